From an optimization exercise on the open Yosys and OpenROAD flow, aimed at small area, a short achievable clock period and few clock cycles; shortcuts taken in it are not production practice.
Where RTL was checked, it was by simulation tests only, not by an equivalence proof against the original.
Order is by start time. A run may have started before the one above it ended, and the first run may already hold edits.
Not every run is shown, and edits may drop behaviour that the tests do not exercise.
For runs 3 to 11, 14, 24 to 26, 30 and 32, only the layout was checked, not whether the RTL still works.
Power and IR drop assume default switching activity.

$ cat config.mk
export PLATFORM = sky130hd
export DESIGN_NAME = nice_core_top
export DESIGN_NICKNAME = nice_core_top
export VERILOG_FILES = /design/flow/design.v
export SDC_FILE = /design/flow/constraint.sdc
export NUM_CORES = 4
export LEC_CHECK = 0
export CAP_MARGIN = 20
export CORE_MARGIN = 2
export CORE_UTILIZATION = 40
export SLEW_MARGIN = 20
$ cat constraint.sdc
create_clock -name core_clock -period 7.5 [get_ports {custom_mem_op}]
set_input_delay 1.5000 -clock core_clock [delete_from_list [all_inputs] [get_ports {custom_mem_op}]]
set_output_delay 1.5000 -clock core_clock [all_outputs]
set_load 0.01 [all_outputs]
$ cat design.v
package nice_pkg;
   typedef struct packed {
      logic [6:0] func7;
      logic [4:0] rs2;
      logic [4:0] rs1;
      logic [2:0] func3;
      logic [4:0] rd;
      logic [6:0] opcode;
   } nice_rtype_t;
   typedef union packed {
      logic [32-1:0] raw;
      nice_rtype_t           r;
   } nice_insn_u;
   typedef enum logic [2:0] {
      OP_NONE   = 3'd0,
      OP_LOAD_A = 3'd1,
      OP_LOAD_B = 3'd2,
      OP_LOAD_P = 3'd3,
      OP_STORE  = 3'd4,
      OP_WORK   = 3'd5
   } nice_op_e;
   typedef enum logic [2:0] {
      ST_IDLE = 3'd0,
      ST_MEM  = 3'd1,
      ST_WORK = 3'd2,
      ST_RESP = 3'd3
   } nice_state_e;
endpackage
`timescale 1ns/100ps
module nice_ctrl
(
   input  logic                  custom_mem_op,
   input  logic                  nice_rst_n,
   input  logic                  nice_req_valid,
   output logic                  nice_req_ready,
   input  nice_pkg::nice_insn_u            nice_req_inst,
   input  logic [32-1:0] nice_req_rs1,
   output logic                  nice_rsp_valid,
   input  logic                  nice_rsp_ready,
   output logic [32-1:0] nice_rsp_rdat,
   output logic                  nice_rsp_err,
   output logic                  nice_active,
   output logic                  nice_mem_holdup,
   output nice_pkg::nice_op_e              cur_op,
   output logic [32-1:0] base_addr,
   output logic                  seq_start,
   input  logic                  seq_done,
   input  logic                  seq_err,
   output logic                  work_start,
   input  logic                  work_done,
   input  logic [32-1:0] result_last
);
   nice_pkg::nice_state_e state;
   nice_pkg::nice_op_e    dec_op;
   logic        req_hs;
   always_comb begin
      dec_op = nice_pkg::OP_NONE;
      if (nice_req_inst.r.opcode == 7'b1111011) begin
         if (nice_req_inst.r.func3 == 3'b010) begin
            case (nice_req_inst.r.func7)
               7'd1: dec_op = nice_pkg::OP_LOAD_A;
               7'd2: dec_op = nice_pkg::OP_LOAD_B;
               7'd3: dec_op = nice_pkg::OP_LOAD_P;
               7'd4:  dec_op = nice_pkg::OP_STORE;
               default:         dec_op = nice_pkg::OP_NONE;
            endcase
         end else if (nice_req_inst.r.func3 == 3'b000 &&
                      nice_req_inst.r.func7 == 7'd5) begin
            dec_op = nice_pkg::OP_WORK;
         end
      end
   end
   assign req_hs = nice_req_valid & nice_req_ready;
   assign seq_start  = req_hs & (dec_op != nice_pkg::OP_NONE) & (dec_op != nice_pkg::OP_WORK);
   assign work_start = req_hs & (dec_op == nice_pkg::OP_WORK);
   always_ff @(posedge custom_mem_op) begin
      if (!nice_rst_n) begin
         state  <= nice_pkg::ST_IDLE;
         cur_op <= nice_pkg::OP_NONE;
      end else begin
         case (state)
            nice_pkg::ST_IDLE: begin
               if (req_hs) begin
                  cur_op <= dec_op;
                  if (dec_op == nice_pkg::OP_NONE) begin
                     state <= nice_pkg::ST_RESP;
                  end else if (dec_op == nice_pkg::OP_WORK) begin
                     state <= nice_pkg::ST_WORK;
                  end else begin
                     state <= nice_pkg::ST_MEM;
                  end
               end
            end
            nice_pkg::ST_MEM:  if (seq_done) state <= nice_pkg::ST_RESP;
            nice_pkg::ST_WORK: if (work_done) state <= nice_pkg::ST_RESP;
            nice_pkg::ST_RESP: if (nice_rsp_ready) state <= nice_pkg::ST_IDLE;
            default: state <= nice_pkg::ST_IDLE;
         endcase
      end
   end
   always_ff @(posedge custom_mem_op) begin
      if (req_hs) begin
         base_addr     <= nice_req_rs1;
         nice_rsp_rdat <= '0;
         nice_rsp_err  <= (dec_op == nice_pkg::OP_NONE);
      end
      if (state == nice_pkg::ST_MEM && seq_done) begin
         nice_rsp_err <= seq_err;
      end
      if (state == nice_pkg::ST_WORK && work_done) begin
         nice_rsp_rdat <= result_last;
      end
   end
   assign nice_req_ready  = (state == nice_pkg::ST_IDLE);
   assign nice_rsp_valid  = (state == nice_pkg::ST_RESP);
   assign nice_mem_holdup = (state == nice_pkg::ST_MEM);
   assign nice_active     = (state != nice_pkg::ST_IDLE) | nice_req_valid;
endmodule
`timescale 1ns/100ps
module mem_sequencer
(
   input  logic                   custom_mem_op,
   input  logic                   nice_rst_n,
   input  logic                   seq_start,
   input  nice_pkg::nice_op_e               cur_op,
   input  logic [32-1:0]  base_addr,
   output logic                   nice_icb_cmd_valid,
   input  logic                   nice_icb_cmd_ready,
   output logic [32-1:0]  nice_icb_cmd_addr,
   output logic                   nice_icb_cmd_read,
   output logic [32-1:0]  nice_icb_cmd_wdata,
   output logic [1:0]             nice_icb_cmd_size,
   input  logic                   nice_icb_rsp_valid,
   output logic                   nice_icb_rsp_ready,
   input  logic [32-1:0]  nice_icb_rsp_rdata,
   input  logic                   nice_icb_rsp_err,
   output logic [2:0]             load_we,
   output logic [3-1:0] load_idx,
   output logic [32-1:0]  load_data,
   output logic [3-1:0] store_idx,
   input  logic [32-1:0]  store_data,
   output logic                   seq_done,
   output logic                   seq_err
);
   localparam int CNT_W = 3 + 1;
   localparam logic [CNT_W-1:0] CNT_FULL = CNT_W'(8);
   localparam logic [CNT_W-1:0] CNT_LAST = CNT_W'(8 - 1);
   logic                  busy;
   logic [CNT_W-1:0]      cmd_cnt;
   logic [CNT_W-1:0]      rsp_cnt;
   logic [32-1:0] addr_off;
   logic                  err_q;
   logic                  cmd_hs;
   logic                  rsp_hs;
   logic                  is_load;
   assign cmd_hs  = nice_icb_cmd_valid & nice_icb_cmd_ready;
   assign rsp_hs  = busy & nice_icb_rsp_valid & nice_icb_rsp_ready;
   assign is_load = (cur_op == nice_pkg::OP_LOAD_A) | (cur_op == nice_pkg::OP_LOAD_B) | (cur_op == nice_pkg::OP_LOAD_P);
   assign nice_icb_cmd_valid = busy & (cmd_cnt != CNT_FULL);
   assign nice_icb_cmd_addr  = base_addr + addr_off;
   assign nice_icb_cmd_read  = is_load;
   assign nice_icb_cmd_wdata = is_load ? '0 : store_data;
   assign nice_icb_cmd_size  = 2'b10;
   assign store_idx          = cmd_cnt[3-1:0];
   assign nice_icb_rsp_ready = 1'b1;
   assign load_idx           = rsp_cnt[3-1:0];
   assign load_data          = nice_icb_rsp_rdata;
   assign seq_done           = rsp_hs & (rsp_cnt == CNT_LAST);
   assign seq_err = err_q | (rsp_hs & nice_icb_rsp_err);
   always_comb begin
      load_we = 3'b000;
      if (rsp_hs) begin
         case (cur_op)
            nice_pkg::OP_LOAD_A: load_we[0] = 1'b1;
            nice_pkg::OP_LOAD_B: load_we[1] = 1'b1;
            nice_pkg::OP_LOAD_P: load_we[2] = 1'b1;
            default:   load_we = 3'b000;
         endcase
      end
   end
   always_ff @(posedge custom_mem_op) begin
      if (!nice_rst_n) begin
         busy     <= 1'b0;
         cmd_cnt  <= '0;
         rsp_cnt  <= '0;
         addr_off <= '0;
         err_q    <= 1'b0;
      end else if (seq_start) begin
         busy     <= 1'b1;
         cmd_cnt  <= '0;
         rsp_cnt  <= '0;
         addr_off <= '0;
         err_q    <= 1'b0;
      end else if (busy) begin
         if (cmd_hs) begin
            cmd_cnt  <= cmd_cnt + 1'b1;
            addr_off <= addr_off + 32'(4);
         end
         if (rsp_hs) begin
            rsp_cnt <= rsp_cnt + 1'b1;
            if (nice_icb_rsp_err) err_q <= 1'b1;
         end
         if (seq_done) busy <= 1'b0;
      end
   end
endmodule
`timescale 1ns/100ps
module row_buffer (
   input  logic                   custom_mem_op,
   input  logic                   nice_rst_n,
   input  logic                   wr_en,
   input  logic [3-1:0] wr_idx,
   input  logic [32-1:0]  wr_data,
   input  logic [3-1:0] rd_idx,
   output logic [32-1:0]  rd_data
);
   logic [32-1:0] row [8];
   always_ff @(posedge custom_mem_op) begin
      if (!nice_rst_n) begin
         for (int i = 0; i < 8; i++) begin
            row[i] <= '0;
         end
      end else if (wr_en) begin
         row[wr_idx] <= wr_data;
      end
   end
   assign rd_data = row[rd_idx];
endmodule
`timescale 1ns/100ps
module modadd_unit (
   input  logic                   custom_mem_op,
   input  logic                   nice_rst_n,
   input  logic                   work_start,
   output logic [3-1:0] rd_idx,
   input  logic [32-1:0]  a_data,
   input  logic [32-1:0]  b_data,
   input  logic [32-1:0]  p_data,
   input  logic [3-1:0] store_idx,
   output logic [32-1:0]  store_data,
   output logic                   work_done,
   output logic [32-1:0]  result_last
);
   localparam int IDX_W = 3;
   localparam logic [IDX_W-1:0] IDX_LAST = IDX_W'(8 - 1);
   logic                  busy;
   logic [IDX_W-1:0]      idx;
   logic [32:0]   sum_w;
   logic [32:0]   diff_w;
   logic                  ge_p;
   logic [32-1:0] mod_w;
   logic [32-1:0] res_row [8];
   assign sum_w  = {1'b0, a_data} + {1'b0, b_data};
   assign diff_w = sum_w - {1'b0, p_data};
   assign ge_p   = (sum_w >= {1'b0, p_data});
   assign mod_w = ge_p ? diff_w[32-1:0] : sum_w[32-1:0];
   assign rd_idx      = idx;
   assign work_done   = busy & (idx == IDX_LAST);
   assign result_last = mod_w;
   always_ff @(posedge custom_mem_op) begin
      if (!nice_rst_n) begin
         busy <= 1'b0;
         idx  <= '0;
      end else if (work_start) begin
         busy <= 1'b1;
         idx  <= '0;
      end else if (busy) begin
         idx <= idx + 1'b1;
         if (work_done) busy <= 1'b0;
      end
   end
   always_ff @(posedge custom_mem_op) begin
      if (busy) begin
         res_row[idx] <= mod_w;
      end
   end
   assign store_data = res_row[store_idx];
endmodule
`timescale 1ns/100ps
module nice_core_top (
   input  logic                  custom_mem_op,
   input  logic                  nice_rst_n,
   output logic                  nice_active,
   output logic                  nice_mem_holdup,
   input  logic                  nice_req_valid,
   output logic                  nice_req_ready,
   input  logic [32-1:0] nice_req_inst,
   input  logic [32-1:0] nice_req_rs1,
   input  logic [32-1:0] nice_req_rs2,
   output logic                  nice_rsp_valid,
   input  logic                  nice_rsp_ready,
   output logic [32-1:0] nice_rsp_rdat,
   output logic                  nice_rsp_err,
   output logic                  nice_icb_cmd_valid,
   input  logic                  nice_icb_cmd_ready,
   output logic [32-1:0] nice_icb_cmd_addr,
   output logic                  nice_icb_cmd_read,
   output logic [32-1:0] nice_icb_cmd_wdata,
   output logic [1:0]            nice_icb_cmd_size,
   input  logic                  nice_icb_rsp_valid,
   output logic                  nice_icb_rsp_ready,
   input  logic [32-1:0] nice_icb_rsp_rdata,
   input  logic                  nice_icb_rsp_err
);
   nice_pkg::nice_op_e                cur_op;
   logic [32-1:0]   base_addr;
   logic                    seq_start;
   logic                    seq_done;
   logic                    seq_err;
   logic                    work_start;
   logic                    work_done;
   logic [32-1:0]   result_last;
   logic [2:0]              load_we;
   logic [3-1:0]  load_idx;
   logic [32-1:0]   load_data;
   logic [3-1:0]  rd_idx;
   logic [3-1:0]  store_idx;
   logic [32-1:0]   store_data;
   logic [32-1:0]   row_rd_data_a;
   logic [32-1:0]   row_rd_data_b;
   logic [32-1:0]   row_rd_data_p;
   nice_ctrl u_ctrl (
      .custom_mem_op   (custom_mem_op),
      .nice_rst_n      (nice_rst_n),
      .nice_req_valid  (nice_req_valid),
      .nice_req_ready  (nice_req_ready),
      .nice_req_inst   (nice_req_inst),
      .nice_req_rs1    (nice_req_rs1),
      .nice_rsp_valid  (nice_rsp_valid),
      .nice_rsp_ready  (nice_rsp_ready),
      .nice_rsp_rdat   (nice_rsp_rdat),
      .nice_rsp_err    (nice_rsp_err),
      .nice_active     (nice_active),
      .nice_mem_holdup (nice_mem_holdup),
      .cur_op          (cur_op),
      .base_addr       (base_addr),
      .seq_start       (seq_start),
      .seq_done        (seq_done),
      .seq_err         (seq_err),
      .work_start      (work_start),
      .work_done       (work_done),
      .result_last     (result_last)
   );
   mem_sequencer u_seq (
      .custom_mem_op      (custom_mem_op),
      .nice_rst_n         (nice_rst_n),
      .seq_start          (seq_start),
      .cur_op             (cur_op),
      .base_addr          (base_addr),
      .nice_icb_cmd_valid (nice_icb_cmd_valid),
      .nice_icb_cmd_ready (nice_icb_cmd_ready),
      .nice_icb_cmd_addr  (nice_icb_cmd_addr),
      .nice_icb_cmd_read  (nice_icb_cmd_read),
      .nice_icb_cmd_wdata (nice_icb_cmd_wdata),
      .nice_icb_cmd_size  (nice_icb_cmd_size),
      .nice_icb_rsp_valid (nice_icb_rsp_valid),
      .nice_icb_rsp_ready (nice_icb_rsp_ready),
      .nice_icb_rsp_rdata (nice_icb_rsp_rdata),
      .nice_icb_rsp_err   (nice_icb_rsp_err),
      .load_we            (load_we),
      .load_idx           (load_idx),
      .load_data          (load_data),
      .store_idx          (store_idx),
      .store_data         (store_data),
      .seq_done           (seq_done),
      .seq_err            (seq_err)
   );
   row_buffer u_row_a (
      .custom_mem_op (custom_mem_op),
      .nice_rst_n    (nice_rst_n),
      .wr_en         (load_we[0]),
      .wr_idx        (load_idx),
      .wr_data       (load_data),
      .rd_idx        (rd_idx),
      .rd_data       (row_rd_data_a)
   );
   row_buffer u_row_b (
      .custom_mem_op (custom_mem_op),
      .nice_rst_n    (nice_rst_n),
      .wr_en         (load_we[1]),
      .wr_idx        (load_idx),
      .wr_data       (load_data),
      .rd_idx        (rd_idx),
      .rd_data       (row_rd_data_b)
   );
   row_buffer u_row_p (
      .custom_mem_op (custom_mem_op),
      .nice_rst_n    (nice_rst_n),
      .wr_en         (load_we[2]),
      .wr_idx        (load_idx),
      .wr_data       (load_data),
      .rd_idx        (rd_idx),
      .rd_data       (row_rd_data_p)
   );
   modadd_unit u_add (
      .custom_mem_op (custom_mem_op),
      .nice_rst_n    (nice_rst_n),
      .work_start    (work_start),
      .rd_idx        (rd_idx),
      .a_data        (row_rd_data_a),
      .b_data        (row_rd_data_b),
      .p_data        (row_rd_data_p),
      .store_idx     (store_idx),
      .store_data    (store_data),
      .work_done     (work_done),
      .result_last   (result_last)
   );
endmodule
$ cat run.sh
#!/bin/bash
# synth_recipe.tcl (not shown) runs the flow's synth.tcl, then flattens the netlist and writes it again
# the make line also repeats each setting of config.mk as NAME=value (left out here)
make -C /OpenROAD-flow-scripts/flow DESIGN_CONFIG=/design/flow/config.mk WORK_HOME=/design/flow/orfs CLKGATE_MAP_FILE= SYNTH_SCRIPT=/design/flow/synth_recipe.tcl finish
==> results of run 1 <==
==> cell usage in the layout (no fill, tap or decap), types with 44 or more instances in the layout <==
cell             count
clkdlybuf4s50_1    189
nor2_1             133
xor2_1              44
clkbuf_16          120
and2_1             779
edfxtp_1          1089
mux2i_1             70
mux2_2              77
mux4_2             256
xnor2_1             62
nand2_1             76
buf_4              126
dfxtp_1             49
a21oi_1             80
ha_1               103
inv_1               54
==> cell families after synthesis <==
family	after synthesis
other cells	2
mux	416
simple gates	1201
compound gates	308
flops	1144
xor+xnor	107
fa+ha+maj	106
buf+inv	304
==> final cells by class <==
| cell class | count | area [sq um] |
|---|---|---|
| clock inverter | 84 | 1010 |
| timing repair buffer | 323 | 2980 |
| multi-input combinational | 2141 | 19200 |
| clock buffer | 139 | 3070 |
| antenna | 2 | 5.00 |
| sequential | 1144 | 33800 |
| inverter | 54 | 203 |
| tap | 1768 | 2210 |
| fill | 11570 | 70900 |
==> critical path, delay by kind of cell (launching register included) <==
family / cells / cell delay [ns]
muxes: 3 / 1.31
adders and majority gates: 2 / 0.61
AOI/OAI and AO/OA: 11 / 2.49
DFF: 1 / 0.44
xor gates and xnor gates: 1 / 0.38
and+or+nand+nor: 4 / 0.54
buffers and inverters: 5 / 1.05
==> stage by stage <==
| step | util, % | instances | instance area, sq um | worst slack (ns) |
|---|---|---|---|---|
| 2_1_floorplan | - | 3589 | 53800 | 0.741 |
| 3_3_place_gp | 43.8 | 5430 | 58400 | 0.354 |
| 3_5_place_dp | 43.8 | 5430 | 58400 | 0.300 |
| 4_1_cts | 46.8 | 5653 | 62500 | 0.265 |
| 5_1_grt | 46.9 | 5653 | 62500 | -0.00140 |
| 6_report | 46.9 | 5655 | 62500 | 0.378 |
==> what timing repair did <==
item / 4_1_cts / 5_1_grt
setup endpoints to repair: 0 / 143
hold buffers: 0 / 0
setup buffers: 0 / 0
gates resized for setup: 0 / 4
==> state kept, by name, summed over array words and instances, names as in the netlist, named ones only <==
signal	count
u_ctrl.state	2
u_seq.addr_off	30
u_seq.busy	1
u_seq.err_q	1
u_ctrl.nice_rsp_err	1
u_add.idx	3
u_ctrl.base_addr	32
u_add.res_row	256
u_row_b.row	256
u_row_a.row	256
u_ctrl.nice_rsp_rdat	32
u_seq.cmd_cnt	4
u_row_p.row	256
u_ctrl.cur_op	3
u_add.busy	1
u_seq.rsp_cnt	4
==> per-layer routing <==
metal	track usage (%)	share of wire, %	vias up
met5	0	0.0081	-
met4	6.03	2.4	2
met3	2.27	4.5	156
met2	34.2	50	715
met1	26.2	43	15328
li1	-	-	13789
==> power by group <==
part,internal [uW],leakage (uW),switching [uW]
Sequential,7410,0.0108,96.6
Clock,3650,0.00196,2510
Combinational,614,0.00868,868
Total,11700,0.0214,3470
==> Yosys cell counts (all sizes together) (42+ instances only) <==
| cell type | number | area share [%] |
|---|---|---|
| a21oi | 82 | 0.77 |
| and2 | 779 | 9.1 |
| clkbuf | 209 | 1.5 |
| dfxtp | 55 | 2.0 |
| edfxtp | 1089 | 61 |
| ha | 103 | 2.4 |
| inv | 54 | 0.38 |
| mux2 | 90 | 2.0 |
| mux2i | 70 | 1.3 |
| mux4 | 256 | 11 |
| nand2 | 78 | 0.55 |
| nand3 | 42 | 0.39 |
| nor2 | 164 | 1.1 |
| o21ai | 71 | 0.67 |
| xnor2 | 62 | 1.0 |
| xor2 | 45 | 0.73 |
==> worst paths after layout <==
check	startpoint	end	slack, ns	depth (start not counted)
setup / recovery	flop	u_ctrl.nice_rsp_rdat[9]	0.38	26
hold / removal	u_seq.err_q	u_seq.err_q	0.49	2
hold reg to reg	u_seq.err_q	u_seq.err_q	0.49	2
setup reg to reg	flop	u_ctrl.nice_rsp_rdat[9]	0.38	26
==> qor.yml, run 1 <==
cells_and_area:
  layout.nets: 4023
  drive_gt1_share_pct: 18.9
  syn_to_final_growth_pct: 16.2
cts:
  numCtsBuffers: 118
  htree_num_levels: 3
  tritoncts: "done"
  cts_buffer_depth: 3
  clk_pin_slew_worst_paths_ns: 0.06
  root_buffer: "clkbuf_16"
  clk_latency_ns: 0.74
  clock-sinks: 1144
synthesis:
  synthAdderAreaFrac_pct: 2.51
  ys.flop_type: "edfxtp_1"
  synth-edff-count: 1089
  yosysSeqAreaShare_pct: 62.8
  synth_compound_area_share_pct: 3.83
  syn_area_per_cell_sq_um: 15.0
  yosys.area_share.simple_pct: 12.9
  syn_area_sq_mm: 0.0538
  ys_types: 82
  synth_comb_area_leader: "multiplexers"
  yosys_warnings: 4
  synth_seq_cells: 1144
  synth_cells: 3588
  muxShareOfSynthArea_pct: 14.0
  synth_xor_area_share_pct: 1.74
  postSynth.asyncResetShare_pct: 0
grt:
  grt_use_total_pct: 19.8
  antenna_found_initial: 5
  grt_overflow: 0
  grt_pass1_vias: 30999
  grt_max_degree: 42
  grt_pass1_wl_um: 202000
floorplanning:
  fp.dieH_um: 371
  rows: 134
  start_util_pct: 40.3
  dieArea_sq_mm: 0.137
  pin_count: 241
  core_area_sq_mm: 0.133
  die_w_um: 371
sta:
  slew_violations: 0
  period_minus_slack_ns: 7.12
  period_share_pct: 95.0
  relSlewSlack_pct: 28.8
  whs_ns: 0.486
  hold_violations: 0
  setup-tns-final_ns: 0
  skew_ns: 0.0362
  setup_viol: 0
  max_freq_ghz: 0.140
  tightest_slew_ns: 1.07
routing:
  final_antenna_net_count: 0
  firstDrtPassIters: 5
  drc: 0
  first_iter_violations: 2458
  routed_wirelength_um: 136000
  wl_per_cell_um: 24.0
  vias_per_cell: 5.30
  num_vias: 29990
critical_path:
  cp.arrival_ns: 7.59
  crit_slowest_cell: "mux4_2"
  crit_required_ns: 7.97
  crit_path_start_kind: "flop"
  crit_type: "flop to flop"
  worstPathMaxFanout: 26
  max_stage_delay_ns: 0.57
  end_kind: "flop"
outcome:
  outcome: "no timing/DRC/antenna violations"
power_and_ir_drop:
  total_power_uw: 15200
  peakVddDrop_mv: 0.225
  powerDensity_mw_per_mm2: 242
  p_leak_uw: 0.0214
place:
  place_congestion: 0.825
  hpwlAfterDp_um: 81700
  io_buffer_count: 190
worst_hold_path:
  worstHoldPathType: "flop to flop"
job:
  drv_cap: 0
Testbench counts, summed over its fixed seeds: cycles 19,038.
==> inputs of run 2 (changes only) <==
==> design.v (replaced) <==
package nice_pkg;
   typedef struct packed {
      logic [6:0] func7;
      logic [4:0] rs2;
      logic [4:0] rs1;
      logic [2:0] func3;
      logic [4:0] rd;
      logic [6:0] opcode;
   } nice_rtype_t;
   typedef union packed {
      logic [32-1:0] raw;
      nice_rtype_t           r;
   } nice_insn_u;
   typedef enum logic [2:0] {
      OP_NONE   = 3'd0,
      OP_LOAD_A = 3'd1,
      OP_LOAD_B = 3'd2,
      OP_LOAD_P = 3'd3,
      OP_STORE  = 3'd4,
      OP_WORK   = 3'd5
   } nice_op_e;
   typedef enum logic [2:0] {
      ST_IDLE = 3'd0,
      ST_MEM  = 3'd1,
      ST_WORK = 3'd2,
      ST_RESP = 3'd3
   } nice_state_e;
endpackage
`timescale 1ns/100ps
module row_buffer (
   input  logic                  custom_mem_op,
   input  logic                  wr_en,      
   input  logic [32-1:0] wr_data,
   output logic [32-1:0] head,       
   output logic [32-1:0] tap6        
);
   logic [32-1:0] w [8];
   always_ff @(posedge custom_mem_op) begin
      for (int j = 1; j < 8 - 1; j++) w[j] <= w[j+1];
      w[8-1] <= w[0];
      w[0] <= wr_en ? wr_data : w[1];
   end
   assign head = w[0];
   assign tap6 = w[6];
endmodule
`timescale 1ns/100ps
module modadd_unit (
   input  logic [32-1:0] a,
   input  logic [32-1:0] b,
   input  logic [32-1:0] p,
   output logic [32-1:0] r
);
   logic [32:0]   sum;
   logic [32+1:0] diff;
   assign sum  = {1'b0, a} + {1'b0, b};
   assign diff = {1'b0, sum} - {2'b00, p};
   assign r    = diff[32+1] ? sum[32-1:0] : diff[32-1:0];
endmodule
`timescale 1ns/100ps
module nice_core_top (
   input  logic                  custom_mem_op,
   input  logic                  nice_rst_n,
   output logic                  nice_active,
   output logic                  nice_mem_holdup,
   input  logic                  nice_req_valid,
   output logic                  nice_req_ready,
   input  logic [32-1:0] nice_req_inst,
   input  logic [32-1:0] nice_req_rs1,
   input  logic [32-1:0] nice_req_rs2,
   output logic                  nice_rsp_valid,
   input  logic                  nice_rsp_ready,
   output logic [32-1:0] nice_rsp_rdat,
   output logic                  nice_rsp_err,
   output logic                  nice_icb_cmd_valid,
   input  logic                  nice_icb_cmd_ready,
   output logic [32-1:0] nice_icb_cmd_addr,
   output logic                  nice_icb_cmd_read,
   output logic [32-1:0] nice_icb_cmd_wdata,
   output logic [1:0]            nice_icb_cmd_size,
   input  logic                  nice_icb_rsp_valid,
   output logic                  nice_icb_rsp_ready,
   input  logic [32-1:0] nice_icb_rsp_rdata,
   input  logic                  nice_icb_rsp_err
);
   localparam logic [2:0] K_LA = 3'd0, K_LB = 3'd1, K_LP = 3'd2, K_ST = 3'd3, K_WK = 3'd4;
   localparam logic [1:0] Q_ILL = 2'd0, Q_MEM = 2'd1, Q_WK = 2'd2;
   logic [2:0] ph;
   logic       zact;
   logic [2:0] zcnt;
   logic       zero_w;
   always_ff @(posedge custom_mem_op) begin
      if (!nice_rst_n) ph <= 3'd0;
      else             ph <= ph + 3'd1;
   end
   always_ff @(posedge custom_mem_op) begin
      if (!nice_rst_n) begin
         zact <= 1'b1;
         zcnt <= 3'd0;
      end else if (zact) begin
         zcnt <= zcnt + 3'd1;
         if (zcnt == 3'd6) zact <= 1'b0;
      end
   end
   assign zero_w = ~nice_rst_n | zact;
   logic [6:0] d_opc, d_f7;
   logic [2:0] d_f3;
   logic       d_mem, d_wk, d_ill;
   logic [2:0] d_kind;
   assign d_opc  = nice_req_inst[6:0];
   assign d_f3   = nice_req_inst[14:12];
   assign d_f7   = nice_req_inst[31:25];
   assign d_mem  = (d_opc == 7'b1111011) && (d_f3 == 3'b010) &&
                   (d_f7 >= 7'd1) && (d_f7 <= 7'd4);
   assign d_wk   = (d_opc == 7'b1111011) && (d_f3 == 3'b000) &&
                   (d_f7 == 7'd5);
   assign d_ill  = ~d_mem & ~d_wk;
   assign d_kind = d_wk ? K_WK : (d_f7[2:0] - 3'd1);
   logic                  n_v;
   logic [2:0]            n_k;
   logic [32-1:0] n_rs1;
   logic [1:0]            n_idx;
   logic [1:0]            rob_k [4];
   logic                  rob_d [4];
   logic                  rob_e [4];
   logic [1:0]            rob_hd, rob_tl;
   logic [2:0]            rob_n;
   logic                  rob_push, rob_pop, head_done;
   logic                  q0_v, q1_v;
   logic [1:0]            q0_k, q1_k, q0_i, q1_i;
   logic [2:0]            rcnt;
   logic                  rerr;
   logic                  iss_act;
   logic [2:0]            icnt;
   logic [1:0]            iss_k;
   logic                  cmd_v, cmd_rd;
   logic [32-1:0] cmd_a, cmd_wd;
   logic                  busy, wdone, wres_p;
   logic [2:0]            wcnt;
   logic [2:0]            r_off;
   logic [32-1:0] wres;
   logic                  rsp_v, rsp_e, rsp_w;
   logic                  req_hs;
   logic                  slot_free, st_now, phase_ok, work_ok, cont, start, fire;
   logic [2:0]            lane;
   logic                  rsp_rdy, take, q0_done;
   logic                  handoff, raw_ok, lane_go;
   logic [32-1:0] a_head, b_head, p_head, r_tap6, mod_r, din;
   logic                  we_a, we_b, we_p;
   assign nice_req_ready = ~n_v & ~rob_n[2];
   assign req_hs         = nice_req_valid & nice_req_ready;
   always_ff @(posedge custom_mem_op) begin
      if (!nice_rst_n)               n_v <= 1'b0;
      else if (req_hs & ~d_ill)      n_v <= 1'b1;
      else if (start | handoff)      n_v <= 1'b0;
   end
   always_ff @(posedge custom_mem_op) begin
      if (req_hs) begin
         n_k   <= d_kind;
         n_rs1 <= nice_req_rs1;
         n_idx <= rob_tl;
      end
   end
   assign slot_free = ~cmd_v | nice_icb_cmd_ready;
   assign lane      = iss_act ? icnt : 3'd0;
   assign st_now    = iss_act ? (iss_k == K_ST[1:0]) : (n_k == K_ST);
   assign phase_ok  = (ph == (lane + 3'd3 + (st_now ? r_off : 3'd0)));
   assign work_ok   = ~busy | (wcnt > lane);
   assign cont      = iss_act & slot_free & phase_ok & (~st_now | work_ok);
   assign start     = ~iss_act & n_v & ~n_k[2] & ~q1_v & slot_free & phase_ok &
                      (st_now ? work_ok : ~busy);
   assign fire      = cont | start;
   always_ff @(posedge custom_mem_op) begin
      if (!nice_rst_n) begin
         cmd_v   <= 1'b0;
         iss_act <= 1'b0;
      end else begin
         if (fire)                    cmd_v <= 1'b1;
         else if (nice_icb_cmd_ready) cmd_v <= 1'b0;
         if (fire) begin
            icnt    <= lane + 3'd1;
            iss_act <= (lane != 3'd7);
         end
         if (start) iss_k <= n_k[1:0];
      end
   end
   always_ff @(posedge custom_mem_op) begin
      if (fire) begin
         cmd_a  <= start ? n_rs1 : cmd_a + 32'(4);
         cmd_rd <= ~st_now;
         cmd_wd <= r_tap6;
      end
   end
   assign nice_icb_cmd_valid = cmd_v;
   assign nice_icb_cmd_addr  = cmd_a;
   assign nice_icb_cmd_read  = cmd_rd;
   assign nice_icb_cmd_wdata = cmd_wd;
   assign nice_icb_cmd_size  = 2'b10;
   assign rsp_rdy = q0_v & ((q0_k == K_ST[1:0]) | (((ph + 3'd1) == rcnt) & ~zact));
   assign take    = nice_icb_rsp_valid & rsp_rdy;
   assign q0_done = take & (rcnt == 3'd7);
   assign nice_icb_rsp_ready = rsp_rdy;
   always_ff @(posedge custom_mem_op) begin
      if (!nice_rst_n) begin
         q0_v <= 1'b0;
         q1_v <= 1'b0;
         rcnt <= 3'd0;
         rerr <= 1'b0;
      end else begin
         if (take) begin
            rcnt <= rcnt + 3'd1;
            rerr <= (rerr | nice_icb_rsp_err) & ~q0_done;
         end
         if (start & ~q0_done) begin
            if (!q0_v) begin
               q0_v <= 1'b1;
               q0_k <= n_k[1:0];
               q0_i <= n_idx;
            end else begin
               q1_v <= 1'b1;
               q1_k <= n_k[1:0];
               q1_i <= n_idx;
            end
         end else if (start & q0_done) begin
            q0_k <= n_k[1:0];
            q0_i <= n_idx;
         end else if (q0_done) begin
            q0_v <= q1_v;
            q0_k <= q1_k;
            q0_i <= q1_i;
            q1_v <= 1'b0;
         end
      end
   end
   assign din  = zero_w ? '0 : nice_icb_rsp_rdata;
   assign we_a = zero_w | (take & (q0_k == K_LA[1:0]));
   assign we_b = zero_w | (take & (q0_k == K_LB[1:0]));
   assign we_p = zero_w | (take & (q0_k == K_LP[1:0]));
   row_buffer u_row_a (.custom_mem_op(custom_mem_op), .wr_en(we_a), .wr_data(din),
                       .head(a_head), .tap6());
   row_buffer u_row_b (.custom_mem_op(custom_mem_op), .wr_en(we_b), .wr_data(din),
                       .head(b_head), .tap6());
   row_buffer u_row_p (.custom_mem_op(custom_mem_op), .wr_en(we_p), .wr_data(din),
                       .head(p_head), .tap6());
   row_buffer u_row_r (.custom_mem_op(custom_mem_op), .wr_en(lane_go), .wr_data(mod_r),
                       .head(), .tap6(r_tap6));
   modadd_unit u_add (.a(a_head), .b(b_head), .p(p_head), .r(mod_r));
   assign handoff = n_v & (n_k == K_WK) & ~busy & ~wres_p & ~(iss_act & (iss_k == K_ST[1:0]));
   assign raw_ok  = ~(q1_v & (q1_k != K_ST[1:0])) &
                    ~(q0_v & (q0_k != K_ST[1:0]) & (rcnt <= wcnt));
   assign lane_go = busy & (ph == wcnt) & raw_ok;
   always_ff @(posedge custom_mem_op) begin
      if (!nice_rst_n) begin
         busy   <= 1'b0;
         wdone  <= 1'b0;
         wres_p <= 1'b0;
      end else begin
         if (handoff) begin
            busy <= 1'b1;
            wcnt <= 3'd0;
         end else if (lane_go) begin
            wcnt <= wcnt + 3'd1;
            if (wcnt == 3'd7) begin
               busy   <= 1'b0;
               wdone  <= 1'b1;
               wres_p <= 1'b1;
            end
         end
         if (rob_pop & (rob_k[rob_hd] == Q_WK))    wdone  <= 1'b0;
         if (rsp_v & nice_rsp_ready & rsp_w)       wres_p <= 1'b0;
      end
   end
   always_ff @(posedge custom_mem_op) begin
      if (lane_go & (wcnt == 3'd7)) wres <= mod_r;
   end
   always_ff @(posedge custom_mem_op) begin
      if (!nice_rst_n)  r_off <= r_off - ph - 3'd1;
      else if (handoff) r_off <= 3'd0;
   end
   assign rob_push  = req_hs;
   assign head_done = (rob_k[rob_hd] == Q_WK) ? wdone : rob_d[rob_hd];
   assign rob_pop   = (rob_n != 3'd0) & head_done & (~rsp_v | nice_rsp_ready);
   always_ff @(posedge custom_mem_op) begin
      if (!nice_rst_n) begin
         rob_hd <= 2'd0;
         rob_tl <= 2'd0;
         rob_n  <= 3'd0;
      end else begin
         if (rob_push) rob_tl <= rob_tl + 2'd1;
         if (rob_pop)  rob_hd <= rob_hd + 2'd1;
         rob_n <= rob_n + {2'b00, rob_push} - {2'b00, rob_pop};
      end
   end
   always_ff @(posedge custom_mem_op) begin
      if (rob_push) begin
         rob_k[rob_tl] <= d_ill ? Q_ILL : (d_wk ? Q_WK : Q_MEM);
         rob_d[rob_tl] <= d_ill;
         rob_e[rob_tl] <= d_ill;
      end
      if (q0_done) begin
         rob_d[q0_i] <= 1'b1;
         rob_e[q0_i] <= rerr | nice_icb_rsp_err;
      end
   end
   always_ff @(posedge custom_mem_op) begin
      if (!nice_rst_n) begin
         rsp_v <= 1'b0;
      end else if (rob_pop) begin
         rsp_v <= 1'b1;
         rsp_e <= rob_e[rob_hd] & (rob_k[rob_hd] != Q_WK);
         rsp_w <= (rob_k[rob_hd] == Q_WK);
      end else if (nice_rsp_ready) begin
         rsp_v <= 1'b0;
      end
   end
   assign nice_rsp_valid = rsp_v;
   assign nice_rsp_err   = rsp_e;
   assign nice_rsp_rdat  = wres & {32{rsp_w}};
   assign nice_active     = nice_req_valid | (rob_n != 3'd0) | rsp_v;
   assign nice_mem_holdup = (n_v & ~n_k[2]) | q0_v;
endmodule
==> run 2 against run 1 <==
Power decreased by 14%. Sequential power fell by about 10%. Synthesized cell count fell by 24%. Clock skew shrank 0.00067 ns. Cell count down 25%. Non-clock buffer count decreased by 113. Clock-buffer cell count is 18 higher. Highest routed layer is now met4.
==> qor.yml, run 2 <==
sta:
  tightest_slew_ns: 1.02  # -0.0434 ns
  setup_viol: 0  # unchanged
  period_minus_slack_ns: 6.03  # -1.09 ns
  relSlewSlack_pct: 31.6  # +2.8 points
  max_freq_ghz: 0.166  # +18%
  rsz0062_at_grt: "no"
  slew_violations: 0  # unchanged
  skew_ns: 0.0355  # -0.000674 ns
  setup-tns-final_ns: 0  # unchanged
  period_share_pct: 80.4  # -15 points
  hold_violations: 0  # unchanged
routing:
  drc: 0  # unchanged
  num_vias: 19822  # -34%
  routed_wirelength_um: 73900  # -46%
  firstDrtPassIters: 7  # +2
  wl_per_cell_um: 17.5  # -27%
  final_antenna_net_count: 0  # unchanged
  first_iter_violations: 1089  # -56%
  vias_per_cell: 4.70  # -11%
grt:
  grt_use_total_pct: 16.4  # -3.4 points
  antenna_found_initial: 4  # -1
  grt_overflow: 0  # unchanged
  grt_pass1_wl_um: 115000  # -43%
  grt_pass1_vias: 20238  # -35%
  grt_max_degree: 60  # +43%
synthesis:
  synth_area_leaders: "dfxtp_1, edfxtp_1, ha_1"
  synth_top_area_share_pct: 60.7  # about the same
  postSynth.asyncResetShare_pct: 0  # unchanged
  synth.most_common_cell: "dfxtp_1"
  ys_types: 73  # -11%
  yosys-top-cells-count: "dfxtp_1, nand2_1, a21oi_1, edfxtp_1, nor2_1"
  synth_cells: 2723  # -24%
  synth-edff-count: 167  # -85%
  yosys_warnings: 3  # -1
  syn_area_sq_mm: 0.0348  # -35%
  syn_area_per_cell_sq_um: 12.8  # -15%
  synth_top_cell_by_area: "dfxtp_1"
  yosysSeqAreaShare_pct: 75.1  # +12 points
  synth_seq_cells: 1224  # +7.0%
  ys.flop_type: "dfxtp_1"
power_and_ir_drop:
  switchingPower_uw: 2640  # -24%
  pwr-share-comb_pct: 2.0  # -7.8 points
  p_sw_share_pct: 20.2  # -2.7 points
  clockPowerShare_pct: 46.3  # +5.7 points
  total_power_uw: 13100  # -14%
  sequentialPowerShare_pct: 51.7  # +2.1 points
  peakVddDrop_mv: 0.236  # +5.0%
  p_leak_uw: 0.0164  # -23%
  powerDensity_mw_per_mm2: 310  # +28%
  power.internal_uw: 10400  # -11%
cells_and_area:
  drive_gt1_share_pct: 7.97  # -11 points
  final_common_cell: "dfxtp_1"
  fin_util_pct: 48.7  # +1.9 points
  final_cell_count_no_fill: 4218  # -25%
  syn_to_final_growth_pct: 21.1
  mostFrequentLayoutCells: "dfxtp_1, nand2_1, a21oi_1"
  layout.nets: 3203  # -20%
critical_path:
  max_stage_delay_ns: 0.74  # +0.17 ns
  end_kind: "flop"
  crit_path_start_kind: "flop"
  worstPathMaxFanout: 34  # +31%
  crit_chain: "ha_1, fa_1, a21oi_1, o221ai_1, a211oi_1, o21ai_0, a21oi_1, xnor2_1, ha_1, and3_1, nor3b_1, nand2_1, a211o_1, a21o_1, a21bo_2, a2111o_1, a31oi_1"
  cp.arrival_ns: 6.61  # -0.98 ns
  crit_slowest_cell: "a211oi_1"
  crit_required_ns: 8.08  # +0.11 ns
  crit_type: "flop to flop"
cts:
  cts_buffer_depth: 3  # unchanged
  cts_setup_buffers: 0  # unchanged
  root_buffer: "clkbuf_16"
  clk_latency_ns: 0.69  # -0.05 ns
  tritoncts: "done"
  htree_num_levels: 3  # unchanged
  ctsResizeCount: 0  # unchanged
  clock-sinks: 1224  # +7.0%
  cts_hold_buf: 0  # unchanged
  numCtsBuffers: 113  # -4.2%
  clk_pin_slew_worst_paths_ns: 0.06  # about the same
job:
  drv_cap: 0  # unchanged
place:
  hpwlAfterDp_um: 49500  # -39%
  dp_cells: 4007  # -26%
  place_congestion: 0.875  # +6.1%
  io_buffer_count: 191  # +0.53%
floorplanning:
  pin_count: 241  # unchanged
  core_area_sq_mm: 0.0866  # -35%
  start_util_pct: 40.2  # -0.083 points
  rows: 108  # -19%
  fp.dieH_um: 299  # -19%
  die_w_um: 299  # -19%
  dieArea_sq_mm: 0.0895  # -35%
outcome:
  outcome: "no timing/DRC/antenna violations"
worst_hold_path:
  worstHoldPathType: "flop to flop"
-- run 2: worst paths after layout --
kind                         start               end  slack (ns)  cells past startpoint
setup reg to reg   u_row_a.w[0][0]  u_row_r.w[0][28]        1.47                     17
hold reg to reg   u_row_p.w[6][28]  u_row_p.w[5][28]        0.30                      0
setup / recovery   u_row_a.w[0][0]  u_row_r.w[0][28]        1.47                     17
hold / removal    u_row_p.w[6][28]  u_row_p.w[5][28]        0.30                      0
-- run 2: final cells by class --
type | instances | area [sq um]
clock inverters | 52 | 699
repair buffers | 210 | 2100
flip-flops and latches | 1224 | 26200
inverters | 93 | 349
clock buffers | 157 | 3420
fillers | 7534 | 44400
diodes | 1 | 2.50
well taps | 1155 | 1450
multi-input cells | 1326 | 8030
-- run 2: layer usage --
layer	global-route usage [%]	share of wire [%]	vias up
met5	0	0	-
met4	5.70	3.0	0
li1	-	-	9672
met1	22.1	46	9506
met2	26.4	46	502
met3	3.18	4.6	142
-- run 2: logic make-up (layout without fill, tap and decap cells) --
kind of cell	after synthesis	count (layout)	synth area share, %
flops	1224	1224	75.1
simple gates	679	679	8.58
compound gates	431	431	7.54
buf+inv	173	512	2.01
fa+ha+maj	100	100	3.68
xor+xnor	100	100	2.51
mux	14	14	0.546
other cells	2	3	0.0215
-- run 2: worst max-delay path, delay by kind of cell (launching register included) --
kind / cells / cell delay [ns]
compound gates: 10 / 3.70
xor+xnor: 1 / 0.16
fa+ha+maj: 3 / 1.06
flops: 1 / 0.31
simple gates: 3 / 0.70
-- run 2: power by group through the flow --
stage / clock (uW) / sequential, uW / combinational (uW)
global route: 6460 / 6770 / 296
floorplan: 0 / 6890 / 150
detailed placement: 0 / 6910 / 264
global placement: 0 / 6910 / 255
finish: 6060 / 6760 / 262
CTS: 6200 / 6760 / 265
-- run 2: stage by stage --
step	hold slack [ns]	setup slack, ns	instance area (sq um)
6_report	0.301	1.47	42200
5_1_grt	0.301	0.887	42200
4_1_cts	0.296	1.50	42200
3_5_place_dp	0.312	1.57	38100
3_3_place_gp	0.310	1.61	38000
2_1_floorplan	0.310	1.05	34800
Testbench counts for the RTL of run 2, summed over its fixed seeds: cycles 9,915.
==> inputs of run 3 (changes only) <==
--- a/design.v
+++ b/design.v
@@ -50,11 +50,17 @@
    input  logic [32-1:0] p,
    output logic [32-1:0] r
 );
+   localparam int W = 32 + 2;
+   logic [W-1:0]          xa, xb, xp, cs_s, cs_c, diff;
    logic [32:0]   sum;
-   logic [32+1:0] diff;
+   assign xa   = {2'b00, a};
+   assign xb   = {2'b00, b};
+   assign xp   = {2'b11, ~p};
+   assign cs_s = xa ^ xb ^ xp;
+   assign cs_c = {(xa[W-2:0] & xb[W-2:0]) | (xa[W-2:0] & xp[W-2:0]) | (xb[W-2:0] & xp[W-2:0]), 1'b1};
+   assign diff = cs_s + cs_c;
    assign sum  = {1'b0, a} + {1'b0, b};
-   assign diff = {1'b0, sum} - {2'b00, p};
-   assign r    = diff[32+1] ? sum[32-1:0] : diff[32-1:0];
+   assign r    = diff[W-1] ? sum[32-1:0] : diff[32-1:0];
 endmodule
 `timescale 1ns/100ps
 module nice_core_top (
@@ -115,10 +121,8 @@
                    (d_f7 == 7'd5);
    assign d_ill  = ~d_mem & ~d_wk;
    assign d_kind = d_wk ? K_WK : (d_f7[2:0] - 3'd1);
-   logic                  n_v;
-   logic [2:0]            n_k;
-   logic [32-1:0] n_rs1;
-   logic [1:0]            n_idx;
+   logic                  pk_v, pk_mem, pk_wk, pk_ill;
+   logic [1:0]            pk_k;
    logic [1:0]            rob_k [4];
    logic                  rob_d [4];
    logic                  rob_e [4];
@@ -128,6 +132,7 @@
    logic                  q0_v, q1_v;
    logic [1:0]            q0_k, q1_k, q0_i, q1_i;
    logic [2:0]            rcnt;
+   logic [2:0]            rslot;
    logic                  rerr;
    logic                  iss_act;
    logic [2:0]            icnt;
@@ -141,33 +146,35 @@
    logic                  rsp_v, rsp_e, rsp_w;
    logic                  req_hs;
    logic                  slot_free, st_now, phase_ok, work_ok, cont, start, fire;
+   logic                  st0, can_start, can_work;
    logic [2:0]            lane;
    logic                  rsp_rdy, take, q0_done;
    logic                  handoff, raw_ok, lane_go;
    logic [32-1:0] a_head, b_head, p_head, r_tap6, mod_r, din;
    logic                  we_a, we_b, we_p;
-   assign nice_req_ready = ~n_v & ~rob_n[2];
-   assign req_hs         = nice_req_valid & nice_req_ready;
    always_ff @(posedge custom_mem_op) begin
-      if (!nice_rst_n)               n_v <= 1'b0;
-      else if (req_hs & ~d_ill)      n_v <= 1'b1;
-      else if (start | handoff)      n_v <= 1'b0;
-   end
-   always_ff @(posedge custom_mem_op) begin
-      if (req_hs) begin
-         n_k   <= d_kind;
-         n_rs1 <= nice_req_rs1;
-         n_idx <= rob_tl;
-      end
-   end
+      if (!nice_rst_n) pk_v <= 1'b0;
+      else             pk_v <= nice_req_valid & ~req_hs;
+      pk_mem <= d_mem;
+      pk_wk  <= d_wk;
+      pk_ill <= d_ill;
+      pk_k   <= d_kind[1:0];
+   end
+   assign st0       = (pk_k == K_ST[1:0]);
+   assign can_start = pk_mem & ~iss_act & ~q1_v &
+                      (ph == (3'd3 + (st0 ? r_off : 3'd0))) &
+                      (st0 ? (~busy | (wcnt != 3'd0)) : ~busy);
+   assign can_work  = pk_wk & ~busy & ~wres_p & ~(iss_act & (iss_k == K_ST[1:0]));
+   assign nice_req_ready = pk_v & ~rob_n[2] & (pk_ill | can_work | (can_start & slot_free));
+   assign req_hs    = nice_req_valid & nice_req_ready;
+   assign start     = req_hs & pk_mem;
+   assign handoff   = req_hs & pk_wk;
    assign slot_free = ~cmd_v | nice_icb_cmd_ready;
    assign lane      = iss_act ? icnt : 3'd0;
-   assign st_now    = iss_act ? (iss_k == K_ST[1:0]) : (n_k == K_ST);
+   assign st_now    = iss_act ? (iss_k == K_ST[1:0]) : st0;
    assign phase_ok  = (ph == (lane + 3'd3 + (st_now ? r_off : 3'd0)));
    assign work_ok   = ~busy | (wcnt > lane);
    assign cont      = iss_act & slot_free & phase_ok & (~st_now | work_ok);
-   assign start     = ~iss_act & n_v & ~n_k[2] & ~q1_v & slot_free & phase_ok &
-                      (st_now ? work_ok : ~busy);
    assign fire      = cont | start;
    always_ff @(posedge custom_mem_op) begin
       if (!nice_rst_n) begin
@@ -180,12 +187,12 @@
             icnt    <= lane + 3'd1;
             iss_act <= (lane != 3'd7);
          end
-         if (start) iss_k <= n_k[1:0];
+         if (start) iss_k <= pk_k;
       end
    end
    always_ff @(posedge custom_mem_op) begin
       if (fire) begin
-         cmd_a  <= start ? n_rs1 : cmd_a + 32'(4);
+         cmd_a  <= start ? nice_req_rs1 : cmd_a + 32'(4);
          cmd_rd <= ~st_now;
          cmd_wd <= r_tap6;
       end
@@ -195,17 +202,19 @@
    assign nice_icb_cmd_read  = cmd_rd;
    assign nice_icb_cmd_wdata = cmd_wd;
    assign nice_icb_cmd_size  = 2'b10;
-   assign rsp_rdy = q0_v & ((q0_k == K_ST[1:0]) | (((ph + 3'd1) == rcnt) & ~zact));
+   assign rsp_rdy = q0_v & ((q0_k == K_ST[1:0]) | ((rslot == 3'd0) & ~zact));
    assign take    = nice_icb_rsp_valid & rsp_rdy;
    assign q0_done = take & (rcnt == 3'd7);
    assign nice_icb_rsp_ready = rsp_rdy;
    always_ff @(posedge custom_mem_op) begin
       if (!nice_rst_n) begin
+         rslot <= 3'd1;
          q0_v <= 1'b0;
          q1_v <= 1'b0;
          rcnt <= 3'd0;
          rerr <= 1'b0;
       end else begin
+         rslot <= rslot + 3'd1 - {2'b00, take};
          if (take) begin
             rcnt <= rcnt + 3'd1;
             rerr <= (rerr | nice_icb_rsp_err) & ~q0_done;
@@ -213,16 +222,16 @@
          if (start & ~q0_done) begin
             if (!q0_v) begin
                q0_v <= 1'b1;
-               q0_k <= n_k[1:0];
-               q0_i <= n_idx;
+               q0_k <= pk_k;
+               q0_i <= rob_tl;
             end else begin
                q1_v <= 1'b1;
-               q1_k <= n_k[1:0];
-               q1_i <= n_idx;
+               q1_k <= pk_k;
+               q1_i <= rob_tl;
             end
          end else if (start & q0_done) begin
-            q0_k <= n_k[1:0];
-            q0_i <= n_idx;
+            q0_k <= pk_k;
+            q0_i <= rob_tl;
          end else if (q0_done) begin
             q0_v <= q1_v;
             q0_k <= q1_k;
@@ -244,7 +253,6 @@
    row_buffer u_row_r (.custom_mem_op(custom_mem_op), .wr_en(lane_go), .wr_data(mod_r),
                        .head(), .tap6(r_tap6));
    modadd_unit u_add (.a(a_head), .b(b_head), .p(p_head), .r(mod_r));
-   assign handoff = n_v & (n_k == K_WK) & ~busy & ~wres_p & ~(iss_act & (iss_k == K_ST[1:0]));
    assign raw_ok  = ~(q1_v & (q1_k != K_ST[1:0])) &
                     ~(q0_v & (q0_k != K_ST[1:0]) & (rcnt <= wcnt));
    assign lane_go = busy & (ph == wcnt) & raw_ok;
@@ -292,9 +300,9 @@
    end
    always_ff @(posedge custom_mem_op) begin
       if (rob_push) begin
-         rob_k[rob_tl] <= d_ill ? Q_ILL : (d_wk ? Q_WK : Q_MEM);
-         rob_d[rob_tl] <= d_ill;
-         rob_e[rob_tl] <= d_ill;
+         rob_k[rob_tl] <= pk_ill ? Q_ILL : (pk_wk ? Q_WK : Q_MEM);
+         rob_d[rob_tl] <= pk_ill;
+         rob_e[rob_tl] <= pk_ill;
       end
       if (q0_done) begin
          rob_d[q0_i] <= 1'b1;
@@ -316,5 +324,5 @@
    assign nice_rsp_err   = rsp_e;
    assign nice_rsp_rdat  = wres & {32{rsp_w}};
    assign nice_active     = nice_req_valid | (rob_n != 3'd0) | rsp_v;
-   assign nice_mem_holdup = (n_v & ~n_k[2]) | q0_v;
+   assign nice_mem_holdup = q0_v;
 endmodule
--- a/config.mk
+++ b/config.mk
@@ -8,4 +8,5 @@
 export CAP_MARGIN = 20
 export CORE_MARGIN = 2
 export CORE_UTILIZATION = 40
+export SETUP_SLACK_MARGIN = 4.0
 export SLEW_MARGIN = 20
==> run 3 against run 2 <==
Clock-buffer cell count is 6 higher. Clock skew hardly changed. Fmax increased by 48%. Sequential share of layout area decreased by 4.4 points. Clock power is 6.9% lower. Non-clock buffer count grew 91. Critical path depth is 10 lower. Critical path type is now input pin to output port. Critical endpoint is now nice_req_ready.
==> qor.yml, run 3 <==
sta:
  max_freq_ghz: 0.245  # +48%
  layout_setup_ws_ns: 3.41  # +1.94 ns
  skew_ns: 0.0359  # +0.000384 ns
  setup-tns-final_ns: 0  # unchanged
  period_share_pct: 54.5  # -26 points
  setup_viol: 0  # unchanged
  slew_violations: 0  # unchanged
  hold_violations: 0  # unchanged
  relSlewSlack_pct: 32.6  # +1.0 points
  period_minus_slack_ns: 4.09  # -1.94 ns
  rsz0062_at_grt: "yes"
  tightest_slew_ns: 1.01  # -0.0115 ns
synthesis:
  synth_top_cell_by_area: "dfxtp_1"
  postSynth.asyncResetShare_pct: 0  # unchanged
  synth_area_leaders: "dfxtp_1, edfxtp_1, nand2_1"
  syn_area_per_cell_sq_um: 12.7  # -0.50%
  synth.most_common_cell: "dfxtp_1"
  yosys_warnings: 3  # unchanged
  ys_types: 75  # +2.7%
  synth_top_area_share_pct: 61.4  # +0.70 points
  ys.flop_type: "dfxtp_1"
  synth-edff-count: 130  # -22%
  yosysSeqAreaShare_pct: 72.7  # -2.4 points
  yosys-top-cells-count: "dfxtp_1, nand2_1, a21oi_1, inv_1, edfxtp_1"
  syn_area_sq_mm: 0.0347  # -0.39%
  synth_seq_cells: 1195  # -2.4%
  synth_cells: 2726  # +0.11%
cells_and_area:
  final_common_cell: "dfxtp_1"
  fin_util_pct: 50.8  # +2.1 points
  syn_to_final_growth_pct: 26.5
  layout.nets: 3344  # +4.4%
  drive_gt1_share_pct: 16.6  # +8.6 points
  mostFrequentLayoutCells: "dfxtp_1, nand2_1, a21oi_1"
critical_path:
  worstPathMaxFanout: 2  # -94%
  crit_path_start_kind: "input pin"
  cp.arrival_ns: 2.59  # -4.02 ns
  crit_type: "input pin to output port"
  end_kind: "output port"
  rr_startpoint: "u_row_b.w[0][14]"
  crit_required_ns: 6.00  # -2.08 ns
  critPathLaunch: "nice_icb_cmd_ready"
place:
  io_buffer_count: 191  # unchanged
  hpwlAfterDp_um: 47600  # -3.8%
  place_ws_ns: 2.55  # +0.976 ns
  place_congestion: 0.904  # +3.3%
routing:
  routed_wirelength_um: 77800  # +5.3%
  drc: 0  # unchanged
  firstDrtPassIters: 5  # -2
  wl_per_cell_um: 18.0  # +2.7%
  vias_per_cell: 4.66  # -0.89%
  first_iter_violations: 1232  # +13%
  num_vias: 20157  # +1.7%
  final_antenna_net_count: 0  # unchanged
cts:
  cts_buffer_depth: 3  # unchanged
  tritoncts: "done"
  clk_pin_slew_worst_paths_ns: 0.07  # about the same
  clk_latency_ns: 0.68  # about the same
  root_buffer: "clkbuf_16"
  htree_num_levels: 3  # unchanged
  clock-sinks: 1195  # -2.4%
  numCtsBuffers: 113  # unchanged
worst_hold_path:
  worstHoldStart: "u_row_r.w[2][22]"
  worstHoldPathType: "flop to flop"
floorplanning:
  fp.dieH_um: 299  # -0.19%
  start_util_pct: 40.2  # about the same
  die_w_um: 299  # -0.19%
  rows: 108  # unchanged
  dieArea_sq_mm: 0.0892  # -0.39%
  core_area_sq_mm: 0.0863  # -0.31%
  pin_count: 241  # unchanged
grt:
  grt_pass1_wl_um: 118000  # +3.0%
  grt_overflow: 0  # unchanged
  grt_max_degree: 73  # +22%
  grt_pass1_vias: 20231  # -0.035%
  antenna_found_initial: 3  # -1
  grt_use_total_pct: 17.1  # +0.74 points
outcome:
  outcome: "no timing/DRC/antenna violations"
power_and_ir_drop:
  powerDensity_mw_per_mm2: 283  # -8.6%
  peakVddDrop_mv: 0.221  # -6.3%
  p_leak_uw: 0.0175  # +6.7%
job:
  drv_cap: 0  # unchanged
## run 3: cell types whose count changed after synthesis, sizes merged, moves of 11 or more
cell | previous run | this run
inv | 92 | 164
nor2 | 149 | 90
edfxtp | 167 | 130
mux2 | 5 | 40
fa | 4 | 36
a21oi | 210 | 183
o21ai | 62 | 83
nor3 | 35 | 15
nand2 | 319 | 335
o21a | 6 | 18
o31ai | 17 | 5
a31oi | 22 | 11
clkbuf | 62 | 51
## run 3: final timing paths
kind / slack (ns) / cells after the start / to
worst max-delay path: 3.41 / 7 / nice_req_ready
worst min-delay path: 0.30 / 0 / u_row_r.w[1][22]
worst max register to register: 3.66 / 16 / u_row_r.w[0][13]
worst min register to register: 0.30 / 0 / u_row_r.w[1][22]
## run 3: cell families (layout without fill, tap and decap cells)
kind of cell	Yosys count	in the layout	share of synthesized area, %
AOI/OAI and AO/OA	388	394	6.78
buffers and inverters	239	678	2.75
adders and majority gates	134	134	5.61
other	2	4	0.0216
DFF	1195	1195	72.7
and+or+nand+nor	613	613	7.86
muxes	49	49	1.63
xor gates and xnor gates	106	106	2.67
## run 3: area by class of cell
cell class	count	area, sq um
Antenna cell	2	5.00
Clock buffer	163	3340
Clock inverter	48	434
Fill cell	7318	42400
Inverter	165	633
Multi-Input combinational cell	1298	9680
Sequential cell	1195	25300
Tap cell	1155	1450
Timing Repair Buffer	301	3080
Timing Repair inverter	1	7.51
## run 3: routing by layer
metal | share of wire [%] | GRT usage (%)
met5 | 0 | 0
met4 | 3.0 | 5.93
met3 | 5.5 | 3.78
met2 | 45 | 26.8
met1 | 46 | 23.5
## run 3: metrics by stage
| step | power [uW] | cell area [sq um] | hold WS, ns | instances |
|---|---|---|---|---|
| 2_1_floorplan | 6780 | 34800 | 0.310 | 2726 |
| 3_3_place_gp | 6880 | 37900 | 0.310 | 4014 |
| 3_5_place_dp | 6890 | 37900 | 0.312 | 4014 |
| 4_1_cts | 12500 | 43200 | 0.299 | 4300 |
| 5_1_grt | 12900 | 43900 | 0.304 | 4327 |
| 6_report | 12400 | 43900 | 0.295 | 4328 |
## run 3: power by group
group	switching, uW	internal [uW]
Combinational	132	160
Sequential	32.5	6470
Clock	2410	3230
## run 3: critical path, cell delays in order
cell and delay [ns]:
buf_6 0.06, nand2b_4 0.11, nand4_1 0.10, o31ai_2 0.26, a21oi_2 0.10, nor3b_2 0.27
buf_2 0.18
## run 3: what timing repair did
item | 4_1_cts | 5_1_grt
setup buffers | 64 | 24
gates resized for setup | 258 | 109
hold buffers | 0 | 0
pin swaps | 30 | 39
setup endpoints to repair | 214 | 158
cloned | 11 | 2
==> inputs of run 4 (changes only) <==
--- a/config.mk
+++ b/config.mk
@@ -8,5 +8,4 @@
 export CAP_MARGIN = 20
 export CORE_MARGIN = 2
 export CORE_UTILIZATION = 40
-export SETUP_SLACK_MARGIN = 4.0
 export SLEW_MARGIN = 20
==> run 4 against run 3 <==
First-iteration DRC count shrank 12%. Utilization shrank 2.8 points. Critical endpoint unchanged. Fmax shrank 17%. Clock-buffer cell count shrank 1. Area after synthesis is the same. Clock skew shrank 0.012 ns. Global-route usage shrank 0.99 points. Still clean on timing, DRC and antenna. Synthesized cell count is the same. Via count shrank 3.5%. Sequential power is essentially flat. Final area shrank 5.4%. Non-clock buffer count shrank 95.
==> qor.yml, run 4 <==
outcome:
  outcome: "no timing/DRC/antenna violations"
cells_and_area:
  fillers: 7515  # +2.7%
  final_cell_count_no_fill: 4214  # -2.6%
  drive_gt1_share_pct: 8.47  # -8.1 points
  mostFrequentLayoutCells: "dfxtp_1, nand2_1, clkdlybuf4s50_1"
  diodes: 0  # -2
  ff_latch_area_sq_mm: 0.0252  # -0.19%
  multi_input_area_sq_mm: 0.00856  # -12%
  syn_to_final_growth_pct: 19.6
  design_area_sq_mm: 0.0415  # -5.4%
  layout.nets: 3239  # -3.1%
  final_common_cell: "dfxtp_1"
grt:
  met1_usage_pct: 21.9  # -1.6 points
  grt.busiest_layer: "met2"
  global_route.usage.met2_pct: 25.5  # -1.3 points
  grt_max_degree: 83  # +14%
  antenna_found_initial: 1  # -2
  grt_pass1_vias: 19829  # -2.0%
  grt_use_met3_pct: 3.38  # -0.40 points
  grt_pass1_wl_um: 112000  # -4.8%
  grt_use_total_pct: 16.2  # -0.99 points
  grt_overflow: 0  # unchanged
synthesis:
  synth_top_cell_by_area: "dfxtp_1"
  ys.flop_type: "dfxtp_1"
  synth.most_common_cell: "dfxtp_1"
  yosysSeqAreaShare_pct: 72.7  # unchanged
  synth_seq_cells: 1195  # unchanged
  syn_area_per_cell_sq_um: 12.7  # unchanged
  synth_area_leaders: "dfxtp_1, edfxtp_1, nand2_1"
  ys_types: 75  # unchanged
  yosys_warnings: 3  # unchanged
  synth_top_area_share_pct: 61.4  # unchanged
  postSynth.asyncResetShare_pct: 0  # unchanged
  synth-edff-count: 130  # unchanged
  syn_area_sq_mm: 0.0347  # unchanged
  yosys-top-cells-count: "dfxtp_1, nand2_1, a21oi_1, inv_1, edfxtp_1"
  synth_cells: 2726  # unchanged
routing:
  wl_per_cell_um: 17.1  # -5.0%
  vias_per_cell: 4.61  # -0.93%
  first_iter_violations: 1087  # -12%
  drc: 0  # unchanged
  num_vias: 19443  # -3.5%
  routed_wirelength_um: 72000  # -7.5%
  final_antenna_net_count: 0  # unchanged
  firstDrtPassIters: 5  # unchanged
critical_path:
  cpMostUsedCell: "clkdlybuf4s50_1"
  max_stage_delay_ns: 0.58  # +0.31 ns
  end_kind: "output port"
  crit_cells: 7  # unchanged
  crit_chain: "clkdlybuf4s50_1, nand2b_1, nand4_1, o31ai_1, a21oi_1, nor3b_2, clkdlybuf4s50_1"
  ff2ff_path_depth: 12  # -4
  rr_startpoint: "u_row_a.w[0][1]"
  critPathLaunch: "nice_icb_cmd_ready"
  crit_required_ns: 6.00  # about the same
  cp.arrival_ns: 3.43  # +0.84 ns
  crit_path_start_kind: "input pin"
  crit_type: "input pin to output port"
  crit_family: "buffers and inverters"
  critPathCapture: "nice_req_ready"
  r2r-end: "u_row_r.w[0][22]"
  reg2reg_slack_ns: 2.76  # -0.90 ns
  critPathBufInv: 2  # unchanged
  crit_slowest_cell: "clkdlybuf4s50_1"
  worstPathMaxFanout: 3  # +1
power_and_ir_drop:
  clockPowerShare_pct: 44.7  # -0.6 points
  pwr-share-comb_pct: 1.9  # -0.5 points
  sequentialPowerShare_pct: 53.4  # +1.1 points
  peakVddDrop_mv: 0.205  # -7.6%
  p_leak_uw: 0.0165  # -6.2%
  p_sw_share_pct: 20.2  # -0.50 points
  power.internal_uw: 9730  # -1.4%
  switchingPower_uw: 2460  # -4.4%
  powerDensity_mw_per_mm2: 293  # +3.6%
sta:
  period_share_pct: 65.7  # +11 points
  hold_violations: 0  # unchanged
  layout_setup_ws_ns: 2.57  # -0.842 ns
  whs_ns: 0.314  # +0.0187 ns
  tightest_slew_ns: 1.08  # +0.0673 ns
  setup_viol: 0  # unchanged
  period_minus_slack_ns: 4.93  # +0.842 ns
  max_freq_ghz: 0.203  # -17%
  setup-tns-final_ns: 0  # unchanged
  rsz0062_at_grt: "no"
  skew_ns: 0.0234  # -0.0125 ns
  relSlewSlack_pct: 28.1  # -4.5 points
  slew_violations: 0  # unchanged
cts:
  tritoncts: "done"
  clk_latency_ns: 0.66  # -0.02 ns
  root_buffer: "clkbuf_16"
  cts_hold_buf: 0  # unchanged
  cts_setup_buffers: 0  # -100%
  htree_num_levels: 3  # unchanged
  clock-sinks: 1195  # unchanged
  cts_buffer_depth: 3  # unchanged
  ctsResizeCount: 0  # -100%
  clk_pin_slew_worst_paths_ns: 0.06  # about the same
  numCtsBuffers: 110  # -2.7%
place:
  dp_cells: 4013  # -0.025%
  placed_area_sq_mm: 0.0379  # -0.15%
  hpwlAfterDp_um: 47900  # +0.65%
  place_congestion: 0.913  # +0.97%
  place_ws_ns: 2.03  # -0.512 ns
  io_buffer_count: 191  # unchanged
floorplanning:
  die_w_um: 299  # unchanged
  start_util_pct: 40.2  # unchanged
  pin_count: 241  # unchanged
  rows: 108  # unchanged
  fp.dieH_um: 299  # unchanged
  core_area_sq_mm: 0.0863  # unchanged
  dieArea_sq_mm: 0.0892  # unchanged
worst_hold_path:
  worstHoldPathType: "flop to flop"
job:
  drv_cap: 0  # unchanged
## run 4: changes by cell type in the layout (fill, tap and decap cells not counted), sizes merged, moves of 2 or more
cell and delta:
diode -2, dlymetal6s2s -2, clkbuf -2, bufbuf -3, inv -6, dlygate4sd2 -23
buf -96, a41o -6, clkinvlp -2, clkdlybuf4s15 -7, clkdlybuf4s50 +37
## run 4: area by class of cell
cell class,instances,share of cell area [%]
clock buffers,162,7.96
inverters,165,1.49
clock inverters,39,0.784
repair buffers,206,4.91
flip-flops and latches,1195,60.8
well taps,1155,3.48
multi-input cells,1292,20.6
## run 4: worst min-delay path by stage
stage,slack (ns),cells after the start,from,endpoint
global placement,0.31,0,u_row_b.w[2][29],u_row_b.w[1][29]
CTS,0.31,0,u_row_a.w[6][20],u_row_a.w[5][20]
floorplan,0.31,0,u_row_a.w[2][0],u_row_a.w[1][0]
finish,0.31,0,u_row_a.w[6][22],u_row_a.w[5][22]
global route,0.32,0,u_row_r.w[4][30],u_row_r.w[3][30]
detailed placement,0.31,0,u_row_a.w[7][24],u_row_a.w[6][24]
## run 4: cells by family (layout without fill, tap and decap cells)
group	Yosys count	count (layout)	share of synthesized area (%)
adder cells (fa/ha/maj)	134	134	5.61
XOR/XNOR	106	106	2.67
multiplexers	49	49	1.63
AND/OR/NAND/NOR	613	613	7.86
flip-flops	1195	1195	72.7
buffers and inverters	239	572	2.75
AO/OA/AOI/OAI	388	388	6.78
other	2	2	0.0216
## run 4: power groups by stage
stage               Clock, uW  Sequential [uW]  Combinational [uW]
global route             5860             6510                 253
CTS                      5590             6510                 229
global placement            0             6650                 224
floorplan                   0             6640                 125
finish                   5450             6510                 227
detailed placement          0             6650                 227
## run 4: worst reg2reg max path, delay by kind of cell (launching register included)
kind                     cells  cell delay [ns]
multiplexers                 2             0.83
AND/OR/NAND/NOR              1             0.17
buffers and inverters        2             0.17
adder cells (fa/ha/maj)      2             0.86
flip-flops                   1             0.37
AO/OA/AOI/OAI                5             2.23
## run 4: per-stage QoR
step | utilization [%] | total power [uW]
floorplan | - | 6760
global placement | 43.9 | 6870
detailed placement | 43.9 | 6880
CTS | 48.1 | 12300
global route | 48.1 | 12600
finish | 48.1 | 12200
## run 4: per-layer routing
| metal | part of all wire, % | up-vias |
|---|---|---|
| li1 | - | 9460 |
| met1 | 46 | 9402 |
| met2 | 45 | 435 |
| met3 | 4.9 | 146 |
| met4 | 3.4 | 0 |
| met5 | 0 | - |
==> inputs of run 5 (changes only) <==
==> design.v (replaced) <==
package nice_pkg;
   typedef struct packed {
      logic [6:0] func7;
      logic [4:0] rs2;
      logic [4:0] rs1;
      logic [2:0] func3;
      logic [4:0] rd;
      logic [6:0] opcode;
   } nice_rtype_t;
   typedef union packed {
      logic [32-1:0] raw;
      nice_rtype_t           r;
   } nice_insn_u;
   typedef enum logic [2:0] {
      OP_NONE   = 3'd0,
      OP_LOAD_A = 3'd1,
      OP_LOAD_B = 3'd2,
      OP_LOAD_P = 3'd3,
      OP_STORE  = 3'd4,
      OP_WORK   = 3'd5
   } nice_op_e;
   typedef enum logic [2:0] {
      ST_IDLE = 3'd0,
      ST_MEM  = 3'd1,
      ST_WORK = 3'd2,
      ST_RESP = 3'd3
   } nice_state_e;
endpackage
`timescale 1ns/100ps
module row_buffer (
   input  logic                  custom_mem_op,
   input  logic                  wr_en,      
   input  logic [32-1:0] wr_data,
   output logic [32-1:0] head,       
   output logic [32-1:0] tail        
);
   logic [32-1:0] w [8];
   always_ff @(posedge custom_mem_op) begin
      for (int j = 1; j < 8 - 1; j++) w[j] <= w[j+1];
      w[8-1] <= w[0];
      w[0] <= wr_en ? wr_data : w[1];
   end
   assign head = w[0];
   assign tail = w[8-1];
endmodule
`timescale 1ns/100ps
module nice_core_top (
   input  logic                  custom_mem_op,
   input  logic                  nice_rst_n,
   output logic                  nice_active,
   output logic                  nice_mem_holdup,
   input  logic                  nice_req_valid,
   output logic                  nice_req_ready,
   input  logic [32-1:0] nice_req_inst,
   input  logic [32-1:0] nice_req_rs1,
   input  logic [32-1:0] nice_req_rs2,
   output logic                  nice_rsp_valid,
   input  logic                  nice_rsp_ready,
   output logic [32-1:0] nice_rsp_rdat,
   output logic                  nice_rsp_err,
   output logic                  nice_icb_cmd_valid,
   input  logic                  nice_icb_cmd_ready,
   output logic [32-1:0] nice_icb_cmd_addr,
   output logic                  nice_icb_cmd_read,
   output logic [32-1:0] nice_icb_cmd_wdata,
   output logic [1:0]            nice_icb_cmd_size,
   input  logic                  nice_icb_rsp_valid,
   output logic                  nice_icb_rsp_ready,
   input  logic [32-1:0] nice_icb_rsp_rdata,
   input  logic                  nice_icb_rsp_err
);
   localparam logic [1:0] K_LA = 2'd0, K_LB = 2'd1, K_LP = 2'd2, K_ST = 2'd3;
   localparam logic [1:0] Q_ILL = 2'd0, Q_MEM = 2'd1, Q_WK = 2'd2;
   logic rst;
   assign rst = ~nice_rst_n;
   logic [2:0]            ph;
   logic                  zact;
   logic [2:0]            zcnt;
   logic                  pk_v, pk_mem, pk_wk, pk_ill;
   logic [1:0]            pk_k;
   logic                  rdy_a, rdy_m, iss_go, act_q;
   logic [1:0]            rob_k [4];
   logic                  rob_d [4];
   logic                  rob_e [4];
   logic [1:0]            rob_hd, rob_tl;
   logic [2:0]            rob_n;
   logic                  q0_v, q1_v;
   logic [1:0]            q0_k, q1_k, q0_i, q1_i;
   logic [2:0]            rcnt, rslot;
   logic                  rerr;
   logic                  iss_act;
   logic [2:0]            icnt;
   logic [1:0]            iss_k;
   logic                  cmd_v, cmd_rd;
   logic [32-1:0] cmd_a, cmd_wd;
   logic                  busy, s2_v, s2_last, wdone, wres_p;
   logic [2:0]            wcnt;
   logic [2:0]            r_off;
   logic [32:0]   sreg;
   logic [32-1:0] wres;
   logic                  rsp_v, rsp_e, rsp_w;
   logic [6:0] d_opc, d_f7;
   logic [2:0] d_f3;
   logic       d_mem, d_wk;
   assign d_opc = nice_req_inst[6:0];
   assign d_f3  = nice_req_inst[14:12];
   assign d_f7  = nice_req_inst[31:25];
   assign d_mem = (d_opc == 7'b1111011) && (d_f3 == 3'b010) &&
                  (d_f7 >= 7'd1) && (d_f7 <= 7'd4);
   assign d_wk  = (d_opc == 7'b1111011) && (d_f3 == 3'b000) &&
                  (d_f7 == 7'd5);
   logic slot_free, req_hs, start, handoff, cont, fire;
   logic [2:0] lane;
   logic st_i, st_now;
   logic rsp_rdy, take, q0_done;
   logic raw_ok, lane_go;
   logic head_done, rob_push, rob_pop, rsp_hs;
   assign slot_free      = ~cmd_v | nice_icb_cmd_ready;
   assign nice_req_ready = rdy_a | (rdy_m & slot_free);
   assign req_hs         = nice_req_valid & nice_req_ready;
   assign start          = req_hs & pk_mem;
   assign handoff        = req_hs & pk_wk;
   assign cont   = iss_go & slot_free;
   assign fire   = cont | start;
   assign lane   = start ? 3'd0 : icnt;
   assign st_i   = (iss_k == K_ST);
   assign st_now = start ? (pk_k == K_ST) : st_i;
   assign rsp_rdy = q0_v & ((q0_k == K_ST) | ((rslot == 3'd0) & ~zact));
   assign take    = nice_icb_rsp_valid & rsp_rdy;
   assign q0_done = take & (rcnt == 3'd7);
   assign nice_icb_rsp_ready = rsp_rdy;
   assign raw_ok  = ~(q1_v & (q1_k != K_ST)) &
                    ~(q0_v & (q0_k != K_ST) & (rcnt <= wcnt));
   assign lane_go = busy & (ph == wcnt) & raw_ok;
   assign rob_push  = req_hs;
   assign head_done = (rob_k[rob_hd] == Q_WK) ? wdone : rob_d[rob_hd];
   assign rob_pop   = (rob_n != 3'd0) & head_done & (~rsp_v | nice_rsp_ready);
   assign rsp_hs    = rsp_v & nice_rsp_ready;
   logic [2:0] ph_n, rob_n_n, icnt_n, wcnt_n, r_off_n;
   logic       pk_v_n, busy_n, wres_p_n, iss_act_n, q1_v_n, rsp_v_n;
   logic [1:0] iss_k_n, pk_k_n;
   logic       pk_st_n;
   assign ph_n     = rst ? 3'd0 : ph + 3'd1;
   assign pk_v_n   = ~rst & nice_req_valid & ~req_hs;
   assign pk_k_n   = d_f7[1:0] - 2'd1;
   assign pk_st_n  = (pk_k_n == K_ST);
   assign rob_n_n  = rst ? 3'd0 : rob_n + {2'b00, rob_push} - {2'b00, rob_pop};
   assign busy_n   = rst ? 1'b0 : (handoff | (busy & ~(lane_go & (wcnt == 3'd7))));
   assign wcnt_n   = handoff ? 3'd0 : (lane_go ? wcnt + 3'd1 : wcnt);
   assign wres_p_n = rst ? 1'b0 : ((s2_v & s2_last) | (wres_p & ~(rsp_hs & rsp_w)));
   assign iss_act_n = rst ? 1'b0 : (fire ? (lane != 3'd7) : iss_act);
   assign icnt_n   = fire ? lane + 3'd1 : icnt;
   assign iss_k_n  = start ? pk_k : iss_k;
   assign r_off_n  = rst ? r_off - ph - 3'd1 : (handoff ? 3'd0 : r_off);
   assign q1_v_n   = rst ? 1'b0 : ((start & q0_v & ~q0_done) | (q1_v & ~q0_done));
   assign rsp_v_n  = rst ? 1'b0 : (rob_pop | (rsp_v & ~nice_rsp_ready));
   always_ff @(posedge custom_mem_op) begin
      ph      <= ph_n;
      pk_v    <= pk_v_n;
      pk_mem  <= d_mem;
      pk_wk   <= d_wk;
      pk_ill  <= ~d_mem & ~d_wk;
      pk_k    <= pk_k_n;
      rob_n   <= rob_n_n;
      busy    <= busy_n;
      wcnt    <= wcnt_n;
      wres_p  <= wres_p_n;
      iss_act <= iss_act_n;
      icnt    <= icnt_n;
      iss_k   <= iss_k_n;
      r_off   <= r_off_n;
      q1_v    <= q1_v_n;
      rsp_v   <= rsp_v_n;
      act_q   <= (rob_n_n != 3'd0) | rsp_v_n;
      rdy_a   <= pk_v_n & ~rob_n_n[2] &
                 ((~d_mem & ~d_wk) |
                  (d_wk & ~busy_n & ~wres_p_n & ~(iss_act_n & (iss_k_n == K_ST))));
      rdy_m   <= pk_v_n & ~rob_n_n[2] & d_mem & ~iss_act_n & ~q1_v_n &
                 (ph_n == (3'd3 + (pk_st_n ? r_off_n : 3'd0))) &
                 (pk_st_n ? (~busy_n | (wcnt_n != 3'd0)) : ~busy_n);
      iss_go  <= iss_act_n &
                 (ph_n == (icnt_n + 3'd3 + ((iss_k_n == K_ST) ? r_off_n : 3'd0))) &
                 ((iss_k_n != K_ST) | ~busy_n | (wcnt_n > icnt_n));
   end
   logic zero_w;
   always_ff @(posedge custom_mem_op) begin
      if (rst) begin
         zact <= 1'b1;
         zcnt <= 3'd0;
      end else if (zact) begin
         zcnt <= zcnt + 3'd1;
         if (zcnt == 3'd6) zact <= 1'b0;
      end
   end
   assign zero_w = rst | zact;
   logic [32-1:0] r_tap;
   always_ff @(posedge custom_mem_op) begin
      if (rst)                     cmd_v <= 1'b0;
      else if (fire)               cmd_v <= 1'b1;
      else if (nice_icb_cmd_ready) cmd_v <= 1'b0;
   end
   always_ff @(posedge custom_mem_op) begin
      if (fire) begin
         cmd_a  <= start ? nice_req_rs1 : cmd_a + 32'(4);
         cmd_rd <= ~st_now;
         cmd_wd <= r_tap;
      end
   end
   assign nice_icb_cmd_valid = cmd_v;
   assign nice_icb_cmd_addr  = cmd_a;
   assign nice_icb_cmd_read  = cmd_rd;
   assign nice_icb_cmd_wdata = cmd_wd;
   assign nice_icb_cmd_size  = 2'b10;
   always_ff @(posedge custom_mem_op) begin
      if (rst) begin
         q0_v  <= 1'b0;
         rcnt  <= 3'd0;
         rslot <= 3'd1;
         rerr  <= 1'b0;
      end else begin
         rslot <= rslot + 3'd1 - {2'b00, take};
         if (take) begin
            rcnt <= rcnt + 3'd1;
            rerr <= (rerr | nice_icb_rsp_err) & ~q0_done;
         end
         if (start & (~q0_v | q0_done)) begin
            q0_v <= 1'b1;
            q0_k <= pk_k;
            q0_i <= rob_tl;
         end else if (q0_done) begin
            q0_v <= q1_v;
            q0_k <= q1_k;
            q0_i <= q1_i;
         end
      end
   end
   always_ff @(posedge custom_mem_op) begin
      if (start & q0_v & ~q0_done) begin
         q1_k <= pk_k;
         q1_i <= rob_tl;
      end
   end
   logic [32-1:0] din, a_head, b_head, p_tap, mod_r;
   logic [32+1:0] diff;
   logic                  we_a, we_b, we_p;
   assign din  = zero_w ? '0 : nice_icb_rsp_rdata;
   assign we_a = zero_w | (take & (q0_k == K_LA));
   assign we_b = zero_w | (take & (q0_k == K_LB));
   assign we_p = zero_w | (take & (q0_k == K_LP));
   row_buffer u_row_a (.custom_mem_op(custom_mem_op), .wr_en(we_a), .wr_data(din),
                       .head(a_head), .tail());
   row_buffer u_row_b (.custom_mem_op(custom_mem_op), .wr_en(we_b), .wr_data(din),
                       .head(b_head), .tail());
   row_buffer u_row_p (.custom_mem_op(custom_mem_op), .wr_en(we_p), .wr_data(din),
                       .head(), .tail(p_tap));
   row_buffer u_row_r (.custom_mem_op(custom_mem_op), .wr_en(s2_v), .wr_data(mod_r),
                       .head(), .tail(r_tap));
   always_ff @(posedge custom_mem_op) begin
      sreg    <= {1'b0, a_head} + {1'b0, b_head};
      s2_v    <= ~rst & lane_go;
      s2_last <= (wcnt == 3'd7);
   end
   assign diff  = {1'b0, sreg} - {2'b00, p_tap};
   assign mod_r = diff[32+1] ? sreg[32-1:0] : diff[32-1:0];
   always_ff @(posedge custom_mem_op) begin
      if (rst) begin
         wdone <= 1'b0;
      end else begin
         if (s2_v & s2_last)                    wdone <= 1'b1;
         else if (rob_pop & (rob_k[rob_hd] == Q_WK)) wdone <= 1'b0;
      end
   end
   always_ff @(posedge custom_mem_op) begin
      if (s2_v & s2_last) wres <= mod_r;
   end
   always_ff @(posedge custom_mem_op) begin
      if (rst) begin
         rob_hd <= 2'd0;
         rob_tl <= 2'd0;
      end else begin
         if (rob_push) rob_tl <= rob_tl + 2'd1;
         if (rob_pop)  rob_hd <= rob_hd + 2'd1;
      end
   end
   always_ff @(posedge custom_mem_op) begin
      if (rob_push) begin
         rob_k[rob_tl] <= pk_ill ? Q_ILL : (pk_wk ? Q_WK : Q_MEM);
         rob_d[rob_tl] <= pk_ill;
         rob_e[rob_tl] <= pk_ill;
      end
      if (q0_done) begin
         rob_d[q0_i] <= 1'b1;
         rob_e[q0_i] <= rerr | nice_icb_rsp_err;
      end
   end
   always_ff @(posedge custom_mem_op) begin
      if (rob_pop) begin
         rsp_e <= rob_e[rob_hd] & (rob_k[rob_hd] != Q_WK);
         rsp_w <= (rob_k[rob_hd] == Q_WK);
      end
   end
   assign nice_rsp_valid = rsp_v;
   assign nice_rsp_err   = rsp_e;
   assign nice_rsp_rdat  = wres & {32{rsp_w}};
   assign nice_active     = nice_req_valid | act_q;
   assign nice_mem_holdup = q0_v;
endmodule
--- a/config.mk
+++ b/config.mk
@@ -8,4 +8,5 @@
 export CAP_MARGIN = 20
 export CORE_MARGIN = 2
 export CORE_UTILIZATION = 40
+export SETUP_SLACK_MARGIN = 4.0
 export SLEW_MARGIN = 20
==> run 5 against run 4 <==
Area after synthesis increased by 0.13%. Utilization rose by 0.83 points. Fmax rose by 36%. Global-route usage shrank 0.64 points. Flip-flop and latch count up 38. Clock power rose by 8.8%. Clock-buffer cell count down 7. Non-clock buffer count increased by 16. Critical path type unchanged. Critical endpoint unchanged. Highest routed layer is now met5.
==> qor.yml, run 5 <==
sta:
  period_minus_slack_ns: 3.62  # -1.31 ns
  relSlewSlack_pct: 36.3  # +8.2 points
  slew_violations: 0  # unchanged
  rsz0062_at_grt: "yes"
  skew_ns: 0.0520  # +0.0285 ns
  max_freq_ghz: 0.277  # +36%
  setup_viol: 0  # unchanged
  setup-tns-final_ns: 0  # unchanged
  tightest_slew_ns: 0.955  # -0.123 ns
  period_share_pct: 48.2  # -18 points
  hold_violations: 0  # unchanged
place:
  hpwlAfterDp_um: 47000  # -2.0%
  io_buffer_count: 191  # unchanged
  place_congestion: 0.840  # -8.0%
synthesis:
  ys.flop_type: "dfxtp_1"
  yosysSeqAreaShare_pct: 74.4  # +1.8 points
  synth-edff-count: 119  # -8.5%
  ys_types: 85  # +13%
  yosys-top-cells-count: "dfxtp_1, nand2_1, a21oi_1, edfxtp_1, nor2_1"
  synth_top_cell_by_area: "dfxtp_1"
  synth_cells: 2754  # +1.0%
  syn_area_per_cell_sq_um: 12.6  # -0.88%
  synth_area_leaders: "dfxtp_1, edfxtp_1, nand2_1"
  synth_top_area_share_pct: 64.2  # +2.7 points
  synth.most_common_cell: "dfxtp_1"
  synth_seq_cells: 1233  # +3.2%
  yosys_warnings: 3  # unchanged
  syn_area_sq_mm: 0.0348  # +0.13%
  postSynth.asyncResetShare_pct: 0  # unchanged
floorplanning:
  rows: 108  # unchanged
  fp.dieH_um: 299  # about the same
  pin_count: 241  # unchanged
  dieArea_sq_mm: 0.0893  # +0.13%
  core_area_sq_mm: 0.0865  # +0.16%
  die_w_um: 299  # about the same
  start_util_pct: 40.2  # about the same
cells_and_area:
  syn_to_final_growth_pct: 21.7
  fin_util_pct: 48.9  # +0.83 points
  layout.nets: 3244  # +0.15%
  multi_input_area_sq_mm: 0.00844  # -1.4%
  diodes: 0  # unchanged
  final_common_cell: "dfxtp_1"
  fillers: 7463  # -0.69%
  ff_latch_area_sq_mm: 0.0259  # +2.6%
  mostFrequentLayoutCells: "dfxtp_1, nand2_1, a21oi_1"
  drive_gt1_share_pct: 9.68  # +1.2 points
outcome:
  outcome: "no timing/DRC/antenna violations"
power_and_ir_drop:
  p_sw_share_pct: 20.3  # +0.15 points
  pwr-share-comb_pct: 2.7  # +0.8 points
  clockPowerShare_pct: 45.6  # +0.9 points
  sequentialPowerShare_pct: 51.7  # -1.7 points
  powerDensity_mw_per_mm2: 308  # +4.9%
  power.internal_uw: 10400  # +6.6%
  peakVddDrop_mv: 0.208  # +1.6%
  p_leak_uw: 0.0169  # +3.0%
  total_power_uw: 13000  # +6.8%
  switchingPower_uw: 2640  # +7.6%
critical_path:
  crit_cells: 4  # -3
  end_kind: "output port"
  critPathBufInv: 2  # unchanged
  critPathCapture: "nice_req_ready"
  cp.arrival_ns: 2.12  # -1.31 ns
  crit_required_ns: 6.00  # about the same
  crit_type: "input pin to output port"
  crit_family: "buffers and inverters"
  worstPathMaxFanout: 6  # +3
  rr_startpoint: "rob_k[1][1]"
  crit_chain: "buf_6, nand2b_4, a21o_4, buf_2"
  reg2reg_slack_ns: 4.11  # +1.35 ns
  crit_slowest_cell: "a21o_4"
  critPathLaunch: "nice_icb_cmd_ready"
  crit_path_start_kind: "input pin"
  r2r-end: "rdy_m"
  max_stage_delay_ns: 0.23  # -0.35 ns
  ff2ff_path_depth: 17  # +5
routing:
  vias_per_cell: 4.61  # -0.13%
  wl_per_cell_um: 16.4  # -3.8%
  first_iter_violations: 1152  # +6.0%
  final_antenna_net_count: 0  # unchanged
  firstDrtPassIters: 5  # unchanged
  num_vias: 19607  # +0.84%
  routed_wirelength_um: 70000  # -2.8%
  drc: 0  # unchanged
cts:
  root_buffer: "clkbuf_16"
  clk_latency_ns: 0.69  # +0.03 ns
  clock-sinks: 1233  # +3.2%
  cts_buffer_depth: 3  # unchanged
  numCtsBuffers: 110  # unchanged
  tritoncts: "done"
  cts_hold_buf: 0  # unchanged
  htree_num_levels: 3  # unchanged
  clk_pin_slew_worst_paths_ns: 0.06  # about the same
grt:
  grt_pass1_vias: 19951  # +0.62%
  grt_pass1_wl_um: 110000  # -2.1%
  antenna_found_initial: 7  # +6
  grt_overflow: 0  # unchanged
  grt_max_degree: 66  # -20%
  grt_use_total_pct: 15.5  # -0.64 points
job:
  drv_cap: 0  # unchanged
worst_hold_path:
  worstHoldPathType: "flop to flop"
==> run 5: metrics by stage <==
stage | hold slack [ns] | std cells | cell area (sq um) | worst slack (ns)
global route | 0.294 | 4255 | 42300 | 3.85
global placement | 0.310 | 4035 | 38000 | 1.83
detailed placement | 0.312 | 4035 | 38000 | 1.68
CTS | 0.293 | 4253 | 42200 | 3.86
finish | 0.301 | 4255 | 42300 | 3.88
floorplan | 0.310 | 2754 | 34800 | 3.31
==> run 5: worst register-to-register path: stages (launching register included) <==
cell	delay, ns
edfxtp_1	0.38
nor2b_1	0.15
a221oi_2	0.29
a21oi_2	0.11
mux2i_4	0.23
nor3_4	0.18
xor2_2	0.15
ha_2	0.17
inv_1	0.05
fa_2	0.35
xnor2_2	0.16
xnor2_2	0.16
a21oi_1	0.13
nand3_1	0.11
nor2_1	0.11
nand2_1	0.05
or4_1	0.42
a211oi_2	0.14
==> run 5: logic make-up (layout without fill, tap and decap cells) <==
| kind of cell | after synthesis | count (layout) | synth area share, % |
|---|---|---|---|
| AO/OA/AOI/OAI | 434 | 434 | 7.75 |
| XOR/XNOR | 98 | 98 | 2.47 |
| adder cells (fa/ha/maj) | 99 | 99 | 3.65 |
| buffers and inverters | 179 | 525 | 2.07 |
| flip-flops | 1233 | 1233 | 74.4 |
| multiplexers | 20 | 20 | 0.680 |
| other | 2 | 2 | 0.0216 |
| AND/OR/NAND/NOR | 689 | 689 | 8.93 |
==> run 5: layer usage <==
| metal | vias to the layer above | part of all wire (%) | track usage, % |
|---|---|---|---|
| met1 | 9284 | 49 | 21.8 |
| met3 | 130 | 4.5 | 2.88 |
| met4 | 10 | 2.5 | 5.76 |
| li1 | 9765 | - | - |
| met2 | 418 | 44 | 23.8 |
| met5 | - | 0.10 | 0 |
==> run 5: what timing repair did <==
item                       in CTS  in global routing
hold endpoints to repair        0                  0
pin swaps                      17                 10
setup endpoints to repair      40                 23
resized for setup              72                 24
gates cloned                    2                  0
setup buffers                  14                  2
==> run 5: area by class of cell <==
class	count	share of cell area (%)
timing repair buffer	222	5.09
clock buffer	155	7.66
multi-input combinational	1342	20.0
sequential	1233	61.2
clock inverter	47	1.75
inverter	99	0.914
tap	1155	3.42
timing repair inverter	2	0.0414
==> run 5: power groups by stage <==
| stage | logic, uW | clock network (uW) | registers [uW] |
|---|---|---|---|
| floorplan | 167 | 0 | 6870 |
| global placement | 257 | 0 | 6890 |
| detailed placement | 268 | 0 | 6890 |
| CTS | 339 | 6070 | 6730 |
| global route | 382 | 6340 | 6730 |
| finish | 351 | 5930 | 6730 |
==> run 5: how the worst min path moves through the flow <==
stage	depth (start not counted)	slack, ns	start	to
after floorplan	0	0.31	u_row_a.w[2][0]	u_row_a.w[1][0]
after global placement	0	0.31	u_row_b.w[2][13]	u_row_b.w[1][13]
after detailed placement	0	0.31	u_row_p.w[2][19]	u_row_p.w[1][19]
after CTS	0	0.29	u_row_p.w[2][6]	u_row_p.w[1][6]
after global routing	0	0.29	u_row_b.w[5][0]	u_row_b.w[4][0]
final	0	0.30	u_row_b.w[3][5]	u_row_b.w[2][5]
==> inputs of run 6 (changes only) <==
--- a/config.mk
+++ b/config.mk
@@ -8,5 +8,5 @@
 export CAP_MARGIN = 20
 export CORE_MARGIN = 2
 export CORE_UTILIZATION = 40
-export SETUP_SLACK_MARGIN = 4.0
+export SETUP_SLACK_MARGIN = 4.3
 export SLEW_MARGIN = 20
==> run 6 against run 5 <==
Highest routed layer unchanged. Clock-buffer cell count increased by 5. Worst setup slack improved by 0.0037 ns. Global-route usage increased by 0.56 points. Critical endpoint is now rdy_m. Fmax increased by 0.10%. Cell count increased by 1.2%. Die area unchanged. Sequential power about the same. Combinational power increased by 37%. Synthesized cell count unchanged.
==> qor.yml, run 6 <==
outcome:
  outcome: "no timing/DRC/antenna violations"
grt:
  grt_use_met3_pct: 2.97  # +0.087 points
  global_route.usage.met2_pct: 25.4  # +1.6 points
  grt_max_degree: 61  # -7.6%
  grt_use_total_pct: 16.1  # +0.56 points
  grt.busiest_layer: "met2"
  antenna_found_initial: 7  # unchanged
  met1_usage_pct: 22.2  # +0.37 points
  grt_overflow: 0  # unchanged
  grt_pass1_wl_um: 113000  # +2.6%
  grt_pass1_vias: 19866  # -0.43%
synthesis:
  yosys_warnings: 3  # unchanged
  yosysSeqAreaShare_pct: 74.4  # unchanged
  synth_comb_area_leader: "simple AND/OR/NAND/NOR gates"
  muxShareOfSynthArea_pct: 0.680  # unchanged
  ys_types: 85  # unchanged
  synth.most_common_cell: "dfxtp_1"
  syn_area_sq_mm: 0.0348  # unchanged
  synth-edff-count: 119  # unchanged
  synth_top_area_share_pct: 64.2  # unchanged
  synth_cells: 2754  # unchanged
  syn_area_per_cell_sq_um: 12.6  # unchanged
  synth_seq_cells: 1233  # unchanged
  synth_xor_area_share_pct: 2.47  # unchanged
  postSynth.asyncResetShare_pct: 0  # unchanged
  synth_area_leaders: "dfxtp_1, edfxtp_1, nand2_1"
  synthAdderAreaFrac_pct: 3.65  # unchanged
  ys.flop_type: "dfxtp_1"
  synth_compound_area_share_pct: 7.75  # unchanged
  yosys-top-cells-count: "dfxtp_1, nand2_1, a21oi_1, edfxtp_1, nor2_1"
  yosys.area_share.simple_pct: 8.93  # unchanged
  synth_top_cell_by_area: "dfxtp_1"
routing:
  drc: 0  # unchanged
  vias_per_cell: 4.61  # about the same
  routed_wirelength_um: 73000  # +4.3%
  first_iter_violations: 1077  # -6.5%
  num_vias: 19847  # +1.2%
  firstDrtPassIters: 5  # unchanged
  final_antenna_net_count: 0  # unchanged
  wl_per_cell_um: 17.0  # +3.1%
critical_path:
  crit_chain: "buf_6, nand2b_4, a21o_4, and2_4, xor2_1, ha_2, inv_2, fa_2, xnor2_2, xnor2_2, a21oi_2, nand3_1, nor2_1, nand2_1, or4_4, a211oi_2"
  crit_required_ns: 8.08  # +2.08 ns
  crit_family: "simple AND/OR/NAND/NOR gates"
  end_kind: "flop"
  crit_type: "input pin to flop"
  worstPathMaxFanout: 7  # +1
  critPathBufInv: 2  # unchanged
  cp.arrival_ns: 4.20  # +2.08 ns
  cpMostUsedCell: "xnor2_2"
  max_stage_delay_ns: 0.42  # +0.19 ns
  crit_slowest_cell: "or4_4"
  crit_path_start_kind: "input pin"
sta:
  relSlewSlack_pct: 44.5  # +8.2 points
  setup-tns-final_ns: 0  # unchanged
  hold_violations: 0  # unchanged
  tightest_slew_ns: 0.832  # -0.123 ns
  whs_ns: 0.305  # +0.00422 ns
  rsz0062_at_grt: "yes"
  setup_viol: 0  # unchanged
  period_share_pct: 48.2  # -0.049 points
  skew_ns: 0.0344  # -0.0176 ns
  max_freq_ghz: 0.277  # +0.10%
  slew_violations: 0  # unchanged
  period_minus_slack_ns: 3.61  # -0.00371 ns
power_and_ir_drop:
  total_power_uw: 13100  # +0.60%
  peakVddDrop_mv: 0.167  # -20%
  powerDensity_mw_per_mm2: 305  # -0.95%
  p_leak_uw: 0.0171  # +1.0%
cts:
  numCtsBuffers: 110  # unchanged
  clk_latency_ns: 0.67  # -0.02 ns
  clk_pin_slew_worst_paths_ns: 0.06  # about the same
  htree_num_levels: 3  # unchanged
  clock-sinks: 1233  # unchanged
  root_buffer: "clkbuf_16"
  tritoncts: "done"
  cts_buffer_depth: 3  # unchanged
  cts_hold_buf: 0  # unchanged
cells_and_area:
  fin_util_pct: 49.7  # +0.77 points
  fillers: 7406  # -0.76%
  final_common_cell: "dfxtp_1"
  layout.nets: 3288  # +1.4%
  syn_to_final_growth_pct: 23.6
  ff_latch_area_sq_mm: 0.0259  # about the same
  multi_input_area_sq_mm: 0.00861  # +2.0%
  mostFrequentLayoutCells: "dfxtp_1, nand2_1, a21oi_1"
  design_area_sq_mm: 0.0430  # +1.6%
  drive_gt1_share_pct: 13.3  # +3.6 points
place:
  io_buffer_count: 191  # unchanged
  hpwlAfterDp_um: 46600  # -0.73%
  placed_area_sq_mm: 0.0380  # about the same
  place_congestion: 0.846  # +0.71%
job:
  drv_cap: 0  # unchanged
floorplanning:
  die_w_um: 299  # unchanged
  core_area_sq_mm: 0.0865  # unchanged
  pin_count: 241  # unchanged
  start_util_pct: 40.2  # unchanged
  rows: 108  # unchanged
  fp.dieH_um: 299  # unchanged
  dieArea_sq_mm: 0.0893  # unchanged
worst_hold_path:
  worstHoldPathType: "flop to flop"
==> run 6: cell counts after synthesis <==
Identical to the previous run, type by type.
==> run 6: area by class of cell <==
cell class / count / area share, %
multi-input combinational: 1344 / 20.0
clock inverter: 48 / 1.54
timing repair inverter: 2 / 0.0408
sequential: 1233 / 60.2
clock buffer: 160 / 7.63
inverter: 99 / 0.938
antenna: 1 / 0.00582
tap: 1155 / 3.36
timing repair buffer: 264 / 6.21
==> run 6: what timing repair did <==
action                     4_1_cts  5_1_grt
setup endpoints to repair       72      101
resized for setup              184      129
gates cloned                     5        1
pin swaps                       20       24
setup buffers                   34       23
==> run 6: kinds of logic after synthesis <==
| logic type | after synthesis |
|---|---|
| simple gates | 689 |
| buf+inv | 179 |
| xor+xnor | 98 |
| compound gates | 434 |
| mux | 20 |
| other cells | 2 |
| flops | 1233 |
| fa+ha+maj | 99 |
==> run 6: layer usage <==
metal | share of wire (%) | vias up
li1 | - | 9870
met3 | 4.5 | 123
met4 | 2.7 | 10
met5 | 0.082 | -
met1 | 48 | 9421
met2 | 45 | 423
==> run 6: worst reg2reg max path, delay by kind of cell, from the launching register on <==
family / cells / cell delay [ns]
mux: 1 / 0.37
flops: 1 / 0.38
compound gates: 4 / 0.65
simple gates: 6 / 0.91
fa+ha+maj: 2 / 0.56
buf+inv: 1 / 0.04
xor+xnor: 3 / 0.51
==> run 6: per-stage QoR <==
step	std cells	setup WS [ns]
6_report	4306	3.89
5_1_grt	4306	3.81
4_1_cts	4281	3.84
3_5_place_dp	4034	1.74
3_3_place_gp	4034	1.83
2_1_floorplan	2754	3.31
==> run 6: power breakdown <==
part           total [uW]  internal [uW]  switching, uW
clock                5880           3470           2410
sequential           6730           6690           40.2
combinational         480            258            222
==> run 6: final timing paths <==
| path | cells past startpoint | slack (ns) | start | endpoint |
|---|---|---|---|---|
| worst max-delay path | 16 | 3.89 | nice_icb_cmd_ready | rdy_m |
| worst min-delay path | 0 | 0.31 | u_row_b.w[4][9] | u_row_b.w[3][9] |
| worst max register to register | 17 | 4.02 | rob_k[1][0] | rdy_m |
| worst min register to register | 0 | 0.31 | u_row_b.w[4][9] | u_row_b.w[3][9] |
==> inputs of run 7 (changes only) <==
--- a/config.mk
+++ b/config.mk
@@ -7,6 +7,7 @@
 export LEC_CHECK = 0
 export CAP_MARGIN = 20
 export CORE_MARGIN = 2
-export CORE_UTILIZATION = 40
-export SETUP_SLACK_MARGIN = 4.3
+export CORE_UTILIZATION = 65
+export PLACE_DENSITY = 0.75
+export SETUP_SLACK_MARGIN = 4.0
 export SLEW_MARGIN = 20
==> run 7 against run 6 <==
Still clean on timing, DRC and antenna. Sequential share of layout area increased by 2.0 points. Global-route usage rose by 10 points. Non-clock buffer count decreased by 36. Critical path depth is 11 lower. Area after synthesis stayed put. Routed wire length down 0.70%. Critical path type is now input pin to output port. Highest routed layer is now met4.
==> qor.yml, run 7 <==
floorplanning:
  fp.dieH_um: 235  # -21%
  core_area_sq_mm: 0.0528  # -39%
  rows: 84  # -22%
  die_w_um: 235  # -21%
  pin_count: 241  # unchanged
  dieArea_sq_mm: 0.0553  # -38%
  start_util_pct: 65.9  # +26 points
synthesis:
  ys_types: 85  # unchanged
  synth_seq_cells: 1233  # unchanged
  synth_top_cell_by_area: "dfxtp_1"
  yosys-top-cells-count: "dfxtp_1, nand2_1, a21oi_1, edfxtp_1, nor2_1"
  yosysSeqAreaShare_pct: 74.4  # unchanged
  synth-edff-count: 119  # unchanged
  syn_area_sq_mm: 0.0348  # unchanged
  ys.flop_type: "dfxtp_1"
  synth.most_common_cell: "dfxtp_1"
  synth_area_leaders: "dfxtp_1, edfxtp_1, nand2_1"
  synth_top_area_share_pct: 64.2  # unchanged
  postSynth.asyncResetShare_pct: 0  # unchanged
  synth_cells: 2754  # unchanged
  yosys_warnings: 3  # unchanged
  syn_area_per_cell_sq_um: 12.6  # unchanged
sta:
  slew_violations: 0  # unchanged
  period_share_pct: 49.1  # +0.97 points
  setup_viol: 0  # unchanged
  tightest_slew_ns: 0.942  # +0.109 ns
  rsz0062_at_grt: "yes"
  hold_violations: 0  # unchanged
  period_minus_slack_ns: 3.68  # +0.0729 ns
  setup-tns-final_ns: 0  # unchanged
  max_freq_ghz: 0.271  # -2.0%
  relSlewSlack_pct: 37.2  # -7.3 points
  skew_ns: 0.0234  # -0.0110 ns
cells_and_area:
  final_cell_count_no_fill: 3793  # -12%
  design_area_sq_mm: 0.0416  # -3.3%
  diodes: 0  # -1
  drive_gt1_share_pct: 9.86  # -3.4 points
  syn_to_final_growth_pct: 19.6
  mostFrequentLayoutCells: "dfxtp_1, nand2_1, a21oi_1"
  final_common_cell: "dfxtp_1"
  layout.nets: 3247  # -1.2%
grt:
  grt_max_degree: 97  # +59%
  grt_overflow: 0  # unchanged
  antenna_found_initial: 0  # -7
  grt_pass1_wl_um: 113000  # +0.18%
  grt_use_total_pct: 26.1  # +10 points
  grt_pass1_vias: 20332  # +2.3%
critical_path:
  crit_path_start_kind: "input pin"
  cp.arrival_ns: 2.18  # -2.02 ns
  critPathCapture: "nice_req_ready"
  critPathLaunch: "nice_icb_cmd_ready"
  max_stage_delay_ns: 0.23  # -0.19 ns
  rr_startpoint: "rob_k[1][1]"
  worstPathMaxFanout: 5  # -2
  cpMostUsedCell: "buf_6"
  crit_family: "buffers and inverters"
  crit_required_ns: 6.00  # -2.08 ns
  crit_chain: "buf_6, nand2b_4, a21o_4, buf_6, buf_6"
  crit_slowest_cell: "a21o_4"
  ff2ff_path_depth: 17  # unchanged
  reg2reg_slack_ns: 3.91  # -0.11 ns
  crit_type: "input pin to output port"
  crit_cells: 5  # -11
  r2r-end: "rdy_m"
  critPathBufInv: 3  # +1
  end_kind: "output port"
power_and_ir_drop:
  switchingPower_uw: 2660  # -0.44%
  sequentialPowerShare_pct: 52.7  # +1.3 points
  pwr-share-comb_pct: 3.2  # -0.5 points
  peakVddDrop_mv: 0.274  # +65%
  p_sw_share_pct: 20.8  # +0.41 points
  clockPowerShare_pct: 44.2  # -0.7 points
  power.internal_uw: 10100  # -2.9%
  powerDensity_mw_per_mm2: 307  # +0.88%
  p_leak_uw: 0.0168  # -1.8%
cts:
  tritoncts: "done"
  htree_num_levels: 3  # unchanged
  cts_buffer_depth: 3  # unchanged
  clk_pin_slew_worst_paths_ns: 0.07  # about the same
  clock-sinks: 1233  # unchanged
  clk_latency_ns: 0.68  # about the same
  root_buffer: "clkbuf_16"
  cts_hold_buf: 0  # unchanged
  numCtsBuffers: 106  # -3.6%
routing:
  first_iter_violations: 1490  # +38%
  num_vias: 20344  # +2.5%
  vias_per_cell: 5.36  # +16%
  drc: 0  # unchanged
  routed_wirelength_um: 72500  # -0.70%
  final_antenna_net_count: 0  # unchanged
  firstDrtPassIters: 5  # unchanged
  wl_per_cell_um: 19.1  # +13%
job:
  drv_cap: 0  # unchanged
place:
  dp_cells: 3565  # -12%
  place_congestion: 0.862  # +1.9%
  placed_area_sq_mm: 0.0374  # -1.6%
  hpwlAfterDp_um: 44700  # -4.2%
  io_buffer_count: 191  # unchanged
outcome:
  outcome: "no timing/DRC/antenna violations"
worst_hold_path:
  worstHoldPathType: "flop to flop"
## run 7: worst register-to-register path, cell delays in order (launching register included)
cell      delay, ns
edfxtp_1       0.40
nor2b_4        0.15
a221oi_4       0.29
a21oi_4        0.09
mux2i_4        0.24
nor3_4         0.21
xor2_1         0.20
ha_2           0.20
inv_2          0.04
fa_2           0.36
xnor2_2        0.16
xnor2_2        0.16
a21oi_1        0.14
nand3_1        0.12
nor2_1         0.11
nand2_1        0.06
or4_4          0.43
a211oi_2       0.15
## run 7: how the worst min path moves through the flow
| stage | from | cells after the start | to | slack [ns] |
|---|---|---|---|---|
| global route | u_row_a.w[5][26] | 0 | u_row_a.w[4][26] | 0.33 |
| global placement | u_row_r.w[5][25] | 0 | u_row_r.w[4][25] | 0.31 |
| detailed placement | u_row_p.w[2][1] | 0 | u_row_p.w[1][1] | 0.31 |
| CTS | u_row_r.w[2][6] | 0 | u_row_r.w[1][6] | 0.32 |
| finish | u_row_r.w[3][2] | 0 | u_row_r.w[2][2] | 0.32 |
| floorplan | u_row_a.w[2][0] | 0 | u_row_a.w[1][0] | 0.31 |
## run 7: per-layer routing
metal / routed length, um / track usage [%] / vias up
met5: 0 / 0 / -
met4: 1650 / 7.51 / 0
met3: 3380 / 4.10 / 125
met2: 32700 / 40.7 / 566
met1: 34700 / 38.0 / 9873
li1: - / - / 9780
## run 7: per-stage QoR
stage	power, uW	util, %	setup WS [ns]	hold WS [ns]
finish	12800	78.8	3.82	0.315
global route	13100	78.8	3.67	0.325
CTS	12800	78.5	3.81	0.323
detailed placement	7160	70.8	1.81	0.312
global placement	7140	70.8	1.88	0.309
floorplan	7030	-	3.31	0.310
## run 7: logic make-up after synthesis
kind of cell,Yosys count,share of synthesized area (%)
flip-flops,1233,74.4
AND/OR/NAND/NOR,689,8.93
AO/OA/AOI/OAI,434,7.75
buffers and inverters,179,2.07
adder cells (fa/ha/maj),99,3.65
XOR/XNOR,98,2.47
multiplexers,20,0.680
other,2,0.0216
## run 7: area by class of cell
cell class,count,area (sq um)
flip-flops and latches,1233,25900
repair buffers,228,2240
fillers,3093,11200
clock inverters,51,633
repair inverters,1,8.76
multi-input cells,1344,8440
clock buffers,149,3110
inverters,99,389
well taps,688,861
## run 7: repair_timing
item,in CTS,in global routing
resized for setup,88,27
setup endpoints to repair,53,14
setup buffers,18,6
cloned,4,0
pin swaps,22,20
endpoints found under the hold margin,0,0
## run 7: power groups by stage
stage          clock [uW]  sequential (uW)  combinational (uW)
4_1_cts              5730             6730                 385
6_report             5640             6730                 406
2_1_floorplan           0             6870                 167
3_3_place_gp            0             6880                 259
5_1_grt              5970             6730                 434
3_5_place_dp            0             6890                 273
==> inputs of run 8 (changes only) <==
--- a/config.mk
+++ b/config.mk
@@ -7,7 +7,9 @@
 export LEC_CHECK = 0
 export CAP_MARGIN = 20
 export CORE_MARGIN = 2
-export CORE_UTILIZATION = 65
-export PLACE_DENSITY = 0.75
+export CORE_UTILIZATION = 40
+export CTS_BUF_LIST = sky130_fd_sc_hd__clkbuf_16
+export CTS_CLUSTER_DIAMETER = 80
+export CTS_CLUSTER_SIZE = 30
 export SETUP_SLACK_MARGIN = 4.0
 export SLEW_MARGIN = 20
==> run 8 against run 7 <==
Hold slack worse by 0.035 ns. Synthesized cell count unchanged. Combinational power down 14%. Critical path type unchanged.
==> qor.yml, run 8 <==
cells_and_area:
  fin_util_pct: 46.1  # -33 points
  fillers: 7701  # +150%
  diodes: 0  # unchanged
  drive_gt1_share_pct: 6.09  # -3.8 points
  final_common_cell: "dfxtp_1"
  syn_to_final_growth_pct: 14.7
  layout.nets: 3185  # -1.9%
  mostFrequentLayoutCells: "dfxtp_1, nand2_1, a21oi_1"
routing:
  firstDrtPassIters: 5  # unchanged
  vias_per_cell: 4.62  # -14%
  first_iter_violations: 1140  # -23%
  final_antenna_net_count: 0  # unchanged
  wl_per_cell_um: 16.5  # -14%
  routed_wirelength_um: 68200  # -5.9%
  drc: 0  # unchanged
  num_vias: 19074  # -6.2%
synthesis:
  synth_top_area_share_pct: 64.2  # unchanged
  yosysSeqAreaShare_pct: 74.4  # unchanged
  ys.flop_type: "dfxtp_1"
  yosys_warnings: 3  # unchanged
  synth_area_leaders: "dfxtp_1, edfxtp_1, nand2_1"
  synth_seq_cells: 1233  # unchanged
  postSynth.asyncResetShare_pct: 0  # unchanged
  synth_top_cell_by_area: "dfxtp_1"
  synth.most_common_cell: "dfxtp_1"
  syn_area_sq_mm: 0.0348  # unchanged
  synth_cells: 2754  # unchanged
  synth-edff-count: 119  # unchanged
  ys_types: 85  # unchanged
  syn_area_per_cell_sq_um: 12.6  # unchanged
  yosys-top-cells-count: "dfxtp_1, nand2_1, a21oi_1, edfxtp_1, nor2_1"
grt:
  grt_pass1_vias: 19067  # -6.2%
  grt_overflow: 0  # unchanged
  antenna_found_initial: 7  # +7
  grt_use_total_pct: 15.0  # -11 points
  grt_pass1_wl_um: 107000  # -5.5%
  grt_max_degree: 66  # -32%
cts:
  numCtsBuffers: 51  # -52%
  clk_pin_slew_worst_paths_ns: 0.10  # +0.03 ns
  root_buffer: "clkbuf_16"
  tritoncts: "done"
  clk_latency_ns: 0.68  # about the same
  cts_buffer_depth: 3  # unchanged
  htree_num_levels: 2  # -1
  clock-sinks: 1233  # unchanged
sta:
  slew_violations: 0  # unchanged
  rsz0062_at_grt: "yes"
  period_minus_slack_ns: 3.61  # -0.0709 ns
  whs_ns: 0.280  # -0.0352 ns
  setup_viol: 0  # unchanged
  hold_violations: 0  # unchanged
  max_freq_ghz: 0.277  # +2.0%
  relSlewSlack_pct: 36.5  # -0.75 points
  layout_setup_ws_ns: 3.89  # +0.0709 ns
  tightest_slew_ns: 0.953  # +0.0112 ns
  setup-tns-final_ns: 0  # unchanged
  skew_ns: 0.0578  # +0.0345 ns
  period_share_pct: 48.2  # -0.95 points
floorplanning:
  core_area_sq_mm: 0.0865  # +64%
  die_w_um: 299  # +27%
  dieArea_sq_mm: 0.0893  # +61%
  pin_count: 241  # unchanged
  rows: 108  # +29%
  start_util_pct: 40.2  # -26 points
  fp.dieH_um: 299  # +27%
outcome:
  outcome: "no timing/DRC/antenna violations"
critical_path:
  worstPathMaxFanout: 6  # +1
  ff2ff_path_depth: 15  # -2
  max_stage_delay_ns: 0.25  # +0.02 ns
  crit_type: "input pin to output port"
  cp.arrival_ns: 2.11  # -0.07 ns
  crit_required_ns: 6.00  # about the same
  crit_chain: "buf_6, nand2b_4, a21o_4, buf_6"
  crit_path_start_kind: "input pin"
  reg2reg_slack_ns: 4.09  # +0.18 ns
  end_kind: "output port"
  cpMostUsedCell: "buf_6"
  crit_slowest_cell: "a21o_4"
place:
  hpwlAfterDp_um: 47000  # +5.2%
  place_ws_ns: 1.68  # -0.124 ns
  place_congestion: 0.840  # -2.6%
  io_buffer_count: 191  # unchanged
worst_hold_path:
  hold_depth: 0  # unchanged
  worstHoldPathType: "flop to flop"
power_and_ir_drop:
  p_leak_uw: 0.0158  # -5.8%
  peakVddDrop_mv: 0.171  # -38%
  powerDensity_mw_per_mm2: 260  # -15%
job:
  drv_cap: 0  # unchanged
[run 8: worst paths after layout]
check	end	start
worst max-delay path	nice_req_ready	nice_icb_cmd_ready
worst min-delay path	u_row_a.w[5][10]	u_row_a.w[6][10]
worst max register to register	rdy_m	flop
worst min register to register	u_row_a.w[5][10]	u_row_a.w[6][10]
[run 8: critical path: cells and delay by family]
| family | cells | cell delay, ns |
|---|---|---|
| simple gates | 1 | 0.15 |
| compound gates | 1 | 0.25 |
| buf+inv | 2 | 0.22 |
[run 8: area by class of cell]
| cell class | count | area (sq um) | area share (%) |
|---|---|---|---|
| flip-flops and latches | 1233 | 25900 | 64.9 |
| clock buffers | 51 | 1280 | 3.20 |
| clock inverters | 25 | 278 | 0.696 |
| repair buffers | 222 | 2170 | 5.44 |
| well taps | 1155 | 1450 | 3.62 |
| multi-input cells | 1342 | 8430 | 21.1 |
| repair inverters | 2 | 17.5 | 0.0439 |
| inverters | 99 | 389 | 0.976 |
[run 8: logic make-up after synthesis]
group                    Yosys count  synth area share, %
other                              2               0.0216
multiplexers                      20                0.680
flip-flops                      1233                 74.4
AND/OR/NAND/NOR                  689                 8.93
buffers and inverters            179                 2.07
adder cells (fa/ha/maj)           99                 3.65
AO/OA/AOI/OAI                    434                 7.75
XOR/XNOR                          98                 2.47
[run 8: what timing repair did]
item / 4_1_cts / 5_1_grt
gates resized for setup: 74 / 28
endpoints found under the hold margin: 0 / 0
hold buffers: 0 / 0
setup buffers: 15 / 1
setup endpoints to repair: 40 / 27
pin swaps: 19 / 7
cloned: 2 / 0
[run 8: report_power, final]
part,total (uW),switching (uW),internal [uW]
logic,348,166,182
clock network,3310,2010,1310
registers,6730,38.1,6690
total,10400,2210,8180
[run 8: per-stage QoR]
stage	total power, uW	area, sq um	cells
6_report	10400	39900	4129
5_1_grt	10800	39900	4129
4_1_cts	10500	39800	4128
3_5_place_dp	7160	38000	4035
3_3_place_gp	7140	38000	4035
2_1_floorplan	7030	34800	2754
[run 8: per-layer routing]
metal | track usage, % | routed length, um | vias to the layer above
li1 | - | - | 9578
met1 | 21.6 | 34000 | 9057
met2 | 23.6 | 29900 | 331
met3 | 2.65 | 2810 | 96
met4 | 3.65 | 1390 | 12
met5 | 0 | 77 | -
==> inputs of run 9 (changes only) <==
--- a/config.mk
+++ b/config.mk
@@ -8,8 +8,8 @@
 export CAP_MARGIN = 20
 export CORE_MARGIN = 2
 export CORE_UTILIZATION = 40
-export CTS_BUF_LIST = sky130_fd_sc_hd__clkbuf_16
-export CTS_CLUSTER_DIAMETER = 80
-export CTS_CLUSTER_SIZE = 30
+export CTS_BUF_LIST = sky130_fd_sc_hd__clkbuf_8
+export CTS_CLUSTER_DIAMETER = 50
+export CTS_CLUSTER_SIZE = 18
 export SETUP_SLACK_MARGIN = 4.0
 export SLEW_MARGIN = 20
==> run 9 against run 8 <==
Cell count increased by 2.0%. Fmax increased by 0.74%. Area after synthesis unchanged. Global-route usage increased by 0.40 points. Largest cell class unchanged. Non-clock buffer count increased by 5. Sequential power about the same. Critical path type unchanged. Register-to-register slack got worse by 0.07 ns. Hold slack improved by 0.019 ns. Sequential share of layout area decreased by 0.64 points. Clock power increased by 11%. Still clean on timing, DRC and antenna. Routed wire length increased by 2.4%.
==> qor.yml, run 9 <==
grt:
  grt_overflow: 0  # unchanged
  global_route.usage.met2_pct: 23.7  # +0.14 points
  grt_use_total_pct: 15.4  # +0.40 points
  grt_pass1_wl_um: 109000  # +1.8%
  grt.busiest_layer: "met2"
  met1_usage_pct: 21.7  # +0.11 points
  grt_pass1_vias: 19587  # +2.7%
  grt_use_met3_pct: 2.89  # +0.24 points
  grt_max_degree: 66  # unchanged
  antenna_found_initial: 9  # +2
sta:
  period_share_pct: 47.8  # -0.35 points
  relSlewSlack_pct: 36.4  # -0.11 points
  skew_ns: 0.0661  # +0.00825 ns
  setup-tns-final_ns: 0  # unchanged
  max_freq_ghz: 0.279  # +0.74%
  setup_viol: 0  # unchanged
  hold_violations: 0  # unchanged
  tightest_slew_ns: 0.955  # +0.00171 ns
  slew_violations: 0  # unchanged
  rsz0062_at_grt: "yes"
  period_minus_slack_ns: 3.59  # -0.0266 ns
synthesis:
  synthAdderAreaFrac_pct: 3.65  # unchanged
  syn_area_sq_mm: 0.0348  # unchanged
  ys.flop_type: "dfxtp_1"
  synth_cells: 2754  # unchanged
  synth_top_area_share_pct: 64.2  # unchanged
  yosysSeqAreaShare_pct: 74.4  # unchanged
  synth_top_cell_by_area: "dfxtp_1"
  syn_area_per_cell_sq_um: 12.6  # unchanged
  postSynth.asyncResetShare_pct: 0  # unchanged
  synth_area_leaders: "dfxtp_1, edfxtp_1, nand2_1"
  synth-edff-count: 119  # unchanged
  ys_types: 85  # unchanged
  synth.most_common_cell: "dfxtp_1"
  synth_xor_area_share_pct: 2.47  # unchanged
  yosys.area_share.simple_pct: 8.93  # unchanged
  synth_seq_cells: 1233  # unchanged
  yosys_warnings: 3  # unchanged
  muxShareOfSynthArea_pct: 0.680  # unchanged
  synth_compound_area_share_pct: 7.75  # unchanged
  yosys-top-cells-count: "dfxtp_1, nand2_1, a21oi_1, edfxtp_1, nor2_1"
  synth_comb_area_leader: "simple AND/OR/NAND/NOR gates"
worst_hold_path:
  worstHoldPathType: "flop to flop"
job:
  drv_cap: 0  # unchanged
cells_and_area:
  drive_gt1_share_pct: 8.94  # +2.9 points
  mostFrequentLayoutCells: "dfxtp_1, nand2_1, a21oi_1"
  layout.nets: 3231  # +1.4%
  final_common_cell: "dfxtp_1"
  design_area_sq_mm: 0.0403  # +1.0%
  syn_to_final_growth_pct: 15.9
place:
  hpwlAfterDp_um: 47000  # unchanged
  io_buffer_count: 191  # unchanged
  placed_area_sq_mm: 0.0380  # unchanged
  place_congestion: 0.840  # unchanged
cts:
  htree_num_levels: 3  # +1
  numCtsBuffers: 92  # +80%
  cts_buffer_depth: 3  # unchanged
  tritoncts: "done"
  clk_latency_ns: 0.74  # +0.06 ns
  clk_pin_slew_worst_paths_ns: 0.10  # about the same
  clock-sinks: 1233  # unchanged
  root_buffer: "clkbuf_8"
  cts_hold_buf: 0  # unchanged
critical_path:
  crit_type: "input pin to output port"
  worstPathMaxFanout: 4  # -2
  cp.arrival_ns: 2.09  # -0.02 ns
  cpMostUsedCell: "buf_6"
  crit_path_start_kind: "input pin"
  crit_chain: "buf_6, nand2b_4, a21o_4, buf_6"
  crit_required_ns: 6.00  # about the same
  crit_slowest_cell: "a21o_4"
  end_kind: "output port"
  max_stage_delay_ns: 0.23  # -0.02 ns
floorplanning:
  core_area_sq_mm: 0.0865  # unchanged
  fp.dieH_um: 299  # unchanged
  rows: 108  # unchanged
  pin_count: 241  # unchanged
  dieArea_sq_mm: 0.0893  # unchanged
  start_util_pct: 40.2  # unchanged
  die_w_um: 299  # unchanged
power_and_ir_drop:
  switchingPower_uw: 2360  # +6.9%
  p_sw_share_pct: 21.9  # +0.66 points
  clockPowerShare_pct: 34.0  # +2.1 points
  power.internal_uw: 8410  # +2.8%
  sequentialPowerShare_pct: 62.4  # -2.4 points
  p_leak_uw: 0.0159  # +0.49%
  peakVddDrop_mv: 0.135  # -21%
  powerDensity_mw_per_mm2: 267  # +2.7%
  pwr-share-comb_pct: 3.6  # +0.3 points
routing:
  wl_per_cell_um: 16.6  # +0.43%
  drc: 0  # unchanged
  num_vias: 19419  # +1.8%
  routed_wirelength_um: 69800  # +2.4%
  vias_per_cell: 4.61  # -0.15%
  final_antenna_net_count: 0  # unchanged
  firstDrtPassIters: 5  # unchanged
  first_iter_violations: 1104  # -3.2%
outcome:
  outcome: "no timing/DRC/antenna violations"
-- run 9: cell types whose count changed in the layout (fill, tap and decap cells not counted), sizes merged, moves of 5 or more --
cell,delta
buf,+5
bufinv,+6
clkbuf,+60
clkdlybuf4s15,+18
clkinv,+6
dlygate4sd2,-22
dlymetal6s2s,-8
inv,+15
-- run 9: per-stage QoR --
stage / util [%] / instances / hold slack, ns / worst slack (ns) / total power (uW)
floorplan: - / 2754 / 0.310 / 3.31 / 7030
global placement: 43.9 / 4035 / 0.310 / 1.83 / 7140
detailed placement: 43.9 / 4035 / 0.312 / 1.68 / 7160
CTS: 46.5 / 4204 / 0.293 / 3.84 / 10900
global route: 46.6 / 4210 / 0.285 / 3.81 / 11200
finish: 46.6 / 4210 / 0.299 / 3.91 / 10800
-- run 9: cells by family (layout without fill, tap and decap cells) --
| logic type | after synthesis | in the layout |
|---|---|---|
| AND/OR/NAND/NOR | 689 | 689 |
| other | 2 | 3 |
| buffers and inverters | 179 | 479 |
| multiplexers | 20 | 20 |
| XOR/XNOR | 98 | 98 |
| flip-flops | 1233 | 1233 |
| AO/OA/AOI/OAI | 434 | 434 |
| adder cells (fa/ha/maj) | 99 | 99 |
-- run 9: path summary, 6_finish.rpt --
check | from | end | slack (ns) | depth (start not counted)
worst max-delay path | nice_icb_cmd_ready | nice_req_ready | 3.91 | 4
worst min-delay path | u_row_a.w[3][5] | u_row_a.w[2][5] | 0.30 | 0
worst max register to register | rob_k[1][1] | rdy_m | 4.02 | 17
worst min register to register | u_row_a.w[3][5] | u_row_a.w[2][5] | 0.30 | 0
-- run 9: final cells by class --
cell class	count	area [sq um]
diodes	1	2.50
clock buffers	100	1380
clock inverters	51	569
fillers	7640	46200
inverters	99	387
multi-input cells	1342	8420
flip-flops and latches	1233	25900
well taps	1155	1450
repair buffers	227	2200
repair inverters	2	17.5
-- run 9: metal layers --
metal / part of all wire (%) / up-vias
met5: 0.10 / -
met4: 2.9 / 12
met3: 4.7 / 128
met2: 44 / 412
met1: 49 / 9175
li1: - / 9692
-- run 9: repair_timing --
| item | in CTS | in global routing |
|---|---|---|
| gates resized for setup | 105 | 41 |
| setup endpoints to repair | 40 | 29 |
| cloned | 3 | 1 |
| pin swaps | 9 | 4 |
| setup buffers | 15 | 4 |
-- run 9: power groups by stage --
stage          Sequential (uW)  Combinational [uW]  Clock [uW]
6_report                  6720                 387        3660
5_1_grt                   6730                 417        4040
4_1_cts                   6720                 381        3790
3_5_place_dp              6890                 268           0
3_3_place_gp              6890                 257           0
2_1_floorplan             6870                 167           0
-- run 9: worst max-delay path: cells and delay by family --
family	cells	cell delay (ns)
compound gates	1	0.23
buf+inv	2	0.21
simple gates	1	0.15
==> inputs of run 10 (changes only) <==
--- a/design.v
+++ b/design.v
@@ -70,16 +70,14 @@
    input  logic                  nice_icb_rsp_err
 );
    localparam logic [1:0] K_LA = 2'd0, K_LB = 2'd1, K_LP = 2'd2, K_ST = 2'd3;
-   localparam logic [1:0] Q_ILL = 2'd0, Q_MEM = 2'd1, Q_WK = 2'd2;
    logic rst;
    assign rst = ~nice_rst_n;
    logic [2:0]            ph;
    logic                  zact;
-   logic [2:0]            zcnt;
    logic                  pk_v, pk_mem, pk_wk, pk_ill;
    logic [1:0]            pk_k;
    logic                  rdy_a, rdy_m, iss_go, act_q;
-   logic [1:0]            rob_k [4];
+   logic                  rob_w [4];
    logic                  rob_d [4];
    logic                  rob_e [4];
    logic [1:0]            rob_hd, rob_tl;
@@ -117,9 +115,9 @@
    logic head_done, rob_push, rob_pop, rsp_hs;
    assign slot_free      = ~cmd_v | nice_icb_cmd_ready;
    assign nice_req_ready = rdy_a | (rdy_m & slot_free);
-   assign req_hs         = nice_req_valid & nice_req_ready;
-   assign start          = req_hs & pk_mem;
-   assign handoff        = req_hs & pk_wk;
+   assign start          = nice_req_valid & rdy_m & slot_free;
+   assign handoff        = nice_req_valid & rdy_a & pk_wk;
+   assign req_hs         = start | (nice_req_valid & rdy_a);
    assign cont   = iss_go & slot_free;
    assign fire   = cont | start;
    assign lane   = start ? 3'd0 : icnt;
@@ -133,7 +131,7 @@
                     ~(q0_v & (q0_k != K_ST) & (rcnt <= wcnt));
    assign lane_go = busy & (ph == wcnt) & raw_ok;
    assign rob_push  = req_hs;
-   assign head_done = (rob_k[rob_hd] == Q_WK) ? wdone : rob_d[rob_hd];
+   assign head_done = rob_w[rob_hd] ? wdone : rob_d[rob_hd];
    assign rob_pop   = (rob_n != 3'd0) & head_done & (~rsp_v | nice_rsp_ready);
    assign rsp_hs    = rsp_v & nice_rsp_ready;
    logic [2:0] ph_n, rob_n_n, icnt_n, wcnt_n, r_off_n;
@@ -154,6 +152,19 @@
    assign r_off_n  = rst ? r_off - ph - 3'd1 : (handoff ? 3'd0 : r_off);
    assign q1_v_n   = rst ? 1'b0 : ((start & q0_v & ~q0_done) | (q1_v & ~q0_done));
    assign rsp_v_n  = rst ? 1'b0 : (rob_pop | (rsp_v & ~nice_rsp_ready));
+   logic       busy_w, pcond, wok_start, wok_cont, wok_idle, iss_go_n;
+   logic [2:0] wcnt_w, icnt_p1;
+   assign busy_w    = busy & ~(lane_go & (wcnt == 3'd7));
+   assign wcnt_w    = lane_go ? wcnt + 3'd1 : wcnt;
+   assign icnt_p1   = icnt + 3'd1;
+   assign pcond     = ((ph + 3'd1) == (icnt + 3'd3 + (st_i ? r_off : 3'd0)));
+   assign wok_start = (pk_k != K_ST) | ~busy_w | (wcnt_w > 3'd1);
+   assign wok_cont  = ~st_i | ~busy_w | (wcnt_w > icnt_p1);
+   assign wok_idle  = ~st_i | ~busy_w | (wcnt_w > icnt);
+   assign iss_go_n  = rst ? 1'b0 :
+                      start ? wok_start :
+                      cont  ? ((icnt != 3'd7) & wok_cont) :
+                              (iss_act & pcond & wok_idle);
    always_ff @(posedge custom_mem_op) begin
       ph      <= ph_n;
       pk_v    <= pk_v_n;
@@ -178,19 +189,12 @@
       rdy_m   <= pk_v_n & ~rob_n_n[2] & d_mem & ~iss_act_n & ~q1_v_n &
                  (ph_n == (3'd3 + (pk_st_n ? r_off_n : 3'd0))) &
                  (pk_st_n ? (~busy_n | (wcnt_n != 3'd0)) : ~busy_n);
-      iss_go  <= iss_act_n &
-                 (ph_n == (icnt_n + 3'd3 + ((iss_k_n == K_ST) ? r_off_n : 3'd0))) &
-                 ((iss_k_n != K_ST) | ~busy_n | (wcnt_n > icnt_n));
+      iss_go  <= iss_go_n;
    end
    logic zero_w;
    always_ff @(posedge custom_mem_op) begin
-      if (rst) begin
-         zact <= 1'b1;
-         zcnt <= 3'd0;
-      end else if (zact) begin
-         zcnt <= zcnt + 3'd1;
-         if (zcnt == 3'd6) zact <= 1'b0;
-      end
+      if (rst)              zact <= 1'b1;
+      else if (ph == 3'd6)  zact <= 1'b0;
    end
    assign zero_w = rst | zact;
    logic [32-1:0] r_tap;
@@ -267,7 +271,7 @@
          wdone <= 1'b0;
       end else begin
          if (s2_v & s2_last)                    wdone <= 1'b1;
-         else if (rob_pop & (rob_k[rob_hd] == Q_WK)) wdone <= 1'b0;
+         else if (rob_pop & rob_w[rob_hd])         wdone <= 1'b0;
       end
    end
    always_ff @(posedge custom_mem_op) begin
@@ -284,7 +288,7 @@
    end
    always_ff @(posedge custom_mem_op) begin
       if (rob_push) begin
-         rob_k[rob_tl] <= pk_ill ? Q_ILL : (pk_wk ? Q_WK : Q_MEM);
+         rob_w[rob_tl] <= pk_wk;
          rob_d[rob_tl] <= pk_ill;
          rob_e[rob_tl] <= pk_ill;
       end
@@ -295,8 +299,8 @@
    end
    always_ff @(posedge custom_mem_op) begin
       if (rob_pop) begin
-         rsp_e <= rob_e[rob_hd] & (rob_k[rob_hd] != Q_WK);
-         rsp_w <= (rob_k[rob_hd] == Q_WK);
+         rsp_e <= rob_e[rob_hd];
+         rsp_w <= rob_w[rob_hd];
       end
    end
    assign nice_rsp_valid = rsp_v;
--- a/config.mk
+++ b/config.mk
@@ -8,8 +8,8 @@
 export CAP_MARGIN = 20
 export CORE_MARGIN = 2
 export CORE_UTILIZATION = 40
-export CTS_BUF_LIST = sky130_fd_sc_hd__clkbuf_8
-export CTS_CLUSTER_DIAMETER = 50
-export CTS_CLUSTER_SIZE = 18
-export SETUP_SLACK_MARGIN = 4.0
+export CTS_BUF_LIST = sky130_fd_sc_hd__clkbuf_4 sky130_fd_sc_hd__clkbuf_8 sky130_fd_sc_hd__clkbuf_16
+export CTS_CLUSTER_DIAMETER = 80
+export CTS_CLUSTER_SIZE = 30
+export SETUP_SLACK_MARGIN = 4.2
 export SLEW_MARGIN = 20
==> run 10 against run 9 <==
Clock power decreased by 7.7%. Die area decreased by 2.1%. Fmax decreased by 13%. Combinational power decreased by 2%. Non-clock buffer count increased by 33. Synthesized cell count decreased by 4.6%. Via count decreased by 4.7%. Largest power group unchanged. Flip-flop and latch count decreased by 8. Power decreased by 3.3%. Final area about the same. Clock skew decreased by 0.050 ns. Sequential power decreased by 0.9%.
==> qor.yml, run 10 <==
sta:
  tightest_slew_ns: 0.729  # -0.226 ns
  max_freq_ghz: 0.243  # -13%
  layout_setup_ws_ns: 3.38  # -0.532 ns
  setup-tns-final_ns: 0  # unchanged
  period_minus_slack_ns: 4.12  # +0.532 ns
  rsz0062_at_grt: "yes"
  skew_ns: 0.0159  # -0.0502 ns
  period_share_pct: 54.9  # +7.1 points
  slew_violations: 0  # unchanged
  setup_viol: 0  # unchanged
  hold_violations: 0  # unchanged
  relSlewSlack_pct: 51.4  # +15 points
cts:
  clk_pin_slew_worst_paths_ns: 0.10  # about the same
  root_buffer: "clkbuf_16"
  cts_buffer_depth: 3  # unchanged
  numCtsBuffers: 50  # -46%
  tritoncts: "done"
  htree_num_levels: 2  # -1
  clk_latency_ns: 0.63  # -0.11 ns
  cts_hold_buf: 0  # unchanged
  clock-sinks: 1225  # -0.65%
power_and_ir_drop:
  switchingPower_uw: 2140  # -9.5%
  sequentialPowerShare_pct: 64.0  # +1.6 points
  powerDensity_mw_per_mm2: 258  # -3.3%
  p_leak_uw: 0.0157  # -0.94%
  peakVddDrop_mv: 0.128  # -5.2%
  pwr-share-comb_pct: 3.6  # about the same
  p_sw_share_pct: 20.5  # -1.4 points
  clockPowerShare_pct: 32.4  # -1.6 points
  power.internal_uw: 8280  # -1.5%
outcome:
  outcome: "no timing/DRC/antenna violations"
worst_hold_path:
  worstHoldPathType: "flop to flop"
  worstHoldStart: "u_row_b.w[2][4]"
  hold_depth: 0  # unchanged
  worstHoldEndpoint: "u_row_b.w[1][4]"
routing:
  drc: 0  # unchanged
  vias_per_cell: 4.58  # -0.64%
  first_iter_violations: 950  # -14%
  num_vias: 18506  # -4.7%
  wl_per_cell_um: 17.1  # +3.0%
  routed_wirelength_um: 69000  # -1.2%
  final_antenna_net_count: 0  # unchanged
  firstDrtPassIters: 6  # +1
floorplanning:
  pin_count: 241  # unchanged
  dieArea_sq_mm: 0.0874  # -2.1%
  start_util_pct: 40.5  # +0.34 points
  core_area_sq_mm: 0.0840  # -2.9%
  fp.dieH_um: 296  # -1.0%
  rows: 106  # -1.9%
  die_w_um: 296  # -1.0%
synthesis:
  yosys-top-cells-count: "dfxtp_1, nand2_1, a21oi_1, edfxtp_1, ha_1"
  syn_area_per_cell_sq_um: 12.9  # +2.6%
  ys_types: 61  # -28%
  yosysSeqAreaShare_pct: 75.5  # +1.1 points
  yosys_warnings: 3  # unchanged
  ys.flop_type: "dfxtp_1"
  synth_cells: 2628  # -4.6%
  syn_area_sq_mm: 0.0340  # -2.1%
  synth_area_leaders: "dfxtp_1, edfxtp_1, nand2_1"
  synth_top_area_share_pct: 65.1  # +0.97 points
  synth_top_cell_by_area: "dfxtp_1"
  synth-edff-count: 118  # -0.84%
  postSynth.asyncResetShare_pct: 0  # unchanged
  synth.most_common_cell: "dfxtp_1"
  synth_seq_cells: 1225  # -0.65%
grt:
  antenna_found_initial: 5  # -4
  grt_overflow: 0  # unchanged
  grt_pass1_wl_um: 105000  # -3.5%
  grt_use_total_pct: 15.5  # +0.10 points
  grt_pass1_vias: 18627  # -4.9%
  grt_max_degree: 70  # +6.1%
place:
  place_ws_ns: 1.97  # +0.290 ns
  place_congestion: 0.868  # +3.3%
  hpwlAfterDp_um: 42800  # -8.8%
  io_buffer_count: 191  # unchanged
  dp_cells: 3901  # -3.3%
cells_and_area:
  syn_to_final_growth_pct: 18.4
  mostFrequentLayoutCells: "dfxtp_1, nand2_1, a21oi_1"
  layout.nets: 3110  # -3.7%
  final_cell_count_no_fill: 4038  # -4.1%
  drive_gt1_share_pct: 12.1  # +3.2 points
  diodes: 0  # -1
  final_common_cell: "dfxtp_1"
critical_path:
  ff2ff_path_depth: 16  # -1
  crit_type: "input pin to flop"
  crit_path_start_kind: "input pin"
  reg2reg_slack_ns: 3.44  # -0.58 ns
  crit_required_ns: 8.07  # +2.07 ns
  end_kind: "flop"
  cp.arrival_ns: 4.69  # +2.60 ns
  r2r-end: "rdy_m"
  worstPathMaxFanout: 3  # -1
job:
  drv_cap: 0  # unchanged
-- run 10: cell types whose count changed after synthesis, sizes merged, moves of 9 or more --
cell	previous run	this run
nand3	50	41
inv	97	85
mux2	9	41
and3	25	11
buf	23	11
nor2	109	91
a31oi	27	14
nand2b	9	19
-- run 10: critical path: stages --
cell	delay [ns]
buf_6	0.09
nand2b_4	0.14
a21o_1	0.17
and2_4	0.15
inv_2	0.06
ha_4	0.19
inv_2	0.06
ha_4	0.12
inv_2	0.04
fa_2	0.38
xnor2_2	0.16
xnor2_1	0.12
nand2_1	0.08
inv_2	0.05
or3_4	0.33
or4_4	0.41
or4b_4	0.54
a21oi_2	0.11
-- run 10: layout make-up --
cell class | instances | area [sq um]
Timing Repair Buffer | 260 | 2850
Timing Repair inverter | 1 | 5.00
Tap cell | 1134 | 1420
Sequential cell | 1225 | 25700
Fill cell | 7282 | 43700
Clock inverter | 13 | 174
Clock buffer | 68 | 1440
Multi-Input combinational cell | 1252 | 8370
Inverter | 85 | 328
-- run 10: metal layers --
metal	part of all wire, %	vias up	global-route usage (%)	routed length, um
li1	-	9170	-	-
met3	4.1	106	2.28	2840
met4	3.4	10	6.18	2330
met2	47	310	25.8	32600
met5	0.096	-	0	66
met1	45	8910	20.4	31100
-- run 10: logic make-up (layout without fill, tap and decap cells) --
logic type               Yosys count  in the layout  share of synthesized area [%]
AO/OA/AOI/OAI                    358            358                           6.09
XOR/XNOR                         100            100                           2.57
adder cells (fa/ha/maj)          102            102                           3.82
buffers and inverters            151            427                           1.78
flip-flops                      1225           1225                           75.5
multiplexers                      52             52                           1.79
other                              2              2                         0.0221
AND/OR/NAND/NOR                  638            638                           8.38
-- run 10: power by group through the flow --
stage          Clock, uW  Combinational [uW]  Sequential, uW
2_1_floorplan          0                 144            6800
3_3_place_gp           0                 243            6810
3_5_place_dp           0                 247            6810
4_1_cts             3490                 347            6660
5_1_grt             3710                 404            6670
6_report            3380                 378            6660
-- run 10: worst max-delay path by stage --
stage / slack (ns) / to / cells after the start / startpoint
finish: 3.38 / rdy_m / 18 / nice_icb_cmd_ready
global route: 3.34 / rdy_m / 16 / flop
CTS: 3.48 / rdy_m / 18 / nice_icb_cmd_ready
detailed placement: 1.97 / rdy_m / 16 / nice_rsp_ready
global placement: 1.98 / rdy_m / 16 / nice_rsp_ready
floorplan: 2.74 / rdy_m / 18 / nice_icb_cmd_ready
-- run 10: stage by stage --
| step | total power, uW | cell area (sq um) | hold slack [ns] | util [%] |
|---|---|---|---|---|
| 3_5_place_dp | 7060 | 37200 | 0.312 | 44.4 |
| 6_report | 10400 | 40300 | 0.316 | 48.0 |
| 5_1_grt | 10800 | 40300 | 0.324 | 48.0 |
| 3_3_place_gp | 7050 | 37200 | 0.310 | 44.4 |
| 4_1_cts | 10500 | 39700 | 0.317 | 47.3 |
| 2_1_floorplan | 6950 | 34100 | 0.310 | - |
-- run 10: repair_timing --
item                                    4_1_cts  5_1_grt
pin swaps                                    23       20
setup buffers                                27       20
resized for setup                           282      112
endpoints found under the setup margin      112      119
gates cloned                                  8        1
==> inputs of run 11 (changes only) <==
--- a/config.mk
+++ b/config.mk
@@ -11,5 +11,5 @@
 export CTS_BUF_LIST = sky130_fd_sc_hd__clkbuf_4 sky130_fd_sc_hd__clkbuf_8 sky130_fd_sc_hd__clkbuf_16
 export CTS_CLUSTER_DIAMETER = 80
 export CTS_CLUSTER_SIZE = 30
-export SETUP_SLACK_MARGIN = 4.2
+export SETUP_SLACK_MARGIN = 4.0
 export SLEW_MARGIN = 20
==> run 11 against run 10 <==
Register-to-register slack better by 0.07 ns. Largest cell class unchanged. Synthesized cell count unchanged. Critical path type unchanged. Final area down 1.0%. Flip-flop and latch count unchanged. First-iteration DRC count down 6.2%.
==> qor.yml, run 11 <==
routing:
  vias_per_cell: 4.56  # -0.58%
  num_vias: 18331  # -0.95%
  wl_per_cell_um: 16.8  # -1.6%
  first_iter_violations: 891  # -6.2%
  drc: 0  # unchanged
  final_antenna_net_count: 0  # unchanged
  routed_wirelength_um: 67600  # -2.0%
  firstDrtPassIters: 5  # -1
power_and_ir_drop:
  powerDensity_mw_per_mm2: 260  # +0.65%
  pwr-share-comb_pct: 3.0  # -0.6 points
  p_sw_share_pct: 20.7  # +0.19 points
  power.internal_uw: 8230  # -0.62%
  clockPowerShare_pct: 32.8  # +0.4 points
  p_leak_uw: 0.0156  # -0.75%
  switchingPower_uw: 2150  # +0.55%
  peakVddDrop_mv: 0.134  # +4.3%
  sequentialPowerShare_pct: 64.2  # +0.2 points
critical_path:
  max_stage_delay_ns: 0.52  # -0.02 ns
  end_kind: "flop"
  cp.arrival_ns: 4.68  # about the same
  crit_path_start_kind: "input pin"
  crit_required_ns: 8.07  # about the same
  reg2reg_slack_ns: 3.51  # +0.07 ns
  crit_chain: "dlygate4sd2_1, nor2b_2, nor3_4, ha_4, inv_4, ha_4, inv_2, fa_2, xnor2_2, xnor2_1, nand2_1, inv_2, or3_4, or4_4, or4b_4, a21oi_2"
  crit_slowest_cell: "or4b_4"
  worstPathMaxFanout: 2  # -1
  ff2ff_path_depth: 16  # unchanged
  crit_type: "input pin to flop"
  r2r-end: "rdy_m"
grt:
  antenna_found_initial: 5  # unchanged
  grt_pass1_vias: 18422  # -1.1%
  grt.busiest_layer: "met2"
  grt_max_degree: 70  # unchanged
  met1_usage_pct: 20.3  # -0.091 points
  grt_use_met3_pct: 2.77  # +0.49 points
  global_route.usage.met2_pct: 24.7  # -1.1 points
  grt_overflow: 0  # unchanged
  grt_use_total_pct: 15.1  # -0.42 points
  grt_pass1_wl_um: 103000  # -1.7%
floorplanning:
  die_w_um: 296  # unchanged
  pin_count: 241  # unchanged
  rows: 106  # unchanged
  dieArea_sq_mm: 0.0874  # unchanged
  fp.dieH_um: 296  # unchanged
  start_util_pct: 40.5  # unchanged
  core_area_sq_mm: 0.0840  # unchanged
synthesis:
  syn_area_per_cell_sq_um: 12.9  # unchanged
  postSynth.asyncResetShare_pct: 0  # unchanged
  synth_top_area_share_pct: 65.1  # unchanged
  synth_cells: 2628  # unchanged
  synthAdderAreaFrac_pct: 3.82  # unchanged
  synth_compound_area_share_pct: 6.09  # unchanged
  synth-edff-count: 118  # unchanged
  yosys-top-cells-count: "dfxtp_1, nand2_1, a21oi_1, edfxtp_1, ha_1"
  synth_seq_cells: 1225  # unchanged
  yosys.area_share.simple_pct: 8.38  # unchanged
  muxShareOfSynthArea_pct: 1.79  # unchanged
  synth_xor_area_share_pct: 2.57  # unchanged
  ys.flop_type: "dfxtp_1"
  ys_types: 61  # unchanged
  syn_area_sq_mm: 0.0340  # unchanged
  synth_area_leaders: "dfxtp_1, edfxtp_1, nand2_1"
  yosys_warnings: 3  # unchanged
  synth_comb_area_leader: "simple AND/OR/NAND/NOR gates"
  yosysSeqAreaShare_pct: 75.5  # unchanged
  synth.most_common_cell: "dfxtp_1"
  synth_top_cell_by_area: "dfxtp_1"
place:
  place_ws_ns: 2.02  # +0.0516 ns
  hpwlAfterDp_um: 42400  # -0.94%
  io_buffer_count: 191  # unchanged
  place_congestion: 0.824  # -5.1%
sta:
  max_freq_ghz: 0.244  # +0.41%
  skew_ns: 0.0243  # +0.00843 ns
  period_share_pct: 54.7  # -0.22 points
  whs_ns: 0.316  # -0.000263 ns
  setup_viol: 0  # unchanged
  rsz0062_at_grt: "yes"
  setup-tns-final_ns: 0  # unchanged
  period_minus_slack_ns: 4.10  # -0.0168 ns
  layout_setup_ws_ns: 3.40  # +0.0168 ns
  slew_violations: 0  # unchanged
  tightest_slew_ns: 0.897  # +0.168 ns
  hold_violations: 0  # unchanged
  relSlewSlack_pct: 40.2  # -11 points
cells_and_area:
  ff_latch_area_sq_mm: 0.0257  # about the same
  layout.nets: 3092  # -0.58%
  mostFrequentLayoutCells: "dfxtp_1, nand2_1, a21oi_1"
  final_common_cell: "dfxtp_1"
  multi_input_area_sq_mm: 0.00828  # -1.0%
  syn_to_final_growth_pct: 17.2
  drive_gt1_share_pct: 9.11  # -3.0 points
  fillers: 7341  # +0.81%
cts:
  clk_latency_ns: 0.64  # about the same
  cts_buffer_depth: 3  # unchanged
  root_buffer: "clkbuf_16"
  htree_num_levels: 2  # unchanged
  numCtsBuffers: 51  # +2.0%
  tritoncts: "done"
  clk_pin_slew_worst_paths_ns: 0.11  # about the same
  clock-sinks: 1225  # unchanged
  cts_hold_buf: 0  # unchanged
worst_hold_path:
  hold_depth: 0  # unchanged
  worstHoldStart: "u_row_r.w[6][5]"
  worstHoldEndpoint: "u_row_r.w[5][5]"
  worstHoldPathType: "flop to flop"
job:
  drv_cap: 0  # unchanged
outcome:
  outcome: "no timing/DRC/antenna violations"
## run 11: what timing repair did
item,4_1_cts,5_1_grt
setup endpoints to repair,99,73
cloned,5,3
setup buffers,18,10
hold endpoints to repair,0,0
resized for setup,120,83
pin swaps,14,23
## run 11: cell type report
cell class	count	area share (%)
Inverter	85	0.819
Timing Repair Buffer	242	6.32
Antenna cell	3	0.0188
Clock inverter	13	0.524
Sequential cell	1225	64.5
Multi-Input combinational cell	1252	20.8
Clock buffer	69	3.54
Tap cell	1134	3.56
## run 11: worst max-delay path by stage
stage                       start  endpoint  depth (start not counted)
2_1_floorplan  nice_icb_cmd_ready     rdy_m                         18
3_3_place_gp       nice_rsp_ready     rdy_m                         16
6_report           nice_rsp_ready     rdy_m                         16
3_5_place_dp       nice_rsp_ready     rdy_m                         16
4_1_cts        nice_icb_cmd_ready     rdy_m                         18
5_1_grt        nice_icb_cmd_ready     rdy_m                         18
## run 11: kinds of logic (layout without fill, tap and decap cells)
| group | after synthesis | count (layout) |
|---|---|---|
| multiplexers | 52 | 52 |
| buffers and inverters | 151 | 409 |
| AO/OA/AOI/OAI | 358 | 358 |
| other | 2 | 5 |
| XOR/XNOR | 100 | 100 |
| flip-flops | 1225 | 1225 |
| adder cells (fa/ha/maj) | 102 | 102 |
| AND/OR/NAND/NOR | 638 | 638 |
## run 11: worst max-delay path: cells and delay by family
| family | cells | cell delay (ns) |
|---|---|---|
| xor+xnor | 2 | 0.27 |
| compound gates | 1 | 0.10 |
| simple gates | 6 | 1.67 |
| buf+inv | 4 | 0.37 |
| fa+ha+maj | 3 | 0.75 |
## run 11: routing by layer
layer / wire [um] / share of wire, %
met5: 47 / 0.070
met1: 31400 / 46
met3: 3010 / 4.5
met4: 1980 / 2.9
met2: 31100 / 46
## run 11: power groups by stage
stage | Sequential, uW | Combinational [uW] | Clock [uW]
6_report | 6660 | 306 | 3410
3_3_place_gp | 6810 | 238 | 0
4_1_cts | 6660 | 303 | 3520
3_5_place_dp | 6810 | 244 | 0
5_1_grt | 6670 | 335 | 3750
2_1_floorplan | 6800 | 143 | 0
## run 11: through the flow
step	power (uW)	cells	util [%]	cell area, sq um
2_1_floorplan	6950	2628	-	34100
3_3_place_gp	7050	3902	44.4	37200
3_5_place_dp	7060	3902	44.4	37200
4_1_cts	10500	4007	46.9	39400
5_1_grt	10800	4020	47.5	39900
6_report	10400	4023	47.5	39900
==> inputs of run 12 (changes only) <==
--- a/design.v
+++ b/design.v
@@ -81,7 +81,7 @@
    logic                  rob_d [4];
    logic                  rob_e [4];
    logic [1:0]            rob_hd, rob_tl;
-   logic [2:0]            rob_n;
+   logic [4:1]            rob_t;       
    logic                  q0_v, q1_v;
    logic [1:0]            q0_k, q1_k, q0_i, q1_i;
    logic [2:0]            rcnt, rslot;
@@ -132,9 +132,11 @@
    assign lane_go = busy & (ph == wcnt) & raw_ok;
    assign rob_push  = req_hs;
    assign head_done = rob_w[rob_hd] ? wdone : rob_d[rob_hd];
-   assign rob_pop   = (rob_n != 3'd0) & head_done & (~rsp_v | nice_rsp_ready);
+   assign rob_pop   = rob_t[1] & head_done & (~rsp_v | nice_rsp_ready);
    assign rsp_hs    = rsp_v & nice_rsp_ready;
-   logic [2:0] ph_n, rob_n_n, icnt_n, wcnt_n, r_off_n;
+   logic [2:0] ph_n, icnt_n, wcnt_n, r_off_n;
+   logic [4:1] rob_t_n;
+   logic       rob_inc, rob_dec;
    logic       pk_v_n, busy_n, wres_p_n, iss_act_n, q1_v_n, rsp_v_n;
    logic [1:0] iss_k_n, pk_k_n;
    logic       pk_st_n;
@@ -142,7 +144,10 @@
    assign pk_v_n   = ~rst & nice_req_valid & ~req_hs;
    assign pk_k_n   = d_f7[1:0] - 2'd1;
    assign pk_st_n  = (pk_k_n == K_ST);
-   assign rob_n_n  = rst ? 3'd0 : rob_n + {2'b00, rob_push} - {2'b00, rob_pop};
+   assign rob_inc  = rob_push & ~rob_pop;
+   assign rob_dec  = rob_pop & ~rob_push;
+   assign rob_t_n  = rst ? 4'd0 : (rob_inc ? {rob_t[3:1], 1'b1} :
+                                   rob_dec ? {1'b0, rob_t[4:2]} : rob_t);
    assign busy_n   = rst ? 1'b0 : (handoff | (busy & ~(lane_go & (wcnt == 3'd7))));
    assign wcnt_n   = handoff ? 3'd0 : (lane_go ? wcnt + 3'd1 : wcnt);
    assign wres_p_n = rst ? 1'b0 : ((s2_v & s2_last) | (wres_p & ~(rsp_hs & rsp_w)));
@@ -165,6 +170,15 @@
                       start ? wok_start :
                       cont  ? ((icnt != 3'd7) & wok_cont) :
                               (iss_act & pcond & wok_idle);
+   logic rdy_a_n, rdy_m_n, pk_keep, ph_ok0, wok0, iss_free;
+   assign pk_keep  = ~rst & nice_req_valid & ~req_hs;
+   assign ph_ok0   = ((ph + 3'd1) == (3'd3 + (pk_st_n ? r_off : 3'd0)));
+   assign wok0     = pk_st_n ? (~busy_w | (wcnt_w != 3'd0)) : ~busy_w;
+   assign iss_free = ~iss_act | (iss_go & (icnt == 3'd7) & slot_free);
+   assign rdy_a_n  = pk_keep & ~rob_t[4] &
+                     ((~d_mem & ~d_wk) |
+                      (d_wk & ~busy_w & ~wres_p & ~(s2_v & s2_last) & ~(iss_act & st_i)));
+   assign rdy_m_n  = pk_keep & ~rob_t[4] & d_mem & ~q1_v & ph_ok0 & wok0 & iss_free;
    always_ff @(posedge custom_mem_op) begin
       ph      <= ph_n;
       pk_v    <= pk_v_n;
@@ -172,7 +186,7 @@
       pk_wk   <= d_wk;
       pk_ill  <= ~d_mem & ~d_wk;
       pk_k    <= pk_k_n;
-      rob_n   <= rob_n_n;
+      rob_t   <= rob_t_n;
       busy    <= busy_n;
       wcnt    <= wcnt_n;
       wres_p  <= wres_p_n;
@@ -182,13 +196,9 @@
       r_off   <= r_off_n;
       q1_v    <= q1_v_n;
       rsp_v   <= rsp_v_n;
-      act_q   <= (rob_n_n != 3'd0) | rsp_v_n;
-      rdy_a   <= pk_v_n & ~rob_n_n[2] &
-                 ((~d_mem & ~d_wk) |
-                  (d_wk & ~busy_n & ~wres_p_n & ~(iss_act_n & (iss_k_n == K_ST))));
-      rdy_m   <= pk_v_n & ~rob_n_n[2] & d_mem & ~iss_act_n & ~q1_v_n &
-                 (ph_n == (3'd3 + (pk_st_n ? r_off_n : 3'd0))) &
-                 (pk_st_n ? (~busy_n | (wcnt_n != 3'd0)) : ~busy_n);
+      act_q   <= ~rst & (rob_push | rob_t[1] | (rsp_v & ~nice_rsp_ready));
+      rdy_a   <= rdy_a_n;
+      rdy_m   <= rdy_m_n;
       iss_go  <= iss_go_n;
    end
    logic zero_w;
==> run 12 against run 11 <==
Still clean. Utilization down 0.82 points. Non-clock buffer count is 17 lower. Via count decreased by 2.5%. Area after synthesis fell by 0.22%. Fmax grew 15%. Synthesized cell count shrank 2.5%. Worst setup slack improved by 0.54 ns. Highest routed layer unchanged.
==> qor.yml, run 12 <==
job:
  drv_cap: 0  # unchanged
cells_and_area:
  final_cell_count_no_fill: 3931  # -2.3%
  mostFrequentLayoutCells: "dfxtp_1, nand2_1, clkdlybuf4s50_1"
  layout.nets: 3011  # -2.6%
  syn_to_final_growth_pct: 15.3
  fillers: 7388  # +0.64%
  final_common_cell: "dfxtp_1"
  drive_gt1_share_pct: 8.16  # -0.96 points
sta:
  rsz0062_at_grt: "yes"
  hold_violations: 0  # unchanged
  max_freq_ghz: 0.280  # +15%
  setup-tns-final_ns: 0  # unchanged
  setup_viol: 0  # unchanged
  period_minus_slack_ns: 3.57  # -0.538 ns
  tightest_slew_ns: 0.834  # -0.0628 ns
  layout_setup_ws_ns: 3.93  # +0.538 ns
  slew_violations: 0  # unchanged
  period_share_pct: 47.5  # -7.2 points
  relSlewSlack_pct: 44.2  # +4.1 points
  skew_ns: 0.0328  # +0.00855 ns
worst_hold_path:
  worstHoldPathType: "flop to flop"
synthesis:
  muxShareOfSynthArea_pct: 2.68  # +0.89 points
  synth-edff-count: 123  # +4.2%
  synth_top_cell_by_area: "dfxtp_1"
  yosys_warnings: 3  # unchanged
  syn_area_sq_mm: 0.0340  # -0.22%
  synth_comb_area_leader: "simple AND/OR/NAND/NOR gates"
  yosys.area_share.simple_pct: 7.65  # -0.74 points
  ys.flop_type: "dfxtp_1"
  yosysSeqAreaShare_pct: 75.9  # +0.37 points
  synth_area_leaders: "dfxtp_1, edfxtp_1, nand2_1"
  synth_top_area_share_pct: 65.0  # -0.094 points
  syn_area_per_cell_sq_um: 13.3  # +2.4%
  synth_xor_area_share_pct: 2.68  # +0.11 points
  synth_seq_cells: 1226  # +0.082%
  synthAdderAreaFrac_pct: 3.74  # -0.080 points
  ys_types: 68  # +11%
  synth.most_common_cell: "dfxtp_1"
  postSynth.asyncResetShare_pct: 0  # unchanged
  yosys-top-cells-count: "dfxtp_1, nand2_1, a21oi_1, edfxtp_1, nor2_1"
  synth_cells: 2561  # -2.5%
  synth_compound_area_share_pct: 5.65  # -0.44 points
critical_path:
  crit_required_ns: 6.00  # -2.07 ns
  crit_type: "input pin to output port"
  crit_slowest_cell: "nand2b_4"
  crit_chain: "buf_2, nand2b_4, a21oi_4, inv_1, buf_2"
  cpMostUsedCell: "buf_2"
  max_stage_delay_ns: 0.15  # -0.37 ns
  crit_family: "buffers and inverters"
  end_kind: "output port"
  crit_path_start_kind: "input pin"
  worstPathMaxFanout: 2  # unchanged
  cp.arrival_ns: 2.07  # -2.61 ns
  critPathBufInv: 3  # -1
cts:
  clk_latency_ns: 0.64  # about the same
  numCtsBuffers: 49  # -3.9%
  clock-sinks: 1226  # +0.082%
  cts_buffer_depth: 3  # unchanged
  clk_pin_slew_worst_paths_ns: 0.11  # about the same
  root_buffer: "clkbuf_16"
  tritoncts: "done"
  htree_num_levels: 2  # unchanged
routing:
  num_vias: 17874  # -2.5%
  drc: 0  # unchanged
  wl_per_cell_um: 16.3  # -3.2%
  final_antenna_net_count: 0  # unchanged
  vias_per_cell: 4.55  # -0.21%
  first_iter_violations: 924  # +3.7%
  firstDrtPassIters: 7  # +2
  routed_wirelength_um: 63900  # -5.4%
outcome:
  outcome: "no timing/DRC/antenna violations"
grt:
  grt_pass1_vias: 17769  # -3.5%
  antenna_found_initial: 9  # +4
  grt_max_degree: 69  # -1.4%
  grt_pass1_wl_um: 97300  # -5.7%
  grt_overflow: 0  # unchanged
  grt_use_total_pct: 14.2  # -0.95 points
place:
  place_ws_ns: 3.07  # +1.04 ns
  place_congestion: 0.836  # +1.4%
  io_buffer_count: 191  # unchanged
  hpwlAfterDp_um: 42700  # +0.53%
  dp_cells: 3839  # -1.6%
floorplanning:
  rows: 106  # unchanged
  fp.dieH_um: 295  # -0.11%
  core_area_sq_mm: 0.0838  # -0.16%
  start_util_pct: 40.5  # about the same
  die_w_um: 295  # -0.11%
  pin_count: 241  # unchanged
  dieArea_sq_mm: 0.0872  # -0.21%
power_and_ir_drop:
  total_power_uw: 9940  # -4.2%
  p_leak_uw: 0.0148  # -5.4%
  peakVddDrop_mv: 0.171  # +28%
  powerDensity_mw_per_mm2: 254  # -2.3%
run 12: path summary, 6_finish.rpt:
check	startpoint	end	slack (ns)	cells past startpoint
worst min register to register	u_row_a.w[2][4]	u_row_a.w[1][4]	0.32	0
worst max-delay path	nice_icb_cmd_ready	nice_req_ready	3.93	5
worst min-delay path	u_row_a.w[2][4]	u_row_a.w[1][4]	0.32	0
worst max register to register	u_row_p.w[7][1]	u_row_r.w[0][25]	3.98	13
run 12: report_power, final:
group,switching [uW],total (uW),internal (uW)
registers,9.69,6620,6610
logic,47.5,112,64.9
clock network,1910,3210,1300
total,1970,9940,7980
run 12: cells by family (layout without fill, tap and decap cells):
group / after synthesis / in the layout
flip-flops: 1226 / 1226
AND/OR/NAND/NOR: 588 / 588
AO/OA/AOI/OAI: 327 / 327
buffers and inverters: 142 / 376
XOR/XNOR: 104 / 104
adder cells (fa/ha/maj): 100 / 100
multiplexers: 72 / 72
other: 2 / 4
run 12: cell type report:
cell class	count	area [sq um]	area share [%]
Antenna cell	2	5.00	0.0128
Clock buffer	61	1330	3.41
Clock inverter	8	131	0.336
Inverter	82	308	0.786
Multi-Input combinational cell	1193	7920	20.2
Sequential cell	1226	25800	65.9
Tap cell	1134	1420	3.63
Timing Repair Buffer	225	2240	5.72
run 12: per-stage QoR:
stage / instance area (sq um) / hold slack [ns] / util [%]
after floorplan: 34000 / 0.310 / -
after global placement: 37200 / 0.309 / 44.3
after detailed placement: 37200 / 0.312 / 44.3
after CTS: 38700 / 0.319 / 46.1
after global routing: 39100 / 0.334 / 46.7
final: 39100 / 0.325 / 46.7
run 12: repair_timing:
action / 4_1_cts / 5_1_grt
setup buffers: 4 / 12
cloned: 0 / 5
pin swaps: 3 / 14
hold buffers: 0 / 0
setup endpoints to repair: 74 / 76
gates resized for setup: 40 / 60
run 12: worst register-to-register path, stage by stage (launching register included):
cell,delay [ns]
dfxtp_2,0.36
inv_2,0.05
ha_4,0.25
nor2b_4,0.13
o31a_1,0.18
o21ai_2,0.11
o21ai_4,0.25
a31oi_4,0.17
or3_4,0.43
a221oi_4,0.34
a31oi_4,0.27
clkbuf_16,0.27
mux2_4,0.32
mux2_4,0.26
run 12: routing by layer:
metal | vias to the layer above | track usage [%] | wire length [um]
met3 | 102 | 2.79 | 3030
met4 | 16 | 4.11 | 1520
met1 | 8587 | 19.2 | 30200
met2 | 332 | 23.0 | 29100
li1 | 8837 | - | -
met5 | - | 0 | 84
Testbench counts for the RTL of run 12, summed over its fixed seeds: cycles 9,854.
==> inputs of run 13 (changes only) <==
==> flow/run.sh (new file) <==
#!/bin/bash
# The standard layout, with the smallest buffer on every port instead of
# the default port buffer cell; each tool's output goes to its own log here
set -euo pipefail
bash standard.sh BUFFER_PORTS_ARGS="-buffer_cell sky130_fd_sc_hd__buf_1" finish > standard_make.log 2>&1
==> standard.sh (new file) <==
#!/bin/bash
# synth_recipe.tcl (not shown) runs the flow's synth.tcl, then flattens the netlist and writes it again
# the make line also repeats each setting of config.mk as NAME=value (left out here)
make -C /OpenROAD-flow-scripts/flow DESIGN_CONFIG=/design/flow/config.mk WORK_HOME=/design/flow/orfs CLKGATE_MAP_FILE= SYNTH_SCRIPT=/design/flow/synth_recipe.tcl "${@:-finish}"
removed: run.sh
==> run 13 against run 12 <==
Area after synthesis unchanged. Final area down 3.3%. Via count down 0.30%. Cell count about the same. Register-to-register slack better by 0.07 ns. Clock-buffer cell count down 1. Utilization down 1.6 points. Power down 0.57%. Worst setup slack worse by 0.0083 ns.
==> qor.yml, run 13 <==
cts:
  cts_buffer_depth: 3  # unchanged
  cts_hold_buf: 0  # unchanged
  numCtsBuffers: 48  # -2.0%
  htree_num_levels: 2  # unchanged
  clock-sinks: 1226  # unchanged
  clk_pin_slew_worst_paths_ns: 0.11  # about the same
  tritoncts: "done"
  clk_latency_ns: 0.64  # about the same
  root_buffer: "clkbuf_16"
synthesis:
  synth.most_common_cell: "dfxtp_1"
  yosys_warnings: 3  # unchanged
  synth_top_cell_by_area: "dfxtp_1"
  syn_area_sq_mm: 0.0340  # unchanged
  synth_seq_cells: 1226  # unchanged
  synth_top_area_share_pct: 65.0  # unchanged
  ys_types: 68  # unchanged
  yosysSeqAreaShare_pct: 75.9  # unchanged
  postSynth.asyncResetShare_pct: 0  # unchanged
  synth_area_leaders: "dfxtp_1, edfxtp_1, nand2_1"
  synth_cells: 2561  # unchanged
  yosys-top-cells-count: "dfxtp_1, nand2_1, a21oi_1, edfxtp_1, nor2_1"
  synth-edff-count: 123  # unchanged
  syn_area_per_cell_sq_um: 13.3  # unchanged
  ys.flop_type: "dfxtp_1"
place:
  dp_cells: 3840  # +0.026%
  place_congestion: 0.867  # +3.7%
  io_buffer_count: 191  # unchanged
  place_ws_ns: 3.61  # +0.539 ns
  placed_area_sq_mm: 0.0360  # -3.2%
  hpwlAfterDp_um: 41900  # -1.7%
sta:
  skew_ns: 0.0259  # -0.00694 ns
  setup_viol: 0  # unchanged
  max_freq_ghz: 0.280  # -0.23%
  relSlewSlack_pct: 30.3  # -14 points
  layout_setup_ws_ns: 3.93  # -0.00833 ns
  setup-tns-final_ns: 0  # unchanged
  rsz0062_at_grt: "yes"
  tightest_slew_ns: 1.05  # +0.212 ns
  period_share_pct: 47.7  # +0.11 points
  hold_violations: 0  # unchanged
  period_minus_slack_ns: 3.57  # +0.00833 ns
  slew_violations: 0  # unchanged
floorplanning:
  start_util_pct: 40.5  # unchanged
  die_w_um: 295  # unchanged
  pin_count: 241  # unchanged
  rows: 106  # unchanged
  fp.dieH_um: 295  # unchanged
  core_area_sq_mm: 0.0838  # unchanged
  dieArea_sq_mm: 0.0872  # unchanged
cells_and_area:
  layout.nets: 3011  # unchanged
  final_common_cell: "dfxtp_1"
  syn_to_final_growth_pct: 11.4
  drive_gt1_share_pct: 7.80  # -0.36 points
  design_area_sq_mm: 0.0378  # -3.3%
  final_cell_count_no_fill: 3930  # -0.025%
  mostFrequentLayoutCells: "dfxtp_1, nand2_1, buf_1"
grt:
  grt_pass1_wl_um: 95900  # -1.4%
  met1_usage_pct: 18.9  # -0.34 points
  antenna_found_initial: 10  # +1
  grt_use_met3_pct: 2.67  # -0.12 points
  grt_overflow: 0  # unchanged
  grt.busiest_layer: "met2"
  grt_pass1_vias: 17634  # -0.76%
  grt_use_total_pct: 13.9  # -0.21 points
  global_route.usage.met2_pct: 22.7  # -0.29 points
  grt_max_degree: 69  # unchanged
outcome:
  outcome: "no timing/DRC/antenna violations"
routing:
  num_vias: 17820  # -0.30%
  vias_per_cell: 4.53  # -0.28%
  first_iter_violations: 941  # +1.8%
  drc: 0  # unchanged
  final_antenna_net_count: 0  # unchanged
  wl_per_cell_um: 16.1  # -1.2%
  routed_wirelength_um: 63200  # -1.2%
  firstDrtPassIters: 5  # -2
job:
  drv_cap: 0  # unchanged
critical_path:
  end_kind: "output port"
  crit_type: "input pin to output port"
  cp.arrival_ns: 2.07  # about the same
  worstPathMaxFanout: 5  # +3
  crit_path_start_kind: "input pin"
  crit_required_ns: 6.00  # about the same
worst_hold_path:
  worstHoldPathType: "flop to flop"
power_and_ir_drop:
  powerDensity_mw_per_mm2: 261  # +2.9%
  p_leak_uw: 0.0142  # -3.8%
  peakVddDrop_mv: 0.166  # -3.2%
==> run 13: final cells by class <==
cell class / instances / area (sq um)
fill: 7523 / 46000
sequential: 1226 / 25800
multi-input combinational: 1193 / 7800
tap: 1134 / 1420
clock buffer: 60 / 1320
timing repair buffer: 226 / 1080
inverter: 82 / 308
clock inverter: 8 / 120
antenna: 1 / 2.50
==> run 13: timing repair <==
action | 4_1_cts | 5_1_grt
setup buffers | 3 | 13
pin swaps | 4 | 14
cloned | 0 | 5
gates resized for setup | 16 | 36
setup endpoints to repair | 45 | 36
==> run 13: cells by family after synthesis <==
group / synth area share [%]
compound gates: 5.65
mux: 2.68
xor+xnor: 2.68
flops: 75.9
buf+inv: 1.66
simple gates: 7.65
other cells: 0.0221
fa+ha+maj: 3.74
==> run 13: critical path: stages <==
cell	delay, ns
buf_1	0.07
nand2b_4	0.16
a21oi_2	0.16
inv_1	0.06
clkbuf_2	0.12
==> run 13: final timing paths <==
path / startpoint / endpoint / cells after the start / slack, ns
hold / removal: u_row_a.w[5][17] / u_row_a.w[4][17] / 0 / 0.32
setup / recovery: nice_icb_cmd_ready / nice_req_ready / 5 / 3.93
hold reg to reg: u_row_a.w[5][17] / u_row_a.w[4][17] / 0 / 0.32
setup reg to reg: u_row_p.w[7][1] / u_row_r.w[0][21] / 14 / 4.05
==> run 13: through the flow <==
stage	power, uW	utilization, %	hold WS (ns)
3_5_place_dp	6850	42.9	0.312
3_3_place_gp	6840	42.9	0.310
6_report	9890	45.1	0.323
5_1_grt	10200	45.1	0.332
2_1_floorplan	6810	-	0.310
4_1_cts	10000	44.7	0.326
==> run 13: report_power, final <==
| part | internal, uW | switching [uW] |
|---|---|---|
| Combinational | 35.9 | 45.3 |
| Clock | 1280 | 1900 |
| Sequential | 6610 | 10.5 |
| Total | 7930 | 1960 |
==> run 13: per-layer routing <==
layer	share of wire, %	vias up	routed length (um)
met3	4.9	110	3080
met1	47	8506	29800
met5	0.13	-	85
li1	-	8848	-
met2	45	340	28600
met4	2.6	16	1660
==> inputs of run 14 (changes only) <==
--- a/design.v
+++ b/design.v
@@ -72,11 +72,12 @@
    localparam logic [1:0] K_LA = 2'd0, K_LB = 2'd1, K_LP = 2'd2, K_ST = 2'd3;
    logic rst;
    assign rst = ~nice_rst_n;
+   assign pk_ill = ~pk_mem & ~pk_wk;
    logic [2:0]            ph;
    logic                  zact;
-   logic                  pk_v, pk_mem, pk_wk, pk_ill;
+   logic                  pk_v, pk_mem, pk_wk, pk_ill;    
    logic [1:0]            pk_k;
-   logic                  rdy_a, rdy_m, iss_go, act_q;
+   logic                  rdy_a, rdy_m, rdy_x, iss_go, act_q;
    logic                  rob_w [4];
    logic                  rob_d [4];
    logic                  rob_e [4];
@@ -114,7 +115,7 @@
    logic raw_ok, lane_go;
    logic head_done, rob_push, rob_pop, rsp_hs;
    assign slot_free      = ~cmd_v | nice_icb_cmd_ready;
-   assign nice_req_ready = rdy_a | (rdy_m & slot_free);
+   assign nice_req_ready = rdy_x | (rdy_m & nice_icb_cmd_ready);
    assign start          = nice_req_valid & rdy_m & slot_free;
    assign handoff        = nice_req_valid & rdy_a & pk_wk;
    assign req_hs         = start | (nice_req_valid & rdy_a);
@@ -137,10 +138,11 @@
    logic [2:0] ph_n, icnt_n, wcnt_n, r_off_n;
    logic [4:1] rob_t_n;
    logic       rob_inc, rob_dec;
-   logic       pk_v_n, busy_n, wres_p_n, iss_act_n, q1_v_n, rsp_v_n;
+   logic       pk_v_n, busy_n, wres_p_n, iss_act_n, q1_v_n, rsp_v_n, cmd_v_n;
    logic [1:0] iss_k_n, pk_k_n;
    logic       pk_st_n;
    assign ph_n     = rst ? 3'd0 : ph + 3'd1;
+   assign cmd_v_n  = ~rst & (fire | (cmd_v & ~nice_icb_cmd_ready));
    assign pk_v_n   = ~rst & nice_req_valid & ~req_hs;
    assign pk_k_n   = d_f7[1:0] - 2'd1;
    assign pk_st_n  = (pk_k_n == K_ST);
@@ -184,7 +186,6 @@
       pk_v    <= pk_v_n;
       pk_mem  <= d_mem;
       pk_wk   <= d_wk;
-      pk_ill  <= ~d_mem & ~d_wk;
       pk_k    <= pk_k_n;
       rob_t   <= rob_t_n;
       busy    <= busy_n;
@@ -199,6 +200,7 @@
       act_q   <= ~rst & (rob_push | rob_t[1] | (rsp_v & ~nice_rsp_ready));
       rdy_a   <= rdy_a_n;
       rdy_m   <= rdy_m_n;
+      rdy_x   <= rdy_a_n | (rdy_m_n & ~cmd_v_n);
       iss_go  <= iss_go_n;
    end
    logic zero_w;
@@ -209,9 +211,7 @@
    assign zero_w = rst | zact;
    logic [32-1:0] r_tap;
    always_ff @(posedge custom_mem_op) begin
-      if (rst)                     cmd_v <= 1'b0;
-      else if (fire)               cmd_v <= 1'b1;
-      else if (nice_icb_cmd_ready) cmd_v <= 1'b0;
+      cmd_v <= cmd_v_n;
    end
    always_ff @(posedge custom_mem_op) begin
       if (fire) begin
==> run 14 against run 13 <==
Sequential power hardly changed. Non-clock buffer count fell by 22. Global-route usage grew 0.31 points. Critical path depth decreased by 2. Worst setup slack improved by 0.11 ns. Highest routed layer unchanged. Clock power is essentially flat. Die area is essentially flat. Fmax increased by 3.0%. Hold slack lost 0.0018 ns. Largest cell class unchanged. Critical endpoint is now nice_active. Routed wire length shrank 0.13%.
==> qor.yml, run 14 <==
sta:
  slew_violations: 0  # unchanged
  skew_ns: 0.0233  # -0.00261 ns
  period_share_pct: 46.2  # -1.4 points
  rsz0062_at_grt: "yes"
  max_freq_ghz: 0.288  # +3.0%
  hold_violations: 0  # unchanged
  setup_viol: 0  # unchanged
  tightest_slew_ns: 1.08  # +0.0335 ns
  relSlewSlack_pct: 28.1  # -2.2 points
  whs_ns: 0.321  # -0.00182 ns
  period_minus_slack_ns: 3.47  # -0.105 ns
  setup-tns-final_ns: 0  # unchanged
cts:
  tritoncts: "done"
  cts_buffer_depth: 3  # unchanged
  clk_latency_ns: 0.63  # about the same
  numCtsBuffers: 49  # +2.1%
  cts_hold_buf: 0  # unchanged
  root_buffer: "clkbuf_16"
  clk_pin_slew_worst_paths_ns: 0.11  # about the same
  clock-sinks: 1227  # +0.082%
  htree_num_levels: 2  # unchanged
floorplanning:
  fp.dieH_um: 295  # about the same
  start_util_pct: 40.5  # about the same
  rows: 106  # unchanged
  core_area_sq_mm: 0.0838  # unchanged
  die_w_um: 295  # about the same
  dieArea_sq_mm: 0.0873  # about the same
  pin_count: 241  # unchanged
synthesis:
  synth_seq_cells: 1227  # +0.082%
  synthAdderAreaFrac_pct: 3.71  # -0.032 points
  synth_top_area_share_pct: 65.0  # about the same
  syn_area_per_cell_sq_um: 13.1  # -1.5%
  synth_xor_area_share_pct: 2.53  # -0.16 points
  synth.most_common_cell: "dfxtp_1"
  ys_types: 71  # +4.4%
  ys.flop_type: "dfxtp_1"
  yosys_warnings: 3  # unchanged
  yosys.area_share.simple_pct: 8.09  # +0.44 points
  synth_compound_area_share_pct: 6.50  # +0.85 points
  synth_comb_area_leader: "simple AND/OR/NAND/NOR gates"
  synth_cells: 2603  # +1.6%
  muxShareOfSynthArea_pct: 1.67  # -1.0 points
  synth_area_leaders: "dfxtp_1, edfxtp_1, nand2_1"
  synth_top_cell_by_area: "dfxtp_1"
  synth-edff-count: 123  # unchanged
  yosysSeqAreaShare_pct: 75.9  # about the same
  syn_area_sq_mm: 0.0340  # about the same
  yosys-top-cells-count: "dfxtp_1, nand2_1, a21oi_1, nor2_1, edfxtp_1"
  postSynth.asyncResetShare_pct: 0  # unchanged
critical_path:
  max_stage_delay_ns: 0.24  # +0.08 ns
  crit_chain: "buf_6, or2_4, buf_6"
  worstPathMaxFanout: 6  # +1
  crit_slowest_cell: "or2_4"
  cp.arrival_ns: 1.97  # -0.10 ns
  crit_path_start_kind: "input pin"
  end_kind: "output port"
  crit_type: "input pin to output port"
  cpMostUsedCell: "buf_6"
  crit_required_ns: 6.00  # about the same
  reg2reg_slack_ns: 4.23  # +0.18 ns
cells_and_area:
  fillers: 7517  # -0.080%
  drive_gt1_share_pct: 5.96  # -1.8 points
  diodes: 0  # -1
  mostFrequentLayoutCells: "dfxtp_1, nand2_1, buf_1"
  syn_to_final_growth_pct: 10.5
  fin_util_pct: 44.8  # -0.35 points
  final_common_cell: "dfxtp_1"
  layout.nets: 3031  # +0.66%
routing:
  vias_per_cell: 4.55  # +0.26%
  routed_wirelength_um: 63100  # -0.13%
  wl_per_cell_um: 16.0  # -0.71%
  drc: 0  # unchanged
  first_iter_violations: 1040  # +11%
  firstDrtPassIters: 5  # unchanged
  final_antenna_net_count: 0  # unchanged
  num_vias: 17970  # +0.84%
grt:
  grt_overflow: 0  # unchanged
  grt_max_degree: 87  # +26%
  grt_use_total_pct: 14.3  # +0.31 points
  grt_pass1_wl_um: 98400  # +2.7%
  grt_pass1_vias: 17887  # +1.4%
  antenna_found_initial: 9  # -1
place:
  place_congestion: 0.930  # +7.3%
  hpwlAfterDp_um: 42700  # +1.8%
  io_buffer_count: 191  # unchanged
power_and_ir_drop:
  switchingPower_uw: 1970  # +0.75%
  sequentialPowerShare_pct: 66.8  # -0.2 points
  p_leak_uw: 0.0142  # -0.50%
  p_sw_share_pct: 19.9  # +0.080 points
  peakVddDrop_mv: 0.164  # -0.96%
  powerDensity_mw_per_mm2: 264  # +1.1%
  power.internal_uw: 7950  # +0.24%
  clockPowerShare_pct: 32.3  # about the same
  pwr-share-comb_pct: 0.8  # about the same
outcome:
  outcome: "no timing/DRC/antenna violations"
job:
  drv_cap: 0  # unchanged
worst_hold_path:
  worstHoldPathType: "flop to flop"
## run 14: logic make-up (layout without fill, tap and decap cells)
kind of cell | after synthesis | in the layout
flops | 1227 | 1227
simple gates | 627 | 627
compound gates | 365 | 365
other cells | 2 | 2
fa+ha+maj | 99 | 99
buf+inv | 137 | 353
xor+xnor | 98 | 98
mux | 48 | 48
## run 14: timing repair
action / in CTS / in global routing
endpoints found under the setup margin: 15 / 51
setup buffers: 0 / 2
pin swaps: 0 / 1
gates resized for setup: 4 / 15
## run 14: worst max-delay path: cells and delay by family
kind | cells | cell delay (ns)
buffers and inverters | 2 | 0.23
AND/OR/NAND/NOR | 1 | 0.24
## run 14: layout make-up
type	count	area, sq um	area share [%]
Clock buffer	60	1320	3.50
Inverter	76	285	0.760
Tap cell	1134	1420	3.78
Timing Repair Buffer	204	841	2.24
Multi-Input combinational cell	1239	7720	20.6
Sequential cell	1227	25800	68.7
Clock inverter	13	159	0.423
## run 14: metrics by stage
| step | area [sq um] | setup slack [ns] | power (uW) | instances |
|---|---|---|---|---|
| floorplan | 34000 | 4.19 | 6820 | 2603 |
| global placement | 36000 | 3.64 | 6860 | 3878 |
| detailed placement | 36000 | 3.59 | 6860 | 3878 |
| CTS | 37500 | 3.93 | 10000 | 3951 |
| global route | 37500 | 3.99 | 10300 | 3953 |
| finish | 37500 | 4.03 | 9920 | 3953 |
## run 14: power by group through the flow
stage	sequential (uW)	clock, uW	combinational [uW]
6_report	6630	3210	81.5
5_1_grt	6640	3560	90.5
4_1_cts	6630	3330	81.1
3_5_place_dp	6780	0	80.5
3_3_place_gp	6780	0	78.1
2_1_floorplan	6780	0	43.9
## run 14: path summary, 6_finish.rpt
path,startpoint,to,cells after the start
worst max register to register,u_row_p.w[7][1],u_row_r.w[0][23],12
worst max-delay path,nice_req_valid,nice_active,3
worst min register to register,u_row_b.w[6][0],u_row_b.w[5][0],0
worst min-delay path,u_row_b.w[6][0],u_row_b.w[5][0],0
## run 14: per-layer routing
metal,vias up,GRT usage [%],part of all wire [%]
met3,94,2.89,5.0
li1,8973,-,-
met1,8558,19.5,48
met5,-,0,0.15
met2,329,23.2,44
met4,16,3.40,2.1
==> inputs of run 15 (changes only) <==
--- a/design.v
+++ b/design.v
@@ -179,7 +179,7 @@
    assign iss_free = ~iss_act | (iss_go & (icnt == 3'd7) & slot_free);
    assign rdy_a_n  = pk_keep & ~rob_t[4] &
                      ((~d_mem & ~d_wk) |
-                      (d_wk & ~busy_w & ~wres_p & ~(s2_v & s2_last) & ~(iss_act & st_i)));
+                      (d_wk & ~busy & ~wres_p & ~(s2_v & s2_last) & ~(iss_act & st_i)));
    assign rdy_m_n  = pk_keep & ~rob_t[4] & d_mem & ~q1_v & ph_ok0 & wok0 & iss_free;
    always_ff @(posedge custom_mem_op) begin
       ph      <= ph_n;
==> run 15 against run 14 <==
Clock-buffer cell count is 4 higher. Sequential share of layout area is 0.14 points lower. Clock power is 2% higher. Critical path type unchanged. Highest routed layer unchanged.
==> qor.yml, run 15 <==
cts:
  clk_pin_slew_worst_paths_ns: 0.10  # about the same
  tritoncts: "done"
  htree_num_levels: 2  # unchanged
  cts_hold_buf: 0  # unchanged
  cts_buffer_depth: 3  # unchanged
  clk_latency_ns: 0.65  # +0.02 ns
  clock-sinks: 1227  # unchanged
  root_buffer: "clkbuf_16"
  numCtsBuffers: 49  # unchanged
sta:
  rsz0062_at_grt: "yes"
  setup_viol: 0  # unchanged
  max_freq_ghz: 0.288  # -0.16%
  period_minus_slack_ns: 3.47  # +0.00571 ns
  tightest_slew_ns: 1.08  # +0.000868 ns
  setup-tns-final_ns: 0  # unchanged
  hold_violations: 0  # unchanged
  relSlewSlack_pct: 28.0  # -0.058 points
  slew_violations: 0  # unchanged
  period_share_pct: 46.3  # +0.076 points
  skew_ns: 0.0399  # +0.0166 ns
synthesis:
  synth-edff-count: 123  # unchanged
  synth_comb_area_leader: "simple AND/OR/NAND/NOR gates"
  yosys-top-cells-count: "dfxtp_1, nand2_1, a21oi_1, nor2_1, edfxtp_1"
  muxShareOfSynthArea_pct: 1.67  # about the same
  yosysSeqAreaShare_pct: 75.9  # about the same
  synth_compound_area_share_pct: 6.45  # -0.051 points
  postSynth.asyncResetShare_pct: 0  # unchanged
  synth_cells: 2601  # -0.077%
  yosys_warnings: 3  # unchanged
  synth_top_area_share_pct: 65.1  # about the same
  synth_area_leaders: "dfxtp_1, edfxtp_1, ha_1"
  synth.most_common_cell: "dfxtp_1"
  syn_area_per_cell_sq_um: 13.1  # about the same
  syn_area_sq_mm: 0.0340  # about the same
  yosys.area_share.simple_pct: 8.13  # +0.045 points
  synth_xor_area_share_pct: 2.53  # about the same
  synth_top_cell_by_area: "dfxtp_1"
  synthAdderAreaFrac_pct: 3.71  # about the same
  ys.flop_type: "dfxtp_1"
  ys_types: 73  # +2.8%
  synth_seq_cells: 1227  # unchanged
grt:
  grt_overflow: 0  # unchanged
  grt_use_total_pct: 14.5  # +0.21 points
  grt_max_degree: 86  # -1.1%
  antenna_found_initial: 10  # +1
  grt_pass1_wl_um: 99800  # +1.3%
  grt_pass1_vias: 18194  # +1.7%
critical_path:
  crit_required_ns: 6.00  # about the same
  worstPathMaxFanout: 6  # unchanged
  crit_chain: "buf_6, or2_4, buf_6"
  crit_type: "input pin to output port"
  cpMostUsedCell: "buf_6"
  critPathBufInv: 2  # unchanged
  crit_family: "simple AND/OR/NAND/NOR gates"
  cp.arrival_ns: 1.97  # about the same
  crit_path_start_kind: "input pin"
  end_kind: "output port"
  crit_slowest_cell: "or2_4"
  max_stage_delay_ns: 0.24  # about the same
worst_hold_path:
  worstHoldPathType: "flop to flop"
routing:
  routed_wirelength_um: 63700  # +1.0%
  wl_per_cell_um: 16.1  # +1.1%
  num_vias: 17938  # -0.18%
  first_iter_violations: 765  # -26%
  final_antenna_net_count: 0  # unchanged
  vias_per_cell: 4.54  # -0.10%
  firstDrtPassIters: 5  # unchanged
  drc: 0  # unchanged
floorplanning:
  pin_count: 241  # unchanged
  rows: 106  # unchanged
  die_w_um: 295  # about the same
  core_area_sq_mm: 0.0838  # unchanged
  fp.dieH_um: 295  # about the same
  start_util_pct: 40.5  # about the same
  dieArea_sq_mm: 0.0873  # about the same
power_and_ir_drop:
  p_leak_uw: 0.0142  # +0.24%
  total_power_uw: 10000  # +0.81%
  powerDensity_mw_per_mm2: 266  # +0.60%
  peakVddDrop_mv: 0.199  # +21%
cells_and_area:
  syn_to_final_growth_pct: 10.7
  final_common_cell: "dfxtp_1"
  layout.nets: 3027  # -0.13%
  drive_gt1_share_pct: 5.83  # -0.13 points
  mostFrequentLayoutCells: "dfxtp_1, nand2_1, buf_1"
place:
  hpwlAfterDp_um: 43500  # +1.9%
  io_buffer_count: 191  # unchanged
  place_congestion: 0.856  # -7.9%
job:
  drv_cap: 0  # unchanged
outcome:
  outcome: "no timing/DRC/antenna violations"
-- run 15: cell count changes after synthesis, moves of 2 or more --
cell / delta
or3_1: +2
nor4_1: +4
a21o_2: -4
nand2_1: -6
nand3_1: +2
a21o_1: +3
nand4_1: +2
nand4b_1: -2
a211oi_1: -2
-- run 15: metrics by stage --
step	setup slack [ns]	utilization [%]	std cells	cell area [sq um]	hold WS [ns]
after CTS	3.96	44.8	3948	37600	0.312
after floorplan	4.04	-	2601	34000	0.310
after global routing	3.85	44.9	3949	37600	0.311
after detailed placement	3.22	42.9	3875	36000	0.312
final	4.03	44.9	3950	37600	0.312
after global placement	3.32	42.9	3875	36000	0.310
-- run 15: final timing paths --
path / slack (ns) / from / cells past startpoint / to
setup reg to reg: 4.15 / wcnt[1] / 15 / iss_go
hold / removal: 0.31 / u_row_a.w[5][2] / 0 / u_row_a.w[4][2]
setup / recovery: 4.03 / nice_req_valid / 3 / nice_active
hold reg to reg: 0.31 / u_row_a.w[5][2] / 0 / u_row_a.w[4][2]
-- run 15: worst reg2reg max path: stages, from the launching register on --
cell and delay [ns]:
dfxtp_1 0.46, inv_1 0.07, ha_1 0.29, nor2b_1 0.13, o21a_1 0.15, o21ai_0 0.16
a31o_2 0.29, mux2i_4 0.33, inv_1 0.10, ha_1 0.29, nor2b_1 0.14, o21a_1 0.16
o21ai_0 0.22, a211oi_1 0.12, a211oi_1 0.21, a21oi_1 0.11
-- run 15: final cells by class --
| class | instances | area, sq um |
|---|---|---|
| fill | 7582 | 46200 |
| sequential | 1227 | 25800 |
| multi-input combinational | 1237 | 7740 |
| tap | 1134 | 1420 |
| clock buffer | 64 | 1400 |
| timing repair buffer | 201 | 830 |
| inverter | 77 | 292 |
| clock inverter | 8 | 135 |
| antenna | 2 | 5.00 |
-- run 15: power breakdown --
group | leakage [uW] | switching, uW | internal [uW]
Clock | 0.000758 | 1930 | 1360
Sequential | 0.00991 | 11.6 | 6620
Combinational | 0.00352 | 45.8 | 36.5
Total | 0.0142 | 1990 | 8010
-- run 15: timing repair --
action | in CTS | in global routing
gates resized for setup | 10 | 10
endpoints found under the setup margin | 41 | 49
setup buffers | 1 | 0
pin swaps | 0 | 1
-- run 15: kinds of logic after synthesis --
family,count (synthesis)
flops,1227
fa+ha+maj,99
mux,48
simple gates,627
xor+xnor,98
buf+inv,137
compound gates,363
other cells,2
-- run 15: metal layers --
layer / GRT usage (%) / share of wire, %
met1: 19.3 / 47
met3: 2.80 / 4.7
met4: 3.96 / 2.4
met2: 23.9 / 45
met5: 0 / 0.16
Testbench counts for the RTL of run 15, summed over its fixed seeds: cycles 9,854.
==> inputs of run 16 (changes only) <==
--- a/design.v
+++ b/design.v
@@ -95,8 +95,7 @@
    logic                  busy, s2_v, s2_last, wdone, wres_p;
    logic [2:0]            wcnt;
    logic [2:0]            r_off;
-   logic [32:0]   sreg;
-   logic [32-1:0] wres;
+   logic [32:0]   sreg;        
    logic                  rsp_v, rsp_e, rsp_w;
    logic [6:0] d_opc, d_f7;
    logic [2:0] d_f3;
@@ -270,7 +269,8 @@
    row_buffer u_row_r (.custom_mem_op(custom_mem_op), .wr_en(s2_v), .wr_data(mod_r),
                        .head(), .tail(r_tap));
    always_ff @(posedge custom_mem_op) begin
-      sreg    <= {1'b0, a_head} + {1'b0, b_head};
+      if (lane_go)              sreg <= {1'b0, a_head} + {1'b0, b_head};
+      else if (s2_v & s2_last)  sreg <= {1'b0, mod_r};
       s2_v    <= ~rst & lane_go;
       s2_last <= (wcnt == 3'd7);
    end
@@ -285,9 +285,6 @@
       end
    end
    always_ff @(posedge custom_mem_op) begin
-      if (s2_v & s2_last) wres <= mod_r;
-   end
-   always_ff @(posedge custom_mem_op) begin
       if (rst) begin
          rob_hd <= 2'd0;
          rob_tl <= 2'd0;
@@ -315,7 +312,7 @@
    end
    assign nice_rsp_valid = rsp_v;
    assign nice_rsp_err   = rsp_e;
-   assign nice_rsp_rdat  = wres & {32{rsp_w}};
+   assign nice_rsp_rdat  = sreg[32-1:0] & {32{rsp_w}};
    assign nice_active     = nice_req_valid | act_q;
    assign nice_mem_holdup = q0_v;
 endmodule
==> run 16 against run 15 <==
Non-clock buffer count increased by 6. Sequential share of layout area decreased by 1.3 points. Sequential power decreased by 2%. Critical path depth unchanged. Clock skew decreased by 0.0023 ns. Flip-flop and latch count decreased by 32. Area after synthesis decreased by 0.70%. Global-route usage increased by 0.41 points. Clock power increased by 2%. Routed wire length increased by 3.0%. Via count increased by 2.2%. Clock-buffer cell count decreased by 1. Critical endpoint unchanged. Largest cell class unchanged.
==> qor.yml, run 16 <==
outcome:
  outcome: "no timing/DRC/antenna violations"
cells_and_area:
  final_common_cell: "dfxtp_1"
  drive_gt1_share_pct: 5.38  # -0.45 points
  syn_to_final_growth_pct: 10.9
  layout.nets: 3088  # +2.0%
  mostFrequentLayoutCells: "dfxtp_1, nand2_1, a21oi_1"
  fillers: 7582  # unchanged
  design_area_sq_mm: 0.0374  # -0.50%
grt:
  grt.busiest_layer: "met2"
  grt_pass1_vias: 17998  # -1.1%
  global_route.usage.met2_pct: 23.2  # -0.70 points
  grt_pass1_wl_um: 101000  # +1.2%
  grt_overflow: 0  # unchanged
  antenna_found_initial: 4  # -6
  grt_use_met3_pct: 2.86  # +0.054 points
  met1_usage_pct: 20.9  # +1.5 points
  grt_use_total_pct: 14.9  # +0.41 points
  grt_max_degree: 97  # +13%
floorplanning:
  fp.dieH_um: 294  # -0.35%
  die_w_um: 294  # -0.35%
  core_area_sq_mm: 0.0836  # -0.32%
  pin_count: 241  # unchanged
  dieArea_sq_mm: 0.0867  # -0.69%
  rows: 106  # unchanged
  start_util_pct: 40.4  # -0.16 points
power_and_ir_drop:
  powerDensity_mw_per_mm2: 264  # -0.54%
  p_sw_share_pct: 20.5  # +0.60 points
  pwr-share-comb_pct: 0.9  # about the same
  p_leak_uw: 0.0141  # -0.67%
  peakVddDrop_mv: 0.190  # -4.8%
  switchingPower_uw: 2030  # +1.9%
  sequentialPowerShare_pct: 65.4  # -0.9 points
  total_power_uw: 9900  # -1.0%
  power.internal_uw: 7870  # -1.8%
  clockPowerShare_pct: 33.7  # +0.8 points
sta:
  setup-tns-final_ns: 0  # unchanged
  setup_viol: 0  # unchanged
  hold_violations: 0  # unchanged
  slew_violations: 0  # unchanged
  period_share_pct: 46.3  # -0.071 points
  skew_ns: 0.0376  # -0.00230 ns
  max_freq_ghz: 0.288  # +0.15%
  period_minus_slack_ns: 3.47  # -0.00533 ns
  tightest_slew_ns: 1.00  # -0.0771 ns
  rsz0062_at_grt: "yes"
  relSlewSlack_pct: 33.1  # +5.1 points
cts:
  numCtsBuffers: 50  # +2.0%
  htree_num_levels: 2  # unchanged
  clock-sinks: 1195  # -2.6%
  clk_pin_slew_worst_paths_ns: 0.11  # about the same
  clk_latency_ns: 0.64  # about the same
  cts_buffer_depth: 3  # unchanged
  tritoncts: "done"
  root_buffer: "clkbuf_16"
  cts_hold_buf: 0  # unchanged
routing:
  vias_per_cell: 4.63  # +1.9%
  firstDrtPassIters: 5  # unchanged
  routed_wirelength_um: 65600  # +3.0%
  drc: 0  # unchanged
  first_iter_violations: 892  # +17%
  wl_per_cell_um: 16.6  # +2.7%
  num_vias: 18331  # +2.2%
  final_antenna_net_count: 0  # unchanged
critical_path:
  rr_startpoint: "u_row_a.w[0][0]"
  max_stage_delay_ns: 0.24  # about the same
  cp.arrival_ns: 1.97  # about the same
  critPathBufInv: 2  # unchanged
  crit_path_start_kind: "input pin"
  crit_required_ns: 6.00  # about the same
  critPathLaunch: "nice_req_valid"
  crit_family: "simple AND/OR/NAND/NOR gates"
  cpMostUsedCell: "buf_6"
  crit_slowest_cell: "or2_4"
  crit_type: "input pin to output port"
  crit_chain: "buf_6, or2_4, buf_6"
  end_kind: "output port"
  worstPathMaxFanout: 6  # unchanged
synthesis:
  yosysSeqAreaShare_pct: 74.6  # -1.3 points
  synth_top_area_share_pct: 63.6  # -1.5 points
  synth.most_common_cell: "dfxtp_1"
  synth_seq_cells: 1195  # -2.6%
  synth_area_leaders: "dfxtp_1, edfxtp_1, nand2_1"
  synth-edff-count: 124  # +0.81%
  yosys-top-cells-count: "dfxtp_1, nand2_1, a21oi_1, nor2_1, edfxtp_1"
  postSynth.asyncResetShare_pct: 0  # unchanged
  synth_cells: 2672  # +2.7%
  ys.flop_type: "dfxtp_1"
  syn_area_per_cell_sq_um: 12.6  # -3.3%
  yosys_warnings: 3  # unchanged
  synth_top_cell_by_area: "dfxtp_1"
  syn_area_sq_mm: 0.0337  # -0.70%
  ys_types: 85  # +16%
worst_hold_path:
  worstHoldPathType: "flop to flop"
  worstHoldStart: "u_row_p.w[3][30]"
place:
  placed_area_sq_mm: 0.0356  # -1.1%
  place_congestion: 0.880  # +2.8%
  hpwlAfterDp_um: 44400  # +2.0%
  io_buffer_count: 191  # unchanged
job:
  drv_cap: 0  # unchanged
## run 16: cell count changes after synthesis, moves of 6 or more
cell,before,now
a21o_1,20,26
a21oi_1,168,219
and3_1,14,6
buf_2,4,11
dfxtp_1,1104,1071
inv_1,75,82
mux2_2,39,9
mux2i_1,6,19
nand2_1,320,350
o21a_1,17,10
or3_1,4,12
## run 16: path summary, 6_finish.rpt
check                          end  slack (ns)  cells past startpoint
setup reg to reg          sreg[28]        4.08                     13
hold reg to reg   u_row_p.w[2][30]        0.30                      0
setup / recovery       nice_active        4.03                      3
hold / removal    u_row_p.w[2][30]        0.30                      0
## run 16: layout make-up
| class | instances | area, sq um | area share [%] |
|---|---|---|---|
| antenna | 3 | 7.51 | 0.0201 |
| clock buffer | 63 | 1380 | 3.70 |
| clock inverter | 13 | 225 | 0.602 |
| inverter | 86 | 325 | 0.869 |
| multi-input combinational | 1316 | 8060 | 21.5 |
| sequential | 1195 | 25200 | 67.2 |
| tap | 1080 | 1350 | 3.61 |
| timing repair buffer | 207 | 906 | 2.42 |
## run 16: worst reg2reg max path: stages, from the launching register on
cell and delay, ns:
dfxtp_1 0.33, ha_1 0.21, inv_1 0.07, fa_1 0.17, nand2b_1 0.17, a21oi_2 0.11, o31ai_2 0.46, a21oi_2 0.16
o31a_1 0.32, a41o_1 0.30, nor3_1 0.23, o21bai_1 0.14, xnor2_1 0.34, mux2i_1 0.13
## run 16: logic make-up (layout without fill, tap and decap cells)
family | after synthesis | after routing | synth area share, %
xor+xnor | 98 | 98 | 2.54
mux | 31 | 31 | 1.06
compound gates | 428 | 428 | 7.54
fa+ha+maj | 97 | 97 | 3.66
flops | 1195 | 1195 | 74.6
simple gates | 660 | 660 | 8.60
other cells | 2 | 5 | 0.0223
buf+inv | 161 | 369 | 1.97
## run 16: stage by stage
step | utilization [%] | cells | hold WS [ns] | setup WS, ns
detailed placement | 42.6 | 3881 | 0.312 | 3.55
CTS | 44.7 | 3960 | 0.313 | 3.99
global placement | 42.6 | 3881 | 0.310 | 3.58
floorplan | - | 2672 | 0.310 | 4.17
global route | 44.8 | 3960 | 0.312 | 3.94
finish | 44.8 | 3963 | 0.303 | 4.03
## run 16: metal layers
metal	vias to the layer above	share of wire (%)
met5	-	0.015
met4	2	2.8
met3	112	5.1
met2	366	44
met1	8629	49
li1	9222	-
## run 16: power by group through the flow
stage	clock network (uW)	logic, uW	registers (uW)
after floorplan	0	49.7	6610
after global placement	0	86.2	6620
after detailed placement	0	87.9	6620
after CTS	3440	90.1	6470
after global routing	3670	101	6480
final	3340	90.1	6470
## run 16: repair_timing
item                                    4_1_cts  5_1_grt
hold endpoints to repair                      0        0
setup buffers                                 2        0
pin swaps                                     3        3
gates resized for setup                      19       21
endpoints found under the setup margin       55       42
gates cloned                                  1        0
Testbench counts for the RTL of run 16, summed over its fixed seeds: cycles 9,854.
==> inputs of run 17 (changes only) <==
--- a/config.mk
+++ b/config.mk
@@ -8,8 +8,8 @@
 export CAP_MARGIN = 20
 export CORE_MARGIN = 2
 export CORE_UTILIZATION = 40
-export CTS_BUF_LIST = sky130_fd_sc_hd__clkbuf_4 sky130_fd_sc_hd__clkbuf_8 sky130_fd_sc_hd__clkbuf_16
-export CTS_CLUSTER_DIAMETER = 80
-export CTS_CLUSTER_SIZE = 30
+export CTS_BUF_LIST = sky130_fd_sc_hd__clkbuf_8 sky130_fd_sc_hd__clkbuf_16
+export CTS_CLUSTER_DIAMETER = 90
+export CTS_CLUSTER_SIZE = 34
 export SETUP_SLACK_MARGIN = 4.0
 export SLEW_MARGIN = 20
==> run 17 against run 16 <==
Still clean on timing, DRC and antenna. Critical path depth stayed put. Synthesized cell count unchanged. Die area unchanged. Worst setup slack got worse by 0.00099 ns. Critical path type unchanged.
==> qor.yml, run 17 <==
routing:
  drc: 0  # unchanged
  routed_wirelength_um: 65100  # -0.88%
  vias_per_cell: 4.62  # -0.11%
  num_vias: 18251  # -0.44%
  wl_per_cell_um: 16.5  # -0.55%
  final_antenna_net_count: 0  # unchanged
  first_iter_violations: 999  # +12%
  firstDrtPassIters: 5  # unchanged
floorplanning:
  start_util_pct: 40.4  # unchanged
  pin_count: 241  # unchanged
  core_area_sq_mm: 0.0836  # unchanged
  fp.dieH_um: 294  # unchanged
  rows: 106  # unchanged
  die_w_um: 294  # unchanged
  dieArea_sq_mm: 0.0867  # unchanged
synthesis:
  synth_top_area_share_pct: 63.6  # unchanged
  synthAdderAreaFrac_pct: 3.66  # unchanged
  ys_types: 85  # unchanged
  yosysSeqAreaShare_pct: 74.6  # unchanged
  synth_xor_area_share_pct: 2.54  # unchanged
  synth-edff-count: 124  # unchanged
  synth.most_common_cell: "dfxtp_1"
  synth_cells: 2672  # unchanged
  yosys_warnings: 3  # unchanged
  synth_seq_cells: 1195  # unchanged
  postSynth.asyncResetShare_pct: 0  # unchanged
  syn_area_per_cell_sq_um: 12.6  # unchanged
  synth_compound_area_share_pct: 7.54  # unchanged
  syn_area_sq_mm: 0.0337  # unchanged
  synth_comb_area_leader: "simple AND/OR/NAND/NOR gates"
  ys.flop_type: "dfxtp_1"
  yosys.area_share.simple_pct: 8.60  # unchanged
  synth_area_leaders: "dfxtp_1, edfxtp_1, nand2_1"
  muxShareOfSynthArea_pct: 1.06  # unchanged
  synth_top_cell_by_area: "dfxtp_1"
  yosys-top-cells-count: "dfxtp_1, nand2_1, a21oi_1, nor2_1, edfxtp_1"
grt:
  grt_use_met3_pct: 2.65  # -0.21 points
  grt.busiest_layer: "met2"
  antenna_found_initial: 4  # unchanged
  grt_max_degree: 97  # unchanged
  global_route.usage.met2_pct: 23.4  # +0.13 points
  grt_overflow: 0  # unchanged
  met1_usage_pct: 20.6  # -0.26 points
  grt_pass1_vias: 17966  # -0.18%
  grt_pass1_wl_um: 100000  # -0.53%
  grt_use_total_pct: 14.8  # -0.079 points
sta:
  setup-tns-final_ns: 0  # unchanged
  period_minus_slack_ns: 3.47  # +0.000990 ns
  hold_violations: 0  # unchanged
  tightest_slew_ns: 0.997  # -0.00570 ns
  relSlewSlack_pct: 33.5  # +0.38 points
  max_freq_ghz: 0.288  # about the same
  period_share_pct: 46.3  # about the same
  rsz0062_at_grt: "yes"
  slew_violations: 0  # unchanged
  skew_ns: 0.0453  # +0.00772 ns
  setup_viol: 0  # unchanged
cts:
  cts_buffer_depth: 3  # unchanged
  clk_pin_slew_worst_paths_ns: 0.12  # about the same
  root_buffer: "clkbuf_16"
  tritoncts: "done"
  clk_latency_ns: 0.63  # about the same
  numCtsBuffers: 43  # -14%
  clock-sinks: 1195  # unchanged
  htree_num_levels: 2  # unchanged
cells_and_area:
  fin_util_pct: 44.4  # -0.38 points
  layout.nets: 3081  # -0.23%
  syn_to_final_growth_pct: 10.0
  final_common_cell: "dfxtp_1"
  mostFrequentLayoutCells: "dfxtp_1, nand2_1, a21oi_1"
  drive_gt1_share_pct: 4.60  # -0.78 points
worst_hold_path:
  worstHoldStart: "u_row_r.w[0][31]"
  worstHoldPathType: "flop to flop"
critical_path:
  critPathLaunch: "nice_req_valid"
  crit_path_start_kind: "input pin"
  worstPathMaxFanout: 6  # unchanged
  crit_required_ns: 6.00  # about the same
  crit_type: "input pin to output port"
  rr_startpoint: "u_row_a.w[0][0]"
  end_kind: "output port"
  cp.arrival_ns: 1.97  # about the same
power_and_ir_drop:
  peakVddDrop_mv: 0.149  # -21%
  p_leak_uw: 0.0140  # -0.89%
  powerDensity_mw_per_mm2: 257  # -2.8%
  total_power_uw: 9540  # -3.6%
job:
  drv_cap: 0  # unchanged
place:
  place_congestion: 0.880  # unchanged
  io_buffer_count: 191  # unchanged
  hpwlAfterDp_um: 44400  # unchanged
outcome:
  outcome: "no timing/DRC/antenna violations"
-- run 17: cell counts after synthesis --
Identical to the previous run, type by type.
-- run 17: worst paths after layout --
check                                   endpoint  slack [ns]  cells after the start
worst min register to register  u_row_r.w[7][31]        0.31                      0
worst max-delay path                 nice_active        4.03                      3
worst max register to register          sreg[32]        4.09                     13
worst min-delay path            u_row_r.w[7][31]        0.31                      0
-- run 17: area by class of cell --
cell class                 instances  area, sq um
fill                            7596        46400
sequential                      1195        25200
multi-input combinational       1316         8070
tap                             1080         1350
clock buffer                      45         1100
timing repair buffer             207          906
inverter                          86          325
clock inverter                    18          185
antenna                            3         7.51
-- run 17: cell families after synthesis --
kind of cell / after synthesis
DFF: 1195
and+or+nand+nor: 660
AOI/OAI and AO/OA: 428
buffers and inverters: 161
xor gates and xnor gates: 98
adders and majority gates: 97
muxes: 31
other: 2
-- run 17: report_power, final --
group,internal (uW),total [uW],switching (uW),leakage (uW)
sequential,6460,6480,14.1,0.00978
combinational,39.6,89.9,50.3,0.00352
clock,1120,2980,1860,0.000665
total,7620,9540,1920,0.0140
-- run 17: worst max-delay path: stages --
cell and delay (ns):
buf_6 0.11, or2_4 0.24, buf_6 0.12
-- run 17: timing repair --
item / in CTS / in global routing
hold buffers: 0 / 0
resized for setup: 19 / 21
setup buffers: 2 / 0
pin swaps: 3 / 3
gates cloned: 1 / 0
endpoints found under the setup margin: 57 / 39
-- run 17: metal layers --
metal | up-vias | share of wire [%]
met1 | 8581 | 48
met4 | 2 | 2.7
met3 | 104 | 4.8
met5 | - | 0.015
li1 | 9198 | -
met2 | 366 | 44
-- run 17: per-stage QoR --
step | hold WS [ns] | std cells | area [sq um] | setup slack [ns]
after CTS | 0.310 | 3947 | 37000 | 3.99
final | 0.312 | 3950 | 37100 | 4.03
after floorplan | 0.310 | 2672 | 33700 | 4.17
after global routing | 0.307 | 3947 | 37100 | 3.95
after detailed placement | 0.312 | 3881 | 35600 | 3.55
after global placement | 0.310 | 3881 | 35600 | 3.58
==> inputs of run 18 (changes only) <==
--- a/config.mk
+++ b/config.mk
@@ -9,7 +9,7 @@
 export CORE_MARGIN = 2
 export CORE_UTILIZATION = 40
 export CTS_BUF_LIST = sky130_fd_sc_hd__clkbuf_8 sky130_fd_sc_hd__clkbuf_16
-export CTS_CLUSTER_DIAMETER = 90
-export CTS_CLUSTER_SIZE = 34
+export CTS_CLUSTER_DIAMETER = 85
+export CTS_CLUSTER_SIZE = 32
 export SETUP_SLACK_MARGIN = 4.0
 export SLEW_MARGIN = 20
==> run 18 against run 17 <==
Still clean on timing, DRC and antenna. Via count is 0.39% higher. Synthesized cell count unchanged. Register-to-register slack worse by 0.06 ns. Final area is 0.48% higher. Area after synthesis is the same. Cell count up 0.23%. Worst setup slack worse by 0.0030 ns. Die area unchanged. Critical path type unchanged. Largest cell class unchanged.
==> qor.yml, run 18 <==
critical_path:
  cp.arrival_ns: 1.97  # about the same
  ff2ff_path_depth: 13  # unchanged
  crit_slowest_cell: "or2_4"
  worstPathMaxFanout: 6  # unchanged
  crit_path_start_kind: "input pin"
  reg2reg_slack_ns: 4.03  # -0.06 ns
  rr_startpoint: "u_row_a.w[0][0]"
  crit_chain: "buf_6, or2_4, buf_6"
  cpMostUsedCell: "buf_6"
  crit_required_ns: 6.00  # about the same
  max_stage_delay_ns: 0.24  # about the same
  r2r-end: "sreg[28]"
  end_kind: "output port"
  crit_type: "input pin to output port"
cts:
  clk_latency_ns: 0.63  # about the same
  root_buffer: "clkbuf_16"
  cts_buffer_depth: 3  # unchanged
  clk_pin_slew_worst_paths_ns: 0.11  # about the same
  htree_num_levels: 2  # unchanged
  tritoncts: "done"
  clock-sinks: 1195  # unchanged
  numCtsBuffers: 47  # +9.3%
sta:
  hold_violations: 0  # unchanged
  setup_viol: 0  # unchanged
  period_minus_slack_ns: 3.47  # +0.00297 ns
  slew_violations: 0  # unchanged
  skew_ns: 0.0408  # -0.00449 ns
  period_share_pct: 46.3  # about the same
  setup-tns-final_ns: 0  # unchanged
  relSlewSlack_pct: 34.0  # +0.45 points
  tightest_slew_ns: 0.990  # -0.00675 ns
  max_freq_ghz: 0.288  # about the same
  rsz0062_at_grt: "yes"
floorplanning:
  rows: 106  # unchanged
  pin_count: 241  # unchanged
  start_util_pct: 40.4  # unchanged
  dieArea_sq_mm: 0.0867  # unchanged
  fp.dieH_um: 294  # unchanged
  core_area_sq_mm: 0.0836  # unchanged
  die_w_um: 294  # unchanged
synthesis:
  yosys_warnings: 3  # unchanged
  synth_cells: 2672  # unchanged
  syn_area_sq_mm: 0.0337  # unchanged
  yosys-top-cells-count: "dfxtp_1, nand2_1, a21oi_1, nor2_1, edfxtp_1"
  synth.most_common_cell: "dfxtp_1"
  postSynth.asyncResetShare_pct: 0  # unchanged
  syn_area_per_cell_sq_um: 12.6  # unchanged
  synth-edff-count: 124  # unchanged
  synth_top_cell_by_area: "dfxtp_1"
  ys_types: 85  # unchanged
  ys.flop_type: "dfxtp_1"
  synth_top_area_share_pct: 63.6  # unchanged
  synth_area_leaders: "dfxtp_1, edfxtp_1, nand2_1"
  synth_seq_cells: 1195  # unchanged
  yosysSeqAreaShare_pct: 74.6  # unchanged
cells_and_area:
  final_common_cell: "dfxtp_1"
  mostFrequentLayoutCells: "dfxtp_1, nand2_1, a21oi_1"
  drive_gt1_share_pct: 4.94  # +0.33 points
  fillers: 7599  # +0.039%
  layout.nets: 3085  # +0.13%
  syn_to_final_growth_pct: 10.5
  ff_latch_area_sq_mm: 0.0252  # unchanged
  multi_input_area_sq_mm: 0.00808  # +0.22%
grt:
  grt_use_total_pct: 14.8  # about the same
  antenna_found_initial: 3  # -1
  grt_pass1_vias: 18031  # +0.36%
  grt_max_degree: 97  # unchanged
  grt_overflow: 0  # unchanged
  grt_pass1_wl_um: 101000  # +0.14%
worst_hold_path:
  worstHoldStart: "u_row_p.w[5][17]"
  worstHoldPathType: "flop to flop"
  hold_depth: 0  # unchanged
  worstHoldEndpoint: "u_row_p.w[4][17]"
routing:
  final_antenna_net_count: 0  # unchanged
  first_iter_violations: 959  # -4.0%
  vias_per_cell: 4.63  # +0.17%
  drc: 0  # unchanged
  num_vias: 18323  # +0.39%
  wl_per_cell_um: 16.5  # +0.20%
  routed_wirelength_um: 65300  # +0.43%
  firstDrtPassIters: 4  # -1
outcome:
  outcome: "no timing/DRC/antenna violations"
power_and_ir_drop:
  pwr-share-comb_pct: 0.9  # about the same
  peakVddDrop_mv: 0.187  # +25%
  clockPowerShare_pct: 32.3  # +1.1 points
  sequentialPowerShare_pct: 66.8  # -1.1 points
  powerDensity_mw_per_mm2: 260  # +1.2%
  p_leak_uw: 0.0141  # +0.64%
  power.internal_uw: 7710  # +1.2%
  p_sw_share_pct: 20.5  # +0.34 points
  total_power_uw: 9700  # +1.7%
  switchingPower_uw: 1990  # +3.4%
place:
  place_congestion: 0.880  # unchanged
  io_buffer_count: 191  # unchanged
  hpwlAfterDp_um: 44400  # unchanged
job:
  drv_cap: 0  # unchanged
[run 18: worst max-delay path, delay by kind of cell]
family,cells,cell delay (ns)
simple gates,1,0.24
buf+inv,2,0.23
[run 18: per-stage QoR]
step / setup WS, ns / utilization [%] / area, sq um / hold WS, ns / cells
after floorplan: 4.17 / - / 33700 / 0.310 / 2672
after global placement: 3.58 / 42.6 / 35600 / 0.310 / 3881
after detailed placement: 3.55 / 42.6 / 35600 / 0.312 / 3881
after CTS: 3.99 / 44.5 / 37200 / 0.303 / 3957
after global routing: 3.95 / 44.6 / 37300 / 0.311 / 3957
final: 4.03 / 44.6 / 37300 / 0.308 / 3959
[run 18: area by class of cell]
type                       count  share of cell area [%]
inverter                      86                   0.872
tap                         1080                    3.62
timing repair buffer         207                    2.43
clock inverter                26                   0.738
sequential                  1195                    67.5
antenna                        2                  0.0134
multi-input combinational   1316                    21.7
clock buffer                  47                    3.15
[run 18: how the worst max path moves through the flow]
stage                             from           to  slack (ns)  cells past startpoint
floorplan           nice_icb_cmd_ready    cmd_a[10]        4.17                      4
global placement              sreg[15]     sreg[28]        3.58                     12
detailed placement  nice_icb_cmd_ready      icnt[2]        3.55                      8
CTS                    u_row_b.w[0][0]     sreg[30]        3.99                     13
global route                   wcnt[1]     sreg[30]        3.95                     12
finish                  nice_req_valid  nice_active        4.03                      3
[run 18: power by group through the flow]
stage | combinational (uW) | clock, uW | sequential, uW
3_5_place_dp | 87.9 | 0 | 6620
2_1_floorplan | 49.7 | 0 | 6610
5_1_grt | 100 | 3460 | 6480
3_3_place_gp | 86.2 | 0 | 6620
4_1_cts | 90.1 | 3240 | 6470
6_report | 89.8 | 3130 | 6470
[run 18: cell families (layout without fill, tap and decap cells)]
kind of cell	Yosys count	count (layout)	share of synthesized area, %
and+or+nand+nor	660	660	8.60
adders and majority gates	97	97	3.66
buffers and inverters	161	366	1.97
AOI/OAI and AO/OA	428	428	7.54
muxes	31	31	1.06
DFF	1195	1195	74.6
xor gates and xnor gates	98	98	2.54
other	2	4	0.0223
[run 18: per-layer routing]
metal | vias to the layer above | part of all wire (%) | track usage (%) | routed length [um]
met2 | 344 | 44 | 23.3 | 28700
met4 | 2 | 2.6 | 4.42 | 1710
met1 | 8650 | 49 | 20.8 | 32000
met3 | 108 | 4.4 | 2.61 | 2880
met5 | - | 0.015 | 0 | 10
li1 | 9219 | - | - | -
[run 18: what timing repair did]
item	CTS	global route
cloned	1	0
setup buffers	2	0
resized for setup	19	25
hold buffers	0	0
endpoints found under the setup margin	55	40
pin swaps	3	3
==> inputs of run 19 (changes only) <==
--- a/config.mk
+++ b/config.mk
@@ -8,7 +8,7 @@
 export CAP_MARGIN = 20
 export CORE_MARGIN = 2
 export CORE_UTILIZATION = 40
-export CTS_BUF_LIST = sky130_fd_sc_hd__clkbuf_8 sky130_fd_sc_hd__clkbuf_16
+export CTS_BUF_LIST = sky130_fd_sc_hd__clkbuf_16
 export CTS_CLUSTER_DIAMETER = 85
 export CTS_CLUSTER_SIZE = 32
 export SETUP_SLACK_MARGIN = 4.0
==> run 19 against run 18 <==
Critical endpoint unchanged. Critical path depth stayed put. Fmax stayed put. Still clean on timing, DRC and antenna. Non-clock buffer count stayed put. Cell count stayed put. Routed wire length stayed put. Synthesized cell count stayed put. Clock skew stayed put. Critical path type unchanged. First-iteration DRC count stayed put. Register-to-register slack hardly changed. Die area stayed put.
==> qor.yml, run 19 <==
outcome:
  outcome: "no timing/DRC/antenna violations"
routing:
  drc: 0  # unchanged
  firstDrtPassIters: 4  # unchanged
  num_vias: 18323  # unchanged
  first_iter_violations: 959  # unchanged
  final_antenna_net_count: 0  # unchanged
  routed_wirelength_um: 65300  # unchanged
  wl_per_cell_um: 16.5  # unchanged
  vias_per_cell: 4.63  # unchanged
critical_path:
  rr_startpoint: "u_row_a.w[0][0]"
  r2r-end: "sreg[28]"
  crit_family: "simple AND/OR/NAND/NOR gates"
  cp.arrival_ns: 1.97  # about the same
  crit_required_ns: 6.00  # about the same
  crit_slowest_cell: "or2_4"
  crit_path_start_kind: "input pin"
  crit_type: "input pin to output port"
  worstPathMaxFanout: 6  # unchanged
  end_kind: "output port"
  reg2reg_slack_ns: 4.03  # about the same
  crit_chain: "buf_6, or2_4, buf_6"
  max_stage_delay_ns: 0.24  # about the same
  ff2ff_path_depth: 13  # unchanged
  cpMostUsedCell: "buf_6"
  critPathBufInv: 2  # unchanged
grt:
  grt_use_total_pct: 14.8  # unchanged
  antenna_found_initial: 3  # unchanged
  grt_pass1_wl_um: 101000  # unchanged
  grt_overflow: 0  # unchanged
  grt_max_degree: 97  # unchanged
  grt_pass1_vias: 18031  # unchanged
cts:
  cts_buffer_depth: 3  # unchanged
  clock-sinks: 1195  # unchanged
  cts_hold_buf: 0  # unchanged
  root_buffer: "clkbuf_16"
  htree_num_levels: 2  # unchanged
  tritoncts: "done"
  clk_latency_ns: 0.63  # about the same
  clk_pin_slew_worst_paths_ns: 0.11  # about the same
  numCtsBuffers: 47  # unchanged
floorplanning:
  start_util_pct: 40.4  # unchanged
  pin_count: 241  # unchanged
  core_area_sq_mm: 0.0836  # unchanged
  fp.dieH_um: 294  # unchanged
  rows: 106  # unchanged
  die_w_um: 294  # unchanged
  dieArea_sq_mm: 0.0867  # unchanged
cells_and_area:
  fin_util_pct: 44.6  # unchanged
  final_common_cell: "dfxtp_1"
  mostFrequentLayoutCells: "dfxtp_1, nand2_1, a21oi_1"
  layout.nets: 3085  # unchanged
  fillers: 7599  # unchanged
  drive_gt1_share_pct: 4.94  # unchanged
  syn_to_final_growth_pct: 10.5  # unchanged
synthesis:
  yosys_warnings: 3  # unchanged
  synth_top_cell_by_area: "dfxtp_1"
  yosys-top-cells-count: "dfxtp_1, nand2_1, a21oi_1, nor2_1, edfxtp_1"
  synth_comb_area_leader: "simple AND/OR/NAND/NOR gates"
  syn_area_per_cell_sq_um: 12.6  # unchanged
  syn_area_sq_mm: 0.0337  # unchanged
  postSynth.asyncResetShare_pct: 0  # unchanged
  muxShareOfSynthArea_pct: 1.06  # unchanged
  ys.flop_type: "dfxtp_1"
  synth_seq_cells: 1195  # unchanged
  synth_top_area_share_pct: 63.6  # unchanged
  yosysSeqAreaShare_pct: 74.6  # unchanged
  synth_area_leaders: "dfxtp_1, edfxtp_1, nand2_1"
  ys_types: 85  # unchanged
  synth-edff-count: 124  # unchanged
  synth_xor_area_share_pct: 2.54  # unchanged
  synthAdderAreaFrac_pct: 3.66  # unchanged
  yosys.area_share.simple_pct: 8.60  # unchanged
  synth_cells: 2672  # unchanged
  synth.most_common_cell: "dfxtp_1"
  synth_compound_area_share_pct: 7.54  # unchanged
worst_hold_path:
  hold_depth: 0  # unchanged
  worstHoldStart: "u_row_p.w[5][17]"
  worstHoldPathType: "flop to flop"
  worstHoldEndpoint: "u_row_p.w[4][17]"
sta:
  rsz0062_at_grt: "yes"
  setup-tns-final_ns: 0  # unchanged
  slew_violations: 0  # unchanged
  skew_ns: 0.0408  # unchanged
  period_minus_slack_ns: 3.47  # unchanged
  max_freq_ghz: 0.288  # unchanged
  hold_violations: 0  # unchanged
  relSlewSlack_pct: 34.0  # unchanged
  tightest_slew_ns: 0.990  # unchanged
  setup_viol: 0  # unchanged
  period_share_pct: 46.3  # unchanged
place:
  place_congestion: 0.880  # unchanged
  io_buffer_count: 191  # unchanged
  hpwlAfterDp_um: 44400  # unchanged
job:
  drv_cap: 0  # unchanged
power_and_ir_drop:
  peakVddDrop_mv: 0.187  # unchanged
  powerDensity_mw_per_mm2: 260  # unchanged
  p_leak_uw: 0.0141  # unchanged
[run 19: per-stage QoR]
step,std cells,worst slack (ns),total power [uW],instance area [sq um],hold WS [ns]
floorplan,2672,4.17,6660,33700,0.310
global placement,3881,3.58,6710,35600,0.310
detailed placement,3881,3.55,6710,35600,0.312
CTS,3957,3.99,9810,37200,0.303
global route,3957,3.95,10000,37300,0.311
finish,3959,4.03,9700,37300,0.308
[run 19: metal layers]
layer	track usage, %	vias to the layer above	part of all wire [%]
met1	20.8	8650	49
met5	0	-	0.015
met2	23.3	344	44
met4	4.42	2	2.6
li1	-	9219	-
met3	2.61	108	4.4
[run 19: how the worst max path moves through the flow]
stage,start,end,cells past startpoint
global placement,sreg[15],sreg[28],12
detailed placement,nice_icb_cmd_ready,icnt[2],8
floorplan,nice_icb_cmd_ready,cmd_a[10],4
global route,wcnt[1],sreg[30],12
CTS,u_row_b.w[0][0],sreg[30],13
finish,nice_req_valid,nice_active,3
[run 19: cell type report]
type	instances	area [sq um]	share of cell area (%)
inverter	86	325	0.872
timing repair buffer	207	905	2.43
tap	1080	1350	3.62
antenna	2	5.00	0.0134
clock inverter	26	275	0.738
multi-input combinational	1316	8080	21.7
sequential	1195	25200	67.5
clock buffer	47	1180	3.15
[run 19: kinds of logic (layout without fill, tap and decap cells)]
family,count (synthesis),in the layout
DFF,1195,1195
xor gates and xnor gates,98,98
adders and majority gates,97,97
AOI/OAI and AO/OA,428,428
buffers and inverters,161,366
and+or+nand+nor,660,660
other,2,4
muxes,31,31
[run 19: what timing repair did]
| action | CTS | global route |
|---|---|---|
| endpoints found under the setup margin | 55 | 40 |
| pin swaps | 3 | 3 |
| cloned | 1 | 0 |
| gates resized for setup | 19 | 25 |
| setup buffers | 2 | 0 |
[run 19: power by group]
group / internal (uW) / total (uW) / leakage [uW] / switching, uW
Combinational: 39.5 / 89.8 / 0.00353 / 50.3
Clock: 1210 / 3130 / 0.000749 / 1920
Sequential: 6460 / 6470 / 0.00978 / 14.0
==> inputs of run 20 (changes only) <==
--- a/config.mk
+++ b/config.mk
@@ -7,9 +7,10 @@
 export LEC_CHECK = 0
 export CAP_MARGIN = 20
 export CORE_MARGIN = 2
-export CORE_UTILIZATION = 40
-export CTS_BUF_LIST = sky130_fd_sc_hd__clkbuf_16
-export CTS_CLUSTER_DIAMETER = 85
-export CTS_CLUSTER_SIZE = 32
+export CORE_UTILIZATION = 55
+export CTS_BUF_LIST = sky130_fd_sc_hd__clkbuf_4 sky130_fd_sc_hd__clkbuf_8 sky130_fd_sc_hd__clkbuf_16
+export CTS_CLUSTER_DIAMETER = 80
+export CTS_CLUSTER_SIZE = 30
+export PLACE_DENSITY = 0.7
 export SETUP_SLACK_MARGIN = 4.0
 export SLEW_MARGIN = 20
==> run 20 against run 19 <==
Non-clock buffer count increased by 4. Register-to-register slack gained 0.09 ns. Flip-flop and latch count unchanged. Global-route usage grew 4.8 points. Critical path depth unchanged. Sequential power hardly changed. First-iteration DRC count rose by 5.1%. Clock power grew 3%. Clock skew is 0.0024 ns lower. Largest cell class unchanged.
==> qor.yml, run 20 <==
routing:
  routed_wirelength_um: 62900  # -3.8%
  firstDrtPassIters: 5  # +1
  final_antenna_net_count: 0  # unchanged
  wl_per_cell_um: 17.1  # +3.9%
  drc: 0  # unchanged
  first_iter_violations: 1008  # +5.1%
  vias_per_cell: 5.05  # +9.1%
  num_vias: 18506  # +1.0%
worst_hold_path:
  hold_depth: 0  # unchanged
  worstHoldPathType: "flop to flop"
cts:
  clock-sinks: 1195  # unchanged
  numCtsBuffers: 49  # +4.3%
  root_buffer: "clkbuf_16"
  clk_pin_slew_worst_paths_ns: 0.10  # about the same
  clk_latency_ns: 0.63  # about the same
  tritoncts: "done"
  htree_num_levels: 2  # unchanged
  cts_buffer_depth: 3  # unchanged
  cts_hold_buf: 0  # unchanged
cells_and_area:
  syn_to_final_growth_pct: 9.74
  design_area_sq_mm: 0.0370  # -0.70%
  fin_util_pct: 61.2  # +17 points
  final_common_cell: "dfxtp_1"
  final_cell_count_no_fill: 3666  # -7.4%
  mostFrequentLayoutCells: "dfxtp_1, nand2_1, a21oi_1"
  layout.nets: 3091  # +0.19%
  drive_gt1_share_pct: 5.58  # +0.65 points
place:
  placed_area_sq_mm: 0.0352  # -1.0%
  place_congestion: 0.906  # +2.9%
  io_buffer_count: 191  # unchanged
  hpwlAfterDp_um: 42200  # -5.0%
  dp_cells: 3581  # -7.7%
synthesis:
  synth_top_area_share_pct: 63.6  # unchanged
  synth.most_common_cell: "dfxtp_1"
  synth_top_cell_by_area: "dfxtp_1"
  synth-edff-count: 124  # unchanged
  synth_area_leaders: "dfxtp_1, edfxtp_1, nand2_1"
  synth_seq_cells: 1195  # unchanged
  yosysSeqAreaShare_pct: 74.6  # unchanged
  ys_types: 85  # unchanged
  synth_cells: 2672  # unchanged
  syn_area_per_cell_sq_um: 12.6  # unchanged
  ys.flop_type: "dfxtp_1"
  postSynth.asyncResetShare_pct: 0  # unchanged
  yosys-top-cells-count: "dfxtp_1, nand2_1, a21oi_1, nor2_1, edfxtp_1"
  syn_area_sq_mm: 0.0337  # unchanged
  yosys_warnings: 3  # unchanged
power_and_ir_drop:
  peakVddDrop_mv: 0.157  # -16%
  powerDensity_mw_per_mm2: 264  # +1.6%
  p_leak_uw: 0.0141  # +0.21%
critical_path:
  end_kind: "output port"
  crit_type: "input pin to output port"
  critPathLaunch: "nice_req_valid"
  cp.arrival_ns: 1.97  # about the same
  crit_path_start_kind: "input pin"
  critPathCapture: "nice_active"
  worstPathMaxFanout: 6  # unchanged
  reg2reg_slack_ns: 4.12  # +0.09 ns
  rr_startpoint: "sreg[12]"
  r2r-end: "sreg[14]"
  crit_required_ns: 6.00  # about the same
  ff2ff_path_depth: 11  # -2
sta:
  slew_violations: 0  # unchanged
  whs_ns: 0.302  # -0.00595 ns
  setup-tns-final_ns: 0  # unchanged
  rsz0062_at_grt: "yes"
  relSlewSlack_pct: 34.7  # +0.76 points
  tightest_slew_ns: 0.979  # -0.0114 ns
  skew_ns: 0.0384  # -0.00244 ns
  hold_violations: 0  # unchanged
  period_minus_slack_ns: 3.47  # -0.00159 ns
  setup_viol: 0  # unchanged
  period_share_pct: 46.3  # about the same
  max_freq_ghz: 0.288  # about the same
floorplanning:
  pin_count: 241  # unchanged
  core_area_sq_mm: 0.0605  # -28%
  fp.dieH_um: 252  # -15%
  dieArea_sq_mm: 0.0633  # -27%
  die_w_um: 252  # -15%
  start_util_pct: 55.8  # +15 points
  rows: 90  # -15%
grt:
  antenna_found_initial: 2  # -1
  grt_overflow: 0  # unchanged
  grt_pass1_wl_um: 98000  # -2.5%
  grt_pass1_vias: 18353  # +1.8%
  grt_max_degree: 97  # unchanged
  grt_use_total_pct: 19.6  # +4.8 points
outcome:
  outcome: "no timing/DRC/antenna violations"
job:
  drv_cap: 0  # unchanged
-- run 20: cell counts after synthesis --
Identical to the previous run, type by type.
-- run 20: cell type report --
class	count	area [sq um]
antenna	1	2.50
clock buffer	62	1350
clock inverter	13	181
fill	4637	23400
inverter	86	325
multi-input combinational	1316	8060
sequential	1195	25200
tap	782	978
timing repair buffer	211	958
-- run 20: worst min-delay path by stage --
stage	startpoint	end	slack (ns)
after floorplan	u_row_a.w[2][0]	u_row_a.w[1][0]	0.31
after global placement	u_row_p.w[2][18]	u_row_p.w[1][18]	0.31
after detailed placement	u_row_a.w[2][17]	u_row_a.w[1][17]	0.31
after CTS	u_row_r.w[0][1]	u_row_r.w[7][1]	0.30
after global routing	u_row_r.w[0][1]	u_row_r.w[7][1]	0.30
final	u_row_r.w[0][1]	u_row_r.w[7][1]	0.30
-- run 20: power by group --
group | total (uW) | switching [uW] | internal, uW
clock network | 3220 | 1890 | 1330
logic | 89.1 | 49.2 | 39.8
registers | 6470 | 14.4 | 6460
-- run 20: cell families (layout without fill, tap and decap cells) --
logic type	Yosys count	count (layout)	synth area share, %
flops	1195	1195	74.6
simple gates	660	660	8.60
compound gates	428	428	7.54
buf+inv	161	372	1.97
xor+xnor	98	98	2.54
fa+ha+maj	97	97	3.66
mux	31	31	1.06
other cells	2	3	0.0223
-- run 20: layer usage --
layer | up-vias | track usage [%] | share of wire, %
li1 | 9230 | - | -
met4 | 0 | 5.58 | 2.7
met2 | 408 | 31.3 | 45
met3 | 105 | 2.99 | 4.3
met1 | 8763 | 27.9 | 48
met5 | - | 0 | 0
-- run 20: metrics by stage --
stage | power (uW) | setup WS (ns)
final | 9780 | 4.03
after global routing | 10100 | 4.00
after CTS | 9870 | 4.00
after detailed placement | 6710 | 3.43
after global placement | 6700 | 3.46
after floorplan | 6660 | 4.17
-- run 20: timing repair --
item,in CTS,in global routing
setup endpoints to repair,65,27
gates resized for setup,17,18
setup buffers,5,2
pin swaps,2,4
cloned,0,1
-- run 20: worst max-delay path, stage by stage --
cell   delay [ns]
buf_6        0.11
or2_4        0.24
buf_6        0.12
==> inputs of run 21 (changes only) <==
--- a/config.mk
+++ b/config.mk
@@ -7,10 +7,10 @@
 export LEC_CHECK = 0
 export CAP_MARGIN = 20
 export CORE_MARGIN = 2
-export CORE_UTILIZATION = 55
+export CORE_UTILIZATION = 70
 export CTS_BUF_LIST = sky130_fd_sc_hd__clkbuf_4 sky130_fd_sc_hd__clkbuf_8 sky130_fd_sc_hd__clkbuf_16
 export CTS_CLUSTER_DIAMETER = 80
 export CTS_CLUSTER_SIZE = 30
-export PLACE_DENSITY = 0.7
+export PLACE_DENSITY = 0.8
 export SETUP_SLACK_MARGIN = 4.0
 export SLEW_MARGIN = 20
==> run 21 against run 20 <==
Clock power down 4%. Largest power group unchanged. Die area decreased by 21%. Sequential power hardly changed. First-iteration DRC count rose by 44%. Fmax hardly changed. Power decreased by 1.3%. Critical path depth unchanged. Clock skew fell by 0.0038 ns. Flip-flop and latch count unchanged. Via count increased by 2.1%.
==> qor.yml, run 21 <==
synthesis:
  yosysSeqAreaShare_pct: 74.6  # unchanged
  synth_cells: 2672  # unchanged
  synth_area_leaders: "dfxtp_1, edfxtp_1, nand2_1"
  ys_types: 85  # unchanged
  synth_seq_cells: 1195  # unchanged
  postSynth.asyncResetShare_pct: 0  # unchanged
  yosys-top-cells-count: "dfxtp_1, nand2_1, a21oi_1, nor2_1, edfxtp_1"
  synth_top_cell_by_area: "dfxtp_1"
  yosys_warnings: 3  # unchanged
  syn_area_per_cell_sq_um: 12.6  # unchanged
  synth_top_area_share_pct: 63.6  # unchanged
  ys.flop_type: "dfxtp_1"
  syn_area_sq_mm: 0.0337  # unchanged
  synth.most_common_cell: "dfxtp_1"
  synth-edff-count: 124  # unchanged
routing:
  final_antenna_net_count: 0  # unchanged
  first_iter_violations: 1456  # +44%
  vias_per_cell: 5.41  # +7.1%
  num_vias: 18886  # +2.1%
  wl_per_cell_um: 18.3  # +7.0%
  firstDrtPassIters: 5  # unchanged
  drc: 0  # unchanged
  routed_wirelength_um: 64100  # +2.0%
power_and_ir_drop:
  powerDensity_mw_per_mm2: 263  # -0.45%
  peakVddDrop_mv: 0.228  # +45%
  p_leak_uw: 0.0140  # -0.40%
place:
  place_congestion: 0.935  # +3.2%
  hpwlAfterDp_um: 42500  # +0.87%
  dp_cells: 3413  # -4.7%
  place_ws_ns: 3.66  # +0.227 ns
  io_buffer_count: 191  # unchanged
cts:
  clk_latency_ns: 0.63  # about the same
  root_buffer: "clkbuf_16"
  cts_buffer_depth: 3  # unchanged
  clk_pin_slew_worst_paths_ns: 0.10  # about the same
  htree_num_levels: 2  # unchanged
  clock-sinks: 1195  # unchanged
  numCtsBuffers: 47  # -4.1%
  tritoncts: "done"
  cts_hold_buf: 0  # unchanged
worst_hold_path:
  worstHoldPathType: "flop to flop"
sta:
  rsz0062_at_grt: "yes"
  hold_violations: 0  # unchanged
  relSlewSlack_pct: 34.5  # -0.27 points
  tightest_slew_ns: 0.983  # +0.00407 ns
  max_freq_ghz: 0.288  # about the same
  slew_violations: 0  # unchanged
  layout_setup_ws_ns: 4.03  # -0.000860 ns
  skew_ns: 0.0346  # -0.00376 ns
  period_share_pct: 46.3  # about the same
  period_minus_slack_ns: 3.47  # +0.000860 ns
  setup-tns-final_ns: 0  # unchanged
  setup_viol: 0  # unchanged
critical_path:
  end_kind: "output port"
  worstPathMaxFanout: 6  # unchanged
  cp.arrival_ns: 1.97  # about the same
  crit_required_ns: 6.00  # about the same
  crit_path_start_kind: "input pin"
  crit_type: "input pin to output port"
cells_and_area:
  final_common_cell: "dfxtp_1"
  final_cell_count_no_fill: 3494  # -4.7%
  syn_to_final_growth_pct: 8.83
  drive_gt1_share_pct: 5.46  # -0.13 points
  layout.nets: 3088  # -0.097%
  mostFrequentLayoutCells: "dfxtp_1, nand2_1, a21oi_1"
job:
  drv_cap: 0  # unchanged
floorplanning:
  die_w_um: 224  # -11%
  core_area_sq_mm: 0.0476  # -21%
  start_util_pct: 70.8  # +15 points
  fp.dieH_um: 224  # -11%
  rows: 80  # -11%
  dieArea_sq_mm: 0.0500  # -21%
  pin_count: 241  # unchanged
grt:
  grt_use_total_pct: 25.5  # +5.9 points
  grt_pass1_wl_um: 99200  # +1.2%
  grt_overflow: 0  # unchanged
  grt_pass1_vias: 18591  # +1.3%
  antenna_found_initial: 2  # unchanged
  grt_max_degree: 84  # -13%
outcome:
  outcome: "no timing/DRC/antenna violations"
run 21: cell counts after synthesis:
No cell type changed its count.
run 21: stage by stage:
step	util, %	area, sq um	power [uW]	hold slack, ns
global route	77.1	36700	9930	0.324
detailed placement	73.4	35000	6710	0.312
global placement	73.4	35000	6700	0.310
CTS	76.8	36600	9710	0.315
finish	77.1	36700	9660	0.315
floorplan	-	33700	6660	0.310
run 21: timing repair:
| action | CTS | global route |
|---|---|---|
| setup endpoints to repair | 73 | 25 |
| hold endpoints to repair | 0 | 0 |
| resized for setup | 19 | 20 |
| cloned | 2 | 0 |
| pin swaps | 4 | 3 |
| setup buffers | 4 | 3 |
run 21: logic make-up (layout without fill, tap and decap cells):
kind of cell,Yosys count,in the layout,share of synthesized area [%]
other,2,5,0.0223
and+or+nand+nor,660,660,8.60
adders and majority gates,97,97,3.66
xor gates and xnor gates,98,98,2.54
DFF,1195,1195,74.6
buffers and inverters,161,365,1.97
AOI/OAI and AO/OA,428,428,7.54
muxes,31,31,1.06
run 21: area by class of cell:
class / instances / area (sq um)
Clock buffer: 62 / 1290
Tap cell: 615 / 769
Inverter: 86 / 325
Fill cell: 3014 / 10900
Multi-Input combinational cell: 1316 / 8080
Sequential cell: 1195 / 25200
Timing Repair Buffer: 210 / 962
Antenna cell: 3 / 7.51
Clock inverter: 7 / 106
run 21: per-layer routing:
layer | global-route usage (%) | part of all wire, % | up-vias
met5 | 0 | 0 | -
met4 | 8.00 | 3.1 | 0
met3 | 4.16 | 5.1 | 113
met2 | 40.7 | 46 | 510
met1 | 36.4 | 46 | 9044
li1 | - | - | 9219
run 21: critical path, stage by stage:
cell   delay [ns]
buf_6        0.11
or2_4        0.24
buf_6        0.12
run 21: final timing paths:
kind / cells past startpoint / slack (ns) / endpoint / from
min: 0 / 0.32 / u_row_r.w[4][5] / u_row_r.w[5][5]
max reg2reg: 13 / 4.05 / sreg[26] / u_row_a.w[0][0]
min reg2reg: 0 / 0.32 / u_row_r.w[4][5] / u_row_r.w[5][5]
max: 3 / 4.03 / nice_active / nice_req_valid
run 21: report_power, final:
group          leakage [uW]  internal, uW  switching, uW
clock              0.000698          1260           1840
sequential          0.00978          6460           14.3
combinational       0.00355          39.8           52.1
total                0.0140          7760           1900
==> inputs of run 22 (changes only) <==
--- a/design.v
+++ b/design.v
@@ -78,11 +78,11 @@
    logic                  pk_v, pk_mem, pk_wk, pk_ill;    
    logic [1:0]            pk_k;
    logic                  rdy_a, rdy_m, rdy_x, iss_go, act_q;
-   logic                  rob_w [4];
-   logic                  rob_d [4];
-   logic                  rob_e [4];
-   logic [1:0]            rob_hd, rob_tl;
-   logic [4:1]            rob_t;       
+   logic                  rob_w [3];
+   logic                  rob_d [3];
+   logic                  rob_e [3];
+   logic [1:0]            rob_hd, rob_tl;   
+   logic [3:1]            rob_t;       
    logic                  q0_v, q1_v;
    logic [1:0]            q0_k, q1_k, q0_i, q1_i;
    logic [2:0]            rcnt, rslot;
@@ -135,7 +135,7 @@
    assign rob_pop   = rob_t[1] & head_done & (~rsp_v | nice_rsp_ready);
    assign rsp_hs    = rsp_v & nice_rsp_ready;
    logic [2:0] ph_n, icnt_n, wcnt_n, r_off_n;
-   logic [4:1] rob_t_n;
+   logic [3:1] rob_t_n;
    logic       rob_inc, rob_dec;
    logic       pk_v_n, busy_n, wres_p_n, iss_act_n, q1_v_n, rsp_v_n, cmd_v_n;
    logic [1:0] iss_k_n, pk_k_n;
@@ -147,8 +147,8 @@
    assign pk_st_n  = (pk_k_n == K_ST);
    assign rob_inc  = rob_push & ~rob_pop;
    assign rob_dec  = rob_pop & ~rob_push;
-   assign rob_t_n  = rst ? 4'd0 : (rob_inc ? {rob_t[3:1], 1'b1} :
-                                   rob_dec ? {1'b0, rob_t[4:2]} : rob_t);
+   assign rob_t_n  = rst ? 3'd0 : (rob_inc ? {rob_t[2:1], 1'b1} :
+                                   rob_dec ? {1'b0, rob_t[3:2]} : rob_t);
    assign busy_n   = rst ? 1'b0 : (handoff | (busy & ~(lane_go & (wcnt == 3'd7))));
    assign wcnt_n   = handoff ? 3'd0 : (lane_go ? wcnt + 3'd1 : wcnt);
    assign wres_p_n = rst ? 1'b0 : ((s2_v & s2_last) | (wres_p & ~(rsp_hs & rsp_w)));
@@ -176,10 +176,10 @@
    assign ph_ok0   = ((ph + 3'd1) == (3'd3 + (pk_st_n ? r_off : 3'd0)));
    assign wok0     = pk_st_n ? (~busy_w | (wcnt_w != 3'd0)) : ~busy_w;
    assign iss_free = ~iss_act | (iss_go & (icnt == 3'd7) & slot_free);
-   assign rdy_a_n  = pk_keep & ~rob_t[4] &
+   assign rdy_a_n  = pk_keep & ~rob_t[3] &
                      ((~d_mem & ~d_wk) |
                       (d_wk & ~busy & ~wres_p & ~(s2_v & s2_last) & ~(iss_act & st_i)));
-   assign rdy_m_n  = pk_keep & ~rob_t[4] & d_mem & ~q1_v & ph_ok0 & wok0 & iss_free;
+   assign rdy_m_n  = pk_keep & ~rob_t[3] & d_mem & ~q1_v & ph_ok0 & wok0 & iss_free;
    always_ff @(posedge custom_mem_op) begin
       ph      <= ph_n;
       pk_v    <= pk_v_n;
@@ -289,8 +289,8 @@
          rob_hd <= 2'd0;
          rob_tl <= 2'd0;
       end else begin
-         if (rob_push) rob_tl <= rob_tl + 2'd1;
-         if (rob_pop)  rob_hd <= rob_hd + 2'd1;
+         if (rob_push) rob_tl <= rob_tl[1] ? 2'd0 : rob_tl + 2'd1;
+         if (rob_pop)  rob_hd <= rob_hd[1] ? 2'd0 : rob_hd + 2'd1;
       end
    end
    always_ff @(posedge custom_mem_op) begin
==> config.mk (replaced) <==
export PLATFORM = sky130hd
export DESIGN_NAME = nice_core_top
export DESIGN_NICKNAME = nice_core_top
export VERILOG_FILES = /design/flow/design.v
export SDC_FILE = /design/flow/constraint.sdc
export NUM_CORES = 4
export LEC_CHECK = 0
export CAP_MARGIN = 20
export CORE_MARGIN = 2
export CORE_UTILIZATION = 40
export CTS_BUF_LIST = sky130_fd_sc_hd__clkbuf_8 sky130_fd_sc_hd__clkbuf_16
export CTS_CLUSTER_DIAMETER = 85
export CTS_CLUSTER_SIZE = 32
export SETUP_SLACK_MARGIN = 4.0
export SLEW_MARGIN = 20
==> run 22 against run 21 <==
Still clean. Global-route usage shrank 11 points. Via count is 4.4% lower. Sequential share of layout area fell by 0.66 points. Largest cell class unchanged. Highest routed layer unchanged.
==> qor.yml, run 22 <==
grt:
  grt_overflow: 0  # unchanged
  grt_max_degree: 72  # -14%
  grt_pass1_vias: 17924  # -3.6%
  grt_pass1_wl_um: 100000  # +1.2%
  antenna_found_initial: 0  # -2
  grt_use_total_pct: 14.8  # -11 points
sta:
  hold_violations: 0  # unchanged
  max_freq_ghz: 0.287  # -0.32%
  whs_ns: 0.322  # +0.00698 ns
  period_share_pct: 46.4  # +0.15 points
  slew_violations: 0  # unchanged
  tightest_slew_ns: 1.01  # +0.0290 ns
  setup_viol: 0  # unchanged
  relSlewSlack_pct: 32.5  # -1.9 points
  rsz0062_at_grt: "yes"
  period_minus_slack_ns: 3.48  # +0.0113 ns
  skew_ns: 0.0323  # -0.00228 ns
  setup-tns-final_ns: 0  # unchanged
cells_and_area:
  layout.nets: 3049  # -1.3%
  fillers: 7543  # +150%
  ff_latch_area_sq_mm: 0.0251  # -0.40%
  final_cell_count_no_fill: 3924  # +12%
  mostFrequentLayoutCells: "dfxtp_1, nand2_1, a21oi_1"
  syn_to_final_growth_pct: 10.3
  final_common_cell: "dfxtp_1"
  diodes: 0  # -3
  multi_input_area_sq_mm: 0.00798  # -1.3%
  drive_gt1_share_pct: 4.78  # -0.68 points
floorplanning:
  start_util_pct: 40.2  # -31 points
  die_w_um: 293  # +31%
  dieArea_sq_mm: 0.0860  # +72%
  pin_count: 241  # unchanged
  core_area_sq_mm: 0.0833  # +75%
  rows: 106  # +33%
  fp.dieH_um: 293  # +31%
synthesis:
  syn_area_per_cell_sq_um: 12.7  # +0.56%
  ys.flop_type: "dfxtp_1"
  syn_area_sq_mm: 0.0335  # -0.79%
  synth_area_leaders: "dfxtp_1, edfxtp_1, nand2_1"
  postSynth.asyncResetShare_pct: 0  # unchanged
  synth.most_common_cell: "dfxtp_1"
  synth_top_cell_by_area: "dfxtp_1"
  synth_cells: 2636  # -1.3%
  synth_seq_cells: 1191  # -0.33%
  yosys_warnings: 3  # unchanged
  synth-edff-count: 122  # -1.6%
  yosys-top-cells-count: "dfxtp_1, nand2_1, a21oi_1, edfxtp_1, nor2_1"
  synth_top_area_share_pct: 63.9  # +0.39 points
  ys_types: 84  # -1.2%
  yosysSeqAreaShare_pct: 74.9  # +0.29 points
cts:
  htree_num_levels: 2  # unchanged
  clk_latency_ns: 0.63  # about the same
  clock-sinks: 1191  # -0.33%
  cts_buffer_depth: 3  # unchanged
  tritoncts: "done"
  root_buffer: "clkbuf_16"
  numCtsBuffers: 44  # -6.4%
  clk_pin_slew_worst_paths_ns: 0.11  # about the same
routing:
  drc: 0  # unchanged
  num_vias: 18051  # -4.4%
  routed_wirelength_um: 64600  # +0.76%
  final_antenna_net_count: 0  # unchanged
  vias_per_cell: 4.60  # -15%
  first_iter_violations: 909  # -38%
  wl_per_cell_um: 16.5  # -10%
  firstDrtPassIters: 5  # unchanged
critical_path:
  crit_type: "input pin to output port"
  worstPathMaxFanout: 6  # unchanged
  crit_chain: "buf_6, or2_4, buf_6"
  crit_required_ns: 6.00  # about the same
  critPathBufInv: 2  # unchanged
  max_stage_delay_ns: 0.25  # about the same
  cpMostUsedCell: "buf_6"
  crit_family: "simple AND/OR/NAND/NOR gates"
  end_kind: "output port"
  crit_path_start_kind: "input pin"
  crit_slowest_cell: "or2_4"
  cp.arrival_ns: 1.98  # about the same
worst_hold_path:
  worstHoldPathType: "flop to flop"
power_and_ir_drop:
  peakVddDrop_mv: 0.154  # -33%
  powerDensity_mw_per_mm2: 259  # -1.7%
  total_power_uw: 9550  # -1.2%
  p_leak_uw: 0.0139  # -0.94%
job:
  drv_cap: 0  # unchanged
place:
  hpwlAfterDp_um: 44300  # +4.2%
  place_congestion: 0.902  # -3.6%
  dp_cells: 3851  # +13%
  io_buffer_count: 191  # unchanged
outcome:
  outcome: "no timing/DRC/antenna violations"
## run 22: worst register-to-register path, cell delays in order (launching register included)
cell	delay, ns
edfxtp_1	0.45
ha_1	0.41
a2111o_1	0.48
o211ai_2	0.28
nand2_1	0.24
a31oi_2	0.27
a31oi_4	0.13
buf_4	0.19
clkbuf_16	0.20
o21ai_0	0.34
a21oi_1	0.13
## run 22: path summary, 6_finish.rpt
| path | endpoint | slack (ns) | depth (start not counted) | startpoint |
|---|---|---|---|---|
| worst max-delay path | nice_active | 4.02 | 3 | nice_req_valid |
| worst max register to register | sreg[11] | 4.12 | 10 | sreg[6] |
| worst min register to register | u_row_a.w[1][16] | 0.32 | 0 | u_row_a.w[2][16] |
| worst min-delay path | u_row_a.w[1][16] | 0.32 | 0 | u_row_a.w[2][16] |
## run 22: metrics by stage
stage                     worst slack (ns)  instance area [sq um]  utilization (%)
after floorplan                       4.19                  33500                -
after global placement                3.14                  35400             42.5
after detailed placement              3.10                  35400             42.5
after CTS                             3.98                  36800             44.2
after global routing                  3.93                  36900             44.3
final                                 4.02                  36900             44.3
## run 22: cell type report
| type | instances | share of cell area, % |
|---|---|---|
| clock inverters | 23 | 0.556 |
| clock buffers | 46 | 3.06 |
| repair buffers | 208 | 2.45 |
| well taps | 1080 | 3.66 |
| flip-flops and latches | 1191 | 67.9 |
| multi-input cells | 1300 | 21.6 |
| inverters | 76 | 0.773 |
## run 22: power by group
group	switching (uW)	internal (uW)
combinational	44.6	32.9
sequential	12.7	6430
clock	1830	1200
## run 22: kinds of logic (layout without fill, tap and decap cells)
family / count (synthesis) / in the layout / synth area share [%]
AOI/OAI and AO/OA: 415 / 415 / 7.42
xor gates and xnor gates: 97 / 97 / 2.54
adders and majority gates: 95 / 95 / 3.60
buffers and inverters: 145 / 353 / 1.66
DFF: 1191 / 1191 / 74.9
muxes: 39 / 39 / 1.22
other: 2 / 2 / 0.0224
and+or+nand+nor: 652 / 652 / 8.65
## run 22: what timing repair did
| action | in CTS | in global routing |
|---|---|---|
| gates resized for setup | 14 | 18 |
| pin swaps | 0 | 3 |
| cloned | 0 | 1 |
| setup endpoints to repair | 16 | 32 |
| setup buffers | 0 | 3 |
| hold buffers | 0 | 0 |
## run 22: metal layers
layer / share of wire, % / global-route usage, % / up-vias
met1: 49 / 20.9 / 8487
li1: - / - / 9114
met2: 45 / 23.5 / 364
met3: 4.6 / 2.59 / 86
met5: 0 / 0 / -
met4: 1.9 / 3.77 / 0
Testbench counts for the RTL of run 22, summed over its fixed seeds: cycles 9,854.
==> inputs of run 23 (changes only) <==
--- a/config.mk
+++ b/config.mk
@@ -8,8 +8,8 @@
 export CAP_MARGIN = 20
 export CORE_MARGIN = 2
 export CORE_UTILIZATION = 40
-export CTS_BUF_LIST = sky130_fd_sc_hd__clkbuf_8 sky130_fd_sc_hd__clkbuf_16
-export CTS_CLUSTER_DIAMETER = 85
-export CTS_CLUSTER_SIZE = 32
+export CTS_BUF_LIST = sky130_fd_sc_hd__clkbuf_4 sky130_fd_sc_hd__clkbuf_8 sky130_fd_sc_hd__clkbuf_16
+export CTS_CLUSTER_DIAMETER = 80
+export CTS_CLUSTER_SIZE = 30
 export SETUP_SLACK_MARGIN = 4.0
 export SLEW_MARGIN = 20
==> run 23 against run 22 <==
Largest power group unchanged. Fmax is essentially flat. Cell count is essentially flat. Largest cell class unchanged. Clock skew grew 0.0072 ns. Critical path depth is the same. Power grew 0.74%.
==> qor.yml, run 23 <==
outcome:
  outcome: "no timing/DRC/antenna violations"
grt:
  grt_use_total_pct: 14.9  # +0.11 points
  grt_max_degree: 72  # unchanged
  grt_pass1_vias: 18024  # +0.56%
  grt_overflow: 0  # unchanged
  antenna_found_initial: 0  # unchanged
  grt_pass1_wl_um: 101000  # +0.78%
routing:
  routed_wirelength_um: 65000  # +0.68%
  wl_met2_um: 29200  # +1.2%
  vias_per_cell: 4.62  # +0.45%
  num_vias: 18118  # +0.37%
  drc: 0  # unchanged
  wl_met1_um: 31300  # -0.71%
  final_antenna_net_count: 0  # unchanged
  wl_met3_um: 3160  # +5.4%
  wl_per_cell_um: 16.6  # +0.76%
  firstDrtPassIters: 5  # unchanged
  top_layer: "met4"
  first_iter_violations: 957  # +5.3%
place:
  hpwlAfterDp_um: 44300  # unchanged
  place_congestion: 0.902  # unchanged
  dp_cells: 3851  # unchanged
  io_buffer_count: 191  # unchanged
cells_and_area:
  mostFrequentLayoutCells: "dfxtp_1, nand2_1, a21oi_1"
  fin_util_pct: 44.4  # +0.047 points
  fillers: 7559  # +0.21%
  syn_to_final_growth_pct: 10.4
  multi_input_area_sq_mm: 0.00798  # about the same
  final_common_cell: "dfxtp_1"
  final_cell_count_no_fill: 3921  # -0.076%
  ff_latch_area_sq_mm: 0.0251  # unchanged
  layout.nets: 3050  # +0.033%
  drive_gt1_share_pct: 5.14  # +0.36 points
  diodes: 0  # unchanged
synthesis:
  synth_area_leaders: "dfxtp_1, edfxtp_1, nand2_1"
  syn_area_per_cell_sq_um: 12.7  # unchanged
  synth-edff-count: 122  # unchanged
  synth_top_area_share_pct: 63.9  # unchanged
  yosysSeqAreaShare_pct: 74.9  # unchanged
  yosys-top-cells-count: "dfxtp_1, nand2_1, a21oi_1, edfxtp_1, nor2_1"
  ys.flop_type: "dfxtp_1"
  synth_top_cell_by_area: "dfxtp_1"
  synth_cells: 2636  # unchanged
  syn_area_sq_mm: 0.0335  # unchanged
  ys_types: 84  # unchanged
  yosys_warnings: 3  # unchanged
  synth_seq_cells: 1191  # unchanged
  synth.most_common_cell: "dfxtp_1"
  postSynth.asyncResetShare_pct: 0  # unchanged
sta:
  period_minus_slack_ns: 3.48  # +0.00125 ns
  skew_ns: 0.0395  # +0.00717 ns
  rsz0062_at_grt: "yes"
  hold_violations: 0  # unchanged
  setup-tns-final_ns: 0  # unchanged
  setup_viol: 0  # unchanged
  period_share_pct: 46.5  # about the same
  slew_violations: 0  # unchanged
  tightest_slew_ns: 1.01  # +0.00214 ns
  max_freq_ghz: 0.287  # about the same
  relSlewSlack_pct: 32.4  # -0.14 points
floorplanning:
  core_area_sq_mm: 0.0833  # unchanged
  pin_count: 241  # unchanged
  dieArea_sq_mm: 0.0860  # unchanged
  start_util_pct: 40.2  # unchanged
  fp.dieH_um: 293  # unchanged
  die_w_um: 293  # unchanged
  rows: 106  # unchanged
critical_path:
  reg2reg_slack_ns: 4.16  # +0.04 ns
  r2r-end: "sreg[11]"
  crit_required_ns: 6.00  # about the same
  cp.arrival_ns: 1.98  # about the same
  critPathLaunch: "nice_req_valid"
  crit_path_start_kind: "input pin"
  cpMostUsedCell: "buf_6"
  crit_type: "input pin to output port"
  crit_slowest_cell: "or2_4"
  crit_chain: "buf_6, or2_4, buf_6"
  max_stage_delay_ns: 0.25  # about the same
  critPathCapture: "nice_active"
  worstPathMaxFanout: 6  # unchanged
  ff2ff_path_depth: 11  # +1
  rr_startpoint: "sreg[6]"
  end_kind: "output port"
cts:
  numCtsBuffers: 47  # +6.8%
  clk_pin_slew_worst_paths_ns: 0.11  # about the same
  root_buffer: "clkbuf_16"
  htree_num_levels: 2  # unchanged
  tritoncts: "done"
  cts_buffer_depth: 3  # unchanged
  clk_latency_ns: 0.64  # about the same
  clock-sinks: 1191  # unchanged
worst_hold_path:
  worstHoldPathType: "flop to flop"
power_and_ir_drop:
  peakVddDrop_mv: 0.176  # +14%
  powerDensity_mw_per_mm2: 260  # +0.64%
  total_power_uw: 9620  # +0.74%
  p_leak_uw: 0.0139  # -0.12%
job:
  drv_cap: 0  # unchanged
[run 23: per-stage QoR]
step	setup WS, ns	hold slack (ns)	instance area [sq um]
finish	4.02	0.312	37000
global placement	3.14	0.310	35400
CTS	4.00	0.311	36800
detailed placement	3.10	0.312	35400
global route	3.93	0.320	37000
floorplan	4.19	0.310	33500
[run 23: layout make-up]
type | count | area share (%)
Inverter | 76 | 0.772
Clock buffer | 61 | 3.47
Clock inverter | 7 | 0.295
Sequential cell | 1191 | 67.8
Timing Repair Buffer | 206 | 2.41
Multi-Input combinational cell | 1300 | 21.6
Tap cell | 1080 | 3.66
[run 23: critical path: cells and delay by family]
kind | cells | cell delay (ns)
AND/OR/NAND/NOR | 1 | 0.25
buffers and inverters | 2 | 0.24
[run 23: per-layer routing]
metal | global-route usage [%] | vias to the layer above
li1 | - | 9096
met1 | 20.9 | 8564
met2 | 23.7 | 368
met3 | 2.72 | 90
met4 | 3.97 | 0
met5 | 0 | -
[run 23: how the worst min path moves through the flow]
stage | start | endpoint | slack [ns] | depth (start not counted)
finish | u_row_r.w[3][17] | u_row_r.w[2][17] | 0.31 | 0
global route | u_row_r.w[3][14] | u_row_r.w[2][14] | 0.32 | 0
CTS | u_row_r.w[2][19] | u_row_r.w[1][19] | 0.31 | 0
detailed placement | u_row_a.w[2][12] | u_row_a.w[1][12] | 0.31 | 0
global placement | u_row_p.w[2][22] | u_row_p.w[1][22] | 0.31 | 0
floorplan | u_row_a.w[2][0] | u_row_a.w[1][0] | 0.31 | 0
[run 23: repair_timing]
action                                  4_1_cts  5_1_grt
hold buffers                                  0        0
gates cloned                                  0        1
pin swaps                                     0        2
gates resized for setup                      13       19
setup buffers                                 0        1
endpoints found under the setup margin       14       37
[run 23: logic make-up after synthesis]
family / Yosys count / synth area share (%)
muxes: 39 / 1.22
xor gates and xnor gates: 97 / 2.54
DFF: 1191 / 74.9
AOI/OAI and AO/OA: 415 / 7.42
buffers and inverters: 145 / 1.66
other: 2 / 0.0224
and+or+nand+nor: 652 / 8.65
adders and majority gates: 95 / 3.60
[run 23: report_power, final]
group          total, uW  switching, uW  leakage (uW)  internal, uW
registers           6440           12.6       0.00974          6430
logic               77.3           44.4       0.00345          32.9
clock network       3100           1850      0.000695          1250
==> inputs of run 24 (changes only) <==
--- a/design.v
+++ b/design.v
@@ -77,7 +77,7 @@
    logic                  zact;
    logic                  pk_v, pk_mem, pk_wk, pk_ill;    
    logic [1:0]            pk_k;
-   logic                  rdy_a, rdy_m, rdy_x, iss_go, act_q;
+   logic                  rdy_a, rdy_m, rdy_x, iss_go, act_qn;
    logic                  rob_w [3];
    logic                  rob_d [3];
    logic                  rob_e [3];
@@ -196,7 +196,7 @@
       r_off   <= r_off_n;
       q1_v    <= q1_v_n;
       rsp_v   <= rsp_v_n;
-      act_q   <= ~rst & (rob_push | rob_t[1] | (rsp_v & ~nice_rsp_ready));
+      act_qn  <= rst | ~(rob_push | rob_t[1] | (rsp_v & ~nice_rsp_ready));
       rdy_a   <= rdy_a_n;
       rdy_m   <= rdy_m_n;
       rdy_x   <= rdy_a_n | (rdy_m_n & ~cmd_v_n);
@@ -313,6 +313,6 @@
    assign nice_rsp_valid = rsp_v;
    assign nice_rsp_err   = rsp_e;
    assign nice_rsp_rdat  = sreg[32-1:0] & {32{rsp_w}};
-   assign nice_active     = nice_req_valid | act_q;
+   assign nice_active     = ~(~nice_req_valid & act_qn);
    assign nice_mem_holdup = q0_v;
 endmodule
==> run 24 against run 23 <==
Cell count fell by 0.33%. Synthesized cell count down 0.30%. Still clean. Largest power group unchanged. Flip-flop and latch count is the same.
==> qor.yml, run 24 <==
sta:
  period_minus_slack_ns: 3.40  # -0.0818 ns
  hold_violations: 0  # unchanged
  max_freq_ghz: 0.294  # +2.4%
  tightest_slew_ns: 1.03  # +0.0122 ns
  period_share_pct: 45.4  # -1.1 points
  slew_violations: 0  # unchanged
  relSlewSlack_pct: 31.6  # -0.81 points
  rsz0062_at_grt: "yes"
  setup-tns-final_ns: 0  # unchanged
  setup_viol: 0  # unchanged
  skew_ns: 0.0232  # -0.0163 ns
critical_path:
  critPathCapture: "nice_active"
  crit_path_start_kind: "input pin"
  crit_required_ns: 6.00  # about the same
  crit_type: "input pin to output port"
  crit_family: "buffers and inverters"
  ff2ff_path_depth: 10  # -1
  end_kind: "output port"
  max_stage_delay_ns: 0.15  # -0.10 ns
  crit_chain: "buf_2, nand2b_1, buf_1"
  cp.arrival_ns: 1.90  # -0.08 ns
  crit_slowest_cell: "buf_1"
  crit_cells: 3  # unchanged
  reg2reg_slack_ns: 4.12  # -0.04 ns
  critPathLaunch: "nice_req_valid"
  r2r-end: "sreg[29]"
  worstPathMaxFanout: 5  # -1
  rr_startpoint: "u_row_a.w[0][1]"
  critPathBufInv: 2  # unchanged
cts:
  tritoncts: "done"
  numCtsBuffers: 47  # unchanged
  clk_pin_slew_worst_paths_ns: 0.10  # about the same
  htree_num_levels: 2  # unchanged
  clk_latency_ns: 0.62  # -0.02 ns
  root_buffer: "clkbuf_16"
  cts_buffer_depth: 3  # unchanged
  clock-sinks: 1191  # unchanged
worst_hold_path:
  hold_depth: 0  # unchanged
  worstHoldPathType: "flop to flop"
synthesis:
  yosys.area_share.simple_pct: 8.65  # about the same
  synth_seq_cells: 1191  # unchanged
  synth_xor_area_share_pct: 2.52  # -0.019 points
  yosys_warnings: 3  # unchanged
  syn_area_sq_mm: 0.0334  # -0.28%
  synthAdderAreaFrac_pct: 3.55  # -0.050 points
  yosys-top-cells-count: "dfxtp_1, nand2_1, a21oi_1, nor2_1, edfxtp_1"
  synth_comb_area_leader: "simple AND/OR/NAND/NOR gates"
  synth_compound_area_share_pct: 7.19  # -0.23 points
  yosysSeqAreaShare_pct: 75.1  # +0.21 points
  muxShareOfSynthArea_pct: 1.34  # +0.12 points
  synth.most_common_cell: "dfxtp_1"
  synth-edff-count: 122  # unchanged
  synth_area_leaders: "dfxtp_1, edfxtp_1, nand2_1"
  postSynth.asyncResetShare_pct: 0  # unchanged
  ys.flop_type: "dfxtp_1"
  synth_top_cell_by_area: "dfxtp_1"
  synth_cells: 2628  # -0.30%
  ys_types: 76  # -9.5%
  synth_top_area_share_pct: 64.1  # +0.18 points
  syn_area_per_cell_sq_um: 12.7  # about the same
power_and_ir_drop:
  switchingPower_uw: 1890  # -0.97%
  clockPowerShare_pct: 32.2  # about the same
  powerDensity_mw_per_mm2: 261  # +0.21%
  pwr-share-comb_pct: 0.8  # about the same
  total_power_uw: 9610  # about the same
  power.internal_uw: 7720  # +0.19%
  sequentialPowerShare_pct: 67.0  # about the same
  p_leak_uw: 0.0137  # -1.4%
  p_sw_share_pct: 19.7  # -0.19 points
  peakVddDrop_mv: 0.183  # +4.3%
routing:
  vias_per_cell: 4.63  # +0.30%
  wl_met3_um: 2990  # -5.4%
  final_antenna_net_count: 0  # unchanged
  wl_met2_um: 27600  # -5.2%
  top_layer: "met5"
  wl_per_cell_um: 16.3  # -1.9%
  num_vias: 18112  # -0.033%
  firstDrtPassIters: 5  # unchanged
  drc: 0  # unchanged
  first_iter_violations: 1007  # +5.2%
  wl_met1_um: 31200  # -0.12%
  routed_wirelength_um: 63600  # -2.2%
job:
  drv_cap: 0  # unchanged
floorplanning:
  rows: 105  # -0.94%
  die_w_um: 293  # -0.14%
  core_area_sq_mm: 0.0824  # -1.1%
  fp.dieH_um: 293  # -0.14%
  pin_count: 241  # unchanged
  start_util_pct: 40.5  # +0.34 points
  dieArea_sq_mm: 0.0858  # -0.27%
cells_and_area:
  syn_to_final_growth_pct: 10.5  # about the same
  drive_gt1_share_pct: 4.87  # -0.27 points
  final_cell_count_no_fill: 3908  # -0.33%
  design_area_sq_mm: 0.0369  # -0.25%
  layout.nets: 3044  # -0.20%
  mostFrequentLayoutCells: "dfxtp_1, nand2_1, a21oi_1"
  final_common_cell: "dfxtp_1"
grt:
  antenna_found_initial: 1  # +1
  grt_pass1_wl_um: 98300  # -2.9%
  grt_overflow: 0  # unchanged
  grt_max_degree: 69  # -4.2%
  grt_pass1_vias: 17828  # -1.1%
  grt_use_total_pct: 14.5  # -0.42 points
place:
  place_congestion: 0.852  # -5.5%
  dp_cells: 3832  # -0.49%
  placed_area_sq_mm: 0.0353  # -0.27%
  hpwlAfterDp_um: 43900  # -1.1%
  io_buffer_count: 191  # unchanged
outcome:
  outcome: "no timing/DRC/antenna violations"
-- run 24: cell count changes in the layout (fill, tap and decap cells not counted), moves of 3 or more --
cell and change:
o21a_1 +3, xor2_1 -3, nor2_1 +4, clkinv_8 +3
nand2_1 -7, buf_6 -3, buf_4 +5, o21ai_1 +17
inv_1 -3, o21ai_0 -23, clkbuf_4 -4
-- run 24: worst min-delay path by stage --
stage / start / slack [ns] / to
2_1_floorplan: u_row_a.w[2][0] / 0.31 / u_row_a.w[1][0]
3_3_place_gp: u_row_r.w[6][24] / 0.31 / u_row_r.w[5][24]
3_5_place_dp: u_row_b.w[2][3] / 0.31 / u_row_b.w[1][3]
4_1_cts: u_row_p.w[2][0] / 0.31 / u_row_p.w[1][0]
5_1_grt: u_row_p.w[5][13] / 0.32 / u_row_p.w[4][13]
6_report: u_row_p.w[6][15] / 0.32 / u_row_p.w[5][15]
-- run 24: power by group through the flow --
| stage | clock network [uW] | logic [uW] | registers [uW] |
|---|---|---|---|
| finish | 3100 | 72.9 | 6440 |
| global route | 3420 | 81.9 | 6450 |
| CTS | 3210 | 72.8 | 6440 |
| detailed placement | 0 | 72.1 | 6590 |
| global placement | 0 | 68.8 | 6590 |
| floorplan | 0 | 37.8 | 6580 |
-- run 24: worst register-to-register path, delay by kind of cell, from the launching register on --
kind / cells / cell delay, ns
compound gates: 7 / 2.01
flops: 1 / 0.35
fa+ha+maj: 1 / 0.32
xor+xnor: 1 / 0.30
mux: 1 / 0.14
-- run 24: per-stage QoR --
step / hold slack, ns / worst slack [ns] / util, %
CTS: 0.313 / 3.96 / 44.6
global route: 0.322 / 3.99 / 44.8
global placement: 0.310 / 3.78 / 42.9
finish: 0.325 / 4.10 / 44.8
floorplan: 0.310 / 4.23 / -
detailed placement: 0.312 / 3.72 / 42.9
-- run 24: repair_timing --
action	in CTS	in global routing
hold buffers	0	0
setup buffers	0	5
endpoints found under the setup margin	48	73
pin swaps	0	7
gates resized for setup	8	17
-- run 24: metal layers --
layer,GRT usage [%],vias to the layer above
met3,2.50,85
met2,22.5,362
met5,0,-
li1,-,9083
met4,4.49,2
met1,20.5,8580
-- run 24: kinds of logic after synthesis --
group                      Yosys count
and+or+nand+nor                    652
adders and majority gates           93
muxes                               43
AOI/OAI and AO/OA                  409
other                                2
buffers and inverters              142
xor gates and xnor gates            96
DFF                               1191
-- run 24: cell type report --
class | count | area, sq um
antenna | 2 | 5.00
clock buffer | 60 | 1300
clock inverter | 9 | 109
fill | 7402 | 45500
inverter | 73 | 274
multi-input combinational | 1295 | 7920
sequential | 1191 | 25100
tap | 1070 | 1340
timing repair buffer | 208 | 858
==> inputs of run 25 (changes only) <==
--- a/config.mk
+++ b/config.mk
@@ -11,5 +11,5 @@
 export CTS_BUF_LIST = sky130_fd_sc_hd__clkbuf_4 sky130_fd_sc_hd__clkbuf_8 sky130_fd_sc_hd__clkbuf_16
 export CTS_CLUSTER_DIAMETER = 80
 export CTS_CLUSTER_SIZE = 30
-export SETUP_SLACK_MARGIN = 4.0
+export SETUP_SLACK_MARGIN = 4.3
 export SLEW_MARGIN = 20
==> run 25 against run 24 <==
Still clean. First-iteration DRC count grew 8.9%. Die area is the same. Final area increased by 3.7%. Global-route usage increased by 0.66 points. Register-to-register slack gained 0.25 ns. Synthesized cell count stayed put. Non-clock buffer count up 47. Clock skew grew 0.0069 ns. Hold slack worse by 0.014 ns. Utilization up 1.7 points. Clock-buffer cell count grew 4. Highest routed layer unchanged.
==> qor.yml, run 25 <==
outcome:
  outcome: "no timing/DRC/antenna violations"
critical_path:
  r2r-end: "sreg[7]"
  rr_startpoint: "sreg[21]"
  end_kind: "output port"
  cp.arrival_ns: 1.88  # -0.02 ns
  crit_required_ns: 6.00  # about the same
  reg2reg_slack_ns: 4.37  # +0.25 ns
  crit_type: "input pin to output port"
  ff2ff_path_depth: 10  # unchanged
  worstPathMaxFanout: 2  # -3
  crit_path_start_kind: "input pin"
synthesis:
  yosys_warnings: 3  # unchanged
  synth_top_area_share_pct: 64.1  # unchanged
  yosysSeqAreaShare_pct: 75.1  # unchanged
  synth_cells: 2628  # unchanged
  postSynth.asyncResetShare_pct: 0  # unchanged
  ys_types: 76  # unchanged
  synth-edff-count: 122  # unchanged
  synth_seq_cells: 1191  # unchanged
  ys.flop_type: "dfxtp_1"
  syn_area_sq_mm: 0.0334  # unchanged
  synth_area_leaders: "dfxtp_1, edfxtp_1, nand2_1"
  yosys-top-cells-count: "dfxtp_1, nand2_1, a21oi_1, nor2_1, edfxtp_1"
  syn_area_per_cell_sq_um: 12.7  # unchanged
  synth.most_common_cell: "dfxtp_1"
  synth_top_cell_by_area: "dfxtp_1"
sta:
  max_freq_ghz: 0.296  # +0.81%
  tightest_slew_ns: 1.03  # +0.00496 ns
  period_minus_slack_ns: 3.38  # -0.0273 ns
  setup_viol: 0  # unchanged
  period_share_pct: 45.0  # -0.36 points
  skew_ns: 0.0301  # +0.00691 ns
  rsz0062_at_grt: "yes"
  relSlewSlack_pct: 31.2  # -0.33 points
  slew_violations: 0  # unchanged
  setup-tns-final_ns: 0  # unchanged
  hold_violations: 0  # unchanged
place:
  hpwlAfterDp_um: 44500  # +1.6%
  io_buffer_count: 191  # unchanged
  place_congestion: 0.878  # +3.1%
floorplanning:
  start_util_pct: 40.5  # unchanged
  rows: 105  # unchanged
  fp.dieH_um: 293  # unchanged
  dieArea_sq_mm: 0.0858  # unchanged
  core_area_sq_mm: 0.0824  # unchanged
  die_w_um: 293  # unchanged
  pin_count: 241  # unchanged
routing:
  firstDrtPassIters: 5  # unchanged
  drc: 0  # unchanged
  wl_per_cell_um: 17.2  # +5.6%
  first_iter_violations: 1097  # +8.9%
  vias_per_cell: 4.67  # +0.68%
  routed_wirelength_um: 68100  # +7.1%
  num_vias: 18487  # +2.1%
  final_antenna_net_count: 0  # unchanged
cells_and_area:
  mostFrequentLayoutCells: "dfxtp_1, nand2_1, a21oi_1"
  ff_latch_area_sq_mm: 0.0251  # about the same
  multi_input_area_sq_mm: 0.00841  # +6.2%
  layout.nets: 3093  # +1.6%
  drive_gt1_share_pct: 10.7  # +5.8 points
  final_common_cell: "dfxtp_1"
  fillers: 7252  # -2.0%
  syn_to_final_growth_pct: 14.6
grt:
  grt_overflow: 0  # unchanged
  grt_use_total_pct: 15.1  # +0.66 points
  antenna_found_initial: 6  # +5
  grt_pass1_vias: 18436  # +3.4%
  grt_max_degree: 69  # unchanged
  grt_pass1_wl_um: 102000  # +4.3%
cts:
  clk_pin_slew_worst_paths_ns: 0.10  # about the same
  clk_latency_ns: 0.64  # +0.02 ns
  htree_num_levels: 2  # unchanged
  tritoncts: "done"
  root_buffer: "clkbuf_16"
  numCtsBuffers: 49  # +4.3%
  clock-sinks: 1191  # unchanged
  cts_buffer_depth: 3  # unchanged
worst_hold_path:
  worstHoldStart: "u_row_r.w[3][20]"
  worstHoldEndpoint: "u_row_r.w[2][20]"
  hold_depth: 0  # unchanged
  worstHoldPathType: "flop to flop"
job:
  drv_cap: 0  # unchanged
[run 25: cell types whose count changed in the layout (fill, tap and decap cells not counted), moves of 5 or more]
cell,delta
ha_1,-21
dfxtp_1,-9
dfxtp_2,+9
buf_6,+29
and2_4,+25
ha_4,+10
clkbuf_16,+8
ha_2,+11
and2_1,-25
buf_4,+34
a21oi_1,-5
buf_1,-28
[run 25: layout make-up]
| cell class | instances | area share, % |
|---|---|---|
| timing repair buffer | 255 | 4.19 |
| inverter | 73 | 0.716 |
| clock inverter | 12 | 0.494 |
| multi-input combinational | 1295 | 22.0 |
| antenna | 2 | 0.0131 |
| tap | 1070 | 3.50 |
| clock buffer | 64 | 3.55 |
| sequential | 1191 | 65.6 |
[run 25: worst max-delay path, stage by stage]
cell	delay [ns]
buf_6	0.09
a21o_1	0.16
buf_6	0.12
[run 25: metrics by stage]
stage	setup slack [ns]	std cells	cell area, sq um	hold WS [ns]	utilization, %
floorplan	4.31	2628	33400	0.310	-
global placement	3.60	3833	35300	0.310	42.9
detailed placement	3.54	3833	35300	0.312	42.9
CTS	4.12	3925	37300	0.312	45.3
global route	4.11	3961	38200	0.306	46.4
finish	4.12	3962	38200	0.311	46.4
[run 25: worst max path at each step]
stage | from | end | slack (ns) | cells past startpoint
2_1_floorplan | nice_icb_cmd_ready | nice_req_ready | 4.31 | 1
3_3_place_gp | nice_icb_cmd_ready | rdy_x | 3.60 | 10
3_5_place_dp | nice_icb_cmd_ready | rdy_x | 3.54 | 10
4_1_cts | nice_icb_cmd_ready | nice_req_ready | 4.12 | 3
5_1_grt | nice_icb_cmd_ready | nice_req_ready | 4.11 | 3
6_report | nice_icb_cmd_ready | nice_req_ready | 4.12 | 3
[run 25: logic make-up (layout without fill, tap and decap cells)]
family,Yosys count,count (layout),synth area share (%)
AOI/OAI and AO/OA,409,409,7.19
xor gates and xnor gates,96,96,2.52
adders and majority gates,93,93,3.55
buffers and inverters,142,404,1.63
DFF,1191,1191,75.1
muxes,43,43,1.34
other,2,4,0.0225
and+or+nand+nor,652,652,8.65
[run 25: repair_timing]
item | CTS | global route
gates resized for setup | 70 | 163
cloned | 1 | 7
setup endpoints to repair | 97 | 64
pin swaps | 18 | 30
setup buffers | 15 | 28
hold buffers | 0 | 0
[run 25: metal layers]
layer | GRT usage, % | part of all wire, % | vias up
met5 | 0 | 0.034 | -
met4 | 4.57 | 2.9 | 4
met1 | 21.3 | 47 | 8774
met2 | 24.0 | 45 | 395
met3 | 2.41 | 4.5 | 116
li1 | - | - | 9198
Power of run 25 is not shown: the default activity estimate is doubtful for this run.
==> inputs of run 26 (changes only) <==
--- a/config.mk
+++ b/config.mk
@@ -11,5 +11,5 @@
 export CTS_BUF_LIST = sky130_fd_sc_hd__clkbuf_4 sky130_fd_sc_hd__clkbuf_8 sky130_fd_sc_hd__clkbuf_16
 export CTS_CLUSTER_DIAMETER = 80
 export CTS_CLUSTER_SIZE = 30
-export SETUP_SLACK_MARGIN = 4.3
+export SETUP_SLACK_MARGIN = 4.15
 export SLEW_MARGIN = 20
==> run 26 against run 25 <==
First-iteration DRC count fell by 8.3%. Utilization fell by 1.3 points. Worst setup slack improved by 0.020 ns. Critical endpoint unchanged. Register-to-register slack got worse by 0.19 ns. Hold slack gained 0.011 ns. Highest routed layer unchanged. Critical path depth did not move. Die area is the same.
==> qor.yml, run 26 <==
critical_path:
  crit_required_ns: 6.00  # about the same
  crit_family: "buffers and inverters"
  rr_startpoint: "sreg[0]"
  reg2reg_slack_ns: 4.18  # -0.19 ns
  max_stage_delay_ns: 0.15  # about the same
  worstPathMaxFanout: 2  # unchanged
  crit_slowest_cell: "a21o_1"
  crit_chain: "buf_1, a21o_1, buf_2"
  ff2ff_path_depth: 13  # +3
  crit_type: "input pin to output port"
  critPathBufInv: 2  # unchanged
  end_kind: "output port"
  r2r-end: "u_row_r.w[0][24]"
  cp.arrival_ns: 1.86  # -0.02 ns
  crit_path_start_kind: "input pin"
worst_hold_path:
  worstHoldPathType: "flop to flop"
  hold_depth: 0  # unchanged
  worstHoldEndpoint: "u_row_p.w[5][0]"
  worstHoldStart: "u_row_p.w[6][0]"
routing:
  final_antenna_net_count: 0  # unchanged
  drc: 0  # unchanged
  wl_per_cell_um: 16.4  # -4.8%
  firstDrtPassIters: 5  # unchanged
  vias_per_cell: 4.64  # -0.63%
  routed_wirelength_um: 64200  # -5.8%
  num_vias: 18171  # -1.7%
  first_iter_violations: 1006  # -8.3%
grt:
  grt_pass1_vias: 17851  # -3.2%
  grt_use_total_pct: 14.5  # -0.65 points
  antenna_found_initial: 1  # -5
  grt_overflow: 0  # unchanged
  grt_pass1_wl_um: 98300  # -4.1%
  grt_max_degree: 69  # unchanged
place:
  place_congestion: 0.852  # -3.0%
  io_buffer_count: 191  # unchanged
  hpwlAfterDp_um: 43900  # -1.5%
  placed_area_sq_mm: 0.0353  # about the same
  place_ws_ns: 3.72  # +0.189 ns
sta:
  skew_ns: 0.0238  # -0.00634 ns
  whs_ns: 0.322  # +0.0114 ns
  period_minus_slack_ns: 3.36  # -0.0199 ns
  max_freq_ghz: 0.298  # +0.59%
  layout_setup_ws_ns: 4.14  # +0.0199 ns
  relSlewSlack_pct: 30.9  # -0.33 points
  period_share_pct: 44.7  # -0.27 points
  tightest_slew_ns: 1.04  # +0.00496 ns
  slew_violations: 0  # unchanged
  setup-tns-final_ns: 0  # unchanged
  hold_violations: 0  # unchanged
  rsz0062_at_grt: "yes"
  setup_viol: 0  # unchanged
floorplanning:
  fp.dieH_um: 293  # unchanged
  pin_count: 241  # unchanged
  rows: 105  # unchanged
  start_util_pct: 40.5  # unchanged
  dieArea_sq_mm: 0.0858  # unchanged
  die_w_um: 293  # unchanged
  core_area_sq_mm: 0.0824  # unchanged
power_and_ir_drop:
  total_power_uw: 9620
  peakVddDrop_mv: 0.182
  powerDensity_mw_per_mm2: 259
  p_leak_uw: 0.0138
synthesis:
  synth-edff-count: 122  # unchanged
  synth_cells: 2628  # unchanged
  ys.flop_type: "dfxtp_1"
  synth_top_area_share_pct: 64.1  # unchanged
  synth_seq_cells: 1191  # unchanged
  postSynth.asyncResetShare_pct: 0  # unchanged
  yosysSeqAreaShare_pct: 75.1  # unchanged
  syn_area_per_cell_sq_um: 12.7  # unchanged
  yosys-top-cells-count: "dfxtp_1, nand2_1, a21oi_1, nor2_1, edfxtp_1"
  syn_area_sq_mm: 0.0334  # unchanged
  synth_area_leaders: "dfxtp_1, edfxtp_1, nand2_1"
  synth_top_cell_by_area: "dfxtp_1"
  ys_types: 76  # unchanged
  synth.most_common_cell: "dfxtp_1"
  yosys_warnings: 3  # unchanged
outcome:
  outcome: "no timing/DRC/antenna violations"
cells_and_area:
  drive_gt1_share_pct: 6.25  # -4.4 points
  layout.nets: 3055  # -1.2%
  design_area_sq_mm: 0.0372  # -2.8%
  syn_to_final_growth_pct: 11.4
  fillers: 7367  # +1.6%
  mostFrequentLayoutCells: "dfxtp_1, nand2_1, a21oi_1"
  final_common_cell: "dfxtp_1"
cts:
  clock-sinks: 1191  # unchanged
  cts_buffer_depth: 3  # unchanged
  root_buffer: "clkbuf_16"
  clk_pin_slew_worst_paths_ns: 0.11  # about the same
  numCtsBuffers: 47  # -4.1%
  clk_latency_ns: 0.63  # about the same
  tritoncts: "done"
  htree_num_levels: 2  # unchanged
job:
  drv_cap: 0  # unchanged
run 26: changes by cell type in the layout (fill, tap and decap cells not counted), moves of 8 or more:
cell,previous run,this run
buf_6,29,2
and2_4,25,0
buf_1,162,187
buf_4,50,25
and2_1,21,43
ha_1,68,85
ha_4,10,0
dfxtp_1,1059,1067
dfxtp_2,10,2
run 26: timing repair:
action	in CTS	in global routing
hold buffers	0	0
gates resized for setup	30	40
setup buffers	4	11
pin swaps	5	19
hold endpoints to repair	0	0
cloned	0	1
setup endpoints to repair	94	47
run 26: cell families after synthesis:
| kind of cell | after synthesis | synth area share (%) |
|---|---|---|
| DFF | 1191 | 75.1 |
| and+or+nand+nor | 652 | 8.65 |
| AOI/OAI and AO/OA | 409 | 7.19 |
| buffers and inverters | 142 | 1.63 |
| xor gates and xnor gates | 96 | 2.52 |
| adders and majority gates | 93 | 3.55 |
| muxes | 43 | 1.34 |
| other | 2 | 0.0225 |
run 26: worst max path at each step:
stage | from | endpoint | slack, ns | cells after the start
2_1_floorplan | nice_icb_cmd_ready | cmd_a[10] | 4.23 | 4
3_3_place_gp | sreg[8] | sreg[7] | 3.78 | 10
3_5_place_dp | sreg[6] | sreg[7] | 3.72 | 10
4_1_cts | sreg[0] | sreg[24] | 4.10 | 12
5_1_grt | sreg[22] | sreg[7] | 4.06 | 10
6_report | nice_icb_cmd_ready | nice_req_ready | 4.14 | 3
run 26: power by group:
group / switching [uW] / leakage [uW] / internal [uW]
Combinational: 42.3 / 0.00352 / 32.3
Sequential: 11.9 / 0.00959 / 6430
Clock: 1840 / 0.000701 / 1260
Total: 1890 / 0.0138 / 7730
run 26: routing by layer:
| metal | part of all wire [%] | global-route usage [%] | wire, um |
|---|---|---|---|
| met1 | 49 | 20.5 | 31400 |
| met2 | 44 | 22.5 | 28100 |
| met3 | 4.5 | 2.51 | 2870 |
| met4 | 2.9 | 4.68 | 1830 |
| met5 | 0.019 | 0 | 12 |
run 26: layout make-up:
type                       count  area (sq um)  area share [%]
sequential                  1191         25100            67.4
inverter                      73           274           0.737
tap                         1070          1340            3.60
clock inverter                 9           109           0.293
timing repair buffer         219           982            2.64
multi-input combinational   1295          8100            21.8
antenna                        2          5.00          0.0135
clock buffer                  60          1300            3.51
run 26: worst register-to-register path, cell delays in order, from the launching register on:
cell and delay (ns):
edfxtp_1 0.39, inv_1 0.06, ha_2 0.21, fa_2 0.42
nor2b_4 0.14, o31a_1 0.25, a211oi_4 0.09, buf_4 0.17
o21a_2 0.26, o31ai_4 0.22, a31o_1 0.30, a31oi_4 0.14
or4b_4 0.53, nand3_2 0.08
run 26: per-stage QoR:
| step | std cells | utilization [%] |
|---|---|---|
| detailed placement | 3832 | 42.9 |
| finish | 3919 | 45.1 |
| global placement | 3832 | 42.9 |
| CTS | 3905 | 44.8 |
| floorplan | 2628 | - |
| global route | 3917 | 45.1 |
==> inputs of run 27 (changes only) <==
--- a/design.v
+++ b/design.v
@@ -77,7 +77,7 @@
    logic                  zact;
    logic                  pk_v, pk_mem, pk_wk, pk_ill;    
    logic [1:0]            pk_k;
-   logic                  rdy_a, rdy_m, rdy_x, iss_go, act_qn;
+   logic                  rdy_a, rdy_m, rdy_xn, iss_go, act_qn;
    logic                  rob_w [3];
    logic                  rob_d [3];
    logic                  rob_e [3];
@@ -114,7 +114,7 @@
    logic raw_ok, lane_go;
    logic head_done, rob_push, rob_pop, rsp_hs;
    assign slot_free      = ~cmd_v | nice_icb_cmd_ready;
-   assign nice_req_ready = rdy_x | (rdy_m & nice_icb_cmd_ready);
+   assign nice_req_ready = ~(rdy_xn & ~(rdy_m & nice_icb_cmd_ready));
    assign start          = nice_req_valid & rdy_m & slot_free;
    assign handoff        = nice_req_valid & rdy_a & pk_wk;
    assign req_hs         = start | (nice_req_valid & rdy_a);
@@ -199,7 +199,7 @@
       act_qn  <= rst | ~(rob_push | rob_t[1] | (rsp_v & ~nice_rsp_ready));
       rdy_a   <= rdy_a_n;
       rdy_m   <= rdy_m_n;
-      rdy_x   <= rdy_a_n | (rdy_m_n & ~cmd_v_n);
+      rdy_xn  <= ~(rdy_a_n | (rdy_m_n & ~cmd_v_n));
       iss_go  <= iss_go_n;
    end
    logic zero_w;
--- a/config.mk
+++ b/config.mk
@@ -11,5 +11,5 @@
 export CTS_BUF_LIST = sky130_fd_sc_hd__clkbuf_4 sky130_fd_sc_hd__clkbuf_8 sky130_fd_sc_hd__clkbuf_16
 export CTS_CLUSTER_DIAMETER = 80
 export CTS_CLUSTER_SIZE = 30
-export SETUP_SLACK_MARGIN = 4.15
+export SETUP_SLACK_MARGIN = 4.22
 export SLEW_MARGIN = 20
==> run 27 against run 26 <==
Utilization up 0.39 points. Register-to-register slack better by 0.12 ns. Final area rose by 0.86%. Critical path depth stayed put. Synthesized cell count grew 0.11%. Via count increased by 0.87%.
==> qor.yml, run 27 <==
synthesis:
  synth.most_common_cell: "dfxtp_1"
  syn_area_sq_mm: 0.0334  # about the same
  synth_area_leaders: "dfxtp_1, edfxtp_1, nand2_1"
  ys_types: 74  # -2.6%
  synth_top_cell_by_area: "dfxtp_1"
  yosys-top-cells-count: "dfxtp_1, nand2_1, a21oi_1, nor2_1, edfxtp_1"
  synth_seq_cells: 1191  # unchanged
  yosysSeqAreaShare_pct: 75.1  # about the same
  yosys_warnings: 3  # unchanged
  syn_area_per_cell_sq_um: 12.7  # about the same
  synth_top_area_share_pct: 64.1  # about the same
  synth-edff-count: 122  # unchanged
  ys.flop_type: "dfxtp_1"
  postSynth.asyncResetShare_pct: 0  # unchanged
  synth_cells: 2631  # +0.11%
sta:
  setup-tns-final_ns: 0  # unchanged
  hold_violations: 0  # unchanged
  setup_viol: 0  # unchanged
  tightest_slew_ns: 1.00  # -0.0325 ns
  max_freq_ghz: 0.300  # +0.76%
  slew_violations: 0  # unchanged
  skew_ns: 0.0423  # +0.0185 ns
  relSlewSlack_pct: 33.1  # +2.2 points
  rsz0062_at_grt: "yes"
  period_minus_slack_ns: 3.33  # -0.0254 ns
  period_share_pct: 44.4  # -0.34 points
grt:
  grt_overflow: 0  # unchanged
  grt_pass1_wl_um: 101000  # +2.7%
  grt_max_degree: 69  # unchanged
  grt_use_total_pct: 14.8  # +0.34 points
  grt_pass1_vias: 18297  # +2.5%
  antenna_found_initial: 1  # unchanged
cells_and_area:
  final_common_cell: "dfxtp_1"
  multi_input_area_sq_mm: 0.00812  # +0.28%
  diodes: 0  # -2
  mostFrequentLayoutCells: "dfxtp_1, nand2_1, a21oi_1"
  fillers: 7351  # -0.22%
  drive_gt1_share_pct: 7.33  # +1.1 points
  ff_latch_area_sq_mm: 0.0251  # about the same
  syn_to_final_growth_pct: 12.3
  layout.nets: 3069  # +0.46%
cts:
  cts_buffer_depth: 3  # unchanged
  clock-sinks: 1191  # unchanged
  clk_pin_slew_worst_paths_ns: 0.11  # about the same
  tritoncts: "done"
  numCtsBuffers: 49  # +4.3%
  cts_hold_buf: 0  # unchanged
  htree_num_levels: 2  # unchanged
  clk_latency_ns: 0.63  # about the same
  root_buffer: "clkbuf_16"
critical_path:
  end_kind: "output port"
  ff2ff_path_depth: 10  # -3
  worstPathMaxFanout: 2  # unchanged
  crit_cells: 3  # unchanged
  critPathBufInv: 2  # unchanged
  rr_startpoint: "u_row_a.w[0][1]"
  crit_type: "input pin to output port"
  crit_family: "buffers and inverters"
  crit_required_ns: 6.00  # about the same
  cp.arrival_ns: 1.83  # -0.03 ns
  max_stage_delay_ns: 0.12  # -0.03 ns
  crit_chain: "buf_8, nand2b_4, buf_6"
  crit_slowest_cell: "nand2b_4"
  crit_path_start_kind: "input pin"
  critPathLaunch: "nice_req_valid"
job:
  drv_cap: 0  # unchanged
place:
  io_buffer_count: 191  # unchanged
  place_congestion: 0.844  # -0.90%
  hpwlAfterDp_um: 44500  # +1.4%
routing:
  firstDrtPassIters: 7  # +2
  num_vias: 18329  # +0.87%
  wl_per_cell_um: 16.7  # +2.1%
  first_iter_violations: 960  # -4.6%
  wl_met3_um: 2640  # -7.9%
  final_antenna_net_count: 0  # unchanged
  top_layer: "met5"
  drc: 0  # unchanged
  wl_met1_um: 31800  # +1.2%
  routed_wirelength_um: 65800  # +2.5%
  vias_per_cell: 4.66  # +0.46%
  wl_met2_um: 29800  # +6.0%
worst_hold_path:
  worstHoldStart: "u_row_r.w[0][4]"
  hold_depth: 0  # unchanged
  worstHoldPathType: "flop to flop"
floorplanning:
  die_w_um: 293  # about the same
  dieArea_sq_mm: 0.0858  # about the same
  rows: 105  # unchanged
  pin_count: 241  # unchanged
  start_util_pct: 40.5  # about the same
  fp.dieH_um: 293  # about the same
  core_area_sq_mm: 0.0824  # unchanged
outcome:
  outcome: "no timing/DRC/antenna violations"
==> run 27: cell types whose count changed in the layout (fill, tap and decap cells not counted), sizes merged, moves of 2 or more <==
| cell | before | now |
|---|---|---|
| nand2 | 339 | 341 |
| clkinv | 4 | 9 |
| inv | 77 | 79 |
| diode | 2 | 0 |
| clkbuf | 62 | 71 |
| buf | 217 | 219 |
==> run 27: cell families after synthesis <==
family,synth area share [%]
AOI/OAI and AO/OA,7.18
xor gates and xnor gates,2.52
adders and majority gates,3.55
buffers and inverters,1.65
DFF,75.1
muxes,1.34
other,0.0225
and+or+nand+nor,8.65
==> run 27: area by class of cell <==
| type | count | area share (%) |
|---|---|---|
| Sequential cell | 1191 | 66.9 |
| Multi-Input combinational cell | 1296 | 21.7 |
| Clock buffer | 62 | 3.58 |
| Tap cell | 1070 | 3.57 |
| Timing Repair Buffer | 228 | 3.05 |
| Inverter | 75 | 0.751 |
| Clock inverter | 13 | 0.547 |
==> run 27: what timing repair did <==
| action | CTS | global route |
|---|---|---|
| setup endpoints to repair | 96 | 57 |
| cloned | 0 | 3 |
| gates resized for setup | 45 | 53 |
| pin swaps | 10 | 17 |
| setup buffers | 9 | 11 |
==> run 27: routing by layer <==
layer	global-route usage, %	vias up
met2	23.8	371
met5	0	-
met1	20.9	8721
li1	-	9144
met4	4.20	2
met3	2.16	91
==> run 27: per-stage QoR <==
| stage | hold slack [ns] | cell area, sq um | std cells | setup slack (ns) | util [%] |
|---|---|---|---|---|---|
| 3_5_place_dp | 0.312 | 35300 | 3837 | 3.66 | 42.9 |
| 5_1_grt | 0.304 | 37500 | 3935 | 4.16 | 45.5 |
| 3_3_place_gp | 0.310 | 35300 | 3837 | 3.75 | 42.9 |
| 4_1_cts | 0.301 | 37200 | 3921 | 4.17 | 45.1 |
| 2_1_floorplan | 0.310 | 33400 | 2631 | 4.23 | - |
| 6_report | 0.298 | 37500 | 3935 | 4.17 | 45.5 |
==> run 27: worst paths after layout <==
check / slack [ns] / endpoint
hold reg to reg: 0.30 / u_row_r.w[7][4]
setup reg to reg: 4.30 / sreg[27]
hold / removal: 0.30 / u_row_r.w[7][4]
setup / recovery: 4.17 / nice_active
Testbench counts for the RTL of run 27, summed over its fixed seeds: cycles 9,854.
Power of run 27 is not shown: the default activity estimate is doubtful for this run.
==> inputs of run 28 (changes only) <==
--- a/config.mk
+++ b/config.mk
@@ -11,5 +11,5 @@
 export CTS_BUF_LIST = sky130_fd_sc_hd__clkbuf_4 sky130_fd_sc_hd__clkbuf_8 sky130_fd_sc_hd__clkbuf_16
 export CTS_CLUSTER_DIAMETER = 80
 export CTS_CLUSTER_SIZE = 30
-export SETUP_SLACK_MARGIN = 4.22
+export SETUP_SLACK_MARGIN = 4.15
 export SLEW_MARGIN = 20
==> run 28 against run 27 <==
Fmax hardly changed. Routed wire length down 0.87%. Via count increased by 0.16%. Sequential share of layout area up 0.46 points. Critical path type unchanged. Still clean. Final area down 0.70%. Area after synthesis stayed put. Flip-flop and latch count is the same. Worst setup slack got worse by 0.0019 ns. Critical path depth up 1. Register-to-register slack worse by 0.10 ns. Global-route usage decreased by 0.075 points.
==> qor.yml, run 28 <==
critical_path:
  crit_required_ns: 6.00  # about the same
  max_stage_delay_ns: 0.12  # about the same
  crit_family: "buffers and inverters"
  crit_path_start_kind: "input pin"
  reg2reg_slack_ns: 4.20  # -0.10 ns
  crit_slowest_cell: "buf_2"
  worstPathMaxFanout: 2  # unchanged
  crit_type: "input pin to output port"
  ff2ff_path_depth: 10  # unchanged
  end_kind: "output port"
  cp.arrival_ns: 1.83  # about the same
  r2r-end: "sreg[29]"
  rr_startpoint: "u_row_a.w[0][1]"
  crit_chain: "buf_1, nand2_1, nand2_1, buf_2"
  cpMostUsedCell: "nand2_1"
  critPathBufInv: 2  # unchanged
cells_and_area:
  layout.nets: 3060  # -0.29%
  final_cell_count_no_fill: 3926  # -0.23%
  diodes: 0  # unchanged
  drive_gt1_share_pct: 5.81  # -1.5 points
  syn_to_final_growth_pct: 11.5
  mostFrequentLayoutCells: "dfxtp_1, nand2_1, a21oi_1"
  design_area_sq_mm: 0.0372  # -0.70%
  final_common_cell: "dfxtp_1"
cts:
  clk_pin_slew_worst_paths_ns: 0.11  # about the same
  clk_latency_ns: 0.63  # about the same
  tritoncts: "done"
  clock-sinks: 1191  # unchanged
  htree_num_levels: 2  # unchanged
  numCtsBuffers: 49  # unchanged
  cts_buffer_depth: 3  # unchanged
  root_buffer: "clkbuf_16"
synthesis:
  synth_top_area_share_pct: 64.1  # unchanged
  postSynth.asyncResetShare_pct: 0  # unchanged
  syn_area_per_cell_sq_um: 12.7  # unchanged
  ys_types: 74  # unchanged
  synth_top_cell_by_area: "dfxtp_1"
  yosys_warnings: 3  # unchanged
  syn_area_sq_mm: 0.0334  # unchanged
  ys.flop_type: "dfxtp_1"
  yosys-top-cells-count: "dfxtp_1, nand2_1, a21oi_1, nor2_1, edfxtp_1"
  synth.most_common_cell: "dfxtp_1"
  synth_cells: 2631  # unchanged
  synth-edff-count: 122  # unchanged
  synth_seq_cells: 1191  # unchanged
  yosysSeqAreaShare_pct: 75.1  # unchanged
  synth_area_leaders: "dfxtp_1, edfxtp_1, nand2_1"
worst_hold_path:
  worstHoldStart: "u_row_r.w[0][4]"
  hold_depth: 0  # unchanged
  worstHoldEndpoint: "u_row_r.w[7][4]"
  worstHoldPathType: "flop to flop"
routing:
  final_antenna_net_count: 0  # unchanged
  wl_per_cell_um: 16.6  # -0.64%
  vias_per_cell: 4.68  # +0.39%
  first_iter_violations: 976  # +1.7%
  num_vias: 18359  # +0.16%
  firstDrtPassIters: 5  # -2
  drc: 0  # unchanged
  routed_wirelength_um: 65200  # -0.87%
grt:
  grt_overflow: 0  # unchanged
  antenna_found_initial: 1  # unchanged
  grt_pass1_vias: 18218  # -0.43%
  grt_pass1_wl_um: 101000  # -0.45%
  grt_use_total_pct: 14.7  # -0.075 points
  grt_max_degree: 69  # unchanged
sta:
  skew_ns: 0.0412  # -0.00107 ns
  max_freq_ghz: 0.300  # about the same
  setup-tns-final_ns: 0  # unchanged
  tightest_slew_ns: 1.00  # -0.00297 ns
  slew_violations: 0  # unchanged
  period_minus_slack_ns: 3.33  # +0.00195 ns
  whs_ns: 0.298  # -0.000313 ns
  setup_viol: 0  # unchanged
  rsz0062_at_grt: "yes"
  hold_violations: 0  # unchanged
  relSlewSlack_pct: 33.3  # +0.20 points
  period_share_pct: 44.4  # about the same
job:
  drv_cap: 0  # unchanged
floorplanning:
  rows: 105  # unchanged
  die_w_um: 293  # unchanged
  start_util_pct: 40.5  # unchanged
  pin_count: 241  # unchanged
  core_area_sq_mm: 0.0824  # unchanged
  fp.dieH_um: 293  # unchanged
  dieArea_sq_mm: 0.0858  # unchanged
place:
  hpwlAfterDp_um: 44500  # unchanged
  dp_cells: 3837  # unchanged
  io_buffer_count: 191  # unchanged
  place_congestion: 0.844  # unchanged
  placed_area_sq_mm: 0.0353  # unchanged
outcome:
  outcome: "no timing/DRC/antenna violations"
run 28: what timing repair did:
item	CTS	global route
endpoints found under the setup margin	83	37
gates resized for setup	32	18
setup buffers	4	8
gates cloned	0	2
hold buffers	0	0
pin swaps	3	9
run 28: routing by layer:
| layer | global-route usage, % | vias up | share of wire [%] |
|---|---|---|---|
| li1 | - | 9127 | - |
| met1 | 20.8 | 8746 | 48 |
| met2 | 23.6 | 390 | 45 |
| met3 | 2.17 | 94 | 4.2 |
| met4 | 4.32 | 2 | 2.6 |
| met5 | 0 | - | 0.020 |
run 28: per-stage QoR:
stage,setup WS (ns),utilization (%)
global route,4.09,45.2
global placement,3.75,42.9
floorplan,4.23,-
finish,4.17,45.2
detailed placement,3.66,42.9
CTS,4.11,45.0
run 28: worst max path at each step:
stage,from,end,cells after the start,slack (ns)
6_report,nice_icb_cmd_ready,nice_req_ready,4,4.17
4_1_cts,sreg[20],sreg[7],10,4.11
2_1_floorplan,nice_icb_cmd_ready,cmd_a[10],4,4.23
3_5_place_dp,nice_icb_cmd_ready,rdy_xn,10,3.66
3_3_place_gp,nice_icb_cmd_ready,rdy_xn,10,3.75
5_1_grt,sreg[6],sreg[7],11,4.09
run 28: final cells by class:
class / count / area [sq um]
timing repair buffer: 219 / 1020
clock inverter: 13 / 205
inverter: 75 / 282
tap: 1070 / 1340
sequential: 1191 / 25100
multi-input combinational: 1296 / 7980
fill: 7379 / 45100
clock buffer: 62 / 1340
run 28: cell families after synthesis:
kind of cell             count (synthesis)  share of synthesized area (%)
multiplexers                            43                           1.34
flip-flops                            1191                           75.1
XOR/XNOR                                96                           2.52
AO/OA/AOI/OAI                          409                           7.18
adder cells (fa/ha/maj)                 93                           3.55
other                                    2                         0.0225
AND/OR/NAND/NOR                        653                           8.65
buffers and inverters                  144                           1.65
run 28: worst register-to-register path: stages, from the launching register on:
cell and delay, ns:
dfxtp_1 0.34, ha_1 0.32, a211o_1 0.33, a21o_1 0.23
a211o_1 0.28, a41o_2 0.33, o41ai_4 0.44, o211ai_1 0.18
a21oi_1 0.19, xor2_1 0.27, mux2i_1 0.12
Power of run 28 is not shown: the default activity estimate is doubtful for this run.
==> inputs of run 29 (changes only) <==
--- a/config.mk
+++ b/config.mk
@@ -11,5 +11,5 @@
 export CTS_BUF_LIST = sky130_fd_sc_hd__clkbuf_4 sky130_fd_sc_hd__clkbuf_8 sky130_fd_sc_hd__clkbuf_16
 export CTS_CLUSTER_DIAMETER = 80
 export CTS_CLUSTER_SIZE = 30
-export SETUP_SLACK_MARGIN = 4.15
+export SETUP_SLACK_MARGIN = 4.1
 export SLEW_MARGIN = 20
==> run 29 against run 28 <==
First-iteration DRC count decreased by 4.0%. Via count decreased by 0.57%. Non-clock buffer count fell by 4. Sequential share of layout area is 0.17 points higher. Clock-buffer cell count stayed put. Still clean on timing, DRC and antenna. Final area fell by 0.25%. Utilization down 0.11 points. Flip-flop and latch count is the same. Routed wire length fell by 0.80%. Hold slack hardly changed.
==> qor.yml, run 29 <==
critical_path:
  crit_path_start_kind: "input pin"
  crit_type: "input pin to output port"
  cp.arrival_ns: 1.88  # +0.05 ns
  rr_startpoint: "u_row_a.w[0][12]"
  end_kind: "output port"
  crit_required_ns: 6.00  # about the same
  critPathLaunch: "nice_req_valid"
  ff2ff_path_depth: 10  # unchanged
  r2r-end: "sreg[27]"
  reg2reg_slack_ns: 4.17  # -0.03 ns
  worstPathMaxFanout: 5  # +3
sta:
  max_freq_ghz: 0.296  # -1.5%
  period_share_pct: 45.1  # +0.68 points
  hold_violations: 0  # unchanged
  tightest_slew_ns: 1.01  # +0.0130 ns
  rsz0062_at_grt: "yes"
  slew_violations: 0  # unchanged
  setup-tns-final_ns: 0  # unchanged
  skew_ns: 0.0409  # -0.000305 ns
  setup_viol: 0  # unchanged
  period_minus_slack_ns: 3.38  # +0.0509 ns
  relSlewSlack_pct: 32.4  # -0.87 points
synthesis:
  synth_seq_cells: 1191  # unchanged
  syn_area_per_cell_sq_um: 12.7  # unchanged
  synth_area_leaders: "dfxtp_1, edfxtp_1, nand2_1"
  yosysSeqAreaShare_pct: 75.1  # unchanged
  ys.flop_type: "dfxtp_1"
  ys_types: 74  # unchanged
  synth_top_cell_by_area: "dfxtp_1"
  syn_area_sq_mm: 0.0334  # unchanged
  synth_top_area_share_pct: 64.1  # unchanged
  synth_cells: 2631  # unchanged
  synth-edff-count: 122  # unchanged
  postSynth.asyncResetShare_pct: 0  # unchanged
  synth.most_common_cell: "dfxtp_1"
  yosys_warnings: 3  # unchanged
  yosys-top-cells-count: "dfxtp_1, nand2_1, a21oi_1, nor2_1, edfxtp_1"
cts:
  htree_num_levels: 2  # unchanged
  root_buffer: "clkbuf_16"
  clk_latency_ns: 0.63  # about the same
  cts_buffer_depth: 3  # unchanged
  cts_hold_buf: 0  # unchanged
  clock-sinks: 1191  # unchanged
  numCtsBuffers: 49  # unchanged
  clk_pin_slew_worst_paths_ns: 0.11  # about the same
  tritoncts: "done"
routing:
  routed_wirelength_um: 64700  # -0.80%
  wl_per_cell_um: 16.5  # -0.70%
  num_vias: 18254  # -0.57%
  firstDrtPassIters: 5  # unchanged
  first_iter_violations: 937  # -4.0%
  drc: 0  # unchanged
  final_antenna_net_count: 0  # unchanged
  vias_per_cell: 4.65  # -0.47%
grt:
  grt_pass1_vias: 18228  # +0.055%
  grt_max_degree: 69  # unchanged
  antenna_found_initial: 1  # unchanged
  grt_overflow: 0  # unchanged
  grt_use_total_pct: 14.7  # about the same
  grt_pass1_wl_um: 100000  # about the same
worst_hold_path:
  worstHoldPathType: "flop to flop"
  hold_depth: 0  # unchanged
  worstHoldEndpoint: "u_row_r.w[7][4]"
  worstHoldStart: "u_row_r.w[0][4]"
outcome:
  outcome: "no timing/DRC/antenna violations"
floorplanning:
  rows: 105  # unchanged
  core_area_sq_mm: 0.0824  # unchanged
  fp.dieH_um: 293  # unchanged
  start_util_pct: 40.5  # unchanged
  pin_count: 241  # unchanged
  die_w_um: 293  # unchanged
  dieArea_sq_mm: 0.0858  # unchanged
job:
  drv_cap: 0  # unchanged
place:
  io_buffer_count: 191  # unchanged
  place_congestion: 0.844  # unchanged
  hpwlAfterDp_um: 44500  # unchanged
cells_and_area:
  ff_latch_area_sq_mm: 0.0251  # unchanged
  multi_input_area_sq_mm: 0.00795  # -0.38%
  mostFrequentLayoutCells: "dfxtp_1, nand2_1, a21oi_1"
  layout.nets: 3056  # -0.13%
  diodes: 0  # unchanged
  final_common_cell: "dfxtp_1"
  fillers: 7394  # +0.20%
  drive_gt1_share_pct: 5.47  # -0.34 points
  syn_to_final_growth_pct: 11.3
run 29: metrics by stage:
stage | hold slack [ns] | area, sq um | cells | util, % | setup WS, ns
2_1_floorplan | 0.310 | 33400 | 2631 | - | 4.23
3_3_place_gp | 0.310 | 35300 | 3837 | 42.9 | 3.75
3_5_place_dp | 0.312 | 35300 | 3837 | 42.9 | 3.66
4_1_cts | 0.301 | 37000 | 3915 | 44.9 | 4.02
5_1_grt | 0.304 | 37100 | 3922 | 45.1 | 4.04
6_report | 0.298 | 37100 | 3922 | 45.1 | 4.12
run 29: cell type report:
class / count / share of cell area, %
inverter: 75 / 0.758
clock buffer: 62 / 3.61
clock inverter: 13 / 0.552
multi-input combinational: 1296 / 21.4
sequential: 1191 / 67.5
tap: 1070 / 3.60
timing repair buffer: 215 / 2.58
run 29: worst max path at each step:
stage	end	cells past startpoint
finish	nice_active	3
global route	sreg[7]	10
CTS	sreg[7]	9
detailed placement	rdy_xn	10
global placement	rdy_xn	10
floorplan	cmd_a[10]	4
run 29: timing repair:
action                                  in CTS  in global routing
gates resized for setup                     19                 21
setup buffers                                3                  6
endpoints found under the setup margin      60                 40
pin swaps                                    1                  5
cloned                                       0                  1
run 29: metal layers:
metal	vias up	track usage, %	share of wire, %
li1	9115	-	-
met1	8665	20.8	49
met5	-	0	0.020
met3	96	2.17	3.9
met4	2	4.35	2.7
met2	376	23.6	45
run 29: cells by family after synthesis:
logic type	synth area share [%]
fa+ha+maj	3.55
xor+xnor	2.52
compound gates	7.18
mux	1.34
other cells	0.0225
simple gates	8.65
flops	75.1
buf+inv	1.65
run 29: worst max-delay path, stage by stage:
cell and delay [ns]:
buf_4 0.13, nand2b_4 0.13, buf_6 0.11
Power of run 29 is not shown: the default activity estimate is doubtful for this run.
==> inputs of run 30 (changes only) <==
--- a/design.v
+++ b/design.v
@@ -131,7 +131,8 @@
                     ~(q0_v & (q0_k != K_ST) & (rcnt <= wcnt));
    assign lane_go = busy & (ph == wcnt) & raw_ok;
    assign rob_push  = req_hs;
-   assign head_done = rob_w[rob_hd] ? wdone : rob_d[rob_hd];
+   assign head_done = rob_w[rob_hd] ? wdone :
+                      (rob_d[rob_hd] | (q0_done & (q0_i == rob_hd)));
    assign rob_pop   = rob_t[1] & head_done & (~rsp_v | nice_rsp_ready);
    assign rsp_hs    = rsp_v & nice_rsp_ready;
    logic [2:0] ph_n, icnt_n, wcnt_n, r_off_n;
@@ -306,7 +307,8 @@
    end
    always_ff @(posedge custom_mem_op) begin
       if (rob_pop) begin
-         rsp_e <= rob_e[rob_hd];
+         rsp_e <= (rob_d[rob_hd] | rob_w[rob_hd]) ? rob_e[rob_hd] :
+                                                   (rerr | nice_icb_rsp_err);
          rsp_w <= rob_w[rob_hd];
       end
    end
--- a/config.mk
+++ b/config.mk
@@ -11,5 +11,5 @@
 export CTS_BUF_LIST = sky130_fd_sc_hd__clkbuf_4 sky130_fd_sc_hd__clkbuf_8 sky130_fd_sc_hd__clkbuf_16
 export CTS_CLUSTER_DIAMETER = 80
 export CTS_CLUSTER_SIZE = 30
-export SETUP_SLACK_MARGIN = 4.1
+export SETUP_SLACK_MARGIN = 4.15
 export SLEW_MARGIN = 20
==> run 30 against run 29 <==
Critical path depth is 12 higher. Via count stayed put. Hold slack better by 0.0099 ns. Worst setup slack better by 0.039 ns. Largest cell class unchanged.
==> qor.yml, run 30 <==
synthesis:
  synth_area_leaders: "dfxtp_1, edfxtp_1, a21oi_1"
  syn_area_sq_mm: 0.0334  # about the same
  ys.flop_type: "dfxtp_1"
  synth.most_common_cell: "dfxtp_1"
  syn_area_per_cell_sq_um: 12.7  # +0.14%
  ys_types: 81  # +9.5%
  postSynth.asyncResetShare_pct: 0  # unchanged
  yosysSeqAreaShare_pct: 75.0  # about the same
  yosys_warnings: 3  # unchanged
  yosys-top-cells-count: "dfxtp_1, nand2_1, a21oi_1, nor2_1, edfxtp_1"
  synth-edff-count: 122  # unchanged
  synth_top_cell_by_area: "dfxtp_1"
  synth_top_area_share_pct: 64.1  # about the same
  synth_cells: 2629  # -0.076%
  synth_seq_cells: 1191  # unchanged
cells_and_area:
  ff_latch_area_sq_mm: 0.0251  # about the same
  fillers: 7271  # -1.7%
  multi_input_area_sq_mm: 0.00815  # +2.4%
  final_cell_count_no_fill: 3933  # +0.28%
  mostFrequentLayoutCells: "dfxtp_1, nand2_1, a21oi_1"
  drive_gt1_share_pct: 7.62  # +2.2 points
  layout.nets: 3064  # +0.26%
  syn_to_final_growth_pct: 12.3
  final_common_cell: "dfxtp_1"
grt:
  grt_use_total_pct: 14.7  # about the same
  grt_pass1_vias: 18089  # -0.76%
  antenna_found_initial: 4  # +3
  grt_max_degree: 96  # +39%
  grt_overflow: 0  # unchanged
  grt_pass1_wl_um: 101000  # about the same
floorplanning:
  dieArea_sq_mm: 0.0858  # about the same
  core_area_sq_mm: 0.0824  # unchanged
  die_w_um: 293  # about the same
  fp.dieH_um: 293  # about the same
  start_util_pct: 40.6  # about the same
  pin_count: 241  # unchanged
  rows: 105  # unchanged
routing:
  num_vias: 18254  # unchanged
  routed_wirelength_um: 65700  # +1.6%
  firstDrtPassIters: 5  # unchanged
  drc: 0  # unchanged
  first_iter_violations: 1039  # +11%
  wl_per_cell_um: 16.7  # +1.4%
  vias_per_cell: 4.64  # -0.28%
  final_antenna_net_count: 0  # unchanged
cts:
  numCtsBuffers: 49  # unchanged
  clk_pin_slew_worst_paths_ns: 0.10  # about the same
  tritoncts: "done"
  cts_buffer_depth: 3  # unchanged
  clock-sinks: 1191  # unchanged
  htree_num_levels: 2  # unchanged
  cts_hold_buf: 0  # unchanged
  clk_latency_ns: 0.65  # +0.02 ns
  root_buffer: "clkbuf_16"
critical_path:
  crit_required_ns: 7.87  # +1.87 ns
  reg2reg_slack_ns: 4.16  # about the same
  worstPathMaxFanout: 3  # -2
  crit_type: "flop to flop"
  crit_path_start_kind: "flop"
  cp.arrival_ns: 3.72  # +1.84 ns
  end_kind: "flop"
sta:
  period_minus_slack_ns: 3.34  # -0.0392 ns
  setup-tns-final_ns: 0  # unchanged
  hold_violations: 0  # unchanged
  tightest_slew_ns: 1.11  # +0.101 ns
  setup_viol: 0  # unchanged
  period_share_pct: 44.6  # -0.52 points
  whs_ns: 0.307  # +0.00990 ns
  relSlewSlack_pct: 25.7  # -6.7 points
  rsz0062_at_grt: "yes"
  max_freq_ghz: 0.299  # +1.2%
  slew_violations: 0  # unchanged
  skew_ns: 0.0522  # +0.0113 ns
power_and_ir_drop:
  powerDensity_mw_per_mm2: 260
  peakVddDrop_mv: 0.184
  total_power_uw: 9760
  p_leak_uw: 0.0141
place:
  io_buffer_count: 191  # unchanged
  hpwlAfterDp_um: 43600  # -1.9%
  dp_cells: 3826  # -0.29%
  place_congestion: 0.886  # +4.9%
job:
  drv_cap: 0  # unchanged
outcome:
  outcome: "no timing/DRC/antenna violations"
worst_hold_path:
  worstHoldPathType: "flop to flop"
## run 30: cell types whose count changed after synthesis, sizes merged, moves of 8 or more
cell   delta
nand3     -8
mux2i    -10
nor2     +14
nand2    -23
a21oi    +24
## run 30: cell families after synthesis
family	count (synthesis)	synth area share, %
and+or+nand+nor	642	8.53
buffers and inverters	147	1.93
xor gates and xnor gates	92	2.41
AOI/OAI and AO/OA	430	7.52
other	2	0.0225
adders and majority gates	94	3.58
muxes	31	0.974
DFF	1191	75.0
## run 30: layer usage
metal  GRT usage (%)  routed length [um]  up-vias
met5               0                  13        -
met4            4.88                1770        2
met3            3.29                3680      105
met2            23.1               29100      397
met1            20.2               31100     8609
li1                -                   -     9141
## run 30: metrics by stage
| step | util [%] | area, sq um | worst slack [ns] |
|---|---|---|---|
| final | 45.5 | 37500 | 4.16 |
| after CTS | 44.9 | 37000 | 4.04 |
| after detailed placement | 42.7 | 35200 | 3.63 |
| after floorplan | - | 33400 | 4.17 |
| after global placement | 42.7 | 35200 | 3.66 |
| after global routing | 45.5 | 37500 | 4.00 |
## run 30: path summary, 6_finish.rpt
kind / start / endpoint / cells after the start
min reg2reg: u_row_r.w[5][3] / u_row_r.w[4][3] / 0
max reg2reg: sreg[0] / sreg[20] / 15
max: sreg[0] / sreg[20] / 15
min: u_row_r.w[5][3] / u_row_r.w[4][3] / 0
## run 30: repair_timing
| action | CTS | global route |
|---|---|---|
| resized for setup | 40 | 58 |
| gates cloned | 1 | 2 |
| setup buffers | 8 | 18 |
| pin swaps | 9 | 31 |
| endpoints found under the setup margin | 100 | 30 |
## run 30: area by class of cell
| cell class | instances | share of cell area [%] |
|---|---|---|
| sequential | 1191 | 66.9 |
| multi-input combinational | 1291 | 21.7 |
| tap | 1070 | 3.57 |
| clock buffer | 60 | 3.55 |
| timing repair buffer | 230 | 3.03 |
| inverter | 73 | 0.731 |
| clock inverter | 15 | 0.511 |
| antenna | 3 | 0.0200 |
## run 30: power by group
group	switching (uW)	internal [uW]
sequential	12.7	6430
clock	1920	1320
combinational	41.8	32.8
## run 30: critical path, stage by stage, from the launching register on
cell and delay, ns:
edfxtp_1 0.39, inv_2 0.06, ha_4 0.16, fa_2 0.41, nor2b_4 0.17, o2111ai_4 0.16, a21oi_4 0.23, buf_4 0.15
buf_6 0.09, nor2_4 0.04, o21ai_4 0.24, a31oi_4 0.11, a211oi_2 0.24, xor2_1 0.10, mux2_4 0.29, mux2_4 0.25
==> inputs of run 31 (changes only) <==
--- a/design.v
+++ b/design.v
@@ -131,8 +131,7 @@
                     ~(q0_v & (q0_k != K_ST) & (rcnt <= wcnt));
    assign lane_go = busy & (ph == wcnt) & raw_ok;
    assign rob_push  = req_hs;
-   assign head_done = rob_w[rob_hd] ? wdone :
-                      (rob_d[rob_hd] | (q0_done & (q0_i == rob_hd)));
+   assign head_done = rob_w[rob_hd] ? wdone : rob_d[rob_hd];
    assign rob_pop   = rob_t[1] & head_done & (~rsp_v | nice_rsp_ready);
    assign rsp_hs    = rsp_v & nice_rsp_ready;
    logic [2:0] ph_n, icnt_n, wcnt_n, r_off_n;
@@ -307,8 +306,7 @@
    end
    always_ff @(posedge custom_mem_op) begin
       if (rob_pop) begin
-         rsp_e <= (rob_d[rob_hd] | rob_w[rob_hd]) ? rob_e[rob_hd] :
-                                                   (rerr | nice_icb_rsp_err);
+         rsp_e <= rob_e[rob_hd];
          rsp_w <= rob_w[rob_hd];
       end
    end
--- a/config.mk
+++ b/config.mk
@@ -8,8 +8,8 @@
 export CAP_MARGIN = 20
 export CORE_MARGIN = 2
 export CORE_UTILIZATION = 40
-export CTS_BUF_LIST = sky130_fd_sc_hd__clkbuf_4 sky130_fd_sc_hd__clkbuf_8 sky130_fd_sc_hd__clkbuf_16
-export CTS_CLUSTER_DIAMETER = 80
-export CTS_CLUSTER_SIZE = 30
+export CTS_BUF_LIST = sky130_fd_sc_hd__clkbuf_8 sky130_fd_sc_hd__clkbuf_16
+export CTS_CLUSTER_DIAMETER = 85
+export CTS_CLUSTER_SIZE = 32
 export SETUP_SLACK_MARGIN = 4.15
 export SLEW_MARGIN = 20
==> run 31 against run 30 <==
Sequential share of layout area rose by 0.83 points. Global-route usage barely moved. Critical path depth fell by 12. Area after synthesis barely moved. Largest cell class unchanged. Hold slack improved by 0.0071 ns. Worst setup slack improved by 0.013 ns.
==> qor.yml, run 31 <==
worst_hold_path:
  worstHoldStart: "u_row_r.w[6][5]"
  hold_depth: 0  # unchanged
  worstHoldPathType: "flop to flop"
place:
  dp_cells: 3837  # +0.29%
  place_congestion: 0.844  # -4.7%
  io_buffer_count: 191  # unchanged
  hpwlAfterDp_um: 44500  # +2.0%
grt:
  grt_pass1_vias: 18209  # +0.66%
  grt_overflow: 0  # unchanged
  grt_max_degree: 69  # -28%
  grt_use_total_pct: 14.8  # +0.048 points
  grt.busiest_layer: "met2"
  met1_usage_pct: 20.9  # +0.62 points
  global_route.usage.met2_pct: 23.5  # +0.43 points
  antenna_found_initial: 1  # -3
  grt_pass1_wl_um: 101000  # about the same
  grt_use_met3_pct: 2.22  # -1.1 points
cts:
  root_buffer: "clkbuf_16"
  cts_hold_buf: 0  # unchanged
  cts_buffer_depth: 3  # unchanged
  tritoncts: "done"
  clk_latency_ns: 0.63  # -0.02 ns
  clk_pin_slew_worst_paths_ns: 0.11  # about the same
  clock-sinks: 1191  # unchanged
  htree_num_levels: 2  # unchanged
  numCtsBuffers: 45  # -8.2%
sta:
  relSlewSlack_pct: 32.8  # +7.1 points
  whs_ns: 0.315  # +0.00714 ns
  slew_violations: 0  # unchanged
  max_freq_ghz: 0.300  # +0.38%
  setup_viol: 0  # unchanged
  setup-tns-final_ns: 0  # unchanged
  rsz0062_at_grt: "yes"
  period_minus_slack_ns: 3.33  # -0.0125 ns
  skew_ns: 0.0347  # -0.0175 ns
  tightest_slew_ns: 1.01  # -0.106 ns
  period_share_pct: 44.4  # -0.17 points
  hold_violations: 0  # unchanged
floorplanning:
  pin_count: 241  # unchanged
  dieArea_sq_mm: 0.0858  # about the same
  fp.dieH_um: 293  # about the same
  start_util_pct: 40.5  # about the same
  die_w_um: 293  # about the same
  core_area_sq_mm: 0.0824  # unchanged
  rows: 105  # unchanged
cells_and_area:
  diodes: 0  # -3
  syn_to_final_growth_pct: 10.9
  mostFrequentLayoutCells: "dfxtp_1, nand2_1, a21oi_1"
  layout.nets: 3056  # -0.26%
  drive_gt1_share_pct: 5.27  # -2.4 points
  final_common_cell: "dfxtp_1"
  fillers: 7387  # +1.6%
  final_cell_count_no_fill: 3919  # -0.36%
critical_path:
  crit_type: "input pin to output port"
  max_stage_delay_ns: 0.13  # -0.28 ns
  rr_startpoint: "sreg[6]"
  crit_path_start_kind: "input pin"
  critPathLaunch: "nice_req_valid"
  ff2ff_path_depth: 11  # -4
  crit_cells: 3  # -12
  reg2reg_slack_ns: 4.22  # +0.06 ns
  cp.arrival_ns: 1.83  # -1.89 ns
  crit_chain: "buf_8, nand2b_4, buf_6"
  critPathBufInv: 2  # -1
  crit_required_ns: 6.00  # -1.87 ns
  critPathCapture: "nice_active"
  end_kind: "output port"
  crit_slowest_cell: "nand2b_4"
  worstPathMaxFanout: 2  # -1
  r2r-end: "sreg[7]"
  crit_family: "buffers and inverters"
routing:
  first_iter_violations: 938  # -9.7%
  final_antenna_net_count: 0  # unchanged
  num_vias: 18413  # +0.87%
  wl_per_cell_um: 16.7  # about the same
  drc: 0  # unchanged
  routed_wirelength_um: 65400  # -0.44%
  vias_per_cell: 4.70  # +1.2%
  firstDrtPassIters: 5  # unchanged
synthesis:
  yosysSeqAreaShare_pct: 75.1  # about the same
  ys.flop_type: "dfxtp_1"
  synth.most_common_cell: "dfxtp_1"
  synth_seq_cells: 1191  # unchanged
  synth-edff-count: 122  # unchanged
  syn_area_per_cell_sq_um: 12.7  # -0.14%
  postSynth.asyncResetShare_pct: 0  # unchanged
  syn_area_sq_mm: 0.0334  # about the same
  synth_top_cell_by_area: "dfxtp_1"
  yosys-top-cells-count: "dfxtp_1, nand2_1, a21oi_1, nor2_1, edfxtp_1"
  synth_cells: 2631  # +0.076%
  synth_area_leaders: "dfxtp_1, edfxtp_1, nand2_1"
  synth_top_area_share_pct: 64.1  # about the same
  ys_types: 74  # -8.6%
  yosys_warnings: 3  # unchanged
job:
  drv_cap: 0  # unchanged
outcome:
  outcome: "no timing/DRC/antenna violations"
run 31: changes by cell type after synthesis, sizes merged, moves of 7 or more:
cell	before	now
xnor2	49	56
a21o	17	10
nand3	29	37
a21oi	251	227
nor2	137	123
nand2	318	341
mux2i	19	29
run 31: how the worst min path moves through the flow:
stage / to / slack, ns
after global placement: u_row_p.w[5][23] / 0.31
after floorplan: u_row_a.w[1][0] / 0.31
final: u_row_r.w[5][5] / 0.31
after global routing: u_row_r.w[5][4] / 0.32
after CTS: u_row_p.w[3][28] / 0.31
after detailed placement: u_row_a.w[1][24] / 0.31
run 31: cell families (layout without fill, tap and decap cells):
family          after synthesis  in the layout  share of synthesized area, %
flops                      1191           1191                          75.1
compound gates              409            409                          7.18
fa+ha+maj                    93             93                          3.55
buf+inv                     144            362                          1.65
xor+xnor                     96             96                          2.52
simple gates                653            653                          8.65
mux                          43             43                          1.34
other cells                   2              2                        0.0225
run 31: timing repair:
| item | 4_1_cts | 5_1_grt |
|---|---|---|
| pin swaps | 3 | 13 |
| setup buffers | 4 | 8 |
| resized for setup | 33 | 20 |
| cloned | 0 | 2 |
| endpoints found under the setup margin | 83 | 39 |
run 31: per-layer routing:
layer / wire [um] / vias up / part of all wire, %
li1: - / 9109 / -
met1: 31400 / 8790 / 48
met2: 29400 / 402 / 45
met3: 2800 / 110 / 4.3
met4: 1740 / 2 / 2.7
met5: 13 / - / 0.020
run 31: final cells by class:
type / instances / area, sq um / area share, %
Clock buffer: 46 / 1140 / 3.08
Clock inverter: 22 / 195 / 0.527
Inverter: 75 / 282 / 0.760
Multi-Input combinational cell: 1296 / 7990 / 21.6
Sequential cell: 1191 / 25100 / 67.7
Tap cell: 1070 / 1340 / 3.61
Timing Repair Buffer: 219 / 1020 / 2.75
run 31: metrics by stage:
stage	setup WS, ns	area [sq um]	util, %
floorplan	4.23	33400	-
global placement	3.75	35300	42.9
detailed placement	3.66	35300	42.9
CTS	4.12	36800	44.7
global route	4.08	37000	45.0
finish	4.17	37000	45.0
run 31: worst reg2reg max path, delay by kind of cell (launching register included):
kind | cells | cell delay, ns
AO/OA/AOI/OAI | 5 | 1.02
adder cells (fa/ha/maj) | 1 | 0.41
buffers and inverters | 2 | 0.41
flip-flops | 1 | 0.44
multiplexers | 2 | 0.66
AND/OR/NAND/NOR | 1 | 0.12
Testbench counts for the RTL of run 31, summed over its fixed seeds: cycles 9,854.
Power of run 31 is not shown: the default activity estimate is doubtful for this run.
==> inputs of run 32 (changes only) <==
--- a/design.v
+++ b/design.v
@@ -131,7 +131,8 @@
                     ~(q0_v & (q0_k != K_ST) & (rcnt <= wcnt));
    assign lane_go = busy & (ph == wcnt) & raw_ok;
    assign rob_push  = req_hs;
-   assign head_done = rob_w[rob_hd] ? wdone : rob_d[rob_hd];
+   assign head_done = rob_w[rob_hd] ? wdone :
+                      (rob_d[rob_hd] | (q0_done & (q0_i == rob_hd)));
    assign rob_pop   = rob_t[1] & head_done & (~rsp_v | nice_rsp_ready);
    assign rsp_hs    = rsp_v & nice_rsp_ready;
    logic [2:0] ph_n, icnt_n, wcnt_n, r_off_n;
@@ -306,7 +307,8 @@
    end
    always_ff @(posedge custom_mem_op) begin
       if (rob_pop) begin
-         rsp_e <= rob_e[rob_hd];
+         rsp_e <= (rob_d[rob_hd] | rob_w[rob_hd]) ? rob_e[rob_hd] :
+                                                   (rerr | nice_icb_rsp_err);
          rsp_w <= rob_w[rob_hd];
       end
    end
==> run 32 against run 31 <==
Via count down 1.3%. Still clean. Hold slack better by 0.0090 ns. Register-to-register slack lost 0.08 ns. Global-route usage down 0.063 points. Clock skew decreased by 0.0015 ns. Critical path depth up 10. Flip-flop and latch count unchanged. Die area is essentially flat. First-iteration DRC count up 19%. Cell count about the same. Sequential share of layout area decreased by 0.30 points. Final area up 0.46%.
==> qor.yml, run 32 <==
floorplanning:
  start_util_pct: 40.6  # about the same
  pin_count: 241  # unchanged
  rows: 105  # unchanged
  dieArea_sq_mm: 0.0858  # about the same
  fp.dieH_um: 293  # about the same
  core_area_sq_mm: 0.0824  # unchanged
  die_w_um: 293  # about the same
cts:
  clock-sinks: 1191  # unchanged
  cts_hold_buf: 0  # unchanged
  root_buffer: "clkbuf_16"
  htree_num_levels: 2  # unchanged
  clk_latency_ns: 0.64  # about the same
  numCtsBuffers: 45  # unchanged
  cts_buffer_depth: 3  # unchanged
  tritoncts: "done"
  clk_pin_slew_worst_paths_ns: 0.11  # about the same
sta:
  period_share_pct: 44.8  # +0.38 points
  hold_violations: 0  # unchanged
  setup-tns-final_ns: 0  # unchanged
  tightest_slew_ns: 1.12  # +0.112 ns
  rsz0062_at_grt: "yes"
  period_minus_slack_ns: 3.36  # +0.0285 ns
  relSlewSlack_pct: 25.3  # -7.5 points
  slew_violations: 0  # unchanged
  max_freq_ghz: 0.298  # -0.85%
  setup_viol: 0  # unchanged
  skew_ns: 0.0332  # -0.00148 ns
critical_path:
  cpMostUsedCell: "a21oi_2"
  worstPathMaxFanout: 3  # +1
  cp.arrival_ns: 3.83  # +2.00 ns
  crit_path_start_kind: "flop"
  end_kind: "flop"
  crit_required_ns: 7.97  # +1.97 ns
  crit_type: "flop to flop"
  critPathBufInv: 1  # -1
  crit_family: "compound AO/OA/AOI/OAI gates"
  crit_chain: "inv_1, ha_2, fa_2, nor2b_4, o2111ai_4, a21oi_4, o311ai_4, a21oi_2, a211oi_2, a21oi_2, or4b_1, a31o_1, a31oi_1"
  max_stage_delay_ns: 0.47  # +0.34 ns
  crit_slowest_cell: "or4b_1"
cells_and_area:
  drive_gt1_share_pct: 6.54  # +1.3 points
  design_area_sq_mm: 0.0372  # +0.46%
  final_common_cell: "dfxtp_1"
  fillers: 7304  # -1.1%
  mostFrequentLayoutCells: "dfxtp_1, nand2_1, a21oi_1"
  layout.nets: 3053  # -0.098%
  syn_to_final_growth_pct: 11.4
routing:
  wl_per_cell_um: 16.9  # +0.96%
  first_iter_violations: 1118  # +19%
  final_antenna_net_count: 0  # unchanged
  vias_per_cell: 4.64  # -1.3%
  firstDrtPassIters: 5  # unchanged
  num_vias: 18182  # -1.3%
  drc: 0  # unchanged
  routed_wirelength_um: 66100  # +0.99%
grt:
  antenna_found_initial: 6  # +5
  grt_use_total_pct: 14.7  # -0.063 points
  grt_pass1_vias: 18014  # -1.1%
  grt_max_degree: 96  # +39%
  grt_overflow: 0  # unchanged
  grt_pass1_wl_um: 100000  # -0.36%
synthesis:
  synth-edff-count: 122  # unchanged
  synth_top_cell_by_area: "dfxtp_1"
  synth_seq_cells: 1191  # unchanged
  ys_types: 81  # +9.5%
  syn_area_sq_mm: 0.0334  # about the same
  yosys-top-cells-count: "dfxtp_1, nand2_1, a21oi_1, nor2_1, edfxtp_1"
  synth_top_area_share_pct: 64.1  # about the same
  synth_area_leaders: "dfxtp_1, edfxtp_1, a21oi_1"
  yosys_warnings: 3  # unchanged
  postSynth.asyncResetShare_pct: 0  # unchanged
  syn_area_per_cell_sq_um: 12.7  # +0.14%
  yosysSeqAreaShare_pct: 75.0  # about the same
  synth.most_common_cell: "dfxtp_1"
  synth_cells: 2629  # -0.076%
  ys.flop_type: "dfxtp_1"
job:
  drv_cap: 0  # unchanged
power_and_ir_drop:
  p_leak_uw: 0.0140
  powerDensity_mw_per_mm2: 257
  peakVddDrop_mv: 0.158
outcome:
  outcome: "no timing/DRC/antenna violations"
place:
  place_congestion: 0.886  # +4.9%
  io_buffer_count: 191  # unchanged
  placed_area_sq_mm: 0.0352  # -0.35%
  hpwlAfterDp_um: 43600  # -1.9%
worst_hold_path:
  worstHoldPathType: "flop to flop"
run 32: changes by cell type after synthesis, moves of 5 or more:
| cell | before | now |
|---|---|---|
| nand2_1 | 340 | 317 |
| a21oi_2 | 0 | 5 |
| a21o_1 | 10 | 16 |
| xnor2_1 | 56 | 49 |
| a21oi_1 | 227 | 245 |
| mux2i_1 | 29 | 19 |
| o21ai_0 | 63 | 53 |
| nor2_1 | 123 | 137 |
| clkbuf_1 | 63 | 57 |
| nand3_1 | 37 | 29 |
run 32: metal layers:
layer | track usage (%) | vias up | part of all wire, %
met5 | 0 | - | 0.045
met1 | 20.2 | 8573 | 47
li1 | - | 9109 | -
met4 | 5.12 | 4 | 3.0
met2 | 22.8 | 388 | 44
met3 | 3.49 | 108 | 5.6
run 32: where the power goes:
group,switching (uW),internal (uW)
registers,12.7,6430
clock network,1880,1160
logic,42.0,32.9
total,1930,7630
run 32: final cells by class:
| type | count | area (sq um) | share of cell area [%] |
|---|---|---|---|
| sequential | 1191 | 25100 | 67.4 |
| multi-input combinational | 1291 | 8060 | 21.7 |
| tap | 1070 | 1340 | 3.60 |
| clock buffer | 46 | 1150 | 3.09 |
| timing repair buffer | 223 | 1100 | 2.97 |
| inverter | 73 | 274 | 0.737 |
| clock inverter | 22 | 193 | 0.518 |
| antenna | 4 | 10.0 | 0.0269 |
run 32: worst paths after layout:
check | startpoint | to | slack (ns) | depth (start not counted)
max | sreg[0] | sreg[30] | 4.14 | 13
min reg2reg | u_row_p.w[4][30] | u_row_p.w[3][30] | 0.32 | 0
max reg2reg | sreg[0] | sreg[30] | 4.14 | 13
min | u_row_p.w[4][30] | u_row_p.w[3][30] | 0.32 | 0
run 32: worst reg2reg max path: cells and delay by family (launching register included):
family | cells | cell delay [ns]
AOI/OAI and AO/OA | 8 | 1.73
and+or+nand+nor | 2 | 0.53
adders and majority gates | 2 | 0.44
DFF | 1 | 0.43
buffers and inverters | 1 | 0.08
run 32: cells by family (layout without fill, tap and decap cells):
logic type                 after synthesis  count (layout)  share of synthesized area (%)
AOI/OAI and AO/OA                      430             430                           7.52
xor gates and xnor gates                92              92                           2.41
adders and majority gates               94              94                           3.58
buffers and inverters                  147             364                           1.93
DFF                                   1191            1191                           75.0
muxes                                   31              31                          0.974
other                                    2               6                         0.0225
and+or+nand+nor                        642             642                           8.53
run 32: metrics by stage:
step / power [uW] / hold slack [ns] / cells / utilization [%] / setup WS [ns]
floorplan: 6620 / 0.310 / 2629 / - / 4.17
global placement: 6660 / 0.309 / 3826 / 42.7 / 3.66
detailed placement: 6660 / 0.312 / 3826 / 42.7 / 3.63
CTS: 9650 / 0.319 / 3903 / 44.7 / 4.05
global route: 9890 / 0.326 / 3919 / 45.2 / 4.00
finish: 9560 / 0.324 / 3920 / 45.2 / 4.14
run 32: timing repair:
item,CTS,global route
setup buffers,8,10
pin swaps,10,26
setup endpoints to repair,91,39
gates cloned,1,3
gates resized for setup,38,49
==> inputs of run 33 (changes only) <==
--- a/design.v
+++ b/design.v
@@ -131,8 +131,7 @@
                     ~(q0_v & (q0_k != K_ST) & (rcnt <= wcnt));
    assign lane_go = busy & (ph == wcnt) & raw_ok;
    assign rob_push  = req_hs;
-   assign head_done = rob_w[rob_hd] ? wdone :
-                      (rob_d[rob_hd] | (q0_done & (q0_i == rob_hd)));
+   assign head_done = rob_w[rob_hd] ? wdone : rob_d[rob_hd];
    assign rob_pop   = rob_t[1] & head_done & (~rsp_v | nice_rsp_ready);
    assign rsp_hs    = rsp_v & nice_rsp_ready;
    logic [2:0] ph_n, icnt_n, wcnt_n, r_off_n;
@@ -307,8 +306,7 @@
    end
    always_ff @(posedge custom_mem_op) begin
       if (rob_pop) begin
-         rsp_e <= (rob_d[rob_hd] | rob_w[rob_hd]) ? rob_e[rob_hd] :
-                                                   (rerr | nice_icb_rsp_err);
+         rsp_e <= rob_e[rob_hd];
          rsp_w <= rob_w[rob_hd];
       end
    end
--- a/config.mk
+++ b/config.mk
@@ -11,5 +11,6 @@
 export CTS_BUF_LIST = sky130_fd_sc_hd__clkbuf_8 sky130_fd_sc_hd__clkbuf_16
 export CTS_CLUSTER_DIAMETER = 85
 export CTS_CLUSTER_SIZE = 32
+export GPL_ROUTABILITY_DRIVEN = 0
 export SETUP_SLACK_MARGIN = 4.15
 export SLEW_MARGIN = 20
==> run 33 against run 32 <==
Fmax is 0.89% higher. Cell count hardly changed. Utilization is 0.14 points lower. Via count is 0.17% higher. Hold slack worse by 0.016 ns. Synthesized cell count hardly changed. Area after synthesis hardly changed. Worst setup slack better by 0.030 ns. Critical path type is now input pin to output port. Sequential share of layout area is 0.20 points higher. Critical path depth is 10 lower. Clock skew is 0.0014 ns higher.
==> qor.yml, run 33 <==
outcome:
  outcome: "no timing/DRC/antenna violations"
sta:
  max_freq_ghz: 0.300  # +0.89%
  tightest_slew_ns: 1.01  # -0.109 ns
  relSlewSlack_pct: 32.5  # +7.3 points
  setup_viol: 0  # unchanged
  skew_ns: 0.0346  # +0.00141 ns
  period_share_pct: 44.4  # -0.40 points
  period_minus_slack_ns: 3.33  # -0.0297 ns
  setup-tns-final_ns: 0  # unchanged
  slew_violations: 0  # unchanged
  rsz0062_at_grt: "yes"
  hold_violations: 0  # unchanged
synthesis:
  synth_area_leaders: "dfxtp_1, edfxtp_1, nand2_1"
  yosys_warnings: 3  # unchanged
  synth.most_common_cell: "dfxtp_1"
  yosys-top-cells-count: "dfxtp_1, nand2_1, a21oi_1, nor2_1, edfxtp_1"
  syn_area_sq_mm: 0.0334  # about the same
  synth-edff-count: 122  # unchanged
  muxShareOfSynthArea_pct: 1.34  # +0.37 points
  synth_comb_area_leader: "simple AND/OR/NAND/NOR gates"
  yosys.area_share.simple_pct: 8.65  # +0.13 points
  syn_area_per_cell_sq_um: 12.7  # -0.14%
  ys.flop_type: "dfxtp_1"
  synth_top_area_share_pct: 64.1  # about the same
  synth_xor_area_share_pct: 2.52  # +0.11 points
  synth_cells: 2631  # +0.076%
  yosysSeqAreaShare_pct: 75.1  # about the same
  synth_compound_area_share_pct: 7.18  # -0.34 points
  ys_types: 74  # -8.6%
  synth_top_cell_by_area: "dfxtp_1"
  synthAdderAreaFrac_pct: 3.55  # -0.028 points
  postSynth.asyncResetShare_pct: 0  # unchanged
  synth_seq_cells: 1191  # unchanged
floorplanning:
  dieArea_sq_mm: 0.0858  # about the same
  start_util_pct: 40.5  # about the same
  die_w_um: 293  # about the same
  rows: 105  # unchanged
  fp.dieH_um: 293  # about the same
  core_area_sq_mm: 0.0824  # unchanged
  pin_count: 241  # unchanged
critical_path:
  crit_chain: "buf_8, nand2b_4, buf_6"
  crit_path_start_kind: "input pin"
  cp.arrival_ns: 1.83  # -2.00 ns
  crit_type: "input pin to output port"
  crit_slowest_cell: "nand2b_4"
  end_kind: "output port"
  crit_required_ns: 6.00  # -1.97 ns
  reg2reg_slack_ns: 4.24  # +0.10 ns
  worstPathMaxFanout: 2  # -1
  ff2ff_path_depth: 12  # -1
  max_stage_delay_ns: 0.12  # -0.35 ns
cts:
  cts_hold_buf: 0  # unchanged
  tritoncts: "done"
  clock-sinks: 1191  # unchanged
  clk_pin_slew_worst_paths_ns: 0.11  # about the same
  root_buffer: "clkbuf_16"
  numCtsBuffers: 45  # unchanged
  htree_num_levels: 2  # unchanged
  clk_latency_ns: 0.62  # -0.02 ns
  cts_buffer_depth: 3  # unchanged
routing:
  final_antenna_net_count: 0  # unchanged
  drc: 0  # unchanged
  firstDrtPassIters: 5  # unchanged
  first_iter_violations: 881  # -21%
  wl_per_cell_um: 16.5  # -2.2%
  routed_wirelength_um: 64600  # -2.2%
  vias_per_cell: 4.64  # +0.14%
  num_vias: 18213  # +0.17%
worst_hold_path:
  worstHoldPathType: "flop to flop"
  hold_depth: 0  # unchanged
cells_and_area:
  layout.nets: 3058  # +0.16%
  drive_gt1_share_pct: 5.68  # -0.85 points
  mostFrequentLayoutCells: "dfxtp_1, nand2_1, a21oi_1"
  final_common_cell: "dfxtp_1"
  fillers: 7364  # +0.82%
  syn_to_final_growth_pct: 11.1
place:
  hpwlAfterDp_um: 44100  # +1.1%
  io_buffer_count: 191  # unchanged
job:
  drv_cap: 0  # unchanged
grt:
  grt_use_total_pct: 14.7  # -0.022 points
  grt_max_degree: 69  # -28%
  grt_pass1_vias: 18196  # +1.0%
  grt_pass1_wl_um: 100000  # +0.12%
  grt_overflow: 0  # unchanged
  antenna_found_initial: 5  # -1
## run 33: what timing repair did
item	in CTS	in global routing
gates resized for setup	29	33
setup endpoints to repair	88	54
gates cloned	0	1
setup buffers	6	9
pin swaps	5	15
## run 33: worst paths after layout
kind	from	to
worst max-delay path	nice_req_valid	nice_active
worst min-delay path	u_row_r.w[0][1]	u_row_r.w[7][1]
worst min register to register	u_row_r.w[0][1]	u_row_r.w[7][1]
worst max register to register	u_row_a.w[0][0]	sreg[28]
## run 33: cells by family after synthesis
kind of cell | after synthesis
and+or+nand+nor | 653
DFF | 1191
adders and majority gates | 93
AOI/OAI and AO/OA | 409
other | 2
xor gates and xnor gates | 96
muxes | 43
buffers and inverters | 144
## run 33: layout make-up
type / count / area (sq um) / share of cell area (%)
antenna: 1 / 2.50 / 0.00675
tap: 1070 / 1340 / 3.61
sequential: 1191 / 25100 / 67.6
inverter: 75 / 282 / 0.759
clock inverter: 20 / 181 / 0.489
multi-input combinational: 1296 / 8040 / 21.7
clock buffer: 47 / 1160 / 3.14
timing repair buffer: 221 / 1020 / 2.75
## run 33: per-layer routing
| layer | vias up | track usage, % | part of all wire (%) | wire length [um] |
|---|---|---|---|---|
| li1 | 9112 | - | - | - |
| met1 | 8639 | 20.7 | 48 | 31300 |
| met2 | 346 | 23.4 | 45 | 28800 |
| met3 | 110 | 2.44 | 4.2 | 2710 |
| met4 | 6 | 4.30 | 2.8 | 1800 |
| met5 | - | 0 | 0.054 | 35 |
## run 33: critical path, delay by kind of cell
family	cells	cell delay, ns
simple gates	1	0.12
buf+inv	2	0.20
## run 33: stage by stage
stage,area [sq um],instances,hold slack (ns),setup slack [ns],utilization (%)
after floorplan,33400,2631,0.310,4.23,-
after global placement,35300,3836,0.310,3.74,42.9
after detailed placement,35300,3837,0.312,3.66,42.9
after CTS,36800,3910,0.314,4.10,44.7
after global routing,37100,3920,0.314,4.07,45.0
final,37100,3921,0.308,4.17,45.0
Testbench counts for the RTL of run 33, summed over its fixed seeds: cycles 9,854.
Power of run 33 is not shown: the default activity estimate is doubtful for this run.
==> inputs of run 34 (changes only) <==
--- a/config.mk
+++ b/config.mk
@@ -11,6 +11,6 @@
 export CTS_BUF_LIST = sky130_fd_sc_hd__clkbuf_8 sky130_fd_sc_hd__clkbuf_16
 export CTS_CLUSTER_DIAMETER = 85
 export CTS_CLUSTER_SIZE = 32
-export GPL_ROUTABILITY_DRIVEN = 0
+export PLACE_DENSITY = 0.5
 export SETUP_SLACK_MARGIN = 4.15
 export SLEW_MARGIN = 20
==> run 34 against run 33 <==
Register-to-register slack is essentially flat. Utilization grew 0.23 points. Area after synthesis is the same. Synthesized cell count is the same.
==> qor.yml, run 34 <==
outcome:
  outcome: "no timing/DRC/antenna violations"
synthesis:
  yosys_warnings: 3  # unchanged
  ys_types: 74  # unchanged
  ys.flop_type: "dfxtp_1"
  synth_area_leaders: "dfxtp_1, edfxtp_1, nand2_1"
  synth_seq_cells: 1191  # unchanged
  yosys-top-cells-count: "dfxtp_1, nand2_1, a21oi_1, nor2_1, edfxtp_1"
  synth_top_area_share_pct: 64.1  # unchanged
  syn_area_per_cell_sq_um: 12.7  # unchanged
  yosysSeqAreaShare_pct: 75.1  # unchanged
  synth_cells: 2631  # unchanged
  synth-edff-count: 122  # unchanged
  synth.most_common_cell: "dfxtp_1"
  synth_top_cell_by_area: "dfxtp_1"
  postSynth.asyncResetShare_pct: 0  # unchanged
  syn_area_sq_mm: 0.0334  # unchanged
critical_path:
  ff2ff_path_depth: 13  # +1
  crit_family: "buffers and inverters"
  crit_chain: "buf_8, nand2b_4, buf_6"
  max_stage_delay_ns: 0.12  # about the same
  critPathBufInv: 2  # unchanged
  crit_type: "input pin to output port"
  crit_required_ns: 6.00  # about the same
  crit_path_start_kind: "input pin"
  crit_slowest_cell: "nand2b_4"
  cp.arrival_ns: 1.83  # about the same
  worstPathMaxFanout: 2  # unchanged
  end_kind: "output port"
  crit_cells: 3  # unchanged
cts:
  clk_pin_slew_worst_paths_ns: 0.11  # about the same
  cts_hold_buf: 0  # unchanged
  cts_buffer_depth: 3  # unchanged
  clock-sinks: 1191  # unchanged
  htree_num_levels: 2  # unchanged
  clk_latency_ns: 0.63  # about the same
  tritoncts: "done"
  numCtsBuffers: 47  # +4.4%
  root_buffer: "clkbuf_16"
sta:
  period_minus_slack_ns: 3.33  # +0.000460 ns
  hold_violations: 0  # unchanged
  relSlewSlack_pct: 32.9  # +0.31 points
  slew_violations: 0  # unchanged
  period_share_pct: 44.4  # about the same
  tightest_slew_ns: 1.01  # -0.00464 ns
  skew_ns: 0.0222  # -0.0124 ns
  rsz0062_at_grt: "no"
  setup_viol: 0  # unchanged
  max_freq_ghz: 0.300  # about the same
  setup-tns-final_ns: 0  # unchanged
  layout_setup_ws_ns: 4.17  # -0.000460 ns
floorplanning:
  dieArea_sq_mm: 0.0858  # unchanged
  rows: 105  # unchanged
  die_w_um: 293  # unchanged
  pin_count: 241  # unchanged
  start_util_pct: 40.5  # unchanged
  core_area_sq_mm: 0.0824  # unchanged
  fp.dieH_um: 293  # unchanged
power_and_ir_drop:
  powerDensity_mw_per_mm2: 259
  peakVddDrop_mv: 0.141
  p_leak_uw: 0.0139
place:
  placed_area_sq_mm: 0.0353  # about the same
  io_buffer_count: 191  # unchanged
  place_congestion: 0.870
  hpwlAfterDp_um: 44700  # +1.4%
  place_ws_ns: 3.47  # -0.186 ns
routing:
  num_vias: 18256  # +0.24%
  routed_wirelength_um: 67100  # +3.8%
  final_antenna_net_count: 0  # unchanged
  first_iter_violations: 1119  # +27%
  vias_per_cell: 4.64  # -0.15%
  wl_per_cell_um: 17.0  # +3.4%
  drc: 0  # unchanged
  firstDrtPassIters: 5  # unchanged
cells_and_area:
  drive_gt1_share_pct: 6.43  # +0.74 points
  final_common_cell: "dfxtp_1"
  syn_to_final_growth_pct: 11.7
  design_area_sq_mm: 0.0373  # +0.51%
  mostFrequentLayoutCells: "dfxtp_1, nand2_1, a21oi_1"
  fin_util_pct: 45.3  # +0.23 points
  layout.nets: 3064  # +0.20%
grt:
  antenna_found_initial: 5  # unchanged
  grt_overflow: 0  # unchanged
  grt_max_degree: 69  # unchanged
  grt_pass1_wl_um: 102000  # +1.6%
  grt_use_total_pct: 15.2  # +0.51 points
  grt_pass1_vias: 17663  # -2.9%
job:
  drv_cap: 0  # unchanged
worst_hold_path:
  hold_depth: 0  # unchanged
  worstHoldPathType: "flop to flop"
==> run 34: cell counts after synthesis <==
No cell type changed its count.
==> run 34: area by class of cell <==
cell class                 count  area (sq um)
fill                        7394         45100
multi-input combinational   1296          8080
clock inverter                27           241
sequential                  1191         25100
timing repair buffer         225          1070
antenna                        4          10.0
tap                         1070          1340
clock buffer                  48          1190
inverter                      75           282
==> run 34: report_power, final <==
part	switching (uW)	leakage [uW]	internal (uW)
Combinational	42.4	0.00358	33.0
Clock	1940	0.000732	1220
Sequential	12.5	0.00960	6430
==> run 34: per-stage QoR <==
stage / hold WS, ns / total power (uW) / std cells
2_1_floorplan: 0.310 / 6620 / 2631
3_3_place_gp: 0.309 / 6660 / 3837
3_5_place_dp: 0.312 / 6660 / 3837
4_1_cts: 0.318 / 9810 / 3917
5_1_grt: 0.322 / 10000 / 3934
6_report: 0.311 / 9670 / 3936
==> run 34: final timing paths <==
kind | from | slack, ns | end
worst min-delay path | u_row_p.w[4][22] | 0.31 | u_row_p.w[3][22]
worst max register to register | sreg[0] | 4.23 | u_row_r.w[0][24]
worst min register to register | u_row_p.w[4][22] | 0.31 | u_row_p.w[3][22]
worst max-delay path | nice_req_valid | 4.17 | nice_active
==> run 34: logic make-up (layout without fill, tap and decap cells) <==
logic type               Yosys count  count (layout)  share of synthesized area (%)
adder cells (fa/ha/maj)           93              93                           3.55
multiplexers                      43              43                           1.34
buffers and inverters            144             375                           1.65
flip-flops                      1191            1191                           75.1
XOR/XNOR                          96              96                           2.52
AND/OR/NAND/NOR                  653             653                           8.65
AO/OA/AOI/OAI                    409             409                           7.18
other                              2               6                         0.0225
==> run 34: repair_timing <==
action | CTS | global route
gates resized for setup | 31 | 40
pin swaps | 3 | 21
setup endpoints to repair | 100 | 54
cloned | 0 | 2
setup buffers | 5 | 13
==> run 34: layer usage <==
layer  global-route usage (%)  wire [um]
met1                     22.5      34000
met2                     22.9      28800
met3                     2.19       2270
met4                     4.83       1930
met5                        0          8

==> separate check: timing with driven ports <==
In the flow no input, the clock included, has a driving cell. The finished layouts below were timed again as built, in two steps. Step 1, drivers: a clkbuf_16 drives custom_mem_op and a buf_2 each remaining input, both assumed. Step 2, shift: input delay + t, output delay - t, t = (earliest + latest rising clock arrival at the registers) / 2. This alone moves slack from input paths to output paths. Three values: no drivers, after step 1, after step 2; two values: the first two.
| run | t, ns | setup WS [ns] | hold slack, ns | pins driven straight from the clock port |
|---|---|---|---|---|
| run 1 | 0.798 | 0.378 / 0.378 / 0.378 | 0.486 / 0.486 / 0.486 | 1 |
| run 2 | 0.736 | 1.469 / 1.469 / 1.469 | 0.301 / 0.301 / 0.301 | 1 |
| run 3 | 0.728 | 3.413 / 3.360 / 3.068 | 0.295 / 0.295 / 0.295 | 1 |
| run 4 | 0.714 | 2.571 / 2.547 / 2.116 | 0.314 / 0.314 / 0.314 | 1 |
| run 5 | 0.726 | 3.884 / 3.854 / 3.244 | 0.301 / 0.301 / 0.301 | 1 |
| run 6 | 0.717 | 3.888 / 3.867 / 3.202 | 0.305 / 0.305 / 0.305 | 1 |
| run 7 | 0.728 | 3.815 / 3.774 / 3.197 | 0.315 / 0.315 / 0.315 | 1 |
| run 8 | 0.713 | 3.886 / 3.856 / 3.214 | 0.280 / 0.280 / 0.280 | 1 |
| run 9 | 0.770 | 3.913 / 3.882 / 3.187 | 0.299 / 0.299 / 0.299 | 1 |
| run 10 | 0.685 | 3.380 / 3.404 / 2.719 | 0.316 / 0.316 / 0.316 | 1 |
| run 11 | 0.686 | 3.397 / 3.430 / 2.744 | 0.316 / 0.316 / 0.316 | 1 |
| run 12 | 0.686 | 3.935 / 3.907 / 3.648 | 0.325 / 0.325 / 0.325 | 1 |
| run 13 | 0.691 | 3.926 / 3.904 / 3.698 | 0.323 / 0.323 / 0.323 | 1 |
| run 14 | 0.683 | 4.031 / 4.001 / 3.616 | 0.321 / 0.321 / 0.321 | 1 |
| run 15 | 0.696 | 4.026 / 3.993 / 3.515 | 0.312 / 0.312 / 0.312 | 1 |
| run 16 | 0.689 | 4.031 / 3.999 / 3.524 | 0.303 / 0.303 / 0.303 | 1 |
| run 17 | 0.672 | 4.030 / 3.998 / 3.556 | 0.312 / 0.312 / 0.312 | 1 |
| run 18 | 0.679 | 4.027 / 3.995 / 3.797 | 0.308 / 0.308 / 0.308 | 1 |
| run 19 | 0.679 | 4.027 / 3.995 / 3.797 | 0.308 / 0.308 / 0.308 | 1 |
| run 20 | 0.677 | 4.029 / 3.998 / 3.684 | 0.302 / 0.302 / 0.302 | 1 |
| run 21 | 0.678 | 4.028 / 3.994 / 3.767 | 0.315 / 0.315 / 0.315 | 1 |
| run 22 | 0.679 | 4.017 / 3.984 / 3.576 | 0.322 / 0.322 / 0.322 | 1 |
| run 23 | 0.679 | 4.015 / 3.983 / 3.548 | 0.312 / 0.312 / 0.312 | 1 |
| run 24 | 0.676 | 4.097 / 4.045 / 3.722 | 0.325 / 0.325 / 0.325 | 1 |
| run 25 | 0.690 | 4.124 / 4.083 / 3.840 | 0.311 / 0.311 / 0.311 | 1 |
| run 26 | 0.678 | 4.144 / 4.119 / 3.873 | 0.322 / 0.322 / 0.322 | 1 |
| run 27 | 0.669 | 4.170 / 4.130 / 3.764 | 0.298 / 0.298 / 0.298 | 1 |
| run 28 | 0.669 | 4.168 / 4.129 / 3.728 | 0.298 / 0.298 / 0.298 | 1 |
| run 29 | 0.668 | 4.117 / 4.094 / 3.684 | 0.298 / 0.298 / 0.298 | 1 |
| run 30 | 0.691 | 4.156 / 4.122 / 3.761 | 0.307 / 0.307 / 0.307 | 1 |
| run 31 | 0.676 | 4.169 / 4.129 / 3.724 | 0.315 / 0.315 / 0.315 | 1 |
| run 32 | 0.683 | 4.140 / 4.122 / 3.771 | 0.324 / 0.324 / 0.324 | 1 |
| run 33 | 0.672 | 4.170 / 4.132 / 3.704 | 0.308 / 0.308 / 0.308 | 1 |
| run 34 | 0.683 | 4.169 / 4.131 / 3.867 | 0.311 / 0.311 / 0.311 | 1 |
After both steps every run listed still meets setup and hold. For run 9, which loses most, drivers alone change the setup slack by -0.031 ns; drivers and shift together by -0.726 ns.
